What follows belongs to an exercise in optimizing a design on an open flow for a short achievable clock period and few clock cycles per item; a production flow would make more cautious choices.
At most, simulation tests tie the RTL to the original design; equivalence was not proved.
The runs stand in the order in which they began. Some may have run side by side, so a run need not build on the results above it, and the first need not be the original design.
Some runs may be left out. An edit can pass the tests and still lose a function that they never use.
No functional check of the RTL was part of runs 2 to 5, 7, 9, 13 to 15 and 17 to 19.
Power is estimated from default activity; no workload was simulated.

--- design/flow/config.mk ---
export PLATFORM = sky130hd
export DESIGN_NAME = sliding_window_arq_sender
export DESIGN_NICKNAME = sliding_window_arq_sender
export VERILOG_FILES = /design/flow/design.v
export SDC_FILE = /design/flow/constraint.sdc
export NUM_CORES = 4
export LEC_CHECK = 0
export CAP_MARGIN = 20
export CORE_MARGIN = 2
export CORE_UTILIZATION = 40
export SLEW_MARGIN = 20
--- design/flow/constraint.sdc ---
create_clock -name core_clock -period 7.0 [get_ports {clk}]
set_input_delay 1.4000 -clock core_clock [delete_from_list [all_inputs] [get_ports {clk}]]
set_output_delay 1.4000 -clock core_clock [all_outputs]
set_load 0.01 [all_outputs]
--- design/flow/design.v ---
`default_nettype none
package swarq_pkg;
	localparam int WINDOW_SLOTS = 32;
	localparam int MAX_PAYLOAD  = 1400;
	localparam int MAX_RESULTS  = 32;
	localparam int SLOT_W  = $clog2(WINDOW_SLOTS);
	localparam int CNT_W   = $clog2(WINDOW_SLOTS + 1);
	localparam int RES_W   = $clog2(MAX_RESULTS);
	localparam int SEQ_W   = 16;
	localparam int SIZE_W  = 11;
	localparam int MAP_W   = 32;
	localparam int TOTAL_W = 32;
	localparam int KIND_W  = 2;
	localparam int OKIND_W = 3;
	localparam logic [KIND_W-1:0] KIND_SEND    = 2'd0;
	localparam logic [KIND_W-1:0] KIND_ACK     = 2'd1;
	localparam logic [KIND_W-1:0] KIND_FINISH  = 2'd2;
	localparam logic [KIND_W-1:0] KIND_TIMEOUT = 2'd3;
	localparam logic [OKIND_W-1:0] OUT_TX       = 3'd0;
	localparam logic [OKIND_W-1:0] OUT_RETX     = 3'd1;
	localparam logic [OKIND_W-1:0] OUT_REFUSED  = 3'd2;
	localparam logic [OKIND_W-1:0] OUT_FINISHED = 3'd3;
	localparam logic [OKIND_W-1:0] OUT_STATUS   = 3'd4;
endpackage
`default_nettype wire
`default_nettype none
module swarq_ram #(
	parameter int WIDTH = 8,
	parameter int DEPTH = 32
) (
	input  wire logic                     clk,
	input  wire logic                     we,
	input  wire logic [$clog2(DEPTH)-1:0] waddr,
	input  wire logic [WIDTH-1:0]         wdata,
	input  wire logic [$clog2(DEPTH)-1:0] raddr,
	output logic      [WIDTH-1:0]         rdata
);
	logic [WIDTH-1:0] mem [DEPTH];
	always_ff @(posedge clk) begin
		if (we) begin
			mem[waddr] <= wdata;
		end
		rdata <= mem[raddr];
	end
endmodule
`default_nettype wire
`default_nettype none
module sliding_window_arq_sender (
	input  wire logic                             clk,
	input  wire logic                             arst_n,
	input  wire logic                             start,
	output logic                                  busy,
	input  wire logic [swarq_pkg::KIND_W-1:0]     kind,
	input  wire logic [swarq_pkg::SIZE_W-1:0]     payload_size,
	input  wire logic [swarq_pkg::SEQ_W-1:0]      ack_seq,
	input  wire logic [swarq_pkg::MAP_W-1:0]      received_map,
	output logic                                  result_valid,
	output logic      [swarq_pkg::OKIND_W-1:0]    out_kind,
	output logic      [swarq_pkg::SEQ_W-1:0]      out_seq,
	output logic      [swarq_pkg::SIZE_W-1:0]     out_size,
	output logic      [swarq_pkg::TOTAL_W-1:0]    delivered_bytes,
	output logic                                  last
);
	localparam int W = swarq_pkg::WINDOW_SLOTS;
	localparam int SW = swarq_pkg::SLOT_W;
	localparam logic [SW:0] W_EXT = W;
	typedef enum logic [1:0] {
		ST_IDLE,
		ST_POP,
		ST_PREP,
		ST_SCAN
	} state_t;
	state_t state_q;
	logic [swarq_pkg::SEQ_W-1:0]   base_q;
	logic [swarq_pkg::SEQ_W-1:0]   next_q;
	logic [SW-1:0]                 head_q;
	logic [W-1:0]                  valid_q;
	logic [swarq_pkg::TOTAL_W-1:0] total_q;
	logic                          fin_q;
	logic [swarq_pkg::MAP_W-1:0]   map_q;
	logic                          is_ack_q;
	logic [swarq_pkg::CNT_W-1:0]   pop_left_q;
	logic [W-1:0]                  cand_q;
	logic                          any_q;
	logic [SW-1:0]                 pos_q;
	logic [swarq_pkg::RES_W-1:0]   emit_q;
	logic                          pop_s1;
	logic                          rd_s1;
	logic [swarq_pkg::SEQ_W-1:0]   seq_s1;
	logic                          last_s1;
	logic                          res_valid_q;
	logic [swarq_pkg::OKIND_W-1:0] res_kind_q;
	logic [swarq_pkg::SEQ_W-1:0]   res_seq_q;
	logic [swarq_pkg::SIZE_W-1:0]  res_size_q;
	logic [swarq_pkg::TOTAL_W-1:0] res_total_q;
	logic                          res_last_q;
	logic                          ram_we;
	logic [SW-1:0]                 ram_waddr;
	logic [SW-1:0]                 ram_raddr;
	logic [swarq_pkg::SIZE_W-1:0]  ram_rdata;
	logic                          accept;
	logic [swarq_pkg::SEQ_W-1:0]   count;
	logic                          full;
	logic                          refuse;
	logic [swarq_pkg::SEQ_W-1:0]   ahead;
	logic [swarq_pkg::SEQ_W-1:0]   pops;
	logic [W-1:0]                  cand;
	logic [W-1:0]                  cand_next;
	logic                          cap_hit;
	logic [swarq_pkg::TOTAL_W:0]   sum;
	function automatic logic [SW-1:0] slot_add(input logic [SW-1:0] a, input logic [SW-1:0] b);
		logic [SW:0] s;
		s = {1'b0, a} + {1'b0, b};
		if (s >= W_EXT) begin
			s = s - W_EXT;
		end
		slot_add = s[SW-1:0];
	endfunction
	assign busy     = (state_q != ST_IDLE) || rd_s1;
	assign accept   = start && !busy;
	assign count    = next_q - base_q;
	assign full     = count >= swarq_pkg::SEQ_W'(W);
	assign refuse   = full || (payload_size > swarq_pkg::SIZE_W'(swarq_pkg::MAX_PAYLOAD));
	assign ahead    = ack_seq - base_q;
	assign pops     = ahead[swarq_pkg::SEQ_W-1] ? '0 : ((ahead > count) ? count : ahead);
	assign cand_next = cand_q >> 1;
	assign cap_hit  = emit_q == swarq_pkg::RES_W'(swarq_pkg::MAX_RESULTS - 1);
	assign sum      = {1'b0, total_q} + {{(swarq_pkg::TOTAL_W + 1 - swarq_pkg::SIZE_W){1'b0}},
		ram_rdata};
	assign ram_we    = accept && !fin_q && (kind == swarq_pkg::KIND_SEND) && !refuse;
	assign ram_waddr = slot_add(head_q, count[SW-1:0]);
	assign ram_raddr = (state_q == ST_POP) ? head_q : slot_add(head_q, pos_q);
	always_comb begin
		for (int i = 0; i < W; i++) begin
			cand[i] = (swarq_pkg::SEQ_W'(i) < count)
				&& valid_q[slot_add(head_q, SW'(i))]
				&& !(is_ack_q && (i < swarq_pkg::MAP_W) && map_q[i % swarq_pkg::MAP_W]);
		end
	end
	swarq_ram #(
		.WIDTH(swarq_pkg::SIZE_W),
		.DEPTH(W)
	) u_size_ram (
		.clk  (clk),
		.we   (ram_we),
		.waddr(ram_waddr),
		.wdata(payload_size),
		.raddr(ram_raddr),
		.rdata(ram_rdata)
	);
	always_ff @(posedge clk or negedge arst_n) begin
		if (!arst_n) begin
			state_q     <= ST_IDLE;
			base_q      <= '0;
			next_q      <= '0;
			head_q      <= '0;
			valid_q     <= '0;
			total_q     <= '0;
			fin_q       <= 1'b0;
			map_q       <= '0;
			is_ack_q    <= 1'b0;
			pop_left_q  <= '0;
			cand_q      <= '0;
			any_q       <= 1'b0;
			pos_q       <= '0;
			emit_q      <= '0;
			pop_s1      <= 1'b0;
			rd_s1       <= 1'b0;
			seq_s1      <= '0;
			last_s1     <= 1'b0;
			res_valid_q <= 1'b0;
			res_kind_q  <= '0;
			res_seq_q   <= '0;
			res_size_q  <= '0;
			res_total_q <= '0;
			res_last_q  <= 1'b0;
		end else begin
			res_valid_q <= 1'b0;
			pop_s1      <= 1'b0;
			rd_s1       <= 1'b0;
			if (pop_s1) begin
				total_q <= sum[swarq_pkg::TOTAL_W] ? '1 : sum[swarq_pkg::TOTAL_W-1:0];
			end
			if (rd_s1) begin
				res_valid_q <= 1'b1;
				res_kind_q  <= swarq_pkg::OUT_RETX;
				res_seq_q   <= seq_s1;
				res_size_q  <= ram_rdata;
				res_total_q <= total_q;
				res_last_q  <= last_s1;
			end
			case (state_q)
				ST_IDLE: begin
					if (accept) begin
						if (fin_q) begin
							res_valid_q <= 1'b1;
							res_kind_q  <= swarq_pkg::OUT_FINISHED;
							res_seq_q   <= base_q;
							res_size_q  <= '0;
							res_total_q <= total_q;
							res_last_q  <= 1'b1;
						end else begin
							case (kind)
								swarq_pkg::KIND_SEND: begin
									res_valid_q <= 1'b1;
									res_seq_q   <= next_q;
									res_total_q <= total_q;
									res_last_q  <= 1'b1;
									if (refuse) begin
										res_kind_q <= swarq_pkg::OUT_REFUSED;
										res_size_q <= '0;
									end else begin
										res_kind_q          <= swarq_pkg::OUT_TX;
										res_size_q          <= payload_size;
										valid_q[ram_waddr] <= 1'b1;
										next_q              <= next_q + 1'b1;
									end
								end
								swarq_pkg::KIND_FINISH: begin
									fin_q       <= 1'b1;
									res_valid_q <= 1'b1;
									res_kind_q  <= swarq_pkg::OUT_FINISHED;
									res_seq_q   <= base_q;
									res_size_q  <= '0;
									res_total_q <= total_q;
									res_last_q  <= 1'b1;
								end
								swarq_pkg::KIND_ACK: begin
									map_q      <= received_map;
									is_ack_q   <= 1'b1;
									pop_left_q <= pops[swarq_pkg::CNT_W-1:0];
									state_q    <= (pops != '0) ? ST_POP : ST_PREP;
								end
								default: begin
									is_ack_q <= 1'b0;
									state_q  <= ST_PREP;
								end
							endcase
						end
					end
				end
				ST_POP: begin
					pop_s1          <= 1'b1;
					valid_q[head_q] <= 1'b0;
					head_q          <= slot_add(head_q, SW'(1));
					base_q          <= base_q + 1'b1;
					pop_left_q      <= pop_left_q - 1'b1;
					if (pop_left_q == swarq_pkg::CNT_W'(1)) begin
						state_q <= ST_PREP;
					end
				end
				ST_PREP: begin
					cand_q  <= cand;
					any_q   <= |cand;
					pos_q   <= '0;
					emit_q  <= '0;
					state_q <= ST_SCAN;
				end
				ST_SCAN: begin
					if (!any_q) begin
						if (is_ack_q) begin
							res_valid_q <= 1'b1;
							res_kind_q  <= swarq_pkg::OUT_STATUS;
							res_seq_q   <= base_q;
							res_size_q  <= '0;
							res_total_q <= total_q;
							res_last_q  <= 1'b1;
						end
						state_q <= ST_IDLE;
					end else begin
						if (cand_q[0]) begin
							rd_s1   <= 1'b1;
							seq_s1  <= base_q + {{(swarq_pkg::SEQ_W - SW){1'b0}}, pos_q};
							last_s1 <= (cand_next == '0) || cap_hit;
							emit_q  <= emit_q + 1'b1;
						end
						cand_q <= cand_next;
						pos_q  <= pos_q + 1'b1;
						if ((cand_next == '0) || (cand_q[0] && cap_hit)) begin
							state_q <= ST_IDLE;
						end
					end
				end
				default: begin
					state_q <= ST_IDLE;
				end
			endcase
		end
	end
	assign result_valid    = res_valid_q;
	assign out_kind        = res_kind_q;
	assign out_seq         = res_seq_q;
	assign out_size        = res_size_q;
	assign delivered_bytes = res_total_q;
	assign last            = res_last_q;
endmodule
`default_nettype wire
--- design/flow/run.sh ---
#!/bin/bash
# synth_recipe.tcl (not shown) runs the flow's synth.tcl, then flattens the netlist and writes it again
# the make line also repeats each setting of config.mk as NAME=value (left out here)
make -C /OpenROAD-flow-scripts/flow DESIGN_CONFIG=/design/flow/config.mk WORK_HOME=/design/flow/orfs CLKGATE_MAP_FILE= SYNTH_SCRIPT=/design/flow/synth_recipe.tcl finish
==> results of run 1 <==
## per-stage QoR
stage	instances	hold WS, ns	total power, µW
final	4131	0.479	18300
after global routing	4129	0.508	19400
after CTS	4129	0.483	18400
after detailed placement	4003	0.470	14800
after global placement	4003	0.464	14600
after floorplan	2832	0.433	11700
## worst paths after layout
kind                                              end  slack [ns]  depth (start not counted)
worst max-delay path                       state_q[0]        1.31                         19
worst min-delay path                        seq_s1[6]        0.48                          2
worst max register to register  u_size_ram.mem[20][5]        1.56                         11
worst min register to register              seq_s1[6]        0.48                          2
max in group asynchronous                   head_q[0]        4.71                          2
min in group asynchronous                  seq_s1[10]        0.80                          1
## area by class of cell
class / instances / area share
tap: 1134 / 0.0364
antenna: 2 / 0.000128
inverter: 83 / 0.00799
clock inverter: 36 / 0.00764
clock buffer: 90 / 0.0487
sequential: 632 / 0.450
multi-input combinational: 1956 / 0.402
timing repair buffer: 198 / 0.0478
## cell families (layout without fill, tap and decap cells)
group,after synthesis,in the layout,synth area share
compound gates,692,692,0.125
simple gates,662,662,0.0906
flops,632,632,0.516
mux,366,366,0.168
buf+inv,244,407,0.0274
xor+xnor,130,130,0.0335
fa+ha+maj,106,106,0.0403
other cells,0,2,0
## power groups by stage
| stage | sequential (µW) | clock (µW) | combinational (µW) |
|---|---|---|---|
| floorplan | 4880 | 0 | 6790 |
| global placement | 5100 | 0 | 9500 |
| detailed placement | 5120 | 0 | 9660 |
| CTS | 5050 | 3640 | 9710 |
| global route | 5120 | 3780 | 10500 |
| finish | 5060 | 3560 | 9690 |
## Yosys cell counts, types with 7 or more instances
cell / n / area share
sky130_fd_sc_hd__edfxtp_1: 352 / 0.31
sky130_fd_sc_hd__dfrtp_1: 269 / 0.20
sky130_fd_sc_hd__nor2_1: 196 / 0.022
sky130_fd_sc_hd__o21ai_0: 195 / 0.029
sky130_fd_sc_hd__nand2_1: 194 / 0.021
sky130_fd_sc_hd__a21oi_1: 189 / 0.028
sky130_fd_sc_hd__mux4_2: 156 / 0.10
sky130_fd_sc_hd__mux2i_1: 149 / 0.044
sky130_fd_sc_hd__clkbuf_1: 132 / 0.015
sky130_fd_sc_hd__ha_1: 99 / 0.036
sky130_fd_sc_hd__xnor2_1: 96 / 0.025
sky130_fd_sc_hd__inv_1: 77 / 0.0085
sky130_fd_sc_hd__mux2_2: 61 / 0.020
sky130_fd_sc_hd__nand3_1: 60 / 0.0088
sky130_fd_sc_hd__o22ai_1: 48 / 0.0088
sky130_fd_sc_hd__nor3_1: 47 / 0.0069
sky130_fd_sc_hd__a211oi_1: 36 / 0.0080
sky130_fd_sc_hd__a31oi_1: 35 / 0.0064
sky130_fd_sc_hd__nor2b_1: 34 / 0.0063
sky130_fd_sc_hd__xor2_1: 34 / 0.0088
sky130_fd_sc_hd__a21o_1: 28 / 0.0062
sky130_fd_sc_hd__nand4_1: 27 / 0.0050
sky130_fd_sc_hd__o31ai_1: 27 / 0.0060
sky130_fd_sc_hd__and3_1: 23 / 0.0042
sky130_fd_sc_hd__nor4_1: 20 / 0.0037
sky130_fd_sc_hd__or3_1: 17 / 0.0031
sky130_fd_sc_hd__buf_1: 16 / 0.0018
sky130_fd_sc_hd__o2bb2ai_1: 16 / 0.0041
sky130_fd_sc_hd__and2_1: 15 / 0.0028
sky130_fd_sc_hd__o211ai_1: 15 / 0.0033
sky130_fd_sc_hd__buf_2: 13 / 0.0019
sky130_fd_sc_hd__o21a_1: 13 / 0.0029
sky130_fd_sc_hd__o22a_1: 13 / 0.0034
sky130_fd_sc_hd__dfxtp_1: 11 / 0.0065
sky130_fd_sc_hd__nand2b_1: 10 / 0.0018
sky130_fd_sc_hd__a22oi_1: 7 / 0.0015
sky130_fd_sc_hd__o21bai_1: 7 / 0.0015
## worst reg2reg max path, delay by kind of cell, from the launching register on
family / cells / cell delay, ns
AO/OA/AOI/OAI: 3 / 1.01
AND/OR/NAND/NOR: 5 / 2.60
adder cells (fa/ha/maj): 1 / 0.35
XOR/XNOR: 1 / 0.26
flip-flops: 1 / 0.57
buffers and inverters: 1 / 0.27
## registers in the layout, summed over array words and instances, names as in the netlist, 2 cells and up
name,cells
state_q,2
u_size_ram.rdata,11
head_q,5
res_kind_q,3
emit_q,5
map_q,32
pop_left_q,6
res_seq_q,16
seq_s1,16
cand_q,32
u_size_ram.mem,352
next_q,16
res_total_q,32
valid_q,32
total_q,32
base_q,16
pos_q,5
res_size_q,11
## per-layer routing
layer,up-vias,part of all wire,wire length (µm),global-route usage
met5,-,0,0,0
met4,0,0.018,1780,0.0499
met3,116,0.059,5830,0.0280
met2,913,0.49,47800,0.376
met1,12400,0.44,42900,0.315
li1,11000,-,-,-
==> Implementation_results.wiki, run 1 <==
{| class="wikitable"
! Metric !! Value
|-
| Run status || complete, no violations
|-
| Area delta synth->final || 14.7%
|-
| Wirelength per Cell || 23.8 µm
|-
| Avg Cell Area, Syn || ~12 µm²
|-
| Max Fclk || 176 MHz
|-
| Count of port buffers added during placement || 128
|-
| Clock latency reported for the late side of the worst-skew pair || 0.62 ns
|-
| Number of DRC violations after detailed-routing iteration 0 || between 2000 and 2500
|-
| Tcrit/Tclk final || 0.813
|-
| Power dissipated by switching net loads || 7820 µW
|-
| Async set or reset register ratio after synthesis || 0.426
|-
| Critical Path Start Type || input pin
|-
| Horizontal extent of the die || 295 µm
|-
| Worst slack at placement || 0.753 ns
|-
| Flip-flop and latch count after synthesis || 632
|-
| Largest stage delay on the critical path || 0.59 ns
|-
| Pwr Density || 470 nW/µm²
|-
| Top Ports || 129
|-
| Total via count after detailed routing || 24400
|-
| Post CTS Setup Buffer Count || 0
|-
| Area enclosed by the die boundary || 87300 µm²
|-
| Mapped Cells || 2832
|-
| Core region area || 83800 µm²
|-
| Buffers from clock root to sink, at most || 3
|-
| Total of fill cells in the finished design || 7448
|-
| Slew Limit Headroom || 0.301
|-
| Count of final hold-check violations || 0
|-
| Synthesized Nets || approximately 3000
|-
| DR vias/cell || 5.91
|-
| Layout Cell Area excl Fill || 39000 µm²
|-
| Worst flop-to-flop path startpoint || base_q[1]
|-
| Leading cell types in the layout, fill and taps excluded || sky130_fd_sc_hd__edfxtp_1, sky130_fd_sc_hd__dfrtp_1, sky130_fd_sc_hd__o21ai_0
|-
| Wire length of the first global-routing pass || 151 mm
|-
| Row count || around 110
|-
| Clock Sink Count || roughly 630
|-
| Final design utilization || 0.465
|-
| HPWL after detailed placement || 67.9 mm
|-
| Hold path start || seq_s1[6]
|-
| Post-route worst setup slack || 1.31 ns
|-
| CP delay by family, top || simple AND/OR/NAND/NOR gates
|-
| Number of nets with antenna violations after routing || 0
|-
| Internal power || 10500 µW
|-
| NumNets Final || ~3100
|-
| Hold crit path type || flop to flop
|-
| Critical path endpoint category || flop
|-
| Peak ir drop on the vdd network || 486 µV
|-
| Critical path data required time || 7.48 ns
|-
| Worst Path Arrival || ~6.2 ns
|-
| Total Wirelength || ~98 mm
|-
| DR DRC count || 0
|-
| Relative contribution of sequential cells to total power || 0.276
|-
| Max Cap Viol || 0
|-
| Unrepaired setup endpoints after global routing || false
|-
| Antenna violations before repair || 1
|-
| Worst-path cell chain || clkdlybuf4s50_1 > ha_1 > nor2b_1 > o31a_1 > o31ai_1 > a21oi_1 > o21ai_1 > a21oi_1 > o31a_1 > or3_1 > nand2_1 > ha_1 > and4_1 > nand3_1 > nor3_1 > a221oi_1 > nor2_1 > nor4b_1 > o31ai_1
|-
| Number of hold buffers added after CTS || 0
|-
| Switching fraction of total power || 0.427
|-
| Count of cell types in the netlist || 79
|-
| Ratio of cells with drive above 1 in the final layout || 0.140
|-
| First-pass iteration count of the detailed router || 5
|-
| Total global routing track utilization || 0.225
|-
| Peak fanout along the critical path || 9
|-
| Slew at the pin with the worst max-slew slack || 1.04 ns
|-
| Warning count from the yosys run || 2
|-
| Leading cell type in the layout, fill and taps excluded || sky130_fd_sc_hd__edfxtp_1
|-
| Kind of critical path || input pin to flop
|-
| Effective utilization at floorplan || 0.405
|-
| Register cell area after layout || 17500 µm²
|-
| Number of buffers added by the clock tree synthesis step || 69
|-
| Final Critical Period || 5.69 ns
|-
| Comb pwr share || 0.529
|-
| Final number of max-transition violations || 0
|-
| Portion of total power attributed to the clock network || 0.194
|-
| Cell area after placement || 36700 µm²
|-
| TritonCTS clock tree || done
|-
| Die Ht || 295 µm
|-
| Largest net degree at the start of global routing || 173
|-
| Number of flops mapped to enable cells by yosys || 352
|-
| # H-tree levels || 3
|-
| Clock input transition at the sequential cells of the worst setup and hold paths || 0.06 ns
|-
| Worst Skew || 0.0310 ns
|-
| Startpoint of the worst setup timing path || ack_seq[1]
|-
| Final weighted congestion in routability-driven placement || 0.927
|-
| Max stage delay cell, worst path || sky130_fd_sc_hd__nor2_1
|-
| Most frequently used flop master after synthesis || sky130_fd_sc_hd__edfxtp_1
|-
| Buffer and inverter count on the worst path || 1
|-
| Share of synthesized area occupied by flip-flops and latches || 0.516
|-
| Post-synthesis instance area || 34000 µm²
|-
| GR Overflow Total || 0
|-
| Root Driver || sky130_fd_sc_hd__clkbuf_16
|-
| Final total negative setup slack || 0 ns
|-
| Count of instances resized after the clock tree is built || 0
|-
| Multi-input combinational cell area || 15600 µm²
|-
| Final count of negative-setup-slack endpoints || 0
|-
| Number of global-route vias before repair || 24300
|-
| Static leakage power || 0.0145 µW
|}
Testbench counts, summed over its fixed seeds: cycles 21,250, items 8,000.
==> inputs of run 2 (changes only) <==
==> design/flow/design.v (replaced) <==
`default_nettype none
package swarq_pkg;
	localparam int WINDOW_SLOTS = 32;
	localparam int MAX_PAYLOAD  = 1400;
	localparam int MAX_RESULTS  = 32;
	localparam int SLOT_W  = $clog2(WINDOW_SLOTS);
	localparam int CNT_W   = $clog2(WINDOW_SLOTS + 1);
	localparam int RES_W   = $clog2(MAX_RESULTS);
	localparam int SEQ_W   = 16;
	localparam int SIZE_W  = 11;
	localparam int MAP_W   = 32;
	localparam int TOTAL_W = 32;
	localparam int KIND_W  = 2;
	localparam int OKIND_W = 3;
	localparam logic [KIND_W-1:0] KIND_SEND    = 2'd0;
	localparam logic [KIND_W-1:0] KIND_ACK     = 2'd1;
	localparam logic [KIND_W-1:0] KIND_FINISH  = 2'd2;
	localparam logic [KIND_W-1:0] KIND_TIMEOUT = 2'd3;
	localparam logic [OKIND_W-1:0] OUT_TX       = 3'd0;
	localparam logic [OKIND_W-1:0] OUT_RETX     = 3'd1;
	localparam logic [OKIND_W-1:0] OUT_REFUSED  = 3'd2;
	localparam logic [OKIND_W-1:0] OUT_FINISHED = 3'd3;
	localparam logic [OKIND_W-1:0] OUT_STATUS   = 3'd4;
endpackage
`default_nettype wire
`default_nettype none
module swarq_ram #(
	parameter int WIDTH = 8,
	parameter int DEPTH = 32
) (
	input  wire logic                     clk,
	input  wire logic                     we,
	input  wire logic [$clog2(DEPTH)-1:0] waddr,
	input  wire logic [WIDTH-1:0]         wdata,
	input  wire logic [$clog2(DEPTH)-1:0] raddr,
	output logic      [WIDTH-1:0]         rdata
);
	logic [WIDTH-1:0] mem [DEPTH];
	always_ff @(posedge clk) begin
		if (we) begin
			mem[waddr] <= wdata;
		end
		rdata <= mem[raddr];
	end
endmodule
`default_nettype wire
`default_nettype none
module sliding_window_arq_sender (
	input  wire logic                             clk,
	input  wire logic                             arst_n,
	input  wire logic                             start,
	output logic                                  busy,
	input  wire logic [swarq_pkg::KIND_W-1:0]     kind,
	input  wire logic [swarq_pkg::SIZE_W-1:0]     payload_size,
	input  wire logic [swarq_pkg::SEQ_W-1:0]      ack_seq,
	input  wire logic [swarq_pkg::MAP_W-1:0]      received_map,
	output logic                                  result_valid,
	output logic      [swarq_pkg::OKIND_W-1:0]    out_kind,
	output logic      [swarq_pkg::SEQ_W-1:0]      out_seq,
	output logic      [swarq_pkg::SIZE_W-1:0]     out_size,
	output logic      [swarq_pkg::TOTAL_W-1:0]    delivered_bytes,
	output logic                                  last
);
	localparam int W   = swarq_pkg::WINDOW_SLOTS;
	localparam int SW  = swarq_pkg::SLOT_W;
	localparam int CW  = swarq_pkg::CNT_W;
	localparam int QW  = swarq_pkg::SEQ_W;
	localparam int ZW  = swarq_pkg::SIZE_W;
	localparam int TW  = swarq_pkg::TOTAL_W;
	localparam int KW  = swarq_pkg::OKIND_W;
	localparam int LW  = 6;           
	localparam int HW  = QW - LW;
	localparam int NQ  = 8;           
	localparam int NQW = 3;
	typedef logic [KW-1:0] okind_t;
	logic              in_v;
	logic [1:0]        in_kind;
	logic [ZW-1:0]     in_size;
	logic [QW-1:0]     in_ack;
	logic [W-1:0]      in_map;
	logic              take;
	logic [NQW:0]      inflight_q;
	logic [1:0]        dec_q;
	logic              busy_q;
	assign busy = busy_q;
	assign take = start && !busy_q;
	logic [QW-1:0]     base_q;
	logic [HW-1:0]     base_hp1_q;   
	logic [QW-1:0]     next_q;
	logic [CW-1:0]     cnt_q;
	logic              fin_q;
	logic              p_send, p_ack, p_fin, p_tmo;
	logic              eq0, eq1, borrow, le_n, nwrap, at_base;
	logic              inwin, behind;
	logic [QW-1:0]     ahead;
	logic              refuse;
	logic [QW-1:0]     next_inc;
	logic [CW-1:0]     cnt_ack;
	logic              p_drop;
	logic              d1_v;
	okind_t            d1_k;         
	logic              d1_ack;       
	logic [QW-1:0]     d1_seq;
	logic [ZW-1:0]     d1_size;
	logic [CW-1:0]     d1_cnt;
	logic [W-1:0]      d1_map;
	logic              d1_wr;        
	logic [SW-1:0]     d1_widx;      
	logic              d1_ret;       
	logic              d1_all;       
	logic [SW-1:0]     d1_ridx;
	logic [TW-1:0]     sent_q;
	logic [TW-1:0]     total_q;
	logic [TW-1:0]     cum_q [W];    
	logic [TW:0]       sent_sum;
	logic [TW-1:0]     sent_new;
	logic [TW-1:0]     v_total;
	logic [W-1:0]      v_vec;
	logic [W-1:0]      v_below;
	logic [W-1:0]      v_rem;
	logic [SW-1:0]     v_idx;
	okind_t            v_k;
	okind_t            q_k    [NQ];
	logic [QW-1:0]     q_seq  [NQ];
	logic [TW-1:0]     q_total[NQ];
	logic [SW-1:0]     q_idx  [NQ];
	logic [W-1:0]      q_rem  [NQ];   
	logic [NQW-1:0]    q_wp, q_rp;
	logic [NQW:0]      q_n;
	logic              q_push, q_pop;
	logic              c_v;
	okind_t            c_k;
	logic [QW-1:0]     c_seq;
	logic [TW-1:0]     c_total;
	logic [SW-1:0]     c_idx;
	logic [W-1:0]      c_rem;
	logic              c_last;
	logic              c_adv;
	logic [W-1:0]      c_below;
	logic [SW-1:0]     c_nidx;
	logic [ZW-1:0]     size_q [W];
	logic              o_v;
	okind_t            o_k;
	logic [QW-1:0]     o_seq;
	logic [ZW-1:0]     o_size;
	logic [TW-1:0]     o_total;
	logic              o_last;
	function automatic logic [SW-1:0] low_idx(input logic [W-1:0] v);
		logic [SW-1:0] r;
		r = '0;
		for (int i = W - 1; i >= 0; i--) begin
			if (v[i]) begin
				r = SW'(i);
			end
		end
		low_idx = r;
	endfunction
	function automatic logic [W-1:0] any_below(input logic [W-1:0] v);
		logic [W-1:0] r;
		r[0] = 1'b0;
		for (int i = 1; i < W; i++) begin
			r[i] = r[i-1] | v[i-1];
		end
		any_below = r;
	endfunction
	always_ff @(posedge clk) begin
		in_kind <= kind;
		in_size <= payload_size;
		in_ack  <= ack_seq;
		in_map  <= received_map;
	end
	always_ff @(posedge clk or negedge arst_n) begin
		if (!arst_n) begin
			in_v       <= 1'b0;
			inflight_q <= '0;
			dec_q      <= '0;
			busy_q     <= 1'b0;
		end else begin
			in_v       <= take;
			inflight_q <= inflight_q + {{NQW{1'b0}}, take} - {{(NQW-1){1'b0}}, dec_q};
			dec_q      <= {1'b0, q_pop} + {1'b0, p_drop};
			busy_q     <= (inflight_q + {{NQW{1'b0}}, !busy_q} - {{(NQW-1){1'b0}}, dec_q})
				>= (NQW+1)'(NQ);
		end
	end
	assign p_send = in_v && !fin_q && (in_kind == swarq_pkg::KIND_SEND);
	assign p_ack  = in_v && !fin_q && (in_kind == swarq_pkg::KIND_ACK);
	assign p_fin  = in_v && !fin_q && (in_kind == swarq_pkg::KIND_FINISH);
	assign p_tmo  = in_v && !fin_q && (in_kind == swarq_pkg::KIND_TIMEOUT);
	assign eq0     = in_ack[QW-1:LW] == base_q[QW-1:LW];
	assign eq1     = in_ack[QW-1:LW] == base_hp1_q;
	assign borrow  = in_ack[LW-1:0] < base_q[LW-1:0];
	assign le_n    = in_ack[LW-1:0] <= next_q[LW-1:0];
	assign nwrap   = next_q[LW-1:0] < base_q[LW-1:0];
	assign at_base = eq0 && (in_ack[LW-1:0] == base_q[LW-1:0]);
	assign inwin   = (eq0 && !borrow && (nwrap || le_n)) || (eq1 && borrow && nwrap && le_n);
	assign ahead   = in_ack - base_q;
	assign behind  = ahead[QW-1];
	assign cnt_ack = CW'(next_q[LW-1:0] - in_ack[LW-1:0]);
	assign refuse   = cnt_q[CW-1] || (in_size > ZW'(swarq_pkg::MAX_PAYLOAD));
	assign next_inc = next_q + 1'b1;
	assign p_drop   = p_tmo && (cnt_q == '0);
	always_ff @(posedge clk or negedge arst_n) begin
		if (!arst_n) begin
			base_q     <= '0;
			base_hp1_q <= HW'(1);
			next_q     <= '0;
			cnt_q      <= '0;
			fin_q      <= 1'b0;
			d1_v       <= 1'b0;
			d1_wr      <= 1'b0;
			d1_ret     <= 1'b0;
			d1_all     <= 1'b0;
		end else begin
			d1_v   <= in_v && !p_drop;
			d1_wr  <= p_send && !refuse;
			d1_ret <= p_ack && inwin && !at_base;
			d1_all <= p_ack && !inwin && !behind;
			if (p_send && !refuse) begin
				next_q <= next_inc;
				cnt_q  <= cnt_q + 1'b1;
			end
			if (p_ack) begin
				if (inwin) begin
					base_q     <= in_ack;
					base_hp1_q <= in_ack[QW-1:LW] + 1'b1;
					cnt_q      <= cnt_ack;
				end else if (!behind) begin
					base_q     <= next_q;
					base_hp1_q <= next_q[QW-1:LW] + 1'b1;
					cnt_q      <= '0;
				end
			end
			if (p_fin) begin
				fin_q <= 1'b1;
			end
		end
	end
	always_ff @(posedge clk) begin
		d1_ack  <= p_ack;
		d1_map  <= in_map;
		d1_size <= in_size;
		d1_widx <= next_inc[SW-1:0];
		d1_ridx <= in_ack[SW-1:0];
		d1_cnt  <= cnt_q;
		d1_seq  <= base_q;
		if (p_send) begin
			d1_k   <= refuse ? swarq_pkg::OUT_REFUSED : swarq_pkg::OUT_TX;
			d1_seq <= next_q;
		end else if (p_ack) begin
			d1_k <= swarq_pkg::OUT_RETX;
			if (inwin) begin
				d1_seq <= in_ack;
				d1_cnt <= cnt_ack;
			end else if (!behind) begin
				d1_seq <= next_q;
				d1_cnt <= '0;
			end
		end else if (p_tmo) begin
			d1_k <= swarq_pkg::OUT_RETX;
		end else begin
			d1_k <= swarq_pkg::OUT_FINISHED;
		end
	end
	assign sent_sum = {1'b0, sent_q} + {{(TW + 1 - ZW){1'b0}}, d1_size};
	assign sent_new = sent_sum[TW] ? '1 : sent_sum[TW-1:0];
	assign v_total  = d1_ret ? cum_q[d1_ridx] : (d1_all ? sent_q : total_q);
	always_ff @(posedge clk) begin
		if (d1_wr) begin
			cum_q[d1_widx] <= sent_new;
		end
	end
	always_ff @(posedge clk or negedge arst_n) begin
		if (!arst_n) begin
			sent_q  <= '0;
			total_q <= '0;
		end else begin
			if (d1_wr) begin
				sent_q <= sent_new;
			end
			total_q <= v_total;
		end
	end
	always_comb begin
		for (int i = 0; i < W; i++) begin
			v_vec[i] = (CW'(i) < d1_cnt) && !(d1_ack && d1_map[i]);
		end
	end
	assign v_below = any_below(v_vec);
	assign v_rem   = v_vec & v_below;
	assign v_idx   = low_idx(v_vec);
	assign v_k     = (d1_k == swarq_pkg::OUT_RETX && v_vec == '0) ? swarq_pkg::OUT_STATUS : d1_k;
	assign q_push = d1_v;
	always_ff @(posedge clk) begin
		if (q_push) begin
			q_k[q_wp]     <= v_k;
			q_seq[q_wp]   <= d1_seq;
			q_total[q_wp] <= v_total;
			q_idx[q_wp]   <= v_idx;
			q_rem[q_wp]   <= (d1_k == swarq_pkg::OUT_RETX) ? v_rem : {{(W-ZW){1'b0}}, d1_size};
		end
	end
	always_ff @(posedge clk or negedge arst_n) begin
		if (!arst_n) begin
			q_wp <= '0;
			q_rp <= '0;
			q_n  <= '0;
		end else begin
			if (q_push) q_wp <= q_wp + 1'b1;
			if (q_pop)  q_rp <= q_rp + 1'b1;
			q_n <= q_n + {{NQW{1'b0}}, q_push} - {{NQW{1'b0}}, q_pop};
		end
	end
	assign c_last  = (c_k != swarq_pkg::OUT_RETX) || (c_rem == '0);
	assign c_adv   = !c_v || c_last;
	assign q_pop   = c_adv && (q_n != '0);
	assign c_below = any_below(c_rem);
	assign c_nidx  = low_idx(c_rem);
	always_ff @(posedge clk or negedge arst_n) begin
		if (!arst_n) begin
			c_v <= 1'b0;
		end else if (c_adv) begin
			c_v <= q_n != '0;
		end
	end
	always_ff @(posedge clk) begin
		if (c_adv) begin
			c_k     <= q_k[q_rp];
			c_seq   <= q_seq[q_rp];
			c_total <= q_total[q_rp];
			c_idx   <= q_idx[q_rp];
			c_rem   <= q_rem[q_rp];
		end else begin
			c_idx <= c_nidx;
			c_rem <= c_rem & c_below;
		end
		if (c_v && c_k == swarq_pkg::OUT_TX) begin
			size_q[c_seq[SW-1:0]] <= c_rem[ZW-1:0];
		end
	end
	always_ff @(posedge clk or negedge arst_n) begin
		if (!arst_n) begin
			o_v <= 1'b0;
		end else begin
			o_v <= c_v;
		end
	end
	always_ff @(posedge clk) begin
		o_k     <= c_k;
		o_total <= c_total;
		o_last  <= c_last;
		if (c_k == swarq_pkg::OUT_RETX) begin
			o_seq  <= c_seq + {{(QW-SW){1'b0}}, c_idx};
			o_size <= size_q[c_seq[SW-1:0] + c_idx];
		end else begin
			o_seq  <= c_seq;
			o_size <= (c_k == swarq_pkg::OUT_TX) ? c_rem[ZW-1:0] : '0;
		end
	end
	assign result_valid    = o_v;
	assign out_kind        = o_k;
	assign out_seq         = o_seq;
	assign out_size        = o_size;
	assign delivered_bytes = o_total;
	assign last            = o_last;
endmodule
`default_nettype wire
--- a/design/flow/config.mk
+++ b/design/flow/config.mk
@@ -5,7 +5,9 @@
 export SDC_FILE = /design/flow/constraint.sdc
 export NUM_CORES = 4
 export LEC_CHECK = 0
+export ABC_CLOCK_PERIOD_IN_PS = 2500
 export CAP_MARGIN = 20
 export CORE_MARGIN = 2
 export CORE_UTILIZATION = 40
+export SETUP_SLACK_MARGIN = 4.2
 export SLEW_MARGIN = 20
==> run 2 against run 1 <==
  * The layout now fails its checks (max-capacitance violations, max-slew violations)
  * Power grew to 2.6 times the previous value
  * Via count rose by 110%
  * Synthesized area rose to 2.8 times the previous value
  * Design area rose to 3.1 times the previous value
  * Clock power grew to 3.9 times the previous value
  * Setup slack better by 2.6 ns
  * Routed wire length rose to 2.7 times the previous value
  * Global-route usage is 1.9 points lower
==> Implementation_results.wiki, run 2 <==
{| class="wikitable"
! Metric !! Value
|-
| Count of final hold-check violations || 0 (unchanged)
|-
| Largest net degree at the start of global routing || 80 (-54%)
|-
| Slew at the pin with the worst max-slew slack || 1.64 ns (+0.604 ns)
|-
| Setup slack, reg-to-reg || 3.89 ns (+2.33 ns)
|-
| Critical path data required time || 7.75 ns (+0.27 ns)
|-
| Max Fclk || 322 MHz (+83%)
|-
| Layout Cell Area excl Fill || 121000 µm² (+210%)
|-
| Critical path endpoint category || flop
|-
| Main area contributors after synthesis || sky130_fd_sc_hd__edfxtp_1, sky130_fd_sc_hd__mux4_2, sky130_fd_sc_hd__dfxtp_1
|-
| Worst Hold Margin || 0.324 ns (-0.156 ns)
|-
| Static leakage power || 0.0399 µW (+170%)
|-
| Critical Path Start Type || flop
|-
| Worst Path Arrival || 3.86 ns (-2.31 ns)
|-
| Horizontal extent of the die || 495 µm (+68%)
|-
| Antenna violations before repair || 7 (+6)
|-
| Final count of negative-setup-slack endpoints || 0 (unchanged)
|-
| Wirelength per Cell || 30.1 µm (+27%)
|-
| Max Cap Viol || 1 (+1)
|-
| Kind of critical path || flop to flop
|-
| Number of flip-flops in the largest register || 1024 (+190%)
|-
| Register cell area after layout || 72400 µm² (+310%)
|-
| Checks failing in the layout checks || max-capacitance violations, max-slew violations
|-
| Share of the synthesized area in the top cell type || 0.663 (+0.352)
|-
| Async set or reset register ratio after synthesis || 0.0546 (-0.371)
|-
| Met1 track utilization from global routing || 0.284 (-0.0308)
|-
| Row count || 180 (+70%)
|-
| # H-tree levels || 5 (+2)
|-
| Clock latency reported for the late side of the worst-skew pair || 0.95 ns (+0.33 ns)
|-
| Most frequently used flop master after synthesis || sky130_fd_sc_hd__edfxtp_1
|-
| Area delta synth->final || 25.4%
|-
| Avg Cell Area, Syn || 19.8 µm² (+65%)
|-
| Total of fill cells in the finished design || 18800 (+150%)
|-
| Warning count from the yosys run || 1 (-1)
|-
| Cell area after placement || 102000 µm² (+180%)
|-
| Worst Skew || 0.102 ns (+0.0708 ns)
|-
| Unrepaired setup endpoints after global routing || true
|-
| Effective utilization at floorplan || 0.402 (-0.00358)
|-
| Library cell with the largest summed area after synthesis || sky130_fd_sc_hd__edfxtp_1
|-
| Final weighted congestion in routability-driven placement || 0.851 (-8.2%)
|-
| Leading cell types in the layout, fill and taps excluded || sky130_fd_sc_hd__edfxtp_1, sky130_fd_sc_hd__mux4_2, sky130_fd_sc_hd__clkbuf_16
|-
| Number of DRC violations after detailed-routing iteration 0 || 5984 (+140%)
|-
| Number of nets with antenna violations after routing || 0 (unchanged)
|-
| Pwr Density || 393 nW/µm² (-16%)
|-
| Number of flops mapped to enable cells by yosys || 2131 (+510%)
|-
| Core region area || 240000 µm² (+190%)
|-
| GR met3 Demand/Resource || 0.0353 (+0.00731)
|-
| Peak fanout along the critical path || 6 (-3)
|-
| Run status || finished with violations
|-
| DR DRC count || 0 (unchanged)
|-
| Post-synthesis instance area || 96500 µm² (+180%)
|-
| Post-route worst setup slack || 3.89 ns (+2.58 ns)
|-
| NumNets Final || 5719 (+84%)
|-
| Mapped Cells || 4864 (+72%)
|-
| Ratio of cells with drive above 1 in the final layout || 0.382 (+0.241)
|-
| Wire length of the first global-routing pass || 366 mm (+140%)
|-
| First-pass iteration count of the detailed router || 6 (+1)
|-
| Count of port buffers added during placement || 128 (unchanged)
|-
| Final Critical Period || 3.11 ns (-2.58 ns)
|-
| Flip-flop and latch count after synthesis || 2507 (+300%)
|-
| Die Ht || 495 µm (+68%)
|-
| Most numerous cell in the Yosys netlist || sky130_fd_sc_hd__edfxtp_1
|-
| Count of cell types in the netlist || 81 (+2.5%)
|-
| Multi-input combinational cell area || 28000 µm² (+79%)
|-
| Root Driver || sky130_fd_sc_hd__clkbuf_16
|-
| Area enclosed by the die boundary || 245000 µm² (+180%)
|-
| Tcrit/Tclk final || 0.444 (-0.369)
|-
| Hold crit path type || flop to flop
|-
| Slew Limit Headroom || -0.0973 (-0.399)
|-
| Peak ir drop on the vdd network || 520 µV (+6.9%)
|-
| Share of synthesized area occupied by flip-flops and latches || 0.749 (+0.233)
|-
| DR vias/cell || 5.84 (-1.2%)
|-
| Total global routing track utilization || 0.207 (-0.0186)
|-
| Leading cell type in the layout, fill and taps excluded || sky130_fd_sc_hd__edfxtp_1
|-
| Total Wirelength || 270 mm (+170%)
|-
| Worst slack at placement || 2.68 ns (+1.93 ns)
|-
| Top Ports || 129 (unchanged)
|-
| GR Overflow Total || 0 (unchanged)
|-
| Number of global-route vias before repair || 50700 (+110%)
|-
| Total power || 47500 µW (+160%)
|-
| Number of hold buffers added after CTS || 0 (unchanged)
|-
| Final total negative setup slack || 0 ns (unchanged)
|-
| Clock Sink Count || 2507 (+300%)
|-
| Final number of max-transition violations || 6 (+6)
|-
| Busiest layer in global routing || met2
|-
| Clock input transition at the sequential cells of the worst setup and hold paths || 0.06 ns (about the same)
|-
| TritonCTS clock tree || done
|-
| HPWL after detailed placement || 136 mm (+100%)
|-
| Most frequent cells after synthesis || sky130_fd_sc_hd__edfxtp_1, sky130_fd_sc_hd__mux4_2, sky130_fd_sc_hd__dfxtp_1
|-
| Buffers from clock root to sink, at most || 4 (+1)
|-
| Total via count after detailed routing || 52400 (+110%)
|-
| Number of buffers added by the clock tree synthesis step || 279 (+300%)
|-
| GR Util met2 || 0.338 (-0.0385)
|-
| Synthesized Nets || 4995 (+66%)
|}
-- run 2: changes by cell type in the layout (fill, tap and decap cells not counted), moves of 99 or more --
cell                        delta
sky130_fd_sc_hd__dfxtp_1     +165
sky130_fd_sc_hd__dfrtp_1     -151
sky130_fd_sc_hd__edfxtp_1   +1779
sky130_fd_sc_hd__mux4_2      +450
sky130_fd_sc_hd__clkbuf_16   +240
sky130_fd_sc_hd__buf_12       +99
sky130_fd_sc_hd__o21ai_0     -141
sky130_fd_sc_hd__nor2_1      -102
sky130_fd_sc_hd__a21oi_1     -116
sky130_fd_sc_hd__buf_4       +161
sky130_fd_sc_hd__buf_6       +123
-- run 2: per-layer routing --
layer | up-vias | share of wire
li1 | 21500 | -
met5 | - | 0.000074
met4 | 4 | 0.032
met1 | 27900 | 0.39
met3 | 515 | 0.082
met2 | 2422 | 0.49
-- run 2: final cells by class --
type                    count  area share
diodes                      3   0.0000621
clock buffers             370      0.0632
clock inverters           108     0.00790
inverters                  66     0.00222
multi-input cells        2116       0.231
flip-flops and latches   2507       0.598
well taps                3185      0.0329
repair buffers            617      0.0643
repair inverters            1   0.0000414
-- run 2: cells by family (layout without fill, tap and decap cells) --
| family | count (synthesis) | after routing | share of synthesized area |
|---|---|---|---|
| muxes | 742 | 742 | 0.156 |
| and+or+nand+nor | 638 | 691 | 0.0318 |
| AOI/OAI and AO/OA | 504 | 528 | 0.0336 |
| xor gates and xnor gates | 88 | 88 | 0.00799 |
| other | 0 | 3 | 0 |
| DFF | 2507 | 2507 | 0.749 |
| adders and majority gates | 67 | 67 | 0.00908 |
| buffers and inverters | 318 | 1162 | 0.0127 |
-- run 2: worst max-delay path: stages (launching register included) --
cell                       delay [ns]
sky130_fd_sc_hd__dfrtp_1         0.36
sky130_fd_sc_hd__inv_2           0.06
sky130_fd_sc_hd__ha_4            0.16
sky130_fd_sc_hd__fa_2            0.33
sky130_fd_sc_hd__nand2b_4        0.16
sky130_fd_sc_hd__a21oi_4         0.16
sky130_fd_sc_hd__o41ai_4         0.10
sky130_fd_sc_hd__nor4_4          0.36
sky130_fd_sc_hd__nor2_4          0.09
sky130_fd_sc_hd__buf_12          0.14
sky130_fd_sc_hd__mux2_4          0.31
sky130_fd_sc_hd__ha_4            0.20
sky130_fd_sc_hd__nand3_4         0.10
sky130_fd_sc_hd__nor2_2          0.04
sky130_fd_sc_hd__xor2_1          0.13
sky130_fd_sc_hd__a21oi_1         0.15
sky130_fd_sc_hd__o21ai_1         0.08
-- run 2: path summary, 6_finish.rpt --
| path | from | to | depth (start not counted) |
|---|---|---|---|
| worst max-delay path | next_q[0] | base_hp1_q[6] | 16 |
| worst min-delay path | in_map[21] | d1_map[21] | 0 |
| worst max register to register | next_q[0] | base_hp1_q[6] | 16 |
| worst min register to register | in_map[21] | d1_map[21] | 0 |
| max in group asynchronous | arst_n | sent_q[19] | 2 |
| min in group asynchronous | arst_n | base_q[9] | 1 |
-- run 2: power breakdown --
| group | total (µW) | leakage [µW] | internal [µW] | switching (µW) |
|---|---|---|---|---|
| registers | 19600 | 0.0227 | 18600 | 1010 |
| clock network | 14000 | 0.00422 | 8220 | 5750 |
| logic | 13900 | 0.0130 | 6480 | 7440 |
-- run 2: stage by stage --
stage          utilization  std cells
2_1_floorplan            -       4864
3_3_place_gp         0.426       8037
3_5_place_dp         0.426       8040
4_1_cts              0.482       8733
5_1_grt              0.504       8971
6_report             0.504       8973
-- run 2: what timing repair did --
action / 4_1_cts / 5_1_grt
hold endpoints to repair: 0 / 0
endpoints found under the setup margin: 2209 / 1910
cloned: 52 / 80
pin swaps: 76 / 163
setup buffers: 163 / 157
resized for setup: 821 / 452
==> inputs of run 3 (changes only) <==
--- a/design/flow/design.v
+++ b/design/flow/design.v
@@ -70,29 +70,35 @@
 	localparam int KW  = swarq_pkg::OKIND_W;
 	localparam int LW  = 6;           
 	localparam int HW  = QW - LW;
-	localparam int NQ  = 8;           
-	localparam int NQW = 3;
+	localparam int RW  = 16;          
+	localparam int NQ  = 6;           
+	localparam int NQW = $clog2(NQ + 1);
 	typedef logic [KW-1:0] okind_t;
 	logic              in_v;
 	logic [1:0]        in_kind;
 	logic [ZW-1:0]     in_size;
 	logic [QW-1:0]     in_ack;
+	logic [QW-1:LW]    in_ack_hp1;   
 	logic [W-1:0]      in_map;
 	logic              take;
-	logic [NQW:0]      inflight_q;
-	logic [1:0]        dec_q;
+	logic [NQW-1:0]    inflight_q;
+	logic [NQW-1:0]    inflight_dec;
 	logic              busy_q;
-	assign busy = busy_q;
+	logic              busy_o;       
+	assign busy = busy_o;
+	assign inflight_dec = inflight_q - NQW'(q_pop) - NQW'(p_drop);
 	assign take = start && !busy_q;
 	logic [QW-1:0]     base_q;
 	logic [HW-1:0]     base_hp1_q;   
 	logic [QW-1:0]     next_q;
 	logic [CW-1:0]     cnt_q;
 	logic              fin_q;
+	logic [RW-1:0]     sent_q;       
+	logic [RW-1:0]     sent_new;
+	logic [RW-1:0]     cum_q [W];    
 	logic              p_send, p_ack, p_fin, p_tmo;
 	logic              eq0, eq1, borrow, le_n, nwrap, at_base;
 	logic              inwin, behind;
-	logic [QW-1:0]     ahead;
 	logic              refuse;
 	logic [QW-1:0]     next_inc;
 	logic [CW-1:0]     cnt_ack;
@@ -104,16 +110,16 @@
 	logic [ZW-1:0]     d1_size;
 	logic [CW-1:0]     d1_cnt;
 	logic [W-1:0]      d1_map;
-	logic              d1_wr;        
-	logic [SW-1:0]     d1_widx;      
-	logic              d1_ret;       
-	logic              d1_all;       
-	logic [SW-1:0]     d1_ridx;
-	logic [TW-1:0]     sent_q;
-	logic [TW-1:0]     total_q;
-	logic [TW-1:0]     cum_q [W];    
-	logic [TW:0]       sent_sum;
-	logic [TW-1:0]     sent_new;
+	logic              d1_upd;       
+	logic [RW-1:0]     d1_lo;        
+	logic [RW-1:0]     tlo_q;        
+	logic [TW-1:RW]    thi_q;        
+	logic [TW-1:RW]    thi_p1_q;     
+	logic              tsat_q;       
+	logic [RW-1:0]     v_lo;
+	logic              v_wrap;
+	logic              v_sat;
+	logic [TW-1:RW]    v_hi;
 	logic [TW-1:0]     v_total;
 	logic [W-1:0]      v_vec;
 	logic [W-1:0]      v_below;
@@ -125,8 +131,17 @@
 	logic [TW-1:0]     q_total[NQ];
 	logic [SW-1:0]     q_idx  [NQ];
 	logic [W-1:0]      q_rem  [NQ];   
-	logic [NQW-1:0]    q_wp, q_rp;
-	logic [NQW:0]      q_n;
+	logic              q_last [NQ];
+	logic [NQ-1:0]     q_wp;          
+	logic [NQ-1:0]     q_we;          
+	logic [NQ-1:0]     q_rp;          
+	logic [NQW-1:0]    q_n;
+	okind_t            q_rk;
+	logic [QW-1:0]     q_rseq;
+	logic [TW-1:0]     q_rtotal;
+	logic [SW-1:0]     q_ridx;
+	logic [W-1:0]      q_rrem;
+	logic              q_rlast;
 	logic              q_push, q_pop;
 	logic              c_v;
 	okind_t            c_k;
@@ -134,11 +149,19 @@
 	logic [TW-1:0]     c_total;
 	logic [SW-1:0]     c_idx;
 	logic [W-1:0]      c_rem;
-	logic              c_last;
+	logic              c_last;       
 	logic              c_adv;
 	logic [W-1:0]      c_below;
 	logic [SW-1:0]     c_nidx;
 	logic [ZW-1:0]     size_q [W];
+	logic              e_v;
+	okind_t            e_k;
+	logic [QW-1:0]     e_seq;
+	logic [SW-1:0]     e_slot;
+	logic [ZW-1:0]     e_size;
+	logic [TW-1:0]     e_total;
+	logic              e_last;
+	logic              e_list;
 	logic              o_v;
 	okind_t            o_k;
 	logic [QW-1:0]     o_seq;
@@ -155,6 +178,35 @@
 		end
 		low_idx = r;
 	endfunction
+	function automatic logic lt_sop(input logic [QW-1:0] a, input logic [QW-1:0] b, input int n);
+		logic r;
+		logic eqh;
+		r = 1'b0;
+		for (int i = 0; i < QW; i++) begin
+			if (i < n) begin
+				eqh = 1'b1;
+				for (int j = i + 1; j < QW; j++) begin
+					if (j < n) begin
+						eqh = eqh & (a[j] ~^ b[j]);
+					end
+				end
+				r = r | (!a[i] & b[i] & eqh);
+			end
+		end
+		lt_sop = r;
+	endfunction
+	function automatic logic most_one(input logic [W-1:0] v);
+		logic [W-1:0] a, m;
+		a = v;
+		m = '0;
+		for (int w = W / 2; w >= 1; w = w / 2) begin
+			for (int i = 0; i < w; i++) begin
+				m[i] = m[2*i] | m[2*i+1] | (a[2*i] & a[2*i+1]);
+				a[i] = a[2*i] | a[2*i+1];
+			end
+		end
+		most_one = !m[0];
+	endfunction
 	function automatic logic [W-1:0] any_below(input logic [W-1:0] v);
 		logic [W-1:0] r;
 		r[0] = 1'b0;
@@ -167,20 +219,20 @@
 		in_kind <= kind;
 		in_size <= payload_size;
 		in_ack  <= ack_seq;
+		in_ack_hp1 <= ack_seq[QW-1:LW] + 1'b1;
 		in_map  <= received_map;
 	end
 	always_ff @(posedge clk or negedge arst_n) begin
 		if (!arst_n) begin
 			in_v       <= 1'b0;
 			inflight_q <= '0;
-			dec_q      <= '0;
 			busy_q     <= 1'b0;
+			busy_o     <= 1'b0;
 		end else begin
 			in_v       <= take;
-			inflight_q <= inflight_q + {{NQW{1'b0}}, take} - {{(NQW-1){1'b0}}, dec_q};
-			dec_q      <= {1'b0, q_pop} + {1'b0, p_drop};
-			busy_q     <= (inflight_q + {{NQW{1'b0}}, !busy_q} - {{(NQW-1){1'b0}}, dec_q})
-				>= (NQW+1)'(NQ);
+			inflight_q <= inflight_dec + NQW'(take);
+			busy_q     <= (inflight_dec + NQW'(!busy_q)) >= NQW'(NQ);
+			busy_o     <= (inflight_dec + NQW'(!busy_q)) >= NQW'(NQ);
 		end
 	end
 	assign p_send = in_v && !fin_q && (in_kind == swarq_pkg::KIND_SEND);
@@ -189,17 +241,23 @@
 	assign p_tmo  = in_v && !fin_q && (in_kind == swarq_pkg::KIND_TIMEOUT);
 	assign eq0     = in_ack[QW-1:LW] == base_q[QW-1:LW];
 	assign eq1     = in_ack[QW-1:LW] == base_hp1_q;
-	assign borrow  = in_ack[LW-1:0] < base_q[LW-1:0];
-	assign le_n    = in_ack[LW-1:0] <= next_q[LW-1:0];
-	assign nwrap   = next_q[LW-1:0] < base_q[LW-1:0];
+	assign borrow  = lt_sop(QW'(in_ack[LW-1:0]), QW'(base_q[LW-1:0]), LW);
+	assign le_n    = !lt_sop(QW'(next_q[LW-1:0]), QW'(in_ack[LW-1:0]), LW);
+	assign nwrap   = lt_sop(QW'(next_q[LW-1:0]), QW'(base_q[LW-1:0]), LW);
 	assign at_base = eq0 && (in_ack[LW-1:0] == base_q[LW-1:0]);
 	assign inwin   = (eq0 && !borrow && (nwrap || le_n)) || (eq1 && borrow && nwrap && le_n);
-	assign ahead   = in_ack - base_q;
-	assign behind  = ahead[QW-1];
+	assign behind  = in_ack[QW-1] ^ base_q[QW-1]
+		^ lt_sop({1'b0, in_ack[QW-2:0]}, {1'b0, base_q[QW-2:0]}, QW - 1);
 	assign cnt_ack = CW'(next_q[LW-1:0] - in_ack[LW-1:0]);
 	assign refuse   = cnt_q[CW-1] || (in_size > ZW'(swarq_pkg::MAX_PAYLOAD));
 	assign next_inc = next_q + 1'b1;
 	assign p_drop   = p_tmo && (cnt_q == '0);
+	assign sent_new = sent_q + RW'(in_size);
+	always_ff @(posedge clk) begin
+		if (p_send && !refuse) begin
+			cum_q[next_inc[SW-1:0]] <= sent_new;
+		end
+	end
 	always_ff @(posedge clk or negedge arst_n) begin
 		if (!arst_n) begin
 			base_q     <= '0;
@@ -208,22 +266,20 @@
 			cnt_q      <= '0;
 			fin_q      <= 1'b0;
 			d1_v       <= 1'b0;
-			d1_wr      <= 1'b0;
-			d1_ret     <= 1'b0;
-			d1_all     <= 1'b0;
+			d1_upd     <= 1'b0;
+			sent_q     <= '0;
 		end else begin
 			d1_v   <= in_v && !p_drop;
-			d1_wr  <= p_send && !refuse;
-			d1_ret <= p_ack && inwin && !at_base;
-			d1_all <= p_ack && !inwin && !behind;
+			d1_upd <= p_ack && (inwin ? !at_base : (!behind && (cnt_q != '0)));
 			if (p_send && !refuse) begin
 				next_q <= next_inc;
 				cnt_q  <= cnt_q + 1'b1;
+				sent_q <= sent_new;
 			end
 			if (p_ack) begin
 				if (inwin) begin
 					base_q     <= in_ack;
-					base_hp1_q <= in_ack[QW-1:LW] + 1'b1;
+					base_hp1_q <= in_ack_hp1;
 					cnt_q      <= cnt_ack;
 				end else if (!behind) begin
 					base_q     <= next_q;
@@ -240,8 +296,7 @@
 		d1_ack  <= p_ack;
 		d1_map  <= in_map;
 		d1_size <= in_size;
-		d1_widx <= next_inc[SW-1:0];
-		d1_ridx <= in_ack[SW-1:0];
+		d1_lo   <= inwin ? cum_q[in_ack[SW-1:0]] : sent_q;
 		d1_cnt  <= cnt_q;
 		d1_seq  <= base_q;
 		if (p_send) begin
@@ -262,23 +317,24 @@
 			d1_k <= swarq_pkg::OUT_FINISHED;
 		end
 	end
-	assign sent_sum = {1'b0, sent_q} + {{(TW + 1 - ZW){1'b0}}, d1_size};
-	assign sent_new = sent_sum[TW] ? '1 : sent_sum[TW-1:0];
-	assign v_total  = d1_ret ? cum_q[d1_ridx] : (d1_all ? sent_q : total_q);
-	always_ff @(posedge clk) begin
-		if (d1_wr) begin
-			cum_q[d1_widx] <= sent_new;
-		end
-	end
+	assign v_lo    = d1_upd ? d1_lo : tlo_q;
+	assign v_wrap  = d1_upd && lt_sop(QW'(d1_lo), QW'(tlo_q), RW);
+	assign v_sat   = tsat_q || (v_wrap && (thi_q == '1));
+	assign v_hi    = v_wrap ? thi_p1_q : thi_q;
+	assign v_total = v_sat ? '1 : {v_hi, v_lo};
 	always_ff @(posedge clk or negedge arst_n) begin
 		if (!arst_n) begin
-			sent_q  <= '0;
-			total_q <= '0;
+			tlo_q    <= '0;
+			thi_q    <= '0;
+			thi_p1_q <= (TW-RW)'(1);
+			tsat_q   <= 1'b0;
 		end else begin
-			if (d1_wr) begin
-				sent_q <= sent_new;
+			tlo_q <= v_lo;
+			if (v_wrap) begin
+				thi_q    <= thi_p1_q;
+				thi_p1_q <= thi_p1_q + 1'b1;
 			end
-			total_q <= v_total;
+			tsat_q <= v_sat;
 		end
 	end
 	always_comb begin
@@ -292,26 +348,52 @@
 	assign v_k     = (d1_k == swarq_pkg::OUT_RETX && v_vec == '0) ? swarq_pkg::OUT_STATUS : d1_k;
 	assign q_push = d1_v;
 	always_ff @(posedge clk) begin
-		if (q_push) begin
-			q_k[q_wp]     <= v_k;
-			q_seq[q_wp]   <= d1_seq;
-			q_total[q_wp] <= v_total;
-			q_idx[q_wp]   <= v_idx;
-			q_rem[q_wp]   <= (d1_k == swarq_pkg::OUT_RETX) ? v_rem : {{(W-ZW){1'b0}}, d1_size};
+		for (int i = 0; i < NQ; i++) begin
+			if (q_we[i]) begin
+				q_k[i]     <= v_k;
+				q_seq[i]   <= d1_seq;
+				q_total[i] <= v_total;
+				q_idx[i]   <= v_idx;
+				q_rem[i]   <= (d1_k == swarq_pkg::OUT_RETX) ? v_rem : {{(W-ZW){1'b0}}, d1_size};
+				q_last[i]  <= (d1_k != swarq_pkg::OUT_RETX) || most_one(v_vec);
+			end
 		end
 	end
 	always_ff @(posedge clk or negedge arst_n) begin
 		if (!arst_n) begin
-			q_wp <= '0;
-			q_rp <= '0;
+			q_wp <= NQ'(1);
+			q_we <= '0;
+			q_rp <= NQ'(1);
 			q_n  <= '0;
 		end else begin
-			if (q_push) q_wp <= q_wp + 1'b1;
-			if (q_pop)  q_rp <= q_rp + 1'b1;
-			q_n <= q_n + {{NQW{1'b0}}, q_push} - {{NQW{1'b0}}, q_pop};
+			if (q_push) begin
+				q_wp <= {q_wp[NQ-2:0], q_wp[NQ-1]};
+				q_we <= (in_v && !p_drop) ? {q_wp[NQ-2:0], q_wp[NQ-1]} : '0;
+			end else begin
+				q_we <= (in_v && !p_drop) ? q_wp : '0;
+			end
+			if (q_pop)  q_rp <= {q_rp[NQ-2:0], q_rp[NQ-1]};
+			q_n <= q_n + NQW'(q_push) - NQW'(q_pop);
+		end
+	end
+	always_comb begin
+		q_rk     = '0;
+		q_rseq   = '0;
+		q_rtotal = '0;
+		q_ridx   = '0;
+		q_rrem   = '0;
+		q_rlast  = 1'b0;
+		for (int i = 0; i < NQ; i++) begin
+			if (q_rp[i]) begin
+				q_rk     = q_rk     | q_k[i];
+				q_rseq   = q_rseq   | q_seq[i];
+				q_rtotal = q_rtotal | q_total[i];
+				q_ridx   = q_ridx   | q_idx[i];
+				q_rrem   = q_rrem   | q_rem[i];
+				q_rlast  = q_rlast  | q_last[i];
+			end
 		end
 	end
-	assign c_last  = (c_k != swarq_pkg::OUT_RETX) || (c_rem == '0);
 	assign c_adv   = !c_v || c_last;
 	assign q_pop   = c_adv && (q_n != '0);
 	assign c_below = any_below(c_rem);
@@ -325,14 +407,16 @@
 	end
 	always_ff @(posedge clk) begin
 		if (c_adv) begin
-			c_k     <= q_k[q_rp];
-			c_seq   <= q_seq[q_rp];
-			c_total <= q_total[q_rp];
-			c_idx   <= q_idx[q_rp];
-			c_rem   <= q_rem[q_rp];
+			c_k     <= q_rk;
+			c_seq   <= q_rseq;
+			c_total <= q_rtotal;
+			c_idx   <= q_ridx;
+			c_rem   <= q_rrem;
+			c_last  <= q_rlast;
 		end else begin
-			c_idx <= c_nidx;
-			c_rem <= c_rem & c_below;
+			c_idx  <= c_nidx;
+			c_rem  <= c_rem & c_below;
+			c_last <= most_one(c_rem);
 		end
 		if (c_v && c_k == swarq_pkg::OUT_TX) begin
 			size_q[c_seq[SW-1:0]] <= c_rem[ZW-1:0];
@@ -340,23 +424,34 @@
 	end
 	always_ff @(posedge clk or negedge arst_n) begin
 		if (!arst_n) begin
-			o_v <= 1'b0;
+			e_v <= 1'b0;
 		end else begin
-			o_v <= c_v;
+			e_v <= c_v;
 		end
 	end
 	always_ff @(posedge clk) begin
-		o_k     <= c_k;
-		o_total <= c_total;
-		o_last  <= c_last;
-		if (c_k == swarq_pkg::OUT_RETX) begin
-			o_seq  <= c_seq + {{(QW-SW){1'b0}}, c_idx};
-			o_size <= size_q[c_seq[SW-1:0] + c_idx];
+		e_k     <= c_k;
+		e_total <= c_total;
+		e_last  <= c_last;
+		e_list  <= c_k == swarq_pkg::OUT_RETX;
+		e_slot  <= c_seq[SW-1:0] + c_idx;
+		e_seq   <= (c_k == swarq_pkg::OUT_RETX) ? c_seq + {{(QW-SW){1'b0}}, c_idx} : c_seq;
+		e_size  <= (c_k == swarq_pkg::OUT_TX) ? c_rem[ZW-1:0] : '0;
+	end
+	always_ff @(posedge clk or negedge arst_n) begin
+		if (!arst_n) begin
+			o_v <= 1'b0;
 		end else begin
-			o_seq  <= c_seq;
-			o_size <= (c_k == swarq_pkg::OUT_TX) ? c_rem[ZW-1:0] : '0;
+			o_v <= e_v;
 		end
 	end
+	always_ff @(posedge clk) begin
+		o_k     <= e_k;
+		o_total <= e_total;
+		o_last  <= e_last;
+		o_seq   <= e_seq;
+		o_size  <= e_list ? size_q[e_slot] : e_size;
+	end
 	assign result_valid    = o_v;
 	assign out_kind        = o_k;
 	assign out_seq         = o_seq;
==> design/flow/config.mk (replaced) <==
export PLATFORM = sky130hd
export DESIGN_NAME = sliding_window_arq_sender
export DESIGN_NICKNAME = sliding_window_arq_sender
export VERILOG_FILES = /design/flow/design.v
export SDC_FILE = /design/flow/constraint.sdc
export NUM_CORES = 4
export LEC_CHECK = 0
export ABC_CLOCK_PERIOD_IN_PS = 2000
export CAP_MARGIN = 30
export CORE_MARGIN = 2
export CORE_UTILIZATION = 40
export SETUP_SLACK_MARGIN = 4.3
export SLEW_MARGIN = 30
==> run 3 against run 2 <==
  * Now clean on timing, DRC and antenna
  * Core utilization down 1.4 points
  * Sequential cell count shrank 588
  * Non-clock buffer count is 163 lower
  * Sequential power fell by about 30%
  * Worst hold slack improved by 0.00091 ns
  * Routed wire length down 31%
  * Setup slack improved by 0.14 ns
  * Design area fell by 27%
  * Combinational power down 64%
  * Sequential share of layout area is 0.83 points higher
  * Power shrank 39%
  * Clock-buffer cell count fell by 92
  * Critical path type unchanged
  * Highest routed layer unchanged
==> Implementation_results.wiki, run 3 <==
{| class="wikitable"
! Metric !! Value
|-
| Final count of negative-setup-slack endpoints || 0 (unchanged)
|-
| Root Driver || sky130_fd_sc_hd__clkbuf_16
|-
| Power dissipated by switching net loads || 7700 µW (-46%)
|-
| Count of cell types in the netlist || 109 (+35%)
|-
| Max Cap Viol || 0 (-1)
|-
| Avg Cell Area, Syn || 17.1 µm² (-14%)
|-
| Flip-flop and latch count after synthesis || 1919 (-23%)
|-
| Comb pwr share || 0.172 (-0.121)
|-
| Clock input transition at the sequential cells of the worst setup and hold paths || 0.06 ns (about the same)
|-
| Final Critical Period || 2.97 ns (-0.137 ns)
|-
| Endpoint of the worst hold path || o_total[22]
|-
| Worst R2R End || cum_q[2][14]
|-
| Final number of max-transition violations || 0 (-6)
|-
| Hold path start || e_total[22]
|-
| Critical Path Start Type || flop
|-
| Portion of total power attributed to the clock network || 0.353 (+0.059)
|-
| Finished Layout Cells || 7254 (-19%)
|-
| DR vias/cell || 5.59 (-4.1%)
|-
| Warning count from the yosys run || 7 (+6)
|-
| Total via count after detailed routing || 40600 (-22%)
|-
| Slew Limit Headroom || 0.352 (+0.449)
|-
| Share of the synthesized area in the top cell type || 0.597 (-0.0662)
|-
| Die Ht || 431 µm (-13%)
|-
| Most frequent cells after synthesis || sky130_fd_sc_hd__edfxtp_1, sky130_fd_sc_hd__dfxtp_1, sky130_fd_sc_hd__mux4_2
|-
| Switching fraction of total power || 0.266 (-0.0325)
|-
| Clock Sink Count || 1919 (-23%)
|-
| Area enclosed by the die boundary || 186000 µm² (-24%)
|-
| Effective utilization at floorplan || 0.403 (+0.000873)
|-
| Kind of critical path || flop to flop
|-
| Clock latency reported for the late side of the worst-skew pair || 0.86 ns (-0.09 ns)
|-
| DR DRC count || 0 (unchanged)
|-
| Most numerous cell in the Yosys netlist || sky130_fd_sc_hd__edfxtp_1
|-
| Worst flop-to-flop path startpoint || sent_q[0]
|-
| Peak ir drop on the vdd network || 230 µV (-56%)
|-
| Worst Skew || 0.0449 ns (-0.0568 ns)
|-
| Buffers from clock root to sink, at most || 3 (-1)
|-
| Relative contribution of sequential cells to total power || 0.475 (+0.062)
|-
| Number of nets with antenna violations after routing || 0 (unchanged)
|-
| Pwr Density || 326 nW/µm² (-17%)
|-
| Wire length of the first global-routing pass || 273 mm (-25%)
|-
| Top Ports || 129 (unchanged)
|-
| Horizontal extent of the die || 431 µm (-13%)
|-
| Worst reg2reg path depth || 14 (-2)
|-
| Length of routed wiring on met1 || 78.9 mm (-26%)
|-
| Met2 wirelength from detailed routing || 90.8 mm (-32%)
|-
| Internal power || 21200 µW (-36%)
|-
| Hold crit path type || flop to flop
|-
| Number of buffers added by the clock tree synthesis step || 194 (-30%)
|-
| Main area contributors after synthesis || sky130_fd_sc_hd__edfxtp_1, sky130_fd_sc_hd__dfxtp_1, sky130_fd_sc_hd__mux4_2
|-
| Number of hold buffers added after CTS || 0 (unchanged)
|-
| Total of fill cells in the finished design || 14900 (-21%)
|-
| Core region area || 181000 µm² (-25%)
|-
| First-pass iteration count of the detailed router || 6 (unchanged)
|-
| Static leakage power || 0.0301 µW (-24%)
|-
| Peak fanout along the critical path || 7 (+1)
|-
| # H-tree levels || 4 (-1)
|-
| Largest net degree at the start of global routing || 82 (+2.5%)
|-
| Run status || complete, no violations
|-
| Critical path endpoint category || flop
|-
| Number of global-route vias before repair || 40800 (-20%)
|-
| Met3 wire length || 10.8 mm (-51%)
|-
| Placed cells || 6634 (-17%)
|-
| Final weighted congestion in routability-driven placement || 0.905 (+6.3%)
|-
| Library cell with the largest summed area after synthesis || sky130_fd_sc_hd__edfxtp_1
|-
| GR Overflow Total || 0 (unchanged)
|-
| Area delta synth->final || 21.8%
|-
| Synthesized Nets || 4418 (-12%)
|-
| Ratio of cells with drive above 1 in the final layout || 0.292 (-0.0895)
|-
| Tcrit/Tclk final || 0.424 (-0.0195)
|-
| Number of DRC violations after detailed-routing iteration 0 || 3620 (-40%)
|-
| Worst Path Arrival || 3.57 ns (-0.29 ns)
|-
| Max Fclk || 337 MHz (+4.6%)
|-
| Leading cell type in the layout, fill and taps excluded || sky130_fd_sc_hd__edfxtp_1
|-
| Unrepaired setup endpoints after global routing || true
|-
| Number of flops mapped to enable cells by yosys || 1449 (-32%)
|-
| Row count || 156 (-13%)
|-
| Share of synthesized area occupied by flip-flops and latches || 0.736 (-0.0121)
|-
| Number of flip-flops in the largest register || 512 (-50%)
|-
| TritonCTS clock tree || done
|-
| Count of final hold-check violations || 0 (unchanged)
|-
| HPWL after detailed placement || 106 mm (-22%)
|-
| Critical path data required time || 7.60 ns (-0.15 ns)
|-
| Total Wirelength || 187 mm (-31%)
|-
| Number of stages on the worst hold path || 0 (unchanged)
|-
| Final design utilization || 0.490 (-0.0135)
|-
| Setup slack, reg-to-reg || 4.03 ns (+0.14 ns)
|-
| Async set or reset register ratio after synthesis || 0.0756 (+0.0209)
|-
| Slew at the pin with the worst max-slew slack || 0.972 ns (-0.668 ns)
|-
| Count of port buffers added during placement || 128 (unchanged)
|-
| Top Layer Used || met5
|-
| Post-synthesis instance area || 72900 µm² (-24%)
|-
| Most frequently used flop master after synthesis || sky130_fd_sc_hd__edfxtp_1
|-
| Total global routing track utilization || 0.197 (-0.00969)
|-
| Mapped Cells || 4269 (-12%)
|-
| Leading cell types in the layout, fill and taps excluded || sky130_fd_sc_hd__edfxtp_1, sky130_fd_sc_hd__mux4_2, sky130_fd_sc_hd__dfxtp_1
|-
| Antenna violations before repair || 1 (-6)
|-
| Final total negative setup slack || 0 ns (unchanged)
|-
| NumNets Final || 4862 (-15%)
|-
| Wirelength per Cell || 25.7 µm (-14%)
|}
==> run 3: cell types whose count changed after synthesis, sizes merged, moves of 50 or more <==
cell / change
mux4: -336
nand2: +82
a22oi: +216
edfxtp: -682
clkbuf: -60
a221oi: +53
mux2i: -50
dfxtp: +86
==> run 3: repair_timing <==
action | in CTS | in global routing
gates cloned | 24 | 10
hold endpoints to repair | 0 | 0
gates resized for setup | 588 | 268
endpoints found under the setup margin | 1335 | 1200
pin swaps | 63 | 78
setup buffers | 146 | 71
==> run 3: area by class of cell <==
cell class / count / area [µm²] / share of cell area
Inverter: 99 / 423 / 0.00477
Timing Repair inverter: 1 / 8.76 / 0.0000987
Tap cell: 2370 / 2970 / 0.0334
Clock inverter: 86 / 898 / 0.0101
Antenna cell: 3 / 7.51 / 0.0000846
Clock buffer: 278 / 5480 / 0.0617
Multi-Input combinational cell: 2044 / 20100 / 0.227
Sequential cell: 1919 / 53800 / 0.606
Timing Repair Buffer: 454 / 4990 / 0.0563
==> run 3: layer usage <==
| metal | up-vias | GRT usage |
|---|---|---|
| met5 | - | 0 |
| met3 | 289 | 0.0315 |
| met1 | 21200 | 0.269 |
| li1 | 17800 | - |
| met4 | 2 | 0.0670 |
| met2 | 1304 | 0.322 |
==> run 3: kinds of logic after synthesis <==
| kind of cell | share of synthesized area |
|---|---|
| and+or+nand+nor | 0.0512 |
| xor gates and xnor gates | 0.0119 |
| DFF | 0.736 |
| adders and majority gates | 0.0154 |
| buffers and inverters | 0.0182 |
| AOI/OAI and AO/OA | 0.0719 |
| muxes | 0.0950 |
==> run 3: worst max-delay path by stage <==
stage | start | endpoint | slack [ns] | depth (start not counted)
after CTS | next_q[2] | cnt_q[3] | 4.08 | 10
after global routing | sent_q[0] | cum_q[2][14] | 3.94 | 14
after global placement | in_ack[4] | base_hp1_q[7] | 2.64 | 9
final | sent_q[0] | cum_q[2][14] | 4.03 | 14
after detailed placement | in_ack[4] | base_hp1_q[8] | 2.63 | 9
after floorplan | sent_q[0] | cum_q[0][8] | 4.05 | 9
==> run 3: per-stage QoR <==
stage	hold slack (ns)	power [µW]	setup slack [ns]	cell area [µm²]
6_report	0.325	28900	4.03	88700
5_1_grt	0.329	29900	3.94	88700
4_1_cts	0.327	28700	4.08	86700
3_5_place_dp	0.312	18100	2.63	77400
3_3_place_gp	0.311	17900	2.64	77200
2_1_floorplan	0.310	16300	4.05	73100
==> run 3: worst max-delay path: stages, from the launching register on <==
cell                       delay (ns)
sky130_fd_sc_hd__dfrtp_1         0.38
sky130_fd_sc_hd__ha_4            0.15
sky130_fd_sc_hd__inv_2           0.04
sky130_fd_sc_hd__fa_2            0.34
sky130_fd_sc_hd__nor2b_2         0.13
sky130_fd_sc_hd__o31a_1          0.19
sky130_fd_sc_hd__o31a_1          0.16
sky130_fd_sc_hd__o211ai_1        0.08
sky130_fd_sc_hd__buf_4           0.18
sky130_fd_sc_hd__a21oi_4         0.21
sky130_fd_sc_hd__o211ai_1        0.15
sky130_fd_sc_hd__buf_4           0.24
sky130_fd_sc_hd__buf_6           0.13
sky130_fd_sc_hd__xnor2_4         0.14
sky130_fd_sc_hd__buf_6           0.17
==> run 3: power by group through the flow <==
stage	Clock (µW)	Sequential [µW]	Combinational, µW
floorplan	0	13800	2460
detailed placement	0	14000	4060
global placement	0	14000	3920
finish	10200	13700	4960
CTS	10400	13700	4550
global route	10900	13800	5310
==> inputs of run 4 (changes only) <==
--- a/design/flow/config.mk
+++ b/design/flow/config.mk
@@ -8,6 +8,6 @@
 export ABC_CLOCK_PERIOD_IN_PS = 2000
 export CAP_MARGIN = 30
 export CORE_MARGIN = 2
-export CORE_UTILIZATION = 40
+export CORE_UTILIZATION = 60
 export SETUP_SLACK_MARGIN = 4.3
 export SLEW_MARGIN = 30
==> run 4 against run 3 <==
  * Core utilization up 24 points
  * Fmax up 0.92%
  * Synthesized area unchanged
  * Combinational power up 6.5%
  * Clock power about the same
  * Global-route usage up 9.2 points
  * Sequential power about the same
  * Worst hold slack about the same
  * Critical path type unchanged
==> Implementation_results.wiki, run 4 <==
{| class="wikitable"
! Metric !! Value
|-
| Clock Sink Count || 1919 (unchanged)
|-
| HPWL after detailed placement || 106 mm (-0.54%)
|-
| Slew at the pin with the worst max-slew slack || 1.05 ns (+0.0782 ns)
|-
| Largest net degree at the start of global routing || 113 (+38%)
|-
| Tcrit/Tclk final || 0.420 (-0.00387)
|-
| Main area contributors after synthesis || sky130_fd_sc_hd__edfxtp_1, sky130_fd_sc_hd__dfxtp_1, sky130_fd_sc_hd__mux4_2
|-
| Switching fraction of total power || 0.262 (-0.00387)
|-
| Worst Path Arrival || 3.48 ns (-0.09 ns)
|-
| GR Overflow Total || 0 (unchanged)
|-
| Mapped Cells || 4269 (unchanged)
|-
| Post-synthesis simple-gate area fraction || 0.0512 (unchanged)
|-
| Final count of negative-setup-slack endpoints || 0 (unchanged)
|-
| Static leakage power || 0.0298 µW (-1.1%)
|-
| Total global routing track utilization || 0.289 (+0.0921)
|-
| Power dissipated by switching net loads || 7610 µW (-1.1%)
|-
| Ratio of cells with drive above 1 in the final layout || 0.285 (-0.00726)
|-
| Largest stage delay on the critical path || 0.42 ns (+0.04 ns)
|-
| Clock input transition at the sequential cells of the worst setup and hold paths || 0.06 ns (about the same)
|-
| Mux cell area share after synthesis || 0.0950 (unchanged)
|-
| Effective utilization at floorplan || 0.606 (+0.204)
|-
| Number of DRC violations after detailed-routing iteration 0 || 4933 (+36%)
|-
| Number of hold buffers added after CTS || 0 (unchanged)
|-
| Worst flop-to-flop path startpoint || sent_q[0]
|-
| Portion of total power attributed to the clock network || 0.343 (-0.010)
|-
| Wirelength per Cell || 28.2 µm (+9.5%)
|-
| Worst reg2reg path depth || 15 (+1)
|-
| Leading cell types in the layout, fill and taps excluded || sky130_fd_sc_hd__edfxtp_1, sky130_fd_sc_hd__dfxtp_1, sky130_fd_sc_hd__mux4_2
|-
| Warning count from the yosys run || 7 (unchanged)
|-
| Max Fclk || 340 MHz (+0.92%)
|-
| Worst-path cell chain || ha_4 > inv_2 > fa_2 > nor2b_2 > o31a_1 > o31a_1 > o211ai_1 > buf_4 > a21oi_4 > buf_4 > buf_6 > nor2_4 > buf_12 > xnor2_4 > buf_12
|-
| Count of port buffers added during placement || 128 (unchanged)
|-
| Synthesized Nets || 4418 (unchanged)
|-
| Critical path endpoint category || flop
|-
| Setup slack, reg-to-reg || 4.06 ns (+0.03 ns)
|-
| Number of buffers added by the clock tree synthesis step || 185 (-4.6%)
|-
| Xor/xnor cell area share of the yosys netlist || 0.0119 (unchanged)
|-
| Area delta synth->final || 19.8%
|-
| Async set or reset register ratio after synthesis || 0.0756 (unchanged)
|-
| Pwr Density || 332 nW/µm² (+2.0%)
|-
| Area fraction in compound gates after synthesis || 0.0719 (unchanged)
|-
| Final Critical Period || 2.94 ns (-0.0271 ns)
|-
| Peak ir drop on the vdd network || 329 µV (+43%)
|-
| # H-tree levels || 4 (unchanged)
|-
| Final weighted congestion in routability-driven placement || 0.895 (-1.1%)
|-
| Count of final hold-check violations || 0 (unchanged)
|-
| Register cell area after layout || 53800 µm² (about the same)
|-
| Number of nets with antenna violations after routing || 0 (unchanged)
|-
| Hold crit path type || flop to flop
|-
| Row count || 127 (-19%)
|-
| Critical path data required time || 7.54 ns (-0.06 ns)
|-
| Internal power || 21400 µW (+0.89%)
|-
| Most numerous cell in the Yosys netlist || sky130_fd_sc_hd__edfxtp_1
|-
| Buffers from clock root to sink, at most || 3 (unchanged)
|-
| Multi-input combinational cell area || 20100 µm² (-0.44%)
|-
| Most frequently used flop master after synthesis || sky130_fd_sc_hd__edfxtp_1
|-
| Number of flip-flops in the largest register || 512 (unchanged)
|-
| Endpoint of the worst hold path || o_seq[9]
|-
| Number of flops mapped to enable cells by yosys || 1449 (unchanged)
|-
| Final number of max-transition violations || 0 (unchanged)
|-
| Root Driver || sky130_fd_sc_hd__clkbuf_16
|-
| Worst R2R End || cum_q[22][12]
|-
| Hold path start || e_seq[9]
|-
| TritonCTS clock tree || done
|-
| Core region area || 120000 µm² (-34%)
|-
| Antenna violations before repair || 5 (+4)
|-
| Combinational family with the most area after synthesis || multiplexers
|-
| Post-synthesis instance area || 72900 µm² (unchanged)
|-
| Die Ht || 352 µm (-18%)
|-
| Total Wirelength || 183 mm (-2.3%)
|-
| Area enclosed by the die boundary || 124000 µm² (-33%)
|-
| Horizontal extent of the die || 352 µm (-18%)
|-
| Comb pwr share || 0.182 (+0.010)
|-
| Slew Limit Headroom || 0.300 (-0.0521)
|-
| Top Ports || 129 (unchanged)
|-
| Library cell with the largest summed area after synthesis || sky130_fd_sc_hd__edfxtp_1
|-
| Number of stages on the worst hold path || 0 (unchanged)
|-
| Arithmetic-cell share of the synthesized area counting full adders, half adders and majority gates || 0.0154 (unchanged)
|-
| DR DRC count || 0 (unchanged)
|-
| Total via count after detailed routing || 40900 (+0.90%)
|-
| Worst Hold Margin || 0.325 ns (+0.000318 ns)
|-
| DR vias/cell || 6.33 (+13%)
|-
| Final total negative setup slack || 0 ns (unchanged)
|-
| Relative contribution of sequential cells to total power || 0.475 (about the same)
|-
| Peak fanout along the critical path || 16 (+9)
|-
| Most frequent cells after synthesis || sky130_fd_sc_hd__edfxtp_1, sky130_fd_sc_hd__dfxtp_1, sky130_fd_sc_hd__mux4_2
|-
| Run status || complete, no violations
|-
| Avg Cell Area, Syn || 17.1 µm² (unchanged)
|-
| Clock latency reported for the late side of the worst-skew pair || 0.81 ns (-0.05 ns)
|-
| Share of synthesized area occupied by flip-flops and latches || 0.736 (unchanged)
|-
| Kind of critical path || flop to flop
|-
| Leading cell type in the layout, fill and taps excluded || sky130_fd_sc_hd__edfxtp_1
|-
| Share of the synthesized area in the top cell type || 0.597 (unchanged)
|-
| Count of cell types in the netlist || 109 (unchanged)
|-
| Max stage delay cell, worst path || sky130_fd_sc_hd__dfrtp_1
|-
| Max Cap Viol || 0 (unchanged)
|-
| Number of global-route vias before repair || 39700 (-2.6%)
|-
| Flip-flop and latch count after synthesis || 1919 (unchanged)
|-
| NumNets Final || 4846 (-0.33%)
|-
| Wire length of the first global-routing pass || 264 mm (-3.2%)
|-
| Total power || 29000 µW (+0.36%)
|-
| Total of fill cells in the finished design || 7464 (-50%)
|-
| Unrepaired setup endpoints after global routing || true
|-
| Critical Path Start Type || flop
|-
| Worst Skew || 0.0276 ns (-0.0173 ns)
|-
| First-pass iteration count of the detailed router || 6 (unchanged)
|}
## run 4: cell count changes in the layout (fill, tap and decap cells not counted), moves of 7 or more
cell,delta
sky130_fd_sc_hd__nor2_1,-9
sky130_fd_sc_hd__nand2_1,+10
sky130_fd_sc_hd__dfxtp_2,-15
sky130_fd_sc_hd__ha_1,-11
sky130_fd_sc_hd__buf_6,-36
sky130_fd_sc_hd__buf_2,+22
sky130_fd_sc_hd__nor2_2,+14
sky130_fd_sc_hd__buf_12,+8
sky130_fd_sc_hd__ha_4,+10
sky130_fd_sc_hd__nand2_2,-9
sky130_fd_sc_hd__dfxtp_1,+13
sky130_fd_sc_hd__clkinv_1,-8
sky130_fd_sc_hd__a221oi_4,-7
## run 4: final cells by class
type | instances | area share
flip-flops and latches | 1919 | 0.616
multi-input cells | 2042 | 0.230
clock buffers | 280 | 0.0628
repair buffers | 449 | 0.0551
well taps | 1612 | 0.0231
clock inverters | 68 | 0.00784
inverters | 99 | 0.00473
repair inverters | 1 | 0.000100
diodes | 2 | 0.0000573
## run 4: through the flow
step,area [µm²],setup slack (ns),utilization,cells
final,87300,4.06,0.727,6472
after global routing,87300,3.94,0.727,6472
after CTS,85500,4.07,0.712,6385
after detailed placement,76400,2.68,0.636,5865
after global placement,76200,2.77,0.634,5859
after floorplan,73100,4.05,-,4269
## run 4: what timing repair did
item	4_1_cts	5_1_grt
endpoints found under the hold margin	0	0
pin swaps	64	62
endpoints found under the setup margin	1467	1120
gates resized for setup	562	195
setup buffers	156	71
gates cloned	16	12
## run 4: cell families (layout without fill, tap and decap cells)
logic type | count (synthesis) | after routing
AND/OR/NAND/NOR | 776 | 779
other | 0 | 2
adder cells (fa/ha/maj) | 87 | 87
multiplexers | 347 | 347
flip-flops | 1919 | 1919
AO/OA/AOI/OAI | 726 | 726
XOR/XNOR | 99 | 103
buffers and inverters | 315 | 897
## run 4: worst max path at each step
stage / slack (ns) / to / cells after the start / start
final: 4.06 / cum_q[22][12] / 15 / sent_q[0]
after global routing: 3.94 / cum_q[6][14] / 13 / sent_q[0]
after CTS: 4.07 / cum_q[24][14] / 13 / sent_q[0]
after detailed placement: 2.68 / cum_q[4][6] / 7 / in_v
after global placement: 2.77 / base_hp1_q[8] / 9 / in_ack[4]
after floorplan: 4.05 / cum_q[0][8] / 9 / sent_q[0]
## run 4: power groups by stage
stage	registers, µW	clock network [µW]	logic (µW)
2_1_floorplan	13800	0	2460
5_1_grt	13800	10500	5610
6_report	13800	9940	5280
4_1_cts	13800	10100	4960
3_3_place_gp	14100	0	3950
3_5_place_dp	14100	0	4170
## run 4: worst max-delay path: cells and delay by family, from the launching register on
kind / cells / cell delay [ns]
buf+inv: 6 / 0.81
compound gates: 4 / 0.79
flops: 1 / 0.42
fa+ha+maj: 2 / 0.39
simple gates: 2 / 0.16
xor+xnor: 1 / 0.08
## run 4: routing by layer
metal  up-vias  share of wire  track usage  wire length (µm)
li1      17800              -            -                 -
met1     21100           0.42        0.430             76500
met2      1786           0.46        0.435             84800
met3       310          0.085       0.0591             15600
met4         2          0.031       0.0932              5700
met5         -       0.000038            0                 7
==> inputs of run 5 (changes only) <==
--- a/design/flow/design.v
+++ b/design/flow/design.v
@@ -83,10 +83,13 @@
 	logic              take;
 	logic [NQW-1:0]    inflight_q;
 	logic [NQW-1:0]    inflight_dec;
+	logic              busy_next;
 	logic              busy_q;
 	logic              busy_o;       
 	assign busy = busy_o;
 	assign inflight_dec = inflight_q - NQW'(q_pop) - NQW'(p_drop);
+	assign busy_next    = q_pop ? (inflight_q + NQW'(!busy_q) >= NQW'(NQ + 1))
+	                            : (inflight_q + NQW'(!busy_q) >= NQW'(NQ));
 	assign take = start && !busy_q;
 	logic [QW-1:0]     base_q;
 	logic [HW-1:0]     base_hp1_q;   
@@ -96,6 +99,8 @@
 	logic [RW-1:0]     sent_q;       
 	logic [RW-1:0]     sent_new;
 	logic [RW-1:0]     cum_q [W];    
+	logic              cw_q;         
+	logic [SW-1:0]     cw_idx_q;
 	logic              p_send, p_ack, p_fin, p_tmo;
 	logic              eq0, eq1, borrow, le_n, nwrap, at_base;
 	logic              inwin, behind;
@@ -231,8 +236,8 @@
 		end else begin
 			in_v       <= take;
 			inflight_q <= inflight_dec + NQW'(take);
-			busy_q     <= (inflight_dec + NQW'(!busy_q)) >= NQW'(NQ);
-			busy_o     <= (inflight_dec + NQW'(!busy_q)) >= NQW'(NQ);
+			busy_q     <= busy_next;
+			busy_o     <= busy_next;
 		end
 	end
 	assign p_send = in_v && !fin_q && (in_kind == swarq_pkg::KIND_SEND);
@@ -254,8 +259,9 @@
 	assign p_drop   = p_tmo && (cnt_q == '0);
 	assign sent_new = sent_q + RW'(in_size);
 	always_ff @(posedge clk) begin
-		if (p_send && !refuse) begin
-			cum_q[next_inc[SW-1:0]] <= sent_new;
+		cw_idx_q <= next_inc[SW-1:0];
+		if (cw_q) begin
+			cum_q[cw_idx_q] <= sent_q;
 		end
 	end
 	always_ff @(posedge clk or negedge arst_n) begin
@@ -268,7 +274,9 @@
 			d1_v       <= 1'b0;
 			d1_upd     <= 1'b0;
 			sent_q     <= '0;
+			cw_q       <= 1'b0;
 		end else begin
+			cw_q   <= p_send && !refuse;
 			d1_v   <= in_v && !p_drop;
 			d1_upd <= p_ack && (inwin ? !at_base : (!behind && (cnt_q != '0)));
 			if (p_send && !refuse) begin
@@ -296,7 +304,7 @@
 		d1_ack  <= p_ack;
 		d1_map  <= in_map;
 		d1_size <= in_size;
-		d1_lo   <= inwin ? cum_q[in_ack[SW-1:0]] : sent_q;
+		d1_lo   <= (inwin && !(cw_q && cw_idx_q == in_ack[SW-1:0])) ? cum_q[in_ack[SW-1:0]] : sent_q;
 		d1_cnt  <= cnt_q;
 		d1_seq  <= base_q;
 		if (p_send) begin
--- a/design/flow/config.mk
+++ b/design/flow/config.mk
@@ -9,5 +9,5 @@
 export CAP_MARGIN = 30
 export CORE_MARGIN = 2
 export CORE_UTILIZATION = 60
-export SETUP_SLACK_MARGIN = 4.3
+export SETUP_SLACK_MARGIN = 4.4
 export SLEW_MARGIN = 30
==> run 5 against run 4 <==
  * Sequential cell count is 6 higher
  * First-iteration DRC count shrank 13%
  * Fmax is 1.6% higher
  * Design area is 2.4% lower
  * Synthesized area down 0.86%
  * Global-route usage up 0.68 points
  * Register-to-register slack gained 0.05 ns
  * Sequential share of layout area up 1.7 points
  * Synthesized cell count fell by 2.5%
  * Cell count decreased by 2.8%
  * Setup slack better by 0.046 ns
  * Routed wire length decreased by 0.56%
  * Largest cell class unchanged
==> Implementation_results.wiki, run 5 <==
{| class="wikitable"
! Metric !! Value
|-
| Critical Path Start Type || flop
|-
| Pwr Density || 320 nW/µm² (-3.7%)
|-
| Worst Hold Margin || 0.314 ns (-0.0109 ns)
|-
| Total via count after detailed routing || 39900 (-2.5%)
|-
| Count of port buffers added during placement || 128 (unchanged)
|-
| Leading cell type in the layout, fill and taps excluded || sky130_fd_sc_hd__edfxtp_1
|-
| Final Critical Period || 2.90 ns (-0.0457 ns)
|-
| Critical path endpoint category || flop
|-
| Hold crit path type || flop to flop
|-
| Static leakage power || 0.0289 µW (-2.9%)
|-
| # H-tree levels || 4 (unchanged)
|-
| Tcrit/Tclk final || 0.414 (-0.00653)
|-
| Avg Cell Area, Syn || 17.4 µm² (+1.7%)
|-
| Share of the synthesized area in the top cell type || 0.602 (+0.00520)
|-
| Worst Skew || 0.0255 ns (-0.00211 ns)
|-
| Critical path data required time || 7.51 ns (-0.03 ns)
|-
| Count of final hold-check violations || 0 (unchanged)
|-
| Effective utilization at floorplan || 0.604 (-0.00284)
|-
| TritonCTS clock tree || done
|-
| Row count || 127 (unchanged)
|-
| Number of flip-flops in the largest register || 512 (unchanged)
|-
| Number of buffers added by the clock tree synthesis step || 187 (+1.1%)
|-
| Top Ports || 129 (unchanged)
|-
| Antenna violations before repair || 7 (+2)
|-
| Run status || complete, no violations
|-
| Final total negative setup slack || 0 ns (unchanged)
|-
| Root Driver || sky130_fd_sc_hd__clkbuf_16
|-
| Max Cap Viol || 0 (unchanged)
|-
| Most frequent cells after synthesis || sky130_fd_sc_hd__edfxtp_1, sky130_fd_sc_hd__dfxtp_1, sky130_fd_sc_hd__mux4_2
|-
| Async set or reset register ratio after synthesis || 0.0758 (+0.000284)
|-
| Flip-flop and latch count after synthesis || 1925 (+0.31%)
|-
| Number of global-route vias before repair || 38300 (-3.6%)
|-
| Final count of negative-setup-slack endpoints || 0 (unchanged)
|-
| Wire length of the first global-routing pass || 263 mm (-0.50%)
|-
| GR Overflow Total || 0 (unchanged)
|-
| Leading cell types in the layout, fill and taps excluded || sky130_fd_sc_hd__edfxtp_1, sky130_fd_sc_hd__mux4_2, sky130_fd_sc_hd__dfxtp_1
|-
| Slew Limit Headroom || 0.330 (+0.0304)
|-
| Max Fclk || 345 MHz (+1.6%)
|-
| Post-synthesis instance area || 72200 µm² (-0.86%)
|-
| Number of nets with antenna violations after routing || 0 (unchanged)
|-
| DR vias/cell || 6.35 (+0.34%)
|-
| Share of synthesized area occupied by flip-flops and latches || 0.745 (+0.00815)
|-
| Largest net degree at the start of global routing || 73 (-35%)
|-
| Count of cell types in the netlist || 92 (-16%)
|-
| Setup slack, reg-to-reg || 4.10 ns (+0.05 ns)
|-
| Total Wirelength || 181 mm (-0.56%)
|-
| Final design utilization || 0.712 (-0.0144)
|-
| Number of flops mapped to enable cells by yosys || 1449 (unchanged)
|-
| Number of DRC violations after detailed-routing iteration 0 || 4276 (-13%)
|-
| Ratio of cells with drive above 1 in the final layout || 0.269 (-0.0155)
|-
| DR DRC count || 0 (unchanged)
|-
| Mapped Cells || 4162 (-2.5%)
|-
| Wirelength per Cell || 28.8 µm (+2.3%)
|-
| Buffers from clock root to sink, at most || 3 (unchanged)
|-
| Final weighted congestion in routability-driven placement || 0.914 (+2.1%)
|-
| First-pass iteration count of the detailed router || 6 (unchanged)
|-
| Most frequently used flop master after synthesis || sky130_fd_sc_hd__edfxtp_1
|-
| Most numerous cell in the Yosys netlist || sky130_fd_sc_hd__edfxtp_1
|-
| Area enclosed by the die boundary || 123000 µm² (-0.85%)
|-
| Clock Sink Count || 1925 (+0.31%)
|-
| Synthesized Nets || 4306 (-2.5%)
|-
| Warning count from the yosys run || 7 (unchanged)
|-
| Total global routing track utilization || 0.296 (+0.00682)
|-
| Core region area || 120000 µm² (-0.40%)
|-
| Final number of max-transition violations || 0 (unchanged)
|-
| Library cell with the largest summed area after synthesis || sky130_fd_sc_hd__edfxtp_1
|-
| Slew at the pin with the worst max-slew slack || 1.00 ns (-0.0456 ns)
|-
| Area delta synth->final || 18.0%
|-
| Clock latency reported for the late side of the worst-skew pair || 0.81 ns (about the same)
|-
| Clock input transition at the sequential cells of the worst setup and hold paths || 0.06 ns (about the same)
|-
| HPWL after detailed placement || 107 mm (+1.5%)
|-
| Worst Path Arrival || 3.41 ns (-0.07 ns)
|-
| Die Ht || 351 µm (-0.43%)
|-
| Main area contributors after synthesis || sky130_fd_sc_hd__edfxtp_1, sky130_fd_sc_hd__dfxtp_1, sky130_fd_sc_hd__mux4_2
|-
| Unrepaired setup endpoints after global routing || true
|-
| Horizontal extent of the die || 351 µm (-0.43%)
|-
| Peak fanout along the critical path || 8 (-8)
|-
| NumNets Final || 4660 (-3.8%)
|-
| Peak ir drop on the vdd network || 269 µV (-18%)
|-
| Kind of critical path || flop to flop
|}
run 5: cell count changes in the layout (fill, tap and decap cells not counted), moves of 17 or more:
cell / change
sky130_fd_sc_hd__nor2_2: -24
sky130_fd_sc_hd__dfxtp_2: +28
sky130_fd_sc_hd__buf_2: -27
sky130_fd_sc_hd__mux2i_1: +17
sky130_fd_sc_hd__a211o_4: +17
sky130_fd_sc_hd__buf_4: -17
sky130_fd_sc_hd__nand2_1: -68
sky130_fd_sc_hd__a21oi_1: +30
sky130_fd_sc_hd__dfxtp_1: -23
sky130_fd_sc_hd__buf_12: -32
run 5: critical path, cell delays in order, from the launching register on:
cell and delay, ns:
sky130_fd_sc_hd__dfxtp_4 0.35, sky130_fd_sc_hd__buf_4 0.16, sky130_fd_sc_hd__nor2_1 0.26, sky130_fd_sc_hd__a221o_1 0.31, sky130_fd_sc_hd__nand2_1 0.28, sky130_fd_sc_hd__nor4_4 0.53, sky130_fd_sc_hd__buf_4 0.22, sky130_fd_sc_hd__nand2_8 0.06
sky130_fd_sc_hd__nor2_4 0.24, sky130_fd_sc_hd__a311oi_4 0.18
run 5: cell type report:
type / count / area (µm²)
diodes: 1 / 2.50
clock buffers: 276 / 5300
clock inverters: 75 / 774
fillers: 7486 / 34400
inverters: 85 / 358
multi-input cells: 1943 / 18900
flip-flops and latches: 1925 / 54000
well taps: 1612 / 2020
repair buffers: 374 / 3840
run 5: path summary, 6_finish.rpt:
path / end / cells after the start / start
min: o_seq[15] / 0 / e_seq[15]
max in group asynchronous: sent_q[1] / 2 / arst_n
max: q_rem[2][31] / 9 / d1_cnt[3]
max reg2reg: q_rem[2][31] / 9 / d1_cnt[3]
min reg2reg: o_seq[15] / 0 / e_seq[15]
min in group asynchronous: thi_q[27] / 1 / arst_n
run 5: kinds of logic after synthesis:
| logic type | after synthesis | synth area share |
|---|---|---|
| AOI/OAI and AO/OA | 715 | 0.0685 |
| and+or+nand+nor | 678 | 0.0451 |
| muxes | 363 | 0.0979 |
| DFF | 1925 | 0.745 |
| adders and majority gates | 82 | 0.0147 |
| xor gates and xnor gates | 101 | 0.0122 |
| buffers and inverters | 298 | 0.0170 |
run 5: timing repair:
action,4_1_cts,5_1_grt
gates cloned,13,3
gates resized for setup,618,162
setup buffers,97,47
hold buffers,0,0
endpoints found under the setup margin,992,552
pin swaps,55,59
run 5: power breakdown:
group	leakage (µW)	internal (µW)	switching (µW)
Combinational	0.00879	1580	2120
Clock	0.00297	5700	4200
Sequential	0.0172	13100	596
run 5: metrics by stage:
stage	instances	setup WS [ns]	power (µW)	instance area [µm²]
after floorplan	4162	4.31	15700	72600
after global placement	5778	2.70	17000	75600
after detailed placement	5779	2.99	17100	75700
after CTS	6240	4.18	27200	84000
after global routing	6290	4.06	28200	85200
final	6291	4.10	27300	85200
run 5: routing by layer:
metal	vias up	track usage	routed length (µm)
met5	-	0	0
met2	1883	0.448	84200
met3	291	0.0470	15400
li1	17200	-	-
met4	0	0.0812	4770
met1	20500	0.454	77100
==> inputs of run 6 (changes only) <==
--- a/design/flow/design.v
+++ b/design/flow/design.v
@@ -74,6 +74,67 @@
 	localparam int NQ  = 6;           
 	localparam int NQW = $clog2(NQ + 1);
 	typedef logic [KW-1:0] okind_t;
+	function automatic logic lt_sop(input logic [QW-1:0] a, input logic [QW-1:0] b, input int n);
+		logic r;
+		logic eqh;
+		r = 1'b0;
+		for (int i = 0; i < QW; i++) begin
+			if (i < n) begin
+				eqh = 1'b1;
+				for (int j = i + 1; j < QW; j++) begin
+					if (j < n) begin
+						eqh = eqh & (a[j] ~^ b[j]);
+					end
+				end
+				r = r | (!a[i] & b[i] & eqh);
+			end
+		end
+		lt_sop = r;
+	endfunction
+	function automatic logic [SW-1:0] low_idx(input logic [W-1:0] v);
+		logic [SW-1:0] r;
+		r = '0;
+		for (int i = W - 1; i >= 0; i--) begin
+			if (v[i]) begin
+				r = SW'(i);
+			end
+		end
+		low_idx = r;
+	endfunction
+	function automatic logic [W-1:0] any_below(input logic [W-1:0] v);
+		logic [W-1:0] r;
+		r[0] = 1'b0;
+		for (int i = 1; i < W; i++) begin
+			r[i] = r[i-1] | v[i-1];
+		end
+		any_below = r;
+	endfunction
+	function automatic logic most_one(input logic [W-1:0] v);
+		logic [W-1:0] a, m;
+		a = v;
+		m = '0;
+		for (int w = W / 2; w >= 1; w = w / 2) begin
+			for (int i = 0; i < w; i++) begin
+				m[i] = m[2*i] | m[2*i+1] | (a[2*i] & a[2*i+1]);
+				a[i] = a[2*i] | a[2*i+1];
+			end
+		end
+		most_one = !m[0];
+	endfunction
+	function automatic logic most_two(input logic [W-1:0] v);
+		logic [W-1:0] a, t, m;
+		a = v;
+		t = '0;
+		m = '0;
+		for (int w = W / 2; w >= 1; w = w / 2) begin
+			for (int i = 0; i < w; i++) begin
+				m[i] = m[2*i] | m[2*i+1] | (t[2*i] & a[2*i+1]) | (a[2*i] & t[2*i+1]);
+				t[i] = t[2*i] | t[2*i+1] | (a[2*i] & a[2*i+1]);
+				a[i] = a[2*i] | a[2*i+1];
+			end
+		end
+		most_two = !m[0];
+	endfunction
 	logic              in_v;
 	logic [1:0]        in_kind;
 	logic [ZW-1:0]     in_size;
@@ -86,18 +147,12 @@
 	logic              busy_next;
 	logic              busy_q;
 	logic              busy_o;       
-	assign busy = busy_o;
-	assign inflight_dec = inflight_q - NQW'(q_pop) - NQW'(p_drop);
-	assign busy_next    = q_pop ? (inflight_q + NQW'(!busy_q) >= NQW'(NQ + 1))
-	                            : (inflight_q + NQW'(!busy_q) >= NQW'(NQ));
-	assign take = start && !busy_q;
 	logic [QW-1:0]     base_q;
 	logic [HW-1:0]     base_hp1_q;   
 	logic [QW-1:0]     next_q;
 	logic [CW-1:0]     cnt_q;
 	logic              fin_q;
 	logic [RW-1:0]     sent_q;       
-	logic [RW-1:0]     sent_new;
 	logic [RW-1:0]     cum_q [W];    
 	logic              cw_q;         
 	logic [SW-1:0]     cw_idx_q;
@@ -118,50 +173,45 @@
 	logic              d1_upd;       
 	logic [RW-1:0]     d1_lo;        
 	logic [RW-1:0]     tlo_q;        
-	logic [TW-1:RW]    thi_q;        
-	logic [TW-1:RW]    thi_p1_q;     
-	logic              tsat_q;       
 	logic [RW-1:0]     v_lo;
 	logic              v_wrap;
-	logic              v_sat;
-	logic [TW-1:RW]    v_hi;
-	logic [TW-1:0]     v_total;
 	logic [W-1:0]      v_vec;
-	logic [W-1:0]      v_below;
-	logic [W-1:0]      v_rem;
-	logic [SW-1:0]     v_idx;
 	okind_t            v_k;
 	okind_t            q_k    [NQ];
 	logic [QW-1:0]     q_seq  [NQ];
-	logic [TW-1:0]     q_total[NQ];
-	logic [SW-1:0]     q_idx  [NQ];
-	logic [W-1:0]      q_rem  [NQ];   
+	logic [RW-1:0]     q_lo   [NQ];
+	logic              q_wrap [NQ];
+	logic [W-1:0]      q_vec  [NQ];   
 	logic              q_last [NQ];
 	logic [NQ-1:0]     q_wp;          
 	logic [NQ-1:0]     q_we;          
 	logic [NQ-1:0]     q_rp;          
 	logic [NQW-1:0]    q_n;
+	logic              q_push, q_pop;
 	okind_t            q_rk;
 	logic [QW-1:0]     q_rseq;
-	logic [TW-1:0]     q_rtotal;
-	logic [SW-1:0]     q_ridx;
-	logic [W-1:0]      q_rrem;
+	logic [RW-1:0]     q_rlo;
+	logic              q_rwrap;
+	logic [W-1:0]      q_rvec;
 	logic              q_rlast;
-	logic              q_push, q_pop;
 	logic              c_v;
 	okind_t            c_k;
 	logic [QW-1:0]     c_seq;
-	logic [TW-1:0]     c_total;
-	logic [SW-1:0]     c_idx;
-	logic [W-1:0]      c_rem;
+	logic [RW-1:0]     c_lo;
+	logic              c_wrap;       
+	logic [W-1:0]      c_vec;        
 	logic              c_last;       
 	logic              c_adv;
-	logic [W-1:0]      c_below;
-	logic [SW-1:0]     c_nidx;
+	logic [SW-1:0]     c_idx;
+	logic [TW-1:RW]    thi_q;        
+	logic [TW-1:RW]    thi_p1_q;     
+	logic              tsat_q;       
+	logic              c_sat;
 	logic [ZW-1:0]     size_q [W];
 	logic              e_v;
 	okind_t            e_k;
 	logic [QW-1:0]     e_seq;
+	logic [SW-1:0]     e_idx;
 	logic [SW-1:0]     e_slot;
 	logic [ZW-1:0]     e_size;
 	logic [TW-1:0]     e_total;
@@ -173,59 +223,17 @@
 	logic [ZW-1:0]     o_size;
 	logic [TW-1:0]     o_total;
 	logic              o_last;
-	function automatic logic [SW-1:0] low_idx(input logic [W-1:0] v);
-		logic [SW-1:0] r;
-		r = '0;
-		for (int i = W - 1; i >= 0; i--) begin
-			if (v[i]) begin
-				r = SW'(i);
-			end
-		end
-		low_idx = r;
-	endfunction
-	function automatic logic lt_sop(input logic [QW-1:0] a, input logic [QW-1:0] b, input int n);
-		logic r;
-		logic eqh;
-		r = 1'b0;
-		for (int i = 0; i < QW; i++) begin
-			if (i < n) begin
-				eqh = 1'b1;
-				for (int j = i + 1; j < QW; j++) begin
-					if (j < n) begin
-						eqh = eqh & (a[j] ~^ b[j]);
-					end
-				end
-				r = r | (!a[i] & b[i] & eqh);
-			end
-		end
-		lt_sop = r;
-	endfunction
-	function automatic logic most_one(input logic [W-1:0] v);
-		logic [W-1:0] a, m;
-		a = v;
-		m = '0;
-		for (int w = W / 2; w >= 1; w = w / 2) begin
-			for (int i = 0; i < w; i++) begin
-				m[i] = m[2*i] | m[2*i+1] | (a[2*i] & a[2*i+1]);
-				a[i] = a[2*i] | a[2*i+1];
-			end
-		end
-		most_one = !m[0];
-	endfunction
-	function automatic logic [W-1:0] any_below(input logic [W-1:0] v);
-		logic [W-1:0] r;
-		r[0] = 1'b0;
-		for (int i = 1; i < W; i++) begin
-			r[i] = r[i-1] | v[i-1];
-		end
-		any_below = r;
-	endfunction
+	assign busy = busy_o;
+	assign take = start && !busy_q;
+	assign inflight_dec = inflight_q - NQW'(q_pop) - NQW'(p_drop);
+	assign busy_next    = q_pop ? (inflight_q + NQW'(!busy_q) >= NQW'(NQ + 1))
+	                            : (inflight_q + NQW'(!busy_q) >= NQW'(NQ));
 	always_ff @(posedge clk) begin
-		in_kind <= kind;
-		in_size <= payload_size;
-		in_ack  <= ack_seq;
+		in_kind    <= kind;
+		in_size    <= payload_size;
+		in_ack     <= ack_seq;
 		in_ack_hp1 <= ack_seq[QW-1:LW] + 1'b1;
-		in_map  <= received_map;
+		in_map     <= received_map;
 	end
 	always_ff @(posedge clk or negedge arst_n) begin
 		if (!arst_n) begin
@@ -257,7 +265,6 @@
 	assign refuse   = cnt_q[CW-1] || (in_size > ZW'(swarq_pkg::MAX_PAYLOAD));
 	assign next_inc = next_q + 1'b1;
 	assign p_drop   = p_tmo && (cnt_q == '0);
-	assign sent_new = sent_q + RW'(in_size);
 	always_ff @(posedge clk) begin
 		cw_idx_q <= next_inc[SW-1:0];
 		if (cw_q) begin
@@ -271,10 +278,10 @@
 			next_q     <= '0;
 			cnt_q      <= '0;
 			fin_q      <= 1'b0;
-			d1_v       <= 1'b0;
-			d1_upd     <= 1'b0;
 			sent_q     <= '0;
 			cw_q       <= 1'b0;
+			d1_v       <= 1'b0;
+			d1_upd     <= 1'b0;
 		end else begin
 			cw_q   <= p_send && !refuse;
 			d1_v   <= in_v && !p_drop;
@@ -282,7 +289,7 @@
 			if (p_send && !refuse) begin
 				next_q <= next_inc;
 				cnt_q  <= cnt_q + 1'b1;
-				sent_q <= sent_new;
+				sent_q <= sent_q + RW'(in_size);
 			end
 			if (p_ack) begin
 				if (inwin) begin
@@ -325,24 +332,13 @@
 			d1_k <= swarq_pkg::OUT_FINISHED;
 		end
 	end
-	assign v_lo    = d1_upd ? d1_lo : tlo_q;
-	assign v_wrap  = d1_upd && lt_sop(QW'(d1_lo), QW'(tlo_q), RW);
-	assign v_sat   = tsat_q || (v_wrap && (thi_q == '1));
-	assign v_hi    = v_wrap ? thi_p1_q : thi_q;
-	assign v_total = v_sat ? '1 : {v_hi, v_lo};
+	assign v_lo   = d1_upd ? d1_lo : tlo_q;
+	assign v_wrap = d1_upd && lt_sop(QW'(d1_lo), QW'(tlo_q), RW);
 	always_ff @(posedge clk or negedge arst_n) begin
 		if (!arst_n) begin
-			tlo_q    <= '0;
-			thi_q    <= '0;
-			thi_p1_q <= (TW-RW)'(1);
-			tsat_q   <= 1'b0;
+			tlo_q <= '0;
 		end else begin
 			tlo_q <= v_lo;
-			if (v_wrap) begin
-				thi_q    <= thi_p1_q;
-				thi_p1_q <= thi_p1_q + 1'b1;
-			end
-			tsat_q <= v_sat;
 		end
 	end
 	always_comb begin
@@ -350,20 +346,17 @@
 			v_vec[i] = (CW'(i) < d1_cnt) && !(d1_ack && d1_map[i]);
 		end
 	end
-	assign v_below = any_below(v_vec);
-	assign v_rem   = v_vec & v_below;
-	assign v_idx   = low_idx(v_vec);
-	assign v_k     = (d1_k == swarq_pkg::OUT_RETX && v_vec == '0) ? swarq_pkg::OUT_STATUS : d1_k;
+	assign v_k = (d1_k == swarq_pkg::OUT_RETX && v_vec == '0) ? swarq_pkg::OUT_STATUS : d1_k;
 	assign q_push = d1_v;
 	always_ff @(posedge clk) begin
 		for (int i = 0; i < NQ; i++) begin
 			if (q_we[i]) begin
-				q_k[i]     <= v_k;
-				q_seq[i]   <= d1_seq;
-				q_total[i] <= v_total;
-				q_idx[i]   <= v_idx;
-				q_rem[i]   <= (d1_k == swarq_pkg::OUT_RETX) ? v_rem : {{(W-ZW){1'b0}}, d1_size};
-				q_last[i]  <= (d1_k != swarq_pkg::OUT_RETX) || most_one(v_vec);
+				q_k[i]    <= v_k;
+				q_seq[i]  <= d1_seq;
+				q_lo[i]   <= v_lo;
+				q_wrap[i] <= v_wrap;
+				q_vec[i]  <= (d1_k == swarq_pkg::OUT_RETX) ? v_vec : {{(W-ZW){1'b0}}, d1_size};
+				q_last[i] <= (d1_k != swarq_pkg::OUT_RETX) || most_one(v_vec);
 			end
 		end
 	end
@@ -380,54 +373,66 @@
 			end else begin
 				q_we <= (in_v && !p_drop) ? q_wp : '0;
 			end
-			if (q_pop)  q_rp <= {q_rp[NQ-2:0], q_rp[NQ-1]};
+			if (q_pop) begin
+				q_rp <= {q_rp[NQ-2:0], q_rp[NQ-1]};
+			end
 			q_n <= q_n + NQW'(q_push) - NQW'(q_pop);
 		end
 	end
 	always_comb begin
-		q_rk     = '0;
-		q_rseq   = '0;
-		q_rtotal = '0;
-		q_ridx   = '0;
-		q_rrem   = '0;
-		q_rlast  = 1'b0;
+		q_rk    = '0;
+		q_rseq  = '0;
+		q_rlo   = '0;
+		q_rwrap = 1'b0;
+		q_rvec  = '0;
+		q_rlast = 1'b0;
 		for (int i = 0; i < NQ; i++) begin
 			if (q_rp[i]) begin
-				q_rk     = q_rk     | q_k[i];
-				q_rseq   = q_rseq   | q_seq[i];
-				q_rtotal = q_rtotal | q_total[i];
-				q_ridx   = q_ridx   | q_idx[i];
-				q_rrem   = q_rrem   | q_rem[i];
-				q_rlast  = q_rlast  | q_last[i];
+				q_rk    = q_rk    | q_k[i];
+				q_rseq  = q_rseq  | q_seq[i];
+				q_rlo   = q_rlo   | q_lo[i];
+				q_rwrap = q_rwrap | q_wrap[i];
+				q_rvec  = q_rvec  | q_vec[i];
+				q_rlast = q_rlast | q_last[i];
 			end
 		end
 	end
-	assign c_adv   = !c_v || c_last;
-	assign q_pop   = c_adv && (q_n != '0);
-	assign c_below = any_below(c_rem);
-	assign c_nidx  = low_idx(c_rem);
+	assign c_adv = !c_v || c_last;
+	assign q_pop = c_adv && (q_n != '0);
+	assign c_idx = low_idx(c_vec);
+	assign c_sat = tsat_q || (c_v && c_wrap && (thi_q == '1));
 	always_ff @(posedge clk or negedge arst_n) begin
 		if (!arst_n) begin
-			c_v <= 1'b0;
-		end else if (c_adv) begin
-			c_v <= q_n != '0;
+			c_v      <= 1'b0;
+			thi_q    <= '0;
+			thi_p1_q <= (TW-RW)'(1);
+			tsat_q   <= 1'b0;
+		end else begin
+			if (c_adv) begin
+				c_v <= q_n != '0;
+			end
+			if (c_v && c_wrap) begin
+				thi_q    <= thi_p1_q;
+				thi_p1_q <= thi_p1_q + 1'b1;
+			end
+			tsat_q <= c_sat;
 		end
 	end
 	always_ff @(posedge clk) begin
 		if (c_adv) begin
-			c_k     <= q_rk;
-			c_seq   <= q_rseq;
-			c_total <= q_rtotal;
-			c_idx   <= q_ridx;
-			c_rem   <= q_rrem;
-			c_last  <= q_rlast;
+			c_k    <= q_rk;
+			c_seq  <= q_rseq;
+			c_lo   <= q_rlo;
+			c_wrap <= q_rwrap;
+			c_vec  <= q_rvec;
+			c_last <= q_rlast;
 		end else begin
-			c_idx  <= c_nidx;
-			c_rem  <= c_rem & c_below;
-			c_last <= most_one(c_rem);
+			c_wrap <= 1'b0;
+			c_vec  <= c_vec & any_below(c_vec);
+			c_last <= most_two(c_vec);
 		end
 		if (c_v && c_k == swarq_pkg::OUT_TX) begin
-			size_q[c_seq[SW-1:0]] <= c_rem[ZW-1:0];
+			size_q[c_seq[SW-1:0]] <= c_vec[ZW-1:0];
 		end
 	end
 	always_ff @(posedge clk or negedge arst_n) begin
@@ -439,12 +444,13 @@
 	end
 	always_ff @(posedge clk) begin
 		e_k     <= c_k;
-		e_total <= c_total;
+		e_seq   <= c_seq;
+		e_idx   <= c_idx;
+		e_slot  <= c_seq[SW-1:0] + c_idx;
+		e_size  <= (c_k == swarq_pkg::OUT_TX) ? c_vec[ZW-1:0] : '0;
+		e_total <= c_sat ? '1 : {((c_v && c_wrap) ? thi_p1_q : thi_q), c_lo};
 		e_last  <= c_last;
 		e_list  <= c_k == swarq_pkg::OUT_RETX;
-		e_slot  <= c_seq[SW-1:0] + c_idx;
-		e_seq   <= (c_k == swarq_pkg::OUT_RETX) ? c_seq + {{(QW-SW){1'b0}}, c_idx} : c_seq;
-		e_size  <= (c_k == swarq_pkg::OUT_TX) ? c_rem[ZW-1:0] : '0;
 	end
 	always_ff @(posedge clk or negedge arst_n) begin
 		if (!arst_n) begin
@@ -457,7 +463,7 @@
 		o_k     <= e_k;
 		o_total <= e_total;
 		o_last  <= e_last;
-		o_seq   <= e_seq;
+		o_seq   <= e_list ? e_seq + {{(QW-SW){1'b0}}, e_idx} : e_seq;
 		o_size  <= e_list ? size_q[e_slot] : e_size;
 	end
 	assign result_valid    = o_v;
--- a/design/flow/config.mk
+++ b/design/flow/config.mk
@@ -8,6 +8,8 @@
 export ABC_CLOCK_PERIOD_IN_PS = 2000
 export CAP_MARGIN = 30
 export CORE_MARGIN = 2
-export CORE_UTILIZATION = 60
-export SETUP_SLACK_MARGIN = 4.4
+export CORE_UTILIZATION = 70
+export CTS_CLUSTER_SIZE = 24
+export PLACE_DENSITY = 0.75
+export SETUP_SLACK_MARGIN = 4.5
 export SLEW_MARGIN = 30
==> run 6 against run 5 <==
  * Still clean on timing, DRC and antenna
  * Design area shrank 5.8%
  * Register-to-register slack lost 0.21 ns
  * Die area shrank 20%
  * Sequential cell count shrank 135
  * Routed wire length grew 3.1%
  * Clock-buffer cell count shrank 21
  * Synthesized area shrank 6.5%
  * Critical path type unchanged
  * Largest cell class unchanged
  * Largest power group unchanged
==> Implementation_results.wiki, run 6 <==
{| class="wikitable"
! Metric !! Value
|-
| Run status || complete, no violations
|-
| Peak fanout along the critical path || 23 (+15)
|-
| Most frequent cells after synthesis || sky130_fd_sc_hd__edfxtp_1, sky130_fd_sc_hd__dfxtp_1, sky130_fd_sc_hd__mux4_2
|-
| Total via count after detailed routing || 39600 (-0.94%)
|-
| First-pass iteration count of the detailed router || 6 (unchanged)
|-
| Layout Cell Area excl Fill || 80300 µm² (-5.8%)
|-
| DR DRC count || 0 (unchanged)
|-
| Tcrit/Tclk final || 0.443 (+0.0295)
|-
| Total Wirelength || 187 mm (+3.1%)
|-
| Main area contributors after synthesis || sky130_fd_sc_hd__edfxtp_1, sky130_fd_sc_hd__dfxtp_1, sky130_fd_sc_hd__mux4_2
|-
| Root Driver || sky130_fd_sc_hd__clkbuf_16
|-
| Top Ports || 129 (unchanged)
|-
| Clock latency reported for the late side of the worst-skew pair || 0.79 ns (-0.02 ns)
|-
| Hold crit path type || flop to flop
|-
| Placed cells || 5163 (-11%)
|-
| Most frequently used flop master after synthesis || sky130_fd_sc_hd__edfxtp_1
|-
| Area delta synth->final || 18.8%
|-
| Number of DRC violations after detailed-routing iteration 0 || 5370 (+26%)
|-
| Finished Layout Cells || 5674 (-9.8%)
|-
| Flip-flop and latch count after synthesis || 1790 (-7.0%)
|-
| Number of flops mapped to enable cells by yosys || 1313 (-9.4%)
|-
| Switching fraction of total power || 0.269 (+0.0159)
|-
| Number of global-route vias before repair || 39300 (+2.6%)
|-
| Row count || 113 (-11%)
|-
| Slew Limit Headroom || 0.249 (-0.0809)
|-
| HPWL after detailed placement || 96.3 mm (-10%)
|-
| Max stage delay cell, worst path || sky130_fd_sc_hd__dfxtp_4
|-
| Final Critical Period || 3.10 ns (+0.207 ns)
|-
| Internal power || 19300 µW (-5.4%)
|-
| Number of hold buffers added after CTS || 0 (unchanged)
|-
| TritonCTS clock tree || done
|-
| Cell area after placement || 70600 µm² (-6.7%)
|-
| Worst-path cell chain || inv_1 > a21oi_1 > nor2_1 > nor3_1 > a221o_1 > a31oi_4 > ha_4 > fa_2 > a21o_1 > a21oi_2 > xor2_2 > xnor2_1
|-
| Mapped Cells || 3897 (-6.4%)
|-
| Largest stage delay on the critical path || 0.62 ns (+0.09 ns)
|-
| Largest net degree at the start of global routing || 129 (+77%)
|-
| Antenna violations before repair || 2 (-5)
|-
| Async set or reset register ratio after synthesis || 0.0816 (+0.00572)
|-
| Number of flip-flops in the largest register || 512 (unchanged)
|-
| # H-tree levels || 4 (unchanged)
|-
| Critical Path Start Type || flop
|-
| GR Overflow Total || 0 (unchanged)
|-
| Worst Hold Margin || 0.324 ns (+0.00985 ns)
|-
| Critical path data required time || 7.63 ns (+0.12 ns)
|-
| Clock input transition at the sequential cells of the worst setup and hold paths || 0.06 ns (about the same)
|-
| Max Cap Viol || 0 (unchanged)
|-
| Share of synthesized area occupied by flip-flops and latches || 0.736 (-0.00853)
|-
| Area enclosed by the die boundary || 99000 µm² (-20%)
|-
| NumNets Final || 4411 (-5.3%)
|-
| Leading cell type in the layout, fill and taps excluded || sky130_fd_sc_hd__edfxtp_1
|-
| Number of diodes added for antenna fixing || 0 (-1)
|-
| Library cell with the largest summed area after synthesis || sky130_fd_sc_hd__edfxtp_1
|-
| Post-synthesis instance area || 67500 µm² (-6.5%)
|-
| Max Fclk || 322 MHz (-6.7%)
|-
| Final count of negative-setup-slack endpoints || 0 (unchanged)
|-
| Synthesized Nets || 4046 (-6.0%)
|-
| Count of cell types in the netlist || 92 (unchanged)
|-
| Ratio of cells with drive above 1 in the final layout || 0.303 (+0.0337)
|-
| Final number of max-transition violations || 0 (unchanged)
|-
| Static leakage power || 0.0279 µW (-3.6%)
|-
| Peak ir drop on the vdd network || 392 µV (+46%)
|-
| Wirelength per Cell || 33.0 µm (+14%)
|-
| Worst Path Arrival || 3.73 ns (+0.32 ns)
|-
| Count of final hold-check violations || 0 (unchanged)
|-
| Comb pwr share || 0.156 (+0.020)
|-
| Critical path endpoint category || flop
|-
| Leading cell types in the layout, fill and taps excluded || sky130_fd_sc_hd__edfxtp_1, sky130_fd_sc_hd__mux4_2, sky130_fd_sc_hd__dfxtp_1
|-
| Clock Sink Count || 1790 (-7.0%)
|-
| Wire length of the first global-routing pass || 261 mm (-0.44%)
|-
| DR vias/cell || 6.97 (+9.8%)
|-
| Final weighted congestion in routability-driven placement || 0.883 (-3.5%)
|-
| Effective utilization at floorplan || 0.709 (+0.105)
|-
| Die Ht || 315 µm (-10%)
|-
| Share of the synthesized area in the top cell type || 0.584 (-0.0187)
|-
| Slew at the pin with the worst max-slew slack || 1.13 ns (+0.121 ns)
|-
| Worst Skew || 0.0277 ns (+0.00216 ns)
|-
| Number of buffers added by the clock tree synthesis step || 168 (-10%)
|-
| Pwr Density || 328 nW/µm² (+2.6%)
|-
| Relative contribution of sequential cells to total power || 0.494 (-0.008)
|-
| Power dissipated by switching net loads || 7100 µW (+2.7%)
|-
| Warning count from the yosys run || 7 (unchanged)
|-
| Horizontal extent of the die || 315 µm (-10%)
|-
| Total global routing track utilization || 0.367 (+0.0716)
|-
| Count of port buffers added during placement || 128 (unchanged)
|-
| Buffers from clock root to sink, at most || 3 (unchanged)
|-
| Core region area || 95300 µm² (-20%)
|-
| Number of nets with antenna violations after routing || 0 (unchanged)
|-
| Portion of total power attributed to the clock network || 0.351 (-0.012)
|-
| Avg Cell Area, Syn || 17.3 µm² (-0.13%)
|-
| Most numerous cell in the Yosys netlist || sky130_fd_sc_hd__edfxtp_1
|-
| Final total negative setup slack || 0 ns (unchanged)
|-
| Unrepaired setup endpoints after global routing || true
|-
| Kind of critical path || flop to flop
|}
## run 6: per-stage QoR
stage	utilization	total power (µW)	setup WS [ns]
after floorplan	-	15000	4.31
after global placement	0.738	16100	2.96
after detailed placement	0.740	16300	3.34
after CTS	0.822	25800	3.94
after global routing	0.842	27000	3.70
final	0.842	26400	3.90
## run 6: critical path: cells and delay by family (launching register included)
family | cells | cell delay (ns)
AO/OA/AOI/OAI | 5 | 0.93
flip-flops | 1 | 0.62
adder cells (fa/ha/maj) | 2 | 0.61
AND/OR/NAND/NOR | 2 | 0.42
XOR/XNOR | 2 | 0.28
buffers and inverters | 1 | 0.08
## run 6: cell families (layout without fill, tap and decap cells)
kind of cell    Yosys count  in the layout  share of synthesized area
fa+ha+maj                95             95                     0.0179
simple gates            651            655                     0.0471
buf+inv                 292            796                     0.0177
mux                     373            373                      0.106
xor+xnor                109            109                     0.0141
flops                  1790           1790                      0.736
compound gates          587            591                     0.0609
## run 6: what timing repair did
| action | 4_1_cts | 5_1_grt |
|---|---|---|
| gates cloned | 11 | 11 |
| setup endpoints to repair | 598 | 346 |
| gates resized for setup | 593 | 262 |
| pin swaps | 54 | 72 |
| setup buffers | 106 | 64 |
## run 6: cell type report
type / count / area, µm²
Clock buffer: 255 / 5000
Tap cell: 1265 / 1580
Fill cell: 4148 / 15000
Clock inverter: 62 / 582
Timing Repair Buffer: 387 / 4200
Inverter: 92 / 392
Sequential cell: 1790 / 50000
Multi-Input combinational cell: 1823 / 18500
## run 6: worst paths after layout
path,startpoint,endpoint,slack [ns],cells after the start
setup reg to reg,c_vec[6],flop,3.90,12
hold reg to reg,e_total[22],o_total[22],0.32,0
hold / removal,e_total[22],o_total[22],0.32,0
min in group asynchronous,arst_n,thi_p1_q[22],0.45,1
max in group asynchronous,arst_n,base_q[5],5.22,2
setup / recovery,c_vec[6],flop,3.90,12
## run 6: routing by layer
layer | share of wire | routed length, µm | vias to the layer above | global-route usage
met1 | 0.34 | 63800 | 20100 | 0.484
met5 | 0.000069 | 13 | - | 0
li1 | - | - | 16100 | -
met2 | 0.51 | 95500 | 2877 | 0.613
met4 | 0.053 | 10000 | 2 | 0.164
met3 | 0.096 | 17900 | 556 | 0.0608
## run 6: power groups by stage
stage	Combinational, µW	Clock (µW)	Sequential, µW
global route	4310	9660	13000
finish	4110	9240	13000
floorplan	2280	0	12700
detailed placement	3010	0	13300
global placement	2860	0	13200
CTS	3660	9200	13000
Testbench counts for the RTL of run 6, summed over its fixed seeds: cycles 8,750, items 8,000.
==> inputs of run 7 (changes only) <==
--- a/design/flow/design.v
+++ b/design/flow/design.v
@@ -92,20 +92,25 @@
 		lt_sop = r;
 	endfunction
 	function automatic logic [SW-1:0] low_idx(input logic [W-1:0] v);
-		logic [SW-1:0] r;
-		r = '0;
-		for (int i = W - 1; i >= 0; i--) begin
-			if (v[i]) begin
-				r = SW'(i);
+		logic [W-1:0]  a;
+		logic [SW-1:0] p [W];
+		a = v;
+		for (int i = 0; i < W; i++) begin
+			p[i] = '0;
+		end
+		for (int l = 0; l < SW; l++) begin
+			for (int i = 0; i < (W >> (l + 1)); i++) begin
+				p[i] = a[2*i] ? p[2*i] : (p[2*i+1] | SW'(1 << l));
+				a[i] = a[2*i] | a[2*i+1];
 			end
 		end
-		low_idx = r;
+		low_idx = p[0];
 	endfunction
 	function automatic logic [W-1:0] any_below(input logic [W-1:0] v);
 		logic [W-1:0] r;
-		r[0] = 1'b0;
-		for (int i = 1; i < W; i++) begin
-			r[i] = r[i-1] | v[i-1];
+		r = {v[W-2:0], 1'b0};
+		for (int d = 1; d < W; d = d * 2) begin
+			r = r | (r << d);
 		end
 		any_below = r;
 	endfunction
@@ -145,8 +150,7 @@
 	logic [NQW-1:0]    inflight_q;
 	logic [NQW-1:0]    inflight_dec;
 	logic              busy_next;
-	logic              busy_q;
-	logic              busy_o;       
+	logic              busy_q;       
 	logic [QW-1:0]     base_q;
 	logic [HW-1:0]     base_hp1_q;   
 	logic [QW-1:0]     next_q;
@@ -176,13 +180,11 @@
 	logic [RW-1:0]     v_lo;
 	logic              v_wrap;
 	logic [W-1:0]      v_vec;
-	okind_t            v_k;
 	okind_t            q_k    [NQ];
 	logic [QW-1:0]     q_seq  [NQ];
 	logic [RW-1:0]     q_lo   [NQ];
 	logic              q_wrap [NQ];
 	logic [W-1:0]      q_vec  [NQ];   
-	logic              q_last [NQ];
 	logic [NQ-1:0]     q_wp;          
 	logic [NQ-1:0]     q_we;          
 	logic [NQ-1:0]     q_rp;          
@@ -193,7 +195,6 @@
 	logic [RW-1:0]     q_rlo;
 	logic              q_rwrap;
 	logic [W-1:0]      q_rvec;
-	logic              q_rlast;
 	logic              c_v;
 	okind_t            c_k;
 	logic [QW-1:0]     c_seq;
@@ -223,12 +224,13 @@
 	logic [ZW-1:0]     o_size;
 	logic [TW-1:0]     o_total;
 	logic              o_last;
-	assign busy = busy_o;
+	assign busy = busy_q;
 	assign take = start && !busy_q;
 	assign inflight_dec = inflight_q - NQW'(q_pop) - NQW'(p_drop);
 	assign busy_next    = q_pop ? (inflight_q + NQW'(!busy_q) >= NQW'(NQ + 1))
 	                            : (inflight_q + NQW'(!busy_q) >= NQW'(NQ));
 	always_ff @(posedge clk) begin
+		busy_q     <= busy_next;
 		in_kind    <= kind;
 		in_size    <= payload_size;
 		in_ack     <= ack_seq;
@@ -239,13 +241,9 @@
 		if (!arst_n) begin
 			in_v       <= 1'b0;
 			inflight_q <= '0;
-			busy_q     <= 1'b0;
-			busy_o     <= 1'b0;
 		end else begin
 			in_v       <= take;
 			inflight_q <= inflight_dec + NQW'(take);
-			busy_q     <= busy_next;
-			busy_o     <= busy_next;
 		end
 	end
 	assign p_send = in_v && !fin_q && (in_kind == swarq_pkg::KIND_SEND);
@@ -346,17 +344,15 @@
 			v_vec[i] = (CW'(i) < d1_cnt) && !(d1_ack && d1_map[i]);
 		end
 	end
-	assign v_k = (d1_k == swarq_pkg::OUT_RETX && v_vec == '0) ? swarq_pkg::OUT_STATUS : d1_k;
 	assign q_push = d1_v;
 	always_ff @(posedge clk) begin
 		for (int i = 0; i < NQ; i++) begin
 			if (q_we[i]) begin
-				q_k[i]    <= v_k;
+				q_k[i]    <= d1_k;
 				q_seq[i]  <= d1_seq;
 				q_lo[i]   <= v_lo;
 				q_wrap[i] <= v_wrap;
 				q_vec[i]  <= (d1_k == swarq_pkg::OUT_RETX) ? v_vec : {{(W-ZW){1'b0}}, d1_size};
-				q_last[i] <= (d1_k != swarq_pkg::OUT_RETX) || most_one(v_vec);
 			end
 		end
 	end
@@ -385,7 +381,6 @@
 		q_rlo   = '0;
 		q_rwrap = 1'b0;
 		q_rvec  = '0;
-		q_rlast = 1'b0;
 		for (int i = 0; i < NQ; i++) begin
 			if (q_rp[i]) begin
 				q_rk    = q_rk    | q_k[i];
@@ -393,7 +388,6 @@
 				q_rlo   = q_rlo   | q_lo[i];
 				q_rwrap = q_rwrap | q_wrap[i];
 				q_rvec  = q_rvec  | q_vec[i];
-				q_rlast = q_rlast | q_last[i];
 			end
 		end
 	end
@@ -420,12 +414,12 @@
 	end
 	always_ff @(posedge clk) begin
 		if (c_adv) begin
-			c_k    <= q_rk;
+			c_k    <= (q_rk == swarq_pkg::OUT_RETX && q_rvec == '0) ? swarq_pkg::OUT_STATUS : q_rk;
 			c_seq  <= q_rseq;
 			c_lo   <= q_rlo;
 			c_wrap <= q_rwrap;
 			c_vec  <= q_rvec;
-			c_last <= q_rlast;
+			c_last <= (q_rk != swarq_pkg::OUT_RETX) || most_one(q_rvec);
 		end else begin
 			c_wrap <= 1'b0;
 			c_vec  <= c_vec & any_below(c_vec);
--- a/design/flow/config.mk
+++ b/design/flow/config.mk
@@ -8,8 +8,6 @@
 export ABC_CLOCK_PERIOD_IN_PS = 2000
 export CAP_MARGIN = 30
 export CORE_MARGIN = 2
-export CORE_UTILIZATION = 70
-export CTS_CLUSTER_SIZE = 24
-export PLACE_DENSITY = 0.75
+export CORE_UTILIZATION = 60
 export SETUP_SLACK_MARGIN = 4.5
 export SLEW_MARGIN = 30
==> run 7 against run 6 <==
  * Critical path type unchanged
  * Non-clock buffer count is 73 higher
  * Setup slack better by 0.28 ns
  * Core utilization is 11 points lower
  * Critical path depth is 2 lower
  * Clock-buffer cell count is 13 lower
  * Clock power is 0.4% lower
  * First-iteration DRC count is 16% lower
  * Routed wire length is 7.1% lower
  * Sequential power is 6% lower
  * Register-to-register slack better by 0.28 ns
  * Cell count is 4.7% higher
  * Power is 13% lower
==> Implementation_results.wiki, run 7 <==
{| class="wikitable"
! Metric !! Value
|-
| Run status || complete, no violations
|-
| Pwr Density || 283 nW/µm² (-14%)
|-
| Tcrit/Tclk final || 0.403 (-0.0402)
|-
| Max Fclk || 354 MHz (+10%)
|-
| Library cell with the largest summed area after synthesis || sky130_fd_sc_hd__edfxtp_1
|-
| Root Driver || sky130_fd_sc_hd__clkbuf_16
|-
| GR Overflow Total || 0 (unchanged)
|-
| Core region area || 111000 µm² (+16%)
|-
| Total of fill cells in the finished design || 6700 (+62%)
|-
| Wirelength per Cell || 29.3 µm (-11%)
|-
| Total via count after detailed routing || 38100 (-3.6%)
|-
| Warning count from the yosys run || 7 (unchanged)
|-
| Count of final hold-check violations || 0 (unchanged)
|-
| Critical Path Start Type || flop
|-
| Buffers from clock root to sink, at most || 3 (unchanged)
|-
| Most frequently used flop master after synthesis || sky130_fd_sc_hd__edfxtp_1
|-
| Number of DRC violations after detailed-routing iteration 0 || 4530 (-16%)
|-
| Main area contributors after synthesis || sky130_fd_sc_hd__edfxtp_1, sky130_fd_sc_hd__dfxtp_1, sky130_fd_sc_hd__mux4_2
|-
| Final count of negative-setup-slack endpoints || 0 (unchanged)
|-
| Share of synthesized area occupied by flip-flops and latches || 0.739 (+0.00326)
|-
| DR DRC count || 0 (unchanged)
|-
| Clock Sink Count || 1778 (-0.67%)
|-
| Critical path endpoint category || flop
|-
| Portion of total power attributed to the clock network || 0.402 (+0.051)
|-
| Register cell area after layout || 49500 µm² (-0.86%)
|-
| Kind of critical path || flop to flop
|-
| Peak ir drop on the vdd network || 256 µV (-35%)
|-
| Horizontal extent of the die || 338 µm (+7.3%)
|-
| Synthesized Nets || 4006 (-0.99%)
|-
| Worst Skew || 0.0214 ns (-0.00623 ns)
|-
| Area enclosed by the die boundary || 114000 µm² (+15%)
|-
| Final total negative setup slack || 0 ns (unchanged)
|-
| Post-synthesis instance area || 66700 µm² (-1.2%)
|-
| Largest net degree at the start of global routing || 146 (+13%)
|-
| Number of flip-flops in the largest register || 512 (unchanged)
|-
| Antenna violations before repair || 13 (+11)
|-
| Most numerous cell in the Yosys netlist || sky130_fd_sc_hd__edfxtp_1
|-
| Worst Path Arrival || 3.47 ns (-0.26 ns)
|-
| # H-tree levels || 4 (unchanged)
|-
| Number of flops mapped to enable cells by yosys || 1301 (-0.91%)
|-
| Clock input transition at the sequential cells of the worst setup and hold paths || 0.06 ns (about the same)
|-
| TritonCTS clock tree || done
|-
| Die Ht || 338 µm (+7.3%)
|-
| Wire length of the first global-routing pass || 251 mm (-4.2%)
|-
| First-pass iteration count of the detailed router || 6 (unchanged)
|-
| Async set or reset register ratio after synthesis || 0.0816 (about the same)
|-
| Static leakage power || 0.0300 µW (+7.6%)
|-
| Clock latency reported for the late side of the worst-skew pair || 0.77 ns (-0.02 ns)
|-
| Placed cells || 5356 (+3.7%)
|-
| Final number of max-transition violations || 0 (unchanged)
|-
| Multi-input combinational cell area || 18100 µm² (-2.2%)
|-
| Relative contribution of sequential cells to total power || 0.534 (+0.040)
|-
| Number of nets with antenna violations after routing || 0 (unchanged)
|-
| Leading cell types in the layout, fill and taps excluded || sky130_fd_sc_hd__edfxtp_1, sky130_fd_sc_hd__mux4_2, sky130_fd_sc_hd__dfxtp_1
|-
| Critical path data required time || 7.65 ns (+0.02 ns)
|-
| Internal power || 17800 µW (-7.9%)
|-
| Power dissipated by switching net loads || 5150 µW (-27%)
|-
| Comb pwr share || 0.065 (-0.091)
|-
| Unrepaired setup endpoints after global routing || true
|-
| Count of cell types in the netlist || 79 (-14%)
|-
| Final weighted congestion in routability-driven placement || 0.841 (-4.7%)
|-
| Area delta synth->final || 21.3%
|-
| Leading cell type in the layout, fill and taps excluded || sky130_fd_sc_hd__edfxtp_1
|-
| Number of buffers added by the clock tree synthesis step || 174 (+3.6%)
|-
| Count of port buffers added during placement || 128 (unchanged)
|-
| Flip-flop and latch count after synthesis || 1778 (-0.67%)
|-
| Ratio of cells with drive above 1 in the final layout || 0.316 (+0.0132)
|-
| Number of hold buffers added after CTS || 0 (unchanged)
|-
| Row count || 122 (+8.0%)
|-
| NumNets Final || 4451 (+0.91%)
|-
| Number of global-route vias before repair || 38200 (-2.8%)
|-
| Avg Cell Area, Syn || 17.3 µm² (-0.15%)
|-
| Finished Layout Cells || 5943 (+4.7%)
|-
| Share of the synthesized area in the top cell type || 0.585 (+0.00153)
|-
| Switching fraction of total power || 0.225 (-0.0444)
|-
| Max Cap Viol || 0 (unchanged)
|-
| HPWL after detailed placement || 94.2 mm (-2.2%)
|-
| Top Ports || 129 (unchanged)
|-
| Total global routing track utilization || 0.306 (-0.0617)
|-
| Total Wirelength || 174 mm (-7.1%)
|-
| Most frequent cells after synthesis || sky130_fd_sc_hd__edfxtp_1, sky130_fd_sc_hd__dfxtp_1, sky130_fd_sc_hd__mux4_2
|-
| Mapped Cells || 3857 (-1.0%)
|-
| Effective utilization at floorplan || 0.604 (-0.105)
|-
| Slew at the pin with the worst max-slew slack || 0.986 ns (-0.140 ns)
|-
| Slew Limit Headroom || 0.343 (+0.0933)
|-
| Final Critical Period || 2.82 ns (-0.281 ns)
|-
| Hold crit path type || flop to flop
|-
| DR vias/cell || 6.42 (-8.0%)
|-
| Peak fanout along the critical path || 6 (-74%)
|}
run 7: cell count changes in the layout (fill, tap and decap cells not counted), sizes merged, moves of 13 or more:
cell    delta
a31oi     -18
a21oi     +23
a22oi     +33
buf       +66
nand2b    +14
a21o      +13
inv       -16
mux2i     -25
clkinv    +21
a22o      -19
run 7: cells by family after synthesis:
group           count (synthesis)  synth area share
simple gates                  666            0.0486
fa+ha+maj                      94            0.0180
flops                        1778             0.739
buf+inv                       275            0.0160
mux                           347             0.104
compound gates                589            0.0604
xor+xnor                      108            0.0142
run 7: stage by stage:
step                hold slack (ns)   util  setup WS (ns)  cell area [µm²]  total power, µW
floorplan                     0.310      -           4.13            67000            13000
global placement              0.310  0.633           3.28            69900            13500
detailed placement            0.312  0.634           3.14            70000            13600
CTS                           0.326  0.718           4.22            79300            22900
global route                  0.329  0.732           4.11            80900            23600
finish                        0.324  0.732           4.18            80900            22900
run 7: what timing repair did:
| action | in CTS | in global routing |
|---|---|---|
| setup buffers | 165 | 55 |
| gates cloned | 26 | 9 |
| pin swaps | 80 | 77 |
| gates resized for setup | 638 | 203 |
| endpoints found under the setup margin | 587 | 555 |
run 7: final timing paths:
check                           start  slack (ns)  cells after the start            to
max in group asynchronous      arst_n        5.45                      3     sent_q[2]
setup reg to reg            in_ack[9]        4.18                     10     d1_seq[9]
hold / removal             in_map[28]        0.32                      0    d1_map[28]
hold reg to reg            in_map[28]        0.32                      0    d1_map[28]
min in group asynchronous      arst_n        0.57                      2  thi_p1_q[23]
setup / recovery            in_ack[9]        4.18                     10     d1_seq[9]
run 7: power groups by stage:
stage | Sequential, µW | Combinational [µW] | Clock (µW)
after floorplan | 12200 | 721 | 0
after global placement | 12500 | 1010 | 0
after detailed placement | 12500 | 1110 | 0
after CTS | 12200 | 1360 | 9310
after global routing | 12200 | 1610 | 9770
final | 12200 | 1480 | 9200
run 7: final cells by class:
type | count | area share
Clock buffer | 242 | 0.0619
Antenna cell | 2 | 0.0000618
Clock inverter | 85 | 0.00846
Inverter | 79 | 0.00431
Tap cell | 1488 | 0.0230
Multi-Input combinational cell | 1809 | 0.224
Sequential cell | 1778 | 0.612
Timing Repair Buffer | 460 | 0.0661
run 7: critical path: stages, from the launching register on:
cell and delay [ns]:
sky130_fd_sc_hd__dfxtp_2 0.40, sky130_fd_sc_hd__inv_1 0.07, sky130_fd_sc_hd__ha_1 0.33, sky130_fd_sc_hd__nand4_1 0.20
sky130_fd_sc_hd__o21bai_2 0.28, sky130_fd_sc_hd__o2111a_2 0.29, sky130_fd_sc_hd__or3_4 0.39, sky130_fd_sc_hd__a21o_4 0.30
sky130_fd_sc_hd__buf_12 0.16, sky130_fd_sc_hd__a32oi_2 0.17, sky130_fd_sc_hd__nand2_1 0.11
run 7: per-layer routing:
metal / track usage / part of all wire / up-vias
li1: - / - / 16100
met1: 0.455 / 0.41 / 19700
met2: 0.469 / 0.47 / 2009
met3: 0.0594 / 0.10 / 327
met4: 0.0835 / 0.025 / 10
met5: 0 / 0.00039 / -
==> inputs of run 8 (changes only) <==
==> design/flow/design.v: back to that of run 6 <==
==> run 8 against run 7 <==
  * Core utilization fell by 1.6 points
  * Critical path depth increased by 4
  * Synthesized area is 1.2% higher
  * Sequential share of layout area rose by 1.1 points
  * Power rose by 13%
  * Non-clock buffer count decreased by 87
  * Clock-buffer cell count up 14
  * Highest routed layer is now met4
==> Implementation_results.wiki, run 8 <==
{| class="wikitable"
! Metric !! Value
|-
| Run status || complete, no violations
|-
| Row count || 123 (+0.82%)
|-
| Warning count from the yosys run || 7 (unchanged)
|-
| Register cell area after layout || 50000 µm² (+0.87%)
|-
| Number of flip-flops in the largest register || 512 (unchanged)
|-
| NumNets Final || 4406 (-1.0%)
|-
| DR DRC count || 0 (unchanged)
|-
| Final total negative setup slack || 0 ns (unchanged)
|-
| Share of the synthesized area in the top cell type || 0.584 (-0.00153)
|-
| Switching fraction of total power || 0.257 (+0.0319)
|-
| Power dissipated by switching net loads || 6650 µW (+29%)
|-
| HPWL after detailed placement || 96.5 mm (+2.3%)
|-
| Wire length of the first global-routing pass || 244 mm (-2.8%)
|-
| Total power || 25900 µW (+13%)
|-
| Post-route worst setup slack || 4.10 ns (-0.0824 ns)
|-
| Ratio of cells with drive above 1 in the final layout || 0.290 (-0.0267)
|-
| Total of fill cells in the finished design || 7002 (+4.5%)
|-
| Peak ir drop on the vdd network || 292 µV (+14%)
|-
| CP delay by family, top || compound AO/OA/AOI/OAI gates
|-
| Slew Limit Headroom || 0.341 (-0.00132)
|-
| Worst Path Arrival || 3.54 ns (+0.07 ns)
|-
| Wirelength per Cell || 28.1 µm (-4.1%)
|-
| Area enclosed by the die boundary || 115000 µm² (+1.2%)
|-
| Number of DRC violations after detailed-routing iteration 0 || 3300 (-27%)
|-
| Cell count along the critical path || 14 (+4)
|-
| Most frequent cells after synthesis || sky130_fd_sc_hd__edfxtp_1, sky130_fd_sc_hd__dfxtp_1, sky130_fd_sc_hd__mux4_2
|-
| Worst Skew || 0.0233 ns (+0.00191 ns)
|-
| Die Ht || 340 µm (+0.58%)
|-
| Leading cell type in the layout, fill and taps excluded || sky130_fd_sc_hd__edfxtp_1
|-
| Number of nets with antenna violations after routing || 0 (unchanged)
|-
| Final number of max-transition violations || 0 (unchanged)
|-
| Slew at the pin with the worst max-slew slack || 0.988 ns (+0.00198 ns)
|-
| Setup slack, reg-to-reg || 4.10 ns (-0.08 ns)
|-
| Cell area after placement || 70900 µm² (+1.2%)
|-
| Core region area || 112000 µm² (+1.4%)
|-
| TritonCTS clock tree || done
|-
| Count of final hold-check violations || 0 (unchanged)
|-
| Clock latency reported for the late side of the worst-skew pair || 0.78 ns (about the same)
|-
| Largest stage delay on the critical path || 0.37 ns (-0.03 ns)
|-
| Library cell with the largest summed area after synthesis || sky130_fd_sc_hd__edfxtp_1
|-
| Worst flop-to-flop path startpoint || c_vec[31]
|-
| Max stage delay cell, worst path || sky130_fd_sc_hd__fa_2
|-
| Kind of critical path || flop to flop
|-
| Area delta synth->final || 18.8%
|-
| Worst-path cell chain || nor2b_1 > o21bai_1 > a21oi_1 > o21ai_1 > a21oi_1 > o31a_1 > o21bai_2 > a31oi_4 > ha_4 > fa_2 > a21o_1 > a21oi_2 > xor2_1 > xnor2_1
|-
| Buffer and inverter count on the worst path || 0 (-2)
|-
| Startpoint of the worst setup timing path || c_vec[31]
|-
| Antenna violations before repair || 2 (-11)
|-
| Flip-flop and latch count after synthesis || 1790 (+0.67%)
|-
| Layout Cell Area excl Fill || 80300 µm² (-0.85%)
|-
| Horizontal extent of the die || 340 µm (+0.58%)
|-
| Relative contribution of sequential cells to total power || 0.497 (-0.037)
|-
| Leading cell types in the layout, fill and taps excluded || sky130_fd_sc_hd__edfxtp_1, sky130_fd_sc_hd__mux4_2, sky130_fd_sc_hd__dfxtp_1
|-
| Crit-path most repeated cell || sky130_fd_sc_hd__a21oi_1
|-
| Total via count after detailed routing || 37000 (-3.0%)
|-
| Total global routing track utilization || 0.287 (-0.0191)
|-
| Peak fanout along the critical path || 4 (-2)
|-
| DR vias/cell || 6.26 (-2.5%)
|-
| Worst slack at placement || 3.29 ns (+0.148 ns)
|-
| First-pass iteration count of the detailed router || 6 (unchanged)
|-
| Buffers from clock root to sink, at most || 3 (unchanged)
|-
| Clock Sink Count || 1790 (+0.67%)
|-
| Effective utilization at floorplan || 0.603 (-0.00113)
|-
| Synthesized Nets || 4046 (+1.0%)
|-
| Internal power || 19300 µW (+8.5%)
|-
| Share of synthesized area occupied by flip-flops and latches || 0.736 (-0.00326)
|-
| Worst reg2reg path depth || 14 (+4)
|-
| Critical Path Start Type || flop
|-
| Final weighted congestion in routability-driven placement || 0.849 (+0.93%)
|-
| GR Overflow Total || 0 (unchanged)
|-
| Post-synthesis instance area || 67500 µm² (+1.2%)
|-
| Most frequently used flop master after synthesis || sky130_fd_sc_hd__edfxtp_1
|-
| Mapped Cells || 3897 (+1.0%)
|-
| Final Critical Period || 2.90 ns (+0.0824 ns)
|-
| Pwr Density || 323 nW/µm² (+14%)
|-
| Number of global-route vias before repair || 38200 (+0.018%)
|-
| Max Fclk || 344 MHz (-2.8%)
|-
| Total Wirelength || 166 mm (-4.6%)
|-
| Async set or reset register ratio after synthesis || 0.0816 (about the same)
|-
| Critical path endpoint category || flop
|-
| Most numerous cell in the Yosys netlist || sky130_fd_sc_hd__edfxtp_1
|-
| Count of cell types in the netlist || 92 (+16%)
|-
| Clock input transition at the sequential cells of the worst setup and hold paths || 0.06 ns (about the same)
|-
| Main area contributors after synthesis || sky130_fd_sc_hd__edfxtp_1, sky130_fd_sc_hd__dfxtp_1, sky130_fd_sc_hd__mux4_2
|-
| Number of buffers added by the clock tree synthesis step || 172 (-1.1%)
|-
| Number of flops mapped to enable cells by yosys || 1313 (+0.92%)
|-
| Hold crit path type || flop to flop
|-
| Root Driver || sky130_fd_sc_hd__clkbuf_16
|-
| Top Ports || 129 (unchanged)
|-
| Largest net degree at the start of global routing || 85 (-42%)
|-
| Final count of negative-setup-slack endpoints || 0 (unchanged)
|-
| # H-tree levels || 4 (unchanged)
|-
| Tcrit/Tclk final || 0.415 (+0.0118)
|-
| Critical path data required time || 7.64 ns (about the same)
|-
| Max Cap Viol || 0 (unchanged)
|-
| Portion of total power attributed to the clock network || 0.355 (-0.047)
|-
| Comb pwr share || 0.147 (+0.082)
|-
| Count of port buffers added during placement || 128 (unchanged)
|-
| Unrepaired setup endpoints after global routing || true
|-
| Multi-input combinational cell area || 18400 µm² (+1.4%)
|-
| Static leakage power || 0.0278 µW (-7.4%)
|-
| Number of hold buffers added after CTS || 0 (unchanged)
|-
| Avg Cell Area, Syn || 17.3 µm² (+0.15%)
|}
## run 8: cell types whose count changed in the layout (fill, tap and decap cells not counted), sizes merged, moves of 13 or more
| cell | before | now |
|---|---|---|
| clkinv | 65 | 44 |
| buf | 382 | 302 |
| nand2b | 53 | 39 |
| a22oi | 200 | 167 |
| mux2i | 29 | 54 |
| a21o | 32 | 19 |
| a21oi | 106 | 83 |
| inv | 82 | 101 |
| a22o | 2 | 21 |
| a31oi | 4 | 22 |
## run 8: how the worst min path moves through the flow
stage	from	end	slack, ns	cells after the start
after floorplan	in_map[0]	d1_map[0]	0.31	0
after global placement	e_total[27]	o_total[27]	0.31	0
after detailed placement	e_total[29]	o_total[29]	0.31	0
after CTS	e_total[29]	o_total[29]	0.33	0
after global routing	e_total[11]	o_total[11]	0.33	0
final	in_map[3]	d1_map[3]	0.32	0
## run 8: repair_timing
| action | CTS | global route |
|---|---|---|
| resized for setup | 606 | 167 |
| setup endpoints to repair | 575 | 340 |
| pin swaps | 57 | 67 |
| setup buffers | 124 | 34 |
| endpoints found under the hold margin | 0 | 0 |
| gates cloned | 16 | 6 |
## run 8: cells by family (layout without fill, tap and decap cells)
kind of cell,Yosys count,after routing,synth area share
flops,1790,1790,0.736
simple gates,651,661,0.0471
compound gates,587,590,0.0609
mux,373,373,0.106
buf+inv,292,789,0.0177
xor+xnor,109,109,0.0141
fa+ha+maj,95,95,0.0179
other cells,0,2,0
## run 8: power groups by stage
stage               combinational (µW)  clock (µW)  sequential, µW
CTS                               3660        9340           12900
floorplan                         2280           0           12700
detailed placement                3090           0           13200
global placement                  3010           0           13200
finish                            3820        9200           12900
global route                      4100        9790           12900
## run 8: cell type report
type | count | share of cell area
sequential | 1790 | 0.623
antenna | 2 | 0.0000624
inverter | 92 | 0.00480
clock inverter | 68 | 0.00959
multi-input combinational | 1828 | 0.229
clock buffer | 256 | 0.0612
timing repair buffer | 373 | 0.0490
tap | 1500 | 0.0234
## run 8: routing by layer
layer  vias to the layer above  wire [µm]  global-route usage  part of all wire
met2                      1405      87300               0.502              0.53
met1                     19100      63000               0.371              0.38
met5                         -          0                   0                 0
li1                      16100          -                   -                 -
met3                       303       9750              0.0395             0.059
met4                         0       5780              0.0981             0.035
## run 8: metrics by stage
step | hold WS (ns) | util | cells
2_1_floorplan | 0.310 | - | 3897
5_1_grt | 0.328 | 0.716 | 5908
6_report | 0.322 | 0.716 | 5909
4_1_cts | 0.327 | 0.706 | 5867
3_5_place_dp | 0.312 | 0.633 | 5403
3_3_place_gp | 0.313 | 0.631 | 5399
Testbench counts for the RTL of run 8, summed over its fixed seeds: cycles 8,750, items 8,000.
==> inputs of run 9 (changes only) <==
--- a/design/flow/design.v
+++ b/design/flow/design.v
@@ -71,8 +71,8 @@
 	localparam int LW  = 6;           
 	localparam int HW  = QW - LW;
 	localparam int RW  = 16;          
-	localparam int NQ  = 6;           
-	localparam int NQW = $clog2(NQ + 1);
+	localparam int NQ  = 7;           
+	localparam int NQW = $clog2(NQ + 2);
 	typedef logic [KW-1:0] okind_t;
 	function automatic logic lt_sop(input logic [QW-1:0] a, input logic [QW-1:0] b, input int n);
 		logic r;
@@ -92,20 +92,25 @@
 		lt_sop = r;
 	endfunction
 	function automatic logic [SW-1:0] low_idx(input logic [W-1:0] v);
-		logic [SW-1:0] r;
-		r = '0;
-		for (int i = W - 1; i >= 0; i--) begin
-			if (v[i]) begin
-				r = SW'(i);
+		logic [W-1:0]  a;
+		logic [SW-1:0] p [W];
+		a = v;
+		for (int i = 0; i < W; i++) begin
+			p[i] = '0;
+		end
+		for (int l = 0; l < SW; l++) begin
+			for (int i = 0; i < (W >> (l + 1)); i++) begin
+				p[i] = a[2*i] ? p[2*i] : (p[2*i+1] | SW'(1 << l));
+				a[i] = a[2*i] | a[2*i+1];
 			end
 		end
-		low_idx = r;
+		low_idx = p[0];
 	endfunction
 	function automatic logic [W-1:0] any_below(input logic [W-1:0] v);
 		logic [W-1:0] r;
-		r[0] = 1'b0;
-		for (int i = 1; i < W; i++) begin
-			r[i] = r[i-1] | v[i-1];
+		r = {v[W-2:0], 1'b0};
+		for (int d = 1; d < W; d = d * 2) begin
+			r = r | (r << d);
 		end
 		any_below = r;
 	endfunction
@@ -145,8 +150,19 @@
 	logic [NQW-1:0]    inflight_q;
 	logic [NQW-1:0]    inflight_dec;
 	logic              busy_next;
-	logic              busy_q;
-	logic              busy_o;       
+	logic              busy_q;       
+	logic              pi_v;
+	logic [1:0]        pi_kind;
+	logic [ZW-1:0]     pi_size;
+	logic [QW-1:0]     pi_ack;
+	logic [QW-1:LW]    pi_ack_hp1;
+	logic [W-1:0]      pi_map;
+	logic              pi_big;       
+	logic [2:0]        pi_eq0, pi_eq1, pi_borrow, pi_at, pi_behind;    
+	logic [1:0]        pi_le;                                           
+	logic              ps_a, ps_n, ps_inc;    
+	logic [QW-1:0]     next_p1;
+	logic [QW-1:LW]    next_hp1;
 	logic [QW-1:0]     base_q;
 	logic [HW-1:0]     base_hp1_q;   
 	logic [QW-1:0]     next_q;
@@ -168,7 +184,7 @@
 	logic              d1_ack;       
 	logic [QW-1:0]     d1_seq;
 	logic [ZW-1:0]     d1_size;
-	logic [CW-1:0]     d1_cnt;
+	logic [W-1:0]      d1_mask;      
 	logic [W-1:0]      d1_map;
 	logic              d1_upd;       
 	logic [RW-1:0]     d1_lo;        
@@ -176,7 +192,6 @@
 	logic [RW-1:0]     v_lo;
 	logic              v_wrap;
 	logic [W-1:0]      v_vec;
-	okind_t            v_k;
 	okind_t            q_k    [NQ];
 	logic [QW-1:0]     q_seq  [NQ];
 	logic [RW-1:0]     q_lo   [NQ];
@@ -223,12 +238,13 @@
 	logic [ZW-1:0]     o_size;
 	logic [TW-1:0]     o_total;
 	logic              o_last;
-	assign busy = busy_o;
+	assign busy = busy_q;
 	assign take = start && !busy_q;
 	assign inflight_dec = inflight_q - NQW'(q_pop) - NQW'(p_drop);
 	assign busy_next    = q_pop ? (inflight_q + NQW'(!busy_q) >= NQW'(NQ + 1))
 	                            : (inflight_q + NQW'(!busy_q) >= NQW'(NQ));
 	always_ff @(posedge clk) begin
+		busy_q     <= busy_next;
 		in_kind    <= kind;
 		in_size    <= payload_size;
 		in_ack     <= ack_seq;
@@ -239,32 +255,67 @@
 		if (!arst_n) begin
 			in_v       <= 1'b0;
 			inflight_q <= '0;
-			busy_q     <= 1'b0;
-			busy_o     <= 1'b0;
 		end else begin
 			in_v       <= take;
 			inflight_q <= inflight_dec + NQW'(take);
-			busy_q     <= busy_next;
-			busy_o     <= busy_next;
 		end
 	end
-	assign p_send = in_v && !fin_q && (in_kind == swarq_pkg::KIND_SEND);
-	assign p_ack  = in_v && !fin_q && (in_kind == swarq_pkg::KIND_ACK);
-	assign p_fin  = in_v && !fin_q && (in_kind == swarq_pkg::KIND_FINISH);
-	assign p_tmo  = in_v && !fin_q && (in_kind == swarq_pkg::KIND_TIMEOUT);
-	assign eq0     = in_ack[QW-1:LW] == base_q[QW-1:LW];
-	assign eq1     = in_ack[QW-1:LW] == base_hp1_q;
-	assign borrow  = lt_sop(QW'(in_ack[LW-1:0]), QW'(base_q[LW-1:0]), LW);
-	assign le_n    = !lt_sop(QW'(next_q[LW-1:0]), QW'(in_ack[LW-1:0]), LW);
+	assign next_p1  = next_q + 1'b1;
+	assign next_hp1 = next_q[QW-1:LW] + 1'b1;
+	always_ff @(posedge clk or negedge arst_n) begin
+		if (!arst_n) begin
+			pi_v <= 1'b0;
+		end else begin
+			pi_v <= in_v;
+		end
+	end
+	always_ff @(posedge clk) begin
+		pi_kind    <= in_kind;
+		pi_size    <= in_size;
+		pi_ack     <= in_ack;
+		pi_ack_hp1 <= in_ack_hp1;
+		pi_map     <= in_map;
+		pi_big     <= in_size > ZW'(swarq_pkg::MAX_PAYLOAD);
+		pi_eq0     <= {in_ack[QW-1:LW] == next_q[QW-1:LW], in_ack[QW-1:LW] == pi_ack[QW-1:LW],
+		               in_ack[QW-1:LW] == base_q[QW-1:LW]};
+		pi_eq1     <= {in_ack[QW-1:LW] == next_hp1, in_ack[QW-1:LW] == pi_ack_hp1,
+		               in_ack[QW-1:LW] == base_hp1_q};
+		pi_borrow  <= {lt_sop(QW'(in_ack[LW-1:0]), QW'(next_q[LW-1:0]), LW),
+		               lt_sop(QW'(in_ack[LW-1:0]), QW'(pi_ack[LW-1:0]), LW),
+		               lt_sop(QW'(in_ack[LW-1:0]), QW'(base_q[LW-1:0]), LW)};
+		pi_at      <= {in_ack == next_q, in_ack == pi_ack, in_ack == base_q};
+		pi_behind  <= {in_ack[QW-1] ^ next_q[QW-1]
+		                   ^ lt_sop({1'b0, in_ack[QW-2:0]}, {1'b0, next_q[QW-2:0]}, QW - 1),
+		               in_ack[QW-1] ^ pi_ack[QW-1]
+		                   ^ lt_sop({1'b0, in_ack[QW-2:0]}, {1'b0, pi_ack[QW-2:0]}, QW - 1),
+		               in_ack[QW-1] ^ base_q[QW-1]
+		                   ^ lt_sop({1'b0, in_ack[QW-2:0]}, {1'b0, base_q[QW-2:0]}, QW - 1)};
+		pi_le      <= {!lt_sop(QW'(next_p1[LW-1:0]), QW'(in_ack[LW-1:0]), LW),
+		               !lt_sop(QW'(next_q[LW-1:0]), QW'(in_ack[LW-1:0]), LW)};
+	end
+	assign p_send = pi_v && !fin_q && (pi_kind == swarq_pkg::KIND_SEND);
+	assign p_ack  = pi_v && !fin_q && (pi_kind == swarq_pkg::KIND_ACK);
+	assign p_fin  = pi_v && !fin_q && (pi_kind == swarq_pkg::KIND_FINISH);
+	assign p_tmo  = pi_v && !fin_q && (pi_kind == swarq_pkg::KIND_TIMEOUT);
+	assign eq0     = ps_a ? pi_eq0[1]    : (ps_n ? pi_eq0[2]    : pi_eq0[0]);
+	assign eq1     = ps_a ? pi_eq1[1]    : (ps_n ? pi_eq1[2]    : pi_eq1[0]);
+	assign borrow  = ps_a ? pi_borrow[1] : (ps_n ? pi_borrow[2] : pi_borrow[0]);
+	assign at_base = ps_a ? pi_at[1]     : (ps_n ? pi_at[2]     : pi_at[0]);
+	assign behind  = ps_a ? pi_behind[1] : (ps_n ? pi_behind[2] : pi_behind[0]);
+	assign le_n    = ps_inc ? pi_le[1] : pi_le[0];
 	assign nwrap   = lt_sop(QW'(next_q[LW-1:0]), QW'(base_q[LW-1:0]), LW);
-	assign at_base = eq0 && (in_ack[LW-1:0] == base_q[LW-1:0]);
 	assign inwin   = (eq0 && !borrow && (nwrap || le_n)) || (eq1 && borrow && nwrap && le_n);
-	assign behind  = in_ack[QW-1] ^ base_q[QW-1]
-		^ lt_sop({1'b0, in_ack[QW-2:0]}, {1'b0, base_q[QW-2:0]}, QW - 1);
-	assign cnt_ack = CW'(next_q[LW-1:0] - in_ack[LW-1:0]);
-	assign refuse   = cnt_q[CW-1] || (in_size > ZW'(swarq_pkg::MAX_PAYLOAD));
+	assign cnt_ack = CW'(next_q[LW-1:0] - pi_ack[LW-1:0]);
+	assign refuse   = cnt_q[CW-1] || pi_big;
 	assign next_inc = next_q + 1'b1;
 	assign p_drop   = p_tmo && (cnt_q == '0);
+	function automatic logic [W-1:0] thermo(input logic [CW-1:0] c);
+		logic [W-1:0] m;
+		for (int i = 0; i < W; i++) begin
+			m[i] = CW'(i) < c;
+		end
+		thermo = m;
+	endfunction
 	always_ff @(posedge clk) begin
 		cw_idx_q <= next_inc[SW-1:0];
 		if (cw_q) begin
@@ -282,23 +333,29 @@
 			cw_q       <= 1'b0;
 			d1_v       <= 1'b0;
 			d1_upd     <= 1'b0;
+			ps_a       <= 1'b0;
+			ps_n       <= 1'b0;
+			ps_inc     <= 1'b0;
 		end else begin
 			cw_q   <= p_send && !refuse;
-			d1_v   <= in_v && !p_drop;
+			ps_inc <= p_send && !refuse;
+			ps_a   <= p_ack && inwin;
+			ps_n   <= p_ack && !inwin && !behind;
+			d1_v   <= pi_v && !p_drop;
 			d1_upd <= p_ack && (inwin ? !at_base : (!behind && (cnt_q != '0)));
 			if (p_send && !refuse) begin
 				next_q <= next_inc;
 				cnt_q  <= cnt_q + 1'b1;
-				sent_q <= sent_q + RW'(in_size);
+				sent_q <= sent_q + RW'(pi_size);
 			end
 			if (p_ack) begin
 				if (inwin) begin
-					base_q     <= in_ack;
-					base_hp1_q <= in_ack_hp1;
+					base_q     <= pi_ack;
+					base_hp1_q <= pi_ack_hp1;
 					cnt_q      <= cnt_ack;
 				end else if (!behind) begin
 					base_q     <= next_q;
-					base_hp1_q <= next_q[QW-1:LW] + 1'b1;
+					base_hp1_q <= next_hp1;
 					cnt_q      <= '0;
 				end
 			end
@@ -309,10 +366,10 @@
 	end
 	always_ff @(posedge clk) begin
 		d1_ack  <= p_ack;
-		d1_map  <= in_map;
-		d1_size <= in_size;
-		d1_lo   <= (inwin && !(cw_q && cw_idx_q == in_ack[SW-1:0])) ? cum_q[in_ack[SW-1:0]] : sent_q;
-		d1_cnt  <= cnt_q;
+		d1_map  <= pi_map;
+		d1_size <= pi_size;
+		d1_lo   <= (inwin && !(cw_q && cw_idx_q == pi_ack[SW-1:0])) ? cum_q[pi_ack[SW-1:0]] : sent_q;
+		d1_mask <= thermo(cnt_q);
 		d1_seq  <= base_q;
 		if (p_send) begin
 			d1_k   <= refuse ? swarq_pkg::OUT_REFUSED : swarq_pkg::OUT_TX;
@@ -320,11 +377,11 @@
 		end else if (p_ack) begin
 			d1_k <= swarq_pkg::OUT_RETX;
 			if (inwin) begin
-				d1_seq <= in_ack;
-				d1_cnt <= cnt_ack;
+				d1_seq  <= pi_ack;
+				d1_mask <= thermo(cnt_ack);
 			end else if (!behind) begin
-				d1_seq <= next_q;
-				d1_cnt <= '0;
+				d1_seq  <= next_q;
+				d1_mask <= '0;
 			end
 		end else if (p_tmo) begin
 			d1_k <= swarq_pkg::OUT_RETX;
@@ -343,15 +400,14 @@
 	end
 	always_comb begin
 		for (int i = 0; i < W; i++) begin
-			v_vec[i] = (CW'(i) < d1_cnt) && !(d1_ack && d1_map[i]);
+			v_vec[i] = d1_mask[i] && !(d1_ack && d1_map[i]);
 		end
 	end
-	assign v_k = (d1_k == swarq_pkg::OUT_RETX && v_vec == '0) ? swarq_pkg::OUT_STATUS : d1_k;
 	assign q_push = d1_v;
 	always_ff @(posedge clk) begin
 		for (int i = 0; i < NQ; i++) begin
 			if (q_we[i]) begin
-				q_k[i]    <= v_k;
+				q_k[i]    <= (d1_k == swarq_pkg::OUT_RETX && v_vec == '0) ? swarq_pkg::OUT_STATUS : d1_k;
 				q_seq[i]  <= d1_seq;
 				q_lo[i]   <= v_lo;
 				q_wrap[i] <= v_wrap;
@@ -369,9 +425,9 @@
 		end else begin
 			if (q_push) begin
 				q_wp <= {q_wp[NQ-2:0], q_wp[NQ-1]};
-				q_we <= (in_v && !p_drop) ? {q_wp[NQ-2:0], q_wp[NQ-1]} : '0;
+				q_we <= (pi_v && !p_drop) ? {q_wp[NQ-2:0], q_wp[NQ-1]} : '0;
 			end else begin
-				q_we <= (in_v && !p_drop) ? q_wp : '0;
+				q_we <= (pi_v && !p_drop) ? q_wp : '0;
 			end
 			if (q_pop) begin
 				q_rp <= {q_rp[NQ-2:0], q_rp[NQ-1]};
==> run 9 against run 8 <==
  * Setup slack lost 0.0026 ns
  * Clock power increased by 12%
  * First-iteration DRC count is 31% higher
  * Worst hold slack worse by 0.0041 ns
  * Sequential power increased by 9%
  * Clock-buffer cell count up 14
  * Combinational power is 7.1% higher
  * Via count is 10% higher
  * Non-clock buffer count fell by 12
  * Critical path depth decreased by 3
  * Critical path type unchanged
  * Largest cell class unchanged
  * Largest power group unchanged
==> Implementation_results.wiki, run 9 <==
{| class="wikitable"
! Metric !! Value
|-
| Final Critical Period || 2.91 ns (+0.00262 ns)
|-
| Top Ports || 129 (unchanged)
|-
| Clock latency reported for the late side of the worst-skew pair || 0.80 ns (+0.02 ns)
|-
| Wire length of the first global-routing pass || 261 mm (+7.2%)
|-
| Ratio of cells with drive above 1 in the final layout || 0.246 (-0.0431)
|-
| First-pass iteration count of the detailed router || 6 (unchanged)
|-
| Hold crit path type || flop to flop
|-
| Warning count from the yosys run || 8 (+1)
|-
| Worst-path cell chain || or3_4 > nor3_4 > nand3_2 > or2_4 > fa_2 > ha_4 > ha_4 > inv_2 > fa_2 > xnor2_2 > xnor2_1
|-
| Number of buffers added by the clock tree synthesis step || 191 (+11%)
|-
| Number of DRC violations after detailed-routing iteration 0 || 4327 (+31%)
|-
| NumNets Final || 4948 (+12%)
|-
| Total global routing track utilization || 0.281 (-0.00521)
|-
| Startpoint of the worst setup timing path || cnt_q[3]
|-
| Cell count along the critical path || 11 (-3)
|-
| Main area contributors after synthesis || sky130_fd_sc_hd__edfxtp_1, sky130_fd_sc_hd__dfxtp_1, sky130_fd_sc_hd__mux4_2
|-
| Cell area after placement || 77500 µm² (+9.4%)
|-
| Final count of negative-setup-slack endpoints || 0 (unchanged)
|-
| Worst flop-to-flop path startpoint || cnt_q[3]
|-
| Leading cell type in the layout, fill and taps excluded || sky130_fd_sc_hd__edfxtp_1
|-
| Pwr Density || 329 nW/µm² (+1.8%)
|-
| Root Driver || sky130_fd_sc_hd__clkbuf_16
|-
| Max Cap Viol || 0 (unchanged)
|-
| HPWL after detailed placement || 105 mm (+8.7%)
|-
| Critical Path Start Type || flop
|-
| Count of port buffers added during placement || 128 (unchanged)
|-
| Final number of max-transition violations || 0 (unchanged)
|-
| Count of cell types in the netlist || 77 (-16%)
|-
| Number of flops mapped to enable cells by yosys || 1382 (+5.3%)
|-
| Library cell with the largest summed area after synthesis || sky130_fd_sc_hd__edfxtp_1
|-
| Kind of critical path || flop to flop
|-
| Layout Cell Area excl Fill || 86500 µm² (+7.8%)
|-
| Antenna violations before repair || 2 (unchanged)
|-
| DR DRC count || 0 (unchanged)
|-
| Peak fanout along the critical path || 2 (-2)
|-
| Share of synthesized area occupied by flip-flops and latches || 0.734 (-0.00216)
|-
| Final total negative setup slack || 0 ns (unchanged)
|-
| TritonCTS clock tree || done
|-
| Largest net degree at the start of global routing || 119 (+40%)
|-
| Async set or reset register ratio after synthesis || 0.0772 (-0.00437)
|-
| DR vias/cell || 6.21 (-0.73%)
|-
| Final weighted congestion in routability-driven placement || 0.883 (+4.0%)
|-
| Register cell area after layout || 54500 µm² (+9.0%)
|-
| Slew Limit Headroom || 0.312 (-0.0291)
|-
| Number of global-route vias before repair || 40200 (+5.3%)
|-
| Post-synthesis instance area || 74000 µm² (+9.5%)
|-
| Area enclosed by the die boundary || 126000 µm² (+9.4%)
|-
| Clock input transition at the sequential cells of the worst setup and hold paths || 0.06 ns (about the same)
|-
| Count of final hold-check violations || 0 (unchanged)
|-
| Peak ir drop on the vdd network || 305 µV (+4.5%)
|-
| Critical path endpoint category || flop
|-
| Setup slack, reg-to-reg || 4.09 ns (about the same)
|-
| Total power || 28400 µW (+9.8%)
|-
| Number of flip-flops in the largest register || 512 (unchanged)
|-
| Flip-flop and latch count after synthesis || 1982 (+11%)
|-
| Max stage delay cell, worst path || sky130_fd_sc_hd__fa_2
|-
| Clock Sink Count || 1982 (+11%)
|-
| Max Fclk || 344 MHz (about the same)
|-
| Leading cell types in the layout, fill and taps excluded || sky130_fd_sc_hd__edfxtp_1, sky130_fd_sc_hd__dfxtp_1, sky130_fd_sc_hd__mux4_2
|-
| Worst reg2reg path depth || 11 (-3)
|-
| Buffers from clock root to sink, at most || 3 (unchanged)
|-
| # H-tree levels || 4 (unchanged)
|-
| Row count || 128 (+4.1%)
|-
| Static leakage power || 0.0311 µW (+12%)
|-
| Total of fill cells in the finished design || 7883 (+13%)
|-
| Mapped Cells || 4427 (+14%)
|-
| Slew at the pin with the worst max-slew slack || 1.02 ns (+0.0367 ns)
|-
| Worst Hold Margin || 0.318 ns (-0.00411 ns)
|-
| Worst R2R End || inflight_q[3]
|-
| GR Overflow Total || 0 (unchanged)
|-
| Worst Path Arrival || 3.59 ns (+0.05 ns)
|-
| Run status || complete, no violations
|-
| Core region area || 122000 µm² (+8.9%)
|-
| Share of the synthesized area in the top cell type || 0.561 (-0.0227)
|-
| Critical path data required time || 7.68 ns (+0.04 ns)
|-
| Total via count after detailed routing || 40700 (+10%)
|-
| Most numerous cell in the Yosys netlist || sky130_fd_sc_hd__edfxtp_1
|-
| Number of nets with antenna violations after routing || 0 (unchanged)
|-
| Buffer and inverter count on the worst path || 1 (+1)
|-
| Wirelength per Cell || 27.4 µm (-2.4%)
|-
| Avg Cell Area, Syn || 16.7 µm² (-3.6%)
|-
| Tcrit/Tclk final || 0.415 (about the same)
|-
| CP delay by family, top || adder cells
|-
| Largest stage delay on the critical path || 0.56 ns (+0.19 ns)
|-
| Unrepaired setup endpoints after global routing || true
|-
| Die Ht || 355 µm (+4.6%)
|-
| Most frequently used flop master after synthesis || sky130_fd_sc_hd__edfxtp_1
|-
| Effective utilization at floorplan || 0.606 (+0.00325)
|-
| Synthesized Nets || 4616 (+14%)
|-
| Most frequent cells after synthesis || sky130_fd_sc_hd__edfxtp_1, sky130_fd_sc_hd__dfxtp_1, sky130_fd_sc_hd__mux4_2
|-
| Capturing element of the worst setup path || inflight_q[3]
|-
| Horizontal extent of the die || 355 µm (+4.6%)
|-
| Area delta synth->final || 17.0%
|-
| Worst Skew || 0.0166 ns (-0.00670 ns)
|-
| Total Wirelength || 179 mm (+8.2%)
|-
| Multi-input combinational cell area || 19400 µm² (+5.6%)
|}
==> run 9: cells by family after synthesis <==
logic type / count (synthesis) / share of synthesized area
DFF: 1982 / 0.734
and+or+nand+nor: 832 / 0.0544
AOI/OAI and AO/OA: 668 / 0.0626
muxes: 347 / 0.0935
buffers and inverters: 334 / 0.0172
xor gates and xnor gates: 132 / 0.0156
adders and majority gates: 132 / 0.0228
==> run 9: final cells by class <==
class | instances | area share
flip-flops and latches | 1982 | 0.630
multi-input cells | 2114 | 0.225
inverters | 109 | 0.00511
clock inverters | 86 | 0.00962
clock buffers | 270 | 0.0643
well taps | 1625 | 0.0235
diodes | 1 | 0.0000289
repair buffers | 361 | 0.0432
==> run 9: timing repair <==
item / CTS / global route
setup buffers: 74 / 43
hold buffers: 0 / 0
gates resized for setup: 475 / 155
setup endpoints to repair: 420 / 378
gates cloned: 8 / 7
pin swaps: 39 / 53
==> run 9: stage by stage <==
stage / setup slack, ns / instances / util
floorplan: 3.91 / 4427 / -
detailed placement: 3.43 / 6059 / 0.635
global route: 4.02 / 6547 / 0.709
finish: 4.09 / 6548 / 0.709
CTS: 4.02 / 6497 / 0.698
global placement: 3.41 / 6057 / 0.635
==> run 9: worst min path at each step <==
stage                     start     endpoint  slack, ns  depth (start not counted)
finish              e_total[11]  o_total[11]       0.32                          0
global placement     in_map[15]   pi_map[15]       0.31                          0
floorplan             pi_map[0]    d1_map[0]       0.31                          0
detailed placement   pi_map[11]   d1_map[11]       0.31                          0
CTS                   pi_map[9]    d1_map[9]       0.32                          0
global route        e_total[13]  o_total[13]       0.33                          0
==> run 9: power by group <==
group,internal [µW],switching (µW),leakage (µW),total (µW)
logic,1870,2220,0.00935,4090
clock network,6050,4290,0.00312,10300
registers,13300,680,0.0186,14000
==> run 9: metal layers <==
metal | GRT usage | wire (µm) | up-vias
met2 | 0.466 | 89500 | 1604
met5 | 0 | 0 | -
li1 | - | - | 17900
met4 | 0.0852 | 5300 | 0
met1 | 0.396 | 73500 | 20800
met3 | 0.0364 | 11200 | 314
==> inputs of run 10 (changes only) <==
--- a/design/flow/design.v
+++ b/design/flow/design.v
@@ -150,6 +150,7 @@
 	logic [NQW-1:0]    inflight_q;
 	logic [NQW-1:0]    inflight_dec;
 	logic              busy_next;
+	logic              drop_q;
 	logic              busy_q;       
 	logic              pi_v;
 	logic [1:0]        pi_kind;
@@ -240,7 +241,7 @@
 	logic              o_last;
 	assign busy = busy_q;
 	assign take = start && !busy_q;
-	assign inflight_dec = inflight_q - NQW'(q_pop) - NQW'(p_drop);
+	assign inflight_dec = inflight_q - NQW'(q_pop) - NQW'(drop_q);
 	assign busy_next    = q_pop ? (inflight_q + NQW'(!busy_q) >= NQW'(NQ + 1))
 	                            : (inflight_q + NQW'(!busy_q) >= NQW'(NQ));
 	always_ff @(posedge clk) begin
@@ -255,9 +256,11 @@
 		if (!arst_n) begin
 			in_v       <= 1'b0;
 			inflight_q <= '0;
+			drop_q     <= 1'b0;
 		end else begin
 			in_v       <= take;
-			inflight_q <= inflight_dec + NQW'(take);
+			inflight_q <= take ? inflight_dec + 1'b1 : inflight_dec;
+			drop_q     <= p_drop;
 		end
 	end
 	assign next_p1  = next_q + 1'b1;
--- a/design/flow/config.mk
+++ b/design/flow/config.mk
@@ -9,5 +9,6 @@
 export CAP_MARGIN = 30
 export CORE_MARGIN = 2
 export CORE_UTILIZATION = 60
-export SETUP_SLACK_MARGIN = 4.5
+export SETUP_SLACK_MARGIN = 4.7
 export SLEW_MARGIN = 30
+export TNS_END_PERCENT = 10
==> run 10 against run 9 <==
  * Fmax increased by 5.7%
  * Synthesized cell count up 0.16%
  * First-iteration DRC count increased by 17%
  * Critical path depth is 10 lower
==> Implementation_results.wiki, run 10 <==
{| class="wikitable"
! Metric !! Value
|-
| Library cell with the largest summed area after synthesis || sky130_fd_sc_hd__edfxtp_1
|-
| # H-tree levels || 4 (unchanged)
|-
| Max stage delay cell, worst path || sky130_fd_sc_hd__dfxtp_1
|-
| Final weighted congestion in routability-driven placement || 0.873 (-1.2%)
|-
| Wire length of the first global-routing pass || 274 mm (+4.8%)
|-
| First-pass iteration count of the detailed router || 6 (unchanged)
|-
| Final design utilization || 0.712 (+0.00281)
|-
| Avg Cell Area, Syn || 16.7 µm² (about the same)
|-
| Flip-flop and latch count after synthesis || 1983 (+0.050%)
|-
| Power dissipated by switching net loads || 7650 µW (+6.5%)
|-
| Run status || complete, no violations
|-
| Number of DRC violations after detailed-routing iteration 0 || 5070 (+17%)
|-
| Die Ht || 355 µm (+0.11%)
|-
| DR vias/cell || 6.31 (+1.6%)
|-
| Synthesized Nets || 4623 (+0.15%)
|-
| Top Ports || 129 (unchanged)
|-
| Post-synthesis instance area || 74100 µm² (+0.22%)
|-
| Root Driver || sky130_fd_sc_hd__clkbuf_16
|-
| Number of nets with antenna violations after routing || 0 (unchanged)
|-
| CP delay by family, top || flip-flops
|-
| Clock input transition at the sequential cells of the worst setup and hold paths || 0.06 ns (about the same)
|-
| Row count || 128 (unchanged)
|-
| Internal power || 21600 µW (+1.6%)
|-
| Most frequent cells after synthesis || sky130_fd_sc_hd__edfxtp_1, sky130_fd_sc_hd__dfxtp_1, sky130_fd_sc_hd__mux4_2
|-
| Count of port buffers added during placement || 128 (unchanged)
|-
| Ratio of cells with drive above 1 in the final layout || 0.241 (-0.00573)
|-
| Final count of negative-setup-slack endpoints || 0 (unchanged)
|-
| Main area contributors after synthesis || sky130_fd_sc_hd__edfxtp_1, sky130_fd_sc_hd__dfxtp_1, sky130_fd_sc_hd__mux4_2
|-
| Buffer and inverter count on the worst path || 1 (unchanged)
|-
| Peak fanout along the critical path || 1 (-1)
|-
| Largest net degree at the start of global routing || 114 (-4.2%)
|-
| Share of the synthesized area in the top cell type || 0.560 (-0.00124)
|-
| Critical path endpoint category || output port
|-
| Warning count from the yosys run || 8 (unchanged)
|-
| Max Fclk || 364 MHz (+5.7%)
|-
| Relative contribution of sequential cells to total power || 0.480 (-0.013)
|-
| Number of hold buffers added after CTS || 0 (unchanged)
|-
| GR Overflow Total || 0 (unchanged)
|-
| Largest stage delay on the critical path || 0.32 ns (-0.24 ns)
|-
| Slew at the pin with the worst max-slew slack || 1.02 ns (-0.00126 ns)
|-
| Number of flops mapped to enable cells by yosys || 1382 (unchanged)
|-
| Critical path data required time || 5.60 ns (-2.08 ns)
|-
| Worst Skew || 0.0263 ns (+0.00967 ns)
|-
| Most frequently used flop master after synthesis || sky130_fd_sc_hd__edfxtp_1
|-
| Final Critical Period || 2.75 ns (-0.158 ns)
|-
| Static leakage power || 0.0303 µW (-2.6%)
|-
| Horizontal extent of the die || 355 µm (+0.11%)
|-
| NumNets Final || 4980 (+0.65%)
|-
| Comb pwr share || 0.178 (+0.034)
|-
| Count of final hold-check violations || 0 (unchanged)
|-
| Area enclosed by the die boundary || 126000 µm² (+0.22%)
|-
| Clock Sink Count || 1983 (+0.050%)
|-
| Critical Path Start Type || flop
|-
| Most numerous cell in the Yosys netlist || sky130_fd_sc_hd__edfxtp_1
|-
| HPWL after detailed placement || 107 mm (+2.5%)
|-
| Wirelength per Cell || 28.5 µm (+4.0%)
|-
| Total of fill cells in the finished design || 7791 (-1.2%)
|-
| Clock latency reported for the late side of the worst-skew pair || 0.81 ns (about the same)
|-
| Total Wirelength || 187 mm (+4.4%)
|-
| Tcrit/Tclk final || 0.393 (-0.0226)
|-
| Core region area || 122000 µm² (+0.13%)
|-
| Final number of max-transition violations || 0 (unchanged)
|-
| DR DRC count || 0 (unchanged)
|-
| Antenna violations before repair || 6 (+4)
|-
| Peak ir drop on the vdd network || 342 µV (+12%)
|-
| Worst Path Arrival || 1.35 ns (-2.24 ns)
|-
| Share of synthesized area occupied by flip-flops and latches || 0.733 (-0.00129)
|-
| Count of cell types in the netlist || 95 (+23%)
|-
| Kind of critical path || flop to output port
|-
| Unrepaired setup endpoints after global routing || true
|-
| Total global routing track utilization || 0.298 (+0.0169)
|-
| Switching fraction of total power || 0.262 (+0.00893)
|-
| Mapped Cells || 4434 (+0.16%)
|-
| Worst-path cell chain || clkdlybuf4s15_2
|-
| Number of buffers added by the clock tree synthesis step || 188 (-1.6%)
|-
| Pwr Density || 336 nW/µm² (+2.3%)
|-
| Area delta synth->final || 17.3%
|-
| Leading cell types in the layout, fill and taps excluded || sky130_fd_sc_hd__edfxtp_1, sky130_fd_sc_hd__dfxtp_1, sky130_fd_sc_hd__mux4_2
|-
| Async set or reset register ratio after synthesis || 0.0777 (+0.000465)
|-
| Final total negative setup slack || 0 ns (unchanged)
|-
| Effective utilization at floorplan || 0.607 (about the same)
|-
| Max Cap Viol || 0 (unchanged)
|-
| Hold crit path type || flop to flop
|-
| Total via count after detailed routing || 41500 (+2.1%)
|-
| Number of global-route vias before repair || 40800 (+1.3%)
|-
| Buffers from clock root to sink, at most || 3 (unchanged)
|-
| Leading cell type in the layout, fill and taps excluded || sky130_fd_sc_hd__edfxtp_1
|-
| Number of flip-flops in the largest register || 512 (unchanged)
|-
| Slew Limit Headroom || 0.318 (+0.00543)
|-
| TritonCTS clock tree || done
|-
| Portion of total power attributed to the clock network || 0.342 (-0.021)
|}
==> run 10: cell count changes after synthesis, sizes merged, moves of 9 or more <==
cell / delta
clkbuf: -9
a22oi: +11
buf: +17
a31oi: -12
a21o: -19
nor2: +10
==> run 10: stage by stage <==
step	setup slack [ns]	total power [µW]	instance area, µm²	hold slack [ns]	std cells
after floorplan	4.12	17000	74300	0.310	4434
after global placement	3.49	18300	77500	0.311	6047
after detailed placement	3.47	18300	77600	0.312	6048
after CTS	4.19	29100	86100	0.322	6533
after global routing	4.17	30300	87000	0.329	6577
final	4.25	29300	87000	0.325	6578
==> run 10: cell type report <==
| cell class | count | area (µm²) | area share |
|---|---|---|---|
| inverters | 109 | 490 | 0.00564 |
| multi-input cells | 2112 | 19600 | 0.225 |
| repair buffers | 394 | 4230 | 0.0487 |
| diodes | 1 | 2.50 | 0.0000288 |
| well taps | 1625 | 2030 | 0.0234 |
| flip-flops and latches | 1983 | 54500 | 0.627 |
| repair inverters | 3 | 40.0 | 0.000460 |
| clock buffers | 265 | 5380 | 0.0618 |
| clock inverters | 86 | 733 | 0.00843 |
==> run 10: cells by family after synthesis <==
| family | after synthesis | synth area share |
|---|---|---|
| buffers and inverters | 342 | 0.0185 |
| XOR/XNOR | 137 | 0.0162 |
| flip-flops | 1983 | 0.733 |
| AO/OA/AOI/OAI | 666 | 0.0632 |
| AND/OR/NAND/NOR | 836 | 0.0548 |
| adder cells (fa/ha/maj) | 130 | 0.0224 |
| multiplexers | 340 | 0.0923 |
==> run 10: path summary, 6_finish.rpt <==
kind | slack (ns) | endpoint | start | cells past startpoint
setup / recovery | 4.25 | delivered_bytes[3] | o_total[3] | 1
hold / removal | 0.32 | o_k[1] | e_k[1] | 0
setup reg to reg | 4.32 | flop | c_vec[4] | 13
hold reg to reg | 0.32 | o_k[1] | e_k[1] | 0
max in group asynchronous | 5.27 | ps_n | arst_n | 2
min in group asynchronous | 0.52 | thi_p1_q[27] | arst_n | 1
==> run 10: metal layers <==
| layer | routed length [µm] | global-route usage |
|---|---|---|
| met4 | 4340 | 0.0769 |
| met3 | 14300 | 0.0499 |
| met1 | 77700 | 0.431 |
| met5 | 13 | 0 |
| met2 | 91100 | 0.479 |
==> run 10: timing repair <==
action                     in CTS  in global routing
gates resized for setup       451                101
hold endpoints to repair        0                  0
cloned                         24                  5
setup buffers                 110                 39
pin swaps                      61                 44
setup endpoints to repair     663                697
==> run 10: power groups by stage <==
stage               clock network (µW)  registers [µW]  logic, µW
global route                     10600           14100       5620
CTS                              10100           14000       4990
finish                           10000           14000       5220
detailed placement                   0           14500       3830
floorplan                            0           14000       2950
global placement                     0           14500       3780
Testbench counts for the RTL of run 10, summed over its fixed seeds: cycles 8,758, items 8,000.
==> inputs of run 11 (changes only) <==
--- a/design/flow/config.mk
+++ b/design/flow/config.mk
@@ -9,6 +9,5 @@
 export CAP_MARGIN = 30
 export CORE_MARGIN = 2
 export CORE_UTILIZATION = 60
-export SETUP_SLACK_MARGIN = 4.7
+export SETUP_SLACK_MARGIN = 4.5
 export SLEW_MARGIN = 30
-export TNS_END_PERCENT = 10
==> run 11 against run 10 <==
  * Clock-buffer cell count up 16
  * Synthesized area is the same
  * Fmax is 0.40% higher
  * Sequential cell count stayed put
  * Power fell by 0.30%
  * Clock power barely moved
  * Non-clock buffer count fell by 6
  * Critical path depth did not move
  * Synthesized cell count did not move
  * Via count increased by 0.10%
  * Clock skew is essentially flat
==> Implementation_results.wiki, run 11 <==
{| class="wikitable"
! Metric !! Value
|-
| Count of final hold-check violations || 0 (unchanged)
|-
| Top Ports || 129 (unchanged)
|-
| Slew Limit Headroom || 0.300 (-0.0172)
|-
| Number of nets with antenna violations after routing || 0 (unchanged)
|-
| Library cell with the largest summed area after synthesis || sky130_fd_sc_hd__edfxtp_1
|-
| Wirelength per Cell || 28.6 µm (+0.46%)
|-
| Critical path endpoint category || output port
|-
| Worst-path cell chain || buf_6
|-
| Final number of max-transition violations || 0 (unchanged)
|-
| Area delta synth->final || 16.9%
|-
| Hold path start || e_total[29]
|-
| Kind of critical path || flop to output port
|-
| Worst reg2reg path depth || 9 (-4)
|-
| GR Overflow Total || 0 (unchanged)
|-
| Root Driver || sky130_fd_sc_hd__clkbuf_16
|-
| Relative contribution of sequential cells to total power || 0.481 (about the same)
|-
| Core region area || 122000 µm² (unchanged)
|-
| Number of stages on the worst hold path || 0 (unchanged)
|-
| Number of DRC violations after detailed-routing iteration 0 || 5123 (+1.0%)
|-
| Area enclosed by the die boundary || 126000 µm² (unchanged)
|-
| GR met3 Demand/Resource || 0.0416 (-0.00830)
|-
| Count of port buffers added during placement || 128 (unchanged)
|-
| Switching fraction of total power || 0.263 (+0.00149)
|-
| Flip-flop and latch count after synthesis || 1983 (unchanged)
|-
| Total global routing track utilization || 0.297 (-0.00118)
|-
| Buffers from clock root to sink, at most || 3 (unchanged)
|-
| Total of fill cells in the finished design || 7882 (+1.2%)
|-
| Max Cap Viol || 0 (unchanged)
|-
| Layout Cell Area excl Fill || 86700 µm² (-0.32%)
|-
| Number of flip-flops in the largest register || 512 (unchanged)
|-
| HPWL after detailed placement || 108 mm (+0.92%)
|-
| Effective utilization at floorplan || 0.607 (unchanged)
|-
| Most frequently used flop master after synthesis || sky130_fd_sc_hd__edfxtp_1
|-
| Slew at the pin with the worst max-slew slack || 1.04 ns (+0.0148 ns)
|-
| Total Wirelength || 188 mm (+0.46%)
|-
| Ratio of cells with drive above 1 in the final layout || 0.250 (+0.00889)
|-
| Clock input transition at the sequential cells of the worst setup and hold paths || 0.06 ns (about the same)
|-
| Row count || 128 (unchanged)
|-
| Multi-input combinational cell area || 19500 µm² (-0.37%)
|-
| Main area contributors after synthesis || sky130_fd_sc_hd__edfxtp_1, sky130_fd_sc_hd__dfxtp_1, sky130_fd_sc_hd__mux4_2
|-
| Share of synthesized area occupied by flip-flops and latches || 0.733 (unchanged)
|-
| Pwr Density || 336 nW/µm² (about the same)
|-
| Buffer and inverter count on the worst path || 1 (unchanged)
|-
| Unrepaired setup endpoints after global routing || true
|-
| Most frequent cells after synthesis || sky130_fd_sc_hd__edfxtp_1, sky130_fd_sc_hd__dfxtp_1, sky130_fd_sc_hd__mux4_2
|-
| Final total negative setup slack || 0 ns (unchanged)
|-
| Warning count from the yosys run || 8 (unchanged)
|-
| Endpoint of the worst hold path || o_total[29]
|-
| Tcrit/Tclk final || 0.391 (-0.00156)
|-
| Peak ir drop on the vdd network || 275 µV (-20%)
|-
| Met1 track utilization from global routing || 0.442 (+0.0106)
|-
| Leading cell type in the layout, fill and taps excluded || sky130_fd_sc_hd__edfxtp_1
|-
| Final weighted congestion in routability-driven placement || 0.842 (-3.5%)
|-
| Comb pwr share || 0.176 (-0.002)
|-
| Die Ht || 355 µm (unchanged)
|-
| Clock Sink Count || 1983 (unchanged)
|-
| Setup slack, reg-to-reg || 4.35 ns (+0.03 ns)
|-
| Horizontal extent of the die || 355 µm (unchanged)
|-
| Static leakage power || 0.0301 µW (-0.64%)
|-
| Number of global-route vias before repair || 40600 (-0.40%)
|-
| Max stage delay cell, worst path || sky130_fd_sc_hd__dfxtp_4
|-
| Synthesized Nets || 4623 (unchanged)
|-
| Largest stage delay on the critical path || 0.42 ns (+0.10 ns)
|-
| NumNets Final || 4976 (-0.080%)
|-
| Number of buffers added by the clock tree synthesis step || 192 (+2.1%)
|-
| Avg Cell Area, Syn || 16.7 µm² (unchanged)
|-
| Worst slack at placement || 3.52 ns (+0.0480 ns)
|-
| First-pass iteration count of the detailed router || 6 (unchanged)
|-
| Power dissipated by switching net loads || 7670 µW (+0.27%)
|-
| Cell area after placement || 77500 µm² (about the same)
|-
| CP delay by family, top || flip-flops
|-
| Antenna violations before repair || 5 (-1)
|-
| Worst R2R End || d1_mask[17]
|-
| Clock latency reported for the late side of the worst-skew pair || 0.81 ns (about the same)
|-
| Hold crit path type || flop to flop
|-
| # H-tree levels || 4 (unchanged)
|-
| TritonCTS clock tree || done
|-
| Final Critical Period || 2.74 ns (-0.0109 ns)
|-
| DR DRC count || 0 (unchanged)
|-
| Max Fclk || 365 MHz (+0.40%)
|-
| Worst Skew || 0.0266 ns (+0.000276 ns)
|-
| Internal power || 21500 µW (-0.50%)
|-
| Post-route worst setup slack || 4.26 ns (+0.0109 ns)
|-
| Startpoint of the worst setup timing path || o_total[8]
|-
| Critical Path Start Type || flop
|-
| Mapped Cells || 4434 (unchanged)
|-
| Busiest layer in global routing || met2
|-
| GR Util met2 || 0.469 (-0.00984)
|-
| Peak fanout along the critical path || 1 (unchanged)
|-
| DR vias/cell || 6.32 (+0.10%)
|-
| Final count of negative-setup-slack endpoints || 0 (unchanged)
|-
| Wire length of the first global-routing pass || 273 mm (-0.30%)
|-
| Critical path data required time || 5.60 ns (about the same)
|-
| Number of flops mapped to enable cells by yosys || 1382 (unchanged)
|-
| Total via count after detailed routing || 41600 (+0.10%)
|-
| Leading cell types in the layout, fill and taps excluded || sky130_fd_sc_hd__edfxtp_1, sky130_fd_sc_hd__dfxtp_1, sky130_fd_sc_hd__mux4_2
|-
| Register cell area after layout || 54600 µm² (about the same)
|-
| Portion of total power attributed to the clock network || 0.342 (about the same)
|-
| Most numerous cell in the Yosys netlist || sky130_fd_sc_hd__edfxtp_1
|-
| Largest net degree at the start of global routing || 60 (-47%)
|-
| Worst flop-to-flop path startpoint || next_q[2]
|-
| Async set or reset register ratio after synthesis || 0.0777 (unchanged)
|-
| Count of cell types in the netlist || 95 (unchanged)
|-
| Post-synthesis instance area || 74100 µm² (unchanged)
|-
| Run status || complete, no violations
|-
| Share of the synthesized area in the top cell type || 0.560 (unchanged)
|-
| Worst Path Arrival || 1.34 ns (about the same)
|}
## run 11: cell counts after synthesis
No cell type changed its count.
## run 11: worst max path at each step
| stage | end | slack (ns) | cells past startpoint |
|---|---|---|---|
| detailed placement | d1_lo[0] | 3.52 | 6 |
| floorplan | flop | 4.12 | 14 |
| finish | delivered_bytes[8] | 4.26 | 1 |
| global route | delivered_bytes[8] | 4.23 | 1 |
| CTS | delivered_bytes[8] | 4.19 | 1 |
| global placement | d1_mask[17] | 3.47 | 9 |
## run 11: through the flow
stage                      util  total power, µW  hold slack, ns  cells
after floorplan               -            17000           0.310   4434
after global placement    0.634            18300           0.310   6045
after detailed placement  0.635            18300           0.312   6047
after CTS                 0.700            29000           0.324   6518
after global routing      0.709            30200           0.327   6577
final                     0.709            29200           0.321   6578
## run 11: layout make-up
| cell class | instances | area share |
|---|---|---|
| sequential | 1983 | 0.629 |
| multi-input combinational | 2113 | 0.225 |
| clock buffer | 281 | 0.0636 |
| timing repair buffer | 388 | 0.0467 |
| tap | 1625 | 0.0235 |
| clock inverter | 78 | 0.00675 |
| inverter | 109 | 0.00544 |
| antenna | 1 | 0.0000289 |
## run 11: logic make-up after synthesis
kind of cell | after synthesis | share of synthesized area
compound gates | 666 | 0.0632
simple gates | 836 | 0.0548
mux | 340 | 0.0923
buf+inv | 342 | 0.0185
flops | 1983 | 0.733
fa+ha+maj | 130 | 0.0224
xor+xnor | 137 | 0.0162
## run 11: power groups by stage
stage | registers (µW) | logic [µW] | clock network (µW)
after floorplan | 14000 | 2950 | 0
after global placement | 14500 | 3770 | 0
after detailed placement | 14500 | 3820 | 0
after CTS | 14100 | 4810 | 10100
after global routing | 14100 | 5540 | 10600
final | 14000 | 5140 | 9980
## run 11: layer usage
layer / vias to the layer above / routed length [µm]
met2: 1914 / 90000
met1: 21300 / 78200
li1: 18000 / -
met5: - / 0
met4: 0 / 4810
met3: 321 / 15300
## run 11: repair_timing
item | CTS | global route
hold buffers | 0 | 0
pin swaps | 43 | 68
gates cloned | 9 | 6
gates resized for setup | 515 | 133
endpoints found under the setup margin | 491 | 360
setup buffers | 103 | 53
==> inputs of run 12 (changes only) <==
--- a/design/flow/config.mk
+++ b/design/flow/config.mk
@@ -8,6 +8,7 @@
 export ABC_CLOCK_PERIOD_IN_PS = 2000
 export CAP_MARGIN = 30
 export CORE_MARGIN = 2
-export CORE_UTILIZATION = 60
+export CORE_UTILIZATION = 75
+export PLACE_DENSITY = 0.8
 export SETUP_SLACK_MARGIN = 4.5
 export SLEW_MARGIN = 30
==> run 12 against run 11 <==
  * Routed wire length increased by 14%
  * Critical path type is now flop to flop
  * Largest cell class unchanged
  * Still clean
  * Register-to-register slack got worse by 0.27 ns
  * Clock skew increased by 0.0069 ns
==> Implementation_results.wiki, run 12 <==
{| class="wikitable"
! Metric !! Value
|-
| Run status || complete, no violations
|-
| Register cell area after layout || 54600 µm² (about the same)
|-
| Worst Skew || 0.0335 ns (+0.00688 ns)
|-
| Final count of negative-setup-slack endpoints || 0 (unchanged)
|-
| Mapped Cells || 4434 (unchanged)
|-
| Total Wirelength || 215 mm (+14%)
|-
| Setup slack, reg-to-reg || 4.08 ns (-0.27 ns)
|-
| # H-tree levels || 4 (unchanged)
|-
| Final Critical Period || 2.92 ns (+0.181 ns)
|-
| Portion of total power attributed to the clock network || 0.336 (-0.006)
|-
| Peak fanout along the critical path || 12 (+11)
|-
| Warning count from the yosys run || 8 (unchanged)
|-
| Internal power || 21500 µW (about the same)
|-
| Hold crit path type || flop to flop
|-
| Worst reg2reg path depth || 13 (+4)
|-
| Total via count after detailed routing || 45500 (+9.5%)
|-
| Max Cap Viol || 0 (unchanged)
|-
| GR Overflow Total || 0 (unchanged)
|-
| TritonCTS clock tree || done
|-
| Total of fill cells in the finished design || 3841 (-51%)
|-
| Area enclosed by the die boundary || 101000 µm² (-20%)
|-
| HPWL after detailed placement || 107 mm (-1.4%)
|-
| Total global routing track utilization || 0.410 (+0.113)
|-
| Effective utilization at floorplan || 0.755 (+0.149)
|-
| Core region area || 98100 µm² (-20%)
|-
| Area delta synth->final || 15.6%
|-
| Most frequent cells after synthesis || sky130_fd_sc_hd__edfxtp_1, sky130_fd_sc_hd__dfxtp_1, sky130_fd_sc_hd__mux4_2
|-
| Switching fraction of total power || 0.277 (+0.0141)
|-
| Hold path start || pi_map[10]
|-
| Worst Path Arrival || 3.62 ns (+2.28 ns)
|-
| Power dissipated by switching net loads || 8250 µW (+7.5%)
|-
| Crit-path most repeated cell || sky130_fd_sc_hd__nand2_4
|-
| Flip-flop and latch count after synthesis || 1983 (unchanged)
|-
| Row count || 115 (-10%)
|-
| Top Ports || 129 (unchanged)
|-
| Max Fclk || 343 MHz (-6.2%)
|-
| Library cell with the largest summed area after synthesis || sky130_fd_sc_hd__edfxtp_1
|-
| Final number of max-transition violations || 0 (unchanged)
|-
| Pwr Density || 347 nW/µm² (+3.2%)
|-
| Antenna violations before repair || 15 (+10)
|-
| NumNets Final || 4953 (-0.46%)
|-
| Leading cell type in the layout, fill and taps excluded || sky130_fd_sc_hd__edfxtp_1
|-
| Multi-input combinational cell area || 19200 µm² (-1.7%)
|-
| Unrepaired setup endpoints after global routing || true
|-
| Tcrit/Tclk final || 0.417 (+0.0259)
|-
| Number of DRC violations after detailed-routing iteration 0 || 8269 (+61%)
|-
| Worst flop-to-flop path startpoint || c_vec[4]
|-
| Horizontal extent of the die || 318 µm (-10%)
|-
| Endpoint of the worst hold path || d1_map[10]
|-
| Static leakage power || 0.0301 µW (about the same)
|-
| Peak ir drop on the vdd network || 333 µV (+21%)
|-
| Die Ht || 318 µm (-10%)
|-
| Number of stages on the worst hold path || 0 (unchanged)
|-
| CP delay by family, top || simple AND/OR/NAND/NOR gates
|-
| Number of flip-flops in the largest register || 512 (unchanged)
|-
| Synthesized Nets || 4623 (unchanged)
|-
| DR DRC count || 0 (unchanged)
|-
| Main area contributors after synthesis || sky130_fd_sc_hd__edfxtp_1, sky130_fd_sc_hd__dfxtp_1, sky130_fd_sc_hd__mux4_2
|-
| Buffer and inverter count on the worst path || 1 (unchanged)
|-
| Slew at the pin with the worst max-slew slack || 1.07 ns (+0.0313 ns)
|-
| Worst Hold Margin || 0.323 ns (+0.00247 ns)
|-
| Number of flops mapped to enable cells by yosys || 1382 (unchanged)
|-
| Largest stage delay on the critical path || 0.41 ns (about the same)
|-
| Most numerous cell in the Yosys netlist || sky130_fd_sc_hd__edfxtp_1
|-
| Share of synthesized area occupied by flip-flops and latches || 0.733 (unchanged)
|-
| Avg Cell Area, Syn || 16.7 µm² (unchanged)
|-
| Post-synthesis instance area || 74100 µm² (unchanged)
|-
| Clock Sink Count || 1983 (unchanged)
|-
| Comb pwr share || 0.189 (+0.013)
|-
| Count of port buffers added during placement || 128 (unchanged)
|-
| Largest net degree at the start of global routing || 82 (+37%)
|-
| Final total negative setup slack || 0 ns (unchanged)
|-
| Slew Limit Headroom || 0.286 (-0.0145)
|-
| Root Driver || sky130_fd_sc_hd__clkbuf_16
|-
| Number of buffers added by the clock tree synthesis step || 181 (-5.7%)
|-
| Critical path data required time || 7.70 ns (+2.10 ns)
|-
| Final weighted congestion in routability-driven placement || 0.931 (+11%)
|-
| Count of cell types in the netlist || 95 (unchanged)
|-
| Async set or reset register ratio after synthesis || 0.0777 (unchanged)
|-
| Clock input transition at the sequential cells of the worst setup and hold paths || 0.07 ns (about the same)
|-
| Max stage delay cell, worst path || sky130_fd_sc_hd__dfxtp_4
|-
| Number of global-route vias before repair || 44300 (+9.1%)
|-
| Kind of critical path || flop to flop
|-
| Leading cell types in the layout, fill and taps excluded || sky130_fd_sc_hd__edfxtp_1, sky130_fd_sc_hd__dfxtp_1, sky130_fd_sc_hd__mux4_2
|-
| Critical path endpoint category || flop
|-
| Clock latency reported for the late side of the worst-skew pair || 0.80 ns (about the same)
|-
| Critical Path Start Type || flop
|-
| Ratio of cells with drive above 1 in the final layout || 0.241 (-0.00880)
|-
| Number of nets with antenna violations after routing || 0 (unchanged)
|-
| Worst-path cell chain || nor4_4 > nand2_4 > nor2_4 > nand2_4 > clkinv_4 > nand2_4 > o221a_4 > ha_4 > fa_2 > a21o_1 > a21oi_2 > xor2_2 > xnor2_1
|-
| First-pass iteration count of the detailed router || 10 (+4)
|-
| Relative contribution of sequential cells to total power || 0.475 (-0.006)
|-
| Buffers from clock root to sink, at most || 3 (unchanged)
|-
| Wirelength per Cell || 34.5 µm (+21%)
|-
| Count of final hold-check violations || 0 (unchanged)
|-
| DR vias/cell || 7.33 (+16%)
|-
| Wire length of the first global-routing pass || 300 mm (+9.9%)
|-
| Most frequently used flop master after synthesis || sky130_fd_sc_hd__edfxtp_1
|-
| Share of the synthesized area in the top cell type || 0.560 (unchanged)
|}
run 12: worst max path at each step:
stage,cells past startpoint,startpoint,to
CTS,13,c_vec[2],flop
detailed placement,5,flop,o_size[7]
global route,13,c_vec[4],flop
floorplan,14,c_vec[5],flop
global placement,9,next_q[2],d1_mask[18]
finish,13,c_vec[4],flop
run 12: cells by family (layout without fill, tap and decap cells):
group	count (synthesis)	count (layout)	synth area share
and+or+nand+nor	836	836	0.0548
other	0	9	0
xor gates and xnor gates	137	137	0.0162
adders and majority gates	130	130	0.0224
muxes	340	340	0.0923
DFF	1983	1983	0.733
buffers and inverters	342	824	0.0185
AOI/OAI and AO/OA	666	667	0.0632
run 12: power groups by stage:
stage          sequential [µW]  clock (µW)  combinational (µW)
6_report                 14100        9990                5640
5_1_grt                  14200       10400                5880
4_1_cts                  14100        9880                5000
3_5_place_dp             14500           0                3840
3_3_place_gp             14500           0                3680
2_1_floorplan            14000           0                2950
run 12: worst register-to-register path: cells and delay by family, from the launching register on:
family          cells  cell delay [ns]
compound gates      3             0.68
xor+xnor            2             0.37
fa+ha+maj           2             0.53
buf+inv             1             0.10
flops               1             0.41
simple gates        5             0.75
run 12: routing by layer:
metal,share of wire,global-route usage,up-vias,wire (µm)
li1,-,-,17900,-
met1,0.32,0.532,22200,69300
met2,0.48,0.673,4343,103000
met3,0.12,0.0832,1049,26600
met4,0.073,0.206,14,15600
met5,0.00046,0,-,98
run 12: stage by stage:
stage | power [µW] | cell area, µm² | util | worst slack [ns] | std cells
4_1_cts | 29000 | 84700 | 0.864 | 4.21 | 6150
3_5_place_dp | 18400 | 77100 | 0.786 | 3.51 | 5728
2_1_floorplan | 17000 | 74300 | - | 4.12 | 4434
6_report | 29800 | 85700 | 0.873 | 4.08 | 6213
5_1_grt | 30400 | 85700 | 0.873 | 3.99 | 6205
3_3_place_gp | 18200 | 77100 | 0.785 | 3.43 | 5725
run 12: layout make-up:
class,instances,area share
sequential,1983,0.637
multi-input combinational,2110,0.223
clock buffer,259,0.0612
timing repair buffer,379,0.0461
tap,1287,0.0188
clock inverter,77,0.00794
inverter,109,0.00545
antenna,9,0.000263
run 12: what timing repair did:
action,in CTS,in global routing
hold buffers,0,0
pin swaps,33,36
gates resized for setup,545,102
endpoints found under the setup margin,301,227
setup buffers,78,48
cloned,8,6
==> inputs of run 13 (changes only) <==
--- a/design/flow/design.v
+++ b/design/flow/design.v
@@ -71,7 +71,7 @@
 	localparam int LW  = 6;           
 	localparam int HW  = QW - LW;
 	localparam int RW  = 16;          
-	localparam int NQ  = 7;           
+	localparam int NQ  = 6;           
 	localparam int NQW = $clog2(NQ + 2);
 	typedef logic [KW-1:0] okind_t;
 	function automatic logic lt_sop(input logic [QW-1:0] a, input logic [QW-1:0] b, input int n);
@@ -140,12 +140,6 @@
 		end
 		most_two = !m[0];
 	endfunction
-	logic              in_v;
-	logic [1:0]        in_kind;
-	logic [ZW-1:0]     in_size;
-	logic [QW-1:0]     in_ack;
-	logic [QW-1:LW]    in_ack_hp1;   
-	logic [W-1:0]      in_map;
 	logic              take;
 	logic [NQW-1:0]    inflight_q;
 	logic [NQW-1:0]    inflight_dec;
@@ -245,20 +239,13 @@
 	assign busy_next    = q_pop ? (inflight_q + NQW'(!busy_q) >= NQW'(NQ + 1))
 	                            : (inflight_q + NQW'(!busy_q) >= NQW'(NQ));
 	always_ff @(posedge clk) begin
-		busy_q     <= busy_next;
-		in_kind    <= kind;
-		in_size    <= payload_size;
-		in_ack     <= ack_seq;
-		in_ack_hp1 <= ack_seq[QW-1:LW] + 1'b1;
-		in_map     <= received_map;
+		busy_q <= busy_next;
 	end
 	always_ff @(posedge clk or negedge arst_n) begin
 		if (!arst_n) begin
-			in_v       <= 1'b0;
 			inflight_q <= '0;
 			drop_q     <= 1'b0;
 		end else begin
-			in_v       <= take;
 			inflight_q <= take ? inflight_dec + 1'b1 : inflight_dec;
 			drop_q     <= p_drop;
 		end
@@ -269,32 +256,32 @@
 		if (!arst_n) begin
 			pi_v <= 1'b0;
 		end else begin
-			pi_v <= in_v;
+			pi_v <= take;
 		end
 	end
 	always_ff @(posedge clk) begin
-		pi_kind    <= in_kind;
-		pi_size    <= in_size;
-		pi_ack     <= in_ack;
-		pi_ack_hp1 <= in_ack_hp1;
-		pi_map     <= in_map;
-		pi_big     <= in_size > ZW'(swarq_pkg::MAX_PAYLOAD);
-		pi_eq0     <= {in_ack[QW-1:LW] == next_q[QW-1:LW], in_ack[QW-1:LW] == pi_ack[QW-1:LW],
-		               in_ack[QW-1:LW] == base_q[QW-1:LW]};
-		pi_eq1     <= {in_ack[QW-1:LW] == next_hp1, in_ack[QW-1:LW] == pi_ack_hp1,
-		               in_ack[QW-1:LW] == base_hp1_q};
-		pi_borrow  <= {lt_sop(QW'(in_ack[LW-1:0]), QW'(next_q[LW-1:0]), LW),
-		               lt_sop(QW'(in_ack[LW-1:0]), QW'(pi_ack[LW-1:0]), LW),
-		               lt_sop(QW'(in_ack[LW-1:0]), QW'(base_q[LW-1:0]), LW)};
-		pi_at      <= {in_ack == next_q, in_ack == pi_ack, in_ack == base_q};
-		pi_behind  <= {in_ack[QW-1] ^ next_q[QW-1]
-		                   ^ lt_sop({1'b0, in_ack[QW-2:0]}, {1'b0, next_q[QW-2:0]}, QW - 1),
-		               in_ack[QW-1] ^ pi_ack[QW-1]
-		                   ^ lt_sop({1'b0, in_ack[QW-2:0]}, {1'b0, pi_ack[QW-2:0]}, QW - 1),
-		               in_ack[QW-1] ^ base_q[QW-1]
-		                   ^ lt_sop({1'b0, in_ack[QW-2:0]}, {1'b0, base_q[QW-2:0]}, QW - 1)};
-		pi_le      <= {!lt_sop(QW'(next_p1[LW-1:0]), QW'(in_ack[LW-1:0]), LW),
-		               !lt_sop(QW'(next_q[LW-1:0]), QW'(in_ack[LW-1:0]), LW)};
+		pi_kind    <= kind;
+		pi_size    <= payload_size;
+		pi_ack     <= ack_seq;
+		pi_ack_hp1 <= ack_seq[QW-1:LW] + 1'b1;
+		pi_map     <= received_map;
+		pi_big     <= payload_size > ZW'(swarq_pkg::MAX_PAYLOAD);
+		pi_eq0     <= {ack_seq[QW-1:LW] == next_q[QW-1:LW], ack_seq[QW-1:LW] == pi_ack[QW-1:LW],
+		               ack_seq[QW-1:LW] == base_q[QW-1:LW]};
+		pi_eq1     <= {ack_seq[QW-1:LW] == next_hp1, ack_seq[QW-1:LW] == pi_ack_hp1,
+		               ack_seq[QW-1:LW] == base_hp1_q};
+		pi_borrow  <= {lt_sop(QW'(ack_seq[LW-1:0]), QW'(next_q[LW-1:0]), LW),
+		               lt_sop(QW'(ack_seq[LW-1:0]), QW'(pi_ack[LW-1:0]), LW),
+		               lt_sop(QW'(ack_seq[LW-1:0]), QW'(base_q[LW-1:0]), LW)};
+		pi_at      <= {ack_seq == next_q, ack_seq == pi_ack, ack_seq == base_q};
+		pi_behind  <= {ack_seq[QW-1] ^ next_q[QW-1]
+		                   ^ lt_sop({1'b0, ack_seq[QW-2:0]}, {1'b0, next_q[QW-2:0]}, QW - 1),
+		               ack_seq[QW-1] ^ pi_ack[QW-1]
+		                   ^ lt_sop({1'b0, ack_seq[QW-2:0]}, {1'b0, pi_ack[QW-2:0]}, QW - 1),
+		               ack_seq[QW-1] ^ base_q[QW-1]
+		                   ^ lt_sop({1'b0, ack_seq[QW-2:0]}, {1'b0, base_q[QW-2:0]}, QW - 1)};
+		pi_le      <= {!lt_sop(QW'(next_p1[LW-1:0]), QW'(ack_seq[LW-1:0]), LW),
+		               !lt_sop(QW'(next_q[LW-1:0]), QW'(ack_seq[LW-1:0]), LW)};
 	end
 	assign p_send = pi_v && !fin_q && (pi_kind == swarq_pkg::KIND_SEND);
 	assign p_ack  = pi_v && !fin_q && (pi_kind == swarq_pkg::KIND_ACK);
--- a/design/flow/config.mk
+++ b/design/flow/config.mk
@@ -8,7 +8,6 @@
 export ABC_CLOCK_PERIOD_IN_PS = 2000
 export CAP_MARGIN = 30
 export CORE_MARGIN = 2
-export CORE_UTILIZATION = 75
-export PLACE_DENSITY = 0.8
+export CORE_UTILIZATION = 60
 export SETUP_SLACK_MARGIN = 4.5
 export SLEW_MARGIN = 30
==> run 13 against run 12 <==
  * Fmax increased by 3.3%
  * Clock power shrank 5.0%
  * Via count down 14%
  * Sequential share of layout area fell by 1.7 points
  * Sequential power shrank 6%
  * Synthesized cell count down 2.6%
  * Combinational power decreased by 18%
  * Die area is 18% higher
  * Synthesized area shrank 5.2%
==> Implementation_results.wiki, run 13 <==
{| class="wikitable"
! Metric !! Value
|-
| Die Ht || 346 µm (+8.7%)
|-
| Final total negative setup slack || 0 ns (unchanged)
|-
| Area enclosed by the die boundary || 120000 µm² (+18%)
|-
| Peak fanout along the critical path || 22 (+10)
|-
| Number of nets with antenna violations after routing || 0 (unchanged)
|-
| Tcrit/Tclk final || 0.404 (-0.0133)
|-
| Peak ir drop on the vdd network || 241 µV (-27%)
|-
| Clock input transition at the sequential cells of the worst setup and hold paths || 0.06 ns (about the same)
|-
| GR Overflow Total || 0 (unchanged)
|-
| Total of fill cells in the finished design || 7465 (+94%)
|-
| Critical path data required time || 7.70 ns (about the same)
|-
| DR DRC count || 0 (unchanged)
|-
| Critical Path Start Type || flop
|-
| Static leakage power || 0.0283 µW (-5.8%)
|-
| Number of DRC violations after detailed-routing iteration 0 || 4403 (-47%)
|-
| Buffers from clock root to sink, at most || 3 (unchanged)
|-
| Count of cell types in the netlist || 73 (-23%)
|-
| Wirelength per Cell || 27.1 µm (-22%)
|-
| Area delta synth->final || 16.7%
|-
| Share of the synthesized area in the top cell type || 0.561 (+0.00145)
|-
| Most frequent cells after synthesis || sky130_fd_sc_hd__edfxtp_1, sky130_fd_sc_hd__dfxtp_1, sky130_fd_sc_hd__mux4_2
|-
| Placed cells || 5824 (+1.7%)
|-
| Power dissipated by switching net loads || 7220 µW (-13%)
|-
| Post-route worst setup slack || 4.17 ns (+0.0928 ns)
|-
| Internal power || 20200 µW (-5.9%)
|-
| Effective utilization at floorplan || 0.605 (-0.151)
|-
| Relative contribution of sequential cells to total power || 0.486 (+0.011)
|-
| Antenna violations before repair || 5 (-10)
|-
| Warning count from the yosys run || 8 (unchanged)
|-
| Top Ports || 129 (unchanged)
|-
| Run status || complete, no violations
|-
| TritonCTS clock tree || done
|-
| Mapped Cells || 4318 (-2.6%)
|-
| Most frequently used flop master after synthesis || sky130_fd_sc_hd__edfxtp_1
|-
| Critical path endpoint category || flop
|-
| Switching fraction of total power || 0.263 (-0.0144)
|-
| Clock Sink Count || 1837 (-7.4%)
|-
| Synthesized Nets || 4502 (-2.6%)
|-
| Slew Limit Headroom || 0.327 (+0.0412)
|-
| Comb pwr share || 0.168 (-0.021)
|-
| First-pass iteration count of the detailed router || 6 (-4)
|-
| Kind of critical path || flop to flop
|-
| Worst Skew || 0.0260 ns (-0.00742 ns)
|-
| Ratio of cells with drive above 1 in the final layout || 0.248 (+0.00747)
|-
| Worst Path Arrival || 3.53 ns (-0.09 ns)
|-
| Number of global-route vias before repair || 38700 (-13%)
|-
| Total Wirelength || 170 mm (-21%)
|-
| Total via count after detailed routing || 39100 (-14%)
|-
| Hold crit path type || flop to flop
|-
| HPWL after detailed placement || 99.9 mm (-6.6%)
|-
| # H-tree levels || 4 (unchanged)
|-
| Main area contributors after synthesis || sky130_fd_sc_hd__edfxtp_1, sky130_fd_sc_hd__dfxtp_1, sky130_fd_sc_hd__mux4_2
|-
| Portion of total power attributed to the clock network || 0.346 (+0.010)
|-
| Avg Cell Area, Syn || 16.3 µm² (-2.7%)
|-
| Final number of max-transition violations || 0 (unchanged)
|-
| Max Cap Viol || 0 (unchanged)
|-
| Root Driver || sky130_fd_sc_hd__clkbuf_16
|-
| Leading cell type in the layout, fill and taps excluded || sky130_fd_sc_hd__edfxtp_1
|-
| Count of final hold-check violations || 0 (unchanged)
|-
| Slew at the pin with the worst max-slew slack || 1.00 ns (-0.0665 ns)
|-
| Unrepaired setup endpoints after global routing || true
|-
| Final count of negative-setup-slack endpoints || 0 (unchanged)
|-
| Most numerous cell in the Yosys netlist || sky130_fd_sc_hd__edfxtp_1
|-
| Wire length of the first global-routing pass || 253 mm (-16%)
|-
| Async set or reset register ratio after synthesis || 0.0806 (+0.00291)
|-
| Finished Layout Cells || 6279 (+1.1%)
|-
| Library cell with the largest summed area after synthesis || sky130_fd_sc_hd__edfxtp_1
|-
| Largest net degree at the start of global routing || 83 (+1.2%)
|-
| Pwr Density || 335 nW/µm² (-3.6%)
|-
| Total global routing track utilization || 0.284 (-0.126)
|-
| Final Critical Period || 2.83 ns (-0.0928 ns)
|-
| Max Fclk || 354 MHz (+3.3%)
|-
| Flip-flop and latch count after synthesis || 1837 (-7.4%)
|-
| Clock latency reported for the late side of the worst-skew pair || 0.78 ns (-0.02 ns)
|-
| Core region area || 116000 µm² (+18%)
|-
| Number of buffers added by the clock tree synthesis step || 179 (-1.1%)
|-
| Count of port buffers added during placement || 128 (unchanged)
|-
| NumNets Final || 4785 (-3.4%)
|-
| Share of synthesized area occupied by flip-flops and latches || 0.721 (-0.0114)
|-
| Horizontal extent of the die || 346 µm (+8.7%)
|-
| Number of flops mapped to enable cells by yosys || 1313 (-5.0%)
|-
| Post-synthesis instance area || 70200 µm² (-5.2%)
|-
| Final weighted congestion in routability-driven placement || 0.894 (-3.9%)
|-
| Leading cell types in the layout, fill and taps excluded || sky130_fd_sc_hd__edfxtp_1, sky130_fd_sc_hd__dfxtp_1, sky130_fd_sc_hd__mux4_2
|-
| Worst slack at placement || 3.25 ns (-0.264 ns)
|-
| Row count || 125 (+8.7%)
|-
| DR vias/cell || 6.23 (-15%)
|-
| Number of flip-flops in the largest register || 512 (unchanged)
|}
==> run 13: power by group through the flow <==
stage / Combinational (µW) / Sequential [µW] / Clock, µW
after CTS: 4470 / 13300 / 9610
after detailed placement: 3760 / 13700 / 0
after floorplan: 2700 / 13300 / 0
after global placement: 3720 / 13700 / 0
after global routing: 5010 / 13400 / 10100
final: 4620 / 13300 / 9490
==> run 13: cell families after synthesis <==
kind of cell    synth area share
mux                       0.0956
buf+inv                   0.0190
compound gates            0.0644
xor+xnor                  0.0162
fa+ha+maj                 0.0236
simple gates              0.0601
flops                      0.721
==> run 13: layer usage <==
metal  global-route usage  vias up  share of wire  wire, µm
met3               0.0402      261          0.067     11400
met4               0.0782        2          0.025      4210
li1                     -    17300              -         -
met5                    0        -       0.000077        13
met1                0.416    20100           0.42     71800
met2                0.454     1467           0.49     82500
==> run 13: layout make-up <==
| type | count | area, µm² | area share |
|---|---|---|---|
| antenna | 2 | 5.00 | 0.0000610 |
| clock buffer | 253 | 5200 | 0.0634 |
| clock inverter | 80 | 641 | 0.00781 |
| inverter | 109 | 485 | 0.00592 |
| multi-input combinational | 2132 | 19300 | 0.236 |
| sequential | 1837 | 50800 | 0.620 |
| tap | 1524 | 1910 | 0.0233 |
| timing repair buffer | 342 | 3570 | 0.0436 |
==> run 13: final timing paths <==
check | cells past startpoint | end | slack [ns] | startpoint
max | 12 | flop | 4.17 | c_vec[10]
min | 0 | o_total[27] | 0.32 | e_total[27]
max reg2reg | 12 | flop | 4.17 | c_vec[10]
min reg2reg | 0 | o_total[27] | 0.32 | e_total[27]
max in group asynchronous | 3 | pi_v | 5.06 | arst_n
min in group asynchronous | 1 | sent_q[15] | 0.49 | arst_n
==> run 13: what timing repair did <==
| action | in CTS | in global routing |
|---|---|---|
| setup buffers | 77 | 28 |
| gates resized for setup | 497 | 121 |
| pin swaps | 34 | 36 |
| gates cloned | 12 | 2 |
| hold buffers | 0 | 0 |
| setup endpoints to repair | 466 | 462 |
==> run 13: through the flow <==
stage                     area [µm²]  hold WS (ns)   util  power (µW)
after global placement         73700         0.311  0.634       17400
after floorplan                70800         0.310      -       16000
final                          82000         0.322  0.706       27500
after detailed placement       73800         0.312  0.635       17500
after CTS                      81200         0.325  0.699       27400
after global routing           82000         0.328  0.705       28500
==> run 13: worst max-delay path, stage by stage, from the launching register on <==
cell and delay (ns):
sky130_fd_sc_hd__dfxtp_4 0.37, sky130_fd_sc_hd__buf_12 0.16, sky130_fd_sc_hd__or4_4 0.53, sky130_fd_sc_hd__nor2_4 0.13
sky130_fd_sc_hd__inv_1 0.09, sky130_fd_sc_hd__nor2_4 0.14, sky130_fd_sc_hd__a221oi_2 0.08, sky130_fd_sc_hd__ha_2 0.21
sky130_fd_sc_hd__fa_2 0.37, sky130_fd_sc_hd__a21o_1 0.17, sky130_fd_sc_hd__a21oi_1 0.17, sky130_fd_sc_hd__xor2_1 0.18
sky130_fd_sc_hd__xnor2_1 0.13
==> inputs of run 14 (changes only) <==
--- a/design/flow/design.v
+++ b/design/flow/design.v
@@ -155,6 +155,7 @@
 	logic              pi_big;       
 	logic [2:0]        pi_eq0, pi_eq1, pi_borrow, pi_at, pi_behind;    
 	logic [1:0]        pi_le;                                           
+	logic [CW-1:0]     pi_cnt [2];   
 	logic              ps_a, ps_n, ps_inc;    
 	logic [QW-1:0]     next_p1;
 	logic [QW-1:LW]    next_hp1;
@@ -222,7 +223,6 @@
 	okind_t            e_k;
 	logic [QW-1:0]     e_seq;
 	logic [SW-1:0]     e_idx;
-	logic [SW-1:0]     e_slot;
 	logic [ZW-1:0]     e_size;
 	logic [TW-1:0]     e_total;
 	logic              e_last;
@@ -280,6 +280,8 @@
 		                   ^ lt_sop({1'b0, ack_seq[QW-2:0]}, {1'b0, pi_ack[QW-2:0]}, QW - 1),
 		               ack_seq[QW-1] ^ base_q[QW-1]
 		                   ^ lt_sop({1'b0, ack_seq[QW-2:0]}, {1'b0, base_q[QW-2:0]}, QW - 1)};
+		pi_cnt[0]  <= CW'(next_q[LW-1:0] - ack_seq[LW-1:0]);
+		pi_cnt[1]  <= CW'(next_p1[LW-1:0] - ack_seq[LW-1:0]);
 		pi_le      <= {!lt_sop(QW'(next_p1[LW-1:0]), QW'(ack_seq[LW-1:0]), LW),
 		               !lt_sop(QW'(next_q[LW-1:0]), QW'(ack_seq[LW-1:0]), LW)};
 	end
@@ -295,7 +297,7 @@
 	assign le_n    = ps_inc ? pi_le[1] : pi_le[0];
 	assign nwrap   = lt_sop(QW'(next_q[LW-1:0]), QW'(base_q[LW-1:0]), LW);
 	assign inwin   = (eq0 && !borrow && (nwrap || le_n)) || (eq1 && borrow && nwrap && le_n);
-	assign cnt_ack = CW'(next_q[LW-1:0] - pi_ack[LW-1:0]);
+	assign cnt_ack = ps_inc ? pi_cnt[1] : pi_cnt[0];
 	assign refuse   = cnt_q[CW-1] || pi_big;
 	assign next_inc = next_q + 1'b1;
 	assign p_drop   = p_tmo && (cnt_q == '0);
@@ -492,7 +494,6 @@
 		e_k     <= c_k;
 		e_seq   <= c_seq;
 		e_idx   <= c_idx;
-		e_slot  <= c_seq[SW-1:0] + c_idx;
 		e_size  <= (c_k == swarq_pkg::OUT_TX) ? c_vec[ZW-1:0] : '0;
 		e_total <= c_sat ? '1 : {((c_v && c_wrap) ? thi_p1_q : thi_q), c_lo};
 		e_last  <= c_last;
@@ -510,7 +511,7 @@
 		o_total <= e_total;
 		o_last  <= e_last;
 		o_seq   <= e_list ? e_seq + {{(QW-SW){1'b0}}, e_idx} : e_seq;
-		o_size  <= e_list ? size_q[e_slot] : e_size;
+		o_size  <= e_list ? size_q[e_seq[SW-1:0] + e_idx] : e_size;
 	end
 	assign result_valid    = o_v;
 	assign out_kind        = o_k;
==> run 14 against run 13 <==
  * Non-clock buffer count grew 5
  * Largest power group unchanged
  * Largest cell class unchanged
  * Still clean on timing, DRC and antenna
  * Synthesized area barely moved
  * Clock-buffer cell count down 1
==> Implementation_results.wiki, run 14 <==
{| class="wikitable"
! Metric !! Value
|-
| Most numerous cell in the Yosys netlist || sky130_fd_sc_hd__edfxtp_1
|-
| Async set or reset register ratio after synthesis || 0.0803 (-0.000306)
|-
| Cell count along the critical path || 9 (-3)
|-
| Buffers from clock root to sink, at most || 3 (unchanged)
|-
| GR Overflow Total || 0 (unchanged)
|-
| Warning count from the yosys run || 9 (+1)
|-
| Ratio of cells with drive above 1 in the final layout || 0.249 (+0.000893)
|-
| Comb pwr share || 0.191 (+0.023)
|-
| Setup slack, reg-to-reg || 4.11 ns (-0.06 ns)
|-
| Internal power || 20700 µW (+2.1%)
|-
| Critical Path Start Type || flop
|-
| First-pass iteration count of the detailed router || 8 (+2)
|-
| Antenna violations before repair || 2 (-3)
|-
| Peak fanout along the critical path || 6 (-73%)
|-
| Total of fill cells in the finished design || 7400 (-0.87%)
|-
| Top Layer Used || met5
|-
| Final Critical Period || 2.89 ns (+0.0625 ns)
|-
| Clock latency reported for the late side of the worst-skew pair || 0.79 ns (about the same)
|-
| Worst Path Arrival || 3.55 ns (+0.02 ns)
|-
| Layout Cell Area excl Fill || 82500 µm² (+0.57%)
|-
| Switching fraction of total power || 0.266 (+0.00340)
|-
| NumNets Final || 4773 (-0.25%)
|-
| Root Driver || sky130_fd_sc_hd__clkbuf_16
|-
| Multi-input combinational cell area || 19300 µm² (-0.28%)
|-
| Post-route worst setup slack || 4.11 ns (-0.0625 ns)
|-
| Worst R2R End || o_size[5]
|-
| Worst Hold Margin || 0.321 ns (-0.000729 ns)
|-
| Core region area || 116000 µm² (-0.13%)
|-
| Main area contributors after synthesis || sky130_fd_sc_hd__edfxtp_1, sky130_fd_sc_hd__dfxtp_1, sky130_fd_sc_hd__mux4_2
|-
| Count of port buffers added during placement || 128 (unchanged)
|-
| Share of the synthesized area in the top cell type || 0.562 (about the same)
|-
| Final count of negative-setup-slack endpoints || 0 (unchanged)
|-
| Length of routed wiring on met1 || 72.3 mm (+0.74%)
|-
| Register cell area after layout || 51000 µm² (+0.37%)
|-
| Number of flip-flops in the largest register || 512 (unchanged)
|-
| Number of global-route vias before repair || 38400 (-0.89%)
|-
| Wire length of the first global-routing pass || 253 mm (about the same)
|-
| Run status || complete, no violations
|-
| Number of DRC violations after detailed-routing iteration 0 || 4282 (-2.7%)
|-
| HPWL after detailed placement || 101 mm (+1.0%)
|-
| Area enclosed by the die boundary || 120000 µm² (about the same)
|-
| Library cell with the largest summed area after synthesis || sky130_fd_sc_hd__edfxtp_1
|-
| Final number of max-transition violations || 0 (unchanged)
|-
| Max Fclk || 346 MHz (-2.2%)
|-
| Worst reg2reg path depth || 9 (-3)
|-
| Leading cell type in the layout, fill and taps excluded || sky130_fd_sc_hd__edfxtp_1
|-
| Final total negative setup slack || 0 ns (unchanged)
|-
| Total power || 28200 µW (+2.6%)
|-
| Row count || 125 (unchanged)
|-
| DR DRC count || 0 (unchanged)
|-
| Number of hold buffers added after CTS || 0 (unchanged)
|-
| Max stage delay cell, worst path || sky130_fd_sc_hd__fa_4
|-
| Clock Sink Count || 1844 (+0.38%)
|-
| Horizontal extent of the die || 346 µm (about the same)
|-
| Portion of total power attributed to the clock network || 0.343 (-0.003)
|-
| Critical path endpoint category || flop
|-
| Synthesized Nets || 4465 (-0.82%)
|-
| Avg Cell Area, Syn || 16.4 µm² (+0.71%)
|-
| Count of cell types in the netlist || 72 (-1.4%)
|-
| Post-synthesis instance area || 70200 µm² (about the same)
|-
| Largest net degree at the start of global routing || 99 (+19%)
|-
| Worst slack at placement || 2.44 ns (-0.802 ns)
|-
| Relative contribution of sequential cells to total power || 0.466 (-0.020)
|-
| Mapped Cells || 4285 (-0.76%)
|-
| Die Ht || 346 µm (about the same)
|-
| Top Ports || 129 (unchanged)
|-
| Tcrit/Tclk final || 0.413 (+0.00893)
|-
| Max Cap Viol || 0 (unchanged)
|-
| Cell area after placement || 73800 µm² (about the same)
|-
| Count of final hold-check violations || 0 (unchanged)
|-
| Hold path start || pi_map[8]
|-
| Endpoint of the worst hold path || d1_map[8]
|-
| Most frequent cells after synthesis || sky130_fd_sc_hd__edfxtp_1, sky130_fd_sc_hd__dfxtp_1, sky130_fd_sc_hd__mux4_2
|-
| Worst-path cell chain || ha_4 > fa_4 > buf_12 > buf_12 > buf_16 > mux4_2 > mux4_2 > mux2i_1 > a21oi_1
|-
| Met2 wirelength from detailed routing || 83.9 mm (+1.8%)
|-
| Worst Skew || 0.0229 ns (-0.00315 ns)
|-
| Most frequently used flop master after synthesis || sky130_fd_sc_hd__edfxtp_1
|-
| Kind of critical path || flop to flop
|-
| Final weighted congestion in routability-driven placement || 0.895 (about the same)
|-
| Flip-flop and latch count after synthesis || 1844 (+0.38%)
|-
| Peak ir drop on the vdd network || 240 µV (-0.46%)
|-
| TritonCTS clock tree || done
|-
| Slew Limit Headroom || 0.377 (+0.0501)
|-
| Slew at the pin with the worst max-slew slack || 0.927 ns (-0.0762 ns)
|-
| Total via count after detailed routing || 39000 (-0.43%)
|-
| # H-tree levels || 4 (unchanged)
|-
| Power dissipated by switching net loads || 7500 µW (+3.9%)
|-
| Total global routing track utilization || 0.287 (+0.00259)
|-
| Clock input transition at the sequential cells of the worst setup and hold paths || 0.06 ns (about the same)
|-
| Worst flop-to-flop path startpoint || e_seq[0]
|-
| Share of synthesized area occupied by flip-flops and latches || 0.724 (+0.00246)
|-
| Largest stage delay on the critical path || 0.79 ns (+0.26 ns)
|-
| DR vias/cell || 6.21 (-0.35%)
|-
| Buffer and inverter count on the worst path || 3 (+1)
|-
| Number of stages on the worst hold path || 0 (unchanged)
|-
| CP delay by family, top || multiplexers
|-
| Effective utilization at floorplan || 0.605 (about the same)
|-
| Critical path data required time || 7.66 ns (-0.04 ns)
|-
| Number of flops mapped to enable cells by yosys || 1313 (unchanged)
|-
| Number of buffers added by the clock tree synthesis step || 180 (+0.56%)
|-
| Area delta synth->final || 17.4%
|-
| Pwr Density || 342 nW/µm² (+2.0%)
|-
| Number of nets with antenna violations after routing || 0 (unchanged)
|-
| Static leakage power || 0.0288 µW (+1.6%)
|-
| Leading cell types in the layout, fill and taps excluded || sky130_fd_sc_hd__edfxtp_1, sky130_fd_sc_hd__dfxtp_1, sky130_fd_sc_hd__mux4_2
|-
| Wirelength per Cell || 27.5 µm (+1.6%)
|-
| Met3 wire length || 11.6 mm (+1.6%)
|-
| Total Wirelength || 173 mm (+1.5%)
|-
| Hold crit path type || flop to flop
|-
| Unrepaired setup endpoints after global routing || true
|}
## run 14: cell types whose count changed after synthesis, moves of 8 or more
cell	previous run	this run
sky130_fd_sc_hd__o22ai_1	69	36
sky130_fd_sc_hd__nor2_1	206	237
sky130_fd_sc_hd__o31ai_1	6	14
sky130_fd_sc_hd__inv_1	105	123
sky130_fd_sc_hd__nor3_1	48	23
sky130_fd_sc_hd__mux2i_1	25	37
sky130_fd_sc_hd__o32ai_1	0	12
sky130_fd_sc_hd__nand2b_1	86	53
sky130_fd_sc_hd__a31oi_1	43	26
sky130_fd_sc_hd__a222oi_1	0	18
sky130_fd_sc_hd__buf_1	45	36
## run 14: area by class of cell
type	count	share of cell area
repair buffers	347	0.0456
multi-input cells	2095	0.234
clock inverters	85	0.0102
well taps	1524	0.0231
diodes	2	0.0000607
clock buffers	252	0.0620
inverters	125	0.00630
flip-flops and latches	1844	0.619
## run 14: what timing repair did
item                       in CTS  in global routing
setup endpoints to repair     561                410
resized for setup             522                150
setup buffers                  88                 22
gates cloned                   16                  9
pin swaps                      29                 47
## run 14: stage by stage
step,utilization,instances
floorplan,-,4285
global placement,0.635,5797
detailed placement,0.636,5799
CTS,0.703,6240
global route,0.710,6272
finish,0.710,6274
## run 14: cell families after synthesis
family | after synthesis | share of synthesized area
DFF | 1844 | 0.724
adders and majority gates | 125 | 0.0226
AOI/OAI and AO/OA | 664 | 0.0654
buffers and inverters | 354 | 0.0191
xor gates and xnor gates | 132 | 0.0165
muxes | 344 | 0.0978
and+or+nand+nor | 822 | 0.0549
## run 14: per-layer routing
| metal | vias up | track usage |
|---|---|---|
| li1 | 17300 | - |
| met1 | 19900 | 0.412 |
| met2 | 1518 | 0.464 |
| met3 | 271 | 0.0438 |
| met4 | 2 | 0.0784 |
| met5 | - | 0 |
## run 14: power groups by stage
stage / clock [µW] / sequential (µW) / combinational (µW)
after global routing: 10200 / 13200 / 5730
after CTS: 9780 / 13100 / 5150
after detailed placement: 0 / 13400 / 4390
final: 9660 / 13100 / 5390
after floorplan: 0 / 13200 / 2920
after global placement: 0 / 13400 / 4350
## run 14: worst max-delay path by stage
stage                    start      endpoint  slack, ns
floorplan           ack_seq[7]  pi_behind[1]       4.17
global route          e_seq[0]     o_size[8]       4.06
global placement     next_q[1]      cnt_q[5]       2.58
CTS                   e_seq[0]     o_size[1]       4.07
finish                e_seq[0]     o_size[5]       4.11
detailed placement   next_q[1]    base_q[13]       2.44
==> inputs of run 15 (changes only) <==
--- a/design/flow/design.v
+++ b/design/flow/design.v
@@ -188,6 +188,9 @@
 	logic [RW-1:0]     v_lo;
 	logic              v_wrap;
 	logic [W-1:0]      v_vec;
+	okind_t            v_kf;
+	logic [W-1:0]      v_vecf;
+	logic              v_last;
 	okind_t            q_k    [NQ];
 	logic [QW-1:0]     q_seq  [NQ];
 	logic [RW-1:0]     q_lo   [NQ];
@@ -396,15 +399,18 @@
 		end
 	end
 	assign q_push = d1_v;
+	assign v_kf   = (d1_k == swarq_pkg::OUT_RETX && v_vec == '0) ? swarq_pkg::OUT_STATUS : d1_k;
+	assign v_vecf = (d1_k == swarq_pkg::OUT_RETX) ? v_vec : {{(W-ZW){1'b0}}, d1_size};
+	assign v_last = (d1_k != swarq_pkg::OUT_RETX) || most_one(v_vec);
 	always_ff @(posedge clk) begin
 		for (int i = 0; i < NQ; i++) begin
 			if (q_we[i]) begin
-				q_k[i]    <= (d1_k == swarq_pkg::OUT_RETX && v_vec == '0) ? swarq_pkg::OUT_STATUS : d1_k;
+				q_k[i]    <= v_kf;
 				q_seq[i]  <= d1_seq;
 				q_lo[i]   <= v_lo;
 				q_wrap[i] <= v_wrap;
-				q_vec[i]  <= (d1_k == swarq_pkg::OUT_RETX) ? v_vec : {{(W-ZW){1'b0}}, d1_size};
-				q_last[i] <= (d1_k != swarq_pkg::OUT_RETX) || most_one(v_vec);
+				q_vec[i]  <= v_vecf;
+				q_last[i] <= v_last;
 			end
 		end
 	end
@@ -434,7 +440,14 @@
 		q_rwrap = 1'b0;
 		q_rvec  = '0;
 		q_rlast = 1'b0;
-		for (int i = 0; i < NQ; i++) begin
+		if (q_n == '0) begin
+			q_rk    = v_kf;
+			q_rseq  = d1_seq;
+			q_rlo   = v_lo;
+			q_rwrap = v_wrap;
+			q_rvec  = v_vecf;
+			q_rlast = v_last;
+		end else for (int i = 0; i < NQ; i++) begin
 			if (q_rp[i]) begin
 				q_rk    = q_rk    | q_k[i];
 				q_rseq  = q_rseq  | q_seq[i];
@@ -446,7 +459,7 @@
 		end
 	end
 	assign c_adv = !c_v || c_last;
-	assign q_pop = c_adv && (q_n != '0);
+	assign q_pop = c_adv && ((q_n != '0) || d1_v);
 	assign c_idx = low_idx(c_vec);
 	assign c_sat = tsat_q || (c_v && c_wrap && (thi_q == '1));
 	always_ff @(posedge clk or negedge arst_n) begin
@@ -457,7 +470,7 @@
 			tsat_q   <= 1'b0;
 		end else begin
 			if (c_adv) begin
-				c_v <= q_n != '0;
+				c_v <= (q_n != '0) || d1_v;
 			end
 			if (c_v && c_wrap) begin
 				thi_q    <= thi_p1_q;
==> run 15 against run 14 <==
  * Still clean on timing, DRC and antenna
  * Synthesized cell count is 1.6% higher
  * Clock skew up 0.00095 ns
  * Critical path depth down 1
  * Routed wire length increased by 2.4%
  * Global-route usage rose by 0.30 points
  * Via count grew 2.8%
  * Clock-buffer cell count grew 18
  * Fmax grew 0.56%
  * Sequential cell count is the same
  * Core utilization down 0.77 points
  * Synthesized area increased by 0.86%
  * Non-clock buffer count grew 17
  * Largest power group unchanged
  * Highest routed layer is now met4
==> Implementation_results.wiki, run 15 <==
{| class="wikitable"
! Metric !! Value
|-
| Run status || complete, no violations
|-
| Cell area after placement || 74100 µm² (+0.43%)
|-
| Row count || 126 (+0.80%)
|-
| Worst Skew || 0.0239 ns (+0.000951 ns)
|-
| Worst-path cell chain || ha_4 > fa_4 > buf_12 > buf_12 > mux4_2 > mux4_2 > mux2i_1 > a21oi_1
|-
| Tcrit/Tclk final || 0.410 (-0.00229)
|-
| Unrepaired setup endpoints after global routing || true
|-
| Largest stage delay on the critical path || 0.77 ns (-0.02 ns)
|-
| Share of the synthesized area in the top cell type || 0.557 (-0.00478)
|-
| Clock input transition at the sequential cells of the worst setup and hold paths || 0.06 ns (about the same)
|-
| Worst slack at placement || 2.91 ns (+0.467 ns)
|-
| Most frequent cells after synthesis || sky130_fd_sc_hd__edfxtp_1, sky130_fd_sc_hd__dfxtp_1, sky130_fd_sc_hd__mux4_2
|-
| Avg Cell Area, Syn || 16.3 µm² (-0.69%)
|-
| Placed cells || 5866 (+1.2%)
|-
| Main area contributors after synthesis || sky130_fd_sc_hd__edfxtp_1, sky130_fd_sc_hd__dfxtp_1, sky130_fd_sc_hd__mux4_2
|-
| Library cell with the largest summed area after synthesis || sky130_fd_sc_hd__edfxtp_1
|-
| Hold crit path type || flop to flop
|-
| Critical Path Start Type || flop
|-
| Final count of negative-setup-slack endpoints || 0 (unchanged)
|-
| Worst Path Arrival || 3.52 ns (-0.03 ns)
|-
| Critical path endpoint category || flop
|-
| Slew Limit Headroom || 0.287 (-0.0908)
|-
| Number of DRC violations after detailed-routing iteration 0 || 3937 (-8.1%)
|-
| Wirelength per Cell || 27.8 µm (+1.1%)
|-
| Max stage delay cell, worst path || sky130_fd_sc_hd__fa_4
|-
| Antenna violations before repair || 0 (-2)
|-
| Critical path data required time || 7.64 ns (-0.02 ns)
|-
| Total Wirelength || 177 mm (+2.4%)
|-
| TritonCTS clock tree || done
|-
| Number of buffers added by the clock tree synthesis step || 180 (unchanged)
|-
| Slew at the pin with the worst max-slew slack || 1.06 ns (+0.136 ns)
|-
| NumNets Final || 4840 (+1.4%)
|-
| Clock latency reported for the late side of the worst-skew pair || 0.78 ns (about the same)
|-
| Post-synthesis instance area || 70800 µm² (+0.86%)
|-
| DR DRC count || 0 (unchanged)
|-
| Top Ports || 129 (unchanged)
|-
| Number of flip-flops in the largest register || 512 (unchanged)
|-
| Clock Sink Count || 1844 (unchanged)
|-
| CP delay by family, top || multiplexers
|-
| Final Critical Period || 2.87 ns (-0.0160 ns)
|-
| Post-route worst setup slack || 4.13 ns (+0.0160 ns)
|-
| Number of global-route vias before repair || 39600 (+3.3%)
|-
| Area delta synth->final || 16.7%
|-
| HPWL after detailed placement || 98.9 mm (-2.1%)
|-
| Number of diodes added for antenna fixing || 0 (-2)
|-
| Wire length of the first global-routing pass || 257 mm (+1.8%)
|-
| Buffer and inverter count on the worst path || 2 (-1)
|-
| # H-tree levels || 4 (unchanged)
|-
| Most frequently used flop master after synthesis || sky130_fd_sc_hd__edfxtp_1
|-
| Buffers from clock root to sink, at most || 3 (unchanged)
|-
| Die Ht || 348 µm (+0.42%)
|-
| Number of flops mapped to enable cells by yosys || 1313 (unchanged)
|-
| Final total negative setup slack || 0 ns (unchanged)
|-
| Layout Cell Area excl Fill || 82700 µm² (+0.25%)
|-
| Final number of max-transition violations || 0 (unchanged)
|-
| Max Cap Viol || 0 (unchanged)
|-
| DR vias/cell || 6.31 (+1.5%)
|-
| Peak fanout along the critical path || 7 (+1)
|-
| Warning count from the yosys run || 9 (unchanged)
|-
| Count of cell types in the netlist || 74 (+2.8%)
|-
| Mapped Cells || 4352 (+1.6%)
|-
| Kind of critical path || flop to flop
|-
| Effective utilization at floorplan || 0.602 (-0.00289)
|-
| Leading cell types in the layout, fill and taps excluded || sky130_fd_sc_hd__edfxtp_1, sky130_fd_sc_hd__dfxtp_1, sky130_fd_sc_hd__mux4_2
|-
| Async set or reset register ratio after synthesis || 0.0803 (unchanged)
|-
| Share of synthesized area occupied by flip-flops and latches || 0.718 (-0.00616)
|-
| Horizontal extent of the die || 348 µm (+0.42%)
|-
| Count of final hold-check violations || 0 (unchanged)
|-
| Total global routing track utilization || 0.290 (+0.00302)
|-
| Largest net degree at the start of global routing || 66 (-33%)
|-
| Area enclosed by the die boundary || 121000 µm² (+0.85%)
|-
| Pwr Density || 388 nW/µm² (+13%)
|-
| Max Fclk || 348 MHz (+0.56%)
|-
| GR Overflow Total || 0 (unchanged)
|-
| Most numerous cell in the Yosys netlist || sky130_fd_sc_hd__edfxtp_1
|-
| Number of hold buffers added after CTS || 0 (unchanged)
|-
| Finished Layout Cells || 6353 (+1.3%)
|-
| Peak ir drop on the vdd network || 403 µV (+68%)
|-
| Flip-flop and latch count after synthesis || 1844 (unchanged)
|-
| Count of port buffers added during placement || 128 (unchanged)
|-
| Leading cell type in the layout, fill and taps excluded || sky130_fd_sc_hd__edfxtp_1
|-
| Core region area || 118000 µm² (+1.3%)
|-
| First-pass iteration count of the detailed router || 6 (-2)
|-
| Total via count after detailed routing || 40100 (+2.8%)
|-
| Final weighted congestion in routability-driven placement || 0.905 (+1.2%)
|-
| Root Driver || sky130_fd_sc_hd__clkbuf_16
|-
| Number of nets with antenna violations after routing || 0 (unchanged)
|-
| Ratio of cells with drive above 1 in the final layout || 0.250 (+0.000583)
|-
| Static leakage power || 0.0288 µW (+0.11%)
|-
| Synthesized Nets || 4532 (+1.5%)
|}
==> run 15: cell types whose count changed in the layout (fill, tap and decap cells not counted), sizes merged, moves of 21 or more <==
| cell | change |
|---|---|
| a31oi | +32 |
| nand4 | +21 |
| o21ai | +74 |
| buf | +22 |
| nand2 | -31 |
| nand3 | -21 |
==> run 15: cell families (layout without fill, tap and decap cells) <==
logic type | after synthesis | after routing | synth area share
flip-flops | 1844 | 1844 | 0.718
adder cells (fa/ha/maj) | 123 | 123 | 0.0221
AND/OR/NAND/NOR | 793 | 799 | 0.0545
XOR/XNOR | 136 | 136 | 0.0168
AO/OA/AOI/OAI | 746 | 750 | 0.0705
multiplexers | 357 | 357 | 0.0990
buffers and inverters | 353 | 808 | 0.0195
==> run 15: per-stage QoR <==
| stage | hold WS [ns] | power (µW) | utilization |
|---|---|---|---|
| CTS | 0.309 | 31900 | 0.693 |
| global route | 0.326 | 33200 | 0.703 |
| finish | 0.311 | 32000 | 0.703 |
| global placement | 0.310 | 21300 | 0.630 |
| floorplan | 0.310 | 18800 | - |
| detailed placement | 0.312 | 21400 | 0.630 |
==> run 15: power breakdown <==
group / internal [µW] / switching, µW / leakage (µW)
Sequential: 13100 / 957 / 0.0169
Clock: 5370 / 4030 / 0.00286
Combinational: 4030 / 4520 / 0.00906
Total: 22500 / 9500 / 0.0288
==> run 15: worst paths after layout <==
kind                            from   endpoint  slack [ns]  cells after the start
setup reg to reg            e_seq[0]  o_size[7]        4.13                      8
hold / removal             pi_map[7]  d1_map[7]        0.31                      0
hold reg to reg            pi_map[7]  d1_map[7]        0.31                      0
setup / recovery            e_seq[0]  o_size[7]        4.13                      8
min in group asynchronous     arst_n    q_rp[3]        0.66                      1
max in group asynchronous     arst_n  sent_q[5]        5.07                      2
==> run 15: cell type report <==
cell class | count | area, µm²
Fill cell | 7705 | 35000
Timing Repair inverter | 1 | 7.51
Inverter | 104 | 415
Multi-Input combinational cell | 2165 | 19700
Timing Repair Buffer | 364 | 3830
Clock buffer | 270 | 5310
Tap cell | 1536 | 1920
Sequential cell | 1844 | 51000
Clock inverter | 69 | 503
==> run 15: per-layer routing <==
layer | global-route usage | share of wire
met1 | 0.415 | 0.41
met2 | 0.476 | 0.49
met4 | 0.0817 | 0.026
met3 | 0.0365 | 0.069
met5 | 0 | 0
==> run 15: repair_timing <==
action / in CTS / in global routing
resized for setup: 520 / 160
pin swaps: 29 / 44
gates cloned: 18 / 11
endpoints found under the setup margin: 483 / 234
setup buffers: 80 / 39
==> inputs of run 16 (changes only) <==
--- a/design/flow/design.v
+++ b/design/flow/design.v
@@ -91,21 +91,6 @@
 		end
 		lt_sop = r;
 	endfunction
-	function automatic logic [SW-1:0] low_idx(input logic [W-1:0] v);
-		logic [W-1:0]  a;
-		logic [SW-1:0] p [W];
-		a = v;
-		for (int i = 0; i < W; i++) begin
-			p[i] = '0;
-		end
-		for (int l = 0; l < SW; l++) begin
-			for (int i = 0; i < (W >> (l + 1)); i++) begin
-				p[i] = a[2*i] ? p[2*i] : (p[2*i+1] | SW'(1 << l));
-				a[i] = a[2*i] | a[2*i+1];
-			end
-		end
-		low_idx = p[0];
-	endfunction
 	function automatic logic [W-1:0] any_below(input logic [W-1:0] v);
 		logic [W-1:0] r;
 		r = {v[W-2:0], 1'b0};
@@ -217,6 +202,9 @@
 	logic              c_last;       
 	logic              c_adv;
 	logic [SW-1:0]     c_idx;
+	logic [W-1:0]      c_below;      
+	logic [W-1:0]      c_oh;         
+	logic [SW-1:0]     c_slot;
 	logic [TW-1:RW]    thi_q;        
 	logic [TW-1:RW]    thi_p1_q;     
 	logic              tsat_q;       
@@ -226,6 +214,7 @@
 	okind_t            e_k;
 	logic [QW-1:0]     e_seq;
 	logic [SW-1:0]     e_idx;
+	logic [SW-1:0]     e_slot;
 	logic [ZW-1:0]     e_size;
 	logic [TW-1:0]     e_total;
 	logic              e_last;
@@ -460,7 +449,18 @@
 	end
 	assign c_adv = !c_v || c_last;
 	assign q_pop = c_adv && ((q_n != '0) || d1_v);
-	assign c_idx = low_idx(c_vec);
+	assign c_below = any_below(c_vec);
+	assign c_oh    = c_vec & ~c_below;
+	always_comb begin
+		c_idx  = '0;
+		c_slot = '0;
+		for (int i = 0; i < W; i++) begin
+			if (c_oh[i]) begin
+				c_idx  = c_idx  | SW'(i);
+				c_slot = c_slot | (c_seq[SW-1:0] + SW'(i));
+			end
+		end
+	end
 	assign c_sat = tsat_q || (c_v && c_wrap && (thi_q == '1));
 	always_ff @(posedge clk or negedge arst_n) begin
 		if (!arst_n) begin
@@ -489,7 +489,7 @@
 			c_last <= q_rlast;
 		end else begin
 			c_wrap <= 1'b0;
-			c_vec  <= c_vec & any_below(c_vec);
+			c_vec  <= c_vec & c_below;
 			c_last <= most_two(c_vec);
 		end
 		if (c_v && c_k == swarq_pkg::OUT_TX) begin
@@ -507,6 +507,7 @@
 		e_k     <= c_k;
 		e_seq   <= c_seq;
 		e_idx   <= c_idx;
+		e_slot  <= c_slot;
 		e_size  <= (c_k == swarq_pkg::OUT_TX) ? c_vec[ZW-1:0] : '0;
 		e_total <= c_sat ? '1 : {((c_v && c_wrap) ? thi_p1_q : thi_q), c_lo};
 		e_last  <= c_last;
@@ -524,7 +525,7 @@
 		o_total <= e_total;
 		o_last  <= e_last;
 		o_seq   <= e_list ? e_seq + {{(QW-SW){1'b0}}, e_idx} : e_seq;
-		o_size  <= e_list ? size_q[e_seq[SW-1:0] + e_idx] : e_size;
+		o_size  <= e_list ? size_q[e_slot] : e_size;
 	end
 	assign result_valid    = o_v;
 	assign out_kind        = o_k;
==> run 16 against run 15 <==
  * Core utilization is 0.48 points higher
  * Sequential power down 4%
  * Register-to-register slack better by 0.22 ns
  * Largest cell class unchanged
  * Non-clock buffer count rose by 55
  * Critical path type is now flop to output port
  * Synthesized cell count is 7.5% higher
  * Worst hold slack improved by 0.0079 ns
==> Implementation_results.wiki, run 16 <==
{| class="wikitable"
! Metric !! Value
|-
| Run status || complete, no violations
|-
| Number of flops mapped to enable cells by yosys || 1313 (unchanged)
|-
| TritonCTS clock tree || done
|-
| Library cell with the largest summed area after synthesis || sky130_fd_sc_hd__edfxtp_1
|-
| Final total negative setup slack || 0 ns (unchanged)
|-
| Buffer and inverter count on the worst path || 1 (-1)
|-
| Worst Skew || 0.0230 ns (-0.000839 ns)
|-
| Setup slack, reg-to-reg || 4.35 ns (+0.22 ns)
|-
| Kind of critical path || flop to output port
|-
| Post-synthesis instance area || 73000 µm² (+3.2%)
|-
| Clock input transition at the sequential cells of the worst setup and hold paths || 0.06 ns (about the same)
|-
| Top Ports || 129 (unchanged)
|-
| Row count || 128 (+1.6%)
|-
| Pwr Density || 354 nW/µm² (-8.8%)
|-
| Number of flip-flops in the largest register || 512 (unchanged)
|-
| Area enclosed by the die boundary || 125000 µm² (+3.1%)
|-
| Count of cell types in the netlist || 83 (+12%)
|-
| Leading cell type in the layout, fill and taps excluded || sky130_fd_sc_hd__edfxtp_1
|-
| Number of DRC violations after detailed-routing iteration 0 || 4344 (+10%)
|-
| Final weighted congestion in routability-driven placement || 0.918 (+1.4%)
|-
| Final count of negative-setup-slack endpoints || 0 (unchanged)
|-
| Cell area after placement || 76600 µm² (+3.3%)
|-
| Most frequently used flop master after synthesis || sky130_fd_sc_hd__edfxtp_1
|-
| Horizontal extent of the die || 353 µm (+1.6%)
|-
| Most frequent cells after synthesis || sky130_fd_sc_hd__edfxtp_1, sky130_fd_sc_hd__dfxtp_1, sky130_fd_sc_hd__mux4_2
|-
| Final Critical Period || 2.69 ns (-0.180 ns)
|-
| Count of port buffers added during placement || 128 (unchanged)
|-
| Endpoint of the worst hold path || o_total[20]
|-
| Die Ht || 353 µm (+1.6%)
|-
| DR DRC count || 0 (unchanged)
|-
| Most numerous cell in the Yosys netlist || sky130_fd_sc_hd__edfxtp_1
|-
| Clock Sink Count || 1849 (+0.27%)
|-
| Number of hold buffers added after CTS || 0 (unchanged)
|-
| Number of global-route vias before repair || 42100 (+6.1%)
|-
| Max stage delay cell, worst path || sky130_fd_sc_hd__dfxtp_4
|-
| Number of stages on the worst hold path || 0 (unchanged)
|-
| Critical path data required time || 5.60 ns (-2.04 ns)
|-
| Placed cells || 6270 (+6.9%)
|-
| Flip-flop and latch count after synthesis || 1849 (+0.27%)
|-
| Relative contribution of sequential cells to total power || 0.449 (+0.009)
|-
| Clock latency reported for the late side of the worst-skew pair || 0.80 ns (+0.02 ns)
|-
| Synthesized Nets || 4877 (+7.6%)
|-
| # H-tree levels || 4 (unchanged)
|-
| Portion of total power attributed to the clock network || 0.313 (+0.020)
|-
| DR vias/cell || 6.30 (-0.16%)
|-
| Buffers from clock root to sink, at most || 3 (unchanged)
|-
| Static leakage power || 0.0297 µW (+3.3%)
|-
| Hold crit path type || flop to flop
|-
| Layout Cell Area excl Fill || 85800 µm² (+3.8%)
|-
| Switching fraction of total power || 0.292 (-0.00505)
|-
| Mapped Cells || 4678 (+7.5%)
|-
| Worst-path cell chain || buf_6
|-
| Total via count after detailed routing || 42700 (+6.7%)
|-
| Total Wirelength || 185 mm (+4.6%)
|-
| Number of buffers added by the clock tree synthesis step || 182 (+1.1%)
|-
| Async set or reset register ratio after synthesis || 0.0800 (-0.000217)
|-
| Critical Path Start Type || flop
|-
| Comb pwr share || 0.238 (-0.029)
|-
| Number of diodes added for antenna fixing || 0 (unchanged)
|-
| Effective utilization at floorplan || 0.603 (about the same)
|-
| Share of synthesized area occupied by flip-flops and latches || 0.697 (-0.0206)
|-
| Leading cell types in the layout, fill and taps excluded || sky130_fd_sc_hd__edfxtp_1, sky130_fd_sc_hd__dfxtp_1, sky130_fd_sc_hd__mux4_2
|-
| Core region area || 121000 µm² (+3.1%)
|-
| Largest stage delay on the critical path || 0.40 ns (-0.37 ns)
|-
| Avg Cell Area, Syn || 15.6 µm² (-4.0%)
|-
| Max Cap Viol || 0 (unchanged)
|-
| Slew at the pin with the worst max-slew slack || 0.918 ns (-0.145 ns)
|-
| Tcrit/Tclk final || 0.385 (-0.0257)
|-
| Power dissipated by switching net loads || 8850 µW (-6.9%)
|-
| Hold path start || e_total[20]
|-
| Antenna violations before repair || 1 (+1)
|-
| GR Overflow Total || 0 (unchanged)
|-
| Worst reg2reg path depth || 10 (+2)
|-
| Total global routing track utilization || 0.295 (+0.00549)
|-
| Peak fanout along the critical path || 3 (-4)
|-
| HPWL after detailed placement || 110 mm (+11%)
|-
| Worst Hold Margin || 0.318 ns (+0.00785 ns)
|-
| Worst R2R End || sent_q[15]
|-
| Wire length of the first global-routing pass || 274 mm (+6.5%)
|-
| Count of final hold-check violations || 0 (unchanged)
|-
| CP delay by family, top || flip-flops
|-
| Main area contributors after synthesis || sky130_fd_sc_hd__edfxtp_1, sky130_fd_sc_hd__dfxtp_1, sky130_fd_sc_hd__mux4_2
|-
| Worst Path Arrival || 1.29 ns (-2.23 ns)
|-
| Final number of max-transition violations || 0 (unchanged)
|-
| First-pass iteration count of the detailed router || 6 (unchanged)
|-
| Critical path endpoint category || output port
|-
| Share of the synthesized area in the top cell type || 0.540 (-0.0171)
|-
| Wirelength per Cell || 27.2 µm (-2.1%)
|-
| Total of fill cells in the finished design || 7980 (+3.6%)
|-
| Number of nets with antenna violations after routing || 0 (unchanged)
|-
| Largest net degree at the start of global routing || 75 (+14%)
|-
| Ratio of cells with drive above 1 in the final layout || 0.251 (+0.00113)
|-
| Max Fclk || 371 MHz (+6.7%)
|-
| Finished Layout Cells || 6787 (+6.8%)
|-
| NumNets Final || 5208 (+7.6%)
|-
| Worst flop-to-flop path startpoint || fin_q
|-
| Root Driver || sky130_fd_sc_hd__clkbuf_16
|-
| Warning count from the yosys run || 8 (-1)
|-
| Unrepaired setup endpoints after global routing || true
|-
| Peak ir drop on the vdd network || 290 µV (-28%)
|-
| Internal power || 21500 µW (-4.6%)
|-
| Area delta synth->final || 17.5%
|-
| Slew Limit Headroom || 0.384 (+0.0979)
|}
run 16: cell count changes in the layout (fill, tap and decap cells not counted), moves of 19 or more:
cell,delta
sky130_fd_sc_hd__nor2_1,+22
sky130_fd_sc_hd__o31ai_1,-19
sky130_fd_sc_hd__clkinv_1,+19
sky130_fd_sc_hd__o21ai_0,-23
sky130_fd_sc_hd__a21oi_1,+41
sky130_fd_sc_hd__a31oi_1,+32
sky130_fd_sc_hd__buf_4,+53
sky130_fd_sc_hd__and4_1,+20
sky130_fd_sc_hd__a32oi_1,+20
run 16: kinds of logic after synthesis:
| logic type | after synthesis | share of synthesized area |
|---|---|---|
| AO/OA/AOI/OAI | 836 | 0.0775 |
| XOR/XNOR | 146 | 0.0175 |
| adder cells (fa/ha/maj) | 143 | 0.0248 |
| buffers and inverters | 391 | 0.0202 |
| flip-flops | 1849 | 0.697 |
| multiplexers | 372 | 0.0981 |
| AND/OR/NAND/NOR | 941 | 0.0649 |
run 16: area by class of cell:
type,count,area [µm²],share of cell area
Sequential cell,1849,51100,0.595
Clock inverter,93,806,0.00939
Timing Repair Buffer,419,4330,0.0505
Inverter,114,484,0.00564
Tap cell,1625,2030,0.0237
Timing Repair inverter,1,7.51,0.0000875
Clock buffer,244,5030,0.0587
Multi-Input combinational cell,2442,22000,0.257
run 16: what timing repair did:
item,in CTS,in global routing
pin swaps,34,51
cloned,18,4
setup buffers,90,68
endpoints found under the setup margin,554,238
resized for setup,571,191
run 16: routing by layer:
layer,wire [µm],GRT usage,part of all wire,up-vias
met2,90300,0.480,0.49,1769
met4,5090,0.0873,0.028,0
met3,12000,0.0416,0.065,294
met5,0,0,0,-
met1,77300,0.422,0.42,21700
li1,-,-,-,18900
run 16: through the flow:
stage / worst slack (ns) / util / power [µW]
2_1_floorplan: 4.13 / - / 17400
3_3_place_gp: 3.01 / 0.631 / 19500
3_5_place_dp: 2.98 / 0.632 / 19600
4_1_cts: 4.24 / 0.697 / 29900
5_1_grt: 4.26 / 0.708 / 31500
6_report: 4.31 / 0.708 / 30300
run 16: worst max-delay path by stage:
stage | cells after the start | end | startpoint | slack [ns]
2_1_floorplan | 9 | pi_behind[1] | ack_seq[1] | 4.13
3_3_place_gp | 11 | cnt_q[5] | next_q[2] | 3.01
3_5_place_dp | 11 | cnt_q[5] | next_q[2] | 2.98
4_1_cts | 9 | next_q[15] | fin_q | 4.24
5_1_grt | 1 | busy | busy_q | 4.26
6_report | 1 | busy | busy_q | 4.31
run 16: power by group through the flow:
stage	registers [µW]	logic [µW]	clock network, µW
after CTS	13600	6650	9650
after global routing	13700	7690	10100
after global placement	14000	5550	0
after floorplan	13700	3670	0
after detailed placement	14000	5610	0
final	13600	7230	9500
Testbench counts for the RTL of run 16, summed over its fixed seeds: cycles 8,739, items 8,000.
==> inputs of run 17 (changes only) <==
--- a/design/flow/design.v
+++ b/design/flow/design.v
@@ -70,6 +70,7 @@
 	localparam int KW  = swarq_pkg::OKIND_W;
 	localparam int LW  = 6;           
 	localparam int HW  = QW - LW;
+	localparam int BH  = 8;           
 	localparam int RW  = 16;          
 	localparam int NQ  = 6;           
 	localparam int NQW = $clog2(NQ + 2);
@@ -138,7 +139,8 @@
 	logic [QW-1:LW]    pi_ack_hp1;
 	logic [W-1:0]      pi_map;
 	logic              pi_big;       
-	logic [2:0]        pi_eq0, pi_eq1, pi_borrow, pi_at, pi_behind;    
+	logic [2:0]        pi_eq0, pi_eq1, pi_borrow, pi_at;               
+	logic [2:0]        pi_x15, pi_lth, pi_eqh, pi_ltl;
 	logic [1:0]        pi_le;                                           
 	logic [CW-1:0]     pi_cnt [2];   
 	logic              ps_a, ps_n, ps_inc;    
@@ -156,6 +158,7 @@
 	logic              p_send, p_ack, p_fin, p_tmo;
 	logic              eq0, eq1, borrow, le_n, nwrap, at_base;
 	logic              inwin, behind;
+	logic [2:0]        pi_behind;
 	logic              refuse;
 	logic [QW-1:0]     next_inc;
 	logic [CW-1:0]     cnt_ack;
@@ -266,12 +269,16 @@
 		               lt_sop(QW'(ack_seq[LW-1:0]), QW'(pi_ack[LW-1:0]), LW),
 		               lt_sop(QW'(ack_seq[LW-1:0]), QW'(base_q[LW-1:0]), LW)};
 		pi_at      <= {ack_seq == next_q, ack_seq == pi_ack, ack_seq == base_q};
-		pi_behind  <= {ack_seq[QW-1] ^ next_q[QW-1]
-		                   ^ lt_sop({1'b0, ack_seq[QW-2:0]}, {1'b0, next_q[QW-2:0]}, QW - 1),
-		               ack_seq[QW-1] ^ pi_ack[QW-1]
-		                   ^ lt_sop({1'b0, ack_seq[QW-2:0]}, {1'b0, pi_ack[QW-2:0]}, QW - 1),
-		               ack_seq[QW-1] ^ base_q[QW-1]
-		                   ^ lt_sop({1'b0, ack_seq[QW-2:0]}, {1'b0, base_q[QW-2:0]}, QW - 1)};
+		pi_x15     <= {ack_seq[QW-1] ^ next_q[QW-1], ack_seq[QW-1] ^ pi_ack[QW-1],
+		               ack_seq[QW-1] ^ base_q[QW-1]};
+		pi_lth     <= {lt_sop(QW'(ack_seq[QW-2:BH]), QW'(next_q[QW-2:BH]), QW - 1 - BH),
+		               lt_sop(QW'(ack_seq[QW-2:BH]), QW'(pi_ack[QW-2:BH]), QW - 1 - BH),
+		               lt_sop(QW'(ack_seq[QW-2:BH]), QW'(base_q[QW-2:BH]), QW - 1 - BH)};
+		pi_eqh     <= {ack_seq[QW-2:BH] == next_q[QW-2:BH], ack_seq[QW-2:BH] == pi_ack[QW-2:BH],
+		               ack_seq[QW-2:BH] == base_q[QW-2:BH]};
+		pi_ltl     <= {lt_sop(QW'(ack_seq[BH-1:0]), QW'(next_q[BH-1:0]), BH),
+		               lt_sop(QW'(ack_seq[BH-1:0]), QW'(pi_ack[BH-1:0]), BH),
+		               lt_sop(QW'(ack_seq[BH-1:0]), QW'(base_q[BH-1:0]), BH)};
 		pi_cnt[0]  <= CW'(next_q[LW-1:0] - ack_seq[LW-1:0]);
 		pi_cnt[1]  <= CW'(next_p1[LW-1:0] - ack_seq[LW-1:0]);
 		pi_le      <= {!lt_sop(QW'(next_p1[LW-1:0]), QW'(ack_seq[LW-1:0]), LW),
@@ -286,6 +293,7 @@
 	assign borrow  = ps_a ? pi_borrow[1] : (ps_n ? pi_borrow[2] : pi_borrow[0]);
 	assign at_base = ps_a ? pi_at[1]     : (ps_n ? pi_at[2]     : pi_at[0]);
 	assign behind  = ps_a ? pi_behind[1] : (ps_n ? pi_behind[2] : pi_behind[0]);
+	assign pi_behind = pi_x15 ^ (pi_lth | (pi_eqh & pi_ltl));
 	assign le_n    = ps_inc ? pi_le[1] : pi_le[0];
 	assign nwrap   = lt_sop(QW'(next_q[LW-1:0]), QW'(base_q[LW-1:0]), LW);
 	assign inwin   = (eq0 && !borrow && (nwrap || le_n)) || (eq1 && borrow && nwrap && le_n);
==> run 17 against run 16 <==
  * Sequential share of layout area rose by 0.74 points
  * Still clean on timing, DRC and antenna
  * Critical path type unchanged
  * Synthesized area barely moved
  * Cell count fell by 0.97%
  * Largest cell class unchanged
  * Register-to-register slack improved by 0.03 ns
  * Design area fell by 0.84%
  * Core utilization barely moved
  * Fmax fell by 2.3%
  * Sequential power barely moved
  * Via count fell by 0.35%
  * Clock power rose by 1%
  * Non-clock buffer count fell by 30
  * Sequential cell count rose by 9
==> Implementation_results.wiki, run 17 <==
{| class="wikitable"
! Metric !! Value
|-
| Clock latency reported for the late side of the worst-skew pair || 0.81 ns (about the same)
|-
| Mapped Cells || 4648 (-0.64%)
|-
| Worst-path cell chain || buf_6
|-
| Final number of max-transition violations || 0 (unchanged)
|-
| First-pass iteration count of the detailed router || 6 (unchanged)
|-
| Antenna violations before repair || 2 (+1)
|-
| Number of flops mapped to enable cells by yosys || 1313 (unchanged)
|-
| Finished Layout Cells || 6721 (-0.97%)
|-
| Number of nets with antenna violations after routing || 0 (unchanged)
|-
| Warning count from the yosys run || 8 (unchanged)
|-
| Most frequent cells after synthesis || sky130_fd_sc_hd__edfxtp_1, sky130_fd_sc_hd__dfxtp_1, sky130_fd_sc_hd__mux4_2
|-
| Total global routing track utilization || 0.294 (-0.00150)
|-
| Placed cells || 6220 (-0.80%)
|-
| Power dissipated by switching net loads || 8760 µW (-0.98%)
|-
| Main area contributors after synthesis || sky130_fd_sc_hd__edfxtp_1, sky130_fd_sc_hd__dfxtp_1, sky130_fd_sc_hd__mux4_2
|-
| Row count || 127 (-0.78%)
|-
| # H-tree levels || 4 (unchanged)
|-
| Critical path endpoint category || output port
|-
| Comb pwr share || 0.224 (-0.014)
|-
| Setup slack, reg-to-reg || 4.38 ns (+0.03 ns)
|-
| Share of synthesized area occupied by flip-flops and latches || 0.700 (+0.00311)
|-
| Count of port buffers added during placement || 128 (unchanged)
|-
| Number of buffers added by the clock tree synthesis step || 182 (unchanged)
|-
| Post-synthesis instance area || 73000 µm² (about the same)
|-
| Buffer and inverter count on the worst path || 1 (unchanged)
|-
| Leading cell type in the layout, fill and taps excluded || sky130_fd_sc_hd__edfxtp_1
|-
| Final Critical Period || 2.76 ns (+0.0636 ns)
|-
| Internal power || 21400 µW (-0.36%)
|-
| TritonCTS clock tree || done
|-
| Horizontal extent of the die || 353 µm (about the same)
|-
| Count of final hold-check violations || 0 (unchanged)
|-
| Max stage delay cell, worst path || sky130_fd_sc_hd__dfxtp_4
|-
| Avg Cell Area, Syn || 15.7 µm² (+0.55%)
|-
| Clock Sink Count || 1858 (+0.49%)
|-
| Portion of total power attributed to the clock network || 0.318 (+0.005)
|-
| Number of flip-flops in the largest register || 512 (unchanged)
|-
| DR vias/cell || 6.34 (+0.63%)
|-
| Die Ht || 353 µm (about the same)
|-
| Wirelength per Cell || 27.4 µm (+0.56%)
|-
| Final total negative setup slack || 0 ns (unchanged)
|-
| Number of stages on the worst hold path || 0 (unchanged)
|-
| Effective utilization at floorplan || 0.607 (+0.00418)
|-
| Hold crit path type || flop to flop
|-
| Core region area || 120000 µm² (-0.78%)
|-
| Relative contribution of sequential cells to total power || 0.458 (+0.009)
|-
| Synthesized Nets || 4847 (-0.62%)
|-
| Number of hold buffers added after CTS || 0 (unchanged)
|-
| Worst reg2reg path depth || 9 (-1)
|-
| Worst flop-to-flop path startpoint || c_seq[2]
|-
| Total of fill cells in the finished design || 7902 (-0.98%)
|-
| Most numerous cell in the Yosys netlist || sky130_fd_sc_hd__edfxtp_1
|-
| Largest stage delay on the critical path || 0.42 ns (+0.02 ns)
|-
| Critical Path Start Type || flop
|-
| Root Driver || sky130_fd_sc_hd__clkbuf_16
|-
| Hold path start || pi_map[3]
|-
| Wire length of the first global-routing pass || 272 mm (-0.88%)
|-
| Endpoint of the worst hold path || d1_map[3]
|-
| Ratio of cells with drive above 1 in the final layout || 0.245 (-0.00587)
|-
| Peak ir drop on the vdd network || 288 µV (-0.66%)
|-
| Largest net degree at the start of global routing || 67 (-11%)
|-
| Worst Path Arrival || 1.36 ns (+0.07 ns)
|-
| Pwr Density || 355 nW/µm² (+0.30%)
|-
| Final weighted congestion in routability-driven placement || 0.957 (+4.3%)
|-
| Number of DRC violations after detailed-routing iteration 0 || 4472 (+2.9%)
|-
| DR DRC count || 0 (unchanged)
|-
| Total Wirelength || 184 mm (-0.41%)
|-
| Slew at the pin with the worst max-slew slack || 0.925 ns (+0.00775 ns)
|-
| Peak fanout along the critical path || 3 (unchanged)
|-
| Slew Limit Headroom || 0.379 (-0.00520)
|-
| Most frequently used flop master after synthesis || sky130_fd_sc_hd__edfxtp_1
|-
| Worst Skew || 0.0275 ns (+0.00445 ns)
|-
| Area enclosed by the die boundary || 124000 µm² (about the same)
|-
| Critical path data required time || 5.60 ns (about the same)
|-
| Async set or reset register ratio after synthesis || 0.0797 (-0.000388)
|-
| Max Fclk || 363 MHz (-2.3%)
|-
| NumNets Final || 5146 (-1.2%)
|-
| GR Overflow Total || 0 (unchanged)
|-
| CP delay by family, top || flip-flops
|-
| Unrepaired setup endpoints after global routing || true
|-
| HPWL after detailed placement || 108 mm (-1.3%)
|-
| Total via count after detailed routing || 42600 (-0.35%)
|-
| Area delta synth->final || 16.6%
|-
| Final count of negative-setup-slack endpoints || 0 (unchanged)
|-
| Count of cell types in the netlist || 77 (-7.2%)
|-
| Number of global-route vias before repair || 41500 (-1.2%)
|-
| Static leakage power || 0.0297 µW (-0.26%)
|-
| Tcrit/Tclk final || 0.394 (+0.00908)
|-
| Top Ports || 129 (unchanged)
|-
| Buffers from clock root to sink, at most || 3 (unchanged)
|-
| Kind of critical path || flop to output port
|-
| Library cell with the largest summed area after synthesis || sky130_fd_sc_hd__edfxtp_1
|-
| Run status || complete, no violations
|-
| Flip-flop and latch count after synthesis || 1858 (+0.49%)
|-
| Max Cap Viol || 0 (unchanged)
|-
| Leading cell types in the layout, fill and taps excluded || sky130_fd_sc_hd__edfxtp_1, sky130_fd_sc_hd__dfxtp_1, sky130_fd_sc_hd__mux4_2
|-
| Switching fraction of total power || 0.290 (-0.00128)
|-
| Share of the synthesized area in the top cell type || 0.540 (about the same)
|-
| Clock input transition at the sequential cells of the worst setup and hold paths || 0.06 ns (about the same)
|}
==> run 17: cell types whose count changed after synthesis, sizes merged, moves of 15 or more <==
cell   before  now
a21oi     157  142
a221o       1   17
a22oi     144  164
a31oi      89   66
a32oi      21    3
and2       32   16
and3       25   45
and4       24    9
nor2      248  229
o21ai     124  158
==> run 17: cell type report <==
class	count	area, µm²	share of cell area
antenna	3	7.51	0.0000882
clock buffer	266	5300	0.0623
clock inverter	77	648	0.00762
inverter	111	475	0.00559
multi-input combinational	2405	21500	0.252
sequential	1858	51300	0.603
tap	1612	2020	0.0237
timing repair buffer	389	3880	0.0456
==> run 17: cell families after synthesis <==
group                      count (synthesis)  synth area share
muxes                                    376            0.0988
AOI/OAI and AO/OA                        838            0.0774
xor gates and xnor gates                 144            0.0173
adders and majority gates                143            0.0249
buffers and inverters                    390            0.0203
DFF                                     1858             0.700
and+or+nand+nor                          899            0.0615
==> run 17: how the worst max path moves through the flow <==
stage / start / endpoint / slack, ns / depth (start not counted)
final: busy_q / busy / 4.24 / 1
after global routing: busy_q / busy / 4.22 / 1
after CTS: busy_q / busy / 4.19 / 1
after detailed placement: next_q[2] / cnt_q[5] / 3.31 / 11
after global placement: next_q[2] / cnt_q[5] / 3.40 / 11
after floorplan: ack_seq[9] / pi_lth[1] / 4.32 / 10
==> run 17: timing repair <==
item | in CTS | in global routing
resized for setup | 489 | 147
cloned | 9 | 6
pin swaps | 36 | 30
setup buffers | 100 | 39
endpoints found under the setup margin | 636 | 318
==> run 17: routing by layer <==
metal | part of all wire | global-route usage | vias to the layer above | wire, µm
li1 | - | - | 18700 | -
met1 | 0.42 | 0.418 | 21700 | 76600
met2 | 0.48 | 0.472 | 1814 | 88900
met3 | 0.070 | 0.0472 | 315 | 12800
met4 | 0.030 | 0.0937 | 0 | 5570
met5 | 0 | 0 | - | 0
==> run 17: per-stage QoR <==
step | hold WS [ns] | setup slack (ns) | power (µW) | cell area, µm² | util
2_1_floorplan | 0.310 | 4.32 | 17400 | 73200 | -
4_1_cts | 0.324 | 4.19 | 30000 | 84100 | 0.699
6_report | 0.325 | 4.24 | 30200 | 85100 | 0.707
5_1_grt | 0.328 | 4.22 | 31300 | 85100 | 0.707
3_3_place_gp | 0.310 | 3.40 | 19500 | 76400 | 0.635
3_5_place_dp | 0.312 | 3.31 | 19600 | 76400 | 0.635
==> run 17: power groups by stage <==
stage	combinational (µW)	clock (µW)	sequential, µW
2_1_floorplan	3630	0	13800
3_3_place_gp	5240	0	14300
3_5_place_dp	5300	0	14300
4_1_cts	6470	9740	13800
5_1_grt	7210	10200	13900
6_report	6760	9600	13800
==> inputs of run 18 (changes only) <==
--- a/design/flow/design.v
+++ b/design/flow/design.v
@@ -133,7 +133,7 @@
 	logic              drop_q;
 	logic              busy_q;       
 	logic              pi_v;
-	logic [1:0]        pi_kind;
+	logic [3:0]        pi_kv;        
 	logic [ZW-1:0]     pi_size;
 	logic [QW-1:0]     pi_ack;
 	logic [QW-1:LW]    pi_ack_hp1;
@@ -163,6 +163,8 @@
 	logic [QW-1:0]     next_inc;
 	logic [CW-1:0]     cnt_ack;
 	logic              p_drop;
+	logic [ZW:0]       sent_lo;
+	logic [RW-1:0]     sent_new;
 	logic              d1_v;
 	okind_t            d1_k;         
 	logic              d1_ack;       
@@ -249,13 +251,16 @@
 	assign next_hp1 = next_q[QW-1:LW] + 1'b1;
 	always_ff @(posedge clk or negedge arst_n) begin
 		if (!arst_n) begin
-			pi_v <= 1'b0;
+			pi_v  <= 1'b0;
+			pi_kv <= '0;
 		end else begin
-			pi_v <= take;
+			pi_v  <= take;
+			for (int k = 0; k < 4; k++) begin
+				pi_kv[k] <= take && (kind == 2'(k));
+			end
 		end
 	end
 	always_ff @(posedge clk) begin
-		pi_kind    <= kind;
 		pi_size    <= payload_size;
 		pi_ack     <= ack_seq;
 		pi_ack_hp1 <= ack_seq[QW-1:LW] + 1'b1;
@@ -284,10 +289,10 @@
 		pi_le      <= {!lt_sop(QW'(next_p1[LW-1:0]), QW'(ack_seq[LW-1:0]), LW),
 		               !lt_sop(QW'(next_q[LW-1:0]), QW'(ack_seq[LW-1:0]), LW)};
 	end
-	assign p_send = pi_v && !fin_q && (pi_kind == swarq_pkg::KIND_SEND);
-	assign p_ack  = pi_v && !fin_q && (pi_kind == swarq_pkg::KIND_ACK);
-	assign p_fin  = pi_v && !fin_q && (pi_kind == swarq_pkg::KIND_FINISH);
-	assign p_tmo  = pi_v && !fin_q && (pi_kind == swarq_pkg::KIND_TIMEOUT);
+	assign p_send = pi_kv[swarq_pkg::KIND_SEND]    && !fin_q;
+	assign p_ack  = pi_kv[swarq_pkg::KIND_ACK]     && !fin_q;
+	assign p_fin  = pi_kv[swarq_pkg::KIND_FINISH]  && !fin_q;
+	assign p_tmo  = pi_kv[swarq_pkg::KIND_TIMEOUT] && !fin_q;
 	assign eq0     = ps_a ? pi_eq0[1]    : (ps_n ? pi_eq0[2]    : pi_eq0[0]);
 	assign eq1     = ps_a ? pi_eq1[1]    : (ps_n ? pi_eq1[2]    : pi_eq1[0]);
 	assign borrow  = ps_a ? pi_borrow[1] : (ps_n ? pi_borrow[2] : pi_borrow[0]);
@@ -301,6 +306,8 @@
 	assign refuse   = cnt_q[CW-1] || pi_big;
 	assign next_inc = next_q + 1'b1;
 	assign p_drop   = p_tmo && (cnt_q == '0);
+	assign sent_lo  = {1'b0, sent_q[ZW-1:0]} + {1'b0, pi_size};
+	assign sent_new = {(sent_lo[ZW] ? sent_q[RW-1:ZW] + 1'b1 : sent_q[RW-1:ZW]), sent_lo[ZW-1:0]};
 	function automatic logic [W-1:0] thermo(input logic [CW-1:0] c);
 		logic [W-1:0] m;
 		for (int i = 0; i < W; i++) begin
@@ -338,7 +345,7 @@
 			if (p_send && !refuse) begin
 				next_q <= next_inc;
 				cnt_q  <= cnt_q + 1'b1;
-				sent_q <= sent_q + RW'(pi_size);
+				sent_q <= sent_new;
 			end
 			if (p_ack) begin
 				if (inwin) begin
==> run 18 against run 17 <==
  * Still clean
  * Worst hold slack worse by 0.0043 ns
  * Core utilization hardly changed
  * Power is 5.4% higher
  * Largest power group unchanged
==> Implementation_results.wiki, run 18 <==
{| class="wikitable"
! Metric !! Value
|-
| Die Ht || 353 µm (+0.14%)
|-
| Wirelength per Cell || 27.7 µm (+1.4%)
|-
| Clock input transition at the sequential cells of the worst setup and hold paths || 0.06 ns (about the same)
|-
| Post-synthesis instance area || 73200 µm² (+0.28%)
|-
| Buffers from clock root to sink, at most || 3 (unchanged)
|-
| Most frequently used flop master after synthesis || sky130_fd_sc_hd__edfxtp_1
|-
| # H-tree levels || 4 (unchanged)
|-
| GR Overflow Total || 0 (unchanged)
|-
| Number of global-route vias before repair || 42200 (+1.7%)
|-
| Max Fclk || 357 MHz (-1.7%)
|-
| Worst-path cell chain || buf_6
|-
| Area enclosed by the die boundary || 125000 µm² (+0.28%)
|-
| Number of nets with antenna violations after routing || 0 (unchanged)
|-
| Slew at the pin with the worst max-slew slack || 0.972 ns (+0.0467 ns)
|-
| Max Cap Viol || 0 (unchanged)
|-
| Static leakage power || 0.0306 µW (+3.3%)
|-
| Buffer and inverter count on the worst path || 1 (unchanged)
|-
| Share of synthesized area occupied by flip-flops and latches || 0.699 (-0.00115)
|-
| Critical Path Start Type || flop
|-
| GR Util met2 || 0.489 (+0.0168)
|-
| Top Ports || 129 (unchanged)
|-
| DR DRC count || 0 (unchanged)
|-
| Most numerous cell in the Yosys netlist || sky130_fd_sc_hd__edfxtp_1
|-
| Total global routing track utilization || 0.300 (+0.00569)
|-
| Area delta synth->final || 17.3%
|-
| Horizontal extent of the die || 353 µm (+0.14%)
|-
| First-pass iteration count of the detailed router || 6 (unchanged)
|-
| Count of cell types in the netlist || 83 (+7.8%)
|-
| Core region area || 121000 µm² (+0.92%)
|-
| Antenna violations before repair || 2 (unchanged)
|-
| Kind of critical path || flop to output port
|-
| Run status || complete, no violations
|-
| Post-route worst setup slack || 4.19 ns (-0.0479 ns)
|-
| Slew Limit Headroom || 0.348 (-0.0313)
|-
| Mapped Cells || 4672 (+0.52%)
|-
| Pwr Density || 370 nW/µm² (+4.4%)
|-
| Share of the synthesized area in the top cell type || 0.539 (-0.00152)
|-
| Number of DRC violations after detailed-routing iteration 0 || 4507 (+0.78%)
|-
| Max stage delay cell, worst path || sky130_fd_sc_hd__dfrtp_2
|-
| Leading cell type in the layout, fill and taps excluded || sky130_fd_sc_hd__edfxtp_1
|-
| Root Driver || sky130_fd_sc_hd__clkbuf_16
|-
| Total Wirelength || 188 mm (+2.2%)
|-
| Tcrit/Tclk final || 0.401 (+0.00685)
|-
| CP delay by family, top || flip-flops
|-
| Warning count from the yosys run || 8 (unchanged)
|-
| Synthesized Nets || 4872 (+0.52%)
|-
| Clock Sink Count || 1860 (+0.11%)
|-
| Count of final hold-check violations || 0 (unchanged)
|-
| Flip-flop and latch count after synthesis || 1860 (+0.11%)
|-
| HPWL after detailed placement || 113 mm (+4.3%)
|-
| DR vias/cell || 6.35 (+0.29%)
|-
| Final total negative setup slack || 0 ns (unchanged)
|-
| TritonCTS clock tree || done
|-
| Most frequent cells after synthesis || sky130_fd_sc_hd__edfxtp_1, sky130_fd_sc_hd__dfxtp_1, sky130_fd_sc_hd__mux4_2
|-
| Main area contributors after synthesis || sky130_fd_sc_hd__edfxtp_1, sky130_fd_sc_hd__dfxtp_1, sky130_fd_sc_hd__mux4_2
|-
| Worst Path Arrival || 1.41 ns (+0.05 ns)
|-
| Effective utilization at floorplan || 0.603 (-0.00383)
|-
| Count of port buffers added during placement || 128 (unchanged)
|-
| Async set or reset register ratio after synthesis || 0.0817 (+0.00206)
|-
| Ratio of cells with drive above 1 in the final layout || 0.254 (+0.00859)
|-
| Total power || 31800 µW (+5.4%)
|-
| Busiest layer in global routing || met2
|-
| Hold crit path type || flop to flop
|-
| Number of buffers added by the clock tree synthesis step || 179 (-1.6%)
|-
| Critical path data required time || 5.60 ns (about the same)
|-
| Final Critical Period || 2.81 ns (+0.0479 ns)
|-
| Met1 track utilization from global routing || 0.415 (-0.00252)
|-
| Final weighted congestion in routability-driven placement || 0.973 (+1.6%)
|-
| Wire length of the first global-routing pass || 277 mm (+1.9%)
|-
| Worst slack at placement || 3.38 ns (+0.0710 ns)
|-
| Worst Skew || 0.0320 ns (+0.00454 ns)
|-
| Final number of max-transition violations || 0 (unchanged)
|-
| Final count of negative-setup-slack endpoints || 0 (unchanged)
|-
| Leading cell types in the layout, fill and taps excluded || sky130_fd_sc_hd__edfxtp_1, sky130_fd_sc_hd__dfxtp_1, sky130_fd_sc_hd__mux4_2
|-
| Number of flops mapped to enable cells by yosys || 1313 (unchanged)
|-
| Critical path endpoint category || output port
|-
| Peak ir drop on the vdd network || 361 µV (+25%)
|-
| Largest stage delay on the critical path || 0.46 ns (+0.04 ns)
|-
| Largest net degree at the start of global routing || 92 (+37%)
|-
| Peak fanout along the critical path || 1 (-2)
|-
| NumNets Final || 5188 (+0.82%)
|-
| Clock latency reported for the late side of the worst-skew pair || 0.81 ns (about the same)
|-
| Library cell with the largest summed area after synthesis || sky130_fd_sc_hd__edfxtp_1
|-
| Unrepaired setup endpoints after global routing || true
|-
| Total via count after detailed routing || 43000 (+1.1%)
|-
| Row count || 128 (+0.79%)
|-
| Number of flip-flops in the largest register || 512 (unchanged)
|-
| Avg Cell Area, Syn || 15.7 µm² (-0.23%)
|-
| GR met3 Demand/Resource || 0.0506 (+0.00346)
|}
run 18: cell types whose count changed after synthesis, sizes merged, moves of 22 or more:
cell    delta
nand2b    +22
o22ai     +35
a21oi     +29
nand2     -31
nor2      +40
o21ai     -39
run 18: per-layer routing:
layer  part of all wire  up-vias
met1               0.40    22000
met2               0.49     1836
met5                  0        -
met4              0.032        0
met3              0.072      371
li1                   -    18900
run 18: cells by family (layout without fill, tap and decap cells):
kind of cell,after synthesis,count (layout),share of synthesized area
buffers and inverters,393,860,0.0208
flip-flops,1860,1860,0.699
other,0,1,0
adder cells (fa/ha/maj),146,146,0.0252
AO/OA/AOI/OAI,860,861,0.0790
multiplexers,366,366,0.0971
AND/OR/NAND/NOR,902,908,0.0617
XOR/XNOR,145,145,0.0174
run 18: repair_timing:
action / CTS / global route
pin swaps: 33 / 52
cloned: 15 / 4
gates resized for setup: 506 / 194
setup buffers: 90 / 66
hold buffers: 0 / 0
setup endpoints to repair: 769 / 490
run 18: through the flow:
step,util,instances,cell area [µm²],hold slack (ns)
2_1_floorplan,-,4672,73400,0.310
3_3_place_gp,0.629,6254,76400,0.310
3_5_place_dp,0.630,6256,76500,0.312
4_1_cts,0.695,6700,84400,0.322
5_1_grt,0.707,6771,85800,0.327
6_report,0.707,6772,85800,0.321
run 18: worst paths after layout:
check,slack [ns],endpoint,startpoint,depth (start not counted)
max in group asynchronous,5.23,next_q[6],arst_n,2
max reg2reg,4.33,flop,c_vec[9],7
min,0.32,o_total[17],e_total[17],0
min reg2reg,0.32,o_total[17],e_total[17],0
max,4.19,result_valid,o_v,1
min in group asynchronous,0.50,sent_q[13],arst_n,1
run 18: cell type report:
cell class	instances	area, µm²
Clock buffer	266	5280
Tap cell	1625	2030
Sequential cell	1860	51300
Multi-Input combinational cell	2426	21900
Fill cell	8030	35600
Timing Repair Buffer	400	4150
Inverter	121	477
Antenna cell	1	2.50
Clock inverter	73	702
run 18: where the power goes:
part	leakage, µW	internal (µW)	switching (µW)
Clock	0.00294	5610	4050
Sequential	0.0175	13200	1070
Combinational	0.0102	3340	4480
Total	0.0306	22200	9610
==> inputs of run 19 (changes only) <==
--- a/design/flow/config.mk
+++ b/design/flow/config.mk
@@ -9,5 +9,7 @@
 export CAP_MARGIN = 30
 export CORE_MARGIN = 2
 export CORE_UTILIZATION = 60
+export CTS_CLUSTER_DIAMETER = 40
+export CTS_CLUSTER_SIZE = 12
 export SETUP_SLACK_MARGIN = 4.5
 export SLEW_MARGIN = 30
==> run 19 against run 18 <==
  * Sequential share of layout area down 0.69 points
  * Fmax down 1.0%
  * First-iteration DRC count up 2.3%
  * Synthesized area unchanged
  * Largest power group unchanged
  * Cell count up 0.66%
  * Routed wire length up 0.32%
  * Sequential cell count unchanged
  * Setup slack worse by 0.029 ns
  * Non-clock buffer count down 3
  * Critical path type unchanged
  * Combinational power up 0.5%
==> Implementation_results.wiki, run 19 <==
{| class="wikitable"
! Metric !! Value
|-
| Number of buffers added by the clock tree synthesis step || 208 (+16%)
|-
| Placed cells || 6256 (unchanged)
|-
| Count of final hold-check violations || 0 (unchanged)
|-
| Slew at the pin with the worst max-slew slack || 0.953 ns (-0.0189 ns)
|-
| Number of nets with antenna violations after routing || 0 (unchanged)
|-
| Pwr Density || 381 nW/µm² (+2.9%)
|-
| Count of port buffers added during placement || 128 (unchanged)
|-
| Count of cell types in the netlist || 83 (unchanged)
|-
| Root Driver || sky130_fd_sc_hd__clkbuf_16
|-
| Share of synthesized area occupied by flip-flops and latches || 0.699 (unchanged)
|-
| Effective utilization at floorplan || 0.603 (unchanged)
|-
| DR DRC count || 0 (unchanged)
|-
| Async set or reset register ratio after synthesis || 0.0817 (unchanged)
|-
| TritonCTS clock tree || done
|-
| Final number of max-transition violations || 0 (unchanged)
|-
| CP delay by family, top || flip-flops
|-
| Total of fill cells in the finished design || 7855 (-2.2%)
|-
| Final count of negative-setup-slack endpoints || 0 (unchanged)
|-
| Share of the synthesized area in the top cell type || 0.539 (unchanged)
|-
| Clock latency reported for the late side of the worst-skew pair || 0.83 ns (+0.02 ns)
|-
| Ratio of cells with drive above 1 in the final layout || 0.257 (+0.00353)
|-
| Critical path endpoint category || output port
|-
| Run status || complete, no violations
|-
| Tcrit/Tclk final || 0.405 (+0.00417)
|-
| Worst Skew || 0.0260 ns (-0.00599 ns)
|-
| Hold crit path type || flop to flop
|-
| Final weighted congestion in routability-driven placement || 0.973 (unchanged)
|-
| Library cell with the largest summed area after synthesis || sky130_fd_sc_hd__edfxtp_1
|-
| Clock Sink Count || 1860 (unchanged)
|-
| Final Critical Period || 2.83 ns (+0.0292 ns)
|-
| Worst Path Arrival || 1.43 ns (+0.02 ns)
|-
| Largest stage delay on the critical path || 0.47 ns (about the same)
|-
| GR Overflow Total || 0 (unchanged)
|-
| Static leakage power || 0.0311 µW (+1.5%)
|-
| Die Ht || 353 µm (unchanged)
|-
| Kind of critical path || flop to output port
|-
| Slew Limit Headroom || 0.361 (+0.0127)
|-
| Number of flops mapped to enable cells by yosys || 1313 (unchanged)
|-
| Number of DRC violations after detailed-routing iteration 0 || 4610 (+2.3%)
|-
| Antenna violations before repair || 3 (+1)
|-
| Most frequent cells after synthesis || sky130_fd_sc_hd__edfxtp_1, sky130_fd_sc_hd__dfxtp_1, sky130_fd_sc_hd__mux4_2
|-
| HPWL after detailed placement || 113 mm (unchanged)
|-
| DR vias/cell || 6.36 (about the same)
|-
| First-pass iteration count of the detailed router || 6 (unchanged)
|-
| Area enclosed by the die boundary || 125000 µm² (unchanged)
|-
| Max Cap Viol || 0 (unchanged)
|-
| Max stage delay cell, worst path || sky130_fd_sc_hd__dfrtp_2
|-
| Leading cell type in the layout, fill and taps excluded || sky130_fd_sc_hd__edfxtp_1
|-
| Setup slack, reg-to-reg || 4.24 ns (-0.09 ns)
|-
| Number of global-route vias before repair || 43000 (+1.7%)
|-
| Synthesized Nets || 4872 (unchanged)
|-
| Total via count after detailed routing || 43300 (+0.69%)
|-
| Buffers from clock root to sink, at most || 3 (unchanged)
|-
| Row count || 128 (unchanged)
|-
| Max Fclk || 353 MHz (-1.0%)
|-
| Peak ir drop on the vdd network || 372 µV (+3.1%)
|-
| Flip-flop and latch count after synthesis || 1860 (unchanged)
|-
| Total Wirelength || 189 mm (+0.32%)
|-
| Worst-path cell chain || buf_6
|-
| Top Ports || 129 (unchanged)
|-
| Unrepaired setup endpoints after global routing || true
|-
| Wirelength per Cell || 27.7 µm (-0.34%)
|-
| Horizontal extent of the die || 353 µm (unchanged)
|-
| NumNets Final || 5215 (+0.52%)
|-
| Main area contributors after synthesis || sky130_fd_sc_hd__edfxtp_1, sky130_fd_sc_hd__dfxtp_1, sky130_fd_sc_hd__mux4_2
|-
| Number of flip-flops in the largest register || 512 (unchanged)
|-
| Most numerous cell in the Yosys netlist || sky130_fd_sc_hd__edfxtp_1
|-
| Critical path data required time || 5.60 ns (about the same)
|-
| Number of diodes added for antenna fixing || 0 (-1)
|-
| Most frequently used flop master after synthesis || sky130_fd_sc_hd__edfxtp_1
|-
| Post-route worst setup slack || 4.17 ns (-0.0292 ns)
|-
| Peak fanout along the critical path || 1 (unchanged)
|-
| Critical Path Start Type || flop
|-
| Warning count from the yosys run || 8 (unchanged)
|-
| Worst slack at placement || 3.38 ns (unchanged)
|-
| # H-tree levels || 4 (unchanged)
|-
| Post-synthesis instance area || 73200 µm² (unchanged)
|-
| Final design utilization || 0.715 (+0.00819)
|-
| Clock input transition at the sequential cells of the worst setup and hold paths || 0.05 ns (about the same)
|-
| Layout Cell Area excl Fill || 86800 µm² (+1.2%)
|-
| Largest net degree at the start of global routing || 92 (unchanged)
|-
| Leading cell types in the layout, fill and taps excluded || sky130_fd_sc_hd__edfxtp_1, sky130_fd_sc_hd__dfxtp_1, sky130_fd_sc_hd__mux4_2
|-
| Mapped Cells || 4672 (unchanged)
|-
| Wire length of the first global-routing pass || 279 mm (+0.78%)
|-
| Finished Layout Cells || 6817 (+0.66%)
|-
| Buffer and inverter count on the worst path || 1 (unchanged)
|-
| Core region area || 121000 µm² (unchanged)
|-
| Number of hold buffers added after CTS || 0 (unchanged)
|-
| Area delta synth->final || 18.7%
|-
| Cell area after placement || 76500 µm² (unchanged)
|-
| Avg Cell Area, Syn || 15.7 µm² (unchanged)
|-
| Total global routing track utilization || 0.302 (+0.00198)
|-
| Final total negative setup slack || 0 ns (unchanged)
|}
-- run 19: final timing paths --
check	start	endpoint	cells past startpoint
max in group asynchronous	arst_n	next_q[6]	2
max reg2reg	c_vec[11]	flop	8
max	o_v	result_valid	1
min reg2reg	pi_map[22]	d1_map[22]	0
min	pi_map[22]	d1_map[22]	0
min in group asynchronous	arst_n	sent_q[15]	1
-- run 19: layer usage --
layer  GRT usage  routed length [µm]  vias to the layer above
li1            -                   -                    19000
met1       0.419               75700                    22000
met2       0.493               92700                     1896
met3      0.0464               13500                      447
met4       0.105                6580                        0
met5           0                   0                        -
-- run 19: area by class of cell --
class / count / area (µm²) / share of cell area
Clock buffer: 307 / 6060 / 0.0698
Clock inverter: 80 / 946 / 0.0109
Inverter: 121 / 477 / 0.00549
Multi-Input combinational cell: 2427 / 21900 / 0.252
Sequential cell: 1860 / 51300 / 0.591
Tap cell: 1625 / 2030 / 0.0234
Timing Repair Buffer: 397 / 4110 / 0.0473
-- run 19: timing repair --
action                     in CTS  in global routing
pin swaps                      39                 50
setup endpoints to repair     727                531
gates resized for setup       519                179
setup buffers                  96                 59
gates cloned                   15                  2
-- run 19: cells by family after synthesis --
logic type | after synthesis | synth area share
flops | 1860 | 0.699
simple gates | 902 | 0.0617
compound gates | 860 | 0.0790
buf+inv | 393 | 0.0208
mux | 366 | 0.0971
fa+ha+maj | 146 | 0.0252
xor+xnor | 145 | 0.0174
-- run 19: through the flow --
stage | hold slack, ns | power (µW)
finish | 0.324 | 33100
global placement | 0.310 | 20600
floorplan | 0.310 | 18100
global route | 0.327 | 34300
CTS | 0.325 | 32500
detailed placement | 0.312 | 20700
-- run 19: power breakdown --
| group | internal [µW] | leakage [µW] | switching [µW] |
|---|---|---|---|
| clock network | 6550 | 0.00343 | 4370 |
| logic | 3360 | 0.0101 | 4520 |
| registers | 13200 | 0.0175 | 1070 |
==> inputs of run 20 (changes only) <==
--- a/design/flow/design.v
+++ b/design/flow/design.v
@@ -70,7 +70,6 @@
 	localparam int KW  = swarq_pkg::OKIND_W;
 	localparam int LW  = 6;           
 	localparam int HW  = QW - LW;
-	localparam int BH  = 8;           
 	localparam int RW  = 16;          
 	localparam int NQ  = 6;           
 	localparam int NQW = $clog2(NQ + 2);
@@ -133,14 +132,13 @@
 	logic              drop_q;
 	logic              busy_q;       
 	logic              pi_v;
-	logic [3:0]        pi_kv;        
+	logic [1:0]        pi_kind;
 	logic [ZW-1:0]     pi_size;
 	logic [QW-1:0]     pi_ack;
 	logic [QW-1:LW]    pi_ack_hp1;
 	logic [W-1:0]      pi_map;
 	logic              pi_big;       
-	logic [2:0]        pi_eq0, pi_eq1, pi_borrow, pi_at;               
-	logic [2:0]        pi_x15, pi_lth, pi_eqh, pi_ltl;
+	logic [2:0]        pi_eq0, pi_eq1, pi_borrow, pi_at, pi_behind;    
 	logic [1:0]        pi_le;                                           
 	logic [CW-1:0]     pi_cnt [2];   
 	logic              ps_a, ps_n, ps_inc;    
@@ -158,13 +156,10 @@
 	logic              p_send, p_ack, p_fin, p_tmo;
 	logic              eq0, eq1, borrow, le_n, nwrap, at_base;
 	logic              inwin, behind;
-	logic [2:0]        pi_behind;
 	logic              refuse;
 	logic [QW-1:0]     next_inc;
 	logic [CW-1:0]     cnt_ack;
 	logic              p_drop;
-	logic [ZW:0]       sent_lo;
-	logic [RW-1:0]     sent_new;
 	logic              d1_v;
 	okind_t            d1_k;         
 	logic              d1_ack;       
@@ -233,8 +228,8 @@
 	assign busy = busy_q;
 	assign take = start && !busy_q;
 	assign inflight_dec = inflight_q - NQW'(q_pop) - NQW'(drop_q);
-	assign busy_next    = q_pop ? (inflight_q + NQW'(!busy_q) >= NQW'(NQ + 1))
-	                            : (inflight_q + NQW'(!busy_q) >= NQW'(NQ));
+	assign busy_next    = q_pop ? ((inflight_q >= NQW'(NQ + 1)) || (inflight_q == NQW'(NQ) && !busy_q))
+	                            : ((inflight_q >= NQW'(NQ)) || (inflight_q == NQW'(NQ - 1) && !busy_q));
 	always_ff @(posedge clk) begin
 		busy_q <= busy_next;
 	end
@@ -251,16 +246,13 @@
 	assign next_hp1 = next_q[QW-1:LW] + 1'b1;
 	always_ff @(posedge clk or negedge arst_n) begin
 		if (!arst_n) begin
-			pi_v  <= 1'b0;
-			pi_kv <= '0;
+			pi_v <= 1'b0;
 		end else begin
-			pi_v  <= take;
-			for (int k = 0; k < 4; k++) begin
-				pi_kv[k] <= take && (kind == 2'(k));
-			end
+			pi_v <= take;
 		end
 	end
 	always_ff @(posedge clk) begin
+		pi_kind    <= kind;
 		pi_size    <= payload_size;
 		pi_ack     <= ack_seq;
 		pi_ack_hp1 <= ack_seq[QW-1:LW] + 1'b1;
@@ -274,31 +266,26 @@
 		               lt_sop(QW'(ack_seq[LW-1:0]), QW'(pi_ack[LW-1:0]), LW),
 		               lt_sop(QW'(ack_seq[LW-1:0]), QW'(base_q[LW-1:0]), LW)};
 		pi_at      <= {ack_seq == next_q, ack_seq == pi_ack, ack_seq == base_q};
-		pi_x15     <= {ack_seq[QW-1] ^ next_q[QW-1], ack_seq[QW-1] ^ pi_ack[QW-1],
-		               ack_seq[QW-1] ^ base_q[QW-1]};
-		pi_lth     <= {lt_sop(QW'(ack_seq[QW-2:BH]), QW'(next_q[QW-2:BH]), QW - 1 - BH),
-		               lt_sop(QW'(ack_seq[QW-2:BH]), QW'(pi_ack[QW-2:BH]), QW - 1 - BH),
-		               lt_sop(QW'(ack_seq[QW-2:BH]), QW'(base_q[QW-2:BH]), QW - 1 - BH)};
-		pi_eqh     <= {ack_seq[QW-2:BH] == next_q[QW-2:BH], ack_seq[QW-2:BH] == pi_ack[QW-2:BH],
-		               ack_seq[QW-2:BH] == base_q[QW-2:BH]};
-		pi_ltl     <= {lt_sop(QW'(ack_seq[BH-1:0]), QW'(next_q[BH-1:0]), BH),
-		               lt_sop(QW'(ack_seq[BH-1:0]), QW'(pi_ack[BH-1:0]), BH),
-		               lt_sop(QW'(ack_seq[BH-1:0]), QW'(base_q[BH-1:0]), BH)};
+		pi_behind  <= {ack_seq[QW-1] ^ next_q[QW-1]
+		                   ^ lt_sop({1'b0, ack_seq[QW-2:0]}, {1'b0, next_q[QW-2:0]}, QW - 1),
+		               ack_seq[QW-1] ^ pi_ack[QW-1]
+		                   ^ lt_sop({1'b0, ack_seq[QW-2:0]}, {1'b0, pi_ack[QW-2:0]}, QW - 1),
+		               ack_seq[QW-1] ^ base_q[QW-1]
+		                   ^ lt_sop({1'b0, ack_seq[QW-2:0]}, {1'b0, base_q[QW-2:0]}, QW - 1)};
 		pi_cnt[0]  <= CW'(next_q[LW-1:0] - ack_seq[LW-1:0]);
 		pi_cnt[1]  <= CW'(next_p1[LW-1:0] - ack_seq[LW-1:0]);
 		pi_le      <= {!lt_sop(QW'(next_p1[LW-1:0]), QW'(ack_seq[LW-1:0]), LW),
 		               !lt_sop(QW'(next_q[LW-1:0]), QW'(ack_seq[LW-1:0]), LW)};
 	end
-	assign p_send = pi_kv[swarq_pkg::KIND_SEND]    && !fin_q;
-	assign p_ack  = pi_kv[swarq_pkg::KIND_ACK]     && !fin_q;
-	assign p_fin  = pi_kv[swarq_pkg::KIND_FINISH]  && !fin_q;
-	assign p_tmo  = pi_kv[swarq_pkg::KIND_TIMEOUT] && !fin_q;
+	assign p_send = pi_v && !fin_q && (pi_kind == swarq_pkg::KIND_SEND);
+	assign p_ack  = pi_v && !fin_q && (pi_kind == swarq_pkg::KIND_ACK);
+	assign p_fin  = pi_v && !fin_q && (pi_kind == swarq_pkg::KIND_FINISH);
+	assign p_tmo  = pi_v && !fin_q && (pi_kind == swarq_pkg::KIND_TIMEOUT);
 	assign eq0     = ps_a ? pi_eq0[1]    : (ps_n ? pi_eq0[2]    : pi_eq0[0]);
 	assign eq1     = ps_a ? pi_eq1[1]    : (ps_n ? pi_eq1[2]    : pi_eq1[0]);
 	assign borrow  = ps_a ? pi_borrow[1] : (ps_n ? pi_borrow[2] : pi_borrow[0]);
 	assign at_base = ps_a ? pi_at[1]     : (ps_n ? pi_at[2]     : pi_at[0]);
 	assign behind  = ps_a ? pi_behind[1] : (ps_n ? pi_behind[2] : pi_behind[0]);
-	assign pi_behind = pi_x15 ^ (pi_lth | (pi_eqh & pi_ltl));
 	assign le_n    = ps_inc ? pi_le[1] : pi_le[0];
 	assign nwrap   = lt_sop(QW'(next_q[LW-1:0]), QW'(base_q[LW-1:0]), LW);
 	assign inwin   = (eq0 && !borrow && (nwrap || le_n)) || (eq1 && borrow && nwrap && le_n);
@@ -306,8 +293,6 @@
 	assign refuse   = cnt_q[CW-1] || pi_big;
 	assign next_inc = next_q + 1'b1;
 	assign p_drop   = p_tmo && (cnt_q == '0);
-	assign sent_lo  = {1'b0, sent_q[ZW-1:0]} + {1'b0, pi_size};
-	assign sent_new = {(sent_lo[ZW] ? sent_q[RW-1:ZW] + 1'b1 : sent_q[RW-1:ZW]), sent_lo[ZW-1:0]};
 	function automatic logic [W-1:0] thermo(input logic [CW-1:0] c);
 		logic [W-1:0] m;
 		for (int i = 0; i < W; i++) begin
@@ -345,7 +330,7 @@
 			if (p_send && !refuse) begin
 				next_q <= next_inc;
 				cnt_q  <= cnt_q + 1'b1;
-				sent_q <= sent_new;
+				sent_q <= sent_q + RW'(pi_size);
 			end
 			if (p_ack) begin
 				if (inwin) begin
--- a/design/flow/config.mk
+++ b/design/flow/config.mk
@@ -9,7 +9,5 @@
 export CAP_MARGIN = 30
 export CORE_MARGIN = 2
 export CORE_UTILIZATION = 60
-export CTS_CLUSTER_DIAMETER = 40
-export CTS_CLUSTER_SIZE = 12
 export SETUP_SLACK_MARGIN = 4.5
 export SLEW_MARGIN = 30
==> run 20 against run 19 <==
  * Still clean
  * Core utilization fell by 0.34 points
  * Routed wire length fell by 1.7%
  * Global-route usage fell by 0.35 points
==> Implementation_results.wiki, run 20 <==
{| class="wikitable"
! Metric !! Value
|-
| Cell area after placement || 76000 µm² (-0.68%)
|-
| Share of synthesized area occupied by flip-flops and latches || 0.701 (+0.00250)
|-
| Number of global-route vias before repair || 41500 (-3.4%)
|-
| Root Driver || sky130_fd_sc_hd__clkbuf_16
|-
| Most frequently used flop master after synthesis || sky130_fd_sc_hd__edfxtp_1
|-
| Critical path data required time || 7.67 ns (+2.07 ns)
|-
| Slew Limit Headroom || 0.346 (-0.0146)
|-
| DR DRC count || 0 (unchanged)
|-
| Kind of critical path || flop to flop
|-
| First-pass iteration count of the detailed router || 5 (-1)
|-
| Avg Cell Area, Syn || 15.7 µm² (+0.23%)
|-
| Number of buffers added by the clock tree synthesis step || 180 (-13%)
|-
| Worst slack at placement || 2.76 ns (-0.621 ns)
|-
| # H-tree levels || 4 (unchanged)
|-
| Run status || complete, no violations
|-
| Effective utilization at floorplan || 0.605 (+0.00213)
|-
| Final count of negative-setup-slack endpoints || 0 (unchanged)
|-
| Antenna violations before repair || 5 (+2)
|-
| Library cell with the largest summed area after synthesis || sky130_fd_sc_hd__edfxtp_1
|-
| Number of nets with antenna violations after routing || 0 (unchanged)
|-
| Core region area || 120000 µm² (-1.2%)
|-
| Worst Skew || 0.0274 ns (+0.00143 ns)
|-
| Wirelength per Cell || 27.5 µm (-0.39%)
|-
| Total via count after detailed routing || 42600 (-1.7%)
|-
| Static leakage power || 0.0301 µW (-3.2%)
|-
| Final Critical Period || 2.79 ns (-0.0466 ns)
|-
| Worst-path cell chain || or4b_4 > buf_12 > or3_4 > buf_12 > nor4_4 > nand3_2 > or3_4 > buf_6 > xnor2_1
|-
| Number of diodes added for antenna fixing || 0 (unchanged)
|-
| TritonCTS clock tree || done
|-
| Final design utilization || 0.712 (-0.00339)
|-
| Post-synthesis instance area || 72600 µm² (-0.82%)
|-
| Die Ht || 352 µm (-0.41%)
|-
| Worst Path Arrival || 3.46 ns (+2.03 ns)
|-
| Final total negative setup slack || 0 ns (unchanged)
|-
| Leading cell types in the layout, fill and taps excluded || sky130_fd_sc_hd__edfxtp_1, sky130_fd_sc_hd__dfxtp_1, sky130_fd_sc_hd__mux4_2
|-
| Synthesized Nets || 4820 (-1.1%)
|-
| Leading cell type in the layout, fill and taps excluded || sky130_fd_sc_hd__edfxtp_1
|-
| Most numerous cell in the Yosys netlist || sky130_fd_sc_hd__edfxtp_1
|-
| NumNets Final || 5165 (-0.96%)
|-
| Number of flops mapped to enable cells by yosys || 1313 (unchanged)
|-
| DR vias/cell || 6.33 (-0.37%)
|-
| Main area contributors after synthesis || sky130_fd_sc_hd__edfxtp_1, sky130_fd_sc_hd__dfxtp_1, sky130_fd_sc_hd__mux4_2
|-
| Peak ir drop on the vdd network || 268 µV (-28%)
|-
| Top Ports || 129 (unchanged)
|-
| Largest stage delay on the critical path || 0.51 ns (+0.04 ns)
|-
| Critical Path Start Type || flop
|-
| Unrepaired setup endpoints after global routing || true
|-
| Final weighted congestion in routability-driven placement || 0.928 (-4.6%)
|-
| Ratio of cells with drive above 1 in the final layout || 0.253 (-0.00400)
|-
| GR Overflow Total || 0 (unchanged)
|-
| Post-route worst setup slack || 4.21 ns (+0.0466 ns)
|-
| Final number of max-transition violations || 0 (unchanged)
|-
| Pwr Density || 359 nW/µm² (-5.7%)
|-
| Horizontal extent of the die || 352 µm (-0.41%)
|-
| Hold crit path type || flop to flop
|-
| Total global routing track utilization || 0.298 (-0.00352)
|-
| Clock input transition at the sequential cells of the worst setup and hold paths || 0.06 ns (about the same)
|-
| Total of fill cells in the finished design || 7728 (-1.6%)
|-
| Largest net degree at the start of global routing || 71 (-23%)
|-
| Row count || 127 (-0.78%)
|-
| Async set or reset register ratio after synthesis || 0.0800 (-0.00168)
|-
| Buffers from clock root to sink, at most || 3 (unchanged)
|-
| Critical path endpoint category || flop
|-
| Warning count from the yosys run || 8 (unchanged)
|-
| Count of cell types in the netlist || 86 (+3.6%)
|-
| HPWL after detailed placement || 110 mm (-2.8%)
|-
| Most frequent cells after synthesis || sky130_fd_sc_hd__edfxtp_1, sky130_fd_sc_hd__dfxtp_1, sky130_fd_sc_hd__mux4_2
|-
| Area enclosed by the die boundary || 124000 µm² (-0.81%)
|-
| Max Fclk || 359 MHz (+1.7%)
|-
| Total Wirelength || 185 mm (-1.7%)
|-
| Share of the synthesized area in the top cell type || 0.543 (+0.00448)
|-
| Count of port buffers added during placement || 128 (unchanged)
|-
| Number of DRC violations after detailed-routing iteration 0 || 5049 (+9.5%)
|-
| Mapped Cells || 4623 (-1.0%)
|-
| Layout Cell Area excl Fill || 85400 µm² (-1.6%)
|-
| Tcrit/Tclk final || 0.398 (-0.00666)
|-
| Area delta synth->final || 17.7%
|-
| Flip-flop and latch count after synthesis || 1849 (-0.59%)
|-
| Slew at the pin with the worst max-slew slack || 0.975 ns (+0.0217 ns)
|-
| Clock Sink Count || 1849 (-0.59%)
|-
| Clock latency reported for the late side of the worst-skew pair || 0.80 ns (-0.03 ns)
|-
| Peak fanout along the critical path || 3 (+2)
|-
| Wire length of the first global-routing pass || 271 mm (-3.0%)
|-
| Number of hold buffers added after CTS || 0 (unchanged)
|-
| Number of flip-flops in the largest register || 512 (unchanged)
|-
| Max stage delay cell, worst path || sky130_fd_sc_hd__or4b_4
|-
| Max Cap Viol || 0 (unchanged)
|-
| Count of final hold-check violations || 0 (unchanged)
|}
[run 20: cells by family (layout without fill, tap and decap cells)]
group	after synthesis	after routing	synth area share
AO/OA/AOI/OAI	848	850	0.0780
XOR/XNOR	144	144	0.0174
adder cells (fa/ha/maj)	140	140	0.0245
buffers and inverters	383	871	0.0204
flip-flops	1849	1849	0.701
multiplexers	371	371	0.0986
AND/OR/NAND/NOR	888	891	0.0599
[run 20: worst max-delay path, delay by kind of cell, from the launching register on]
kind | cells | cell delay [ns]
flops | 1 | 0.38
buf+inv | 3 | 0.43
xor+xnor | 1 | 0.10
simple gates | 5 | 1.75
[run 20: metal layers]
layer,wire [µm],share of wire,global-route usage
met5,13,0.000070,0
met4,5600,0.030,0.0924
met3,12900,0.070,0.0446
met2,90000,0.49,0.484
met1,76800,0.41,0.422
[run 20: cell type report]
class	count	area, µm²	area share
tap	1612	2020	0.0236
clock inverter	62	509	0.00596
multi-input combinational	2396	21500	0.251
clock buffer	268	5280	0.0618
timing repair buffer	428	4550	0.0533
sequential	1849	51100	0.599
inverter	113	464	0.00543
[run 20: worst paths after layout]
| kind | slack (ns) | start | endpoint | depth (start not counted) |
|---|---|---|---|---|
| max in group asynchronous | 5.05 | arst_n | next_q[7] | 2 |
| worst min-delay path | 0.32 | e_total[6] | o_total[6] | 0 |
| worst max-delay path | 4.21 | fin_q | next_q[11] | 9 |
| worst max register to register | 4.21 | fin_q | next_q[11] | 9 |
| worst min register to register | 0.32 | e_total[6] | o_total[6] | 0 |
| min in group asynchronous | 0.56 | arst_n | tlo_q[2] | 1 |
[run 20: where the power goes]
| part | total (µW) | leakage (µW) | switching (µW) | internal, µW |
|---|---|---|---|---|
| Sequential | 14000 | 0.0169 | 899 | 13100 |
| Clock | 9430 | 0.00285 | 4030 | 5400 |
| Combinational | 7250 | 0.0103 | 4160 | 3100 |
| Total | 30700 | 0.0301 | 9080 | 21600 |
[run 20: repair_timing]
item / 4_1_cts / 5_1_grt
setup buffers: 106 / 62
endpoints found under the setup margin: 722 / 358
cloned: 21 / 6
gates resized for setup: 622 / 161
pin swaps: 39 / 55
[run 20: metrics by stage]
| stage | total power, µW | hold WS [ns] | instances |
|---|---|---|---|
| after floorplan | 17700 | 0.310 | 4623 |
| after global placement | 20100 | 0.310 | 6201 |
| after detailed placement | 20100 | 0.312 | 6203 |
| after CTS | 30400 | 0.317 | 6660 |
| after global routing | 31800 | 0.330 | 6728 |
| final | 30700 | 0.316 | 6728 |
Testbench counts for the RTL of run 20, summed over its fixed seeds: cycles 8,739, items 8,000.
==> inputs of run 21 (changes only) <==
--- a/design/flow/design.v
+++ b/design/flow/design.v
@@ -70,6 +70,7 @@
 	localparam int KW  = swarq_pkg::OKIND_W;
 	localparam int LW  = 6;           
 	localparam int HW  = QW - LW;
+	localparam int BH  = 8;           
 	localparam int RW  = 16;          
 	localparam int NQ  = 6;           
 	localparam int NQW = $clog2(NQ + 2);
@@ -132,13 +133,14 @@
 	logic              drop_q;
 	logic              busy_q;       
 	logic              pi_v;
-	logic [1:0]        pi_kind;
+	logic [3:0]        pi_kv;        
 	logic [ZW-1:0]     pi_size;
 	logic [QW-1:0]     pi_ack;
 	logic [QW-1:LW]    pi_ack_hp1;
 	logic [W-1:0]      pi_map;
 	logic              pi_big;       
-	logic [2:0]        pi_eq0, pi_eq1, pi_borrow, pi_at, pi_behind;    
+	logic [2:0]        pi_eq0, pi_eq1, pi_borrow, pi_at;               
+	logic [2:0]        pi_x15, pi_lth, pi_eqh, pi_ltl;
 	logic [1:0]        pi_le;                                           
 	logic [CW-1:0]     pi_cnt [2];   
 	logic              ps_a, ps_n, ps_inc;    
@@ -156,10 +158,13 @@
 	logic              p_send, p_ack, p_fin, p_tmo;
 	logic              eq0, eq1, borrow, le_n, nwrap, at_base;
 	logic              inwin, behind;
+	logic [2:0]        pi_behind;
 	logic              refuse;
 	logic [QW-1:0]     next_inc;
 	logic [CW-1:0]     cnt_ack;
 	logic              p_drop;
+	logic [ZW:0]       sent_lo;
+	logic [RW-1:0]     sent_new;
 	logic              d1_v;
 	okind_t            d1_k;         
 	logic              d1_ack;       
@@ -246,13 +251,16 @@
 	assign next_hp1 = next_q[QW-1:LW] + 1'b1;
 	always_ff @(posedge clk or negedge arst_n) begin
 		if (!arst_n) begin
-			pi_v <= 1'b0;
+			pi_v  <= 1'b0;
+			pi_kv <= '0;
 		end else begin
-			pi_v <= take;
+			pi_v  <= take;
+			for (int k = 0; k < 4; k++) begin
+				pi_kv[k] <= take && (kind == 2'(k));
+			end
 		end
 	end
 	always_ff @(posedge clk) begin
-		pi_kind    <= kind;
 		pi_size    <= payload_size;
 		pi_ack     <= ack_seq;
 		pi_ack_hp1 <= ack_seq[QW-1:LW] + 1'b1;
@@ -266,26 +274,31 @@
 		               lt_sop(QW'(ack_seq[LW-1:0]), QW'(pi_ack[LW-1:0]), LW),
 		               lt_sop(QW'(ack_seq[LW-1:0]), QW'(base_q[LW-1:0]), LW)};
 		pi_at      <= {ack_seq == next_q, ack_seq == pi_ack, ack_seq == base_q};
-		pi_behind  <= {ack_seq[QW-1] ^ next_q[QW-1]
-		                   ^ lt_sop({1'b0, ack_seq[QW-2:0]}, {1'b0, next_q[QW-2:0]}, QW - 1),
-		               ack_seq[QW-1] ^ pi_ack[QW-1]
-		                   ^ lt_sop({1'b0, ack_seq[QW-2:0]}, {1'b0, pi_ack[QW-2:0]}, QW - 1),
-		               ack_seq[QW-1] ^ base_q[QW-1]
-		                   ^ lt_sop({1'b0, ack_seq[QW-2:0]}, {1'b0, base_q[QW-2:0]}, QW - 1)};
+		pi_x15     <= {ack_seq[QW-1] ^ next_q[QW-1], ack_seq[QW-1] ^ pi_ack[QW-1],
+		               ack_seq[QW-1] ^ base_q[QW-1]};
+		pi_lth     <= {lt_sop(QW'(ack_seq[QW-2:BH]), QW'(next_q[QW-2:BH]), QW - 1 - BH),
+		               lt_sop(QW'(ack_seq[QW-2:BH]), QW'(pi_ack[QW-2:BH]), QW - 1 - BH),
+		               lt_sop(QW'(ack_seq[QW-2:BH]), QW'(base_q[QW-2:BH]), QW - 1 - BH)};
+		pi_eqh     <= {ack_seq[QW-2:BH] == next_q[QW-2:BH], ack_seq[QW-2:BH] == pi_ack[QW-2:BH],
+		               ack_seq[QW-2:BH] == base_q[QW-2:BH]};
+		pi_ltl     <= {lt_sop(QW'(ack_seq[BH-1:0]), QW'(next_q[BH-1:0]), BH),
+		               lt_sop(QW'(ack_seq[BH-1:0]), QW'(pi_ack[BH-1:0]), BH),
+		               lt_sop(QW'(ack_seq[BH-1:0]), QW'(base_q[BH-1:0]), BH)};
 		pi_cnt[0]  <= CW'(next_q[LW-1:0] - ack_seq[LW-1:0]);
 		pi_cnt[1]  <= CW'(next_p1[LW-1:0] - ack_seq[LW-1:0]);
 		pi_le      <= {!lt_sop(QW'(next_p1[LW-1:0]), QW'(ack_seq[LW-1:0]), LW),
 		               !lt_sop(QW'(next_q[LW-1:0]), QW'(ack_seq[LW-1:0]), LW)};
 	end
-	assign p_send = pi_v && !fin_q && (pi_kind == swarq_pkg::KIND_SEND);
-	assign p_ack  = pi_v && !fin_q && (pi_kind == swarq_pkg::KIND_ACK);
-	assign p_fin  = pi_v && !fin_q && (pi_kind == swarq_pkg::KIND_FINISH);
-	assign p_tmo  = pi_v && !fin_q && (pi_kind == swarq_pkg::KIND_TIMEOUT);
+	assign p_send = pi_kv[swarq_pkg::KIND_SEND]    && !fin_q;
+	assign p_ack  = pi_kv[swarq_pkg::KIND_ACK]     && !fin_q;
+	assign p_fin  = pi_kv[swarq_pkg::KIND_FINISH]  && !fin_q;
+	assign p_tmo  = pi_kv[swarq_pkg::KIND_TIMEOUT] && !fin_q;
 	assign eq0     = ps_a ? pi_eq0[1]    : (ps_n ? pi_eq0[2]    : pi_eq0[0]);
 	assign eq1     = ps_a ? pi_eq1[1]    : (ps_n ? pi_eq1[2]    : pi_eq1[0]);
 	assign borrow  = ps_a ? pi_borrow[1] : (ps_n ? pi_borrow[2] : pi_borrow[0]);
 	assign at_base = ps_a ? pi_at[1]     : (ps_n ? pi_at[2]     : pi_at[0]);
 	assign behind  = ps_a ? pi_behind[1] : (ps_n ? pi_behind[2] : pi_behind[0]);
+	assign pi_behind = pi_x15 ^ (pi_lth | (pi_eqh & pi_ltl));
 	assign le_n    = ps_inc ? pi_le[1] : pi_le[0];
 	assign nwrap   = lt_sop(QW'(next_q[LW-1:0]), QW'(base_q[LW-1:0]), LW);
 	assign inwin   = (eq0 && !borrow && (nwrap || le_n)) || (eq1 && borrow && nwrap && le_n);
@@ -293,6 +306,8 @@
 	assign refuse   = cnt_q[CW-1] || pi_big;
 	assign next_inc = next_q + 1'b1;
 	assign p_drop   = p_tmo && (cnt_q == '0);
+	assign sent_lo  = {1'b0, sent_q[ZW-1:0]} + {1'b0, pi_size};
+	assign sent_new = {(sent_lo[ZW] ? sent_q[RW-1:ZW] + 1'b1 : sent_q[RW-1:ZW]), sent_lo[ZW-1:0]};
 	function automatic logic [W-1:0] thermo(input logic [CW-1:0] c);
 		logic [W-1:0] m;
 		for (int i = 0; i < W; i++) begin
@@ -330,7 +345,7 @@
 			if (p_send && !refuse) begin
 				next_q <= next_inc;
 				cnt_q  <= cnt_q + 1'b1;
-				sent_q <= sent_q + RW'(pi_size);
+				sent_q <= sent_new;
 			end
 			if (p_ack) begin
 				if (inwin) begin
==> run 21 against run 20 <==
  * Die area grew 0.79%
  * Sequential share of layout area grew 0.79 points
  * Sequential cell count grew 11
  * Clock power grew 3.7%
  * Routed wire length shrank 1.6%
  * First-iteration DRC count grew 2.6%
  * Non-clock buffer count shrank 112
  * Synthesized cell count grew 0.84%
  * Cell count shrank 0.77%
  * Highest routed layer unchanged
  * Clock-buffer cell count shrank 9
  * Critical path type is now flop to output port
  * Largest cell class unchanged
  * Design area shrank 0.94%
==> Implementation_results.wiki, run 21 <==
{| class="wikitable"
! Metric !! Value
|-
| Run status || complete, no violations
|-
| NumNets Final || 5090 (-1.5%)
|-
| Most numerous cell in the Yosys netlist || sky130_fd_sc_hd__edfxtp_1
|-
| Wire length of the first global-routing pass || 272 mm (+0.32%)
|-
| Final Critical Period || 2.80 ns (+0.0111 ns)
|-
| Peak ir drop on the vdd network || 275 µV (+2.8%)
|-
| Final number of max-transition violations || 0 (unchanged)
|-
| Antenna violations before repair || 3 (-2)
|-
| GR Overflow Total || 0 (unchanged)
|-
| Total via count after detailed routing || 42200 (-1.0%)
|-
| Number of nets with antenna violations after routing || 0 (unchanged)
|-
| Worst-path cell chain || buf_6
|-
| Largest net degree at the start of global routing || 70 (-1.4%)
|-
| Max stage delay cell, worst path || sky130_fd_sc_hd__dfrtp_2
|-
| Most frequent cells after synthesis || sky130_fd_sc_hd__edfxtp_1, sky130_fd_sc_hd__dfxtp_1, sky130_fd_sc_hd__mux4_2
|-
| Final total negative setup slack || 0 ns (unchanged)
|-
| Count of cell types in the netlist || 89 (+3.5%)
|-
| Slew Limit Headroom || 0.379 (+0.0333)
|-
| CP delay by family, top || flip-flops
|-
| Total global routing track utilization || 0.292 (-0.00617)
|-
| Worst Skew || 0.0233 ns (-0.00416 ns)
|-
| DR vias/cell || 6.31 (-0.28%)
|-
| Die Ht || 353 µm (+0.39%)
|-
| Number of flip-flops in the largest register || 512 (unchanged)
|-
| Clock latency reported for the late side of the worst-skew pair || 0.81 ns (about the same)
|-
| Mapped Cells || 4662 (+0.84%)
|-
| Ratio of cells with drive above 1 in the final layout || 0.229 (-0.0241)
|-
| Area delta synth->final || 15.7%
|-
| Worst Path Arrival || 1.40 ns (-2.06 ns)
|-
| Critical path endpoint category || output port
|-
| Pwr Density || 365 nW/µm² (+1.5%)
|-
| Share of synthesized area occupied by flip-flops and latches || 0.699 (-0.00226)
|-
| Wirelength per Cell || 27.3 µm (-0.80%)
|-
| Buffers from clock root to sink, at most || 3 (unchanged)
|-
| Top Ports || 129 (unchanged)
|-
| # H-tree levels || 4 (unchanged)
|-
| Async set or reset register ratio after synthesis || 0.0817 (+0.00168)
|-
| Post-synthesis instance area || 73200 µm² (+0.80%)
|-
| Flip-flop and latch count after synthesis || 1860 (+0.59%)
|-
| Leading cell type in the layout, fill and taps excluded || sky130_fd_sc_hd__edfxtp_1
|-
| TritonCTS clock tree || done
|-
| Number of buffers added by the clock tree synthesis step || 182 (+1.1%)
|-
| Count of port buffers added during placement || 128 (unchanged)
|-
| Max Cap Viol || 0 (unchanged)
|-
| Warning count from the yosys run || 8 (unchanged)
|-
| Effective utilization at floorplan || 0.603 (-0.00234)
|-
| Library cell with the largest summed area after synthesis || sky130_fd_sc_hd__edfxtp_1
|-
| Final weighted congestion in routability-driven placement || 0.936 (+0.87%)
|-
| Clock Sink Count || 1860 (+0.59%)
|-
| Buffer and inverter count on the worst path || 1 (-2)
|-
| Tcrit/Tclk final || 0.400 (+0.00159)
|-
| Synthesized Nets || 4860 (+0.83%)
|-
| Number of diodes added for antenna fixing || 0 (unchanged)
|-
| First-pass iteration count of the detailed router || 9 (+4)
|-
| Final count of negative-setup-slack endpoints || 0 (unchanged)
|-
| Hold crit path type || flop to flop
|-
| Slew at the pin with the worst max-slew slack || 0.931 ns (-0.0441 ns)
|-
| Number of flops mapped to enable cells by yosys || 1313 (unchanged)
|-
| Core region area || 121000 µm² (+1.2%)
|-
| Largest stage delay on the critical path || 0.46 ns (-0.05 ns)
|-
| Total of fill cells in the finished design || 8061 (+4.3%)
|-
| Clock input transition at the sequential cells of the worst setup and hold paths || 0.06 ns (about the same)
|-
| Max Fclk || 357 MHz (-0.40%)
|-
| DR DRC count || 0 (unchanged)
|-
| Leading cell types in the layout, fill and taps excluded || sky130_fd_sc_hd__edfxtp_1, sky130_fd_sc_hd__dfxtp_1, sky130_fd_sc_hd__mux4_2
|-
| Most frequently used flop master after synthesis || sky130_fd_sc_hd__edfxtp_1
|-
| Number of DRC violations after detailed-routing iteration 0 || 5181 (+2.6%)
|-
| Unrepaired setup endpoints after global routing || true
|-
| Static leakage power || 0.0296 µW (-1.8%)
|-
| HPWL after detailed placement || 111 mm (+1.0%)
|-
| Row count || 128 (+0.79%)
|-
| Count of final hold-check violations || 0 (unchanged)
|-
| Critical path data required time || 5.60 ns (-2.07 ns)
|-
| Share of the synthesized area in the top cell type || 0.539 (-0.00429)
|-
| Critical Path Start Type || flop
|-
| Number of global-route vias before repair || 42000 (+1.1%)
|-
| Horizontal extent of the die || 353 µm (+0.39%)
|-
| Final design utilization || 0.697 (-0.0150)
|-
| Peak fanout along the critical path || 1 (-2)
|-
| Avg Cell Area, Syn || 15.7 µm² (about the same)
|-
| Root Driver || sky130_fd_sc_hd__clkbuf_16
|-
| Main area contributors after synthesis || sky130_fd_sc_hd__edfxtp_1, sky130_fd_sc_hd__dfxtp_1, sky130_fd_sc_hd__mux4_2
|-
| Area enclosed by the die boundary || 125000 µm² (+0.79%)
|-
| Kind of critical path || flop to output port
|-
| Total Wirelength || 182 mm (-1.6%)
|}
-- run 21: cell types whose count changed after synthesis, moves of 10 or more --
cell	delta
sky130_fd_sc_hd__nand3_1	+10
sky130_fd_sc_hd__inv_1	+10
sky130_fd_sc_hd__clkbuf_1	-26
sky130_fd_sc_hd__nand2_1	-30
sky130_fd_sc_hd__buf_2	+37
-- run 21: what timing repair did --
action | in CTS | in global routing
resized for setup | 463 | 188
hold buffers | 0 | 0
hold endpoints to repair | 0 | 0
setup buffers | 57 | 24
pin swaps | 13 | 25
setup endpoints to repair | 826 | 325
gates cloned | 7 | 3
-- run 21: final timing paths --
kind                                end  cells past startpoint        from  slack, ns
setup / recovery           result_valid                      1         o_v       4.20
max in group asynchronous     thi_q[18]                      2      arst_n       5.26
hold / removal               d1_map[27]                      0  pi_map[27]       0.32
min in group asynchronous     sent_q[3]                      1      arst_n       0.56
setup reg to reg                   flop                     10    c_seq[2]       4.50
hold reg to reg              d1_map[27]                      0  pi_map[27]       0.32
-- run 21: per-layer routing --
layer / vias to the layer above / share of wire / track usage
met5: - / 0.000071 / 0
met1: 21600 / 0.42 / 0.417
met4: 2 / 0.027 / 0.0842
li1: 18600 / - / -
met3: 321 / 0.064 / 0.0421
met2: 1684 / 0.49 / 0.474
-- run 21: final cells by class --
cell class	instances	area [µm²]	share of cell area
multi-input combinational	2411	21400	0.253
tap	1625	2030	0.0240
clock inverter	84	882	0.0104
clock buffer	259	5170	0.0612
sequential	1860	51300	0.607
timing repair buffer	316	3320	0.0393
inverter	121	480	0.00568
-- run 21: report_power, final --
group	total (µW)	switching, µW	internal (µW)
logic	6940	4010	2930
registers	14200	988	13200
clock network	9780	4140	5630
total	30900	9140	21700
-- run 21: logic make-up (layout without fill, tap and decap cells) --
kind of cell,count (synthesis),count (layout),synth area share
XOR/XNOR,147,147,0.0176
buffers and inverters,395,780,0.0213
adder cells (fa/ha/maj),143,143,0.0248
multiplexers,376,376,0.0986
AO/OA/AOI/OAI,850,851,0.0771
flip-flops,1860,1860,0.699
AND/OR/NAND/NOR,891,894,0.0616
-- run 21: worst reg2reg max path: cells and delay by family (launching register included) --
kind	cells	cell delay [ns]
AO/OA/AOI/OAI	3	0.70
buffers and inverters	3	0.58
AND/OR/NAND/NOR	2	0.40
flip-flops	1	0.38
adder cells (fa/ha/maj)	1	0.21
XOR/XNOR	1	0.11
-- run 21: per-stage QoR --
stage / total power (µW) / area (µm²) / std cells / setup slack [ns] / hold WS, ns
detailed placement: 20300 / 76400 / 6241 / 3.23 / 0.312
floorplan: 17900 / 73300 / 4662 / 4.30 / 0.310
global placement: 20200 / 76300 / 6238 / 3.27 / 0.311
CTS: 30600 / 83600 / 6648 / 4.14 / 0.324
global route: 32000 / 84600 / 6676 / 4.16 / 0.329
finish: 30900 / 84600 / 6676 / 4.20 / 0.324
Testbench counts for the RTL of run 21, summed over its fixed seeds: cycles 8,739, items 8,000.

re-timing with driven ports:
No port has a modelled driver above. Below, the same layouts with a new extraction and two added sets of constraints. Step 1: set_driving_cell puts a clkbuf_16 on clk and a buf_2 on each other input, an assumption about the parent block. Step 2, shift: input delay + t, output delay - t, t = (earliest + latest rising clock arrival at the registers) / 2. This alone moves slack from input paths to output paths. Slacks: no drivers / after step 1 / after step 2; pairs: no drivers / after step 1.
run | shift t [ns] | setup WS [ns] | worst setup path at the end | slew at the worst register clock pin (ns) | pins driven straight from the clock port
run 1 | 0.669 | 1.311 / 1.357 / 0.689 | input to register | 0.07 / 0.07 | 1
run 2 | 0.990 | 3.894 / 3.894 / 3.301 | input to register | 0.07 / 0.07 | 1
run 3 | 0.919 | 4.031 / 4.031 / 4.031 | register to register | 0.07 / 0.07 | 1
run 4 | 0.881 | 4.058 / 4.058 / 4.036 | input to register | 0.07 / 0.07 | 1
run 5 | 0.881 | 4.103 / 4.103 / 3.738 | input to register | 0.07 / 0.07 | 1
run 6 | 0.857 | 3.897 / 3.897 / 3.897 | register to register | 0.07 / 0.07 | 1
run 7 | 0.841 | 4.178 / 4.178 / 3.728 | input to register | 0.07 / 0.07 | 1
run 8 | 0.839 | 4.096 / 4.096 / 3.759 | input to register | 0.07 / 0.07 | 1
run 9 | 0.874 | 4.093 / 4.093 / 3.478 | input to register | 0.07 / 0.07 | 1
run 10 | 0.877 | 4.251 / 4.173 / 4.070 | input to register | 0.07 / 0.07 | 1
run 11 | 0.863 | 4.262 / 4.193 / 3.956 | input to register | 0.07 / 0.07 | 1
run 12 | 0.857 | 4.081 / 4.081 / 3.829 | input to register | 0.08 / 0.08 | 1
run 13 | 0.847 | 4.173 / 4.173 / 3.752 | input to register | 0.07 / 0.07 | 1
run 14 | 0.857 | 4.111 / 4.111 / 3.795 | input to register | 0.06 / 0.06 | 1
run 15 | 0.855 | 4.127 / 4.127 / 3.583 | input to register | 0.07 / 0.07 | 1
run 16 | 0.875 | 4.306 / 4.224 / 3.739 | input to register | 0.07 / 0.07 | 1
run 17 | 0.877 | 4.243 / 4.160 / 3.808 | input to register | 0.07 / 0.07 | 1
run 18 | 0.875 | 4.195 / 4.114 / 3.761 | input to register | 0.07 / 0.07 | 1
run 19 | 0.903 | 4.166 / 4.082 / 3.766 | input to register | 0.06 / 0.06 | 1
run 20 | 0.871 | 4.212 / 4.212 / 3.617 | input to register | 0.07 / 0.07 | 1
run 21 | 0.880 | 4.201 / 4.120 / 3.738 | input to register | 0.07 / 0.07 | 1
The setup slack of run 1, which loses most, moves by +0.046 ns with the drivers and by -0.622 ns with both steps.
